What follows belongs to an exercise in optimizing a design on an open flow for small area, a short achievable clock period and few clock cycles; a production flow would make more cautious choices.
At most, simulation tests tie the RTL to the original design; equivalence was not proved.
Order is by start time. A run may have started before the one above it ended, and the first run may already hold edits.
The series may have gaps, and a smaller design here may also do less where the tests do not look.
No functional check of the RTL was part of runs 15 and 17.

## config.mk

```make
export PLATFORM = sky130hd
export DESIGN_NAME = ProcessingElement
export DESIGN_NICKNAME = ProcessingElement
export VERILOG_FILES = /design/flow/design.v
export SDC_FILE = /design/flow/constraint.sdc
export NUM_CORES = 4
export LEC_CHECK = 0
export CAP_MARGIN = 20
export CORE_MARGIN = 2
export CORE_UTILIZATION = 40
export SLEW_MARGIN = 20
```

## constraint.sdc

```tcl
create_clock -name core_clock -period 8.0 [get_ports {i_clk}]
set_input_delay 1.6000 -clock core_clock [delete_from_list [all_inputs] [get_ports {i_clk}]]
set_output_delay 1.6000 -clock core_clock [all_outputs]
set_load 0.01 [all_outputs]
```

## design.v

```verilog
package PECfg;
    localparam int PixWd = 8;
    localparam int PsumWd = 20;
    typedef logic signed [PixWd-1:0] Pix;
    typedef logic signed [PsumWd-1:0] Psum;
    localparam int DefMaxFiltW = 4;
    localparam int DefMaxOutW = 16;
    localparam int DefMaxCh = 4;
endpackage
package PECtlCfg;
    typedef enum logic [2:0] {
        StIdle,
        StLoad,
        StCompute,
        StFlush,
        StDrain
    } CtlState;
    typedef enum logic {
        PsumZero,
        PsumRead
    } PsumInit;
endpackage
`timescale 1ns/1ps
module PadMem #(
    parameter int Depth = 16,
    parameter int Wd    = 8
) (
    input  logic                     i_clk,
    input  logic                     i_wrEn,
    input  logic [$clog2(Depth)-1:0] i_wrAddr,
    input  logic [Wd-1:0]            i_wrData,
    input  logic [$clog2(Depth)-1:0] i_rdAddr,
    output logic [Wd-1:0]            o_rdData
);
    logic [Wd-1:0] mem [Depth];
    logic [Wd-1:0] rdData;
    always_ff @(posedge i_clk) begin
        if (i_wrEn) begin
            mem[i_wrAddr] <= i_wrData;
        end
    end
    always_ff @(posedge i_clk) begin
        rdData <= mem[i_rdAddr];
    end
    assign o_rdData = rdData;
endmodule
`timescale 1ns/1ps
module DataPathController #(
    parameter int MaxFiltW = PECfg::DefMaxFiltW,
    parameter int MaxOutW  = PECfg::DefMaxOutW,
    parameter int MaxCh    = PECfg::DefMaxCh,
    localparam int FiltWd  = $clog2(MaxFiltW + 1),
    localparam int OutWd   = $clog2(MaxOutW + 1),
    localparam int ChWd    = $clog2(MaxCh + 1),
    localparam int IpDepth = MaxCh * (MaxOutW + MaxFiltW - 1),
    localparam int WpDepth = MaxCh * MaxFiltW,
    localparam int IpAw    = $clog2(IpDepth),
    localparam int WpAw    = $clog2(WpDepth),
    localparam int PpAw    = $clog2(MaxOutW)
) (
    input  logic                i_clk,
    input  logic                i_rstN,
    input  logic                i_start,
    input  logic [FiltWd-1:0]   i_filtW,
    input  logic [OutWd-1:0]    i_outW,
    input  logic [ChWd-1:0]     i_numCh,
    input  logic                i_ipixValid,
    input  logic                i_wpixValid,
    output logic                o_loading,
    output logic                o_ipWrEn,
    output logic                o_wpWrEn,
    output logic [IpAw-1:0]     o_ipWrAddr,
    output logic [WpAw-1:0]     o_wpWrAddr,
    output logic [IpAw-1:0]     o_ipRdAddr,
    output logic [WpAw-1:0]     o_wpRdAddr,
    output logic [PpAw-1:0]     o_ppRdAddr,
    output logic [PpAw-1:0]     o_ppWrAddr,
    output logic                o_FS_valid,
    output logic                o_MS_valid,
    output logic                o_SS_valid,
    output logic                o_SS_fstpix,
    output logic                o_SS_last,
    output PECtlCfg::PsumInit   o_SS_init,
    output logic                o_drainValid,
    output logic                o_done
);
    localparam int IpCntWd = $clog2(IpDepth + 1);
    localparam int WpCntWd = $clog2(WpDepth + 1);
    PECtlCfg::CtlState state;
    logic [FiltWd-1:0] filtW;
    logic [OutWd-1:0]  outW;
    logic [ChWd-1:0]   numCh;
    logic [IpCntWd-1:0] ipCnt, ipCntNx, ipTotal, rowLen, ipRdFull;
    logic [WpCntWd-1:0] wpCnt, wpCntNx, wpTotal, wpRdFull;
    logic               loadDone;
    logic [ChWd-1:0]   chCnt;
    logic [FiltWd-1:0] tapCnt;
    logic [OutWd-1:0]  xCnt;
    logic              xLast, tapLast, chLast, firstTap, issue, issueLast;
    logic              fsValid, msValid, ssValid;
    logic              fsFst, msFst, ssFst;
    logic              fsLast, msLast, ssLast;
    logic [PpAw-1:0]   fsIdx, msIdx, ssIdx;
    PECtlCfg::PsumInit fsInit;
    logic doneD1, doneR;
    assign rowLen  = IpCntWd'(outW) + IpCntWd'(filtW) - IpCntWd'(1);
    assign ipTotal = IpCntWd'(numCh) * rowLen;
    assign wpTotal = WpCntWd'(numCh) * WpCntWd'(filtW);
    assign o_loading = (state == PECtlCfg::StLoad);
    assign o_ipWrEn = o_loading && i_ipixValid && ipCnt != ipTotal;
    assign o_wpWrEn = o_loading && i_wpixValid && wpCnt != wpTotal;
    assign ipCntNx = ipCnt + IpCntWd'(o_ipWrEn);
    assign wpCntNx = wpCnt + WpCntWd'(o_wpWrEn);
    assign loadDone = o_loading && (ipCntNx == ipTotal) && (wpCntNx == wpTotal);
    assign o_ipWrAddr = ipCnt[IpAw-1:0];
    assign o_wpWrAddr = wpCnt[WpAw-1:0];
    assign xLast     = (xCnt == outW - OutWd'(1));
    assign tapLast   = (tapCnt == filtW - FiltWd'(1));
    assign chLast    = (chCnt == numCh - ChWd'(1));
    assign firstTap  = (chCnt == '0) && (tapCnt == '0);
    assign issue     = (state == PECtlCfg::StCompute);
    assign issueLast = xLast && tapLast && chLast;
    assign ipRdFull = IpCntWd'(chCnt) * rowLen + IpCntWd'(xCnt) + IpCntWd'(tapCnt);
    assign wpRdFull = WpCntWd'(chCnt) * WpCntWd'(filtW) + WpCntWd'(tapCnt);
    assign o_ipRdAddr = ipRdFull[IpAw-1:0];
    assign o_wpRdAddr = wpRdFull[WpAw-1:0];
    assign o_ppRdAddr = xCnt[PpAw-1:0];
    always_ff @(posedge i_clk) begin
        if (state == PECtlCfg::StIdle && i_start) begin
            filtW <= i_filtW;
            outW  <= i_outW;
            numCh <= i_numCh;
        end
    end
    always_ff @(posedge i_clk) begin
        if (!i_rstN) begin
            state  <= PECtlCfg::StIdle;
            ipCnt  <= '0;
            wpCnt  <= '0;
            chCnt  <= '0;
            tapCnt <= '0;
            xCnt   <= '0;
        end else begin
            case (state)
                PECtlCfg::StIdle: begin
                    if (i_start) begin
                        ipCnt <= '0;
                        wpCnt <= '0;
                        state <= PECtlCfg::StLoad;
                    end
                end
                PECtlCfg::StLoad: begin
                    ipCnt <= ipCntNx;
                    wpCnt <= wpCntNx;
                    if (loadDone) begin
                        chCnt  <= '0;
                        tapCnt <= '0;
                        xCnt   <= '0;
                        state  <= PECtlCfg::StCompute;
                    end
                end
                PECtlCfg::StCompute: begin
                    if (xLast) begin
                        xCnt <= '0;
                        if (tapLast) begin
                            tapCnt <= '0;
                            chCnt  <= chCnt + ChWd'(1);
                        end else begin
                            tapCnt <= tapCnt + FiltWd'(1);
                        end
                    end else begin
                        xCnt <= xCnt + OutWd'(1);
                    end
                    if (issueLast) begin
                        state <= PECtlCfg::StDrain;
                    end
                end
                PECtlCfg::StDrain: begin
                    xCnt <= xLast ? '0 : xCnt + OutWd'(1);
                    if (xLast) begin
                        state <= PECtlCfg::StIdle;
                    end
                end
                default: state <= PECtlCfg::StIdle;
            endcase
        end
    end
    always_ff @(posedge i_clk) begin
        if (!i_rstN) begin
            fsValid <= 1'b0;
            msValid <= 1'b0;
            ssValid <= 1'b0;
            fsFst   <= 1'b0;
            msFst   <= 1'b0;
            ssFst   <= 1'b0;
            fsLast  <= 1'b0;
            msLast  <= 1'b0;
            ssLast  <= 1'b0;
            doneD1  <= 1'b0;
            doneR   <= 1'b0;
        end else begin
            fsValid <= issue;
            fsFst   <= issue && firstTap;
            fsLast  <= issue && issueLast;
            msValid <= fsValid;
            msFst   <= fsFst;
            msLast  <= fsLast;
            ssValid <= msValid;
            ssFst   <= msFst;
            ssLast  <= msLast;
            doneD1  <= o_drainValid && xLast;
            doneR   <= doneD1;
        end
    end
    always_ff @(posedge i_clk) begin
        fsIdx  <= xCnt[PpAw-1:0];
        fsInit <= firstTap ? PECtlCfg::PsumZero : PECtlCfg::PsumRead;
        msIdx  <= fsIdx;
        ssIdx  <= msIdx;
    end
    assign o_FS_valid   = fsValid;
    assign o_MS_valid   = msValid;
    assign o_SS_valid   = ssValid;
    assign o_SS_fstpix  = ssFst;
    assign o_SS_last    = ssLast;
    assign o_SS_init    = fsInit;
    assign o_ppWrAddr   = ssIdx;
    assign o_drainValid = (state == PECtlCfg::StDrain);
    assign o_done       = doneR;
endmodule
`timescale 1ns/1ps
module MacPipe (
    input  logic              i_clk,
    input  logic              i_rstN,
    input  logic              i_FS_valid,
    input  logic              i_MS_valid,
    input  PECtlCfg::PsumInit i_SS_init,
    input  PECfg::Pix         i_ipix,
    input  PECfg::Pix         i_wpix,
    input  PECfg::Psum        i_ppRd,
    output PECfg::Psum        o_ssSum
);
    logic signed [2*PECfg::PixWd-1:0] prod;
    PECfg::Psum        msProd;
    PECfg::Psum        msPsum;
    PECtlCfg::PsumInit msInit;
    PECfg::Psum base;
    PECfg::Psum ssSum;
    assign prod = i_ipix * i_wpix;
    always_ff @(posedge i_clk) begin
        if (i_FS_valid) begin
            msProd <= PECfg::Psum'(prod);
            msPsum <= i_ppRd;
        end
    end
    always_ff @(posedge i_clk) begin
        if (!i_rstN) begin
            msInit <= PECtlCfg::PsumZero;
        end else if (i_FS_valid) begin
            msInit <= i_SS_init;
        end
    end
    assign base = (msInit == PECtlCfg::PsumZero) ? '0 : msPsum;
    always_ff @(posedge i_clk) begin
        if (i_MS_valid) begin
            ssSum <= base + msProd;
        end
    end
    assign o_ssSum = ssSum;
endmodule
`timescale 1ns/1ps
module ProcessingElement #(
    parameter int MaxFiltW = PECfg::DefMaxFiltW,
    parameter int MaxOutW  = PECfg::DefMaxOutW,
    parameter int MaxCh    = PECfg::DefMaxCh
) (
    input  logic                         i_clk,
    input  logic                         i_rstN,
    input  logic                         i_start,
    input  logic [$clog2(MaxFiltW+1)-1:0] i_filtW,
    input  logic [$clog2(MaxOutW+1)-1:0]  i_outW,
    input  logic [$clog2(MaxCh+1)-1:0]    i_numCh,
    input  logic                         i_ipixValid,
    input  PECfg::Pix                    i_ipix,
    input  logic                         i_wpixValid,
    input  PECfg::Pix                    i_wpix,
    output logic                         o_fwdValid,
    output PECfg::Pix                    o_fwdPix,
    output logic                         o_psumValid,
    output PECfg::Psum                   o_psum,
    output logic                         o_done
);
    localparam int IpDepth = MaxCh * (MaxOutW + MaxFiltW - 1);
    localparam int WpDepth = MaxCh * MaxFiltW;
    localparam int PpDepth = MaxOutW;
    localparam int IpAw    = $clog2(IpDepth);
    localparam int WpAw    = $clog2(WpDepth);
    localparam int PpAw    = $clog2(PpDepth);
    logic [IpAw-1:0] ipWrAddr, ipRdAddr;
    logic [WpAw-1:0] wpWrAddr, wpRdAddr;
    logic [PpAw-1:0] ppWrAddr, ppRdAddr;
    logic              loading, ipWrEn, wpWrEn, fsValid, msValid, ssValid, drainValid;
    PECtlCfg::PsumInit ssInit;
    PECfg::Pix  ipRd, wpRd;
    PECfg::Psum ppRd, ssSum;
    logic      fwdValid, psumValid;
    PECfg::Pix fwdPix;
    DataPathController #(
        .MaxFiltW (MaxFiltW),
        .MaxOutW  (MaxOutW),
        .MaxCh    (MaxCh)
    ) ctl0 (
        .i_clk        (i_clk),
        .i_rstN       (i_rstN),
        .i_start      (i_start),
        .i_filtW      (i_filtW),
        .i_outW       (i_outW),
        .i_numCh      (i_numCh),
        .i_ipixValid  (i_ipixValid),
        .i_wpixValid  (i_wpixValid),
        .o_loading    (loading),
        .o_ipWrEn     (ipWrEn),
        .o_wpWrEn     (wpWrEn),
        .o_ipWrAddr   (ipWrAddr),
        .o_wpWrAddr   (wpWrAddr),
        .o_ipRdAddr   (ipRdAddr),
        .o_wpRdAddr   (wpRdAddr),
        .o_ppRdAddr   (ppRdAddr),
        .o_ppWrAddr   (ppWrAddr),
        .o_FS_valid   (fsValid),
        .o_MS_valid   (msValid),
        .o_SS_valid   (ssValid),
        .o_SS_fstpix  (),
        .o_SS_last    (),
        .o_SS_init    (ssInit),
        .o_drainValid (drainValid),
        .o_done       (o_done)
    );
    PadMem #(.Depth(IpDepth), .Wd(PECfg::PixWd)) ipad0 (
        .i_clk    (i_clk),
        .i_wrEn   (ipWrEn),
        .i_wrAddr (ipWrAddr),
        .i_wrData (i_ipix),
        .i_rdAddr (ipRdAddr),
        .o_rdData (ipRd)
    );
    PadMem #(.Depth(WpDepth), .Wd(PECfg::PixWd)) wpad0 (
        .i_clk    (i_clk),
        .i_wrEn   (wpWrEn),
        .i_wrAddr (wpWrAddr),
        .i_wrData (i_wpix),
        .i_rdAddr (wpRdAddr),
        .o_rdData (wpRd)
    );
    PadMem #(.Depth(PpDepth), .Wd(PECfg::PsumWd)) ppad0 (
        .i_clk    (i_clk),
        .i_wrEn   (ssValid),
        .i_wrAddr (ppWrAddr),
        .i_wrData (ssSum),
        .i_rdAddr (ppRdAddr),
        .o_rdData (ppRd)
    );
    MacPipe mac0 (
        .i_clk      (i_clk),
        .i_rstN     (i_rstN),
        .i_FS_valid (fsValid),
        .i_MS_valid (msValid),
        .i_SS_init  (ssInit),
        .i_ipix     (ipRd),
        .i_wpix     (wpRd),
        .i_ppRd     (ppRd),
        .o_ssSum    (ssSum)
    );
    always_ff @(posedge i_clk) begin
        if (!i_rstN) begin
            fwdValid  <= 1'b0;
            psumValid <= 1'b0;
        end else begin
            fwdValid  <= i_ipixValid;
            psumValid <= drainValid;
        end
    end
    always_ff @(posedge i_clk) begin
        fwdPix <= i_ipix;
    end
    assign o_fwdValid  = fwdValid;
    assign o_fwdPix    = fwdPix;
    assign o_psumValid = psumValid;
    assign o_psum      = ppRd;
endmodule
```

## run.sh

```bash
#!/bin/bash
# synth_recipe.tcl (not shown) runs the flow's synth.tcl, then flattens the netlist and writes it again
# the make line also repeats each setting of config.mk as NAME=value (left out here)
make -C /OpenROAD-flow-scripts/flow DESIGN_CONFIG=/design/flow/config.mk WORK_HOME=/design/flow/orfs CLKGATE_MAP_FILE= SYNTH_SCRIPT=/design/flow/synth_recipe.tcl finish
```

==> impl_metrics.ini, run 1 <==
[outcome]
run_status = timing/DRC/antenna clean

[critical_path]
timing_worst_setup_path_type = reg2reg
crit_family = adder cells
cp_slowest_stage_delay_ns = 0.56
crit_fanout = 11
critPathLaunchType = flop
cp-end-kind = flop
setup.worst_path.start = ctl0.filtW[0]
worst-endpoint-required_ns = 8.60
cp.buffers_inverters = 2
cp_num_cells = 25
ff2ff_path_depth = 25
critPathArrivalTime_ns = 7.63
critical_path.slowest_cell = sky130_fd_sc_hd__fa_1
timing.rr.start = ctl0.filtW[0]

[routing]
drc_errors = 0
detail_route.first_pass.iterations = 5
route.antenna.remaining_nets = 0
routed-via-count = 24700
detail_route.wl_per_cell_um = 25.2
avgViaCountPerCell = 5.45
routed_wl_mm = 114
detail_route.iter0.violations = 2373

[clock_network]
post_cts.repair.setup_buffers = 0
clk_latency_ns = 0.77
cts.reportedPaths.clkPinSlew_ns = 0.06
cts-htree-levels = 4
tritoncts_num_sinks = 1214
ctsHoldBuffers = 0
cts_repair_resize_count = 0
cts_made_buffers = 130
clockRootBuffer = sky130_fd_sc_hd__clkbuf_16
cts_tree = built
cts.path.max_buffers = 3

[grt]
grt_max_degree = 78
grtUsageTotal = 0.177
grt_overflow = 0
grt_antenna_before_repair = 4
number_of_global_route_vias_before_repair = 25900
first_pass_grt_wire_length_mm = 170

[placement]
placement.setup.worst_slack_ns = 1.06
detailedPlacementHpwl_mm = 70.0
routability_congestion_estimate = 0.837
port_buffers = 62

[sta]
clock_skew_ns = 0.0369
drv_slew = 0
fin_tns_setup_ns = 0
final_period_minus_worst_setup_slack_ns = 7.03
final_worst_slack_ns = 0.966
finalCritPeriodShare = 0.879
hold_ws_ns = 0.325
worstMarginPinSlew_ns = 1.07
final-hold-violation-count = 0
unrepaired_setup_endpoints_after_global_routing = no
maxSlewHeadroom = 0.288
final_setup_violations = 0
max_freq_mhz = 142

[layout]
final_layout_size_suffix_gt1_frac = 0.213
insertedDiodeCount = 0
layout.cells.most_common = sky130_fd_sc_hd__edfxtp_1
fin_nets = 2978
postLayoutCoreUtil = 0.460
syn_to_final_growth_pct = 14.0
layout_common_cells = 1123 x sky130_fd_sc_hd__edfxtp_1, 332 x sky130_fd_sc_hd__mux4_2, 163 x sky130_fd_sc_hd__nor2_1
count_of_fill_cells_added_during_filler_insertion = 10400

[synth]
syn_inst = 2638
ys_warn_count = 6
synth_top_cell_area_share = 0.666
share_of_synthesized_flip_flops_with_an_asynchronous_set_or_reset = 0
yosys.area.top_type = sky130_fd_sc_hd__edfxtp_1
synth_top_flop_cell = sky130_fd_sc_hd__edfxtp_1
syn-num-nets = 2836
synth-seq-area-share = 0.702
synthDistinctLibCells = 67
synth_area_per_cell_um2 = 19.2
synth-seq-cells = 1214
synth_edf_count = 1123
mappedNetlistArea_mm2 = 0.0506
yosys-top-cells-area = sky130_fd_sc_hd__edfxtp_1 67%, sky130_fd_sc_hd__mux4_2 15%, sky130_fd_sc_hd__dfxtp_1 3.6%, sky130_fd_sc_hd__fa_1 3.0%, sky130_fd_sc_hd__ha_1 2.2%

[floorplan]
floorplan.die_area_mm2 = 0.129
initial_cell_density_of_the_core = 0.403
dieHeight_um = 360
placement_rows = 130
ioPinCount = 63
die_w_um = 360
core_area_mm2 = 0.126

[min_path]
hp-start = ctl0.fsIdx[0]
timing.hold.worst.class = reg2reg
worst_hold_path.num_cells = 0

[run]
drv.max_cap_violation_count = 0
[registers in the layout, summed over array words and instances (netlist names), 8 cells and up]
signal and flops:
fwdPix 8, ipad0.mem 608, ipad0.rdData 8, mac0.msProd 16, mac0.msPsum 20, mac0.ssSum 20, ppad0.mem 320, ppad0.rdData 20
wpad0.mem 128, wpad0.rdData 8
[metrics by stage]
stage          area [µm²]  cells
6_report            57700   4535
5_1_grt             57700   4535
4_1_cts             57700   4535
3_5_place_dp        53400   4298
3_3_place_gp        53400   4298
2_1_floorplan       50600   2638
[metal layers]
metal	track usage	part of all wire	up-vias
met4	0.0573	0.025	0
met2	0.290	0.49	884
met5	0	0	-
li1	-	-	10700
met1	0.243	0.43	13000
met3	0.0303	0.061	181
[Yosys cell counts (4+ instances only)]
| cell | number |
|---|---|
| sky130_fd_sc_hd__ha_1 | 89 |
| sky130_fd_sc_hd__nand3b_1 | 6 |
| sky130_fd_sc_hd__and3_1 | 6 |
| sky130_fd_sc_hd__nor2_1 | 175 |
| sky130_fd_sc_hd__dfxtp_1 | 91 |
| sky130_fd_sc_hd__a21oi_1 | 44 |
| sky130_fd_sc_hd__xnor2_1 | 74 |
| sky130_fd_sc_hd__o21a_1 | 9 |
| sky130_fd_sc_hd__nor2b_1 | 20 |
| sky130_fd_sc_hd__buf_2 | 15 |
| sky130_fd_sc_hd__fa_1 | 77 |
| sky130_fd_sc_hd__mux4_2 | 332 |
| sky130_fd_sc_hd__a31oi_1 | 4 |
| sky130_fd_sc_hd__nand2_1 | 78 |
| sky130_fd_sc_hd__inv_1 | 122 |
| sky130_fd_sc_hd__xor2_1 | 23 |
| sky130_fd_sc_hd__nand3_1 | 22 |
| sky130_fd_sc_hd__nor3_1 | 26 |
| sky130_fd_sc_hd__clkbuf_1 | 65 |
| sky130_fd_sc_hd__and2_1 | 82 |
| sky130_fd_sc_hd__a21o_1 | 13 |
| sky130_fd_sc_hd__a22oi_1 | 4 |
| sky130_fd_sc_hd__edfxtp_1 | 1123 |
| sky130_fd_sc_hd__nand2b_1 | 19 |
| sky130_fd_sc_hd__mux2i_1 | 11 |
| sky130_fd_sc_hd__o21ai_0 | 30 |
| sky130_fd_sc_hd__buf_1 | 21 |
[kinds of logic (layout without fill, tap and decap cells)]
logic type,Yosys count,in the layout,share of synthesized area
DFF,1214,1214,0.702
AOI/OAI and AO/OA,130,130,0.0163
muxes,344,344,0.150
and+or+nand+nor,459,459,0.0439
buffers and inverters,226,473,0.0173
xor gates and xnor gates,99,99,0.0176
adders and majority gates,166,166,0.0525
[final cells by class]
cell class                      instances  area, µm²  share of cell area
Clock buffer                          173       3550              0.0615
Clock inverter                         64        756              0.0131
Inverter                              124        465             0.00807
Multi-Input combinational cell       1198      14300               0.248
Sequential cell                      1214      35600               0.616
Tap cell                             1650       2060              0.0358
Timing Repair Buffer                  112        993              0.0172
[final timing paths]
kind / to / slack (ns)
max: ctl0.xCnt[3] / 0.97
min: ctl0.msIdx[0] / 0.32
max reg2reg: ctl0.xCnt[3] / 0.97
min reg2reg: ctl0.msIdx[0] / 0.32
Testbench counts, summed over its fixed seeds: cycles 21,446.
Power of run 1 is not shown: the default activity estimate is doubtful for this run.
==> run 2: changes to the inputs <==
==> design.v (replaced) <==
package PECfg;
    localparam int PixWd = 8;
    localparam int PsumWd = 20;
    typedef logic signed [PixWd-1:0] Pix;
    typedef logic signed [PsumWd-1:0] Psum;
    localparam int DefMaxFiltW = 4;
    localparam int DefMaxOutW = 16;
    localparam int DefMaxCh = 4;
endpackage
package PECtlCfg;
    typedef enum logic [2:0] {
        StIdle,
        StLoad,
        StCompute,
        StFlush,
        StDrain
    } CtlState;
    typedef enum logic {
        PsumZero,
        PsumRead
    } PsumInit;
endpackage
`timescale 1ns/1ps
module ProcessingElement #(
    parameter int MaxFiltW = PECfg::DefMaxFiltW,
    parameter int MaxOutW  = PECfg::DefMaxOutW,
    parameter int MaxCh    = PECfg::DefMaxCh
) (
    input  logic                         i_clk,
    input  logic                         i_rstN,
    input  logic                         i_start,
    input  logic [$clog2(MaxFiltW+1)-1:0] i_filtW,
    input  logic [$clog2(MaxOutW+1)-1:0]  i_outW,
    input  logic [$clog2(MaxCh+1)-1:0]    i_numCh,
    input  logic                         i_ipixValid,
    input  PECfg::Pix                    i_ipix,
    input  logic                         i_wpixValid,
    input  PECfg::Pix                    i_wpix,
    output logic                         o_fwdValid,
    output PECfg::Pix                    o_fwdPix,
    output logic                         o_psumValid,
    output PECfg::Psum                   o_psum,
    output logic                         o_done
);
    localparam int NPix = 76;    
    localparam int NPs  = 16;    
    logic [1:0] cC1, cF1;
    logic [3:0] cW1;
    logic [4:0] cR1;
    logic       run;             
    logic       pMore, wMore;    
    logic [4:0] pI;
    logic [1:0] pCh;
    logic [1:0] wJ, wC;          
    logic [2:0] wChDone;         
    logic [6:0] skipCnt;         
    logic       fwdValid, pTake;
    logic [7:0] fwdPix;
    logic       fb, rep, repFin;
    logic [NPix*8-1:0] chain;
    logic [127:0] wslot;
    logic [4:0] eI;
    logic [1:0] eCh;
    logic               aV, aFirst, aLast;
    logic signed [17:0] dotR;
    logic [NPs*20-1:0] ring;
    logic [4:0]  finCnt, dCnt, q;
    logic        psumValid, dLastR, doneR;
    logic [19:0] outR;
    logic        avail, qOk, drainNow, drRot, ringEn, engDone, finStep, lastDrain;
    logic startNow, accP, accW, pRowEnd, pLast, wLast, pMoreN, wMoreN;
    assign startNow = i_start && !run;
    assign accP     = i_ipixValid && pMore;
    assign accW     = i_wpixValid && wMore;
    assign pRowEnd  = (pI == cR1);
    assign pLast    = pRowEnd && (pCh == cC1);
    assign wLast    = (wJ == 2'd0) && (wC == cC1);
    assign pMoreN   = pMore && !(accP && pLast);
    assign wMoreN   = wMore && !(accW && wLast);
    always_ff @(posedge i_clk) begin
        if (startNow) begin
            cC1 <= 2'(i_numCh - 3'd1);
            cF1 <= 2'(i_filtW - 3'd1);
            cW1 <= 4'(i_outW - 5'd1);
            cR1 <= i_outW + 5'(i_filtW) - 5'd2;
        end
    end
    always_ff @(posedge i_clk) begin
        if (startNow) begin
            pI      <= '0;
            pCh     <= '0;
            wJ      <= 2'(i_filtW - 3'd1);
            wC      <= '0;
            wChDone <= '0;
        end else begin
            if (accP) begin
                pI  <= pRowEnd ? 5'd0 : pI + 5'd1;
                pCh <= pCh + 2'(pRowEnd);
            end
            if (accW) begin
                if (wJ == 2'd0) begin
                    wJ      <= cF1;
                    wC      <= wC + 2'd1;
                    wChDone <= wChDone + 3'd1;
                end else begin
                    wJ <= wJ - 2'd1;
                end
            end
        end
    end
    for (genvar k = 0; k < 16; k++) begin : g_wslot
        always_ff @(posedge i_clk) begin
            if (accW && {wC, wJ} == 4'(k)) wslot[8*k +: 8] <= i_wpix;
        end
    end
    logic       ldDone, repRot, evX, winFull, wOK, stepReq, step, eRowEnd;
    logic [7:0] X;
    assign ldDone  = run && !pMore && !wMore;
    assign repRot  = rep && !repFin;
    assign evX     = rep ? (repRot && skipCnt == 7'd0) : pTake;
    assign X       = rep ? chain[7:0] : fwdPix;
    assign winFull = (eI >= 5'(cF1));
    assign wOK     = (3'(eCh) < wChDone);
    assign stepReq = evX && winFull && (rep || !fb);
    assign step    = stepReq && (rep || wOK);
    assign eRowEnd = (eI == cR1);
    always_ff @(posedge i_clk) begin
        fwdPix <= i_ipix;
        if (!i_rstN) begin
            fwdValid <= 1'b0;
            pTake    <= 1'b0;
            run      <= 1'b0;
            pMore    <= 1'b0;
            wMore    <= 1'b0;
            fb       <= 1'b0;
            rep      <= 1'b0;
            repFin   <= 1'b0;
        end else begin
            fwdValid <= i_ipixValid;
            pTake    <= accP;
            if (startNow) begin
                run    <= 1'b1;
                pMore  <= 1'b1;
                wMore  <= 1'b1;
                fb     <= 1'b0;
                rep    <= 1'b0;
                repFin <= 1'b0;
            end else begin
                pMore <= pMoreN;
                wMore <= wMoreN;
                if (lastDrain) run <= 1'b0;
                if (stepReq && !rep && !wOK) fb <= 1'b1;
                if (ldDone && fb && !rep) rep <= 1'b1;
                if (rep && evX && eRowEnd && eCh == cC1) repFin <= 1'b1;
            end
        end
    end
    always_ff @(posedge i_clk) begin
        if (pTake || repRot) chain <= {X, chain[NPix*8-1:8]};
    end
    always_ff @(posedge i_clk) begin
        if (startNow) begin
            skipCnt <= 7'(NPix);
        end else if (pTake || (repRot && skipCnt != 7'd0)) begin
            skipCnt <= skipCnt - 7'd1;
        end
    end
    always_ff @(posedge i_clk) begin
        if (startNow || (ldDone && fb && !rep)) begin
            eI  <= '0;
            eCh <= '0;
        end else if (evX) begin
            eI  <= eRowEnd ? 5'd0 : eI + 5'd1;
            eCh <= eCh + 2'(eRowEnd);
        end
    end
    logic signed [7:0]  win [4];
    logic signed [7:0]  tw  [4];
    logic signed [17:0] dot;
    assign win[0] = X;
    assign win[1] = chain[75*8 +: 8];
    assign win[2] = chain[74*8 +: 8];
    assign win[3] = chain[73*8 +: 8];
    for (genvar j = 0; j < 4; j++) begin : g_tap
        assign tw[j] = (2'(j) <= cF1) ? wslot[8*(4*eCh + j) +: 8] : 8'sd0;
    end
    assign dot = 18'(win[0] * tw[0]) + 18'(win[1] * tw[1])
               + 18'(win[2] * tw[2]) + 18'(win[3] * tw[3]);
    always_ff @(posedge i_clk) begin
        dotR   <= dot;
        aFirst <= (eCh == 2'd0);
        aLast  <= (eCh == cC1);
        if (!i_rstN) aV <= 1'b0;
        else         aV <= step;
    end
    logic [19:0] base, addv, newv;
    assign engDone  = (finCnt == 5'(cW1) + 5'd1);
    assign avail    = (dCnt < finCnt);
    assign qOk      = (q < 5'd4);
    assign drainNow = run && (ldDone || (!pMoreN && !wMoreN)) && avail && qOk;
    assign drRot    = run && ldDone && engDone && avail && qOk;
    assign ringEn   = aV || drRot;
    assign finStep  = aV && aLast;
    assign lastDrain = drainNow && (dCnt == 5'(cW1));
    assign base = (aV && aFirst) ? 20'd0 : ring[19:0];
    assign addv = aV ? 20'(dotR) : 20'd0;
    assign newv = base + addv;
    for (genvar k = 0; k < NPs; k++) begin : g_ring
        if (k < 3) begin : g_lo
            always_ff @(posedge i_clk) begin
                if (ringEn) ring[20*k +: 20] <= ring[20*(k+1) +: 20];
            end
        end else if (k == NPs - 1) begin : g_top
            always_ff @(posedge i_clk) begin
                if (ringEn) ring[20*k +: 20] <= newv;
            end
        end else begin : g_mid
            always_ff @(posedge i_clk) begin
                if (ringEn) ring[20*k +: 20] <= (cW1 <= 4'(k)) ? newv : ring[20*(k+1) +: 20];
            end
        end
    end
    always_ff @(posedge i_clk) begin
        if (startNow) begin
            finCnt <= '0;
            dCnt   <= '0;
            q      <= i_outW;
        end else if (ldDone && fb && !rep) begin
            finCnt <= '0;
            dCnt   <= '0;
            q      <= 5'(cW1) + 5'd1;
        end else begin
            if (finStep) finCnt <= finCnt + 5'd1;
            if (drainNow) dCnt <= dCnt + 5'd1;
            q <= q - 5'(finStep || drRot) + 5'(drainNow);
        end
    end
    always_ff @(posedge i_clk) begin
        outR <= ring[20*q[1:0] +: 20];
        if (!i_rstN) begin
            psumValid <= 1'b0;
            dLastR    <= 1'b0;
            doneR     <= 1'b0;
        end else begin
            psumValid <= drainNow;
            dLastR    <= lastDrain;
            doneR     <= dLastR;
        end
    end
    assign o_fwdValid  = fwdValid;
    assign o_fwdPix    = fwdPix;
    assign o_psumValid = psumValid;
    assign o_psum      = outR;
    assign o_done      = doneR;
endmodule
==> run 2 against run 1 <==
Count of clock-buffer cells in the layout is 27 lower. Register-to-register slack worse by 0.75 ns. Synthesized cell count is 35% higher. Critical endpoint is now dotR[16]. Final cell count is 23% higher. Sequential share of layout area is 4.4 points lower. Critical path type unchanged. Hold slack better by 0.070 ns. Still clean. Routed wire length is 16% lower.
==> impl_metrics.ini, run 2 <==
[outcome]
run_status = timing/DRC/antenna clean

[layout]
layout.cells.most_common = sky130_fd_sc_hd__edfxtp_1
final_layout_size_suffix_gt1_frac = 0.0986
top_register = chain
count_of_fill_cells_added_during_filler_insertion = 11600
multi_input_comb_area_mm2 = 0.0164
postLayoutCoreUtil = 0.456
top_regs = chain (608), ring (320), wslot (128)
syn_to_final_growth_pct = 13.3
insertedDiodeCount = 0
layout.area.seq_mm2 = 0.0342
largest_reg_flops = 608
fin_nets = 4215
layout_common_cells = 1071 x sky130_fd_sc_hd__edfxtp_1, 473 x sky130_fd_sc_hd__inv_1, 370 x sky130_fd_sc_hd__nand2_1
final_cell_area_mm2 = 0.0598

[sta]
max_freq_mhz = 128
final_setup_violations = 0
maxSlewHeadroom = 0.294
final_period_minus_worst_setup_slack_ns = 7.78
fin_tns_setup_ns = 0
worstMarginPinSlew_ns = 1.06
drv_slew = 0
final-hold-violation-count = 0
final_worst_slack_ns = 0.216
clock_skew_ns = 0.0654
finalCritPeriodShare = 0.973

[critical_path]
worst-r2r-setup-slack_ns = 0.22
crit_family = adder cells
timing_worst_setup_path_type = reg2reg
cp.buffers_inverters = 5
cp-end-kind = flop
cp_slowest_stage_delay_ns = 0.59
timing.critical_path.cells = buf_4 -> mux4_2 -> and3_1 -> and2_1 -> fa_1 -> fa_1 -> inv_1 -> fa_1 -> inv_1 -> fa_1 -> fa_1 -> fa_1 -> fa_1 -> inv_1 -> fa_1 -> inv_1 -> ha_1 -> a21o_1 -> a21o_1 -> a2111oi_1 -> a21oi_1 -> a31o_2 -> a21oi_1 -> xnor2_1
crit_fanout = 8
critPathLaunchType = flop
worst-endpoint-required_ns = 8.65
critical_path.most_common_cell = sky130_fd_sc_hd__fa_1
critPathArrivalTime_ns = 8.43
ff2ff_path_depth = 24
cp_num_cells = 24
critical_path.slowest_cell = sky130_fd_sc_hd__fa_1

[placement]
port_buffers = 61
placement.setup.worst_slack_ns = -0.0176
detailedPlacementHpwl_mm = 63.4
placed_area_mm2 = 0.0558
routability_congestion_estimate = 0.824

[synth]
synth_top_cell_area_share = 0.609
ys_warn_count = 3
synthMostInstantiatedCell = sky130_fd_sc_hd__edfxtp_1
share_of_synthesized_flip_flops_with_an_asynchronous_set_or_reset = 0
yosys.area.top_type = sky130_fd_sc_hd__edfxtp_1
synth-seq-area-share = 0.648
synth_top_flop_cell = sky130_fd_sc_hd__edfxtp_1
synth.cells.most_frequent = 1071 x sky130_fd_sc_hd__edfxtp_1, 474 x sky130_fd_sc_hd__inv_1, 372 x sky130_fd_sc_hd__nand2_1, 321 x sky130_fd_sc_hd__fa_1, 197 x sky130_fd_sc_hd__o21ai_0
mappedNetlistArea_mm2 = 0.0528
yosys-top-cells-area = sky130_fd_sc_hd__edfxtp_1 61%, sky130_fd_sc_hd__fa_1 12%, sky130_fd_sc_hd__dfxtp_1 3.8%, sky130_fd_sc_hd__ha_1 3.6%, sky130_fd_sc_hd__inv_1 3.4%
syn-num-nets = 4074
synth-seq-cells = 1172
synthDistinctLibCells = 65
syn_inst = 3570
synth_edf_count = 1071
synth_area_per_cell_um2 = 14.8

[clock_network]
cts_tree = built
clk_latency_ns = 0.75
cts.reportedPaths.clkPinSlew_ns = 0.06
cts_made_buffers = 115
tritoncts_num_sinks = 1172
cts.path.max_buffers = 3
cts-htree-levels = 3
clockRootBuffer = sky130_fd_sc_hd__clkbuf_16
ctsHoldBuffers = 0

[routing]
routed_wl_mm = 96.0
detail_route.first_pass.iterations = 5
route.antenna.remaining_nets = 0
detail_route.wl_per_cell_um = 17.2
routed-via-count = 26400
drc_errors = 0
detail_route.iter0.violations = 2079
avgViaCountPerCell = 4.75

[floorplan]
initial_cell_density_of_the_core = 0.402
placement_rows = 133
floorplan.die_area_mm2 = 0.135
ioPinCount = 63
die_w_um = 367
core_area_mm2 = 0.131
dieHeight_um = 367

[run]
drv.max_cap_violation_count = 0

[min_path]
timing.hold.worst.class = reg2reg
worst_hold_path.num_cells = 0

[grt]
grt_max_degree = 207
number_of_global_route_vias_before_repair = 26800
grt_overflow = 0
first_pass_grt_wire_length_mm = 153
grtUsageTotal = 0.145
grt_antenna_before_repair = 0
[run 2: worst reg2reg max path, delay by kind of cell, from the launching register on]
family	cells	cell delay (ns)
multiplexers	1	0.50
XOR/XNOR	1	0.17
AND/OR/NAND/NOR	2	0.58
flip-flops	1	0.42
AO/OA/AOI/OAI	6	1.25
adder cells (fa/ha/maj)	9	4.36
buffers and inverters	5	0.40
[run 2: worst paths after layout]
path	start	end
worst min-delay path	chain[515]	chain[507]
worst max-delay path	eCh[0]	dotR[16]
worst min register to register	chain[515]	chain[507]
worst max register to register	eCh[0]	dotR[16]
[run 2: cells by family (layout without fill, tap and decap cells)]
kind of cell             Yosys count  count (layout)  synth area share
flip-flops                      1172            1172             0.648
AND/OR/NAND/NOR                  789             789            0.0684
buffers and inverters            589             831            0.0426
adder cells (fa/ha/maj)          472             472             0.158
AO/OA/AOI/OAI                    370             370            0.0403
XOR/XNOR                         102             102            0.0169
multiplexers                      76              76            0.0265
[run 2: metal layers]
layer | up-vias | GRT usage | share of wire
met1 | 13400 | 0.214 | 0.48
met2 | 404 | 0.220 | 0.45
met3 | 135 | 0.0262 | 0.041
met5 | - | 0 | 0
li1 | 12500 | - | -
met4 | 0 | 0.0441 | 0.026
[run 2: layout make-up]
type,instances,area share
inverter,477,0.0302
sequential,1172,0.572
clock inverter,72,0.0111
clock buffer,146,0.0530
tap,1755,0.0367
multi-input combinational,1809,0.275
timing repair buffer,136,0.0217
[run 2: through the flow]
stage          std cells  hold WS [ns]
6_report            5567         0.394
5_1_grt             5567         0.388
4_1_cts             5562         0.380
3_5_place_dp        5344         0.405
3_3_place_gp        5344         0.402
2_1_floorplan       3570         0.400
[run 2: repair_timing]
item                                    CTS  global route
gates resized for setup                   2            15
setup buffers                             0             5
endpoints found under the setup margin    1             4
Testbench counts for the RTL of run 2, summed over its fixed seeds: cycles 8,101.
Power of run 2 is not shown: the default activity estimate is doubtful for this run.
==> run 3: changes to the inputs <==
--- a/design.v
+++ b/design.v
@@ -22,4 +22,1470 @@
 endpackage
 `timescale 1ns/1ps
+module MacPipe (
+    input  logic        i_clk,
+    input  logic [7:0]  a0,
+    input  logic [7:0]  b0,
+    input  logic [7:0]  a1,
+    input  logic [7:0]  b1,
+    input  logic [7:0]  a2,
+    input  logic [7:0]  b2,
+    input  logic [7:0]  a3,
+    input  logic [7:0]  b3,
+    output logic [19:0] o_rowA,
+    output logic [19:0] o_rowB
+);
+    logic pp_0_0_0;
+    logic pp_0_0_1;
+    logic pp_0_0_2;
+    logic pp_0_0_3;
+    logic pp_0_0_4;
+    logic pp_0_0_5;
+    logic pp_0_0_6;
+    logic pp_0_0_7;
+    logic pp_0_1_0;
+    logic pp_0_1_1;
+    logic pp_0_1_2;
+    logic pp_0_1_3;
+    logic pp_0_1_4;
+    logic pp_0_1_5;
+    logic pp_0_1_6;
+    logic pp_0_1_7;
+    logic pp_0_2_0;
+    logic pp_0_2_1;
+    logic pp_0_2_2;
+    logic pp_0_2_3;
+    logic pp_0_2_4;
+    logic pp_0_2_5;
+    logic pp_0_2_6;
+    logic pp_0_2_7;
+    logic pp_0_3_0;
+    logic pp_0_3_1;
+    logic pp_0_3_2;
+    logic pp_0_3_3;
+    logic pp_0_3_4;
+    logic pp_0_3_5;
+    logic pp_0_3_6;
+    logic pp_0_3_7;
+    logic pp_0_4_0;
+    logic pp_0_4_1;
+    logic pp_0_4_2;
+    logic pp_0_4_3;
+    logic pp_0_4_4;
+    logic pp_0_4_5;
+    logic pp_0_4_6;
+    logic pp_0_4_7;
+    logic pp_0_5_0;
+    logic pp_0_5_1;
+    logic pp_0_5_2;
+    logic pp_0_5_3;
+    logic pp_0_5_4;
+    logic pp_0_5_5;
+    logic pp_0_5_6;
+    logic pp_0_5_7;
+    logic pp_0_6_0;
+    logic pp_0_6_1;
+    logic pp_0_6_2;
+    logic pp_0_6_3;
+    logic pp_0_6_4;
+    logic pp_0_6_5;
+    logic pp_0_6_6;
+    logic pp_0_6_7;
+    logic pp_0_7_0;
+    logic pp_0_7_1;
+    logic pp_0_7_2;
+    logic pp_0_7_3;
+    logic pp_0_7_4;
+    logic pp_0_7_5;
+    logic pp_0_7_6;
+    logic pp_0_7_7;
+    logic pp_1_0_0;
+    logic pp_1_0_1;
+    logic pp_1_0_2;
+    logic pp_1_0_3;
+    logic pp_1_0_4;
+    logic pp_1_0_5;
+    logic pp_1_0_6;
+    logic pp_1_0_7;
+    logic pp_1_1_0;
+    logic pp_1_1_1;
+    logic pp_1_1_2;
+    logic pp_1_1_3;
+    logic pp_1_1_4;
+    logic pp_1_1_5;
+    logic pp_1_1_6;
+    logic pp_1_1_7;
+    logic pp_1_2_0;
+    logic pp_1_2_1;
+    logic pp_1_2_2;
+    logic pp_1_2_3;
+    logic pp_1_2_4;
+    logic pp_1_2_5;
+    logic pp_1_2_6;
+    logic pp_1_2_7;
+    logic pp_1_3_0;
+    logic pp_1_3_1;
+    logic pp_1_3_2;
+    logic pp_1_3_3;
+    logic pp_1_3_4;
+    logic pp_1_3_5;
+    logic pp_1_3_6;
+    logic pp_1_3_7;
+    logic pp_1_4_0;
+    logic pp_1_4_1;
+    logic pp_1_4_2;
+    logic pp_1_4_3;
+    logic pp_1_4_4;
+    logic pp_1_4_5;
+    logic pp_1_4_6;
+    logic pp_1_4_7;
+    logic pp_1_5_0;
+    logic pp_1_5_1;
+    logic pp_1_5_2;
+    logic pp_1_5_3;
+    logic pp_1_5_4;
+    logic pp_1_5_5;
+    logic pp_1_5_6;
+    logic pp_1_5_7;
+    logic pp_1_6_0;
+    logic pp_1_6_1;
+    logic pp_1_6_2;
+    logic pp_1_6_3;
+    logic pp_1_6_4;
+    logic pp_1_6_5;
+    logic pp_1_6_6;
+    logic pp_1_6_7;
+    logic pp_1_7_0;
+    logic pp_1_7_1;
+    logic pp_1_7_2;
+    logic pp_1_7_3;
+    logic pp_1_7_4;
+    logic pp_1_7_5;
+    logic pp_1_7_6;
+    logic pp_1_7_7;
+    logic pp_2_0_0;
+    logic pp_2_0_1;
+    logic pp_2_0_2;
+    logic pp_2_0_3;
+    logic pp_2_0_4;
+    logic pp_2_0_5;
+    logic pp_2_0_6;
+    logic pp_2_0_7;
+    logic pp_2_1_0;
+    logic pp_2_1_1;
+    logic pp_2_1_2;
+    logic pp_2_1_3;
+    logic pp_2_1_4;
+    logic pp_2_1_5;
+    logic pp_2_1_6;
+    logic pp_2_1_7;
+    logic pp_2_2_0;
+    logic pp_2_2_1;
+    logic pp_2_2_2;
+    logic pp_2_2_3;
+    logic pp_2_2_4;
+    logic pp_2_2_5;
+    logic pp_2_2_6;
+    logic pp_2_2_7;
+    logic pp_2_3_0;
+    logic pp_2_3_1;
+    logic pp_2_3_2;
+    logic pp_2_3_3;
+    logic pp_2_3_4;
+    logic pp_2_3_5;
+    logic pp_2_3_6;
+    logic pp_2_3_7;
+    logic pp_2_4_0;
+    logic pp_2_4_1;
+    logic pp_2_4_2;
+    logic pp_2_4_3;
+    logic pp_2_4_4;
+    logic pp_2_4_5;
+    logic pp_2_4_6;
+    logic pp_2_4_7;
+    logic pp_2_5_0;
+    logic pp_2_5_1;
+    logic pp_2_5_2;
+    logic pp_2_5_3;
+    logic pp_2_5_4;
+    logic pp_2_5_5;
+    logic pp_2_5_6;
+    logic pp_2_5_7;
+    logic pp_2_6_0;
+    logic pp_2_6_1;
+    logic pp_2_6_2;
+    logic pp_2_6_3;
+    logic pp_2_6_4;
+    logic pp_2_6_5;
+    logic pp_2_6_6;
+    logic pp_2_6_7;
+    logic pp_2_7_0;
+    logic pp_2_7_1;
+    logic pp_2_7_2;
+    logic pp_2_7_3;
+    logic pp_2_7_4;
+    logic pp_2_7_5;
+    logic pp_2_7_6;
+    logic pp_2_7_7;
+    logic pp_3_0_0;
+    logic pp_3_0_1;
+    logic pp_3_0_2;
+    logic pp_3_0_3;
+    logic pp_3_0_4;
+    logic pp_3_0_5;
+    logic pp_3_0_6;
+    logic pp_3_0_7;
+    logic pp_3_1_0;
+    logic pp_3_1_1;
+    logic pp_3_1_2;
+    logic pp_3_1_3;
+    logic pp_3_1_4;
+    logic pp_3_1_5;
+    logic pp_3_1_6;
+    logic pp_3_1_7;
+    logic pp_3_2_0;
+    logic pp_3_2_1;
+    logic pp_3_2_2;
+    logic pp_3_2_3;
+    logic pp_3_2_4;
+    logic pp_3_2_5;
+    logic pp_3_2_6;
+    logic pp_3_2_7;
+    logic pp_3_3_0;
+    logic pp_3_3_1;
+    logic pp_3_3_2;
+    logic pp_3_3_3;
+    logic pp_3_3_4;
+    logic pp_3_3_5;
+    logic pp_3_3_6;
+    logic pp_3_3_7;
+    logic pp_3_4_0;
+    logic pp_3_4_1;
+    logic pp_3_4_2;
+    logic pp_3_4_3;
+    logic pp_3_4_4;
+    logic pp_3_4_5;
+    logic pp_3_4_6;
+    logic pp_3_4_7;
+    logic pp_3_5_0;
+    logic pp_3_5_1;
+    logic pp_3_5_2;
+    logic pp_3_5_3;
+    logic pp_3_5_4;
+    logic pp_3_5_5;
+    logic pp_3_5_6;
+    logic pp_3_5_7;
+    logic pp_3_6_0;
+    logic pp_3_6_1;
+    logic pp_3_6_2;
+    logic pp_3_6_3;
+    logic pp_3_6_4;
+    logic pp_3_6_5;
+    logic pp_3_6_6;
+    logic pp_3_6_7;
+    logic pp_3_7_0;
+    logic pp_3_7_1;
+    logic pp_3_7_2;
+    logic pp_3_7_3;
+    logic pp_3_7_4;
+    logic pp_3_7_5;
+    logic pp_3_7_6;
+    logic pp_3_7_7;
+    logic s1, c2;
+    logic s3, c4;
+    logic s5, c6;
+    logic s7, c8;
+    logic s9, c10;
+    logic s11, c12;
+    logic s13, c14;
+    logic s15, c16;
+    logic s17, c18;
+    logic s19, c20;
+    logic s21, c22;
+    logic s23, c24;
+    logic s25, c26;
+    logic s27, c28;
+    logic s29, c30;
+    logic s31, c32;
+    logic s33, c34;
+    logic s35, c36;
+    logic s37, c38;
+    logic s39, c40;
+    logic s41, c42;
+    logic s43, c44;
+    logic s45, c46;
+    logic s47, c48;
+    logic s49, c50;
+    logic s51, c52;
+    logic s53, c54;
+    logic s55, c56;
+    logic s57, c58;
+    logic s59, c60;
+    logic s61, c62;
+    logic s63, c64;
+    logic s65, c66;
+    logic s67, c68;
+    logic s69, c70;
+    logic s71, c72;
+    logic s73, c74;
+    logic s75, c76;
+    logic s77, c78;
+    logic s79, c80;
+    logic s81, c82;
+    logic s83, c84;
+    logic s85, c86;
+    logic s87, c88;
+    logic s89, c90;
+    logic s91, c92;
+    logic s93, c94;
+    logic s95, c96;
+    logic s97, c98;
+    logic s99, c100;
+    logic s101, c102;
+    logic s103, c104;
+    logic s105, c106;
+    logic s107, c108;
+    logic s109, c110;
+    logic s111, c112;
+    logic s113, c114;
+    logic s115, c116;
+    logic s117, c118;
+    logic s119, c120;
+    logic s121, c122;
+    logic s123, c124;
+    logic s125, c126;
+    logic s127, c128;
+    logic s129, c130;
+    logic s131, c132;
+    logic s133, c134;
+    logic s135, c136;
+    logic s137, c138;
+    logic s139, c140;
+    logic s141, c142;
+    logic s143, c144;
+    logic s145, c146;
+    logic s147, c148;
+    logic s149, c150;
+    logic s151, c152;
+    logic s153, c154;
+    logic s155, c156;
+    logic s157, c158;
+    logic s159, c160;
+    logic s161, c162;
+    logic s163, c164;
+    logic s165, c166;
+    logic s167, c168;
+    logic s169, c170;
+    logic s171, c172;
+    logic s173, c174;
+    logic s175, c176;
+    logic s177, c178;
+    logic s179, c180;
+    logic s181, c182;
+    logic s183, c184;
+    logic s185, c186;
+    logic s187, c188;
+    logic s189, c190;
+    logic s191, c192;
+    logic s193, c194;
+    logic s195, c196;
+    logic s197, c198;
+    logic s199, c200;
+    logic s201, c202;
+    logic s203, c204;
+    logic s205, c206;
+    logic s207, c208;
+    logic s209, c210;
+    logic s211, c212;
+    logic s213, c214;
+    logic s215, c216;
+    logic s217, c218;
+    logic s219, c220;
+    logic s221, c222;
+    logic s223, c224;
+    logic s225, c226;
+    logic s227, c228;
+    logic s229, c230;
+    logic s231, c232;
+    logic s233, c234;
+    logic s235, c236;
+    logic s237, c238;
+    logic s239, c240;
+    logic s241, c242;
+    logic s243, c244;
+    logic s245, c246;
+    logic s247, c248;
+    logic s249, c250;
+    logic s251, c252;
+    logic s253, c254;
+    logic s255, c256;
+    logic s257, c258;
+    logic s259, c260;
+    logic s261, c262;
+    logic s263, c264;
+    logic s265, c266;
+    logic s267, c268;
+    logic s269, c270;
+    logic s271, c272;
+    logic s273, c274;
+    logic s275, c276;
+    logic s277, c278;
+    logic s279, c280;
+    logic s281, c282;
+    logic s283, c284;
+    logic s285, c286;
+    logic s287, c288;
+    logic s289, c290;
+    logic s291, c292;
+    logic s293, c294;
+    logic s295, c296;
+    logic s297, c298;
+    logic s299, c300;
+    logic s301, c302;
+    logic s303, c304;
+    logic s305, c306;
+    logic s307, c308;
+    logic s309, c310;
+    logic s311, c312;
+    logic s313, c314;
+    logic s315, c316;
+    logic s317, c318;
+    logic s319, c320;
+    logic s321, c322;
+    logic s323, c324;
+    logic s325, c326;
+    logic s327, c328;
+    logic s329, c330;
+    logic s331, c332;
+    logic s333, c334;
+    logic s335, c336;
+    logic s337, c338;
+    logic s339, c340;
+    logic s341, c342;
+    logic s343, c344;
+    logic s345, c346;
+    logic s347, c348;
+    logic s349, c350;
+    logic s351, c352;
+    logic s353, c354;
+    logic s355, c356;
+    logic s357, c358;
+    logic s359, c360;
+    logic s361, c362;
+    logic s363, c364;
+    logic s365, c366;
+    logic s367, c368;
+    logic s369, c370;
+    logic s371, c372;
+    logic s373, c374;
+    logic s375, c376;
+    logic s377, c378;
+    logic s379, c380;
+    logic s381, c382;
+    logic s383, c384;
+    logic s385, c386;
+    logic s387, c388;
+    logic s389, c390;
+    logic s391, c392;
+    logic s393, c394;
+    logic s395, c396;
+    logic s397, c398;
+    logic s399, c400;
+    logic s401, c402;
+    logic s403, c404;
+    logic s405, c406;
+    logic s407, c408;
+    logic s409, c410;
+    logic s411, c412;
+    logic s413, c414;
+    logic s415, c416;
+    logic s417, c418;
+    logic s419, c420;
+    logic r1_s171;
+    logic r1_s287;
+    logic r1_s365;
+    logic r1_c366;
+    logic r1_s367;
+    logic r1_c368;
+    logic r1_s369;
+    logic r1_s371;
+    logic r1_c370;
+    logic r1_c372;
+    logic r1_s373;
+    logic r1_s375;
+    logic r1_c374;
+    logic r1_c376;
+    logic r1_s377;
+    logic r1_s379;
+    logic r1_s311;
+    logic r1_c378;
+    logic r1_c380;
+    logic r1_s381;
+    logic r1_s383;
+    logic r1_s385;
+    logic r1_c382;
+    logic r1_c384;
+    logic r1_c386;
+    logic r1_s387;
+    logic r1_s389;
+    logic r1_s391;
+    logic r1_c388;
+    logic r1_c390;
+    logic r1_c392;
+    logic r1_s393;
+    logic r1_s395;
+    logic r1_s397;
+    logic r1_s253;
+    logic r1_c394;
+    logic r1_c396;
+    logic r1_c398;
+    logic r1_s399;
+    logic r1_s401;
+    logic r1_s403;
+    logic r1_c400;
+    logic r1_c402;
+    logic r1_c404;
+    logic r1_s405;
+    logic r1_s407;
+    logic r1_s409;
+    logic r1_c406;
+    logic r1_c408;
+    logic r1_c410;
+    logic r1_s411;
+    logic r1_s413;
+    logic r1_c412;
+    logic r1_c414;
+    logic r1_s415;
+    logic r1_s359;
+    logic r1_c416;
+    logic r1_s417;
+    logic r1_s285;
+    logic r1_c418;
+    logic r1_s419;
+    logic r1_c420;
+    logic r1_c364;
+    logic s421, c422;
+    logic s423, c424;
+    logic s425, c426;
+    logic s427, c428;
+    logic s429, c430;
+    logic s431, c432;
+    logic s433, c434;
+    logic s435, c436;
+    logic s437, c438;
+    logic s439, c440;
+    logic s441, c442;
+    logic s443, c444;
+    logic s445, c446;
+    logic s447, c448;
+    logic s449, c450;
+    logic s451, c452;
+    logic s453, c454;
+    logic s455, c456;
+    logic s457, c458;
+    logic s459, c460;
+    logic s461, c462;
+    logic s463, c464;
+    logic s465, c466;
+    logic s467, c468;
+    logic s469, c470;
+    logic s471, c472;
+    logic s473, c474;
+    logic s475, c476;
+    logic s477, c478;
+    logic s479, c480;
+    logic s481, c482;
+    logic s483, c484;
+    logic s485, c486;
+    logic s487, c488;
+    logic s489, c490;
+    logic s491, c492;
+    logic s493, c494;
+    logic s495, c496;
+    logic s497, c498;
+    logic r2_r1_s171;
+    logic r2_r1_s287;
+    logic r2_r1_s365;
+    logic r2_r1_c366;
+    logic r2_r1_s367;
+    logic r2_s473;
+    logic r2_c474;
+    logic r2_s475;
+    logic r2_c476;
+    logic r2_s477;
+    logic r2_c478;
+    logic r2_s479;
+    logic r2_c480;
+    logic r2_s481;
+    logic r2_c482;
+    logic r2_s483;
+    logic r2_c484;
+    logic r2_s485;
+    logic r2_c486;
+    logic r2_s487;
+    logic r2_c488;
+    logic r2_s489;
+    logic r2_c490;
+    logic r2_s491;
+    logic r2_c492;
+    logic r2_s493;
+    logic r2_c494;
+    logic r2_s495;
+    logic r2_c496;
+    logic r2_s497;
+    logic r2_c498;
+    assign pp_0_0_0 = a0[0] & b0[0];
+    assign pp_0_0_1 = a0[0] & b0[1];
+    assign pp_0_0_2 = a0[0] & b0[2];
+    assign pp_0_0_3 = a0[0] & b0[3];
+    assign pp_0_0_4 = a0[0] & b0[4];
+    assign pp_0_0_5 = a0[0] & b0[5];
+    assign pp_0_0_6 = a0[0] & b0[6];
+    assign pp_0_0_7 = ~(a0[0] & b0[7]);
+    assign pp_0_1_0 = a0[1] & b0[0];
+    assign pp_0_1_1 = a0[1] & b0[1];
+    assign pp_0_1_2 = a0[1] & b0[2];
+    assign pp_0_1_3 = a0[1] & b0[3];
+    assign pp_0_1_4 = a0[1] & b0[4];
+    assign pp_0_1_5 = a0[1] & b0[5];
+    assign pp_0_1_6 = a0[1] & b0[6];
+    assign pp_0_1_7 = ~(a0[1] & b0[7]);
+    assign pp_0_2_0 = a0[2] & b0[0];
+    assign pp_0_2_1 = a0[2] & b0[1];
+    assign pp_0_2_2 = a0[2] & b0[2];
+    assign pp_0_2_3 = a0[2] & b0[3];
+    assign pp_0_2_4 = a0[2] & b0[4];
+    assign pp_0_2_5 = a0[2] & b0[5];
+    assign pp_0_2_6 = a0[2] & b0[6];
+    assign pp_0_2_7 = ~(a0[2] & b0[7]);
+    assign pp_0_3_0 = a0[3] & b0[0];
+    assign pp_0_3_1 = a0[3] & b0[1];
+    assign pp_0_3_2 = a0[3] & b0[2];
+    assign pp_0_3_3 = a0[3] & b0[3];
+    assign pp_0_3_4 = a0[3] & b0[4];
+    assign pp_0_3_5 = a0[3] & b0[5];
+    assign pp_0_3_6 = a0[3] & b0[6];
+    assign pp_0_3_7 = ~(a0[3] & b0[7]);
+    assign pp_0_4_0 = a0[4] & b0[0];
+    assign pp_0_4_1 = a0[4] & b0[1];
+    assign pp_0_4_2 = a0[4] & b0[2];
+    assign pp_0_4_3 = a0[4] & b0[3];
+    assign pp_0_4_4 = a0[4] & b0[4];
+    assign pp_0_4_5 = a0[4] & b0[5];
+    assign pp_0_4_6 = a0[4] & b0[6];
+    assign pp_0_4_7 = ~(a0[4] & b0[7]);
+    assign pp_0_5_0 = a0[5] & b0[0];
+    assign pp_0_5_1 = a0[5] & b0[1];
+    assign pp_0_5_2 = a0[5] & b0[2];
+    assign pp_0_5_3 = a0[5] & b0[3];
+    assign pp_0_5_4 = a0[5] & b0[4];
+    assign pp_0_5_5 = a0[5] & b0[5];
+    assign pp_0_5_6 = a0[5] & b0[6];
+    assign pp_0_5_7 = ~(a0[5] & b0[7]);
+    assign pp_0_6_0 = a0[6] & b0[0];
+    assign pp_0_6_1 = a0[6] & b0[1];
+    assign pp_0_6_2 = a0[6] & b0[2];
+    assign pp_0_6_3 = a0[6] & b0[3];
+    assign pp_0_6_4 = a0[6] & b0[4];
+    assign pp_0_6_5 = a0[6] & b0[5];
+    assign pp_0_6_6 = a0[6] & b0[6];
+    assign pp_0_6_7 = ~(a0[6] & b0[7]);
+    assign pp_0_7_0 = ~(a0[7] & b0[0]);
+    assign pp_0_7_1 = ~(a0[7] & b0[1]);
+    assign pp_0_7_2 = ~(a0[7] & b0[2]);
+    assign pp_0_7_3 = ~(a0[7] & b0[3]);
+    assign pp_0_7_4 = ~(a0[7] & b0[4]);
+    assign pp_0_7_5 = ~(a0[7] & b0[5]);
+    assign pp_0_7_6 = ~(a0[7] & b0[6]);
+    assign pp_0_7_7 = a0[7] & b0[7];
+    assign pp_1_0_0 = a1[0] & b1[0];
+    assign pp_1_0_1 = a1[0] & b1[1];
+    assign pp_1_0_2 = a1[0] & b1[2];
+    assign pp_1_0_3 = a1[0] & b1[3];
+    assign pp_1_0_4 = a1[0] & b1[4];
+    assign pp_1_0_5 = a1[0] & b1[5];
+    assign pp_1_0_6 = a1[0] & b1[6];
+    assign pp_1_0_7 = ~(a1[0] & b1[7]);
+    assign pp_1_1_0 = a1[1] & b1[0];
+    assign pp_1_1_1 = a1[1] & b1[1];
+    assign pp_1_1_2 = a1[1] & b1[2];
+    assign pp_1_1_3 = a1[1] & b1[3];
+    assign pp_1_1_4 = a1[1] & b1[4];
+    assign pp_1_1_5 = a1[1] & b1[5];
+    assign pp_1_1_6 = a1[1] & b1[6];
+    assign pp_1_1_7 = ~(a1[1] & b1[7]);
+    assign pp_1_2_0 = a1[2] & b1[0];
+    assign pp_1_2_1 = a1[2] & b1[1];
+    assign pp_1_2_2 = a1[2] & b1[2];
+    assign pp_1_2_3 = a1[2] & b1[3];
+    assign pp_1_2_4 = a1[2] & b1[4];
+    assign pp_1_2_5 = a1[2] & b1[5];
+    assign pp_1_2_6 = a1[2] & b1[6];
+    assign pp_1_2_7 = ~(a1[2] & b1[7]);
+    assign pp_1_3_0 = a1[3] & b1[0];
+    assign pp_1_3_1 = a1[3] & b1[1];
+    assign pp_1_3_2 = a1[3] & b1[2];
+    assign pp_1_3_3 = a1[3] & b1[3];
+    assign pp_1_3_4 = a1[3] & b1[4];
+    assign pp_1_3_5 = a1[3] & b1[5];
+    assign pp_1_3_6 = a1[3] & b1[6];
+    assign pp_1_3_7 = ~(a1[3] & b1[7]);
+    assign pp_1_4_0 = a1[4] & b1[0];
+    assign pp_1_4_1 = a1[4] & b1[1];
+    assign pp_1_4_2 = a1[4] & b1[2];
+    assign pp_1_4_3 = a1[4] & b1[3];
+    assign pp_1_4_4 = a1[4] & b1[4];
+    assign pp_1_4_5 = a1[4] & b1[5];
+    assign pp_1_4_6 = a1[4] & b1[6];
+    assign pp_1_4_7 = ~(a1[4] & b1[7]);
+    assign pp_1_5_0 = a1[5] & b1[0];
+    assign pp_1_5_1 = a1[5] & b1[1];
+    assign pp_1_5_2 = a1[5] & b1[2];
+    assign pp_1_5_3 = a1[5] & b1[3];
+    assign pp_1_5_4 = a1[5] & b1[4];
+    assign pp_1_5_5 = a1[5] & b1[5];
+    assign pp_1_5_6 = a1[5] & b1[6];
+    assign pp_1_5_7 = ~(a1[5] & b1[7]);
+    assign pp_1_6_0 = a1[6] & b1[0];
+    assign pp_1_6_1 = a1[6] & b1[1];
+    assign pp_1_6_2 = a1[6] & b1[2];
+    assign pp_1_6_3 = a1[6] & b1[3];
+    assign pp_1_6_4 = a1[6] & b1[4];
+    assign pp_1_6_5 = a1[6] & b1[5];
+    assign pp_1_6_6 = a1[6] & b1[6];
+    assign pp_1_6_7 = ~(a1[6] & b1[7]);
+    assign pp_1_7_0 = ~(a1[7] & b1[0]);
+    assign pp_1_7_1 = ~(a1[7] & b1[1]);
+    assign pp_1_7_2 = ~(a1[7] & b1[2]);
+    assign pp_1_7_3 = ~(a1[7] & b1[3]);
+    assign pp_1_7_4 = ~(a1[7] & b1[4]);
+    assign pp_1_7_5 = ~(a1[7] & b1[5]);
+    assign pp_1_7_6 = ~(a1[7] & b1[6]);
+    assign pp_1_7_7 = a1[7] & b1[7];
+    assign pp_2_0_0 = a2[0] & b2[0];
+    assign pp_2_0_1 = a2[0] & b2[1];
+    assign pp_2_0_2 = a2[0] & b2[2];
+    assign pp_2_0_3 = a2[0] & b2[3];
+    assign pp_2_0_4 = a2[0] & b2[4];
+    assign pp_2_0_5 = a2[0] & b2[5];
+    assign pp_2_0_6 = a2[0] & b2[6];
+    assign pp_2_0_7 = ~(a2[0] & b2[7]);
+    assign pp_2_1_0 = a2[1] & b2[0];
+    assign pp_2_1_1 = a2[1] & b2[1];
+    assign pp_2_1_2 = a2[1] & b2[2];
+    assign pp_2_1_3 = a2[1] & b2[3];
+    assign pp_2_1_4 = a2[1] & b2[4];
+    assign pp_2_1_5 = a2[1] & b2[5];
+    assign pp_2_1_6 = a2[1] & b2[6];
+    assign pp_2_1_7 = ~(a2[1] & b2[7]);
+    assign pp_2_2_0 = a2[2] & b2[0];
+    assign pp_2_2_1 = a2[2] & b2[1];
+    assign pp_2_2_2 = a2[2] & b2[2];
+    assign pp_2_2_3 = a2[2] & b2[3];
+    assign pp_2_2_4 = a2[2] & b2[4];
+    assign pp_2_2_5 = a2[2] & b2[5];
+    assign pp_2_2_6 = a2[2] & b2[6];
+    assign pp_2_2_7 = ~(a2[2] & b2[7]);
+    assign pp_2_3_0 = a2[3] & b2[0];
+    assign pp_2_3_1 = a2[3] & b2[1];
+    assign pp_2_3_2 = a2[3] & b2[2];
+    assign pp_2_3_3 = a2[3] & b2[3];
+    assign pp_2_3_4 = a2[3] & b2[4];
+    assign pp_2_3_5 = a2[3] & b2[5];
+    assign pp_2_3_6 = a2[3] & b2[6];
+    assign pp_2_3_7 = ~(a2[3] & b2[7]);
+    assign pp_2_4_0 = a2[4] & b2[0];
+    assign pp_2_4_1 = a2[4] & b2[1];
+    assign pp_2_4_2 = a2[4] & b2[2];
+    assign pp_2_4_3 = a2[4] & b2[3];
+    assign pp_2_4_4 = a2[4] & b2[4];
+    assign pp_2_4_5 = a2[4] & b2[5];
+    assign pp_2_4_6 = a2[4] & b2[6];
+    assign pp_2_4_7 = ~(a2[4] & b2[7]);
+    assign pp_2_5_0 = a2[5] & b2[0];
+    assign pp_2_5_1 = a2[5] & b2[1];
+    assign pp_2_5_2 = a2[5] & b2[2];
+    assign pp_2_5_3 = a2[5] & b2[3];
+    assign pp_2_5_4 = a2[5] & b2[4];
+    assign pp_2_5_5 = a2[5] & b2[5];
+    assign pp_2_5_6 = a2[5] & b2[6];
+    assign pp_2_5_7 = ~(a2[5] & b2[7]);
+    assign pp_2_6_0 = a2[6] & b2[0];
+    assign pp_2_6_1 = a2[6] & b2[1];
+    assign pp_2_6_2 = a2[6] & b2[2];
+    assign pp_2_6_3 = a2[6] & b2[3];
+    assign pp_2_6_4 = a2[6] & b2[4];
+    assign pp_2_6_5 = a2[6] & b2[5];
+    assign pp_2_6_6 = a2[6] & b2[6];
+    assign pp_2_6_7 = ~(a2[6] & b2[7]);
+    assign pp_2_7_0 = ~(a2[7] & b2[0]);
+    assign pp_2_7_1 = ~(a2[7] & b2[1]);
+    assign pp_2_7_2 = ~(a2[7] & b2[2]);
+    assign pp_2_7_3 = ~(a2[7] & b2[3]);
+    assign pp_2_7_4 = ~(a2[7] & b2[4]);
+    assign pp_2_7_5 = ~(a2[7] & b2[5]);
+    assign pp_2_7_6 = ~(a2[7] & b2[6]);
+    assign pp_2_7_7 = a2[7] & b2[7];
+    assign pp_3_0_0 = a3[0] & b3[0];
+    assign pp_3_0_1 = a3[0] & b3[1];
+    assign pp_3_0_2 = a3[0] & b3[2];
+    assign pp_3_0_3 = a3[0] & b3[3];
+    assign pp_3_0_4 = a3[0] & b3[4];
+    assign pp_3_0_5 = a3[0] & b3[5];
+    assign pp_3_0_6 = a3[0] & b3[6];
+    assign pp_3_0_7 = ~(a3[0] & b3[7]);
+    assign pp_3_1_0 = a3[1] & b3[0];
+    assign pp_3_1_1 = a3[1] & b3[1];
+    assign pp_3_1_2 = a3[1] & b3[2];
+    assign pp_3_1_3 = a3[1] & b3[3];
+    assign pp_3_1_4 = a3[1] & b3[4];
+    assign pp_3_1_5 = a3[1] & b3[5];
+    assign pp_3_1_6 = a3[1] & b3[6];
+    assign pp_3_1_7 = ~(a3[1] & b3[7]);
+    assign pp_3_2_0 = a3[2] & b3[0];
+    assign pp_3_2_1 = a3[2] & b3[1];
+    assign pp_3_2_2 = a3[2] & b3[2];
+    assign pp_3_2_3 = a3[2] & b3[3];
+    assign pp_3_2_4 = a3[2] & b3[4];
+    assign pp_3_2_5 = a3[2] & b3[5];
+    assign pp_3_2_6 = a3[2] & b3[6];
+    assign pp_3_2_7 = ~(a3[2] & b3[7]);
+    assign pp_3_3_0 = a3[3] & b3[0];
+    assign pp_3_3_1 = a3[3] & b3[1];
+    assign pp_3_3_2 = a3[3] & b3[2];
+    assign pp_3_3_3 = a3[3] & b3[3];
+    assign pp_3_3_4 = a3[3] & b3[4];
+    assign pp_3_3_5 = a3[3] & b3[5];
+    assign pp_3_3_6 = a3[3] & b3[6];
+    assign pp_3_3_7 = ~(a3[3] & b3[7]);
+    assign pp_3_4_0 = a3[4] & b3[0];
+    assign pp_3_4_1 = a3[4] & b3[1];
+    assign pp_3_4_2 = a3[4] & b3[2];
+    assign pp_3_4_3 = a3[4] & b3[3];
+    assign pp_3_4_4 = a3[4] & b3[4];
+    assign pp_3_4_5 = a3[4] & b3[5];
+    assign pp_3_4_6 = a3[4] & b3[6];
+    assign pp_3_4_7 = ~(a3[4] & b3[7]);
+    assign pp_3_5_0 = a3[5] & b3[0];
+    assign pp_3_5_1 = a3[5] & b3[1];
+    assign pp_3_5_2 = a3[5] & b3[2];
+    assign pp_3_5_3 = a3[5] & b3[3];
+    assign pp_3_5_4 = a3[5] & b3[4];
+    assign pp_3_5_5 = a3[5] & b3[5];
+    assign pp_3_5_6 = a3[5] & b3[6];
+    assign pp_3_5_7 = ~(a3[5] & b3[7]);
+    assign pp_3_6_0 = a3[6] & b3[0];
+    assign pp_3_6_1 = a3[6] & b3[1];
+    assign pp_3_6_2 = a3[6] & b3[2];
+    assign pp_3_6_3 = a3[6] & b3[3];
+    assign pp_3_6_4 = a3[6] & b3[4];
+    assign pp_3_6_5 = a3[6] & b3[5];
+    assign pp_3_6_6 = a3[6] & b3[6];
+    assign pp_3_6_7 = ~(a3[6] & b3[7]);
+    assign pp_3_7_0 = ~(a3[7] & b3[0]);
+    assign pp_3_7_1 = ~(a3[7] & b3[1]);
+    assign pp_3_7_2 = ~(a3[7] & b3[2]);
+    assign pp_3_7_3 = ~(a3[7] & b3[3]);
+    assign pp_3_7_4 = ~(a3[7] & b3[4]);
+    assign pp_3_7_5 = ~(a3[7] & b3[5]);
+    assign pp_3_7_6 = ~(a3[7] & b3[6]);
+    assign pp_3_7_7 = a3[7] & b3[7];
+    assign s1 = pp_0_0_0 ^ pp_1_0_0 ^ pp_2_0_0;
+    assign c2 = (pp_0_0_0 & pp_1_0_0) | (pp_2_0_0 & (pp_0_0_0 ^ pp_1_0_0));
+    assign s3 = pp_0_0_1 ^ pp_0_1_0 ^ pp_1_0_1;
+    assign c4 = (pp_0_0_1 & pp_0_1_0) | (pp_1_0_1 & (pp_0_0_1 ^ pp_0_1_0));
+    assign s5 = pp_1_1_0 ^ pp_2_0_1 ^ pp_2_1_0;
+    assign c6 = (pp_1_1_0 & pp_2_0_1) | (pp_2_1_0 & (pp_1_1_0 ^ pp_2_0_1));
+    assign s7 = pp_3_0_1 ^ pp_3_1_0;
+    assign c8 = pp_3_0_1 & pp_3_1_0;
+    assign s9 = pp_0_0_2 ^ pp_0_1_1 ^ pp_0_2_0;
+    assign c10 = (pp_0_0_2 & pp_0_1_1) | (pp_0_2_0 & (pp_0_0_2 ^ pp_0_1_1));
+    assign s11 = pp_1_0_2 ^ pp_1_1_1 ^ pp_1_2_0;
+    assign c12 = (pp_1_0_2 & pp_1_1_1) | (pp_1_2_0 & (pp_1_0_2 ^ pp_1_1_1));
+    assign s13 = pp_2_0_2 ^ pp_2_1_1 ^ pp_2_2_0;
+    assign c14 = (pp_2_0_2 & pp_2_1_1) | (pp_2_2_0 & (pp_2_0_2 ^ pp_2_1_1));
+    assign s15 = pp_3_0_2 ^ pp_3_1_1 ^ pp_3_2_0;
+    assign c16 = (pp_3_0_2 & pp_3_1_1) | (pp_3_2_0 & (pp_3_0_2 ^ pp_3_1_1));
+    assign s17 = pp_0_0_3 ^ pp_0_1_2 ^ pp_0_2_1;
+    assign c18 = (pp_0_0_3 & pp_0_1_2) | (pp_0_2_1 & (pp_0_0_3 ^ pp_0_1_2));
+    assign s19 = pp_0_3_0 ^ pp_1_0_3 ^ pp_1_1_2;
+    assign c20 = (pp_0_3_0 & pp_1_0_3) | (pp_1_1_2 & (pp_0_3_0 ^ pp_1_0_3));
+    assign s21 = pp_1_2_1 ^ pp_1_3_0 ^ pp_2_0_3;
+    assign c22 = (pp_1_2_1 & pp_1_3_0) | (pp_2_0_3 & (pp_1_2_1 ^ pp_1_3_0));
+    assign s23 = pp_2_1_2 ^ pp_2_2_1 ^ pp_2_3_0;
+    assign c24 = (pp_2_1_2 & pp_2_2_1) | (pp_2_3_0 & (pp_2_1_2 ^ pp_2_2_1));
+    assign s25 = pp_3_0_3 ^ pp_3_1_2 ^ pp_3_2_1;
+    assign c26 = (pp_3_0_3 & pp_3_1_2) | (pp_3_2_1 & (pp_3_0_3 ^ pp_3_1_2));
+    assign s27 = pp_0_0_4 ^ pp_0_1_3 ^ pp_0_2_2;
+    assign c28 = (pp_0_0_4 & pp_0_1_3) | (pp_0_2_2 & (pp_0_0_4 ^ pp_0_1_3));
+    assign s29 = pp_0_3_1 ^ pp_0_4_0 ^ pp_1_0_4;
+    assign c30 = (pp_0_3_1 & pp_0_4_0) | (pp_1_0_4 & (pp_0_3_1 ^ pp_0_4_0));
+    assign s31 = pp_1_1_3 ^ pp_1_2_2 ^ pp_1_3_1;
+    assign c32 = (pp_1_1_3 & pp_1_2_2) | (pp_1_3_1 & (pp_1_1_3 ^ pp_1_2_2));
+    assign s33 = pp_1_4_0 ^ pp_2_0_4 ^ pp_2_1_3;
+    assign c34 = (pp_1_4_0 & pp_2_0_4) | (pp_2_1_3 & (pp_1_4_0 ^ pp_2_0_4));
+    assign s35 = pp_2_2_2 ^ pp_2_3_1 ^ pp_2_4_0;
+    assign c36 = (pp_2_2_2 & pp_2_3_1) | (pp_2_4_0 & (pp_2_2_2 ^ pp_2_3_1));
+    assign s37 = pp_3_0_4 ^ pp_3_1_3 ^ pp_3_2_2;
+    assign c38 = (pp_3_0_4 & pp_3_1_3) | (pp_3_2_2 & (pp_3_0_4 ^ pp_3_1_3));
+    assign s39 = pp_3_3_1 ^ pp_3_4_0;
+    assign c40 = pp_3_3_1 & pp_3_4_0;
+    assign s41 = pp_0_0_5 ^ pp_0_1_4 ^ pp_0_2_3;
+    assign c42 = (pp_0_0_5 & pp_0_1_4) | (pp_0_2_3 & (pp_0_0_5 ^ pp_0_1_4));
+    assign s43 = pp_0_3_2 ^ pp_0_4_1 ^ pp_0_5_0;
+    assign c44 = (pp_0_3_2 & pp_0_4_1) | (pp_0_5_0 & (pp_0_3_2 ^ pp_0_4_1));
+    assign s45 = pp_1_0_5 ^ pp_1_1_4 ^ pp_1_2_3;
+    assign c46 = (pp_1_0_5 & pp_1_1_4) | (pp_1_2_3 & (pp_1_0_5 ^ pp_1_1_4));
+    assign s47 = pp_1_3_2 ^ pp_1_4_1 ^ pp_1_5_0;
+    assign c48 = (pp_1_3_2 & pp_1_4_1) | (pp_1_5_0 & (pp_1_3_2 ^ pp_1_4_1));
+    assign s49 = pp_2_0_5 ^ pp_2_1_4 ^ pp_2_2_3;
+    assign c50 = (pp_2_0_5 & pp_2_1_4) | (pp_2_2_3 & (pp_2_0_5 ^ pp_2_1_4));
+    assign s51 = pp_2_3_2 ^ pp_2_4_1 ^ pp_2_5_0;
+    assign c52 = (pp_2_3_2 & pp_2_4_1) | (pp_2_5_0 & (pp_2_3_2 ^ pp_2_4_1));
+    assign s53 = pp_3_0_5 ^ pp_3_1_4 ^ pp_3_2_3;
+    assign c54 = (pp_3_0_5 & pp_3_1_4) | (pp_3_2_3 & (pp_3_0_5 ^ pp_3_1_4));
+    assign s55 = pp_3_3_2 ^ pp_3_4_1 ^ pp_3_5_0;
+    assign c56 = (pp_3_3_2 & pp_3_4_1) | (pp_3_5_0 & (pp_3_3_2 ^ pp_3_4_1));
+    assign s57 = pp_0_0_6 ^ pp_0_1_5 ^ pp_0_2_4;
+    assign c58 = (pp_0_0_6 & pp_0_1_5) | (pp_0_2_4 & (pp_0_0_6 ^ pp_0_1_5));
+    assign s59 = pp_0_3_3 ^ pp_0_4_2 ^ pp_0_5_1;
+    assign c60 = (pp_0_3_3 & pp_0_4_2) | (pp_0_5_1 & (pp_0_3_3 ^ pp_0_4_2));
+    assign s61 = pp_0_6_0 ^ pp_1_0_6 ^ pp_1_1_5;
+    assign c62 = (pp_0_6_0 & pp_1_0_6) | (pp_1_1_5 & (pp_0_6_0 ^ pp_1_0_6));
+    assign s63 = pp_1_2_4 ^ pp_1_3_3 ^ pp_1_4_2;
+    assign c64 = (pp_1_2_4 & pp_1_3_3) | (pp_1_4_2 & (pp_1_2_4 ^ pp_1_3_3));
+    assign s65 = pp_1_5_1 ^ pp_1_6_0 ^ pp_2_0_6;
+    assign c66 = (pp_1_5_1 & pp_1_6_0) | (pp_2_0_6 & (pp_1_5_1 ^ pp_1_6_0));
+    assign s67 = pp_2_1_5 ^ pp_2_2_4 ^ pp_2_3_3;
+    assign c68 = (pp_2_1_5 & pp_2_2_4) | (pp_2_3_3 & (pp_2_1_5 ^ pp_2_2_4));
+    assign s69 = pp_2_4_2 ^ pp_2_5_1 ^ pp_2_6_0;
+    assign c70 = (pp_2_4_2 & pp_2_5_1) | (pp_2_6_0 & (pp_2_4_2 ^ pp_2_5_1));
+    assign s71 = pp_3_0_6 ^ pp_3_1_5 ^ pp_3_2_4;
+    assign c72 = (pp_3_0_6 & pp_3_1_5) | (pp_3_2_4 & (pp_3_0_6 ^ pp_3_1_5));
+    assign s73 = pp_3_3_3 ^ pp_3_4_2 ^ pp_3_5_1;
+    assign c74 = (pp_3_3_3 & pp_3_4_2) | (pp_3_5_1 & (pp_3_3_3 ^ pp_3_4_2));
+    assign s75 = pp_0_0_7 ^ pp_0_1_6 ^ pp_0_2_5;
+    assign c76 = (pp_0_0_7 & pp_0_1_6) | (pp_0_2_5 & (pp_0_0_7 ^ pp_0_1_6));
+    assign s77 = pp_0_3_4 ^ pp_0_4_3 ^ pp_0_5_2;
+    assign c78 = (pp_0_3_4 & pp_0_4_3) | (pp_0_5_2 & (pp_0_3_4 ^ pp_0_4_3));
+    assign s79 = pp_0_6_1 ^ pp_0_7_0 ^ pp_1_0_7;
+    assign c80 = (pp_0_6_1 & pp_0_7_0) | (pp_1_0_7 & (pp_0_6_1 ^ pp_0_7_0));
+    assign s81 = pp_1_1_6 ^ pp_1_2_5 ^ pp_1_3_4;
+    assign c82 = (pp_1_1_6 & pp_1_2_5) | (pp_1_3_4 & (pp_1_1_6 ^ pp_1_2_5));
+    assign s83 = pp_1_4_3 ^ pp_1_5_2 ^ pp_1_6_1;
+    assign c84 = (pp_1_4_3 & pp_1_5_2) | (pp_1_6_1 & (pp_1_4_3 ^ pp_1_5_2));
+    assign s85 = pp_1_7_0 ^ pp_2_0_7 ^ pp_2_1_6;
+    assign c86 = (pp_1_7_0 & pp_2_0_7) | (pp_2_1_6 & (pp_1_7_0 ^ pp_2_0_7));
+    assign s87 = pp_2_2_5 ^ pp_2_3_4 ^ pp_2_4_3;
+    assign c88 = (pp_2_2_5 & pp_2_3_4) | (pp_2_4_3 & (pp_2_2_5 ^ pp_2_3_4));
+    assign s89 = pp_2_5_2 ^ pp_2_6_1 ^ pp_2_7_0;
+    assign c90 = (pp_2_5_2 & pp_2_6_1) | (pp_2_7_0 & (pp_2_5_2 ^ pp_2_6_1));
+    assign s91 = pp_3_0_7 ^ pp_3_1_6 ^ pp_3_2_5;
+    assign c92 = (pp_3_0_7 & pp_3_1_6) | (pp_3_2_5 & (pp_3_0_7 ^ pp_3_1_6));
+    assign s93 = pp_3_3_4 ^ pp_3_4_3 ^ pp_3_5_2;
+    assign c94 = (pp_3_3_4 & pp_3_4_3) | (pp_3_5_2 & (pp_3_3_4 ^ pp_3_4_3));
+    assign s95 = pp_3_6_1 ^ pp_3_7_0;
+    assign c96 = pp_3_6_1 & pp_3_7_0;
+    assign s97 = pp_0_1_7 ^ pp_0_2_6 ^ pp_0_3_5;
+    assign c98 = (pp_0_1_7 & pp_0_2_6) | (pp_0_3_5 & (pp_0_1_7 ^ pp_0_2_6));
+    assign s99 = pp_0_4_4 ^ pp_0_5_3 ^ pp_0_6_2;
+    assign c100 = (pp_0_4_4 & pp_0_5_3) | (pp_0_6_2 & (pp_0_4_4 ^ pp_0_5_3));
+    assign s101 = pp_0_7_1 ^ pp_1_1_7 ^ pp_1_2_6;
+    assign c102 = (pp_0_7_1 & pp_1_1_7) | (pp_1_2_6 & (pp_0_7_1 ^ pp_1_1_7));
+    assign s103 = pp_1_3_5 ^ pp_1_4_4 ^ pp_1_5_3;
+    assign c104 = (pp_1_3_5 & pp_1_4_4) | (pp_1_5_3 & (pp_1_3_5 ^ pp_1_4_4));
+    assign s105 = pp_1_6_2 ^ pp_1_7_1 ^ pp_2_1_7;
+    assign c106 = (pp_1_6_2 & pp_1_7_1) | (pp_2_1_7 & (pp_1_6_2 ^ pp_1_7_1));
+    assign s107 = pp_2_2_6 ^ pp_2_3_5 ^ pp_2_4_4;
+    assign c108 = (pp_2_2_6 & pp_2_3_5) | (pp_2_4_4 & (pp_2_2_6 ^ pp_2_3_5));
+    assign s109 = pp_2_5_3 ^ pp_2_6_2 ^ pp_2_7_1;
+    assign c110 = (pp_2_5_3 & pp_2_6_2) | (pp_2_7_1 & (pp_2_5_3 ^ pp_2_6_2));
+    assign s111 = pp_3_1_7 ^ pp_3_2_6 ^ pp_3_3_5;
+    assign c112 = (pp_3_1_7 & pp_3_2_6) | (pp_3_3_5 & (pp_3_1_7 ^ pp_3_2_6));
+    assign s113 = pp_3_4_4 ^ pp_3_5_3 ^ pp_3_6_2;
+    assign c114 = (pp_3_4_4 & pp_3_5_3) | (pp_3_6_2 & (pp_3_4_4 ^ pp_3_5_3));
+    assign s115 = pp_0_2_7 ^ pp_0_3_6 ^ pp_0_4_5;
+    assign c116 = (pp_0_2_7 & pp_0_3_6) | (pp_0_4_5 & (pp_0_2_7 ^ pp_0_3_6));
+    assign s117 = pp_0_5_4 ^ pp_0_6_3 ^ pp_0_7_2;
+    assign c118 = (pp_0_5_4 & pp_0_6_3) | (pp_0_7_2 & (pp_0_5_4 ^ pp_0_6_3));
+    assign s119 = pp_1_2_7 ^ pp_1_3_6 ^ pp_1_4_5;
+    assign c120 = (pp_1_2_7 & pp_1_3_6) | (pp_1_4_5 & (pp_1_2_7 ^ pp_1_3_6));
+    assign s121 = pp_1_5_4 ^ pp_1_6_3 ^ pp_1_7_2;
+    assign c122 = (pp_1_5_4 & pp_1_6_3) | (pp_1_7_2 & (pp_1_5_4 ^ pp_1_6_3));
+    assign s123 = pp_2_2_7 ^ pp_2_3_6 ^ pp_2_4_5;
+    assign c124 = (pp_2_2_7 & pp_2_3_6) | (pp_2_4_5 & (pp_2_2_7 ^ pp_2_3_6));
+    assign s125 = pp_2_5_4 ^ pp_2_6_3 ^ pp_2_7_2;
+    assign c126 = (pp_2_5_4 & pp_2_6_3) | (pp_2_7_2 & (pp_2_5_4 ^ pp_2_6_3));
+    assign s127 = pp_3_2_7 ^ pp_3_3_6 ^ pp_3_4_5;
+    assign c128 = (pp_3_2_7 & pp_3_3_6) | (pp_3_4_5 & (pp_3_2_7 ^ pp_3_3_6));
+    assign s129 = pp_3_5_4 ^ pp_3_6_3 ^ pp_3_7_2;
+    assign c130 = (pp_3_5_4 & pp_3_6_3) | (pp_3_7_2 & (pp_3_5_4 ^ pp_3_6_3));
+    assign s131 = pp_0_3_7 ^ pp_0_4_6 ^ pp_0_5_5;
+    assign c132 = (pp_0_3_7 & pp_0_4_6) | (pp_0_5_5 & (pp_0_3_7 ^ pp_0_4_6));
+    assign s133 = pp_0_6_4 ^ pp_0_7_3 ^ pp_1_3_7;
+    assign c134 = (pp_0_6_4 & pp_0_7_3) | (pp_1_3_7 & (pp_0_6_4 ^ pp_0_7_3));
+    assign s135 = pp_1_4_6 ^ pp_1_5_5 ^ pp_1_6_4;
+    assign c136 = (pp_1_4_6 & pp_1_5_5) | (pp_1_6_4 & (pp_1_4_6 ^ pp_1_5_5));
+    assign s137 = pp_1_7_3 ^ pp_2_3_7 ^ pp_2_4_6;
+    assign c138 = (pp_1_7_3 & pp_2_3_7) | (pp_2_4_6 & (pp_1_7_3 ^ pp_2_3_7));
+    assign s139 = pp_2_5_5 ^ pp_2_6_4 ^ pp_2_7_3;
+    assign c140 = (pp_2_5_5 & pp_2_6_4) | (pp_2_7_3 & (pp_2_5_5 ^ pp_2_6_4));
+    assign s141 = pp_3_3_7 ^ pp_3_4_6 ^ pp_3_5_5;
+    assign c142 = (pp_3_3_7 & pp_3_4_6) | (pp_3_5_5 & (pp_3_3_7 ^ pp_3_4_6));
+    assign s143 = pp_3_6_4 ^ pp_3_7_3 ^ 1'b1;
+    assign c144 = (pp_3_6_4 & pp_3_7_3) | (1'b1 & (pp_3_6_4 ^ pp_3_7_3));
+    assign s145 = pp_0_4_7 ^ pp_0_5_6 ^ pp_0_6_5;
+    assign c146 = (pp_0_4_7 & pp_0_5_6) | (pp_0_6_5 & (pp_0_4_7 ^ pp_0_5_6));
+    assign s147 = pp_0_7_4 ^ pp_1_4_7 ^ pp_1_5_6;
+    assign c148 = (pp_0_7_4 & pp_1_4_7) | (pp_1_5_6 & (pp_0_7_4 ^ pp_1_4_7));
+    assign s149 = pp_1_6_5 ^ pp_1_7_4 ^ pp_2_4_7;
+    assign c150 = (pp_1_6_5 & pp_1_7_4) | (pp_2_4_7 & (pp_1_6_5 ^ pp_1_7_4));
+    assign s151 = pp_2_5_6 ^ pp_2_6_5 ^ pp_2_7_4;
+    assign c152 = (pp_2_5_6 & pp_2_6_5) | (pp_2_7_4 & (pp_2_5_6 ^ pp_2_6_5));
+    assign s153 = pp_3_4_7 ^ pp_3_5_6 ^ pp_3_6_5;
+    assign c154 = (pp_3_4_7 & pp_3_5_6) | (pp_3_6_5 & (pp_3_4_7 ^ pp_3_5_6));
+    assign s155 = pp_0_5_7 ^ pp_0_6_6 ^ pp_0_7_5;
+    assign c156 = (pp_0_5_7 & pp_0_6_6) | (pp_0_7_5 & (pp_0_5_7 ^ pp_0_6_6));
+    assign s157 = pp_1_5_7 ^ pp_1_6_6 ^ pp_1_7_5;
+    assign c158 = (pp_1_5_7 & pp_1_6_6) | (pp_1_7_5 & (pp_1_5_7 ^ pp_1_6_6));
+    assign s159 = pp_2_5_7 ^ pp_2_6_6 ^ pp_2_7_5;
+    assign c160 = (pp_2_5_7 & pp_2_6_6) | (pp_2_7_5 & (pp_2_5_7 ^ pp_2_6_6));
+    assign s161 = pp_3_5_7 ^ pp_3_6_6 ^ pp_3_7_5;
+    assign c162 = (pp_3_5_7 & pp_3_6_6) | (pp_3_7_5 & (pp_3_5_7 ^ pp_3_6_6));
+    assign s163 = pp_0_6_7 ^ pp_0_7_6 ^ pp_1_6_7;
+    assign c164 = (pp_0_6_7 & pp_0_7_6) | (pp_1_6_7 & (pp_0_6_7 ^ pp_0_7_6));
+    assign s165 = pp_1_7_6 ^ pp_2_6_7 ^ pp_2_7_6;
+    assign c166 = (pp_1_7_6 & pp_2_6_7) | (pp_2_7_6 & (pp_1_7_6 ^ pp_2_6_7));
+    assign s167 = pp_3_6_7 ^ pp_3_7_6;
+    assign c168 = pp_3_6_7 & pp_3_7_6;
+    assign s169 = pp_0_7_7 ^ pp_1_7_7 ^ pp_2_7_7;
+    assign c170 = (pp_0_7_7 & pp_1_7_7) | (pp_2_7_7 & (pp_0_7_7 ^ pp_1_7_7));
+    assign s171 = s1 ^ pp_3_0_0;
+    assign c172 = s1 & pp_3_0_0;
+    assign s173 = c2 ^ s3 ^ s5;
+    assign c174 = (c2 & s3) | (s5 & (c2 ^ s3));
+    assign s175 = c4 ^ c6 ^ c8;
+    assign c176 = (c4 & c6) | (c8 & (c4 ^ c6));
+    assign s177 = s9 ^ s11 ^ s13;
+    assign c178 = (s9 & s11) | (s13 & (s9 ^ s11));
+    assign s179 = c10 ^ c12 ^ c14;
+    assign c180 = (c10 & c12) | (c14 & (c10 ^ c12));
+    assign s181 = c16 ^ s17 ^ s19;
+    assign c182 = (c16 & s17) | (s19 & (c16 ^ s17));
+    assign s183 = s21 ^ s23 ^ s25;
+    assign c184 = (s21 & s23) | (s25 & (s21 ^ s23));
+    assign s185 = c18 ^ c20 ^ c22;
+    assign c186 = (c18 & c20) | (c22 & (c18 ^ c20));
+    assign s187 = c24 ^ c26 ^ s27;
+    assign c188 = (c24 & c26) | (s27 & (c24 ^ c26));
+    assign s189 = s29 ^ s31 ^ s33;
+    assign c190 = (s29 & s31) | (s33 & (s29 ^ s31));
+    assign s191 = s35 ^ s37 ^ s39;
+    assign c192 = (s35 & s37) | (s39 & (s35 ^ s37));
+    assign s193 = c28 ^ c30 ^ c32;
+    assign c194 = (c28 & c30) | (c32 & (c28 ^ c30));
+    assign s195 = c34 ^ c36 ^ c38;
+    assign c196 = (c34 & c36) | (c38 & (c34 ^ c36));
+    assign s197 = c40 ^ s41 ^ s43;
+    assign c198 = (c40 & s41) | (s43 & (c40 ^ s41));
+    assign s199 = s45 ^ s47 ^ s49;
+    assign c200 = (s45 & s47) | (s49 & (s45 ^ s47));
+    assign s201 = s51 ^ s53 ^ s55;
+    assign c202 = (s51 & s53) | (s55 & (s51 ^ s53));
+    assign s203 = c42 ^ c44 ^ c46;
+    assign c204 = (c42 & c44) | (c46 & (c42 ^ c44));
+    assign s205 = c48 ^ c50 ^ c52;
+    assign c206 = (c48 & c50) | (c52 & (c48 ^ c50));
+    assign s207 = c54 ^ c56 ^ s57;
+    assign c208 = (c54 & c56) | (s57 & (c54 ^ c56));
+    assign s209 = s59 ^ s61 ^ s63;
+    assign c210 = (s59 & s61) | (s63 & (s59 ^ s61));
+    assign s211 = s65 ^ s67 ^ s69;
+    assign c212 = (s65 & s67) | (s69 & (s65 ^ s67));
+    assign s213 = s71 ^ s73 ^ pp_3_6_0;
+    assign c214 = (s71 & s73) | (pp_3_6_0 & (s71 ^ s73));
+    assign s215 = c58 ^ c60 ^ c62;
+    assign c216 = (c58 & c60) | (c62 & (c58 ^ c60));
+    assign s217 = c64 ^ c66 ^ c68;
+    assign c218 = (c64 & c66) | (c68 & (c64 ^ c66));
+    assign s219 = c70 ^ c72 ^ c74;
+    assign c220 = (c70 & c72) | (c74 & (c70 ^ c72));
+    assign s221 = s75 ^ s77 ^ s79;
+    assign c222 = (s75 & s77) | (s79 & (s75 ^ s77));
+    assign s223 = s81 ^ s83 ^ s85;
+    assign c224 = (s81 & s83) | (s85 & (s81 ^ s83));
+    assign s225 = s87 ^ s89 ^ s91;
+    assign c226 = (s87 & s89) | (s91 & (s87 ^ s89));
+    assign s227 = s93 ^ s95;
+    assign c228 = s93 & s95;
+    assign s229 = c76 ^ c78 ^ c80;
+    assign c230 = (c76 & c78) | (c80 & (c76 ^ c78));
+    assign s231 = c82 ^ c84 ^ c86;
+    assign c232 = (c82 & c84) | (c86 & (c82 ^ c84));
+    assign s233 = c88 ^ c90 ^ c92;
+    assign c234 = (c88 & c90) | (c92 & (c88 ^ c90));
+    assign s235 = c94 ^ c96 ^ s97;
+    assign c236 = (c94 & c96) | (s97 & (c94 ^ c96));
+    assign s237 = s99 ^ s101 ^ s103;
+    assign c238 = (s99 & s101) | (s103 & (s99 ^ s101));
+    assign s239 = s105 ^ s107 ^ s109;
+    assign c240 = (s105 & s107) | (s109 & (s105 ^ s107));
+    assign s241 = s111 ^ s113 ^ pp_3_7_1;
+    assign c242 = (s111 & s113) | (pp_3_7_1 & (s111 ^ s113));
+    assign s243 = c98 ^ c100 ^ c102;
+    assign c244 = (c98 & c100) | (c102 & (c98 ^ c100));
+    assign s245 = c104 ^ c106 ^ c108;
+    assign c246 = (c104 & c106) | (c108 & (c104 ^ c106));
+    assign s247 = c110 ^ c112 ^ c114;
+    assign c248 = (c110 & c112) | (c114 & (c110 ^ c112));
+    assign s249 = s115 ^ s117 ^ s119;
+    assign c250 = (s115 & s117) | (s119 & (s115 ^ s117));
+    assign s251 = s121 ^ s123 ^ s125;
+    assign c252 = (s121 & s123) | (s125 & (s121 ^ s123));
+    assign s253 = s127 ^ s129;
+    assign c254 = s127 & s129;
+    assign s255 = c116 ^ c118 ^ c120;
+    assign c256 = (c116 & c118) | (c120 & (c116 ^ c118));
+    assign s257 = c122 ^ c124 ^ c126;
+    assign c258 = (c122 & c124) | (c126 & (c122 ^ c124));
+    assign s259 = c128 ^ c130 ^ s131;
+    assign c260 = (c128 & c130) | (s131 & (c128 ^ c130));
+    assign s261 = s133 ^ s135 ^ s137;
+    assign c262 = (s133 & s135) | (s137 & (s133 ^ s135));
+    assign s263 = s139 ^ s141 ^ s143;
+    assign c264 = (s139 & s141) | (s143 & (s139 ^ s141));
+    assign s265 = c132 ^ c134 ^ c136;
+    assign c266 = (c132 & c134) | (c136 & (c132 ^ c134));
+    assign s267 = c138 ^ c140 ^ c142;
+    assign c268 = (c138 & c140) | (c142 & (c138 ^ c140));
+    assign s269 = c144 ^ s145 ^ s147;
+    assign c270 = (c144 & s145) | (s147 & (c144 ^ s145));
+    assign s271 = s149 ^ s151 ^ s153;
+    assign c272 = (s149 & s151) | (s153 & (s149 ^ s151));
+    assign s273 = c146 ^ c148 ^ c150;
+    assign c274 = (c146 & c148) | (c150 & (c146 ^ c148));
+    assign s275 = c152 ^ c154 ^ s155;
+    assign c276 = (c152 & c154) | (s155 & (c152 ^ c154));
+    assign s277 = s157 ^ s159 ^ s161;
+    assign c278 = (s157 & s159) | (s161 & (s157 ^ s159));
+    assign s279 = c156 ^ c158 ^ c160;
+    assign c280 = (c156 & c158) | (c160 & (c156 ^ c158));
+    assign s281 = c162 ^ s163 ^ s165;
+    assign c282 = (c162 & s163) | (s165 & (c162 ^ s163));
+    assign s283 = c164 ^ c166 ^ c168;
+    assign c284 = (c164 & c166) | (c168 & (c164 ^ c166));
+    assign s285 = s169 ^ pp_3_7_7;
+    assign c286 = s169 & pp_3_7_7;
+    assign s287 = c172 ^ s173 ^ s7;
+    assign c288 = (c172 & s173) | (s7 & (c172 ^ s173));
+    assign s289 = c174 ^ s175 ^ s177;
+    assign c290 = (c174 & s175) | (s177 & (c174 ^ s175));
+    assign s291 = c176 ^ c178 ^ s179;
+    assign c292 = (c176 & c178) | (s179 & (c176 ^ c178));
+    assign s293 = s181 ^ s183 ^ pp_3_3_0;
+    assign c294 = (s181 & s183) | (pp_3_3_0 & (s181 ^ s183));
+    assign s295 = c180 ^ c182 ^ c184;
+    assign c296 = (c180 & c182) | (c184 & (c180 ^ c182));
+    assign s297 = s185 ^ s187 ^ s189;
+    assign c298 = (s185 & s187) | (s189 & (s185 ^ s187));
+    assign s299 = c186 ^ c188 ^ c190;
+    assign c300 = (c186 & c188) | (c190 & (c186 ^ c188));
+    assign s301 = c192 ^ s193 ^ s195;
+    assign c302 = (c192 & s193) | (s195 & (c192 ^ s193));
+    assign s303 = s197 ^ s199 ^ s201;
+    assign c304 = (s197 & s199) | (s201 & (s197 ^ s199));
+    assign s305 = c194 ^ c196 ^ c198;
+    assign c306 = (c194 & c196) | (c198 & (c194 ^ c196));
+    assign s307 = c200 ^ c202 ^ s203;
+    assign c308 = (c200 & c202) | (s203 & (c200 ^ c202));
+    assign s309 = s205 ^ s207 ^ s209;
+    assign c310 = (s205 & s207) | (s209 & (s205 ^ s207));
+    assign s311 = s211 ^ s213;
+    assign c312 = s211 & s213;
+    assign s313 = c204 ^ c206 ^ c208;
+    assign c314 = (c204 & c206) | (c208 & (c204 ^ c206));
+    assign s315 = c210 ^ c212 ^ c214;
+    assign c316 = (c210 & c212) | (c214 & (c210 ^ c212));
+    assign s317 = s215 ^ s217 ^ s219;
+    assign c318 = (s215 & s217) | (s219 & (s215 ^ s217));
+    assign s319 = s221 ^ s223 ^ s225;
+    assign c320 = (s221 & s223) | (s225 & (s221 ^ s223));
+    assign s321 = c216 ^ c218 ^ c220;
+    assign c322 = (c216 & c218) | (c220 & (c216 ^ c218));
+    assign s323 = c222 ^ c224 ^ c226;
+    assign c324 = (c222 & c224) | (c226 & (c222 ^ c224));
+    assign s325 = c228 ^ s229 ^ s231;
+    assign c326 = (c228 & s229) | (s231 & (c228 ^ s229));
+    assign s327 = s233 ^ s235 ^ s237;
+    assign c328 = (s233 & s235) | (s237 & (s233 ^ s235));
+    assign s329 = s239 ^ s241;
+    assign c330 = s239 & s241;
+    assign s331 = c230 ^ c232 ^ c234;
+    assign c332 = (c230 & c232) | (c234 & (c230 ^ c232));
+    assign s333 = c236 ^ c238 ^ c240;
+    assign c334 = (c236 & c238) | (c240 & (c236 ^ c238));
+    assign s335 = c242 ^ s243 ^ s245;
+    assign c336 = (c242 & s243) | (s245 & (c242 ^ s243));
+    assign s337 = s247 ^ s249 ^ s251;
+    assign c338 = (s247 & s249) | (s251 & (s247 ^ s249));
+    assign s339 = c244 ^ c246 ^ c248;
+    assign c340 = (c244 & c246) | (c248 & (c244 ^ c246));
+    assign s341 = c250 ^ c252 ^ c254;
+    assign c342 = (c250 & c252) | (c254 & (c250 ^ c252));
+    assign s343 = s255 ^ s257 ^ s259;
+    assign c344 = (s255 & s257) | (s259 & (s255 ^ s257));
+    assign s345 = s261 ^ s263;
+    assign c346 = s261 & s263;
+    assign s347 = c256 ^ c258 ^ c260;
+    assign c348 = (c256 & c258) | (c260 & (c256 ^ c258));
+    assign s349 = c262 ^ c264 ^ s265;
+    assign c350 = (c262 & c264) | (s265 & (c262 ^ c264));
+    assign s351 = s267 ^ s269 ^ s271;
+    assign c352 = (s267 & s269) | (s271 & (s267 ^ s269));
+    assign s353 = c266 ^ c268 ^ c270;
+    assign c354 = (c266 & c268) | (c270 & (c266 ^ c268));
+    assign s355 = c272 ^ s273 ^ s275;
+    assign c356 = (c272 & s273) | (s275 & (c272 ^ s273));
+    assign s357 = c274 ^ c276 ^ c278;
+    assign c358 = (c274 & c276) | (c278 & (c274 ^ c276));
+    assign s359 = s279 ^ s281 ^ s167;
+    assign c360 = (s279 & s281) | (s167 & (s279 ^ s281));
+    assign s361 = c280 ^ c282 ^ s283;
+    assign c362 = (c280 & c282) | (s283 & (c280 ^ c282));
+    assign s363 = c284 ^ c286 ^ c170;
+    assign c364 = (c284 & c286) | (c170 & (c284 ^ c286));
+    assign s365 = c288 ^ s289 ^ s15;
+    assign c366 = (c288 & s289) | (s15 & (c288 ^ s289));
+    assign s367 = c290 ^ s291 ^ s293;
+    assign c368 = (c290 & s291) | (s293 & (c290 ^ s291));
+    assign s369 = c292 ^ c294 ^ s295;
+    assign c370 = (c292 & c294) | (s295 & (c292 ^ c294));
+    assign s371 = s297 ^ s191;
+    assign c372 = s297 & s191;
+    assign s373 = c296 ^ c298 ^ s299;
+    assign c374 = (c296 & c298) | (s299 & (c296 ^ c298));
+    assign s375 = s301 ^ s303;
+    assign c376 = s301 & s303;
+    assign s377 = c300 ^ c302 ^ c304;
+    assign c378 = (c300 & c302) | (c304 & (c300 ^ c302));
+    assign s379 = s305 ^ s307 ^ s309;
+    assign c380 = (s305 & s307) | (s309 & (s305 ^ s307));
+    assign s381 = c306 ^ c308 ^ c310;
+    assign c382 = (c306 & c308) | (c310 & (c306 ^ c308));
+    assign s383 = c312 ^ s313 ^ s315;
+    assign c384 = (c312 & s313) | (s315 & (c312 ^ s313));
+    assign s385 = s317 ^ s319 ^ s227;
+    assign c386 = (s317 & s319) | (s227 & (s317 ^ s319));
+    assign s387 = c314 ^ c316 ^ c318;
+    assign c388 = (c314 & c316) | (c318 & (c314 ^ c316));
+    assign s389 = c320 ^ s321 ^ s323;
+    assign c390 = (c320 & s321) | (s323 & (c320 ^ s321));
+    assign s391 = s325 ^ s327 ^ s329;
+    assign c392 = (s325 & s327) | (s329 & (s325 ^ s327));
+    assign s393 = c322 ^ c324 ^ c326;
+    assign c394 = (c322 & c324) | (c326 & (c322 ^ c324));
+    assign s395 = c328 ^ c330 ^ s331;
+    assign c396 = (c328 & c330) | (s331 & (c328 ^ c330));
+    assign s397 = s333 ^ s335 ^ s337;
+    assign c398 = (s333 & s335) | (s337 & (s333 ^ s335));
+    assign s399 = c332 ^ c334 ^ c336;
+    assign c400 = (c332 & c334) | (c336 & (c332 ^ c334));
+    assign s401 = c338 ^ s339 ^ s341;
+    assign c402 = (c338 & s339) | (s341 & (c338 ^ s339));
+    assign s403 = s343 ^ s345;
+    assign c404 = s343 & s345;
+    assign s405 = c340 ^ c342 ^ c344;
+    assign c406 = (c340 & c342) | (c344 & (c340 ^ c342));
+    assign s407 = c346 ^ s347 ^ s349;
+    assign c408 = (c346 & s347) | (s349 & (c346 ^ s347));
+    assign s409 = s351 ^ pp_3_7_4;
+    assign c410 = s351 & pp_3_7_4;
+    assign s411 = c348 ^ c350 ^ c352;
+    assign c412 = (c348 & c350) | (c352 & (c348 ^ c350));
+    assign s413 = s353 ^ s355 ^ s277;
+    assign c414 = (s353 & s355) | (s277 & (s353 ^ s355));
+    assign s415 = c354 ^ c356 ^ s357;
+    assign c416 = (c354 & c356) | (s357 & (c354 ^ c356));
+    assign s417 = c358 ^ c360 ^ s361;
+    assign c418 = (c358 & c360) | (s361 & (c358 ^ c360));
+    assign s419 = c362 ^ s363;
+    assign c420 = c362 & s363;
+    assign s421 = r1_c382 ^ r1_c384 ^ r1_c386;
+    assign c422 = (r1_c382 & r1_c384) | (r1_c386 & (r1_c382 ^ r1_c384));
+    assign s423 = r1_c388 ^ r1_c390 ^ r1_c392;
+    assign c424 = (r1_c388 & r1_c390) | (r1_c392 & (r1_c388 ^ r1_c390));
+    assign s425 = r1_s393 ^ r1_s395 ^ r1_s397;
+    assign c426 = (r1_s393 & r1_s395) | (r1_s397 & (r1_s393 ^ r1_s395));
+    assign s427 = r1_c394 ^ r1_c396 ^ r1_c398;
+    assign c428 = (r1_c394 & r1_c396) | (r1_c398 & (r1_c394 ^ r1_c396));
+    assign s429 = r1_s399 ^ r1_s401 ^ r1_s403;
+    assign c430 = (r1_s399 & r1_s401) | (r1_s403 & (r1_s399 ^ r1_s401));
+    assign s431 = r1_c400 ^ r1_c402 ^ r1_c404;
+    assign c432 = (r1_c400 & r1_c402) | (r1_c404 & (r1_c400 ^ r1_c402));
+    assign s433 = r1_s405 ^ r1_s407 ^ r1_s409;
+    assign c434 = (r1_s405 & r1_s407) | (r1_s409 & (r1_s405 ^ r1_s407));
+    assign s435 = r1_c406 ^ r1_c408 ^ r1_c410;
+    assign c436 = (r1_c406 & r1_c408) | (r1_c410 & (r1_c406 ^ r1_c408));
+    assign s437 = r1_c374 ^ r1_c376 ^ r1_s377;
+    assign c438 = (r1_c374 & r1_c376) | (r1_s377 & (r1_c374 ^ r1_c376));
+    assign s439 = r1_c378 ^ r1_c380 ^ r1_s381;
+    assign c440 = (r1_c378 & r1_c380) | (r1_s381 & (r1_c378 ^ r1_c380));
+    assign s441 = s421 ^ r1_s387 ^ r1_s389;
+    assign c442 = (s421 & r1_s387) | (r1_s389 & (s421 ^ r1_s387));
+    assign s443 = c422 ^ s423 ^ s425;
+    assign c444 = (c422 & s423) | (s425 & (c422 ^ s423));
+    assign s445 = c424 ^ c426 ^ s427;
+    assign c446 = (c424 & c426) | (s427 & (c424 ^ c426));
+    assign s447 = c428 ^ c430 ^ s431;
+    assign c448 = (c428 & c430) | (s431 & (c428 ^ c430));
+    assign s449 = c432 ^ c434 ^ s435;
+    assign c450 = (c432 & c434) | (s435 & (c432 ^ c434));
+    assign s451 = c436 ^ r1_c412 ^ r1_c414;
+    assign c452 = (c436 & r1_c412) | (r1_c414 & (c436 ^ r1_c412));
+    assign s453 = r1_c370 ^ r1_c372 ^ r1_s373;
+    assign c454 = (r1_c370 & r1_c372) | (r1_s373 & (r1_c370 ^ r1_c372));
+    assign s455 = s437 ^ r1_s379 ^ r1_s311;
+    assign c456 = (s437 & r1_s379) | (r1_s311 & (s437 ^ r1_s379));
+    assign s457 = c438 ^ s439 ^ r1_s383;
+    assign c458 = (c438 & s439) | (r1_s383 & (c438 ^ s439));
+    assign s459 = c440 ^ s441 ^ r1_s391;
+    assign c460 = (c440 & s441) | (r1_s391 & (c440 ^ s441));
+    assign s461 = c442 ^ s443 ^ r1_s253;
+    assign c462 = (c442 & s443) | (r1_s253 & (c442 ^ s443));
+    assign s463 = c444 ^ s445 ^ s429;
+    assign c464 = (c444 & s445) | (s429 & (c444 ^ s445));
+    assign s465 = c446 ^ s447 ^ s433;
+    assign c466 = (c446 & s447) | (s433 & (c446 ^ s447));
+    assign s467 = c448 ^ s449 ^ r1_s411;
+    assign c468 = (c448 & s449) | (r1_s411 & (c448 ^ s449));
+    assign s469 = c450 ^ s451 ^ r1_s415;
+    assign c470 = (c450 & s451) | (r1_s415 & (c450 ^ s451));
+    assign s471 = c452 ^ r1_c416 ^ r1_s417;
+    assign c472 = (c452 & r1_c416) | (r1_s417 & (c452 ^ r1_c416));
+    assign s473 = r1_c368 ^ r1_s369 ^ r1_s371;
+    assign c474 = (r1_c368 & r1_s369) | (r1_s371 & (r1_c368 ^ r1_s369));
+    assign s475 = s453 ^ r1_s375;
+    assign c476 = s453 & r1_s375;
+    assign s477 = c454 ^ s455;
+    assign c478 = c454 & s455;
+    assign s479 = c456 ^ s457 ^ r1_s385;
+    assign c480 = (c456 & s457) | (r1_s385 & (c456 ^ s457));
+    assign s481 = c458 ^ s459;
+    assign c482 = c458 & s459;
+    assign s483 = c460 ^ s461;
+    assign c484 = c460 & s461;
+    assign s485 = c462 ^ s463;
+    assign c486 = c462 & s463;
+    assign s487 = c464 ^ s465;
+    assign c488 = c464 & s465;
+    assign s489 = c466 ^ s467 ^ r1_s413;
+    assign c490 = (c466 & s467) | (r1_s413 & (c466 ^ s467));
+    assign s491 = c468 ^ s469 ^ r1_s359;
+    assign c492 = (c468 & s469) | (r1_s359 & (c468 ^ s469));
+    assign s493 = c470 ^ s471 ^ r1_s285;
+    assign c494 = (c470 & s471) | (r1_s285 & (c470 ^ s471));
+    assign s495 = c472 ^ r1_c418 ^ r1_s419;
+    assign c496 = (c472 & r1_c418) | (r1_s419 & (c472 ^ r1_c418));
+    assign s497 = r1_c420 ^ r1_c364;
+    assign c498 = r1_c420 & r1_c364;
+    always_ff @(posedge i_clk) begin
+        r1_s171 <= s171;
+        r1_s287 <= s287;
+        r1_s365 <= s365;
+        r1_c366 <= c366;
+        r1_s367 <= s367;
+        r1_c368 <= c368;
+        r1_s369 <= s369;
+        r1_s371 <= s371;
+        r1_c370 <= c370;
+        r1_c372 <= c372;
+        r1_s373 <= s373;
+        r1_s375 <= s375;
+        r1_c374 <= c374;
+        r1_c376 <= c376;
+        r1_s377 <= s377;
+        r1_s379 <= s379;
+        r1_s311 <= s311;
+        r1_c378 <= c378;
+        r1_c380 <= c380;
+        r1_s381 <= s381;
+        r1_s383 <= s383;
+        r1_s385 <= s385;
+        r1_c382 <= c382;
+        r1_c384 <= c384;
+        r1_c386 <= c386;
+        r1_s387 <= s387;
+        r1_s389 <= s389;
+        r1_s391 <= s391;
+        r1_c388 <= c388;
+        r1_c390 <= c390;
+        r1_c392 <= c392;
+        r1_s393 <= s393;
+        r1_s395 <= s395;
+        r1_s397 <= s397;
+        r1_s253 <= s253;
+        r1_c394 <= c394;
+        r1_c396 <= c396;
+        r1_c398 <= c398;
+        r1_s399 <= s399;
+        r1_s401 <= s401;
+        r1_s403 <= s403;
+        r1_c400 <= c400;
+        r1_c402 <= c402;
+        r1_c404 <= c404;
+        r1_s405 <= s405;
+        r1_s407 <= s407;
+        r1_s409 <= s409;
+        r1_c406 <= c406;
+        r1_c408 <= c408;
+        r1_c410 <= c410;
+        r1_s411 <= s411;
+        r1_s413 <= s413;
+        r1_c412 <= c412;
+        r1_c414 <= c414;
+        r1_s415 <= s415;
+        r1_s359 <= s359;
+        r1_c416 <= c416;
+        r1_s417 <= s417;
+        r1_s285 <= s285;
+        r1_c418 <= c418;
+        r1_s419 <= s419;
+        r1_c420 <= c420;
+        r1_c364 <= c364;
+        r2_r1_s171 <= r1_s171;
+        r2_r1_s287 <= r1_s287;
+        r2_r1_s365 <= r1_s365;
+        r2_r1_c366 <= r1_c366;
+        r2_r1_s367 <= r1_s367;
+        r2_s473 <= s473;
+        r2_c474 <= c474;
+        r2_s475 <= s475;
+        r2_c476 <= c476;
+        r2_s477 <= s477;
+        r2_c478 <= c478;
+        r2_s479 <= s479;
+        r2_c480 <= c480;
+        r2_s481 <= s481;
+        r2_c482 <= c482;
+        r2_s483 <= s483;
+        r2_c484 <= c484;
+        r2_s485 <= s485;
+        r2_c486 <= c486;
+        r2_s487 <= s487;
+        r2_c488 <= c488;
+        r2_s489 <= s489;
+        r2_c490 <= c490;
+        r2_s491 <= s491;
+        r2_c492 <= c492;
+        r2_s493 <= s493;
+        r2_c494 <= c494;
+        r2_s495 <= s495;
+        r2_c496 <= c496;
+        r2_s497 <= s497;
+        r2_c498 <= c498;
+    end
+    assign o_rowA = {1'b1, 1'b1, r2_c498, r2_c496, r2_c494, r2_c492, r2_c490, r2_c488, r2_c486, r2_c484, r2_c482, r2_c480, r2_c478, r2_c476, r2_c474, r2_s473, r2_r1_c366, r2_r1_s365, r2_r1_s287, r2_r1_s171};
+    assign o_rowB = {1'b0, 1'b0, 1'b1, r2_s497, r2_s495, r2_s493, r2_s491, r2_s489, r2_s487, r2_s485, r2_s483, r2_s481, r2_s479, r2_s477, r2_s475, 1'b0, r2_r1_s367, 1'b0, 1'b0, 1'b0};
+endmodule
+`timescale 1ns/1ps
 module ProcessingElement #(
     parameter int MaxFiltW = PECfg::DefMaxFiltW,
@@ -62,6 +1528,7 @@
     logic [4:0] eI;
     logic [1:0] eCh;
-    logic               aV, aFirst, aLast;
-    logic signed [17:0] dotR;
+    logic [7:0]  twR [4];
+    logic        v1, z1, l1, v2, z2, l2, aV, aZero, aLast;
+    logic [19:0] rowA, rowB;
     logic [NPs*20-1:0] ring;
     logic [4:0]  finCnt, dCnt, q;
@@ -175,27 +1642,43 @@
         end
     end
-    logic signed [7:0]  win [4];
-    logic signed [7:0]  tw  [4];
-    logic signed [17:0] dot;
-    assign win[0] = X;
-    assign win[1] = chain[75*8 +: 8];
-    assign win[2] = chain[74*8 +: 8];
-    assign win[3] = chain[73*8 +: 8];
     for (genvar j = 0; j < 4; j++) begin : g_tap
-        assign tw[j] = (2'(j) <= cF1) ? wslot[8*(4*eCh + j) +: 8] : 8'sd0;
+        always_ff @(posedge i_clk) begin
+            twR[j] <= (step && 2'(j) <= cF1) ? wslot[8*(4*eCh + j) +: 8] : 8'd0;
+        end
     end
-    assign dot = 18'(win[0] * tw[0]) + 18'(win[1] * tw[1])
-               + 18'(win[2] * tw[2]) + 18'(win[3] * tw[3]);
     always_ff @(posedge i_clk) begin
-        dotR   <= dot;
-        aFirst <= (eCh == 2'd0);
-        aLast  <= (eCh == cC1);
-        if (!i_rstN) aV <= 1'b0;
-        else         aV <= step;
+        z1    <= (eCh == 2'd0);
+        l1    <= (eCh == cC1);
+        z2    <= z1;
+        l2    <= l1;
+        aZero <= v2 && z2;
+        aLast <= l2;
+        if (!i_rstN) begin
+            v1 <= 1'b0;
+            v2 <= 1'b0;
+            aV <= 1'b0;
+        end else begin
+            v1 <= step;
+            v2 <= v1;
+            aV <= v2;
+        end
     end
-    logic [19:0] base, addv, newv;
+    MacPipe mac0 (
+        .i_clk  (i_clk),
+        .a0     (chain[75*8 +: 8]),
+        .b0     (twR[0]),
+        .a1     (chain[74*8 +: 8]),
+        .b1     (twR[1]),
+        .a2     (chain[73*8 +: 8]),
+        .b2     (twR[2]),
+        .a3     (chain[72*8 +: 8]),
+        .b3     (twR[3]),
+        .o_rowA (rowA),
+        .o_rowB (rowB)
+    );
+    logic [19:0] base, newv;
     assign engDone  = (finCnt == 5'(cW1) + 5'd1);
     assign avail    = (dCnt < finCnt);
-    assign qOk      = (q < 5'd4);
+    assign qOk      = (q < 5'd6);
     assign drainNow = run && (ldDone || (!pMoreN && !wMoreN)) && avail && qOk;
     assign drRot    = run && ldDone && engDone && avail && qOk;
@@ -203,7 +1686,6 @@
     assign finStep  = aV && aLast;
     assign lastDrain = drainNow && (dCnt == 5'(cW1));
-    assign base = (aV && aFirst) ? 20'd0 : ring[19:0];
-    assign addv = aV ? 20'(dotR) : 20'd0;
-    assign newv = base + addv;
+    assign base = aZero ? 20'd0 : ring[19:0];
+    assign newv = base + rowA + rowB;
     for (genvar k = 0; k < NPs; k++) begin : g_ring
         if (k < 3) begin : g_lo
@@ -237,5 +1719,12 @@
     end
     always_ff @(posedge i_clk) begin
-        outR <= ring[20*q[1:0] +: 20];
+        case (q[2:0])
+            3'd0:    outR <= ring[0*20 +: 20];
+            3'd1:    outR <= ring[1*20 +: 20];
+            3'd2:    outR <= ring[2*20 +: 20];
+            3'd3:    outR <= ring[3*20 +: 20];
+            3'd4:    outR <= ring[4*20 +: 20];
+            default: outR <= ring[5*20 +: 20];
+        endcase
         if (!i_rstN) begin
             psumValid <= 1'b0;
==> run 3 against run 2 <==
Hold slack got worse by 0.068 ns. Count of clock-buffer cells in the layout rose by 24. Core utilization grew 0.063 points. Fmax grew 68%. Highest routed layer is now met5. Synthesized area shrank 0.73%. Critical path depth shrank 8.
==> impl_metrics.ini, run 3 <==
[layout]
largest_reg_flops = 608
instances_no_fill = 5363
fin_nets = 3874
top_regs = chain (608), ring (320), wslot (128)
syn_to_final_growth_pct = 13.1
postLayoutCoreUtil = 0.456
final_layout_size_suffix_gt1_frac = 0.0870
layout.cells.most_common = sky130_fd_sc_hd__edfxtp_1
top_register = chain
insertedDiodeCount = 0
layout_common_cells = 1071 x sky130_fd_sc_hd__edfxtp_1, 438 x sky130_fd_sc_hd__nand2_1, 296 x sky130_fd_sc_hd__inv_1

[sta]
final_worst_slack_ns = 3.35
fin_tns_setup_ns = 0
final_setup_violations = 0
clock_skew_ns = 0.0249
max_freq_mhz = 215
drv_slew = 0
final-hold-violation-count = 0
final_period_minus_worst_setup_slack_ns = 4.65
unrepaired_setup_endpoints_after_global_routing = no
finalCritPeriodShare = 0.581
maxSlewHeadroom = 0.291
worstMarginPinSlew_ns = 1.06

[min_path]
timing.hold.worst.class = reg2reg
hp-start = l2

[synth]
syn-num-nets = 3759
synth-seq-cells = 1286
yosys-top-cells-area = sky130_fd_sc_hd__edfxtp_1 61%, sky130_fd_sc_hd__fa_1 9.2%, sky130_fd_sc_hd__dfxtp_1 8.2%, sky130_fd_sc_hd__nand2_1 3.2%, sky130_fd_sc_hd__and2_1 2.3%
syn_inst = 3401
mappedNetlistArea_mm2 = 0.0524
ys_warn_count = 4
synth_area_per_cell_um2 = 15.4
synth_top_flop_cell = sky130_fd_sc_hd__edfxtp_1
synthMostInstantiatedCell = sky130_fd_sc_hd__edfxtp_1
share_of_synthesized_flip_flops_with_an_asynchronous_set_or_reset = 0
yosys.area.top_type = sky130_fd_sc_hd__edfxtp_1
synth_top_cell_area_share = 0.614
synth_edf_count = 1071
synth-seq-area-share = 0.696
synthDistinctLibCells = 68
synth.cells.most_frequent = 1071 x sky130_fd_sc_hd__edfxtp_1, 440 x sky130_fd_sc_hd__nand2_1, 296 x sky130_fd_sc_hd__inv_1, 241 x sky130_fd_sc_hd__fa_1, 215 x sky130_fd_sc_hd__dfxtp_1

[critical_path]
crit_fanout = 13
worst-endpoint-required_ns = 8.65
worst-r2r-setup-slack_ns = 3.71
critPathArrivalTime_ns = 5.30
timing.rr.start = cW1[3]
timing_worst_setup_path_type = in2reg
critPathLaunchType = input pin
cp-end-kind = flop
setup.worst_path.start = i_wpixValid

[clock_network]
cts-htree-levels = 4
cts_made_buffers = 131
cts.path.max_buffers = 3
clockRootBuffer = sky130_fd_sc_hd__clkbuf_16
cts_tree = built
ctsHoldBuffers = 0
cts.reportedPaths.clkPinSlew_ns = 0.06
post_cts.repair.setup_buffers = 0
tritoncts_num_sinks = 1286
clk_latency_ns = 0.75
cts_repair_resize_count = 0

[placement]
dpl.cell_count = 5124
detailedPlacementHpwl_mm = 63.6
placement.setup.worst_slack_ns = 2.63
port_buffers = 61
routability_congestion_estimate = 0.813

[floorplan]
initial_cell_density_of_the_core = 0.404
dieHeight_um = 366
ioPinCount = 63
die_w_um = 366
placement_rows = 132
core_area_mm2 = 0.130
floorplan.die_area_mm2 = 0.134

[routing]
detail_route.first_pass.iterations = 5
routed_wl_mm = 99.4
drc_errors = 0
avgViaCountPerCell = 4.84
route.antenna.remaining_nets = 0
routed-via-count = 25900
detail_route.iter0.violations = 2407
detail_route.wl_per_cell_um = 18.5

[outcome]
run_status = timing/DRC/antenna clean

[grt]
number_of_global_route_vias_before_repair = 26300
first_pass_grt_wire_length_mm = 155
grt_max_degree = 190
grt_antenna_before_repair = 8
grt_overflow = 0
grtUsageTotal = 0.151

[run]
drv.max_cap_violation_count = 0
## run 3: critical path, cell delays in order
cell and delay, ns:
sky130_fd_sc_hd__clkdlybuf4s50_1 0.49, sky130_fd_sc_hd__and4bb_2 0.41, sky130_fd_sc_hd__a41oi_1 0.27, sky130_fd_sc_hd__a311o_1 0.41, sky130_fd_sc_hd__nor2_1 0.26, sky130_fd_sc_hd__inv_1 0.16
sky130_fd_sc_hd__ha_1 0.30, sky130_fd_sc_hd__inv_1 0.07, sky130_fd_sc_hd__ha_1 0.16, sky130_fd_sc_hd__inv_1 0.06, sky130_fd_sc_hd__fa_1 0.40, sky130_fd_sc_hd__nor2b_1 0.13
sky130_fd_sc_hd__o21ai_0 0.11, sky130_fd_sc_hd__a21boi_0 0.19, sky130_fd_sc_hd__a211oi_1 0.07, sky130_fd_sc_hd__o31ai_1 0.20
## run 3: cell families after synthesis
| kind of cell | after synthesis | share of synthesized area |
|---|---|---|
| AO/OA/AOI/OAI | 372 | 0.0444 |
| flip-flops | 1286 | 0.696 |
| AND/OR/NAND/NOR | 859 | 0.0775 |
| multiplexers | 87 | 0.0294 |
| buffers and inverters | 405 | 0.0292 |
| adder cells (fa/ha/maj) | 326 | 0.112 |
| XOR/XNOR | 66 | 0.0110 |
## run 3: through the flow
step	hold WS (ns)	cell area (µm²)
after floorplan	0.310	52400
after global placement	0.314	55100
after detailed placement	0.312	55100
after CTS	0.327	59200
after global routing	0.338	59300
final	0.327	59300
## run 3: final timing paths
check	end	cells after the start
setup / recovery	q[4]	16
hold / removal	aLast	0
setup reg to reg	ring[269]	7
hold reg to reg	aLast	0
## run 3: cell type report
type	count	area, µm²
clock buffer	170	3560
clock inverter	68	571
fill	11400	70600
inverter	298	1120
multi-input combinational	1710	14500
sequential	1286	36500
tap	1742	2180
timing repair buffer	89	858
## run 3: layer usage
layer  vias to the layer above  share of wire  GRT usage  wire [µm]
met5                         -        0.00011          0         11
met4                         2          0.024     0.0525       2360
met3                       148          0.064     0.0334       6410
met2                       592           0.44      0.223      43800
met1                     13000           0.47      0.219      46800
li1                      12200              -          -          -
Testbench counts for the RTL of run 3, summed over its fixed seeds: cycles 8,124.
Power of run 3 is not shown: the default activity estimate is doubtful for this run.
==> run 4: changes to the inputs <==
--- a/config.mk
+++ b/config.mk
@@ -6,6 +6,8 @@
 export NUM_CORES = 4
 export LEC_CHECK = 0
+export ABC_CLOCK_PERIOD_IN_PS = 3000
 export CAP_MARGIN = 20
 export CORE_MARGIN = 2
 export CORE_UTILIZATION = 40
+export SETUP_SLACK_MARGIN = 5.0
 export SLEW_MARGIN = 20
==> run 4 against run 3 <==
Core utilization up 3.2 points. Highest routed layer is now met4. Critical endpoint is now ring[97]. Routed wire length grew 11%. Die area stayed put. Critical path type is now reg2reg. Setup slack improved by 1.2 ns. Sequential share of layout area decreased by 4.0 points.
==> impl_metrics.ini, run 4 <==
[critical_path]
worst-endpoint-required_ns = 8.44
critPathLaunchType = flop
crit_fanout = 5
cp-end-kind = flop
critPathArrivalTime_ns = 3.89
timing_worst_setup_path_type = reg2reg

[sta]
unrepaired_setup_endpoints_after_global_routing = yes
max_freq_mhz = 290
final-hold-violation-count = 0
clock_skew_ns = 0.0430
fin_tns_setup_ns = 0
worstMarginPinSlew_ns = 1.15
maxSlewHeadroom = 0.231
drv_slew = 0
hold_ws_ns = 0.327
final_setup_violations = 0
finalCritPeriodShare = 0.431
final_period_minus_worst_setup_slack_ns = 3.45

[synth]
syn_inst = 3401
synthMostInstantiatedCell = sky130_fd_sc_hd__edfxtp_1
synth_area_per_cell_um2 = 15.4
share_of_synthesized_flip_flops_with_an_asynchronous_set_or_reset = 0
ys_warn_count = 4
yosys-top-cells-area = sky130_fd_sc_hd__edfxtp_1 61%, sky130_fd_sc_hd__fa_1 9.2%, sky130_fd_sc_hd__dfxtp_1 8.2%, sky130_fd_sc_hd__nand2_1 3.2%, sky130_fd_sc_hd__and2_1 2.3%
yosys.area.top_type = sky130_fd_sc_hd__edfxtp_1
synth_top_cell_area_share = 0.614
syn-num-nets = 3759
synth.cells.most_frequent = 1071 x sky130_fd_sc_hd__edfxtp_1, 440 x sky130_fd_sc_hd__nand2_1, 296 x sky130_fd_sc_hd__inv_1, 241 x sky130_fd_sc_hd__fa_1, 215 x sky130_fd_sc_hd__dfxtp_1
synthDistinctLibCells = 68
synth-seq-area-share = 0.696
mappedNetlistArea_mm2 = 0.0524
synth_top_flop_cell = sky130_fd_sc_hd__edfxtp_1
synth-seq-cells = 1286
synth_edf_count = 1071

[clock_network]
cts-htree-levels = 3
cts.reportedPaths.clkPinSlew_ns = 0.06
ctsHoldBuffers = 0
cts_tree = built
clockRootBuffer = sky130_fd_sc_hd__clkbuf_16
clk_latency_ns = 0.73
cts_made_buffers = 119
cts.path.max_buffers = 3
tritoncts_num_sinks = 1286

[floorplan]
dieHeight_um = 366
die_w_um = 366
ioPinCount = 63
placement_rows = 132
core_area_mm2 = 0.130
floorplan.die_area_mm2 = 0.134
initial_cell_density_of_the_core = 0.404

[routing]
detail_route.iter0.violations = 2792
routed_wl_mm = 111
avgViaCountPerCell = 5.02
detail_route.first_pass.iterations = 6
drc_errors = 0
detail_route.wl_per_cell_um = 19.9
route.antenna.remaining_nets = 0
routed-via-count = 27900

[layout]
count_of_fill_cells_added_during_filler_insertion = 10900
instances_no_fill = 5552
insertedDiodeCount = 0
fin_nets = 4065
final_layout_size_suffix_gt1_frac = 0.213
layout_common_cells = 1071 x sky130_fd_sc_hd__edfxtp_1, 426 x sky130_fd_sc_hd__nand2_1, 278 x sky130_fd_sc_hd__inv_1
top_register = chain
layout.cells.most_common = sky130_fd_sc_hd__edfxtp_1
syn_to_final_growth_pct = 21.0
top_regs = chain (608), ring (320), wslot (128)
largest_reg_flops = 608

[grt]
grt_overflow = 0
first_pass_grt_wire_length_mm = 162
grt_max_degree = 169
grt_antenna_before_repair = 7
grtUsageTotal = 0.156
number_of_global_route_vias_before_repair = 26900

[placement]
dpl.cell_count = 5122
port_buffers = 61
routability_congestion_estimate = 0.837
detailedPlacementHpwl_mm = 63.7

[outcome]
run_status = timing/DRC/antenna clean

[run]
drv.max_cap_violation_count = 0

[min_path]
timing.hold.worst.class = reg2reg
## run 4: cell counts after synthesis
Identical to the previous run, type by type.
## run 4: through the flow
stage | area (µm²) | setup WS [ns] | utilization
detailed placement | 55100 | 2.79 | 0.424
floorplan | 52400 | 3.88 | -
finish | 63400 | 4.55 | 0.488
global route | 63400 | 4.51 | 0.488
CTS | 61300 | 4.46 | 0.472
global placement | 55100 | 2.76 | 0.424
## run 4: final cells by class
cell class / instances / area [µm²] / area share
Clock buffer: 162 / 3330 / 0.0526
Clock inverter: 62 / 599 / 0.00946
Inverter: 298 / 1130 / 0.0178
Multi-Input combinational cell: 1719 / 16700 / 0.264
Sequential cell: 1286 / 36500 / 0.576
Tap cell: 1742 / 2180 / 0.0344
Timing Repair Buffer: 283 / 2940 / 0.0464
## run 4: final timing paths
path                               from        to  slack, ns  depth (start not counted)
worst max register to register  ring[2]  ring[97]       4.55                         11
worst min register to register       z1        z2       0.33                          0
worst max-delay path            ring[2]  ring[97]       4.55                         11
worst min-delay path                 z1        z2       0.33                          0
## run 4: kinds of logic (layout without fill, tap and decap cells)
family,Yosys count,after routing,share of synthesized area
AO/OA/AOI/OAI,372,375,0.0444
XOR/XNOR,66,67,0.0110
adder cells (fa/ha/maj),326,326,0.112
buffers and inverters,405,805,0.0292
flip-flops,1286,1286,0.696
multiplexers,87,87,0.0294
AND/OR/NAND/NOR,859,864,0.0775
## run 4: routing by layer
layer | GRT usage | vias up | share of wire
met2 | 0.231 | 912 | 0.45
met3 | 0.0301 | 216 | 0.069
met5 | 0 | - | 0
met4 | 0.0431 | 0 | 0.028
li1 | - | 12600 | -
met1 | 0.235 | 14100 | 0.46
## run 4: critical path, cell delays in order, from the launching register on
cell	delay, ns
sky130_fd_sc_hd__edfxtp_1	0.46
sky130_fd_sc_hd__nor2b_1	0.18
sky130_fd_sc_hd__ha_1	0.35
sky130_fd_sc_hd__fa_2	0.45
sky130_fd_sc_hd__a211oi_4	0.31
sky130_fd_sc_hd__buf_4	0.18
sky130_fd_sc_hd__o211a_4	0.20
sky130_fd_sc_hd__o221ai_4	0.16
sky130_fd_sc_hd__buf_6	0.18
sky130_fd_sc_hd__a211oi_4	0.37
sky130_fd_sc_hd__buf_12	0.19
sky130_fd_sc_hd__o41ai_4	0.10
## run 4: timing repair
item | in CTS | in global routing
setup buffers | 113 | 69
gates resized for setup | 284 | 339
gates cloned | 9 | 14
setup endpoints to repair | 602 | 535
pin swaps | 113 | 160
hold endpoints to repair | 0 | 0
Power of run 4 is not shown: the default activity estimate is doubtful for this run.
==> run 5: changes to the inputs <==
--- a/config.mk
+++ b/config.mk
@@ -6,5 +6,4 @@
 export NUM_CORES = 4
 export LEC_CHECK = 0
-export ABC_CLOCK_PERIOD_IN_PS = 3000
 export CAP_MARGIN = 20
 export CORE_MARGIN = 2
==> run 5 against run 4 <==
Clock skew is the same. Sequential share of layout area is the same. Via count is the same. Largest cell class unchanged. Highest routed layer unchanged.
==> impl_metrics.ini, run 5 <==
[outcome]
run_status = timing/DRC/antenna clean

[critical_path]
ff2ff_path_depth = 11
crit_fanout = 5
critPathArrivalTime_ns = 3.89
timing_worst_setup_path_type = reg2reg
critPathLaunchType = flop
worst-endpoint-required_ns = 8.44
worst-r2r-setup-slack_ns = 4.55
cp-end-kind = flop

[synth]
post_synth_xor_area_fraction = 0.0110
synth_area_per_cell_um2 = 15.4
ys_warn_count = 4
post_synth_and_or_nand_nor_area_fraction = 0.0775
synth_edf_count = 1071
share_of_synthesized_flip_flops_with_an_asynchronous_set_or_reset = 0
synthDistinctLibCells = 68
combinational_family_with_the_most_area_after_synthesis = adder cells
yosys.area.top_type = sky130_fd_sc_hd__edfxtp_1
synth-seq-area-share = 0.696
syn_inst = 3401
synthMostInstantiatedCell = sky130_fd_sc_hd__edfxtp_1
synth_adder_area_share = 0.112
synth-seq-cells = 1286
synth_top_flop_cell = sky130_fd_sc_hd__edfxtp_1
mappedNetlistArea_mm2 = 0.0524
synth.cells.most_frequent = 1071 x sky130_fd_sc_hd__edfxtp_1, 440 x sky130_fd_sc_hd__nand2_1, 296 x sky130_fd_sc_hd__inv_1, 241 x sky130_fd_sc_hd__fa_1, 215 x sky130_fd_sc_hd__dfxtp_1
yosys-top-cells-area = sky130_fd_sc_hd__edfxtp_1 61%, sky130_fd_sc_hd__fa_1 9.2%, sky130_fd_sc_hd__dfxtp_1 8.2%, sky130_fd_sc_hd__nand2_1 3.2%, sky130_fd_sc_hd__and2_1 2.3%
synth-compound-area-share = 0.0444
syn-num-nets = 3759
synth_top_cell_area_share = 0.614
synth.area.mux_share = 0.0294

[sta]
drv_slew = 0
maxSlewHeadroom = 0.231
hold_ws_ns = 0.327
fin_tns_setup_ns = 0
finalCritPeriodShare = 0.431
final_period_minus_worst_setup_slack_ns = 3.45
final_setup_violations = 0
worstMarginPinSlew_ns = 1.15
max_freq_mhz = 290
clock_skew_ns = 0.0430
final-hold-violation-count = 0
unrepaired_setup_endpoints_after_global_routing = yes

[placement]
detailedPlacementHpwl_mm = 63.7
routability_congestion_estimate = 0.837
port_buffers = 61
dpl.cell_count = 5122

[grt]
grtUsageTotal = 0.156
grt_antenna_before_repair = 7
grt_max_degree = 169
number_of_global_route_vias_before_repair = 26900
grt_overflow = 0
first_pass_grt_wire_length_mm = 162

[min_path]
timing.hold.worst.class = reg2reg
worst_hold_path.num_cells = 0

[clock_network]
cts.reportedPaths.clkPinSlew_ns = 0.06
cts-htree-levels = 3
cts.path.max_buffers = 3
cts_made_buffers = 119
clockRootBuffer = sky130_fd_sc_hd__clkbuf_16
tritoncts_num_sinks = 1286
clk_latency_ns = 0.73
cts_tree = built

[floorplan]
floorplan.die_area_mm2 = 0.134
dieHeight_um = 366
initial_cell_density_of_the_core = 0.404
placement_rows = 132
ioPinCount = 63
die_w_um = 366
core_area_mm2 = 0.130

[routing]
detail_route.iter0.violations = 2792
routed-via-count = 27900
routed_wl_mm = 111
drc_errors = 0
route.antenna.remaining_nets = 0
detail_route.wl_per_cell_um = 19.9
detail_route.first_pass.iterations = 6
avgViaCountPerCell = 5.02

[layout]
top_regs = chain (608), ring (320), wslot (128)
count_of_fill_cells_added_during_filler_insertion = 10900
layout.area.seq_mm2 = 0.0365
final_layout_size_suffix_gt1_frac = 0.213
fin_nets = 4065
top_register = chain
layout_common_cells = 1071 x sky130_fd_sc_hd__edfxtp_1, 426 x sky130_fd_sc_hd__nand2_1, 278 x sky130_fd_sc_hd__inv_1
instances_no_fill = 5552
multi_input_comb_area_mm2 = 0.0167
syn_to_final_growth_pct = 21.0
layout.cells.most_common = sky130_fd_sc_hd__edfxtp_1
postLayoutCoreUtil = 0.488
insertedDiodeCount = 0
largest_reg_flops = 608

[run]
drv.max_cap_violation_count = 0
[run 5: cell counts after synthesis]
No cell type changed its count.
[run 5: path summary, 6_finish.rpt]
path | start | endpoint
max | ring[2] | ring[97]
min | z1 | z2
max reg2reg | ring[2] | ring[97]
min reg2reg | z1 | z2
[run 5: layer usage]
metal	vias to the layer above	global-route usage	part of all wire	routed length, µm
met3	216	0.0301	0.069	7640
met5	-	0	0	0
met1	14100	0.235	0.46	50400
met2	912	0.231	0.45	49500
li1	12600	-	-	-
met4	0	0.0431	0.028	3140
[run 5: area by class of cell]
class / instances / area share
Clock buffer: 162 / 0.0526
Timing Repair Buffer: 283 / 0.0464
Tap cell: 1742 / 0.0344
Clock inverter: 62 / 0.00946
Sequential cell: 1286 / 0.576
Multi-Input combinational cell: 1719 / 0.264
Inverter: 298 / 0.0178
[run 5: kinds of logic (layout without fill, tap and decap cells)]
| group | count (synthesis) | after routing |
|---|---|---|
| multiplexers | 87 | 87 |
| XOR/XNOR | 66 | 67 |
| flip-flops | 1286 | 1286 |
| AND/OR/NAND/NOR | 859 | 864 |
| adder cells (fa/ha/maj) | 326 | 326 |
| AO/OA/AOI/OAI | 372 | 375 |
| buffers and inverters | 405 | 805 |
[run 5: critical path, cell delays in order (launching register included)]
cell	delay [ns]
sky130_fd_sc_hd__edfxtp_1	0.46
sky130_fd_sc_hd__nor2b_1	0.18
sky130_fd_sc_hd__ha_1	0.35
sky130_fd_sc_hd__fa_2	0.45
sky130_fd_sc_hd__a211oi_4	0.31
sky130_fd_sc_hd__buf_4	0.18
sky130_fd_sc_hd__o211a_4	0.20
sky130_fd_sc_hd__o221ai_4	0.16
sky130_fd_sc_hd__buf_6	0.18
sky130_fd_sc_hd__a211oi_4	0.37
sky130_fd_sc_hd__buf_12	0.19
sky130_fd_sc_hd__o41ai_4	0.10
[run 5: what timing repair did]
action,4_1_cts,5_1_grt
setup endpoints to repair,602,535
cloned,9,14
resized for setup,284,339
pin swaps,113,160
setup buffers,113,69
hold buffers,0,0
[run 5: metrics by stage]
step                      setup WS [ns]  cell area, µm²
after floorplan                    3.88           52400
after global placement             2.76           55100
after detailed placement           2.79           55100
after CTS                          4.46           61300
after global routing               4.51           63400
final                              4.55           63400
Power of run 5 is not shown: the default activity estimate is doubtful for this run.
==> run 6: changes to the inputs <==
--- a/design.v
+++ b/design.v
@@ -1532,17 +1532,17 @@
     logic [19:0] rowA, rowB;
     logic [NPs*20-1:0] ring;
-    logic [4:0]  finCnt, dCnt, q;
+    logic [4:0]  kFin, pend, dCnt, q;    
     logic        psumValid, dLastR, doneR;
     logic [19:0] outR;
-    logic        avail, qOk, drainNow, drRot, ringEn, engDone, finStep, lastDrain;
-    logic startNow, accP, accW, pRowEnd, pLast, wLast, pMoreN, wMoreN;
+    logic        drOK, drainNow, drRot, ringEn, engDone, finStep, lastDrain, ldNow;
+    logic startNow, accP, accW, pRowEnd, pLastR, wLastR, pMoreN, wMoreN;
+    logic [4:0] pI_n;
+    logic [1:0] pCh_n, wJ_n, wC_n;
     assign startNow = i_start && !run;
     assign accP     = i_ipixValid && pMore;
     assign accW     = i_wpixValid && wMore;
     assign pRowEnd  = (pI == cR1);
-    assign pLast    = pRowEnd && (pCh == cC1);
-    assign wLast    = (wJ == 2'd0) && (wC == cC1);
-    assign pMoreN   = pMore && !(accP && pLast);
-    assign wMoreN   = wMore && !(accW && wLast);
+    assign pMoreN   = pMore && !(accP && pLastR);
+    assign wMoreN   = wMore && !(accW && wLastR);
     always_ff @(posedge i_clk) begin
         if (startNow) begin
@@ -1553,4 +1553,18 @@
         end
     end
+    always_comb begin
+        pI_n  = pI;
+        pCh_n = pCh;
+        wJ_n  = wJ;
+        wC_n  = wC;
+        if (accP) begin
+            pI_n  = pRowEnd ? 5'd0 : pI + 5'd1;
+            pCh_n = pCh + 2'(pRowEnd);
+        end
+        if (accW) begin
+            wJ_n = (wJ == 2'd0) ? cF1 : wJ - 2'd1;
+            wC_n = wC + 2'(wJ == 2'd0);
+        end
+    end
     always_ff @(posedge i_clk) begin
         if (startNow) begin
@@ -1560,18 +1574,14 @@
             wC      <= '0;
             wChDone <= '0;
+            pLastR  <= 1'b0;
+            wLastR  <= (i_filtW == 3'd1) && (i_numCh == 3'd1);
         end else begin
-            if (accP) begin
-                pI  <= pRowEnd ? 5'd0 : pI + 5'd1;
-                pCh <= pCh + 2'(pRowEnd);
-            end
-            if (accW) begin
-                if (wJ == 2'd0) begin
-                    wJ      <= cF1;
-                    wC      <= wC + 2'd1;
-                    wChDone <= wChDone + 3'd1;
-                end else begin
-                    wJ <= wJ - 2'd1;
-                end
-            end
+            pI      <= pI_n;
+            pCh     <= pCh_n;
+            wJ      <= wJ_n;
+            wC      <= wC_n;
+            wChDone <= wChDone + 3'(accW && wJ == 2'd0);
+            pLastR  <= (pI_n == cR1) && (pCh_n == cC1);
+            wLastR  <= (wJ_n == 2'd0) && (wC_n == cC1);
         end
     end
@@ -1678,9 +1688,9 @@
     );
     logic [19:0] base, newv;
-    assign engDone  = (finCnt == 5'(cW1) + 5'd1);
-    assign avail    = (dCnt < finCnt);
-    assign qOk      = (q < 5'd6);
-    assign drainNow = run && (ldDone || (!pMoreN && !wMoreN)) && avail && qOk;
-    assign drRot    = run && ldDone && engDone && avail && qOk;
+    assign engDone  = (pend == 5'd0);
+    assign drOK     = run && (kFin != 5'd0) && (q < 5'd6);
+    assign ldNow    = (!pMore || (i_ipixValid && pLastR)) && (!wMore || (i_wpixValid && wLastR));
+    assign drainNow = drOK && ldNow;
+    assign drRot    = drOK && ldDone && engDone;
     assign ringEn   = aV || drRot;
     assign finStep  = aV && aLast;
@@ -1705,15 +1715,18 @@
     always_ff @(posedge i_clk) begin
         if (startNow) begin
-            finCnt <= '0;
-            dCnt   <= '0;
-            q      <= i_outW;
+            kFin <= '0;
+            pend <= i_outW;
+            dCnt <= '0;
+            q    <= i_outW;
         end else if (ldDone && fb && !rep) begin
-            finCnt <= '0;
-            dCnt   <= '0;
-            q      <= 5'(cW1) + 5'd1;
+            kFin <= '0;
+            pend <= 5'(cW1) + 5'd1;
+            dCnt <= '0;
+            q    <= 5'(cW1) + 5'd1;
         end else begin
-            if (finStep) finCnt <= finCnt + 5'd1;
-            if (drainNow) dCnt <= dCnt + 5'd1;
-            q <= q - 5'(finStep || drRot) + 5'(drainNow);
+            if (finStep) pend <= pend - 5'd1;
+            kFin <= drainNow ? kFin + 5'(finStep) - 5'd1 : kFin + 5'(finStep);
+            dCnt <= drainNow ? dCnt + 5'd1 : dCnt;
+            q    <= drainNow ? q - 5'(finStep || drRot) + 5'd1 : q - 5'(finStep || drRot);
         end
     end
==> run 6 against run 5 <==
Register-to-register slack improved by 0.14 ns. Sequential share of layout area rose by 0.62 points. Count of clock-buffer cells in the layout rose by 12. First-iteration DRC count fell by 8.0%. Synthesized cell count rose by 2.6%. Highest routed layer unchanged.
==> impl_metrics.ini, run 6 <==
[synth]
yosys.area.top_type = sky130_fd_sc_hd__edfxtp_1
share_of_synthesized_flip_flops_with_an_asynchronous_set_or_reset = 0
ys_warn_count = 4
synth_edf_count = 1074
synth_area_per_cell_um2 = 15.1
synth_top_flop_cell = sky130_fd_sc_hd__edfxtp_1
synth_top_cell_area_share = 0.611
synth.cells.most_frequent = 1074 x sky130_fd_sc_hd__edfxtp_1, 412 x sky130_fd_sc_hd__nand2_1, 301 x sky130_fd_sc_hd__inv_1, 240 x sky130_fd_sc_hd__fa_1, 219 x sky130_fd_sc_hd__dfxtp_1
synth-seq-cells = 1293
mappedNetlistArea_mm2 = 0.0528
synthMostInstantiatedCell = sky130_fd_sc_hd__edfxtp_1
syn_inst = 3491
synthDistinctLibCells = 70
synth-seq-area-share = 0.694
yosys-top-cells-area = sky130_fd_sc_hd__edfxtp_1 61%, sky130_fd_sc_hd__fa_1 9.1%, sky130_fd_sc_hd__dfxtp_1 8.3%, sky130_fd_sc_hd__nand2_1 2.9%, sky130_fd_sc_hd__and2_1 2.2%
syn-num-nets = 3843

[sta]
finalCritPeriodShare = 0.413
clock_skew_ns = 0.0289
maxSlewHeadroom = 0.330
unrepaired_setup_endpoints_after_global_routing = yes
max_freq_mhz = 302
worstMarginPinSlew_ns = 1.01
final_period_minus_worst_setup_slack_ns = 3.31
drv_slew = 0
hold_ws_ns = 0.319
final_setup_violations = 0
final-hold-violation-count = 0

[clock_network]
ctsHoldBuffers = 0
cts_made_buffers = 133
cts.path.max_buffers = 3
clk_latency_ns = 0.76
clockRootBuffer = sky130_fd_sc_hd__clkbuf_16
cts-htree-levels = 4
tritoncts_num_sinks = 1293
cts.reportedPaths.clkPinSlew_ns = 0.06
cts_tree = built

[placement]
port_buffers = 62
routability_congestion_estimate = 0.833
detailedPlacementHpwl_mm = 66.6
dpl.cell_count = 5211

[min_path]
worst_hold_path.num_cells = 0
hp-start = mac0.r1_s287
worstHoldEndpoint = mac0.r2_r1_s287
timing.hold.worst.class = reg2reg

[critical_path]
crit_family = compound AO/OA/AOI/OAI gates
critical_path.slowest_cell = sky130_fd_sc_hd__edfxtp_1
crit_fanout = 13
timing_worst_setup_path_type = reg2reg
timing.critical_path.cells = nor2b_4 -> fa_1 -> ha_4 -> o21a_1 -> o211ai_1 -> a31oi_4 -> buf_6 -> o31a_1 -> buf_4 -> o21ai_4 -> buf_12 -> a31oi_1
critPathArrivalTime_ns = 3.77
cp-end-kind = flop
ff2ff_path_depth = 12
setup.worst_path.start = ring[8]
critPathLaunchType = flop
cp.buffers_inverters = 3
cp_slowest_stage_delay_ns = 0.50
timing.rr.end = ring[159]
timing.rr.start = ring[8]
worst-endpoint-required_ns = 8.47
worst-r2r-setup-slack_ns = 4.69

[floorplan]
die_w_um = 367
ioPinCount = 63
dieHeight_um = 367
core_area_mm2 = 0.131
floorplan.die_area_mm2 = 0.135
initial_cell_density_of_the_core = 0.402
placement_rows = 133

[routing]
detail_route.first_pass.iterations = 5
detail_route.wl_per_cell_um = 19.8
drc_errors = 0
routed-via-count = 28100
routed_wl_mm = 111
detail_route.iter0.violations = 2570
avgViaCountPerCell = 5.00
route.antenna.remaining_nets = 0

[grt]
first_pass_grt_wire_length_mm = 168
grt_antenna_before_repair = 3
number_of_global_route_vias_before_repair = 27700
grt_max_degree = 225
grtUsageTotal = 0.164
grt_overflow = 0

[layout]
syn_to_final_growth_pct = 19.5
layout.area.seq_mm2 = 0.0367
layout.cells.most_common = sky130_fd_sc_hd__edfxtp_1
final_layout_size_suffix_gt1_frac = 0.183
insertedDiodeCount = 0
layout_common_cells = 1074 x sky130_fd_sc_hd__edfxtp_1, 401 x sky130_fd_sc_hd__nand2_1, 280 x sky130_fd_sc_hd__inv_1
largest_reg_flops = 608
count_of_fill_cells_added_during_filler_insertion = 11200
fin_nets = 4114
top_regs = chain (608), ring (320), wslot (128)
multi_input_comb_area_mm2 = 0.0159
top_register = chain
instances_no_fill = 5621

[run]
drv.max_cap_violation_count = 0

[outcome]
run_status = timing/DRC/antenna clean
run 6: area by class of cell:
type | count | share of cell area
clock buffers | 174 | 0.0577
clock inverters | 65 | 0.0124
inverters | 301 | 0.0180
multi-input cells | 1780 | 0.252
flip-flops and latches | 1293 | 0.582
well taps | 1755 | 0.0348
repair buffers | 253 | 0.0431
run 6: how the worst max path moves through the flow:
| stage | cells after the start | end |
|---|---|---|
| after detailed placement | 6 | pend[2] |
| final | 12 | ring[159] |
| after global placement | 6 | pend[2] |
| after CTS | 10 | ring[179] |
| after global routing | 13 | ring[217] |
| after floorplan | 4 | ring[0] |
run 6: logic make-up (layout without fill, tap and decap cells):
group,after synthesis,count (layout),share of synthesized area
adder cells (fa/ha/maj),320,320,0.110
multiplexers,93,93,0.0288
AO/OA/AOI/OAI,383,385,0.0421
XOR/XNOR,79,79,0.0131
buffers and inverters,423,793,0.0306
flip-flops,1293,1293,0.694
AND/OR/NAND/NOR,900,903,0.0809
run 6: per-layer routing:
layer | GRT usage | part of all wire | vias to the layer above
met3 | 0.0301 | 0.069 | 203
li1 | - | - | 12800
met4 | 0.0616 | 0.027 | 0
met2 | 0.239 | 0.44 | 870
met5 | 0 | 0 | -
met1 | 0.243 | 0.46 | 14200
run 6: stage by stage:
step                TNS [ns]  setup slack [ns]   util  instance area [µm²]
floorplan            -400.86             -1.25      -                53000
detailed placement         0              3.67  0.423                55500
finish                     0              4.69  0.481                63000
global placement           0              3.80  0.423                55500
global route               0              4.61  0.481                63000
CTS                        0              4.74  0.470                61700
run 6: repair_timing:
action,4_1_cts,5_1_grt
endpoints found under the setup margin,688,503
setup buffers,95,60
cloned,10,5
pin swaps,67,88
resized for setup,225,197
run 6: worst register-to-register path: cells and delay by family (launching register included):
kind,cells,cell delay [ns]
flip-flops,1,0.50
AND/OR/NAND/NOR,1,0.18
buffers and inverters,3,0.46
AO/OA/AOI/OAI,6,1.07
adder cells (fa/ha/maj),2,0.80
Testbench counts for the RTL of run 6, summed over its fixed seeds: cycles 8,124.
Power of run 6 is not shown: the default activity estimate is doubtful for this run.
==> run 7: changes to the inputs <==
--- a/config.mk
+++ b/config.mk
@@ -8,5 +8,5 @@
 export CAP_MARGIN = 20
 export CORE_MARGIN = 2
-export CORE_UTILIZATION = 40
+export CORE_UTILIZATION = 60
 export SETUP_SLACK_MARGIN = 5.0
 export SLEW_MARGIN = 20
==> run 7 against run 6 <==
First-iteration DRC count down 5.3%. Routed wire length decreased by 1.4%. Synthesized cell count did not move. Sequential cell count did not move. Still clean on timing, DRC and antenna. Core utilization increased by 23 points. Critical endpoint is now ring[299]. Global-route usage rose by 8.3 points. Sequential share of layout area up 0.94 points. Critical path type unchanged. Hold slack improved by 0.012 ns. Count of clock-buffer cells in the layout is 1 lower.
==> impl_metrics.ini, run 7 <==
[layout]
top_regs = chain (608), ring (320), wslot (128)
top_register = chain
fin_nets = 4095
largest_reg_flops = 608
syn_to_final_growth_pct = 17.5
layout.cells.most_common = sky130_fd_sc_hd__edfxtp_1
final_layout_size_suffix_gt1_frac = 0.185
layout_common_cells = 1074 x sky130_fd_sc_hd__edfxtp_1, 404 x sky130_fd_sc_hd__nand2_1, 284 x sky130_fd_sc_hd__inv_1
postLayoutCoreUtil = 0.713

[sta]
final_period_minus_worst_setup_slack_ns = 3.39
drv_slew = 0
worstMarginPinSlew_ns = 1.13
unrepaired_setup_endpoints_after_global_routing = yes
max_freq_mhz = 295
hold_ws_ns = 0.331
finalCritPeriodShare = 0.424
fin_tns_setup_ns = 0
maxSlewHeadroom = 0.247
final_setup_violations = 0
clock_skew_ns = 0.0224
final-hold-violation-count = 0

[routing]
route.antenna.remaining_nets = 0
routed_wl_mm = 110
drc_errors = 0
routed-via-count = 28200
detail_route.iter0.violations = 2435
detail_route.wl_per_cell_um = 21.9
avgViaCountPerCell = 5.63
detail_route.first_pass.iterations = 5

[outcome]
run_status = timing/DRC/antenna clean

[clock_network]
cts.path.max_buffers = 3
clk_latency_ns = 0.73
tritoncts_num_sinks = 1293
clockRootBuffer = sky130_fd_sc_hd__clkbuf_16
cts_made_buffers = 131
cts-htree-levels = 4
cts_tree = built
cts.reportedPaths.clkPinSlew_ns = 0.06
ctsHoldBuffers = 0

[floorplan]
floorplan.die_area_mm2 = 0.0903
core_area_mm2 = 0.0869
initial_cell_density_of_the_core = 0.607
ioPinCount = 63
dieHeight_um = 301
die_w_um = 301
placement_rows = 108

[synth]
synth-seq-cells = 1293
yosys-top-cells-area = sky130_fd_sc_hd__edfxtp_1 61%, sky130_fd_sc_hd__fa_1 9.1%, sky130_fd_sc_hd__dfxtp_1 8.3%, sky130_fd_sc_hd__nand2_1 2.9%, sky130_fd_sc_hd__and2_1 2.2%
synth_area_per_cell_um2 = 15.1
synth_top_cell_area_share = 0.611
synth-seq-area-share = 0.694
syn_inst = 3491
mappedNetlistArea_mm2 = 0.0528
share_of_synthesized_flip_flops_with_an_asynchronous_set_or_reset = 0
ys_warn_count = 4
yosys.area.top_type = sky130_fd_sc_hd__edfxtp_1
syn-num-nets = 3843
synth_edf_count = 1074
synth_top_flop_cell = sky130_fd_sc_hd__edfxtp_1
synthDistinctLibCells = 70
synthMostInstantiatedCell = sky130_fd_sc_hd__edfxtp_1
synth.cells.most_frequent = 1074 x sky130_fd_sc_hd__edfxtp_1, 412 x sky130_fd_sc_hd__nand2_1, 301 x sky130_fd_sc_hd__inv_1, 240 x sky130_fd_sc_hd__fa_1, 219 x sky130_fd_sc_hd__dfxtp_1

[critical_path]
critPathArrivalTime_ns = 3.95
timing_worst_setup_path_type = reg2reg
crit_fanout = 13
worst-endpoint-required_ns = 8.56
cp-end-kind = flop
critPathLaunchType = flop
worst-r2r-setup-slack_ns = 4.61

[grt]
grt_overflow = 0
first_pass_grt_wire_length_mm = 168
grt_max_degree = 223
number_of_global_route_vias_before_repair = 28900
grtUsageTotal = 0.247
grt_antenna_before_repair = 2

[run]
drv.max_cap_violation_count = 0

[placement]
routability_congestion_estimate = 0.915
detailedPlacementHpwl_mm = 67.7
port_buffers = 62

[min_path]
timing.hold.worst.class = reg2reg
## run 7: cell counts after synthesis
No cell type changed its count.
## run 7: metal layers
| layer | global-route usage | vias up | routed length (µm) |
|---|---|---|---|
| li1 | - | 12700 | - |
| met1 | 0.354 | 14300 | 47600 |
| met2 | 0.388 | 916 | 52100 |
| met3 | 0.0399 | 219 | 6280 |
| met4 | 0.0895 | 0 | 3530 |
| met5 | 0 | - | 0 |
## run 7: cell type report
type | instances | area (µm²)
multi-input combinational | 1778 | 15900
inverter | 301 | 1140
clock buffer | 173 | 3730
fill | 5557 | 24900
clock inverter | 62 | 669
antenna | 1 | 2.50
sequential | 1293 | 36700
tap | 1155 | 1450
timing repair buffer | 238 | 2420
## run 7: final timing paths
check               start        end  cells after the start
setup / recovery  ring[7]  ring[299]                     11
hold / removal         z1         z2                      0
setup reg to reg  ring[7]  ring[299]                     11
hold reg to reg        z1         z2                      0
## run 7: what timing repair did
action | CTS | global route
endpoints found under the setup margin | 604 | 551
gates cloned | 9 | 2
resized for setup | 252 | 217
pin swaps | 71 | 88
setup buffers | 79 | 53
## run 7: per-stage QoR
stage                     area, µm²  instances  worst slack, ns
after floorplan               53000       3491            -1.25
after global placement        54800       4621             4.04
after detailed placement      54800       4621             3.86
after CTS                     60800       4944             4.76
after global routing          62000       5000             4.51
final                         62000       5001             4.61
## run 7: kinds of logic after synthesis
group	after synthesis	share of synthesized area
fa+ha+maj	320	0.110
compound gates	383	0.0421
buf+inv	423	0.0306
simple gates	900	0.0809
flops	1293	0.694
mux	93	0.0288
xor+xnor	79	0.0131
## run 7: critical path, cell delays in order, from the launching register on
cell,delay (ns)
sky130_fd_sc_hd__edfxtp_1,0.42
sky130_fd_sc_hd__nor2b_4,0.16
sky130_fd_sc_hd__fa_2,0.57
sky130_fd_sc_hd__ha_4,0.21
sky130_fd_sc_hd__o21a_1,0.17
sky130_fd_sc_hd__o211ai_1,0.36
sky130_fd_sc_hd__a31oi_4,0.08
sky130_fd_sc_hd__buf_6,0.15
sky130_fd_sc_hd__buf_6,0.12
sky130_fd_sc_hd__o31a_1,0.31
sky130_fd_sc_hd__or3_4,0.45
sky130_fd_sc_hd__a31oi_1,0.22
Power of run 7 is not shown: the default activity estimate is doubtful for this run.
==> run 8: changes to the inputs <==
--- a/design.v
+++ b/design.v
@@ -32,4 +32,5 @@
     input  logic [7:0]  a3,
     input  logic [7:0]  b3,
+    input  logic [19:0] h,
     output logic [19:0] o_rowA,
     output logic [19:0] o_rowB
@@ -603,35 +604,60 @@
     logic s495, c496;
     logic s497, c498;
+    logic s499, c500;
+    logic s501, c502;
+    logic s503, c504;
+    logic s505, c506;
+    logic s507, c508;
+    logic s509, c510;
+    logic s511, c512;
+    logic s513, c514;
+    logic s515, c516;
+    logic s517, c518;
+    logic s519, c520;
+    logic s521, c522;
+    logic s523, c524;
+    logic s525, c526;
+    logic s527, c528;
+    logic s529, c530;
+    logic s531, c532;
     logic r2_r1_s171;
+    logic r2_h_0;
     logic r2_r1_s287;
+    logic r2_h_1;
     logic r2_r1_s365;
-    logic r2_r1_c366;
-    logic r2_r1_s367;
-    logic r2_s473;
-    logic r2_c474;
-    logic r2_s475;
-    logic r2_c476;
-    logic r2_s477;
-    logic r2_c478;
-    logic r2_s479;
-    logic r2_c480;
-    logic r2_s481;
-    logic r2_c482;
-    logic r2_s483;
-    logic r2_c484;
-    logic r2_s485;
-    logic r2_c486;
-    logic r2_s487;
-    logic r2_c488;
-    logic r2_s489;
-    logic r2_c490;
-    logic r2_s491;
-    logic r2_c492;
-    logic r2_s493;
-    logic r2_c494;
-    logic r2_s495;
-    logic r2_c496;
-    logic r2_s497;
-    logic r2_c498;
+    logic r2_h_2;
+    logic r2_s499;
+    logic r2_c500;
+    logic r2_s501;
+    logic r2_c502;
+    logic r2_s503;
+    logic r2_c504;
+    logic r2_s505;
+    logic r2_c506;
+    logic r2_s507;
+    logic r2_c508;
+    logic r2_s509;
+    logic r2_c510;
+    logic r2_s511;
+    logic r2_c512;
+    logic r2_s513;
+    logic r2_c514;
+    logic r2_s515;
+    logic r2_c516;
+    logic r2_s517;
+    logic r2_c518;
+    logic r2_s519;
+    logic r2_c520;
+    logic r2_s521;
+    logic r2_c522;
+    logic r2_s523;
+    logic r2_c524;
+    logic r2_s525;
+    logic r2_c526;
+    logic r2_s527;
+    logic r2_c528;
+    logic r2_s529;
+    logic r2_c530;
+    logic r2_s531;
     assign pp_0_0_0 = a0[0] & b0[0];
     assign pp_0_0_1 = a0[0] & b0[1];
@@ -1326,66 +1352,100 @@
     assign s435 = r1_c406 ^ r1_c408 ^ r1_c410;
     assign c436 = (r1_c406 & r1_c408) | (r1_c410 & (r1_c406 ^ r1_c408));
-    assign s437 = r1_c374 ^ r1_c376 ^ r1_s377;
-    assign c438 = (r1_c374 & r1_c376) | (r1_s377 & (r1_c374 ^ r1_c376));
-    assign s439 = r1_c378 ^ r1_c380 ^ r1_s381;
-    assign c440 = (r1_c378 & r1_c380) | (r1_s381 & (r1_c378 ^ r1_c380));
-    assign s441 = s421 ^ r1_s387 ^ r1_s389;
-    assign c442 = (s421 & r1_s387) | (r1_s389 & (s421 ^ r1_s387));
-    assign s443 = c422 ^ s423 ^ s425;
-    assign c444 = (c422 & s423) | (s425 & (c422 ^ s423));
-    assign s445 = c424 ^ c426 ^ s427;
-    assign c446 = (c424 & c426) | (s427 & (c424 ^ c426));
-    assign s447 = c428 ^ c430 ^ s431;
-    assign c448 = (c428 & c430) | (s431 & (c428 ^ c430));
-    assign s449 = c432 ^ c434 ^ s435;
-    assign c450 = (c432 & c434) | (s435 & (c432 ^ c434));
-    assign s451 = c436 ^ r1_c412 ^ r1_c414;
-    assign c452 = (c436 & r1_c412) | (r1_c414 & (c436 ^ r1_c412));
-    assign s453 = r1_c370 ^ r1_c372 ^ r1_s373;
-    assign c454 = (r1_c370 & r1_c372) | (r1_s373 & (r1_c370 ^ r1_c372));
-    assign s455 = s437 ^ r1_s379 ^ r1_s311;
-    assign c456 = (s437 & r1_s379) | (r1_s311 & (s437 ^ r1_s379));
-    assign s457 = c438 ^ s439 ^ r1_s383;
-    assign c458 = (c438 & s439) | (r1_s383 & (c438 ^ s439));
-    assign s459 = c440 ^ s441 ^ r1_s391;
-    assign c460 = (c440 & s441) | (r1_s391 & (c440 ^ s441));
-    assign s461 = c442 ^ s443 ^ r1_s253;
-    assign c462 = (c442 & s443) | (r1_s253 & (c442 ^ s443));
-    assign s463 = c444 ^ s445 ^ s429;
-    assign c464 = (c444 & s445) | (s429 & (c444 ^ s445));
-    assign s465 = c446 ^ s447 ^ s433;
-    assign c466 = (c446 & s447) | (s433 & (c446 ^ s447));
-    assign s467 = c448 ^ s449 ^ r1_s411;
-    assign c468 = (c448 & s449) | (r1_s411 & (c448 ^ s449));
-    assign s469 = c450 ^ s451 ^ r1_s415;
-    assign c470 = (c450 & s451) | (r1_s415 & (c450 ^ s451));
-    assign s471 = c452 ^ r1_c416 ^ r1_s417;
-    assign c472 = (c452 & r1_c416) | (r1_s417 & (c452 ^ r1_c416));
+    assign s437 = r1_c370 ^ r1_c372 ^ r1_s373;
+    assign c438 = (r1_c370 & r1_c372) | (r1_s373 & (r1_c370 ^ r1_c372));
+    assign s439 = r1_c374 ^ r1_c376 ^ r1_s377;
+    assign c440 = (r1_c374 & r1_c376) | (r1_s377 & (r1_c374 ^ r1_c376));
+    assign s441 = r1_s379 ^ r1_s311 ^ h[6];
+    assign c442 = (r1_s379 & r1_s311) | (h[6] & (r1_s379 ^ r1_s311));
+    assign s443 = r1_c378 ^ r1_c380 ^ r1_s381;
+    assign c444 = (r1_c378 & r1_c380) | (r1_s381 & (r1_c378 ^ r1_c380));
+    assign s445 = r1_s383 ^ r1_s385 ^ h[7];
+    assign c446 = (r1_s383 & r1_s385) | (h[7] & (r1_s383 ^ r1_s385));
+    assign s447 = s421 ^ r1_s387 ^ r1_s389;
+    assign c448 = (s421 & r1_s387) | (r1_s389 & (s421 ^ r1_s387));
+    assign s449 = r1_s391 ^ h[8];
+    assign c450 = r1_s391 & h[8];
+    assign s451 = c422 ^ s423 ^ s425;
+    assign c452 = (c422 & s423) | (s425 & (c422 ^ s423));
+    assign s453 = r1_s253 ^ h[9];
+    assign c454 = r1_s253 & h[9];
+    assign s455 = c424 ^ c426 ^ s427;
+    assign c456 = (c424 & c426) | (s427 & (c424 ^ c426));
+    assign s457 = s429 ^ h[10];
+    assign c458 = s429 & h[10];
+    assign s459 = c428 ^ c430 ^ s431;
+    assign c460 = (c428 & c430) | (s431 & (c428 ^ c430));
+    assign s461 = s433 ^ h[11];
+    assign c462 = s433 & h[11];
+    assign s463 = c432 ^ c434 ^ s435;
+    assign c464 = (c432 & c434) | (s435 & (c432 ^ c434));
+    assign s465 = r1_s411 ^ r1_s413 ^ h[12];
+    assign c466 = (r1_s411 & r1_s413) | (h[12] & (r1_s411 ^ r1_s413));
+    assign s467 = c436 ^ r1_c412 ^ r1_c414;
+    assign c468 = (c436 & r1_c412) | (r1_c414 & (c436 ^ r1_c412));
+    assign s469 = r1_s415 ^ r1_s359 ^ h[13];
+    assign c470 = (r1_s415 & r1_s359) | (h[13] & (r1_s415 ^ r1_s359));
+    assign s471 = r1_c416 ^ r1_s417 ^ r1_s285;
+    assign c472 = (r1_c416 & r1_s417) | (r1_s285 & (r1_c416 ^ r1_s417));
     assign s473 = r1_c368 ^ r1_s369 ^ r1_s371;
     assign c474 = (r1_c368 & r1_s369) | (r1_s371 & (r1_c368 ^ r1_s369));
-    assign s475 = s453 ^ r1_s375;
-    assign c476 = s453 & r1_s375;
-    assign s477 = c454 ^ s455;
-    assign c478 = c454 & s455;
-    assign s479 = c456 ^ s457 ^ r1_s385;
-    assign c480 = (c456 & s457) | (r1_s385 & (c456 ^ s457));
-    assign s481 = c458 ^ s459;
-    assign c482 = c458 & s459;
-    assign s483 = c460 ^ s461;
-    assign c484 = c460 & s461;
-    assign s485 = c462 ^ s463;
-    assign c486 = c462 & s463;
-    assign s487 = c464 ^ s465;
-    assign c488 = c464 & s465;
-    assign s489 = c466 ^ s467 ^ r1_s413;
-    assign c490 = (c466 & s467) | (r1_s413 & (c466 ^ s467));
-    assign s491 = c468 ^ s469 ^ r1_s359;
-    assign c492 = (c468 & s469) | (r1_s359 & (c468 ^ s469));
-    assign s493 = c470 ^ s471 ^ r1_s285;
-    assign c494 = (c470 & s471) | (r1_s285 & (c470 ^ s471));
+    assign s475 = s437 ^ r1_s375 ^ h[5];
+    assign c476 = (s437 & r1_s375) | (h[5] & (s437 ^ r1_s375));
+    assign s477 = c438 ^ s439 ^ s441;
+    assign c478 = (c438 & s439) | (s441 & (c438 ^ s439));
+    assign s479 = c440 ^ c442 ^ s443;
+    assign c480 = (c440 & c442) | (s443 & (c440 ^ c442));
+    assign s481 = c444 ^ c446 ^ s447;
+    assign c482 = (c444 & c446) | (s447 & (c444 ^ c446));
+    assign s483 = c448 ^ c450 ^ s451;
+    assign c484 = (c448 & c450) | (s451 & (c448 ^ c450));
+    assign s485 = c452 ^ c454 ^ s455;
+    assign c486 = (c452 & c454) | (s455 & (c452 ^ c454));
+    assign s487 = c456 ^ c458 ^ s459;
+    assign c488 = (c456 & c458) | (s459 & (c456 ^ c458));
+    assign s489 = c460 ^ c462 ^ s463;
+    assign c490 = (c460 & c462) | (s463 & (c460 ^ c462));
+    assign s491 = c464 ^ c466 ^ s467;
+    assign c492 = (c464 & c466) | (s467 & (c464 ^ c466));
+    assign s493 = c468 ^ c470 ^ s471;
+    assign c494 = (c468 & c470) | (s471 & (c468 ^ c470));
     assign s495 = c472 ^ r1_c418 ^ r1_s419;
     assign c496 = (c472 & r1_c418) | (r1_s419 & (c472 ^ r1_c418));
-    assign s497 = r1_c420 ^ r1_c364;
-    assign c498 = r1_c420 & r1_c364;
+    assign s497 = r1_c420 ^ r1_c364 ^ h[16];
+    assign c498 = (r1_c420 & r1_c364) | (h[16] & (r1_c420 ^ r1_c364));
+    assign s499 = r1_c366 ^ r1_s367 ^ h[3];
+    assign c500 = (r1_c366 & r1_s367) | (h[3] & (r1_c366 ^ r1_s367));
+    assign s501 = s473 ^ h[4];
+    assign c502 = s473 & h[4];
+    assign s503 = c474 ^ s475;
+    assign c504 = c474 & s475;
+    assign s505 = c476 ^ s477;
+    assign c506 = c476 & s477;
+    assign s507 = c478 ^ s479 ^ s445;
+    assign c508 = (c478 & s479) | (s445 & (c478 ^ s479));
+    assign s509 = c480 ^ s481 ^ s449;
+    assign c510 = (c480 & s481) | (s449 & (c480 ^ s481));
+    assign s511 = c482 ^ s483 ^ s453;
+    assign c512 = (c482 & s483) | (s453 & (c482 ^ s483));
+    assign s513 = c484 ^ s485 ^ s457;
+    assign c514 = (c484 & s485) | (s457 & (c484 ^ s485));
+    assign s515 = c486 ^ s487 ^ s461;
+    assign c516 = (c486 & s487) | (s461 & (c486 ^ s487));
+    assign s517 = c488 ^ s489 ^ s465;
+    assign c518 = (c488 & s489) | (s465 & (c488 ^ s489));
+    assign s519 = c490 ^ s491 ^ s469;
+    assign c520 = (c490 & s491) | (s469 & (c490 ^ s491));
+    assign s521 = c492 ^ s493 ^ h[14];
+    assign c522 = (c492 & s493) | (h[14] & (c492 ^ s493));
+    assign s523 = c494 ^ s495 ^ h[15];
+    assign c524 = (c494 & s495) | (h[15] & (c494 ^ s495));
+    assign s525 = c496 ^ s497;
+    assign c526 = c496 & s497;
+    assign s527 = c498 ^ 1'b1 ^ h[17];
+    assign c528 = (c498 & 1'b1) | (h[17] & (c498 ^ 1'b1));
+    assign s529 = 1'b1 ^ h[18];
+    assign c530 = 1'b1 & h[18];
+    assign s531 = 1'b1 ^ h[19];
+    assign c532 = 1'b1 & h[19];
     always_ff @(posedge i_clk) begin
         r1_s171 <= s171;
@@ -1453,37 +1513,45 @@
         r1_c364 <= c364;
         r2_r1_s171 <= r1_s171;
+        r2_h_0 <= h[0];
         r2_r1_s287 <= r1_s287;
+        r2_h_1 <= h[1];
         r2_r1_s365 <= r1_s365;
-        r2_r1_c366 <= r1_c366;
-        r2_r1_s367 <= r1_s367;
-        r2_s473 <= s473;
-        r2_c474 <= c474;
-        r2_s475 <= s475;
-        r2_c476 <= c476;
-        r2_s477 <= s477;
-        r2_c478 <= c478;
-        r2_s479 <= s479;
-        r2_c480 <= c480;
-        r2_s481 <= s481;
-        r2_c482 <= c482;
-        r2_s483 <= s483;
-        r2_c484 <= c484;
-        r2_s485 <= s485;
-        r2_c486 <= c486;
-        r2_s487 <= s487;
-        r2_c488 <= c488;
-        r2_s489 <= s489;
-        r2_c490 <= c490;
-        r2_s491 <= s491;
-        r2_c492 <= c492;
-        r2_s493 <= s493;
-        r2_c494 <= c494;
-        r2_s495 <= s495;
-        r2_c496 <= c496;
-        r2_s497 <= s497;
-        r2_c498 <= c498;
+        r2_h_2 <= h[2];
+        r2_s499 <= s499;
+        r2_c500 <= c500;
+        r2_s501 <= s501;
+        r2_c502 <= c502;
+        r2_s503 <= s503;
+        r2_c504 <= c504;
+        r2_s505 <= s505;
+        r2_c506 <= c506;
+        r2_s507 <= s507;
+        r2_c508 <= c508;
+        r2_s509 <= s509;
+        r2_c510 <= c510;
+        r2_s511 <= s511;
+        r2_c512 <= c512;
+        r2_s513 <= s513;
+        r2_c514 <= c514;
+        r2_s515 <= s515;
+        r2_c516 <= c516;
+        r2_s517 <= s517;
+        r2_c518 <= c518;
+        r2_s519 <= s519;
+        r2_c520 <= c520;
+        r2_s521 <= s521;
+        r2_c522 <= c522;
+        r2_s523 <= s523;
+        r2_c524 <= c524;
+        r2_s525 <= s525;
+        r2_c526 <= c526;
+        r2_s527 <= s527;
+        r2_c528 <= c528;
+        r2_s529 <= s529;
+        r2_c530 <= c530;
+        r2_s531 <= s531;
     end
-    assign o_rowA = {1'b1, 1'b1, r2_c498, r2_c496, r2_c494, r2_c492, r2_c490, r2_c488, r2_c486, r2_c484, r2_c482, r2_c480, r2_c478, r2_c476, r2_c474, r2_s473, r2_r1_c366, r2_r1_s365, r2_r1_s287, r2_r1_s171};
-    assign o_rowB = {1'b0, 1'b0, 1'b1, r2_s497, r2_s495, r2_s493, r2_s491, r2_s489, r2_s487, r2_s485, r2_s483, r2_s481, r2_s479, r2_s477, r2_s475, 1'b0, r2_r1_s367, 1'b0, 1'b0, 1'b0};
+    assign o_rowA = {r2_c530, r2_c528, r2_c526, r2_c524, r2_c522, r2_c520, r2_c518, r2_c516, r2_c514, r2_c512, r2_c510, r2_c508, r2_c506, r2_c504, r2_c502, r2_c500, r2_s499, r2_r1_s365, r2_r1_s287, r2_r1_s171};
+    assign o_rowB = {r2_s531, r2_s529, r2_s527, r2_s525, r2_s523, r2_s521, r2_s519, r2_s517, r2_s515, r2_s513, r2_s511, r2_s509, r2_s507, r2_s505, r2_s503, r2_s501, 1'b0, r2_h_2, r2_h_1, r2_h_0};
 endmodule
 `timescale 1ns/1ps
@@ -1529,6 +1597,6 @@
     logic [1:0] eCh;
     logic [7:0]  twR [4];
-    logic        v1, z1, l1, v2, z2, l2, aV, aZero, aLast;
-    logic [19:0] rowA, rowB;
+    logic        v1, z1, l1, v2, z2, l2, aV, aLast;
+    logic [19:0] rowA, rowB, headNx;
     logic [NPs*20-1:0] ring;
     logic [4:0]  kFin, pend, dCnt, q;    
@@ -1662,5 +1730,4 @@
         z2    <= z1;
         l2    <= l1;
-        aZero <= v2 && z2;
         aLast <= l2;
         if (!i_rstN) begin
@@ -1684,8 +1751,9 @@
         .a3     (chain[72*8 +: 8]),
         .b3     (twR[3]),
+        .h      (headNx),
         .o_rowA (rowA),
         .o_rowB (rowB)
     );
-    logic [19:0] base, newv;
+    logic [19:0] newv;
     assign engDone  = (pend == 5'd0);
     assign drOK     = run && (kFin != 5'd0) && (q < 5'd6);
@@ -1696,6 +1764,6 @@
     assign finStep  = aV && aLast;
     assign lastDrain = drainNow && (dCnt == 5'(cW1));
-    assign base = aZero ? 20'd0 : ring[19:0];
-    assign newv = base + rowA + rowB;
+    assign headNx = (v2 && z2) ? 20'd0 : (ringEn ? ring[20 +: 20] : ring[0 +: 20]);
+    assign newv   = rowA + rowB;
     for (genvar k = 0; k < NPs; k++) begin : g_ring
         if (k < 3) begin : g_lo
==> run 8 against run 7 <==
Register-to-register slack gained 0.05 ns. Die area rose by 1.1%. Final area shrank 1.5%. Sequential cell count is 7 higher. Sequential share of layout area is 0.82 points higher. Largest cell class unchanged. Highest routed layer unchanged.
==> impl_metrics.ini, run 8 <==
[clock_network]
tritoncts_num_sinks = 1300
cts_tree = built
cts_made_buffers = 132
ctsHoldBuffers = 0
clk_latency_ns = 0.74
clockRootBuffer = sky130_fd_sc_hd__clkbuf_16
cts-htree-levels = 4
cts.path.max_buffers = 3
cts.reportedPaths.clkPinSlew_ns = 0.06

[critical_path]
cp_num_cells = 11
timing.critical_path.cells = or4_4 -> o211ai_4 -> nor3_4 -> or2_4 -> buf_16 -> mux2_4 -> nand2_2 -> fa_2 -> inv_2 -> fa_2 -> fa_2
crit_fanout = 11
ff2ff_path_depth = 11
cp-end-kind = flop
crit_family = adder cells
timing.rr.end = mac0.r2_s509
critPathArrivalTime_ns = 4.02
worst-r2r-setup-slack_ns = 4.66
cp_slowest_stage_delay_ns = 0.55
critical_path.slowest_cell = sky130_fd_sc_hd__or4_4
cp.buffers_inverters = 2
worst-endpoint-required_ns = 8.67
timing_worst_setup_path_type = reg2reg
critPathLaunchType = flop
timing.rr.start = kFin[3]
critical_path.most_common_cell = sky130_fd_sc_hd__fa_2

[grt]
grtUsageTotal = 0.253
grt_max_degree = 227
first_pass_grt_wire_length_mm = 173
grt_overflow = 0
number_of_global_route_vias_before_repair = 29400
grt_antenna_before_repair = 2

[routing]
routed-via-count = 28600
detail_route.iter0.violations = 2349
routed_wl_mm = 112
detail_route.wl_per_cell_um = 22.3
drc_errors = 0
detail_route.first_pass.iterations = 5
avgViaCountPerCell = 5.67
route.antenna.remaining_nets = 0

[synth]
post_synth_and_or_nand_nor_area_fraction = 0.0807
post_synth_xor_area_fraction = 0.0133
share_of_synthesized_flip_flops_with_an_asynchronous_set_or_reset = 0
mappedNetlistArea_mm2 = 0.0533
synth-seq-area-share = 0.686
yosys.area.top_type = sky130_fd_sc_hd__edfxtp_1
synth_area_per_cell_um2 = 14.9
synth_adder_area_share = 0.108
synth-compound-area-share = 0.0446
synth-seq-cells = 1300
combinational_family_with_the_most_area_after_synthesis = adder cells
syn_inst = 3570
synthDistinctLibCells = 72
syn-num-nets = 3919
ys_warn_count = 4
synth_edf_count = 1054
synth_top_cell_area_share = 0.594
synthMostInstantiatedCell = sky130_fd_sc_hd__edfxtp_1
synth.area.mux_share = 0.0344
synth.cells.most_frequent = 1054 x sky130_fd_sc_hd__edfxtp_1, 375 x sky130_fd_sc_hd__nand2_1, 319 x sky130_fd_sc_hd__inv_1, 246 x sky130_fd_sc_hd__dfxtp_1, 240 x sky130_fd_sc_hd__fa_1
yosys-top-cells-area = sky130_fd_sc_hd__edfxtp_1 59%, sky130_fd_sc_hd__dfxtp_1 9.2%, sky130_fd_sc_hd__fa_1 9.0%, sky130_fd_sc_hd__nand2_1 2.6%, sky130_fd_sc_hd__and2_1 2.3%
synth_top_flop_cell = sky130_fd_sc_hd__edfxtp_1

[sta]
max_freq_mhz = 299
worstMarginPinSlew_ns = 1.07
clock_skew_ns = 0.0249
fin_tns_setup_ns = 0
unrepaired_setup_endpoints_after_global_routing = yes
maxSlewHeadroom = 0.290
final_period_minus_worst_setup_slack_ns = 3.34
finalCritPeriodShare = 0.418
final_setup_violations = 0
drv_slew = 0
final-hold-violation-count = 0
final_worst_slack_ns = 4.66

[placement]
detailedPlacementHpwl_mm = 69.9
port_buffers = 62
dpl.cell_count = 4699
placement.setup.worst_slack_ns = 3.88
routability_congestion_estimate = 0.891

[layout]
final_layout_size_suffix_gt1_frac = 0.154
layout_common_cells = 1054 x sky130_fd_sc_hd__edfxtp_1, 365 x sky130_fd_sc_hd__nand2_1, 298 x sky130_fd_sc_hd__inv_1
instances_no_fill = 5047
count_of_fill_cells_added_during_filler_insertion = 5897
fin_nets = 4125
top_regs = chain (608), ring (320), wslot (128)
largest_reg_flops = 608
top_register = chain
syn_to_final_growth_pct = 14.5
layout.cells.most_common = sky130_fd_sc_hd__edfxtp_1

[floorplan]
placement_rows = 109
dieHeight_um = 302
core_area_mm2 = 0.0882
die_w_um = 302
floorplan.die_area_mm2 = 0.0913
ioPinCount = 63
initial_cell_density_of_the_core = 0.604

[min_path]
timing.hold.worst.class = reg2reg
worst_hold_path.num_cells = 0
hp-start = l1
worstHoldEndpoint = l2

[run]
drv.max_cap_violation_count = 0

[outcome]
run_status = timing/DRC/antenna clean
==> run 8: layout make-up <==
type                    count  area, µm²  share of cell area
diodes                      1       2.50           0.0000410
clock inverters            68        577             0.00944
flip-flops and latches   1300      36600               0.600
repair buffers            203       1990              0.0326
clock buffers             171       3670              0.0601
inverters                 320       1210              0.0198
multi-input cells        1819      15500               0.255
well taps                1165       1460              0.0239
==> run 8: worst reg2reg max path, delay by kind of cell (launching register included) <==
kind	cells	cell delay [ns]
adders and majority gates	3	1.36
and+or+nand+nor	4	0.92
AOI/OAI and AO/OA	1	0.23
muxes	1	0.22
DFF	1	0.32
buffers and inverters	2	0.23
==> run 8: logic make-up (layout without fill, tap and decap cells) <==
kind of cell / Yosys count / after routing
flip-flops: 1300 / 1300
AND/OR/NAND/NOR: 900 / 901
buffers and inverters: 454 / 762
AO/OA/AOI/OAI: 408 / 410
adder cells (fa/ha/maj): 317 / 317
multiplexers: 110 / 110
XOR/XNOR: 81 / 81
other: 0 / 1
==> run 8: repair_timing <==
item	4_1_cts	5_1_grt
pin swaps	16	48
cloned	8	0
endpoints found under the hold margin	0	0
resized for setup	111	127
endpoints found under the setup margin	305	253
setup buffers	80	19
==> run 8: metal layers <==
layer | global-route usage | up-vias | wire, µm
met3 | 0.0421 | 200 | 6170
met1 | 0.362 | 14600 | 49200
li1 | - | 12900 | -
met4 | 0.0847 | 0 | 3140
met2 | 0.403 | 904 | 53900
met5 | 0 | - | 0
==> run 8: worst max-delay path by stage <==
stage / from / end / slack (ns)
finish: kFin[3] / mac0.r2_s509 / 4.66
detailed placement: q[2] / mac0.r2_s507 / 3.88
floorplan: q[2] / mac0.r2_s507 / 4.29
CTS: kFin[4] / mac0.r2_s507 / 4.62
global placement: q[2] / mac0.r2_s521 / 3.91
global route: kFin[3] / mac0.r2_s507 / 4.56
==> run 8: per-stage QoR <==
stage | hold WS, ns | area (µm²) | utilization
6_report | 0.326 | 61100 | 0.692
5_1_grt | 0.334 | 61100 | 0.692
4_1_cts | 0.327 | 60600 | 0.686
3_5_place_dp | 0.314 | 55300 | 0.627
3_3_place_gp | 0.312 | 55300 | 0.627
2_1_floorplan | 0.310 | 53400 | -
Testbench counts for the RTL of run 8, summed over its fixed seeds: cycles 8,124.
Power of run 8 is not shown: the default activity estimate is doubtful for this run.
==> run 9: changes to the inputs <==
--- a/config.mk
+++ b/config.mk
@@ -9,4 +9,6 @@
 export CORE_MARGIN = 2
 export CORE_UTILIZATION = 60
+export CTS_BUF_LIST = sky130_fd_sc_hd__clkbuf_8
+export CTS_CLUSTER_SIZE = 30
 export SETUP_SLACK_MARGIN = 5.0
 export SLEW_MARGIN = 20
==> run 9 against run 8 <==
Setup slack got worse by 0.0021 ns. Synthesized cell count did not move. Via count rose by 1.9%. Global-route usage rose by 0.11 points. First-iteration DRC count rose by 4.2%. Count of clock-buffer cells in the layout rose by 50. Final cell count rose by 3.0%. Routed wire length rose by 0.29%. Clock skew rose by 0.015 ns.
==> impl_metrics.ini, run 9 <==
[routing]
detail_route.iter0.violations = 2447
routed-via-count = 29100
avgViaCountPerCell = 5.61
drc_errors = 0
detail_route.wl_per_cell_um = 21.7
routed_wl_mm = 113
route.antenna.remaining_nets = 0
detail_route.first_pass.iterations = 7

[clock_network]
cts.path.max_buffers = 3
clockRootBuffer = sky130_fd_sc_hd__clkbuf_8
cts.reportedPaths.clkPinSlew_ns = 0.07
cts_tree = built
tritoncts_num_sinks = 1300
clk_latency_ns = 0.88
cts_made_buffers = 199
cts-htree-levels = 4

[critical_path]
cp-end-kind = flop
critPathLaunchType = flop
timing.rr.start = kFin[3]
timing_worst_setup_path_type = reg2reg
worst-endpoint-required_ns = 8.76
critPathArrivalTime_ns = 4.11
crit_fanout = 11
timing.rr.end = mac0.r2_s521
ff2ff_path_depth = 13
worst-r2r-setup-slack_ns = 4.65

[sta]
maxSlewHeadroom = 0.273
worstMarginPinSlew_ns = 1.09
unrepaired_setup_endpoints_after_global_routing = yes
max_freq_mhz = 299
finalCritPeriodShare = 0.418
fin_tns_setup_ns = 0
hold_ws_ns = 0.326
clock_skew_ns = 0.0396
final_setup_violations = 0
drv_slew = 0
final_period_minus_worst_setup_slack_ns = 3.35
final-hold-violation-count = 0

[synth]
synth.cells.most_frequent = 1054 x sky130_fd_sc_hd__edfxtp_1, 375 x sky130_fd_sc_hd__nand2_1, 319 x sky130_fd_sc_hd__inv_1, 246 x sky130_fd_sc_hd__dfxtp_1, 240 x sky130_fd_sc_hd__fa_1
yosys.area.top_type = sky130_fd_sc_hd__edfxtp_1
synth_top_cell_area_share = 0.594
yosys-top-cells-area = sky130_fd_sc_hd__edfxtp_1 59%, sky130_fd_sc_hd__dfxtp_1 9.2%, sky130_fd_sc_hd__fa_1 9.0%, sky130_fd_sc_hd__nand2_1 2.6%, sky130_fd_sc_hd__and2_1 2.3%
synth_area_per_cell_um2 = 14.9
share_of_synthesized_flip_flops_with_an_asynchronous_set_or_reset = 0
synth-seq-area-share = 0.686
ys_warn_count = 4
syn-num-nets = 3919
mappedNetlistArea_mm2 = 0.0533
synth_edf_count = 1054
synth_top_flop_cell = sky130_fd_sc_hd__edfxtp_1
syn_inst = 3570
synth-seq-cells = 1300
synthDistinctLibCells = 72
synthMostInstantiatedCell = sky130_fd_sc_hd__edfxtp_1

[layout]
fin_nets = 4206
final_layout_size_suffix_gt1_frac = 0.175
top_register = chain
largest_reg_flops = 608
syn_to_final_growth_pct = 14.2
layout_common_cells = 1054 x sky130_fd_sc_hd__edfxtp_1, 368 x sky130_fd_sc_hd__inv_1, 367 x sky130_fd_sc_hd__nand2_1
top_regs = chain (608), ring (320), wslot (128)
layout.cells.most_common = sky130_fd_sc_hd__edfxtp_1

[grt]
grt_max_degree = 227
grtUsageTotal = 0.255
grt_antenna_before_repair = 4
grt_overflow = 0
first_pass_grt_wire_length_mm = 175
number_of_global_route_vias_before_repair = 30000

[min_path]
worst_hold_path.num_cells = 0
worstHoldEndpoint = l2
timing.hold.worst.class = reg2reg
hp-start = l1

[floorplan]
ioPinCount = 63
floorplan.die_area_mm2 = 0.0913
dieHeight_um = 302
die_w_um = 302
core_area_mm2 = 0.0882
initial_cell_density_of_the_core = 0.604
placement_rows = 109

[run]
drv.max_cap_violation_count = 0

[placement]
port_buffers = 62
detailedPlacementHpwl_mm = 69.9
routability_congestion_estimate = 0.891

[outcome]
run_status = timing/DRC/antenna clean
run 9: cell counts after synthesis:
No cell type changed its count.
run 9: worst max-delay path: stages (launching register included):
cell and delay [ns]:
sky130_fd_sc_hd__dfxtp_2 0.32, sky130_fd_sc_hd__or4_4 0.56, sky130_fd_sc_hd__o211ai_4 0.22, sky130_fd_sc_hd__nor3_4 0.06, sky130_fd_sc_hd__or2_4 0.25, sky130_fd_sc_hd__buf_16 0.16
sky130_fd_sc_hd__mux2_4 0.31, sky130_fd_sc_hd__nand2_2 0.07, sky130_fd_sc_hd__fa_2 0.22, sky130_fd_sc_hd__inv_2 0.04, sky130_fd_sc_hd__fa_1 0.46, sky130_fd_sc_hd__inv_1 0.05
sky130_fd_sc_hd__fa_1 0.47, sky130_fd_sc_hd__inv_1 0.04
run 9: how the worst max path moves through the flow:
stage,startpoint,slack [ns],to,cells after the start
floorplan,q[2],4.29,mac0.r2_s507,12
global placement,q[2],3.91,mac0.r2_s521,13
detailed placement,q[2],3.88,mac0.r2_s507,11
CTS,kFin[4],4.61,mac0.r2_s513,12
global route,kFin[3],4.56,mac0.r2_s521,13
finish,kFin[3],4.65,mac0.r2_s521,13
run 9: cells by family after synthesis:
group           share of synthesized area
compound gates                     0.0446
xor+xnor                           0.0133
fa+ha+maj                           0.108
buf+inv                            0.0328
flops                               0.686
mux                                0.0344
simple gates                       0.0807
run 9: area by class of cell:
type	instances	area, µm²
Clock buffer	221	3040
Inverter	320	1210
Multi-Input combinational cell	1819	15500
Fill cell	5994	27300
Tap cell	1165	1460
Clock inverter	150	953
Antenna cell	6	15.0
Timing Repair Buffer	217	2100
Sequential cell	1300	36600
run 9: timing repair:
| action | CTS | global route |
|---|---|---|
| hold buffers | 0 | 0 |
| gates resized for setup | 233 | 82 |
| pin swaps | 19 | 41 |
| gates cloned | 9 | 0 |
| endpoints found under the setup margin | 281 | 207 |
| setup buffers | 91 | 21 |
run 9: routing by layer:
metal / routed length, µm / vias to the layer above / track usage / part of all wire
li1: - / 13100 / - / -
met2: 53400 / 926 / 0.400 / 0.47
met4: 3270 / 4 / 0.0939 / 0.029
met5: 30 / - / 0 / 0.00027
met3: 6340 / 238 / 0.0475 / 0.056
met1: 49700 / 14800 / 0.361 / 0.44
run 9: per-stage QoR:
| stage | instance area (µm²) | util | setup slack, ns | std cells |
|---|---|---|---|---|
| 2_1_floorplan | 53400 | - | 4.29 | 3570 |
| 3_3_place_gp | 55300 | 0.627 | 3.91 | 4699 |
| 6_report | 60900 | 0.690 | 4.65 | 5198 |
| 5_1_grt | 60900 | 0.690 | 4.56 | 5194 |
| 4_1_cts | 60500 | 0.685 | 4.61 | 5170 |
| 3_5_place_dp | 55300 | 0.627 | 3.88 | 4699 |
Power of run 9 is not shown: the default activity estimate is doubtful for this run.
==> run 10: changes to the inputs <==
==> flow/run.sh (new file) <==
#!/bin/bash
# The standard ORFS layout, with two changes: timing repair aims for more
# setup slack than config.mk may ask for, and ports get a plain buffer.
set -euo pipefail
cd "$(dirname "$0")/.."
bash standard.sh SETUP_SLACK_MARGIN=5.6 "BUFFER_PORTS_ARGS=-buffer_cell sky130_fd_sc_hd__buf_2" finish > standard_flow.log 2>&1
==> standard.sh (new file) <==
#!/bin/bash
# synth_recipe.tcl (not shown) runs the flow's synth.tcl, then flattens the netlist and writes it again
# the make line also repeats each setting of config.mk as NAME=value (left out here)
make -C /OpenROAD-flow-scripts/flow DESIGN_CONFIG=/design/flow/config.mk WORK_HOME=/design/flow/orfs CLKGATE_MAP_FILE= SYNTH_SCRIPT=/design/flow/synth_recipe.tcl "${@:-finish}"
--- a/config.mk
+++ b/config.mk
@@ -9,6 +9,3 @@
 export CORE_MARGIN = 2
 export CORE_UTILIZATION = 60
-export CTS_BUF_LIST = sky130_fd_sc_hd__clkbuf_8
-export CTS_CLUSTER_SIZE = 30
-export SETUP_SLACK_MARGIN = 5.0
 export SLEW_MARGIN = 20
removed: run.sh
==> run 10 against run 9 <==
Still clean on timing, DRC and antenna. Critical path depth is 1 lower. Fmax is 2.6% lower. First-iteration DRC count is 14% higher. Synthesized area stayed put. Final area is 8.6% higher. Critical path type unchanged. Highest routed layer unchanged.
==> impl_metrics.ini, run 10 <==
[synth]
yosys-top-cells-area = sky130_fd_sc_hd__edfxtp_1 59%, sky130_fd_sc_hd__dfxtp_1 9.2%, sky130_fd_sc_hd__fa_1 9.0%, sky130_fd_sc_hd__nand2_1 2.6%, sky130_fd_sc_hd__and2_1 2.3%
synthMostInstantiatedCell = sky130_fd_sc_hd__edfxtp_1
syn-num-nets = 3919
syn_inst = 3570
synth-seq-area-share = 0.686
share_of_synthesized_flip_flops_with_an_asynchronous_set_or_reset = 0
synth.cells.most_frequent = 1054 x sky130_fd_sc_hd__edfxtp_1, 375 x sky130_fd_sc_hd__nand2_1, 319 x sky130_fd_sc_hd__inv_1, 246 x sky130_fd_sc_hd__dfxtp_1, 240 x sky130_fd_sc_hd__fa_1
synth_edf_count = 1054
yosys.area.top_type = sky130_fd_sc_hd__edfxtp_1
synth_top_cell_area_share = 0.594
synthDistinctLibCells = 72
ys_warn_count = 4
synth_top_flop_cell = sky130_fd_sc_hd__edfxtp_1
synth-seq-cells = 1300
synth_area_per_cell_um2 = 14.9
mappedNetlistArea_mm2 = 0.0533

[sta]
finalCritPeriodShare = 0.429
final_period_minus_worst_setup_slack_ns = 3.43
maxSlewHeadroom = 0.508
unrepaired_setup_endpoints_after_global_routing = yes
final-hold-violation-count = 0
final_worst_slack_ns = 4.57
worstMarginPinSlew_ns = 0.738
final_setup_violations = 0
drv_slew = 0
fin_tns_setup_ns = 0
max_freq_mhz = 291
clock_skew_ns = 0.0313

[layout]
fin_nets = 4328
largest_reg_flops = 608
layout.cells.most_common = sky130_fd_sc_hd__edfxtp_1
final_cell_area_mm2 = 0.0661
syn_to_final_growth_pct = 24.1
top_regs = chain (608), ring (320), wslot (128)
instances_no_fill = 5251
layout_common_cells = 1054 x sky130_fd_sc_hd__edfxtp_1, 342 x sky130_fd_sc_hd__nand2_1, 211 x sky130_fd_sc_hd__inv_1
final_layout_size_suffix_gt1_frac = 0.321
top_register = chain

[critical_path]
worst-endpoint-required_ns = 8.62
critical_path.most_common_cell = sky130_fd_sc_hd__fa_1
cp_slowest_stage_delay_ns = 0.55
crit_family = adder cells
cp.buffers_inverters = 3
critPathArrivalTime_ns = 4.06
timing_worst_setup_path_type = reg2reg
cp-end-kind = flop
crit_fanout = 4
timing.critical_path.cells = or4_4 -> o211ai_4 -> nor3_4 -> or2_4 -> buf_6 -> clkbuf_16 -> mux2_4 -> nand2_4 -> fa_2 -> inv_2 -> fa_1 -> fa_1
critPathLaunchType = flop
critical_path.slowest_cell = sky130_fd_sc_hd__or4_4

[routing]
detail_route.first_pass.iterations = 6
routed_wl_mm = 124
drc_errors = 0
routed-via-count = 30400
avgViaCountPerCell = 5.78
route.antenna.remaining_nets = 0
detail_route.wl_per_cell_um = 23.6
detail_route.iter0.violations = 2786

[grt]
grt_antenna_before_repair = 2
grtUsageTotal = 0.267
grt_max_degree = 172
number_of_global_route_vias_before_repair = 30500
grt_overflow = 0
first_pass_grt_wire_length_mm = 182

[floorplan]
ioPinCount = 63
die_w_um = 302
dieHeight_um = 302
core_area_mm2 = 0.0882
floorplan.die_area_mm2 = 0.0913
initial_cell_density_of_the_core = 0.604
placement_rows = 109

[clock_network]
cts.path.max_buffers = 3
cts_made_buffers = 133
cts.reportedPaths.clkPinSlew_ns = 0.06
tritoncts_num_sinks = 1300
cts-htree-levels = 4
cts_tree = built
clockRootBuffer = sky130_fd_sc_hd__clkbuf_16
clk_latency_ns = 0.76

[placement]
port_buffers = 62
placed_area_mm2 = 0.0550
placement.setup.worst_slack_ns = 3.56
dpl.cell_count = 4699
detailedPlacementHpwl_mm = 69.2
routability_congestion_estimate = 0.902

[min_path]
timing.hold.worst.class = reg2reg

[run]
drv.max_cap_violation_count = 0

[outcome]
run_status = timing/DRC/antenna clean
run 10: cell counts after synthesis:
No cell type changed its count.
run 10: repair_timing:
action,4_1_cts,5_1_grt
hold buffers,0,0
setup buffers,194,51
gates resized for setup,577,415
gates cloned,36,29
pin swaps,158,168
endpoints found under the setup margin,1335,852
run 10: per-stage QoR:
stage	hold WS, ns	utilization
final	0.325	0.750
after global routing	0.329	0.750
after CTS	0.329	0.722
after detailed placement	0.315	0.623
after global placement	0.312	0.623
after floorplan	0.310	-
run 10: final timing paths:
path | start | cells after the start | to | slack, ns
setup / recovery | kFin[3] | 12 | mac0.r2_s519 | 4.57
setup reg to reg | kFin[3] | 12 | mac0.r2_s519 | 4.57
hold / removal | l1 | 0 | l2 | 0.33
hold reg to reg | l1 | 0 | l2 | 0.33
run 10: cell type report:
type | instances | area [µm²]
flip-flops and latches | 1300 | 36700
fillers | 5213 | 22100
multi-input cells | 1819 | 17300
repair buffers | 405 | 5120
clock buffers | 178 | 3710
well taps | 1165 | 1460
inverters | 320 | 1230
clock inverters | 63 | 636
diodes | 1 | 2.50
run 10: kinds of logic (layout without fill, tap and decap cells):
family	after synthesis	after routing	share of synthesized area
other	0	1	0
buffers and inverters	454	966	0.0328
multiplexers	110	110	0.0344
flip-flops	1300	1300	0.686
adder cells (fa/ha/maj)	317	317	0.108
AND/OR/NAND/NOR	900	903	0.0807
AO/OA/AOI/OAI	408	408	0.0446
XOR/XNOR	81	81	0.0133
run 10: metal layers:
| metal | share of wire | vias to the layer above | track usage |
|---|---|---|---|
| met5 | 0.00011 | - | 0 |
| met4 | 0.045 | 2 | 0.111 |
| met3 | 0.064 | 340 | 0.0445 |
| met2 | 0.47 | 1212 | 0.417 |
| met1 | 0.42 | 15400 | 0.378 |
| li1 | - | 13400 | - |
Power of run 10 is not shown: the default activity estimate is doubtful for this run.
==> run 11: changes to the inputs <==
--- a/design.v
+++ b/design.v
@@ -1756,9 +1756,8 @@
     );
     logic [19:0] newv;
-    assign engDone  = (pend == 5'd0);
     assign drOK     = run && (kFin != 5'd0) && (q < 5'd6);
     assign ldNow    = (!pMore || (i_ipixValid && pLastR)) && (!wMore || (i_wpixValid && wLastR));
     assign drainNow = drOK && ldNow;
-    assign drRot    = drOK && ldDone && engDone;
+    assign drRot    = run && engDone;
     assign ringEn   = aV || drRot;
     assign finStep  = aV && aLast;
@@ -1783,4 +1782,5 @@
     always_ff @(posedge i_clk) begin
         if (startNow) begin
+            engDone <= 1'b0;
             kFin <= '0;
             pend <= i_outW;
@@ -1788,4 +1788,5 @@
             q    <= i_outW;
         end else if (ldDone && fb && !rep) begin
+            engDone <= 1'b0;
             kFin <= '0;
             pend <= 5'(cW1) + 5'd1;
@@ -1794,4 +1795,5 @@
         end else begin
             if (finStep) pend <= pend - 5'd1;
+            engDone <= (pend == 5'd0) || (finStep && pend == 5'd1);
             kFin <= drainNow ? kFin + 5'(finStep) - 5'd1 : kFin + 5'(finStep);
             dCnt <= drainNow ? dCnt + 5'd1 : dCnt;
==> run.sh (new file) <==
#!/bin/bash
# synth_recipe.tcl (not shown) runs the flow's synth.tcl, then flattens the netlist and writes it again
# the make line also repeats each setting of config.mk as NAME=value (left out here)
make -C /OpenROAD-flow-scripts/flow DESIGN_CONFIG=/design/flow/config.mk WORK_HOME=/design/flow/orfs CLKGATE_MAP_FILE= SYNTH_SCRIPT=/design/flow/synth_recipe.tcl finish
--- a/config.mk
+++ b/config.mk
@@ -9,3 +9,4 @@
 export CORE_MARGIN = 2
 export CORE_UTILIZATION = 60
+export SETUP_SLACK_MARGIN = 5.0
 export SLEW_MARGIN = 20
removed: flow/run.sh
removed: standard.sh
==> run 11 against run 10 <==
Sequential share of layout area grew 6.0 points. Final area decreased by 9.9%. Synthesized cell count shrank 2.2%. Count of clock-buffer cells in the layout fell by 8. Global-route usage down 2.2 points. Register-to-register slack improved by 0.45 ns. Die area fell by 1.1%. Via count decreased by 9.5%. Fmax grew 13%. First-iteration DRC count shrank 11%.
==> impl_metrics.ini, run 11 <==
[critical_path]
critPathLaunchType = input pin
timing_worst_setup_path_type = in2reg
critPathArrivalTime_ns = 3.42
worst-endpoint-required_ns = 8.39
crit_fanout = 8
cp-end-kind = flop

[synth]
synthMostInstantiatedCell = sky130_fd_sc_hd__edfxtp_1
synth_area_per_cell_um2 = 15.1
synth_edf_count = 1054
synth-seq-area-share = 0.694
synth-seq-cells = 1301
ys_warn_count = 4
syn-num-nets = 3841
synthDistinctLibCells = 70
yosys.area.top_type = sky130_fd_sc_hd__edfxtp_1
yosys-top-cells-area = sky130_fd_sc_hd__edfxtp_1 60%, sky130_fd_sc_hd__dfxtp_1 9.4%, sky130_fd_sc_hd__fa_1 9.1%, sky130_fd_sc_hd__nand2_1 3.1%, sky130_fd_sc_hd__inv_1 2.2%
syn_inst = 3491
synth.cells.most_frequent = 1054 x sky130_fd_sc_hd__edfxtp_1, 432 x sky130_fd_sc_hd__nand2_1, 311 x sky130_fd_sc_hd__inv_1, 247 x sky130_fd_sc_hd__dfxtp_1, 240 x sky130_fd_sc_hd__fa_1
synth_top_flop_cell = sky130_fd_sc_hd__edfxtp_1
mappedNetlistArea_mm2 = 0.0527
synth_top_cell_area_share = 0.600
share_of_synthesized_flip_flops_with_an_asynchronous_set_or_reset = 0

[run]
drv.max_cap_violation_count = 0

[routing]
avgViaCountPerCell = 5.60
routed-via-count = 27500
detail_route.iter0.violations = 2468
drc_errors = 0
route.antenna.remaining_nets = 0
routed_wl_mm = 107
detail_route.first_pass.iterations = 5
detail_route.wl_per_cell_um = 21.8

[layout]
top_register = chain
syn_to_final_growth_pct = 13.0
layout_common_cells = 1054 x sky130_fd_sc_hd__edfxtp_1, 431 x sky130_fd_sc_hd__nand2_1, 306 x sky130_fd_sc_hd__inv_1
top_regs = chain (608), ring (320), wslot (128)
count_of_fill_cells_added_during_filler_insertion = 5946
layout.cells.most_common = sky130_fd_sc_hd__edfxtp_1
largest_reg_flops = 608
fin_nets = 3994
final_layout_size_suffix_gt1_frac = 0.139

[grt]
grt_max_degree = 197
grt_antenna_before_repair = 2
number_of_global_route_vias_before_repair = 28400
first_pass_grt_wire_length_mm = 166
grt_overflow = 0
grtUsageTotal = 0.245

[floorplan]
initial_cell_density_of_the_core = 0.607
die_w_um = 300
dieHeight_um = 300
core_area_mm2 = 0.0869
placement_rows = 108
floorplan.die_area_mm2 = 0.0902
ioPinCount = 63

[clock_network]
ctsHoldBuffers = 0
clk_latency_ns = 0.74
cts-htree-levels = 4
cts_made_buffers = 132
cts.reportedPaths.clkPinSlew_ns = 0.06
cts.path.max_buffers = 3
cts_tree = built
tritoncts_num_sinks = 1301
clockRootBuffer = sky130_fd_sc_hd__clkbuf_16

[sta]
finalCritPeriodShare = 0.380
drv_slew = 0
fin_tns_setup_ns = 0
final-hold-violation-count = 0
unrepaired_setup_endpoints_after_global_routing = yes
clock_skew_ns = 0.0212
max_freq_mhz = 329
worstMarginPinSlew_ns = 1.12
maxSlewHeadroom = 0.252
final_period_minus_worst_setup_slack_ns = 3.04
final_setup_violations = 0

[outcome]
run_status = timing/DRC/antenna clean

[placement]
detailedPlacementHpwl_mm = 67.6
routability_congestion_estimate = 0.880
port_buffers = 62

[min_path]
timing.hold.worst.class = reg2reg
-- run 11: area by class of cell --
cell class,instances,area (µm²),area share
diodes,1,2.50,0.0000420
clock buffers,170,3530,0.0593
clock inverters,71,608,0.0102
inverters,314,1180,0.0198
multi-input cells,1727,14600,0.246
flip-flops and latches,1301,36600,0.615
well taps,1155,1450,0.0243
repair buffers,168,1540,0.0259
-- run 11: routing by layer --
layer,track usage,routed length (µm)
met1,0.358,48000
met2,0.373,48900
met3,0.0502,7040
met4,0.0835,3300
met5,0,0
-- run 11: repair_timing --
| action | CTS | global route |
|---|---|---|
| gates resized for setup | 83 | 61 |
| endpoints found under the setup margin | 285 | 148 |
| pin swaps | 3 | 18 |
| setup buffers | 37 | 34 |
| hold endpoints to repair | 0 | 0 |
-- run 11: critical path, stage by stage --
cell,delay [ns]
sky130_fd_sc_hd__clkdlybuf4s50_1,0.63
sky130_fd_sc_hd__nand2_1,0.21
sky130_fd_sc_hd__or3_1,0.55
sky130_fd_sc_hd__nor2_2,0.43
-- run 11: cells by family (layout without fill, tap and decap cells) --
kind of cell,after synthesis,in the layout,share of synthesized area
adder cells (fa/ha/maj),318,318,0.110
other,0,1,0
AO/OA/AOI/OAI,363,363,0.0393
AND/OR/NAND/NOR,829,829,0.0702
multiplexers,139,139,0.0401
buffers and inverters,463,723,0.0336
XOR/XNOR,78,78,0.0130
flip-flops,1301,1301,0.694
-- run 11: worst paths after layout --
path | startpoint | to | slack [ns] | depth (start not counted)
max | i_wpixValid | wslot[67] | 4.96 | 4
min | z1 | z2 | 0.32 | 0
max reg2reg | mac0.r2_h_1 | ring[197] | 5.02 | 7
min reg2reg | z1 | z2 | 0.32 | 0
-- run 11: stage by stage --
step | cells | hold WS [ns] | util | setup WS [ns] | area [µm²]
floorplan | 3491 | 0.310 | - | 2.42 | 52800
global placement | 4592 | 0.311 | 0.628 | 3.94 | 54600
detailed placement | 4593 | 0.312 | 0.628 | 3.86 | 54600
CTS | 4871 | 0.323 | 0.680 | 4.79 | 59100
global route | 4906 | 0.330 | 0.686 | 4.92 | 59600
finish | 4907 | 0.320 | 0.686 | 4.96 | 59600
Testbench counts for the RTL of run 11, summed over its fixed seeds: cycles 8,124.
Power of run 11 is not shown: the default activity estimate is doubtful for this run.
==> run 12: changes to the inputs <==
--- a/design.v
+++ b/design.v
@@ -32,7 +32,7 @@
     input  logic [7:0]  a3,
     input  logic [7:0]  b3,
-    input  logic [19:0] h,
-    output logic [19:0] o_rowA,
-    output logic [19:0] o_rowB
+    input  logic [18:0] h,
+    output logic [18:0] o_rowA,
+    output logic [18:0] o_rowB
 );
     logic pp_0_0_0;
@@ -620,5 +620,4 @@
     logic s527, c528;
     logic s529, c530;
-    logic s531, c532;
     logic r2_r1_s171;
     logic r2_h_0;
@@ -658,6 +657,4 @@
     logic r2_c528;
     logic r2_s529;
-    logic r2_c530;
-    logic r2_s531;
     assign pp_0_0_0 = a0[0] & b0[0];
     assign pp_0_0_1 = a0[0] & b0[1];
@@ -1446,6 +1443,4 @@
     assign s529 = 1'b1 ^ h[18];
     assign c530 = 1'b1 & h[18];
-    assign s531 = 1'b1 ^ h[19];
-    assign c532 = 1'b1 & h[19];
     always_ff @(posedge i_clk) begin
         r1_s171 <= s171;
@@ -1549,9 +1544,7 @@
         r2_c528 <= c528;
         r2_s529 <= s529;
-        r2_c530 <= c530;
-        r2_s531 <= s531;
     end
-    assign o_rowA = {r2_c530, r2_c528, r2_c526, r2_c524, r2_c522, r2_c520, r2_c518, r2_c516, r2_c514, r2_c512, r2_c510, r2_c508, r2_c506, r2_c504, r2_c502, r2_c500, r2_s499, r2_r1_s365, r2_r1_s287, r2_r1_s171};
-    assign o_rowB = {r2_s531, r2_s529, r2_s527, r2_s525, r2_s523, r2_s521, r2_s519, r2_s517, r2_s515, r2_s513, r2_s511, r2_s509, r2_s507, r2_s505, r2_s503, r2_s501, 1'b0, r2_h_2, r2_h_1, r2_h_0};
+    assign o_rowA = {r2_c528, r2_c526, r2_c524, r2_c522, r2_c520, r2_c518, r2_c516, r2_c514, r2_c512, r2_c510, r2_c508, r2_c506, r2_c504, r2_c502, r2_c500, r2_s499, r2_r1_s365, r2_r1_s287, r2_r1_s171};
+    assign o_rowB = {r2_s529, r2_s527, r2_s525, r2_s523, r2_s521, r2_s519, r2_s517, r2_s515, r2_s513, r2_s511, r2_s509, r2_s507, r2_s505, r2_s503, r2_s501, 1'b0, r2_h_2, r2_h_1, r2_h_0};
 endmodule
 `timescale 1ns/1ps
@@ -1598,6 +1591,8 @@
     logic [7:0]  twR [4];
     logic        v1, z1, l1, v2, z2, l2, aV, aLast;
-    logic [19:0] rowA, rowB, headNx;
-    logic [NPs*20-1:0] ring;
+    logic [18:0] rowA, rowB, headNx;
+    localparam int RW = 19;
+    logic [NPs*RW-1:0] ring;
+    logic [RW-1:0]     outSel;
     logic [4:0]  kFin, pend, dCnt, q;    
     logic        psumValid, dLastR, doneR;
@@ -1755,5 +1750,5 @@
         .o_rowB (rowB)
     );
-    logic [19:0] newv;
+    logic [RW-1:0] newv;
     assign drOK     = run && (kFin != 5'd0) && (q < 5'd6);
     assign ldNow    = (!pMore || (i_ipixValid && pLastR)) && (!wMore || (i_wpixValid && wLastR));
@@ -1763,18 +1758,18 @@
     assign finStep  = aV && aLast;
     assign lastDrain = drainNow && (dCnt == 5'(cW1));
-    assign headNx = (v2 && z2) ? 20'd0 : (ringEn ? ring[20 +: 20] : ring[0 +: 20]);
+    assign headNx = (v2 && z2) ? 19'd0 : (ringEn ? ring[RW +: RW] : ring[0 +: RW]);
     assign newv   = rowA + rowB;
     for (genvar k = 0; k < NPs; k++) begin : g_ring
         if (k < 3) begin : g_lo
             always_ff @(posedge i_clk) begin
-                if (ringEn) ring[20*k +: 20] <= ring[20*(k+1) +: 20];
+                if (ringEn) ring[RW*k +: RW] <= ring[RW*(k+1) +: RW];
             end
         end else if (k == NPs - 1) begin : g_top
             always_ff @(posedge i_clk) begin
-                if (ringEn) ring[20*k +: 20] <= newv;
+                if (ringEn) ring[RW*k +: RW] <= newv;
             end
         end else begin : g_mid
             always_ff @(posedge i_clk) begin
-                if (ringEn) ring[20*k +: 20] <= (cW1 <= 4'(k)) ? newv : ring[20*(k+1) +: 20];
+                if (ringEn) ring[RW*k +: RW] <= (cW1 <= 4'(k)) ? newv : ring[RW*(k+1) +: RW];
             end
         end
@@ -1801,13 +1796,16 @@
         end
     end
-    always_ff @(posedge i_clk) begin
+    always_comb begin
         case (q[2:0])
-            3'd0:    outR <= ring[0*20 +: 20];
-            3'd1:    outR <= ring[1*20 +: 20];
-            3'd2:    outR <= ring[2*20 +: 20];
-            3'd3:    outR <= ring[3*20 +: 20];
-            3'd4:    outR <= ring[4*20 +: 20];
-            default: outR <= ring[5*20 +: 20];
+            3'd0:    outSel = ring[0*RW +: RW];
+            3'd1:    outSel = ring[1*RW +: RW];
+            3'd2:    outSel = ring[2*RW +: RW];
+            3'd3:    outSel = ring[3*RW +: RW];
+            3'd4:    outSel = ring[4*RW +: RW];
+            default: outSel = ring[5*RW +: RW];
         endcase
+    end
+    always_ff @(posedge i_clk) begin
+        outR <= {outSel[RW-1] && outSel[RW-2:0] != '0, outSel};
         if (!i_rstN) begin
             psumValid <= 1'b0;
==> run 12 against run 11 <==
Still clean. Clock skew grew 0.0012 ns. Final area down 0.68%. Via count is 1.0% higher. Fmax is 3.0% lower. Setup slack lost 0.093 ns. Sequential cell count is 18 lower. Critical endpoint is now wslot[96]. Largest cell class unchanged.
==> impl_metrics.ini, run 12 <==
[outcome]
run_status = timing/DRC/antenna clean

[grt]
grt_overflow = 0
grt_max_degree = 170
grtUsageTotal = 0.246
first_pass_grt_wire_length_mm = 166
number_of_global_route_vias_before_repair = 28100
grt_antenna_before_repair = 1

[sta]
drv_slew = 0
final_worst_slack_ns = 4.87
maxSlewHeadroom = 0.274
unrepaired_setup_endpoints_after_global_routing = yes
final_setup_violations = 0
final_period_minus_worst_setup_slack_ns = 3.13
final-hold-violation-count = 0
fin_tns_setup_ns = 0
clock_skew_ns = 0.0223
finalCritPeriodShare = 0.391
worstMarginPinSlew_ns = 1.09
max_freq_mhz = 319

[critical_path]
timing_worst_setup_path_type = in2reg
critical_path.slowest_cell = sky130_fd_sc_hd__clkdlybuf4s50_1
critPathLaunchType = input pin
cp_slowest_stage_delay_ns = 0.65
worst-endpoint-required_ns = 8.36
critPathArrivalTime_ns = 3.49
cp.buffers_inverters = 1
timing.rr.start = chain[596]
setup.worst_path.start = i_wpixValid
crit_fanout = 8
cp-end-kind = flop
worst-r2r-setup-slack_ns = 5.00
crit_family = simple AND/OR/NAND/NOR gates
timing.critical_path.cells = clkdlybuf4s50_1 -> nand2_1 -> or3_1 -> nor2_1

[synth]
synthDistinctLibCells = 77
synthMostInstantiatedCell = sky130_fd_sc_hd__edfxtp_1
synth-seq-cells = 1283
synth-seq-area-share = 0.690
synth.cells.most_frequent = 1039 x sky130_fd_sc_hd__edfxtp_1, 497 x sky130_fd_sc_hd__nand2_1, 302 x sky130_fd_sc_hd__inv_1, 244 x sky130_fd_sc_hd__dfxtp_1, 240 x sky130_fd_sc_hd__fa_1
syn_inst = 3528
synth_top_cell_area_share = 0.597
yosys-top-cells-area = sky130_fd_sc_hd__edfxtp_1 60%, sky130_fd_sc_hd__dfxtp_1 9.3%, sky130_fd_sc_hd__fa_1 9.2%, sky130_fd_sc_hd__nand2_1 3.6%, sky130_fd_sc_hd__inv_1 2.2%
mappedNetlistArea_mm2 = 0.0523
synth_top_flop_cell = sky130_fd_sc_hd__edfxtp_1
synth_area_per_cell_um2 = 14.8
yosys.area.top_type = sky130_fd_sc_hd__edfxtp_1
ys_warn_count = 4
synth_edf_count = 1039
share_of_synthesized_flip_flops_with_an_asynchronous_set_or_reset = 0
syn-num-nets = 3877

[clock_network]
cts.reportedPaths.clkPinSlew_ns = 0.06
clk_latency_ns = 0.73
cts-htree-levels = 4
ctsHoldBuffers = 0
tritoncts_num_sinks = 1283
cts_made_buffers = 132
cts.path.max_buffers = 3
cts_tree = built
clockRootBuffer = sky130_fd_sc_hd__clkbuf_16

[routing]
avgViaCountPerCell = 5.62
routed-via-count = 27800
routed_wl_mm = 107
drc_errors = 0
detail_route.first_pass.iterations = 5
detail_route.wl_per_cell_um = 21.7
detail_route.iter0.violations = 2174
route.antenna.remaining_nets = 0

[floorplan]
floorplan.die_area_mm2 = 0.0895
core_area_mm2 = 0.0866
die_w_um = 299
dieHeight_um = 299
initial_cell_density_of_the_core = 0.604
placement_rows = 108
ioPinCount = 63

[placement]
dpl.cell_count = 4632
detailedPlacementHpwl_mm = 69.6
port_buffers = 62
routability_congestion_estimate = 0.882
placement.setup.worst_slack_ns = 3.91

[run]
drv.max_cap_violation_count = 0

[layout]
fin_nets = 4029
instances_no_fill = 4943
final_layout_size_suffix_gt1_frac = 0.125
syn_to_final_growth_pct = 13.2
layout.area.seq_mm2 = 0.0361
top_register = chain
postLayoutCoreUtil = 0.683
multi_input_comb_area_mm2 = 0.0146
largest_reg_flops = 608
layout.cells.most_common = sky130_fd_sc_hd__edfxtp_1
top_regs = chain (608), ring (304), wslot (128)
layout_common_cells = 1039 x sky130_fd_sc_hd__edfxtp_1, 494 x sky130_fd_sc_hd__nand2_1, 296 x sky130_fd_sc_hd__inv_1
insertedDiodeCount = 0
count_of_fill_cells_added_during_filler_insertion = 5976

[min_path]
hp-start = z1
timing.hold.worst.class = reg2reg
run 12: repair_timing:
| action | CTS | global route |
|---|---|---|
| pin swaps | 2 | 17 |
| setup endpoints to repair | 402 | 407 |
| gates resized for setup | 81 | 56 |
| gates cloned | 2 | 1 |
| setup buffers | 21 | 45 |
run 12: cell type report:
class,count,share of cell area
flip-flops and latches,1283,0.610
multi-input cells,1790,0.247
clock buffers,175,0.0609
repair buffers,168,0.0254
well taps,1155,0.0244
inverters,304,0.0194
clock inverters,67,0.0128
repair inverters,1,0.000127
run 12: metrics by stage:
step,instance area (µm²),hold WS [ns]
2_1_floorplan,52300,0.310
3_3_place_gp,54100,0.311
3_5_place_dp,54100,0.315
4_1_cts,58700,0.319
5_1_grt,59200,0.326
6_report,59200,0.317
run 12: cell families (layout without fill, tap and decap cells):
group / after synthesis / in the layout / synth area share
AOI/OAI and AO/OA: 401 / 401 / 0.0468
xor gates and xnor gates: 75 / 75 / 0.0126
adders and majority gates: 317 / 317 / 0.110
buffers and inverters: 456 / 715 / 0.0348
DFF: 1283 / 1283 / 0.690
muxes: 104 / 104 / 0.0286
and+or+nand+nor: 892 / 893 / 0.0770
run 12: final timing paths:
kind,to,depth (start not counted)
setup / recovery,wslot[96],4
hold reg to reg,z2,0
setup reg to reg,mac0.r1_s411,7
hold / removal,z2,0
run 12: routing by layer:
layer,global-route usage,vias up,share of wire
met5,0,-,0
met4,0.0892,0,0.033
met3,0.0400,202,0.052
met2,0.395,836,0.48
met1,0.346,14100,0.43
li1,-,12600,-
run 12: worst register-to-register path, stage by stage, from the launching register on:
cell and delay, ns:
sky130_fd_sc_hd__edfxtp_1 0.53, sky130_fd_sc_hd__buf_2 0.24, sky130_fd_sc_hd__and2_1 0.17, sky130_fd_sc_hd__fa_1 0.56
sky130_fd_sc_hd__fa_1 0.46, sky130_fd_sc_hd__fa_1 0.41, sky130_fd_sc_hd__inv_1 0.08, sky130_fd_sc_hd__fa_1 0.42
Testbench counts for the RTL of run 12, summed over its fixed seeds: cycles 8,124.
Power of run 12 is not shown: the default activity estimate is doubtful for this run.
==> run 13: changes to the inputs <==
==> flow/run.sh (new file) <==
#!/bin/bash
# The standard ORFS layout, except that the ports get a plain buffer
# (buf_2) instead of the delay cell buffer_ports picks by default.
set -euo pipefail
cd "$(dirname "$0")/.."
bash standard.sh "BUFFER_PORTS_ARGS=-buffer_cell sky130_fd_sc_hd__buf_2" finish > standard_flow.log 2>&1
==> standard.sh (new file) <==
#!/bin/bash
# synth_recipe.tcl (not shown) runs the flow's synth.tcl, then flattens the netlist and writes it again
# the make line also repeats each setting of config.mk as NAME=value (left out here)
make -C /OpenROAD-flow-scripts/flow DESIGN_CONFIG=/design/flow/config.mk WORK_HOME=/design/flow/orfs CLKGATE_MAP_FILE= SYNTH_SCRIPT=/design/flow/synth_recipe.tcl "${@:-finish}"
removed: run.sh
==> run 13 against run 12 <==
Critical path depth is 3 higher. Register-to-register slack better by 0.04 ns. Setup slack better by 0.17 ns. Core utilization is 0.39 points lower. Final area is 0.57% lower. Still clean on timing, DRC and antenna. Synthesized cell count stayed put. Via count is 0.46% lower. Sequential cell count stayed put. Final cell count is 0.16% lower.
==> impl_metrics.ini, run 13 <==
[outcome]
run_status = timing/DRC/antenna clean

[synth]
synthDistinctLibCells = 77
ys_warn_count = 4
synth-seq-area-share = 0.690
yosys-top-cells-area = sky130_fd_sc_hd__edfxtp_1 60%, sky130_fd_sc_hd__dfxtp_1 9.3%, sky130_fd_sc_hd__fa_1 9.2%, sky130_fd_sc_hd__nand2_1 3.6%, sky130_fd_sc_hd__inv_1 2.2%
syn_inst = 3528
synth_top_cell_area_share = 0.597
mappedNetlistArea_mm2 = 0.0523
synth_area_per_cell_um2 = 14.8
synth_edf_count = 1039
synth_top_flop_cell = sky130_fd_sc_hd__edfxtp_1
synth.cells.most_frequent = 1039 x sky130_fd_sc_hd__edfxtp_1, 497 x sky130_fd_sc_hd__nand2_1, 302 x sky130_fd_sc_hd__inv_1, 244 x sky130_fd_sc_hd__dfxtp_1, 240 x sky130_fd_sc_hd__fa_1
share_of_synthesized_flip_flops_with_an_asynchronous_set_or_reset = 0
synthMostInstantiatedCell = sky130_fd_sc_hd__edfxtp_1
synth-seq-cells = 1283
yosys.area.top_type = sky130_fd_sc_hd__edfxtp_1
syn-num-nets = 3877

[floorplan]
die_w_um = 299
core_area_mm2 = 0.0866
ioPinCount = 63
initial_cell_density_of_the_core = 0.604
dieHeight_um = 299
floorplan.die_area_mm2 = 0.0895
placement_rows = 108

[grt]
grtUsageTotal = 0.247
number_of_global_route_vias_before_repair = 28500
grt_overflow = 0
grt_antenna_before_repair = 6
grt_max_degree = 179
first_pass_grt_wire_length_mm = 166

[placement]
port_buffers = 62
dpl.cell_count = 4624
detailedPlacementHpwl_mm = 70.5
placement.setup.worst_slack_ns = 4.39
routability_congestion_estimate = 0.873

[layout]
top_regs = chain (608), ring (304), wslot (128)
fin_nets = 4016
layout_common_cells = 1039 x sky130_fd_sc_hd__edfxtp_1, 492 x sky130_fd_sc_hd__nand2_1, 298 x sky130_fd_sc_hd__inv_1
largest_reg_flops = 608
top_register = chain
final_layout_size_suffix_gt1_frac = 0.134
postLayoutCoreUtil = 0.679
count_of_fill_cells_added_during_filler_insertion = 6013
layout.cells.most_common = sky130_fd_sc_hd__edfxtp_1
instances_no_fill = 4935
syn_to_final_growth_pct = 12.5

[critical_path]
critPathLaunchType = flop
worst-endpoint-required_ns = 8.60
ff2ff_path_depth = 7
timing.rr.end = mac0.r1_s367
worst-r2r-setup-slack_ns = 5.04
cp-end-kind = flop
timing_worst_setup_path_type = reg2reg
critPathArrivalTime_ns = 3.57
crit_fanout = 6
timing.rr.start = chain[602]

[clock_network]
cts_made_buffers = 133
tritoncts_num_sinks = 1283
clk_latency_ns = 0.75
cts.path.max_buffers = 3
clockRootBuffer = sky130_fd_sc_hd__clkbuf_16
cts-htree-levels = 4
cts_tree = built
cts.reportedPaths.clkPinSlew_ns = 0.06

[sta]
max_freq_mhz = 337
final_worst_slack_ns = 5.04
drv_slew = 0
maxSlewHeadroom = 0.185
clock_skew_ns = 0.0218
worstMarginPinSlew_ns = 1.22
final-hold-violation-count = 0
fin_tns_setup_ns = 0
final_setup_violations = 0
finalCritPeriodShare = 0.370
unrepaired_setup_endpoints_after_global_routing = yes
final_period_minus_worst_setup_slack_ns = 2.96

[min_path]
worst_hold_path.num_cells = 0
hp-start = mac0.r1_s365
worstHoldEndpoint = mac0.r2_r1_s365
timing.hold.worst.class = reg2reg

[routing]
detail_route.wl_per_cell_um = 21.8
drc_errors = 0
routed-via-count = 27600
avgViaCountPerCell = 5.60
route.antenna.remaining_nets = 0
routed_wl_mm = 108
detail_route.iter0.violations = 2420
detail_route.first_pass.iterations = 5

[run]
drv.max_cap_violation_count = 0
[run 13: worst max path at each step]
stage / start / end / slack, ns / cells past startpoint
final: chain[602] / mac0.r1_s367 / 5.04 / 7
after global routing: cW1[0] / ring[265] / 4.88 / 9
after CTS: chain[605] / mac0.r1_s385 / 5.00 / 8
after detailed placement: mac0.r2_h_0 / ring[166] / 4.39 / 9
after global placement: i_wpixValid / wslot[20] / 4.60 / 5
after floorplan: rep / chain[0] / 2.65 / 2
[run 13: timing repair]
| action | 4_1_cts | 5_1_grt |
|---|---|---|
| hold buffers | 0 | 0 |
| setup buffers | 20 | 41 |
| setup endpoints to repair | 107 | 152 |
| endpoints found under the hold margin | 0 | 0 |
| cloned | 1 | 1 |
| gates resized for setup | 19 | 43 |
| pin swaps | 3 | 15 |
[run 13: worst max-delay path, stage by stage, from the launching register on]
cell	delay, ns
sky130_fd_sc_hd__edfxtp_1	0.53
sky130_fd_sc_hd__and2_4	0.23
sky130_fd_sc_hd__fa_1	0.56
sky130_fd_sc_hd__inv_2	0.05
sky130_fd_sc_hd__fa_1	0.51
sky130_fd_sc_hd__inv_1	0.05
sky130_fd_sc_hd__fa_1	0.49
sky130_fd_sc_hd__fa_1	0.42
[run 13: metrics by stage]
step / cell area (µm²) / hold WS, ns
2_1_floorplan: 52300 / 0.310
3_3_place_gp: 53700 / 0.313
3_5_place_dp: 53700 / 0.312
4_1_cts: 58400 / 0.317
5_1_grt: 58800 / 0.317
6_report: 58900 / 0.320
[run 13: layout make-up]
class                           count  area, µm²  area share
Antenna cell                        3       7.51    0.000128
Clock buffer                      177       3680      0.0625
Clock inverter                     68        668      0.0114
Inverter                          304       1150      0.0195
Multi-Input combinational cell   1790      14600       0.248
Sequential cell                  1283      36100       0.614
Tap cell                         1155       1450      0.0246
Timing Repair Buffer              155       1170      0.0198
[run 13: cell families (layout without fill, tap and decap cells)]
kind of cell / after synthesis / count (layout) / synth area share
flip-flops: 1283 / 1283 / 0.690
other: 0 / 3 / 0
multiplexers: 104 / 104 / 0.0286
buffers and inverters: 456 / 704 / 0.0348
AND/OR/NAND/NOR: 892 / 893 / 0.0770
AO/OA/AOI/OAI: 401 / 401 / 0.0468
XOR/XNOR: 75 / 75 / 0.0126
adder cells (fa/ha/maj): 317 / 317 / 0.110
[run 13: layer usage]
layer  share of wire  wire (µm)  track usage  vias up
li1                -          -            -    12600
met1            0.43      45800        0.337    13900
met2            0.49      52800        0.404      850
met3           0.053       5690       0.0432      218
met4           0.032       3430       0.0886        0
met5               0          0            0        -
Power of run 13 is not shown: the default activity estimate is doubtful for this run.
==> run 14: changes to the inputs <==
--- a/design.v
+++ b/design.v
@@ -1579,6 +1579,6 @@
     logic [4:0] pI;
     logic [1:0] pCh;
-    logic [1:0] wJ, wC;          
-    logic [2:0] wChDone;         
+    logic [1:0] wJ;              
+    logic [2:0] wC;              
     logic [6:0] skipCnt;         
     logic       fwdValid, pTake;
@@ -1601,5 +1601,6 @@
     logic startNow, accP, accW, pRowEnd, pLastR, wLastR, pMoreN, wMoreN;
     logic [4:0] pI_n;
-    logic [1:0] pCh_n, wJ_n, wC_n;
+    logic [1:0] pCh_n, wJ_n;
+    logic [2:0] wC_n;
     assign startNow = i_start && !run;
     assign accP     = i_ipixValid && pMore;
@@ -1627,5 +1628,5 @@
         if (accW) begin
             wJ_n = (wJ == 2'd0) ? cF1 : wJ - 2'd1;
-            wC_n = wC + 2'(wJ == 2'd0);
+            wC_n = wC + 3'(wJ == 2'd0);
         end
     end
@@ -1636,5 +1637,4 @@
             wJ      <= 2'(i_filtW - 3'd1);
             wC      <= '0;
-            wChDone <= '0;
             pLastR  <= 1'b0;
             wLastR  <= (i_filtW == 3'd1) && (i_numCh == 3'd1);
@@ -1644,12 +1644,11 @@
             wJ      <= wJ_n;
             wC      <= wC_n;
-            wChDone <= wChDone + 3'(accW && wJ == 2'd0);
             pLastR  <= (pI_n == cR1) && (pCh_n == cC1);
-            wLastR  <= (wJ_n == 2'd0) && (wC_n == cC1);
+            wLastR  <= (wJ_n == 2'd0) && (wC_n == 3'(cC1));
         end
     end
     for (genvar k = 0; k < 16; k++) begin : g_wslot
         always_ff @(posedge i_clk) begin
-            if (accW && {wC, wJ} == 4'(k)) wslot[8*k +: 8] <= i_wpix;
+            if (accW && {wC[1:0], wJ} == 4'(k)) wslot[8*k +: 8] <= i_wpix;
         end
     end
@@ -1661,5 +1660,5 @@
     assign X       = rep ? chain[7:0] : fwdPix;
     assign winFull = (eI >= 5'(cF1));
-    assign wOK     = (3'(eCh) < wChDone);
+    assign wOK     = (3'(eCh) < wC);
     assign stepReq = evX && winFull && (rep || !fb);
     assign step    = stepReq && (rep || wOK);
@@ -1761,9 +1760,9 @@
     assign newv   = rowA + rowB;
     for (genvar k = 0; k < NPs; k++) begin : g_ring
-        if (k < 3) begin : g_lo
+        if (k < 2 || k == NPs - 2) begin : g_shift
             always_ff @(posedge i_clk) begin
                 if (ringEn) ring[RW*k +: RW] <= ring[RW*(k+1) +: RW];
             end
-        end else if (k == NPs - 1) begin : g_top
+        end else if (k == NPs - 1) begin : g_tail
             always_ff @(posedge i_clk) begin
                 if (ringEn) ring[RW*k +: RW] <= newv;
@@ -1771,5 +1770,6 @@
         end else begin : g_mid
             always_ff @(posedge i_clk) begin
-                if (ringEn) ring[RW*k +: RW] <= (cW1 <= 4'(k)) ? newv : ring[RW*(k+1) +: RW];
+                if (ringEn) ring[RW*k +: RW] <= (cW1 <= 4'(k + 1)) ? ring[RW*(NPs-1) +: RW]
+                                                                  : ring[RW*(k+1) +: RW];
             end
         end
@@ -1797,5 +1797,6 @@
     end
     always_comb begin
-        case (q[2:0])
+        if (q == 5'(cW1)) outSel = ring[(NPs-1)*RW +: RW];
+        else case (q[2:0])
             3'd0:    outSel = ring[0*RW +: RW];
             3'd1:    outSel = ring[1*RW +: RW];
==> run 14 against run 13 <==
Still clean on timing, DRC and antenna. Core utilization is 0.26 points higher. Sequential share of layout area is 0.10 points lower. Setup slack worse by 0.17 ns. Final cell count is 5.7% lower. Register-to-register slack worse by 0.17 ns. Routed wire length is 6.0% lower. Die area is 0.51% lower. Final area hardly changed. Global-route usage is 1.4 points lower. Fmax is 5.3% lower. Largest cell class unchanged.
==> impl_metrics.ini, run 14 <==
[sta]
final_period_minus_worst_setup_slack_ns = 3.13
final_setup_violations = 0
unrepaired_setup_endpoints_after_global_routing = yes
clock_skew_ns = 0.0677
final-hold-violation-count = 0
fin_tns_setup_ns = 0
max_freq_mhz = 320
finalCritPeriodShare = 0.391
maxSlewHeadroom = 0.311
worstMarginPinSlew_ns = 1.03
drv_slew = 0

[grt]
grt_antenna_before_repair = 0
grt_max_degree = 201
grt_overflow = 0
first_pass_grt_wire_length_mm = 157
grtUsageTotal = 0.233
number_of_global_route_vias_before_repair = 26800

[layout]
syn_to_final_growth_pct = 13.2
largest_reg_flops = 608
layout.cells.most_common = sky130_fd_sc_hd__edfxtp_1
fin_nets = 3742
top_regs = chain (608), ring (304), wslot (128)
layout_common_cells = 1039 x sky130_fd_sc_hd__edfxtp_1, 310 x sky130_fd_sc_hd__nand2_1, 276 x sky130_fd_sc_hd__inv_1
top_register = chain
final_layout_size_suffix_gt1_frac = 0.223

[routing]
detail_route.first_pass.iterations = 4
wl_met3_mm = 5.14
routed_wl_mm = 101
highest-signal-layer = met4
routed-via-count = 25600
avgViaCountPerCell = 5.50
detail_route.wl_per_cell_um = 21.7
drc_errors = 0
wl_met2_mm = 47.3
route.antenna.remaining_nets = 0
detail_route.iter0.violations = 1991
route.layer.met1.wl_mm = 45.9

[synth]
syn-num-nets = 3560
post_synth_and_or_nand_nor_area_fraction = 0.0566
ys_warn_count = 4
synth.area.mux_share = 0.0759
combinational_family_with_the_most_area_after_synthesis = adder cells
synth_edf_count = 1039
synthMostInstantiatedCell = sky130_fd_sc_hd__edfxtp_1
synth-seq-area-share = 0.693
synth-compound-area-share = 0.0200
share_of_synthesized_flip_flops_with_an_asynchronous_set_or_reset = 0
post_synth_xor_area_fraction = 0.0138
synth_adder_area_share = 0.111
mappedNetlistArea_mm2 = 0.0520
synth_area_per_cell_um2 = 16.2
yosys-top-cells-area = sky130_fd_sc_hd__edfxtp_1 60%, sky130_fd_sc_hd__dfxtp_1 9.3%, sky130_fd_sc_hd__fa_1 9.2%, sky130_fd_sc_hd__mux2_2 5.5%, sky130_fd_sc_hd__nand2_1 2.3%
synthDistinctLibCells = 62
syn_inst = 3212
synth.cells.most_frequent = 1039 x sky130_fd_sc_hd__edfxtp_1, 318 x sky130_fd_sc_hd__nand2_1, 284 x sky130_fd_sc_hd__inv_1, 253 x sky130_fd_sc_hd__mux2_2, 242 x sky130_fd_sc_hd__dfxtp_1
synth-seq-cells = 1281
synth_top_cell_area_share = 0.600
synth_top_flop_cell = sky130_fd_sc_hd__edfxtp_1
yosys.area.top_type = sky130_fd_sc_hd__edfxtp_1

[placement]
routability_congestion_estimate = 0.920
port_buffers = 62
detailedPlacementHpwl_mm = 63.9

[floorplan]
core_area_mm2 = 0.0863
dieHeight_um = 298
placement_rows = 108
die_w_um = 298
ioPinCount = 63
initial_cell_density_of_the_core = 0.603
floorplan.die_area_mm2 = 0.0891

[critical_path]
cp-end-kind = flop
cp_slowest_stage_delay_ns = 0.52
critical_path.most_common_cell = sky130_fd_sc_hd__or4_1
critPathLaunchType = flop
critical_path.slowest_cell = sky130_fd_sc_hd__or4_1
timing.rr.end = outR[19]
timing.critical_path.to = outR[19]
setup.worst_path.start = cW1[3]
ff2ff_path_depth = 7
worst-r2r-setup-slack_ns = 4.87
worst-endpoint-required_ns = 8.59
timing.rr.start = cW1[3]
timing_worst_setup_path_type = reg2reg
timing.critical_path.cells = buf_4 -> xnor2_4 -> nand4_4 -> mux2_2 -> or4_1 -> or4_1 -> o41a_1
crit_fanout = 32
critPathArrivalTime_ns = 3.72

[outcome]
run_status = timing/DRC/antenna clean

[clock_network]
clockRootBuffer = sky130_fd_sc_hd__clkbuf_16
cts.path.max_buffers = 3
cts.reportedPaths.clkPinSlew_ns = 0.07
cts-htree-levels = 3
cts_tree = built
tritoncts_num_sinks = 1281
clk_latency_ns = 0.73
cts_made_buffers = 121

[min_path]
timing.hold.worst.class = reg2reg

[run]
drv.max_cap_violation_count = 0
## run 14: cell count changes in the layout (fill, tap and decap cells not counted), sizes merged, moves of 10 or more
cell	delta
nand2	-179
nand4	-10
a21oi	-16
clkbuf	-19
o31ai	-28
inv	-22
xnor2	+13
nor2b	-12
nor2	-29
buf	+30
mux2	+218
nand3	-15
a31oi	-12
o21ai	-152
## run 14: worst min-delay path by stage
stage / startpoint / to / slack [ns] / cells past startpoint
floorplan: l2 / aLast / 0.31 / 0
global placement: z1 / z2 / 0.31 / 0
detailed placement: l1 / l2 / 0.31 / 0
CTS: mac0.r1_s171 / mac0.r2_r1_s171 / 0.32 / 0
global route: mac0.r1_s287 / mac0.r2_r1_s287 / 0.33 / 0
finish: l2 / aLast / 0.32 / 0
## run 14: kinds of logic after synthesis
logic type,after synthesis
flip-flops,1281
adder cells (fa/ha/maj),316
XOR/XNOR,82
multiplexers,318
buffers and inverters,412
AND/OR/NAND/NOR,638
AO/OA/AOI/OAI,165
## run 14: repair_timing
item / CTS / global route
setup buffers: 62 / 32
gates resized for setup: 54 / 61
hold buffers: 0 / 0
pin swaps: 11 / 39
setup endpoints to repair: 496 / 297
endpoints found under the hold margin: 0 / 0
gates cloned: 2 / 0
## run 14: layer usage
metal  track usage  vias to the layer above
li1              -                    11600
met1         0.339                    13100
met2         0.364                      644
met3        0.0375                      185
met4        0.0780                        0
met5             0                        -
## run 14: cell type report
class,count,area (µm²)
clock inverters,68,843
inverters,286,1080
well taps,1155,1450
repair buffers,183,1400
multi-input cells,1521,14700
clock buffers,159,3340
flip-flops and latches,1281,36100
fillers,5798,27500
diodes,1,2.50
## run 14: worst max-delay path: cells and delay by family (launching register included)
kind	cells	cell delay (ns)
AO/OA/AOI/OAI	1	0.41
XOR/XNOR	1	0.33
buffers and inverters	1	0.28
flip-flops	1	0.35
multiplexers	1	0.36
AND/OR/NAND/NOR	3	1.25
## run 14: stage by stage
step	util	setup slack [ns]	std cells	cell area [µm²]	hold slack, ns
after global placement	0.620	4.31	4329	53600	0.310
after floorplan	-	2.64	3212	52100	0.310
after CTS	0.677	4.78	4621	58400	0.325
final	0.682	4.87	4654	58900	0.322
after global routing	0.682	4.77	4653	58900	0.330
after detailed placement	0.620	4.29	4330	53600	0.312
Testbench counts for the RTL of run 14, summed over its fixed seeds: cycles 8,124.
Power of run 14 is not shown: the default activity estimate is doubtful for this run.
==> run 15: changes to the inputs <==
--- a/design.v
+++ b/design.v
@@ -1599,4 +1599,6 @@
     logic [19:0] outR;
     logic        drOK, drainNow, drRot, ringEn, engDone, finStep, lastDrain, ldNow;
+    logic        ringEnR, qT, engDoneN;
+    logic [4:0]  qN;
     logic startNow, accP, accW, pRowEnd, pLastR, wLastR, pMoreN, wMoreN;
     logic [4:0] pI_n;
@@ -1754,5 +1756,5 @@
     assign drainNow = drOK && ldNow;
     assign drRot    = run && engDone;
-    assign ringEn   = aV || drRot;
+    assign ringEn   = ringEnR;
     assign finStep  = aV && aLast;
     assign lastDrain = drainNow && (dCnt == 5'(cW1));
@@ -1790,12 +1792,23 @@
         end else begin
             if (finStep) pend <= pend - 5'd1;
-            engDone <= (pend == 5'd0) || (finStep && pend == 5'd1);
+            engDone <= engDoneN;
             kFin <= drainNow ? kFin + 5'(finStep) - 5'd1 : kFin + 5'(finStep);
             dCnt <= drainNow ? dCnt + 5'd1 : dCnt;
-            q    <= drainNow ? q - 5'(finStep || drRot) + 5'd1 : q - 5'(finStep || drRot);
+            q    <= qN;
+        end
+    end
+    assign engDoneN = (pend == 5'd0) || (finStep && pend == 5'd1);
+    assign qN       = drainNow ? q - 5'(finStep || drRot) + 5'd1 : q - 5'(finStep || drRot);
+    always_ff @(posedge i_clk) begin
+        if (!i_rstN || startNow || (ldDone && fb && !rep)) begin
+            ringEnR <= 1'b0;
+            qT      <= 1'b0;
+        end else begin
+            ringEnR <= v2 || (run && !lastDrain && engDoneN);
+            qT      <= (qN == 5'(cW1));
         end
     end
     always_comb begin
-        if (q == 5'(cW1)) outSel = ring[(NPs-1)*RW +: RW];
+        if (qT) outSel = ring[(NPs-1)*RW +: RW];
         else case (q[2:0])
             3'd0:    outSel = ring[0*RW +: RW];
==> flow/run.sh (replaced) <==
#!/bin/bash
# The standard ORFS layout, except that the ports get a plain buffer
# (buf_2) instead of the delay cell buffer_ports picks by default, and timing
# repair aims for a little more setup slack than config.mk may ask for.
set -euo pipefail
cd "$(dirname "$0")/.."
bash standard.sh SETUP_SLACK_MARGIN=5.3 "BUFFER_PORTS_ARGS=-buffer_cell sky130_fd_sc_hd__buf_2" finish > standard_flow.log 2>&1
--- a/config.mk
+++ b/config.mk
@@ -9,4 +9,3 @@
 export CORE_MARGIN = 2
 export CORE_UTILIZATION = 60
-export SETUP_SLACK_MARGIN = 5.0
 export SLEW_MARGIN = 20
==> run 15 against run 14 <==
Clock skew shrank 0.040 ns. Final cell count is 0.24% lower. Critical path depth grew 2. Highest routed layer is now met5. Fmax grew 3.7%. Hold slack lost 0.0059 ns. Setup slack gained 0.11 ns. Still clean on timing, DRC and antenna. Critical path type unchanged.
==> impl_metrics.ini, run 15 <==
[critical_path]
critPathLaunchType = flop
critPathArrivalTime_ns = 3.66
ff2ff_path_depth = 9
timing_worst_setup_path_type = reg2reg
worst-endpoint-required_ns = 8.65
timing.rr.end = mac0.r1_s379
cp-end-kind = flop
crit_fanout = 4
setup.worst_path.start = chain[602]
worst-r2r-setup-slack_ns = 4.98
timing.rr.start = chain[602]

[synth]
ys_warn_count = 4
mappedNetlistArea_mm2 = 0.0520
synth_adder_area_share = 0.110
synth_area_per_cell_um2 = 16.5
synth_top_flop_cell = sky130_fd_sc_hd__edfxtp_1
synth.area.mux_share = 0.0760
yosys.area.top_type = sky130_fd_sc_hd__edfxtp_1
synth_edf_count = 1039
synthMostInstantiatedCell = sky130_fd_sc_hd__edfxtp_1
share_of_synthesized_flip_flops_with_an_asynchronous_set_or_reset = 0
synthDistinctLibCells = 70
synth.cells.most_frequent = 1039 x sky130_fd_sc_hd__edfxtp_1, 269 x sky130_fd_sc_hd__inv_1, 260 x sky130_fd_sc_hd__nand2_1, 257 x sky130_fd_sc_hd__mux2_2, 244 x sky130_fd_sc_hd__dfxtp_1
synth-seq-area-share = 0.694
yosys-top-cells-area = sky130_fd_sc_hd__edfxtp_1 60%, sky130_fd_sc_hd__dfxtp_1 9.4%, sky130_fd_sc_hd__fa_1 9.2%, sky130_fd_sc_hd__mux2_2 5.6%, sky130_fd_sc_hd__inv_1 1.9%
synth_top_cell_area_share = 0.600
synth-compound-area-share = 0.0257
syn-num-nets = 3507
post_synth_and_or_nand_nor_area_fraction = 0.0511
combinational_family_with_the_most_area_after_synthesis = adder cells
syn_inst = 3160
post_synth_xor_area_fraction = 0.0140
synth-seq-cells = 1283

[routing]
routed-via-count = 26000
route.antenna.remaining_nets = 0
avgViaCountPerCell = 5.59
detail_route.first_pass.iterations = 5
routed_wl_mm = 103
detail_route.iter0.violations = 2081
detail_route.wl_per_cell_um = 22.1
drc_errors = 0

[layout]
insertedDiodeCount = 0
count_of_fill_cells_added_during_filler_insertion = 5507
syn_to_final_growth_pct = 15.9
fin_nets = 3741
postLayoutCoreUtil = 0.704
final_layout_size_suffix_gt1_frac = 0.292
top_register = chain
layout.cells.most_common = sky130_fd_sc_hd__edfxtp_1
largest_reg_flops = 608
top_regs = chain (608), ring (304), wslot (128)
layout_common_cells = 1039 x sky130_fd_sc_hd__edfxtp_1, 238 x sky130_fd_sc_hd__mux2_2, 234 x sky130_fd_sc_hd__nand2_1
final_cell_area_mm2 = 0.0603

[grt]
grtUsageTotal = 0.236
grt_max_degree = 174
first_pass_grt_wire_length_mm = 159
grt_antenna_before_repair = 3
number_of_global_route_vias_before_repair = 26800
grt_overflow = 0

[clock_network]
tritoncts_num_sinks = 1283
cts_tree = built
clk_latency_ns = 0.75
cts.path.max_buffers = 3
cts_made_buffers = 132
ctsHoldBuffers = 0
cts-htree-levels = 4
cts.reportedPaths.clkPinSlew_ns = 0.06
clockRootBuffer = sky130_fd_sc_hd__clkbuf_16

[floorplan]
core_area_mm2 = 0.0855
floorplan.die_area_mm2 = 0.0891
ioPinCount = 63
initial_cell_density_of_the_core = 0.608
dieHeight_um = 298
placement_rows = 107
die_w_um = 298

[sta]
finalCritPeriodShare = 0.377
unrepaired_setup_endpoints_after_global_routing = yes
final_setup_violations = 0
final-hold-violation-count = 0
drv_slew = 0
hold_ws_ns = 0.316
final_period_minus_worst_setup_slack_ns = 3.02
final_worst_slack_ns = 4.98
max_freq_mhz = 331
maxSlewHeadroom = 0.306
worstMarginPinSlew_ns = 1.04
clock_skew_ns = 0.0273

[min_path]
worst_hold_path.num_cells = 0
worstHoldEndpoint = mac0.r2_r1_s365
hp-start = mac0.r1_s365
timing.hold.worst.class = reg2reg

[placement]
routability_congestion_estimate = 0.881
placed_area_mm2 = 0.0539
placement.setup.worst_slack_ns = 3.87
detailedPlacementHpwl_mm = 63.2
port_buffers = 62

[outcome]
run_status = timing/DRC/antenna clean

[run]
drv.max_cap_violation_count = 0
-- run 15: cell families after synthesis --
family | after synthesis
flip-flops | 1283
AND/OR/NAND/NOR | 563
buffers and inverters | 395
multiplexers | 319
adder cells (fa/ha/maj) | 315
AO/OA/AOI/OAI | 202
XOR/XNOR | 83
-- run 15: layer usage --
layer	vias up	routed length [µm]	GRT usage
met2	796	47900	0.359
met4	2	3020	0.0867
met3	200	5870	0.0443
met5	-	13	0
li1	11700	-	-
met1	13300	45900	0.345
-- run 15: area by class of cell --
class | instances | area (µm²) | area share
Sequential cell | 1283 | 36200 | 0.600
Timing Repair inverter | 2 | 10.0 | 0.000166
Tap cell | 1144 | 1430 | 0.0238
Clock inverter | 65 | 742 | 0.0123
Inverter | 271 | 1070 | 0.0178
Clock buffer | 174 | 3590 | 0.0596
Timing Repair Buffer | 222 | 1970 | 0.0327
Multi-Input combinational cell | 1482 | 15300 | 0.254
-- run 15: critical path: stages, from the launching register on --
cell,delay (ns)
sky130_fd_sc_hd__edfxtp_1,0.48
sky130_fd_sc_hd__buf_4,0.21
sky130_fd_sc_hd__nand2_1,0.07
sky130_fd_sc_hd__fa_2,0.47
sky130_fd_sc_hd__fa_1,0.51
sky130_fd_sc_hd__inv_1,0.06
sky130_fd_sc_hd__fa_2,0.53
sky130_fd_sc_hd__inv_2,0.04
sky130_fd_sc_hd__fa_2,0.51
sky130_fd_sc_hd__inv_1,0.04
-- run 15: stage by stage --
stage / setup TNS (ns) / std cells
after global routing: 0 / 4643
after global placement: 0 / 4269
final: 0 / 4643
after floorplan: -1275.69 / 3160
after detailed placement: 0 / 4269
after CTS: 0 / 4616
-- run 15: timing repair --
action,4_1_cts,5_1_grt
endpoints found under the hold margin,0,0
setup buffers,105,24
gates cloned,3,2
pin swaps,77,38
endpoints found under the setup margin,566,479
resized for setup,211,101
-- run 15: how the worst max path moves through the flow --
stage / end / slack, ns / cells after the start
global route: mac0.r1_s397 / 4.90 / 8
finish: mac0.r1_s379 / 4.98 / 9
CTS: mac0.r1_s385 / 5.00 / 8
floorplan: chain[0] / -2.10 / 3
detailed placement: pLastR / 3.87 / 7
global placement: pLastR / 4.01 / 7
Power of run 15 is not shown: the default activity estimate is doubtful for this run.
==> run 16: changes to the inputs <==
--- a/design.v
+++ b/design.v
@@ -474,4 +474,90 @@
     logic s361, c362;
     logic s363, c364;
+    logic r1_s171;
+    logic r1_s287;
+    logic r1_c288;
+    logic r1_s289;
+    logic r1_s15;
+    logic r1_c290;
+    logic r1_s291;
+    logic r1_s293;
+    logic r1_c292;
+    logic r1_c294;
+    logic r1_s295;
+    logic r1_s297;
+    logic r1_s191;
+    logic r1_c296;
+    logic r1_c298;
+    logic r1_s299;
+    logic r1_s301;
+    logic r1_s303;
+    logic r1_c300;
+    logic r1_c302;
+    logic r1_c304;
+    logic r1_s305;
+    logic r1_s307;
+    logic r1_s309;
+    logic r1_s311;
+    logic r1_c306;
+    logic r1_c308;
+    logic r1_c310;
+    logic r1_c312;
+    logic r1_s313;
+    logic r1_s315;
+    logic r1_s317;
+    logic r1_s319;
+    logic r1_s227;
+    logic r1_c314;
+    logic r1_c316;
+    logic r1_c318;
+    logic r1_c320;
+    logic r1_s321;
+    logic r1_s323;
+    logic r1_s325;
+    logic r1_s327;
+    logic r1_s329;
+    logic r1_c322;
+    logic r1_c324;
+    logic r1_c326;
+    logic r1_c328;
+    logic r1_c330;
+    logic r1_s331;
+    logic r1_s333;
+    logic r1_s335;
+    logic r1_s337;
+    logic r1_s253;
+    logic r1_c332;
+    logic r1_c334;
+    logic r1_c336;
+    logic r1_c338;
+    logic r1_s339;
+    logic r1_s341;
+    logic r1_s343;
+    logic r1_s345;
+    logic r1_c340;
+    logic r1_c342;
+    logic r1_c344;
+    logic r1_c346;
+    logic r1_s347;
+    logic r1_s349;
+    logic r1_s351;
+    logic r1_pp_3_7_4;
+    logic r1_c348;
+    logic r1_c350;
+    logic r1_c352;
+    logic r1_s353;
+    logic r1_s355;
+    logic r1_s277;
+    logic r1_c354;
+    logic r1_c356;
+    logic r1_s357;
+    logic r1_s359;
+    logic r1_c358;
+    logic r1_c360;
+    logic r1_s361;
+    logic r1_s285;
+    logic r1_c362;
+    logic r1_s363;
+    logic r1_c364;
     logic s365, c366;
     logic s367, c368;
@@ -502,67 +588,4 @@
     logic s417, c418;
     logic s419, c420;
-    logic r1_s171;
-    logic r1_s287;
-    logic r1_s365;
-    logic r1_c366;
-    logic r1_s367;
-    logic r1_c368;
-    logic r1_s369;
-    logic r1_s371;
-    logic r1_c370;
-    logic r1_c372;
-    logic r1_s373;
-    logic r1_s375;
-    logic r1_c374;
-    logic r1_c376;
-    logic r1_s377;
-    logic r1_s379;
-    logic r1_s311;
-    logic r1_c378;
-    logic r1_c380;
-    logic r1_s381;
-    logic r1_s383;
-    logic r1_s385;
-    logic r1_c382;
-    logic r1_c384;
-    logic r1_c386;
-    logic r1_s387;
-    logic r1_s389;
-    logic r1_s391;
-    logic r1_c388;
-    logic r1_c390;
-    logic r1_c392;
-    logic r1_s393;
-    logic r1_s395;
-    logic r1_s397;
-    logic r1_s253;
-    logic r1_c394;
-    logic r1_c396;
-    logic r1_c398;
-    logic r1_s399;
-    logic r1_s401;
-    logic r1_s403;
-    logic r1_c400;
-    logic r1_c402;
-    logic r1_c404;
-    logic r1_s405;
-    logic r1_s407;
-    logic r1_s409;
-    logic r1_c406;
-    logic r1_c408;
-    logic r1_c410;
-    logic r1_s411;
-    logic r1_s413;
-    logic r1_c412;
-    logic r1_c414;
-    logic r1_s415;
-    logic r1_s359;
-    logic r1_c416;
-    logic r1_s417;
-    logic r1_s285;
-    logic r1_c418;
-    logic r1_s419;
-    logic r1_c420;
-    logic r1_c364;
     logic s421, c422;
     logic s423, c424;
@@ -599,4 +622,52 @@
     logic s485, c486;
     logic s487, c488;
+    logic r2_r1_s171;
+    logic r2_h_0;
+    logic r2_r1_s287;
+    logic r2_h_1;
+    logic r2_s459;
+    logic r2_h_2;
+    logic r2_c460;
+    logic r2_s461;
+    logic r2_h_3;
+    logic r2_c462;
+    logic r2_s463;
+    logic r2_h_4;
+    logic r2_c464;
+    logic r2_s465;
+    logic r2_c466;
+    logic r2_s467;
+    logic r2_s423;
+    logic r2_c468;
+    logic r2_s469;
+    logic r2_s427;
+    logic r2_c470;
+    logic r2_s471;
+    logic r2_s431;
+    logic r2_c472;
+    logic r2_s473;
+    logic r2_s435;
+    logic r2_c474;
+    logic r2_s475;
+    logic r2_s439;
+    logic r2_c476;
+    logic r2_s477;
+    logic r2_s443;
+    logic r2_c478;
+    logic r2_s479;
+    logic r2_s447;
+    logic r2_c480;
+    logic r2_s481;
+    logic r2_s451;
+    logic r2_c482;
+    logic r2_s483;
+    logic r2_s455;
+    logic r2_c484;
+    logic r2_s485;
+    logic r2_c486;
+    logic r2_s487;
+    logic r2_c488;
+    logic r2_h_17;
+    logic r2_h_18;
     logic s489, c490;
     logic s491, c492;
@@ -615,46 +686,4 @@
     logic s517, c518;
     logic s519, c520;
-    logic s521, c522;
-    logic s523, c524;
-    logic s525, c526;
-    logic s527, c528;
-    logic s529, c530;
-    logic r2_r1_s171;
-    logic r2_h_0;
-    logic r2_r1_s287;
-    logic r2_h_1;
-    logic r2_r1_s365;
-    logic r2_h_2;
-    logic r2_s499;
-    logic r2_c500;
-    logic r2_s501;
-    logic r2_c502;
-    logic r2_s503;
-    logic r2_c504;
-    logic r2_s505;
-    logic r2_c506;
-    logic r2_s507;
-    logic r2_c508;
-    logic r2_s509;
-    logic r2_c510;
-    logic r2_s511;
-    logic r2_c512;
-    logic r2_s513;
-    logic r2_c514;
-    logic r2_s515;
-    logic r2_c516;
-    logic r2_s517;
-    logic r2_c518;
-    logic r2_s519;
-    logic r2_c520;
-    logic r2_s521;
-    logic r2_c522;
-    logic r2_s523;
-    logic r2_c524;
-    logic r2_s525;
-    logic r2_c526;
-    logic r2_s527;
-    logic r2_c528;
-    logic r2_s529;
     assign pp_0_0_0 = a0[0] & b0[0];
     assign pp_0_0_1 = a0[0] & b0[1];
@@ -1277,233 +1306,246 @@
     assign s363 = c284 ^ c286 ^ c170;
     assign c364 = (c284 & c286) | (c170 & (c284 ^ c286));
-    assign s365 = c288 ^ s289 ^ s15;
-    assign c366 = (c288 & s289) | (s15 & (c288 ^ s289));
-    assign s367 = c290 ^ s291 ^ s293;
-    assign c368 = (c290 & s291) | (s293 & (c290 ^ s291));
-    assign s369 = c292 ^ c294 ^ s295;
-    assign c370 = (c292 & c294) | (s295 & (c292 ^ c294));
-    assign s371 = s297 ^ s191;
-    assign c372 = s297 & s191;
-    assign s373 = c296 ^ c298 ^ s299;
-    assign c374 = (c296 & c298) | (s299 & (c296 ^ c298));
-    assign s375 = s301 ^ s303;
-    assign c376 = s301 & s303;
-    assign s377 = c300 ^ c302 ^ c304;
-    assign c378 = (c300 & c302) | (c304 & (c300 ^ c302));
-    assign s379 = s305 ^ s307 ^ s309;
-    assign c380 = (s305 & s307) | (s309 & (s305 ^ s307));
-    assign s381 = c306 ^ c308 ^ c310;
-    assign c382 = (c306 & c308) | (c310 & (c306 ^ c308));
-    assign s383 = c312 ^ s313 ^ s315;
-    assign c384 = (c312 & s313) | (s315 & (c312 ^ s313));
-    assign s385 = s317 ^ s319 ^ s227;
-    assign c386 = (s317 & s319) | (s227 & (s317 ^ s319));
-    assign s387 = c314 ^ c316 ^ c318;
-    assign c388 = (c314 & c316) | (c318 & (c314 ^ c316));
-    assign s389 = c320 ^ s321 ^ s323;
-    assign c390 = (c320 & s321) | (s323 & (c320 ^ s321));
-    assign s391 = s325 ^ s327 ^ s329;
-    assign c392 = (s325 & s327) | (s329 & (s325 ^ s327));
-    assign s393 = c322 ^ c324 ^ c326;
-    assign c394 = (c322 & c324) | (c326 & (c322 ^ c324));
-    assign s395 = c328 ^ c330 ^ s331;
-    assign c396 = (c328 & c330) | (s331 & (c328 ^ c330));
-    assign s397 = s333 ^ s335 ^ s337;
-    assign c398 = (s333 & s335) | (s337 & (s333 ^ s335));
-    assign s399 = c332 ^ c334 ^ c336;
-    assign c400 = (c332 & c334) | (c336 & (c332 ^ c334));
-    assign s401 = c338 ^ s339 ^ s341;
-    assign c402 = (c338 & s339) | (s341 & (c338 ^ s339));
-    assign s403 = s343 ^ s345;
-    assign c404 = s343 & s345;
-    assign s405 = c340 ^ c342 ^ c344;
-    assign c406 = (c340 & c342) | (c344 & (c340 ^ c342));
-    assign s407 = c346 ^ s347 ^ s349;
-    assign c408 = (c346 & s347) | (s349 & (c346 ^ s347));
-    assign s409 = s351 ^ pp_3_7_4;
-    assign c410 = s351 & pp_3_7_4;
-    assign s411 = c348 ^ c350 ^ c352;
-    assign c412 = (c348 & c350) | (c352 & (c348 ^ c350));
-    assign s413 = s353 ^ s355 ^ s277;
-    assign c414 = (s353 & s355) | (s277 & (s353 ^ s355));
-    assign s415 = c354 ^ c356 ^ s357;
-    assign c416 = (c354 & c356) | (s357 & (c354 ^ c356));
-    assign s417 = c358 ^ c360 ^ s361;
-    assign c418 = (c358 & c360) | (s361 & (c358 ^ c360));
-    assign s419 = c362 ^ s363;
-    assign c420 = c362 & s363;
-    assign s421 = r1_c382 ^ r1_c384 ^ r1_c386;
-    assign c422 = (r1_c382 & r1_c384) | (r1_c386 & (r1_c382 ^ r1_c384));
-    assign s423 = r1_c388 ^ r1_c390 ^ r1_c392;
-    assign c424 = (r1_c388 & r1_c390) | (r1_c392 & (r1_c388 ^ r1_c390));
-    assign s425 = r1_s393 ^ r1_s395 ^ r1_s397;
-    assign c426 = (r1_s393 & r1_s395) | (r1_s397 & (r1_s393 ^ r1_s395));
-    assign s427 = r1_c394 ^ r1_c396 ^ r1_c398;
-    assign c428 = (r1_c394 & r1_c396) | (r1_c398 & (r1_c394 ^ r1_c396));
-    assign s429 = r1_s399 ^ r1_s401 ^ r1_s403;
-    assign c430 = (r1_s399 & r1_s401) | (r1_s403 & (r1_s399 ^ r1_s401));
-    assign s431 = r1_c400 ^ r1_c402 ^ r1_c404;
-    assign c432 = (r1_c400 & r1_c402) | (r1_c404 & (r1_c400 ^ r1_c402));
-    assign s433 = r1_s405 ^ r1_s407 ^ r1_s409;
-    assign c434 = (r1_s405 & r1_s407) | (r1_s409 & (r1_s405 ^ r1_s407));
-    assign s435 = r1_c406 ^ r1_c408 ^ r1_c410;
-    assign c436 = (r1_c406 & r1_c408) | (r1_c410 & (r1_c406 ^ r1_c408));
-    assign s437 = r1_c370 ^ r1_c372 ^ r1_s373;
-    assign c438 = (r1_c370 & r1_c372) | (r1_s373 & (r1_c370 ^ r1_c372));
-    assign s439 = r1_c374 ^ r1_c376 ^ r1_s377;
-    assign c440 = (r1_c374 & r1_c376) | (r1_s377 & (r1_c374 ^ r1_c376));
-    assign s441 = r1_s379 ^ r1_s311 ^ h[6];
-    assign c442 = (r1_s379 & r1_s311) | (h[6] & (r1_s379 ^ r1_s311));
-    assign s443 = r1_c378 ^ r1_c380 ^ r1_s381;
-    assign c444 = (r1_c378 & r1_c380) | (r1_s381 & (r1_c378 ^ r1_c380));
-    assign s445 = r1_s383 ^ r1_s385 ^ h[7];
-    assign c446 = (r1_s383 & r1_s385) | (h[7] & (r1_s383 ^ r1_s385));
-    assign s447 = s421 ^ r1_s387 ^ r1_s389;
-    assign c448 = (s421 & r1_s387) | (r1_s389 & (s421 ^ r1_s387));
-    assign s449 = r1_s391 ^ h[8];
-    assign c450 = r1_s391 & h[8];
-    assign s451 = c422 ^ s423 ^ s425;
-    assign c452 = (c422 & s423) | (s425 & (c422 ^ s423));
-    assign s453 = r1_s253 ^ h[9];
-    assign c454 = r1_s253 & h[9];
-    assign s455 = c424 ^ c426 ^ s427;
-    assign c456 = (c424 & c426) | (s427 & (c424 ^ c426));
-    assign s457 = s429 ^ h[10];
-    assign c458 = s429 & h[10];
-    assign s459 = c428 ^ c430 ^ s431;
-    assign c460 = (c428 & c430) | (s431 & (c428 ^ c430));
-    assign s461 = s433 ^ h[11];
-    assign c462 = s433 & h[11];
-    assign s463 = c432 ^ c434 ^ s435;
-    assign c464 = (c432 & c434) | (s435 & (c432 ^ c434));
-    assign s465 = r1_s411 ^ r1_s413 ^ h[12];
-    assign c466 = (r1_s411 & r1_s413) | (h[12] & (r1_s411 ^ r1_s413));
-    assign s467 = c436 ^ r1_c412 ^ r1_c414;
-    assign c468 = (c436 & r1_c412) | (r1_c414 & (c436 ^ r1_c412));
-    assign s469 = r1_s415 ^ r1_s359 ^ h[13];
-    assign c470 = (r1_s415 & r1_s359) | (h[13] & (r1_s415 ^ r1_s359));
-    assign s471 = r1_c416 ^ r1_s417 ^ r1_s285;
-    assign c472 = (r1_c416 & r1_s417) | (r1_s285 & (r1_c416 ^ r1_s417));
-    assign s473 = r1_c368 ^ r1_s369 ^ r1_s371;
-    assign c474 = (r1_c368 & r1_s369) | (r1_s371 & (r1_c368 ^ r1_s369));
-    assign s475 = s437 ^ r1_s375 ^ h[5];
-    assign c476 = (s437 & r1_s375) | (h[5] & (s437 ^ r1_s375));
-    assign s477 = c438 ^ s439 ^ s441;
-    assign c478 = (c438 & s439) | (s441 & (c438 ^ s439));
-    assign s479 = c440 ^ c442 ^ s443;
-    assign c480 = (c440 & c442) | (s443 & (c440 ^ c442));
-    assign s481 = c444 ^ c446 ^ s447;
-    assign c482 = (c444 & c446) | (s447 & (c444 ^ c446));
-    assign s483 = c448 ^ c450 ^ s451;
-    assign c484 = (c448 & c450) | (s451 & (c448 ^ c450));
-    assign s485 = c452 ^ c454 ^ s455;
-    assign c486 = (c452 & c454) | (s455 & (c452 ^ c454));
-    assign s487 = c456 ^ c458 ^ s459;
-    assign c488 = (c456 & c458) | (s459 & (c456 ^ c458));
-    assign s489 = c460 ^ c462 ^ s463;
-    assign c490 = (c460 & c462) | (s463 & (c460 ^ c462));
-    assign s491 = c464 ^ c466 ^ s467;
-    assign c492 = (c464 & c466) | (s467 & (c464 ^ c466));
-    assign s493 = c468 ^ c470 ^ s471;
-    assign c494 = (c468 & c470) | (s471 & (c468 ^ c470));
-    assign s495 = c472 ^ r1_c418 ^ r1_s419;
-    assign c496 = (c472 & r1_c418) | (r1_s419 & (c472 ^ r1_c418));
-    assign s497 = r1_c420 ^ r1_c364 ^ h[16];
-    assign c498 = (r1_c420 & r1_c364) | (h[16] & (r1_c420 ^ r1_c364));
-    assign s499 = r1_c366 ^ r1_s367 ^ h[3];
-    assign c500 = (r1_c366 & r1_s367) | (h[3] & (r1_c366 ^ r1_s367));
-    assign s501 = s473 ^ h[4];
-    assign c502 = s473 & h[4];
-    assign s503 = c474 ^ s475;
-    assign c504 = c474 & s475;
-    assign s505 = c476 ^ s477;
-    assign c506 = c476 & s477;
-    assign s507 = c478 ^ s479 ^ s445;
-    assign c508 = (c478 & s479) | (s445 & (c478 ^ s479));
-    assign s509 = c480 ^ s481 ^ s449;
-    assign c510 = (c480 & s481) | (s449 & (c480 ^ s481));
-    assign s511 = c482 ^ s483 ^ s453;
-    assign c512 = (c482 & s483) | (s453 & (c482 ^ s483));
-    assign s513 = c484 ^ s485 ^ s457;
-    assign c514 = (c484 & s485) | (s457 & (c484 ^ s485));
-    assign s515 = c486 ^ s487 ^ s461;
-    assign c516 = (c486 & s487) | (s461 & (c486 ^ s487));
-    assign s517 = c488 ^ s489 ^ s465;
-    assign c518 = (c488 & s489) | (s465 & (c488 ^ s489));
-    assign s519 = c490 ^ s491 ^ s469;
-    assign c520 = (c490 & s491) | (s469 & (c490 ^ s491));
-    assign s521 = c492 ^ s493 ^ h[14];
-    assign c522 = (c492 & s493) | (h[14] & (c492 ^ s493));
-    assign s523 = c494 ^ s495 ^ h[15];
-    assign c524 = (c494 & s495) | (h[15] & (c494 ^ s495));
-    assign s525 = c496 ^ s497;
-    assign c526 = c496 & s497;
-    assign s527 = c498 ^ 1'b1 ^ h[17];
-    assign c528 = (c498 & 1'b1) | (h[17] & (c498 ^ 1'b1));
-    assign s529 = 1'b1 ^ h[18];
-    assign c530 = 1'b1 & h[18];
+    assign s365 = r1_c306 ^ r1_c308 ^ r1_c310;
+    assign c366 = (r1_c306 & r1_c308) | (r1_c310 & (r1_c306 ^ r1_c308));
+    assign s367 = r1_c314 ^ r1_c316 ^ r1_c318;
+    assign c368 = (r1_c314 & r1_c316) | (r1_c318 & (r1_c314 ^ r1_c316));
+    assign s369 = r1_c320 ^ r1_s321 ^ r1_s323;
+    assign c370 = (r1_c320 & r1_s321) | (r1_s323 & (r1_c320 ^ r1_s321));
+    assign s371 = r1_c322 ^ r1_c324 ^ r1_c326;
+    assign c372 = (r1_c322 & r1_c324) | (r1_c326 & (r1_c322 ^ r1_c324));
+    assign s373 = r1_c328 ^ r1_c330 ^ r1_s331;
+    assign c374 = (r1_c328 & r1_c330) | (r1_s331 & (r1_c328 ^ r1_c330));
+    assign s375 = r1_s333 ^ r1_s335 ^ r1_s337;
+    assign c376 = (r1_s333 & r1_s335) | (r1_s337 & (r1_s333 ^ r1_s335));
+    assign s377 = r1_c332 ^ r1_c334 ^ r1_c336;
+    assign c378 = (r1_c332 & r1_c334) | (r1_c336 & (r1_c332 ^ r1_c334));
+    assign s379 = r1_c338 ^ r1_s339 ^ r1_s341;
+    assign c380 = (r1_c338 & r1_s339) | (r1_s341 & (r1_c338 ^ r1_s339));
+    assign s381 = r1_c340 ^ r1_c342 ^ r1_c344;
+    assign c382 = (r1_c340 & r1_c342) | (r1_c344 & (r1_c340 ^ r1_c342));
+    assign s383 = r1_c346 ^ r1_s347 ^ r1_s349;
+    assign c384 = (r1_c346 & r1_s347) | (r1_s349 & (r1_c346 ^ r1_s347));
+    assign s385 = r1_c348 ^ r1_c350 ^ r1_c352;
+    assign c386 = (r1_c348 & r1_c350) | (r1_c352 & (r1_c348 ^ r1_c350));
+    assign s387 = r1_c300 ^ r1_c302 ^ r1_c304;
+    assign c388 = (r1_c300 & r1_c302) | (r1_c304 & (r1_c300 ^ r1_c302));
+    assign s389 = s365 ^ r1_c312 ^ r1_s313;
+    assign c390 = (s365 & r1_c312) | (r1_s313 & (s365 ^ r1_c312));
+    assign s391 = r1_s315 ^ r1_s317 ^ r1_s319;
+    assign c392 = (r1_s315 & r1_s317) | (r1_s319 & (r1_s315 ^ r1_s317));
+    assign s393 = c366 ^ s367 ^ s369;
+    assign c394 = (c366 & s367) | (s369 & (c366 ^ s367));
+    assign s395 = r1_s325 ^ r1_s327 ^ r1_s329;
+    assign c396 = (r1_s325 & r1_s327) | (r1_s329 & (r1_s325 ^ r1_s327));
+    assign s397 = c368 ^ c370 ^ s371;
+    assign c398 = (c368 & c370) | (s371 & (c368 ^ c370));
+    assign s399 = s373 ^ s375 ^ r1_s253;
+    assign c400 = (s373 & s375) | (r1_s253 & (s373 ^ s375));
+    assign s401 = c372 ^ c374 ^ c376;
+    assign c402 = (c372 & c374) | (c376 & (c372 ^ c374));
+    assign s403 = s377 ^ s379 ^ r1_s343;
+    assign c404 = (s377 & s379) | (r1_s343 & (s377 ^ s379));
+    assign s405 = c378 ^ c380 ^ s381;
+    assign c406 = (c378 & c380) | (s381 & (c378 ^ c380));
+    assign s407 = s383 ^ r1_s351 ^ r1_pp_3_7_4;
+    assign c408 = (s383 & r1_s351) | (r1_pp_3_7_4 & (s383 ^ r1_s351));
+    assign s409 = c382 ^ c384 ^ s385;
+    assign c410 = (c382 & c384) | (s385 & (c382 ^ c384));
+    assign s411 = r1_s353 ^ r1_s355 ^ r1_s277;
+    assign c412 = (r1_s353 & r1_s355) | (r1_s277 & (r1_s353 ^ r1_s355));
+    assign s413 = c386 ^ r1_c354 ^ r1_c356;
+    assign c414 = (c386 & r1_c354) | (r1_c356 & (c386 ^ r1_c354));
+    assign s415 = r1_c292 ^ r1_c294 ^ r1_s295;
+    assign c416 = (r1_c292 & r1_c294) | (r1_s295 & (r1_c292 ^ r1_c294));
+    assign s417 = r1_c296 ^ r1_c298 ^ r1_s299;
+    assign c418 = (r1_c296 & r1_c298) | (r1_s299 & (r1_c296 ^ r1_c298));
+    assign s419 = r1_s301 ^ r1_s303 ^ h[5];
+    assign c420 = (r1_s301 & r1_s303) | (h[5] & (r1_s301 ^ r1_s303));
+    assign s421 = s387 ^ r1_s305 ^ r1_s307;
+    assign c422 = (s387 & r1_s305) | (r1_s307 & (s387 ^ r1_s305));
+    assign s423 = r1_s309 ^ r1_s311 ^ h[6];
+    assign c424 = (r1_s309 & r1_s311) | (h[6] & (r1_s309 ^ r1_s311));
+    assign s425 = c388 ^ s389 ^ s391;
+    assign c426 = (c388 & s389) | (s391 & (c388 ^ s389));
+    assign s427 = r1_s227 ^ h[7];
+    assign c428 = r1_s227 & h[7];
+    assign s429 = c390 ^ c392 ^ s393;
+    assign c430 = (c390 & c392) | (s393 & (c390 ^ c392));
+    assign s431 = s395 ^ h[8];
+    assign c432 = s395 & h[8];
+    assign s433 = c394 ^ c396 ^ s397;
+    assign c434 = (c394 & c396) | (s397 & (c394 ^ c396));
+    assign s435 = s399 ^ h[9];
+    assign c436 = s399 & h[9];
+    assign s437 = c398 ^ c400 ^ s401;
+    assign c438 = (c398 & c400) | (s401 & (c398 ^ c400));
+    assign s439 = s403 ^ r1_s345 ^ h[10];
+    assign c440 = (s403 & r1_s345) | (h[10] & (s403 ^ r1_s345));
+    assign s441 = c402 ^ c404 ^ s405;
+    assign c442 = (c402 & c404) | (s405 & (c402 ^ c404));
+    assign s443 = s407 ^ h[11];
+    assign c444 = s407 & h[11];
+    assign s445 = c406 ^ c408 ^ s409;
+    assign c446 = (c406 & c408) | (s409 & (c406 ^ c408));
+    assign s447 = s411 ^ h[12];
+    assign c448 = s411 & h[12];
+    assign s449 = c410 ^ c412 ^ s413;
+    assign c450 = (c410 & c412) | (s413 & (c410 ^ c412));
+    assign s451 = r1_s357 ^ r1_s359 ^ h[13];
+    assign c452 = (r1_s357 & r1_s359) | (h[13] & (r1_s357 ^ r1_s359));
+    assign s453 = c414 ^ r1_c358 ^ r1_c360;
+    assign c454 = (c414 & r1_c358) | (r1_c360 & (c414 ^ r1_c358));
+    assign s455 = r1_s361 ^ r1_s285 ^ h[14];
+    assign c456 = (r1_s361 & r1_s285) | (h[14] & (r1_s361 ^ r1_s285));
+    assign s457 = r1_c362 ^ r1_s363 ^ h[15];
+    assign c458 = (r1_c362 & r1_s363) | (h[15] & (r1_c362 ^ r1_s363));
+    assign s459 = r1_c288 ^ r1_s289 ^ r1_s15;
+    assign c460 = (r1_c288 & r1_s289) | (r1_s15 & (r1_c288 ^ r1_s289));
+    assign s461 = r1_c290 ^ r1_s291 ^ r1_s293;
+    assign c462 = (r1_c290 & r1_s291) | (r1_s293 & (r1_c290 ^ r1_s291));
+    assign s463 = s415 ^ r1_s297 ^ r1_s191;
+    assign c464 = (s415 & r1_s297) | (r1_s191 & (s415 ^ r1_s297));
+    assign s465 = c416 ^ s417 ^ s419;
+    assign c466 = (c416 & s417) | (s419 & (c416 ^ s417));
+    assign s467 = c418 ^ c420 ^ s421;
+    assign c468 = (c418 & c420) | (s421 & (c418 ^ c420));
+    assign s469 = c422 ^ c424 ^ s425;
+    assign c470 = (c422 & c424) | (s425 & (c422 ^ c424));
+    assign s471 = c426 ^ c428 ^ s429;
+    assign c472 = (c426 & c428) | (s429 & (c426 ^ c428));
+    assign s473 = c430 ^ c432 ^ s433;
+    assign c474 = (c430 & c432) | (s433 & (c430 ^ c432));
+    assign s475 = c434 ^ c436 ^ s437;
+    assign c476 = (c434 & c436) | (s437 & (c434 ^ c436));
+    assign s477 = c438 ^ c440 ^ s441;
+    assign c478 = (c438 & c440) | (s441 & (c438 ^ c440));
+    assign s479 = c442 ^ c444 ^ s445;
+    assign c480 = (c442 & c444) | (s445 & (c442 ^ c444));
+    assign s481 = c446 ^ c448 ^ s449;
+    assign c482 = (c446 & c448) | (s449 & (c446 ^ c448));
+    assign s483 = c450 ^ c452 ^ s453;
+    assign c484 = (c450 & c452) | (s453 & (c450 ^ c452));
+    assign s485 = c454 ^ c456 ^ s457;
+    assign c486 = (c454 & c456) | (s457 & (c454 ^ c456));
+    assign s487 = c458 ^ r1_c364 ^ h[16];
+    assign c488 = (c458 & r1_c364) | (h[16] & (c458 ^ r1_c364));
+    assign s489 = r2_c460 ^ r2_s461 ^ r2_h_3;
+    assign c490 = (r2_c460 & r2_s461) | (r2_h_3 & (r2_c460 ^ r2_s461));
+    assign s491 = r2_c462 ^ r2_s463 ^ r2_h_4;
+    assign c492 = (r2_c462 & r2_s463) | (r2_h_4 & (r2_c462 ^ r2_s463));
+    assign s493 = r2_c464 ^ r2_s465;
+    assign c494 = r2_c464 & r2_s465;
+    assign s495 = r2_c466 ^ r2_s467 ^ r2_s423;
+    assign c496 = (r2_c466 & r2_s467) | (r2_s423 & (r2_c466 ^ r2_s467));
+    assign s497 = r2_c468 ^ r2_s469 ^ r2_s427;
+    assign c498 = (r2_c468 & r2_s469) | (r2_s427 & (r2_c468 ^ r2_s469));
+    assign s499 = r2_c470 ^ r2_s471 ^ r2_s431;
+    assign c500 = (r2_c470 & r2_s471) | (r2_s431 & (r2_c470 ^ r2_s471));
+    assign s501 = r2_c472 ^ r2_s473 ^ r2_s435;
+    assign c502 = (r2_c472 & r2_s473) | (r2_s435 & (r2_c472 ^ r2_s473));
+    assign s503 = r2_c474 ^ r2_s475 ^ r2_s439;
+    assign c504 = (r2_c474 & r2_s475) | (r2_s439 & (r2_c474 ^ r2_s475));
+    assign s505 = r2_c476 ^ r2_s477 ^ r2_s443;
+    assign c506 = (r2_c476 & r2_s477) | (r2_s443 & (r2_c476 ^ r2_s477));
+    assign s507 = r2_c478 ^ r2_s479 ^ r2_s447;
+    assign c508 = (r2_c478 & r2_s479) | (r2_s447 & (r2_c478 ^ r2_s479));
+    assign s509 = r2_c480 ^ r2_s481 ^ r2_s451;
+    assign c510 = (r2_c480 & r2_s481) | (r2_s451 & (r2_c480 ^ r2_s481));
+    assign s511 = r2_c482 ^ r2_s483 ^ r2_s455;
+    assign c512 = (r2_c482 & r2_s483) | (r2_s455 & (r2_c482 ^ r2_s483));
+    assign s513 = r2_c484 ^ r2_s485;
+    assign c514 = r2_c484 & r2_s485;
+    assign s515 = r2_c486 ^ r2_s487;
+    assign c516 = r2_c486 & r2_s487;
+    assign s517 = r2_c488 ^ 1'b1 ^ r2_h_17;
+    assign c518 = (r2_c488 & 1'b1) | (r2_h_17 & (r2_c488 ^ 1'b1));
+    assign s519 = 1'b1 ^ r2_h_18;
+    assign c520 = 1'b1 & r2_h_18;
     always_ff @(posedge i_clk) begin
         r1_s171 <= s171;
         r1_s287 <= s287;
-        r1_s365 <= s365;
-        r1_c366 <= c366;
-        r1_s367 <= s367;
-        r1_c368 <= c368;
-        r1_s369 <= s369;
-        r1_s371 <= s371;
-        r1_c370 <= c370;
-        r1_c372 <= c372;
-        r1_s373 <= s373;
-        r1_s375 <= s375;
-        r1_c374 <= c374;
-        r1_c376 <= c376;
-        r1_s377 <= s377;
-        r1_s379 <= s379;
+        r1_c288 <= c288;
+        r1_s289 <= s289;
+        r1_s15 <= s15;
+        r1_c290 <= c290;
+        r1_s291 <= s291;
+        r1_s293 <= s293;
+        r1_c292 <= c292;
+        r1_c294 <= c294;
+        r1_s295 <= s295;
+        r1_s297 <= s297;
+        r1_s191 <= s191;
+        r1_c296 <= c296;
+        r1_c298 <= c298;
+        r1_s299 <= s299;
+        r1_s301 <= s301;
+        r1_s303 <= s303;
+        r1_c300 <= c300;
+        r1_c302 <= c302;
+        r1_c304 <= c304;
+        r1_s305 <= s305;
+        r1_s307 <= s307;
+        r1_s309 <= s309;
         r1_s311 <= s311;
-        r1_c378 <= c378;
-        r1_c380 <= c380;
-        r1_s381 <= s381;
-        r1_s383 <= s383;
-        r1_s385 <= s385;
-        r1_c382 <= c382;
-        r1_c384 <= c384;
-        r1_c386 <= c386;
-        r1_s387 <= s387;
-        r1_s389 <= s389;
-        r1_s391 <= s391;
-        r1_c388 <= c388;
-        r1_c390 <= c390;
-        r1_c392 <= c392;
-        r1_s393 <= s393;
-        r1_s395 <= s395;
-        r1_s397 <= s397;
+        r1_c306 <= c306;
+        r1_c308 <= c308;
+        r1_c310 <= c310;
+        r1_c312 <= c312;
+        r1_s313 <= s313;
+        r1_s315 <= s315;
+        r1_s317 <= s317;
+        r1_s319 <= s319;
+        r1_s227 <= s227;
+        r1_c314 <= c314;
+        r1_c316 <= c316;
+        r1_c318 <= c318;
+        r1_c320 <= c320;
+        r1_s321 <= s321;
+        r1_s323 <= s323;
+        r1_s325 <= s325;
+        r1_s327 <= s327;
+        r1_s329 <= s329;
+        r1_c322 <= c322;
+        r1_c324 <= c324;
+        r1_c326 <= c326;
+        r1_c328 <= c328;
+        r1_c330 <= c330;
+        r1_s331 <= s331;
+        r1_s333 <= s333;
+        r1_s335 <= s335;
+        r1_s337 <= s337;
         r1_s253 <= s253;
-        r1_c394 <= c394;
-        r1_c396 <= c396;
-        r1_c398 <= c398;
-        r1_s399 <= s399;
-        r1_s401 <= s401;
-        r1_s403 <= s403;
-        r1_c400 <= c400;
-        r1_c402 <= c402;
-        r1_c404 <= c404;
-        r1_s405 <= s405;
-        r1_s407 <= s407;
-        r1_s409 <= s409;
-        r1_c406 <= c406;
-        r1_c408 <= c408;
-        r1_c410 <= c410;
-        r1_s411 <= s411;
-        r1_s413 <= s413;
-        r1_c412 <= c412;
-        r1_c414 <= c414;
-        r1_s415 <= s415;
+        r1_c332 <= c332;
+        r1_c334 <= c334;
+        r1_c336 <= c336;
+        r1_c338 <= c338;
+        r1_s339 <= s339;
+        r1_s341 <= s341;
+        r1_s343 <= s343;
+        r1_s345 <= s345;
+        r1_c340 <= c340;
+        r1_c342 <= c342;
+        r1_c344 <= c344;
+        r1_c346 <= c346;
+        r1_s347 <= s347;
+        r1_s349 <= s349;
+        r1_s351 <= s351;
+        r1_pp_3_7_4 <= pp_3_7_4;
+        r1_c348 <= c348;
+        r1_c350 <= c350;
+        r1_c352 <= c352;
+        r1_s353 <= s353;
+        r1_s355 <= s355;
+        r1_s277 <= s277;
+        r1_c354 <= c354;
+        r1_c356 <= c356;
+        r1_s357 <= s357;
         r1_s359 <= s359;
-        r1_c416 <= c416;
-        r1_s417 <= s417;
+        r1_c358 <= c358;
+        r1_c360 <= c360;
+        r1_s361 <= s361;
         r1_s285 <= s285;
-        r1_c418 <= c418;
-        r1_s419 <= s419;
-        r1_c420 <= c420;
+        r1_c362 <= c362;
+        r1_s363 <= s363;
         r1_c364 <= c364;
         r2_r1_s171 <= r1_s171;
@@ -1511,40 +1553,51 @@
         r2_r1_s287 <= r1_s287;
         r2_h_1 <= h[1];
-        r2_r1_s365 <= r1_s365;
+        r2_s459 <= s459;
         r2_h_2 <= h[2];
-        r2_s499 <= s499;
-        r2_c500 <= c500;
-        r2_s501 <= s501;
-        r2_c502 <= c502;
-        r2_s503 <= s503;
-        r2_c504 <= c504;
-        r2_s505 <= s505;
-        r2_c506 <= c506;
-        r2_s507 <= s507;
-        r2_c508 <= c508;
-        r2_s509 <= s509;
-        r2_c510 <= c510;
-        r2_s511 <= s511;
-        r2_c512 <= c512;
-        r2_s513 <= s513;
-        r2_c514 <= c514;
-        r2_s515 <= s515;
-        r2_c516 <= c516;
-        r2_s517 <= s517;
-        r2_c518 <= c518;
-        r2_s519 <= s519;
-        r2_c520 <= c520;
-        r2_s521 <= s521;
-        r2_c522 <= c522;
-        r2_s523 <= s523;
-        r2_c524 <= c524;
-        r2_s525 <= s525;
-        r2_c526 <= c526;
-        r2_s527 <= s527;
-        r2_c528 <= c528;
-        r2_s529 <= s529;
+        r2_c460 <= c460;
+        r2_s461 <= s461;
+        r2_h_3 <= h[3];
+        r2_c462 <= c462;
+        r2_s463 <= s463;
+        r2_h_4 <= h[4];
+        r2_c464 <= c464;
+        r2_s465 <= s465;
+        r2_c466 <= c466;
+        r2_s467 <= s467;
+        r2_s423 <= s423;
+        r2_c468 <= c468;
+        r2_s469 <= s469;
+        r2_s427 <= s427;
+        r2_c470 <= c470;
+        r2_s471 <= s471;
+        r2_s431 <= s431;
+        r2_c472 <= c472;
+        r2_s473 <= s473;
+        r2_s435 <= s435;
+        r2_c474 <= c474;
+        r2_s475 <= s475;
+        r2_s439 <= s439;
+        r2_c476 <= c476;
+        r2_s477 <= s477;
+        r2_s443 <= s443;
+        r2_c478 <= c478;
+        r2_s479 <= s479;
+        r2_s447 <= s447;
+        r2_c480 <= c480;
+        r2_s481 <= s481;
+        r2_s451 <= s451;
+        r2_c482 <= c482;
+        r2_s483 <= s483;
+        r2_s455 <= s455;
+        r2_c484 <= c484;
+        r2_s485 <= s485;
+        r2_c486 <= c486;
+        r2_s487 <= s487;
+        r2_c488 <= c488;
+        r2_h_17 <= h[17];
+        r2_h_18 <= h[18];
     end
-    assign o_rowA = {r2_c528, r2_c526, r2_c524, r2_c522, r2_c520, r2_c518, r2_c516, r2_c514, r2_c512, r2_c510, r2_c508, r2_c506, r2_c504, r2_c502, r2_c500, r2_s499, r2_r1_s365, r2_r1_s287, r2_r1_s171};
-    assign o_rowB = {r2_s529, r2_s527, r2_s525, r2_s523, r2_s521, r2_s519, r2_s517, r2_s515, r2_s513, r2_s511, r2_s509, r2_s507, r2_s505, r2_s503, r2_s501, 1'b0, r2_h_2, r2_h_1, r2_h_0};
+    assign o_rowA = {c518, c516, c514, c512, c510, c508, c506, c504, c502, c500, c498, c496, c494, c492, c490, s489, r2_s459, r2_r1_s287, r2_r1_s171};
+    assign o_rowB = {s519, s517, s515, s513, s511, s509, s507, s505, s503, s501, s499, s497, s495, s493, s491, 1'b0, r2_h_2, r2_h_1, r2_h_0};
 endmodule
 `timescale 1ns/1ps
==> flow/run.sh (replaced) <==
#!/bin/bash
# The standard ORFS layout, except that the ports get a plain buffer
# (buf_2) instead of the delay cell buffer_ports picks by default.
set -euo pipefail
cd "$(dirname "$0")/.."
bash standard.sh "BUFFER_PORTS_ARGS=-buffer_cell sky130_fd_sc_hd__buf_2" finish > standard_flow.log 2>&1
--- a/config.mk
+++ b/config.mk
@@ -9,3 +9,4 @@
 export CORE_MARGIN = 2
 export CORE_UTILIZATION = 60
+export SETUP_SLACK_MARGIN = 5.0
 export SLEW_MARGIN = 20
==> run 16 against run 15 <==
Still clean. Global-route usage is 0.69 points lower. Via count is 0.71% lower. Critical path depth is 3 lower. Sequential share of layout area is 1.9 points higher. Final area is 1.5% lower. Core utilization is 3.0 points lower. Synthesized area is 2.0% higher. Non-clock buffer count is 121 lower. Hold slack better by 0.0093 ns. Largest cell class unchanged.
==> impl_metrics.ini, run 16 <==
[grt]
grt_max_degree = 164
first_pass_grt_wire_length_mm = 156
grt_antenna_before_repair = 2
grtUsageTotal = 0.229
number_of_global_route_vias_before_repair = 26400
grt_overflow = 0

[routing]
route.antenna.remaining_nets = 0
routed_wl_mm = 101
avgViaCountPerCell = 5.57
detail_route.wl_per_cell_um = 21.7
detail_route.iter0.violations = 1997
drc_errors = 0
detail_route.first_pass.iterations = 5
routed-via-count = 25800

[placement]
detailedPlacementHpwl_mm = 65.5
routability_congestion_estimate = 0.860
port_buffers = 62

[critical_path]
crit_family = simple AND/OR/NAND/NOR gates
critPathArrivalTime_ns = 3.54
critPathLaunchType = flop
crit_fanout = 24
cp_slowest_stage_delay_ns = 0.63
critical_path.slowest_cell = sky130_fd_sc_hd__inv_1
timing.critical_path.cells = buf_4 -> inv_1 -> nand2_1 -> o221a_2 -> nor3_1 -> a41oi_1
timing.rr.start = qT
cp-end-kind = flop
cp.buffers_inverters = 2
timing_worst_setup_path_type = reg2reg
cp_num_cells = 6
worst-r2r-setup-slack_ns = 5.04
ff2ff_path_depth = 6
timing.rr.end = outR[19]
worst-endpoint-required_ns = 8.58

[floorplan]
die_w_um = 301
ioPinCount = 63
initial_cell_density_of_the_core = 0.603
dieHeight_um = 301
core_area_mm2 = 0.0880
placement_rows = 109
floorplan.die_area_mm2 = 0.0908

[sta]
drv_slew = 0
maxSlewHeadroom = 0.238
clock_skew_ns = 0.0446
max_freq_mhz = 338
final-hold-violation-count = 0
unrepaired_setup_endpoints_after_global_routing = no
worstMarginPinSlew_ns = 1.13
fin_tns_setup_ns = 0
final_setup_violations = 0
finalCritPeriodShare = 0.370
final_period_minus_worst_setup_slack_ns = 2.96

[run]
drv.max_cap_violation_count = 0

[synth]
synth_top_cell_area_share = 0.588
synth.cells.most_frequent = 1039 x sky130_fd_sc_hd__edfxtp_1, 297 x sky130_fd_sc_hd__inv_1, 278 x sky130_fd_sc_hd__dfxtp_1, 261 x sky130_fd_sc_hd__mux2_2, 240 x sky130_fd_sc_hd__fa_1
synthDistinctLibCells = 79
synth_top_flop_cell = sky130_fd_sc_hd__edfxtp_1
post_synth_xor_area_fraction = 0.0127
synth_area_per_cell_um2 = 16.5
synth-compound-area-share = 0.0250
yosys.area.top_type = sky130_fd_sc_hd__edfxtp_1
synth_edf_count = 1039
syn_inst = 3211
synth.area.mux_share = 0.0750
synth-seq-cells = 1317
synth_adder_area_share = 0.107
yosys-top-cells-area = sky130_fd_sc_hd__edfxtp_1 59%, sky130_fd_sc_hd__dfxtp_1 10%, sky130_fd_sc_hd__fa_1 9.1%, sky130_fd_sc_hd__mux2_2 5.5%, sky130_fd_sc_hd__and2_1 2.3%
synth-seq-area-share = 0.693
share_of_synthesized_flip_flops_with_an_asynchronous_set_or_reset = 0
ys_warn_count = 4
post_synth_and_or_nand_nor_area_fraction = 0.0594
synthMostInstantiatedCell = sky130_fd_sc_hd__edfxtp_1
mappedNetlistArea_mm2 = 0.0530
syn-num-nets = 3553
combinational_family_with_the_most_area_after_synthesis = adder cells

[layout]
top_regs = chain (608), ring (304), wslot (128)
postLayoutCoreUtil = 0.675
insertedDiodeCount = 0
syn_to_final_growth_pct = 11.9
multi_input_comb_area_mm2 = 0.0149
fin_nets = 3703
layout.area.seq_mm2 = 0.0368
largest_reg_flops = 608
count_of_fill_cells_added_during_filler_insertion = 5932
final_layout_size_suffix_gt1_frac = 0.183
top_register = chain
layout_common_cells = 1039 x sky130_fd_sc_hd__edfxtp_1, 297 x sky130_fd_sc_hd__inv_1, 274 x sky130_fd_sc_hd__dfxtp_1
layout.cells.most_common = sky130_fd_sc_hd__edfxtp_1

[clock_network]
cts-htree-levels = 4
tritoncts_num_sinks = 1317
clk_latency_ns = 0.75
ctsHoldBuffers = 0
cts.path.max_buffers = 3
cts_tree = built
clockRootBuffer = sky130_fd_sc_hd__clkbuf_16
cts.reportedPaths.clkPinSlew_ns = 0.06
cts_made_buffers = 135

[outcome]
run_status = timing/DRC/antenna clean

[min_path]
worstHoldEndpoint = mac0.r2_r1_s171
worst_hold_path.num_cells = 0
hp-start = mac0.r1_s171
timing.hold.worst.class = reg2reg
[run 16: how the worst max path moves through the flow]
stage                startpoint            to
floorplan               ringEnR  mac0.r2_s465
global placement    i_ipixValid            qT
detailed placement  i_ipixValid            qT
CTS                 mac0.r2_h_4     ring[303]
global route        mac0.r2_h_4     ring[299]
finish                       qT      outR[19]
[run 16: area by class of cell]
cell class | instances | area share
sequential | 1317 | 0.620
inverter | 299 | 0.0190
tap | 1165 | 0.0246
timing repair buffer | 101 | 0.0111
clock buffer | 183 | 0.0638
multi-input combinational | 1507 | 0.252
clock inverter | 62 | 0.0102
[run 16: through the flow]
| stage | worst slack, ns | cell area, µm² | cells | hold slack, ns |
|---|---|---|---|---|
| 3_3_place_gp | 4.30 | 54800 | 4379 | 0.311 |
| 6_report | 5.04 | 59300 | 4634 | 0.325 |
| 3_5_place_dp | 4.25 | 54800 | 4380 | 0.313 |
| 5_1_grt | 4.97 | 59300 | 4634 | 0.330 |
| 4_1_cts | 5.01 | 59200 | 4626 | 0.327 |
| 2_1_floorplan | 3.71 | 53100 | 3211 | 0.310 |
[run 16: logic make-up after synthesis]
kind of cell               Yosys count
AOI/OAI and AO/OA                  202
xor gates and xnor gates            77
muxes                              317
DFF                               1317
adders and majority gates          310
and+or+nand+nor                    601
buffers and inverters              387
[run 16: layer usage]
metal  track usage  up-vias  part of all wire
met1         0.326    13200              0.44
met4        0.0790        0             0.028
met3        0.0450      183             0.054
met5             0        -                 0
li1              -    11700                 -
met2         0.357      712              0.47
[run 16: repair_timing]
action / 4_1_cts / 5_1_grt
setup endpoints to repair: 21 / 21
setup buffers: 1 / 8
resized for setup: 7 / 9
pin swaps: 1 / 7
Testbench counts for the RTL of run 16, summed over its fixed seeds: cycles 8,124.
Power of run 16 is not shown: the default activity estimate is doubtful for this run.
==> run 17: changes to the inputs <==
--- a/design.v
+++ b/design.v
@@ -1699,6 +1699,8 @@
             wJ      <= wJ_n;
             wC      <= wC_n;
-            pLastR  <= (pI_n == cR1) && (pCh_n == cC1);
-            wLastR  <= (wJ_n == 2'd0) && (wC_n == 3'(cC1));
+            if (accP) pLastR <= pRowEnd ? (cR1 == 5'd0 && pCh + 2'd1 == cC1)
+                                        : (pI + 5'd1 == cR1 && pCh == cC1);
+            if (accW) wLastR <= (wJ == 2'd0) ? (cF1 == 2'd0 && wC + 3'd1 == 3'(cC1))
+                                             : (wJ == 2'd1 && wC == 3'(cC1));
         end
     end
==> flow/run.sh (replaced) <==
#!/bin/bash
# The standard ORFS layout, except that the ports get a plain buffer
# (buf_2) instead of the delay cell buffer_ports picks by default, and timing
# repair aims for a little more setup slack than config.mk may ask for.
set -euo pipefail
cd "$(dirname "$0")/.."
bash standard.sh SETUP_SLACK_MARGIN=5.3 "BUFFER_PORTS_ARGS=-buffer_cell sky130_fd_sc_hd__buf_2" finish > standard_flow.log 2>&1
--- a/config.mk
+++ b/config.mk
@@ -9,4 +9,3 @@
 export CORE_MARGIN = 2
 export CORE_UTILIZATION = 60
-export SETUP_SLACK_MARGIN = 5.0
 export SLEW_MARGIN = 20
==> run 17 against run 16 <==
Core utilization increased by 0.90 points. Hold slack about the same. Final area increased by 1.6%. Via count increased by 1.3%. Routed wire length increased by 1.8%. Non-clock buffer count increased by 40. Final cell count increased by 1.2%. First-iteration DRC count increased by 2.7%. Synthesized cell count increased by 0.56%. Sequential cell count unchanged. Global-route usage increased by 0.34 points. Count of clock-buffer cells in the layout decreased by 12. Critical endpoint is now o_fwdPix[3]. Largest cell class unchanged. Highest routed layer unchanged.
==> impl_metrics.ini, run 17 <==
[routing]
routed-via-count = 26100
detail_route.wl_per_cell_um = 21.9
routed_wl_mm = 103
drc_errors = 0
detail_route.first_pass.iterations = 6
detail_route.iter0.violations = 2051
route.antenna.remaining_nets = 0
avgViaCountPerCell = 5.57

[grt]
first_pass_grt_wire_length_mm = 159
grt_max_degree = 97
grt_overflow = 0
grtUsageTotal = 0.232
grt_antenna_before_repair = 4
number_of_global_route_vias_before_repair = 27000

[synth]
synth-seq-cells = 1317
ys_warn_count = 4
syn-num-nets = 3576
post_synth_and_or_nand_nor_area_fraction = 0.0597
synth_area_per_cell_um2 = 16.5
synth-compound-area-share = 0.0235
mappedNetlistArea_mm2 = 0.0533
synth_adder_area_share = 0.108
yosys.area.top_type = sky130_fd_sc_hd__edfxtp_1
synth_top_flop_cell = sky130_fd_sc_hd__edfxtp_1
syn_inst = 3229
combinational_family_with_the_most_area_after_synthesis = adder cells
yosys-top-cells-area = sky130_fd_sc_hd__edfxtp_1 59%, sky130_fd_sc_hd__dfxtp_1 10%, sky130_fd_sc_hd__fa_1 9.0%, sky130_fd_sc_hd__mux2_2 5.4%, sky130_fd_sc_hd__and2_1 2.5%
post_synth_xor_area_fraction = 0.0133
synth_top_cell_area_share = 0.588
share_of_synthesized_flip_flops_with_an_asynchronous_set_or_reset = 0
synth.cells.most_frequent = 1042 x sky130_fd_sc_hd__edfxtp_1, 305 x sky130_fd_sc_hd__inv_1, 275 x sky130_fd_sc_hd__dfxtp_1, 256 x sky130_fd_sc_hd__mux2_2, 240 x sky130_fd_sc_hd__fa_1
synth-seq-area-share = 0.691
synthDistinctLibCells = 70
synth_edf_count = 1042
synthMostInstantiatedCell = sky130_fd_sc_hd__edfxtp_1
synth.area.mux_share = 0.0757

[critical_path]
timing_worst_setup_path_type = reg2out
timing.rr.start = mac0.r2_c462
cp_num_cells = 1
critPathLaunchType = flop
timing.rr.end = ring[303]
worst-endpoint-required_ns = 6.40
cp.buffers_inverters = 1
cp-end-kind = primary output
critical_path.slowest_cell = sky130_fd_sc_hd__dfxtp_4
crit_fanout = 2
critPathArrivalTime_ns = 1.28
timing.critical_path.cells = buf_6
crit_family = flip-flops
ff2ff_path_depth = 10
worst-r2r-setup-slack_ns = 5.32
cp_slowest_stage_delay_ns = 0.42
setup.worst_path.start = fwdPix[3]

[run]
drv.max_cap_violation_count = 0

[sta]
drv_slew = 0
final_period_minus_worst_setup_slack_ns = 2.88
final_setup_violations = 0
worstMarginPinSlew_ns = 0.805
final-hold-violation-count = 0
maxSlewHeadroom = 0.463
fin_tns_setup_ns = 0
clock_skew_ns = 0.0234
max_freq_mhz = 347
finalCritPeriodShare = 0.360
unrepaired_setup_endpoints_after_global_routing = yes

[floorplan]
initial_cell_density_of_the_core = 0.604
placement_rows = 109
die_w_um = 302
floorplan.die_area_mm2 = 0.0912
dieHeight_um = 302
core_area_mm2 = 0.0882
ioPinCount = 63

[layout]
count_of_fill_cells_added_during_filler_insertion = 5913
top_regs = chain (608), ring (304), wslot (128)
largest_reg_flops = 608
layout.cells.most_common = sky130_fd_sc_hd__edfxtp_1
top_register = chain
final_layout_size_suffix_gt1_frac = 0.204
syn_to_final_growth_pct = 13.3
layout_common_cells = 1042 x sky130_fd_sc_hd__edfxtp_1, 302 x sky130_fd_sc_hd__inv_1, 256 x sky130_fd_sc_hd__mux2_2
fin_nets = 3764

[min_path]
worstHoldEndpoint = l2
worst_hold_path.num_cells = 0
hp-start = l1
timing.hold.worst.class = reg2reg

[clock_network]
clockRootBuffer = sky130_fd_sc_hd__clkbuf_16
tritoncts_num_sinks = 1317
cts_tree = built
clk_latency_ns = 0.74
cts.path.max_buffers = 3
cts.reportedPaths.clkPinSlew_ns = 0.06
cts_made_buffers = 135
cts-htree-levels = 4
ctsHoldBuffers = 0

[outcome]
run_status = timing/DRC/antenna clean

[placement]
port_buffers = 62
detailedPlacementHpwl_mm = 65.5
routability_congestion_estimate = 0.880
==> run 17: changes by cell type after synthesis, sizes merged, moves of 10 or more <==
cell | previous run | this run
and2 | 192 | 216
mux2i | 18 | 38
nor2 | 102 | 88
o221ai | 0 | 11
and3 | 8 | 18
nand2 | 144 | 154
nor2b | 40 | 30
==> run 17: how the worst max path moves through the flow <==
stage	to
2_1_floorplan	chain[0]
4_1_cts	o_fwdPix[3]
3_3_place_gp	kFin[4]
5_1_grt	o_fwdPix[3]
6_report	o_fwdPix[3]
3_5_place_dp	kFin[4]
==> run 17: cell families (layout without fill, tap and decap cells) <==
family,Yosys count,after routing
xor gates and xnor gates,81,81
adders and majority gates,315,315
and+or+nand+nor,606,607
muxes,328,328
other,0,1
buffers and inverters,398,691
DFF,1317,1317
AOI/OAI and AO/OA,184,185
==> run 17: routing by layer <==
layer | global-route usage | share of wire | vias up
met5 | 0 | 0 | -
met2 | 0.353 | 0.46 | 792
li1 | - | - | 11800
met1 | 0.338 | 0.45 | 13300
met4 | 0.0896 | 0.032 | 0
met3 | 0.0436 | 0.058 | 201
==> run 17: area by class of cell <==
type                            count  area (µm²)  area share
Inverter                          306        1150      0.0191
Tap cell                         1165        1460      0.0242
Multi-Input combinational cell   1516       15100       0.251
Clock buffer                      171        3700      0.0613
Timing Repair Buffer              141        1310      0.0217
Sequential cell                  1317       36800       0.611
Clock inverter                     73         717      0.0119
Antenna cell                        1        2.50   0.0000415
==> run 17: stage by stage <==
step,utilization,hold slack (ns),instances,worst slack (ns),area [µm²]
after global placement,0.622,0.311,4387,4.34,54900
after floorplan,-,0.310,3229,2.86,53300
after global routing,0.684,0.329,4689,5.06,60300
final,0.684,0.325,4690,5.12,60300
after CTS,0.678,0.328,4650,5.05,59800
after detailed placement,0.622,0.314,4387,4.24,54900
==> run 17: timing repair <==
item | CTS | global route
cloned | 4 | 1
setup buffers | 15 | 38
pin swaps | 7 | 8
gates resized for setup | 75 | 35
setup endpoints to repair | 602 | 350
Power of run 17 is not shown: the default activity estimate is doubtful for this run.
==> run 18: changes to the inputs <==
--- a/design.v
+++ b/design.v
@@ -1624,5 +1624,4 @@
 );
     localparam int NPix = 76;    
-    localparam int NPs  = 16;    
     logic [1:0] cC1, cF1;
     logic [3:0] cW1;
@@ -1643,15 +1642,14 @@
     logic [1:0] eCh;
     logic [7:0]  twR [4];
-    logic        v1, z1, l1, v2, z2, l2, aV, aLast;
+    logic        v1, z1, f1, v2, z2, f2, aF;
     logic [18:0] rowA, rowB, headNx;
     localparam int RW = 19;
-    logic [NPs*RW-1:0] ring;
-    logic [RW-1:0]     outSel;
-    logic [4:0]  kFin, pend, dCnt, q;    
-    logic        psumValid, dLastR, doneR;
+    localparam int NL = 17;
+    logic [NL*RW-1:0] ring;
+    logic [RW-1:0]    newR, outSel, fAge;
+    logic [4:0]  dCnt;
+    logic        psumValid, dLastR, doneR, drAct, f0Made, f0New, useF;
     logic [19:0] outR;
-    logic        drOK, drainNow, drRot, ringEn, engDone, finStep, lastDrain, ldNow;
-    logic        ringEnR, qT, engDoneN;
-    logic [4:0]  qN;
+    logic        drainNow, drStart, lastDrain, ldNow, pAny;
     logic startNow, accP, accW, pRowEnd, pLastR, wLastR, pMoreN, wMoreN;
     logic [4:0] pI_n;
@@ -1692,4 +1690,5 @@
             wJ      <= 2'(i_filtW - 3'd1);
             wC      <= '0;
+            pAny    <= 1'b0;
             pLastR  <= 1'b0;
             wLastR  <= (i_filtW == 3'd1) && (i_numCh == 3'd1);
@@ -1699,4 +1698,5 @@
             wJ      <= wJ_n;
             wC      <= wC_n;
+            if (accP) pAny <= 1'b1;
             if (accP) pLastR <= pRowEnd ? (cR1 == 5'd0 && pCh + 2'd1 == cC1)
                                         : (pI + 5'd1 == cR1 && pCh == cC1);
@@ -1746,5 +1746,5 @@
                 wMore <= wMoreN;
                 if (lastDrain) run <= 1'b0;
-                if (stepReq && !rep && !wOK) fb <= 1'b1;
+                if ((stepReq && !rep && !wOK) || (pMore && pAny && !i_ipixValid)) fb <= 1'b1;
                 if (ldDone && fb && !rep) rep <= 1'b1;
                 if (rep && evX && eRowEnd && eCh == cC1) repFin <= 1'b1;
@@ -1777,17 +1777,18 @@
     end
     always_ff @(posedge i_clk) begin
-        z1    <= (eCh == 2'd0);
-        l1    <= (eCh == cC1);
-        z2    <= z1;
-        l2    <= l1;
-        aLast <= l2;
+        z1 <= (eCh == 2'd0);
+        z2 <= z1;
         if (!i_rstN) begin
             v1 <= 1'b0;
             v2 <= 1'b0;
-            aV <= 1'b0;
+            f1 <= 1'b0;
+            f2 <= 1'b0;
+            aF <= 1'b0;
         end else begin
             v1 <= step;
             v2 <= v1;
-            aV <= v2;
+            f1 <= step && eCh == cC1 && eI == 5'(cF1);
+            f2 <= f1;
+            aF <= f2;
         end
     end
@@ -1806,72 +1807,53 @@
         .o_rowB (rowB)
     );
-    logic [RW-1:0] newv;
-    assign drOK     = run && (kFin != 5'd0) && (q < 5'd6);
-    assign ldNow    = (!pMore || (i_ipixValid && pLastR)) && (!wMore || (i_wpixValid && wLastR));
-    assign drainNow = drOK && ldNow;
-    assign drRot    = run && engDone;
-    assign ringEn   = ringEnR;
-    assign finStep  = aV && aLast;
-    assign lastDrain = drainNow && (dCnt == 5'(cW1));
-    assign headNx = (v2 && z2) ? 19'd0 : (ringEn ? ring[RW +: RW] : ring[0 +: RW]);
-    assign newv   = rowA + rowB;
-    for (genvar k = 0; k < NPs; k++) begin : g_ring
-        if (k < 2 || k == NPs - 2) begin : g_shift
+    assign headNx = (v2 && z2) ? 19'd0 : ring[0 +: RW];
+    always_ff @(posedge i_clk) begin
+        newR <= rowA + rowB;
+    end
+    for (genvar k = 0; k < NL; k++) begin : g_ring
+        if (k == 0) begin : g_head
             always_ff @(posedge i_clk) begin
-                if (ringEn) ring[RW*k +: RW] <= ring[RW*(k+1) +: RW];
+                ring[0 +: RW] <= ring[RW +: RW];
             end
-        end else if (k == NPs - 1) begin : g_tail
+        end else if (k == NL - 1) begin : g_top
             always_ff @(posedge i_clk) begin
-                if (ringEn) ring[RW*k +: RW] <= newv;
+                ring[RW*k +: RW] <= newR;
             end
         end else begin : g_mid
             always_ff @(posedge i_clk) begin
-                if (ringEn) ring[RW*k +: RW] <= (cW1 <= 4'(k + 1)) ? ring[RW*(NPs-1) +: RW]
-                                                                  : ring[RW*(k+1) +: RW];
+                ring[RW*k +: RW] <= (cR1 <= 5'(k + 2)) ? newR : ring[RW*(k+1) +: RW];
             end
         end
     end
+    assign ldNow     = (!pMore || (i_ipixValid && pLastR)) && (!wMore || (i_wpixValid && wLastR));
+    assign drStart   = run && !drAct && !(fb && !rep) &&
+                       (useF ? (ldNow && f0Made) : (f0New && (ldDone || ldNow)));
+    assign drainNow  = drAct || drStart;
+    assign lastDrain = drainNow && (dCnt == 5'(cW1));
     always_ff @(posedge i_clk) begin
-        if (startNow) begin
-            engDone <= 1'b0;
-            kFin <= '0;
-            pend <= i_outW;
-            dCnt <= '0;
-            q    <= i_outW;
-        end else if (ldDone && fb && !rep) begin
-            engDone <= 1'b0;
-            kFin <= '0;
-            pend <= 5'(cW1) + 5'd1;
-            dCnt <= '0;
-            q    <= 5'(cW1) + 5'd1;
+        if (!i_rstN || startNow || (ldDone && fb && !rep)) begin
+            f0Made <= 1'b0;
+            f0New  <= 1'b0;
+            drAct  <= 1'b0;
+            dCnt   <= '0;
         end else begin
-            if (finStep) pend <= pend - 5'd1;
-            engDone <= engDoneN;
-            kFin <= drainNow ? kFin + 5'(finStep) - 5'd1 : kFin + 5'(finStep);
-            dCnt <= drainNow ? dCnt + 5'd1 : dCnt;
-            q    <= qN;
+            if (aF) f0Made <= 1'b1;
+            f0New <= aF;
+            if (lastDrain) drAct <= 1'b0;
+            else if (drStart) drAct <= 1'b1;
+            if (drainNow) dCnt <= dCnt + 5'd1;
         end
     end
-    assign engDoneN = (pend == 5'd0) || (finStep && pend == 5'd1);
-    assign qN       = drainNow ? q - 5'(finStep || drRot) + 5'd1 : q - 5'(finStep || drRot);
     always_ff @(posedge i_clk) begin
-        if (!i_rstN || startNow || (ldDone && fb && !rep)) begin
-            ringEnR <= 1'b0;
-            qT      <= 1'b0;
-        end else begin
-            ringEnR <= v2 || (run && !lastDrain && engDoneN);
-            qT      <= (qN == 5'(cW1));
-        end
+        useF <= !rep && cW1 >= 4'd6;
     end
     always_comb begin
-        if (qT) outSel = ring[(NPs-1)*RW +: RW];
-        else case (q[2:0])
-            3'd0:    outSel = ring[0*RW +: RW];
-            3'd1:    outSel = ring[1*RW +: RW];
-            3'd2:    outSel = ring[2*RW +: RW];
-            3'd3:    outSel = ring[3*RW +: RW];
-            3'd4:    outSel = ring[4*RW +: RW];
-            default: outSel = ring[5*RW +: RW];
+        case (cF1)
+            2'd0:    fAge = ring[4*RW +: RW];
+            2'd1:    fAge = ring[5*RW +: RW];
+            2'd2:    fAge = ring[6*RW +: RW];
+            default: fAge = ring[7*RW +: RW];
         endcase
+        outSel = useF ? fAge : newR;
     end
     always_ff @(posedge i_clk) begin
==> flow/run.sh (replaced) <==
#!/bin/bash
# The standard ORFS layout, except that the ports get a plain buffer
# (buf_2) instead of the delay cell buffer_ports picks by default.
set -euo pipefail
cd "$(dirname "$0")/.."
bash standard.sh "BUFFER_PORTS_ARGS=-buffer_cell sky130_fd_sc_hd__buf_2" finish > standard_flow.log 2>&1
--- a/config.mk
+++ b/config.mk
@@ -9,3 +9,4 @@
 export CORE_MARGIN = 2
 export CORE_UTILIZATION = 60
+export SETUP_SLACK_MARGIN = 5.0
 export SLEW_MARGIN = 20
==> run 18 against run 17 <==
Sequential share of layout area decreased by 0.095 points. Sequential cell count rose by 24. First-iteration DRC count fell by 20%. Core utilization grew 0.075 points. Still clean on timing, DRC and antenna. Non-clock buffer count is 56 lower. Critical path type unchanged.
==> impl_metrics.ini, run 18 <==
[floorplan]
core_area_mm2 = 0.0824
floorplan.die_area_mm2 = 0.0858
placement_rows = 105
initial_cell_density_of_the_core = 0.608
die_w_um = 293
ioPinCount = 63
dieHeight_um = 293

[routing]
routed-via-count = 24000
drc_errors = 0
avgViaCountPerCell = 5.45
route.antenna.remaining_nets = 0
detail_route.first_pass.iterations = 6
detail_route.wl_per_cell_um = 21.4
routed_wl_mm = 94.3
detail_route.iter0.violations = 1648

[critical_path]
cp_num_cells = 1
critical_path.slowest_cell = sky130_fd_sc_hd__dfxtp_4
cp.buffers_inverters = 1
critPathLaunchType = flop
cp_slowest_stage_delay_ns = 0.43
ff2ff_path_depth = 3
crit_family = flip-flops
crit_fanout = 2
worst-endpoint-required_ns = 6.40
timing.critical_path.cells = buf_2
cp-end-kind = primary output
timing_worst_setup_path_type = reg2out
critPathArrivalTime_ns = 1.34

[clock_network]
post_cts.repair.setup_buffers = 0
clk_latency_ns = 0.73
cts.path.max_buffers = 3
cts_tree = built
cts.reportedPaths.clkPinSlew_ns = 0.06
cts_made_buffers = 135
clockRootBuffer = sky130_fd_sc_hd__clkbuf_16
ctsHoldBuffers = 0
cts-htree-levels = 4
tritoncts_num_sinks = 1341

[sta]
unrepaired_setup_endpoints_after_global_routing = no
clock_skew_ns = 0.0157
final_period_minus_worst_setup_slack_ns = 2.94
fin_tns_setup_ns = 0
final_setup_violations = 0
finalCritPeriodShare = 0.368
maxSlewHeadroom = 0.262
max_freq_mhz = 340
final-hold-violation-count = 0
worstMarginPinSlew_ns = 1.11
hold_ws_ns = 0.325
drv_slew = 0

[synth]
syn-num-nets = 3412
synth_top_flop_cell = sky130_fd_sc_hd__edfxtp_1
yosys.area.top_type = sky130_fd_sc_hd__edfxtp_1
synth-seq-cells = 1341
synth.cells.most_frequent = 752 x sky130_fd_sc_hd__edfxtp_1, 589 x sky130_fd_sc_hd__dfxtp_1, 311 x sky130_fd_sc_hd__mux2_2, 269 x sky130_fd_sc_hd__inv_1, 240 x sky130_fd_sc_hd__fa_1
syn_inst = 3077
synth_area_per_cell_um2 = 16.3
ys_warn_count = 4
synth_edf_count = 752
synth_top_cell_area_share = 0.451
share_of_synthesized_flip_flops_with_an_asynchronous_set_or_reset = 0
yosys-top-cells-area = sky130_fd_sc_hd__edfxtp_1 45%, sky130_fd_sc_hd__dfxtp_1 24%, sky130_fd_sc_hd__fa_1 9.6%, sky130_fd_sc_hd__mux2_2 7.0%, sky130_fd_sc_hd__inv_1 2.0%
synth-seq-area-share = 0.687
synthDistinctLibCells = 63
synthMostInstantiatedCell = sky130_fd_sc_hd__edfxtp_1
mappedNetlistArea_mm2 = 0.0501

[layout]
fin_nets = 3550
top_register = chain
layout.cells.most_common = sky130_fd_sc_hd__edfxtp_1
largest_reg_flops = 608
postLayoutCoreUtil = 0.684
multi_input_comb_area_mm2 = 0.0144
layout.area.seq_mm2 = 0.0344
syn_to_final_growth_pct = 12.6
final_layout_size_suffix_gt1_frac = 0.204
count_of_fill_cells_added_during_filler_insertion = 5508
top_regs = chain (608), ring (323), wslot (128)
layout_common_cells = 752 x sky130_fd_sc_hd__edfxtp_1, 584 x sky130_fd_sc_hd__dfxtp_1, 311 x sky130_fd_sc_hd__mux2_2

[min_path]
worst_hold_path.num_cells = 0
timing.hold.worst.class = reg2reg

[grt]
grt_antenna_before_repair = 1
use_met2 = 0.367
first_pass_grt_wire_length_mm = 147
grt_max_degree = 194
global_routing_met1_resource_utilization = 0.313
most_crowded_layer_after_global_routing = met2
gr-usage-met3 = 0.0442
number_of_global_route_vias_before_repair = 25600
grtUsageTotal = 0.228
grt_overflow = 0

[outcome]
run_status = timing/DRC/antenna clean

[placement]
routability_congestion_estimate = 0.879
detailedPlacementHpwl_mm = 61.2
port_buffers = 62

[run]
drv.max_cap_violation_count = 0
==> run 18: cell types whose count changed in the layout (fill, tap and decap cells not counted), moves of 36 or more <==
cell / change
sky130_fd_sc_hd__edfxtp_1: -290
sky130_fd_sc_hd__and2_1: -71
sky130_fd_sc_hd__mux2_2: +55
sky130_fd_sc_hd__dfxtp_1: +340
sky130_fd_sc_hd__buf_4: -41
sky130_fd_sc_hd__nand2_1: +36
==> run 18: cells by family after synthesis <==
| family | count (synthesis) | share of synthesized area |
|---|---|---|
| simple gates | 534 | 0.0543 |
| flops | 1341 | 0.687 |
| fa+ha+maj | 303 | 0.112 |
| buf+inv | 354 | 0.0275 |
| mux | 367 | 0.0946 |
| compound gates | 124 | 0.0160 |
| xor+xnor | 54 | 0.00945 |
==> run 18: path summary, 6_finish.rpt <==
check	start	endpoint	slack, ns
max reg2reg	cR1[3]	ring[47]	5.19
max	fwdPix[3]	o_fwdPix[3]	5.06
min reg2reg	z1	z2	0.32
min	z1	z2	0.32
==> run 18: through the flow <==
step                      instance area (µm²)  setup slack [ns]  cells
after floorplan                         50100              2.86   3077
after CTS                               56300              5.01   4395
after global placement                  51600              4.42   4146
after detailed placement                51600              4.29   4146
final                                   56400              5.06   4398
after global routing                    56400              5.01   4397
==> run 18: worst register-to-register path: stages (launching register included) <==
cell	delay, ns
sky130_fd_sc_hd__edfxtp_1	0.80
sky130_fd_sc_hd__or2_1	0.72
sky130_fd_sc_hd__a21o_1	0.73
sky130_fd_sc_hd__mux2_2	0.43
==> run 18: final cells by class <==
class,instances,share of cell area
clock inverter,68,0.0153
timing repair buffer,85,0.00966
antenna,1,0.0000444
sequential,1341,0.610
inverter,269,0.0179
tap,1070,0.0237
clock buffer,181,0.0672
multi-input combinational,1383,0.256
==> run 18: what timing repair did <==
item | CTS | global route
endpoints found under the setup margin | 276 | 316
gates resized for setup | 9 | 3
cloned | 0 | 2
pin swaps | 0 | 1
==> run 18: per-layer routing <==
layer	wire, µm	part of all wire
met5	0	0
met4	2860	0.030
met3	4430	0.047
met2	44900	0.48
met1	42100	0.45
Testbench counts for the RTL of run 18, summed over its fixed seeds: cycles 8,124.
Power of run 18 is not shown: the default activity estimate is doubtful for this run.
==> run 19: changes to the inputs <==
==> flow/run.sh (replaced) <==
#!/bin/bash
# The standard ORFS layout, except that the ports get a plain buffer
# (buf_2) instead of the delay cell buffer_ports picks by default, and timing
# repair aims for a little more setup slack than config.mk may ask for.
set -euo pipefail
cd "$(dirname "$0")/.."
bash standard.sh SETUP_SLACK_MARGIN=5.3 "BUFFER_PORTS_ARGS=-buffer_cell sky130_fd_sc_hd__buf_2" finish > standard_flow.log 2>&1
--- a/config.mk
+++ b/config.mk
@@ -9,4 +9,3 @@
 export CORE_MARGIN = 2
 export CORE_UTILIZATION = 60
-export SETUP_SLACK_MARGIN = 5.0
 export SLEW_MARGIN = 20
==> run 19 against run 18 <==
Register-to-register slack improved by 0.18 ns. Core utilization increased by 0.67 points. Critical path depth is the same. Die area is the same. Count of clock-buffer cells in the layout fell by 5. Final cell count rose by 0.57%. First-iteration DRC count fell by 14%. Synthesized cell count is the same. Setup slack gained 0.056 ns. Hold slack better by 0.00073 ns. Critical endpoint unchanged.
==> impl_metrics.ini, run 19 <==
[sta]
unrepaired_setup_endpoints_after_global_routing = yes
clock_skew_ns = 0.0231
worstMarginPinSlew_ns = 1.13
maxSlewHeadroom = 0.243
finalCritPeriodShare = 0.361
final-hold-violation-count = 0
final_period_minus_worst_setup_slack_ns = 2.89
final_setup_violations = 0
fin_tns_setup_ns = 0
drv_slew = 0
max_freq_mhz = 346

[synth]
synthDistinctLibCells = 63
synth_top_flop_cell = sky130_fd_sc_hd__edfxtp_1
yosys-top-cells-area = sky130_fd_sc_hd__edfxtp_1 45%, sky130_fd_sc_hd__dfxtp_1 24%, sky130_fd_sc_hd__fa_1 9.6%, sky130_fd_sc_hd__mux2_2 7.0%, sky130_fd_sc_hd__inv_1 2.0%
synth_area_per_cell_um2 = 16.3
post_synth_xor_area_fraction = 0.00945
synth_edf_count = 752
combinational_family_with_the_most_area_after_synthesis = adder cells
syn_inst = 3077
synth.area.mux_share = 0.0946
syn-num-nets = 3412
synthMostInstantiatedCell = sky130_fd_sc_hd__edfxtp_1
synth_top_cell_area_share = 0.451
synth-compound-area-share = 0.0160
share_of_synthesized_flip_flops_with_an_asynchronous_set_or_reset = 0
synth.cells.most_frequent = 752 x sky130_fd_sc_hd__edfxtp_1, 589 x sky130_fd_sc_hd__dfxtp_1, 311 x sky130_fd_sc_hd__mux2_2, 269 x sky130_fd_sc_hd__inv_1, 240 x sky130_fd_sc_hd__fa_1
synth-seq-area-share = 0.687
mappedNetlistArea_mm2 = 0.0501
post_synth_and_or_nand_nor_area_fraction = 0.0543
synth_adder_area_share = 0.112
synth-seq-cells = 1341
ys_warn_count = 4
yosys.area.top_type = sky130_fd_sc_hd__edfxtp_1

[clock_network]
tritoncts_num_sinks = 1341
ctsHoldBuffers = 0
cts_tree = built
clk_latency_ns = 0.72
cts.reportedPaths.clkPinSlew_ns = 0.06
cts.path.max_buffers = 3
cts-htree-levels = 4
cts_made_buffers = 134
clockRootBuffer = sky130_fd_sc_hd__clkbuf_16

[floorplan]
die_w_um = 293
core_area_mm2 = 0.0824
placement_rows = 105
dieHeight_um = 293
initial_cell_density_of_the_core = 0.608
floorplan.die_area_mm2 = 0.0858
ioPinCount = 63

[layout]
final_layout_size_suffix_gt1_frac = 0.227
largest_reg_flops = 608
count_of_fill_cells_added_during_filler_insertion = 5476
top_regs = chain (608), ring (323), wslot (128)
insertedDiodeCount = 0
layout_common_cells = 752 x sky130_fd_sc_hd__edfxtp_1, 561 x sky130_fd_sc_hd__dfxtp_1, 311 x sky130_fd_sc_hd__mux2_2
layout.cells.most_common = sky130_fd_sc_hd__edfxtp_1
top_register = chain
multi_input_comb_area_mm2 = 0.0147
fin_nets = 3583
layout.area.seq_mm2 = 0.0344
syn_to_final_growth_pct = 13.7

[critical_path]
timing.critical_path.cells = buf_6
crit_fanout = 2
timing_worst_setup_path_type = reg2out
cp.buffers_inverters = 1
worst-endpoint-required_ns = 6.40
timing.rr.start = twR[0][4]
ff2ff_path_depth = 5
critical_path.slowest_cell = sky130_fd_sc_hd__dfxtp_4
cp-end-kind = primary output
critPathLaunchType = flop
crit_family = flip-flops
timing.rr.end = mac0.r1_s337
worst-r2r-setup-slack_ns = 5.37
critPathArrivalTime_ns = 1.29
cp_slowest_stage_delay_ns = 0.43

[grt]
number_of_global_route_vias_before_repair = 25800
grt_max_degree = 202
first_pass_grt_wire_length_mm = 149
grt_antenna_before_repair = 3
grt_overflow = 0
grtUsageTotal = 0.230

[routing]
detail_route.iter0.violations = 1422
route.antenna.remaining_nets = 0
routed_wl_mm = 95.0
drc_errors = 0
avgViaCountPerCell = 5.48
detail_route.wl_per_cell_um = 21.5
routed-via-count = 24200
detail_route.first_pass.iterations = 5

[min_path]
timing.hold.worst.class = reg2reg
worstHoldEndpoint = ring[18]
hp-start = ring[37]
worst_hold_path.num_cells = 0

[outcome]
run_status = timing/DRC/antenna clean

[placement]
routability_congestion_estimate = 0.885
detailedPlacementHpwl_mm = 61.1
port_buffers = 62

[run]
drv.max_cap_violation_count = 0
-- run 19: cell counts after synthesis --
No cell type changed its count.
-- run 19: final cells by class --
cell class	instances	area share
flip-flops and latches	1341	0.605
multi-input cells	1383	0.257
clock buffers	176	0.0648
well taps	1070	0.0235
inverters	269	0.0184
repair buffers	118	0.0183
clock inverters	65	0.0129
repair inverters	1	0.000132
-- run 19: how the worst max path moves through the flow --
| stage | startpoint | cells after the start | slack, ns | to |
|---|---|---|---|---|
| 3_5_place_dp | i_start | 6 | 4.37 | drAct |
| 6_report | fwdPix[3] | 1 | 5.11 | o_fwdPix[3] |
| 3_3_place_gp | i_start | 6 | 4.51 | drAct |
| 4_1_cts | fwdPix[3] | 1 | 5.08 | o_fwdPix[3] |
| 2_1_floorplan | pTake | 2 | 2.86 | chain[0] |
| 5_1_grt | fwdPix[3] | 1 | 5.08 | o_fwdPix[3] |
-- run 19: cells by family (layout without fill, tap and decap cells) --
logic type      after synthesis  after routing
simple gates                534            534
buf+inv                     354            629
compound gates              124            125
flops                      1341           1341
fa+ha+maj                   303            303
mux                         367            367
xor+xnor                     54             54
-- run 19: through the flow --
| step | setup slack (ns) | hold slack (ns) | util | std cells | instance area (µm²) |
|---|---|---|---|---|---|
| after floorplan | 2.86 | 0.310 | - | 3077 | 50300 |
| after global placement | 4.51 | 0.315 | 0.630 | 4149 | 51900 |
| after detailed placement | 4.37 | 0.313 | 0.630 | 4149 | 51900 |
| after CTS | 5.08 | 0.325 | 0.687 | 4404 | 56600 |
| after global routing | 5.08 | 0.335 | 0.691 | 4423 | 56900 |
| final | 5.11 | 0.326 | 0.691 | 4423 | 56900 |
-- run 19: repair_timing --
| item | CTS | global route |
|---|---|---|
| pin swaps | 3 | 3 |
| gates resized for setup | 49 | 25 |
| endpoints found under the setup margin | 236 | 94 |
| setup buffers | 11 | 19 |
| gates cloned | 3 | 0 |
-- run 19: per-layer routing --
| layer | global-route usage | part of all wire | wire length [µm] |
|---|---|---|---|
| met5 | 0 | 0.00012 | 11 |
| met4 | 0.0819 | 0.029 | 2770 |
| met3 | 0.0431 | 0.049 | 4700 |
| met2 | 0.367 | 0.48 | 45400 |
| met1 | 0.319 | 0.44 | 42100 |
Power of run 19 is not shown: the default activity estimate is doubtful for this run.
==> run 20: changes to the inputs <==
--- a/design.v
+++ b/design.v
@@ -1635,5 +1635,5 @@
     logic [6:0] skipCnt;         
     logic       fwdValid, pTake;
-    logic [7:0] fwdPix;
+    logic [7:0] fwdPix, takePix;    
     logic       fb, rep, repFin;
     logic [NPix*8-1:0] chain;
@@ -1715,5 +1715,5 @@
     assign repRot  = rep && !repFin;
     assign evX     = rep ? (repRot && skipCnt == 7'd0) : pTake;
-    assign X       = rep ? chain[7:0] : fwdPix;
+    assign X       = rep ? chain[7:0] : takePix;
     assign winFull = (eI >= 5'(cF1));
     assign wOK     = (3'(eCh) < wC);
@@ -1723,4 +1723,5 @@
     always_ff @(posedge i_clk) begin
         fwdPix <= i_ipix;
+        if (accP) takePix <= i_ipix;
         if (!i_rstN) begin
             fwdValid <= 1'b0;
==> run 20 against run 19 <==
Still clean on timing, DRC and antenna. Register-to-register slack got worse by 0.02 ns. Synthesized cell count barely moved. Setup slack improved by 0.098 ns. Critical path type unchanged. Largest cell class unchanged.
==> impl_metrics.ini, run 20 <==
[floorplan]
ioPinCount = 63
placement_rows = 106
die_w_um = 294
dieHeight_um = 294
floorplan.die_area_mm2 = 0.0862
core_area_mm2 = 0.0833
initial_cell_density_of_the_core = 0.604

[critical_path]
timing.rr.end = mac0.r1_s303
ff2ff_path_depth = 6
crit_family = flip-flops
critical_path.slowest_cell = sky130_fd_sc_hd__dfxtp_2
worst-r2r-setup-slack_ns = 5.35
worst-endpoint-required_ns = 6.40
critPathLaunchType = flop
critPathArrivalTime_ns = 1.19
cp.buffers_inverters = 1
timing_worst_setup_path_type = reg2out
timing.rr.start = chain[579]
timing.critical_path.cells = buf_6
crit_fanout = 1
cp-end-kind = primary output
cp_slowest_stage_delay_ns = 0.36

[sta]
hold_ws_ns = 0.318
fin_tns_setup_ns = 0
final_period_minus_worst_setup_slack_ns = 2.79
maxSlewHeadroom = 0.376
max_freq_mhz = 358
clock_skew_ns = 0.0318
unrepaired_setup_endpoints_after_global_routing = yes
final-hold-violation-count = 0
drv_slew = 0
worstMarginPinSlew_ns = 0.935
final_setup_violations = 0
finalCritPeriodShare = 0.349

[synth]
yosys-top-cells-area = sky130_fd_sc_hd__edfxtp_1 45%, sky130_fd_sc_hd__dfxtp_1 23%, sky130_fd_sc_hd__fa_1 9.5%, sky130_fd_sc_hd__mux2_2 7.0%, sky130_fd_sc_hd__inv_1 2.0%
mappedNetlistArea_mm2 = 0.0503
ys_warn_count = 4
syn-num-nets = 3415
synth_top_flop_cell = sky130_fd_sc_hd__edfxtp_1
synth.cells.most_frequent = 760 x sky130_fd_sc_hd__edfxtp_1, 589 x sky130_fd_sc_hd__dfxtp_1, 313 x sky130_fd_sc_hd__mux2_2, 272 x sky130_fd_sc_hd__inv_1, 240 x sky130_fd_sc_hd__fa_1
synthDistinctLibCells = 64
synth_area_per_cell_um2 = 16.3
syn_inst = 3080
synthMostInstantiatedCell = sky130_fd_sc_hd__edfxtp_1
synth_top_cell_area_share = 0.454
share_of_synthesized_flip_flops_with_an_asynchronous_set_or_reset = 0
synth-seq-area-share = 0.688
synth_edf_count = 760
yosys.area.top_type = sky130_fd_sc_hd__edfxtp_1
synth-seq-cells = 1349

[routing]
detail_route.iter0.violations = 1424
detail_route.wl_per_cell_um = 21.3
route.antenna.remaining_nets = 0
drc_errors = 0
routed_wl_mm = 94.3
routed-via-count = 23900
detail_route.first_pass.iterations = 5
avgViaCountPerCell = 5.40

[min_path]
timing.hold.worst.class = reg2reg
worst_hold_path.num_cells = 0
worstHoldEndpoint = ring[15]
hp-start = ring[34]

[placement]
routability_congestion_estimate = 0.884
placed_area_mm2 = 0.0520
port_buffers = 62
detailedPlacementHpwl_mm = 61.8

[layout]
postLayoutCoreUtil = 0.679
layout_common_cells = 760 x sky130_fd_sc_hd__edfxtp_1, 573 x sky130_fd_sc_hd__dfxtp_1, 313 x sky130_fd_sc_hd__mux2_2
fin_nets = 3577
top_regs = chain (608), ring (323), wslot (128)
final_cell_area_mm2 = 0.0566
final_layout_size_suffix_gt1_frac = 0.211
multi_input_comb_area_mm2 = 0.0145
syn_to_final_growth_pct = 12.5
count_of_fill_cells_added_during_filler_insertion = 5684
layout.area.seq_mm2 = 0.0346
largest_reg_flops = 608
top_register = chain
layout.cells.most_common = sky130_fd_sc_hd__edfxtp_1

[clock_network]
cts-htree-levels = 4
cts.path.max_buffers = 3
ctsHoldBuffers = 0
clockRootBuffer = sky130_fd_sc_hd__clkbuf_16
clk_latency_ns = 0.72
cts_made_buffers = 133
tritoncts_num_sinks = 1349
cts_tree = built
cts.reportedPaths.clkPinSlew_ns = 0.06

[grt]
grt_max_degree = 178
grt_antenna_before_repair = 1
first_pass_grt_wire_length_mm = 148
grtUsageTotal = 0.227
grt_overflow = 0
number_of_global_route_vias_before_repair = 25400

[run]
drv.max_cap_violation_count = 0

[outcome]
run_status = timing/DRC/antenna clean
-- run 20: cell types whose count changed in the layout (fill, tap and decap cells not counted), moves of 8 or more --
cell	change
sky130_fd_sc_hd__and2_2	+12
sky130_fd_sc_hd__buf_2	+10
sky130_fd_sc_hd__buf_4	-11
sky130_fd_sc_hd__buf_6	-10
sky130_fd_sc_hd__clkbuf_1	+8
sky130_fd_sc_hd__clkinv_1	+13
sky130_fd_sc_hd__clkinv_2	-12
sky130_fd_sc_hd__clkinvlp_4	-8
sky130_fd_sc_hd__dfxtp_1	+12
sky130_fd_sc_hd__edfxtp_1	+8
sky130_fd_sc_hd__nand2_1	+9
sky130_fd_sc_hd__nor2_4	-13
-- run 20: worst max-delay path by stage --
stage,cells past startpoint,end,startpoint,slack (ns)
2_1_floorplan,2,chain[0],pTake,2.86
3_3_place_gp,7,drAct,i_start,4.84
3_5_place_dp,7,drAct,i_start,4.78
4_1_cts,1,o_psum[19],outR[19],5.17
5_1_grt,1,o_psum[19],outR[19],5.17
6_report,1,o_psum[19],outR[19],5.21
-- run 20: area by class of cell --
cell class	count	share of cell area
diodes	1	0.0000442
flip-flops and latches	1349	0.612
clock inverters	55	0.00946
multi-input cells	1381	0.256
well taps	1080	0.0239
inverters	272	0.0186
clock buffers	182	0.0646
repair buffers	105	0.0151
-- run 20: stage by stage --
stage	std cells	worst slack (ns)
after global routing	4424	5.17
after global placement	4167	4.84
after floorplan	3080	2.86
after detailed placement	4167	4.78
final	4425	5.21
after CTS	4404	5.17
-- run 20: repair_timing --
item	4_1_cts	5_1_grt
pin swaps	0	1
resized for setup	18	25
cloned	0	2
setup buffers	0	18
endpoints found under the setup margin	129	138
-- run 20: cell families (layout without fill, tap and decap cells) --
family	count (synthesis)	after routing	share of synthesized area
compound gates	127	127	0.0165
xor+xnor	55	55	0.00957
fa+ha+maj	303	303	0.111
buf+inv	350	614	0.0275
flops	1349	1349	0.688
mux	368	368	0.0944
other cells	0	1	0
simple gates	528	528	0.0530
-- run 20: layer usage --
metal	vias up	global-route usage	routed length [µm]
li1	11000	-	-
met1	12100	0.323	43000
met2	587	0.351	43400
met3	181	0.0458	4900
met4	0	0.0844	2960
met5	-	0	0
Testbench counts for the RTL of run 20, summed over its fixed seeds: cycles 8,124.
Power of run 20 is not shown: the default activity estimate is doubtful for this run.
==> run 21: changes to the inputs <==
--- a/design.v
+++ b/design.v
@@ -1645,6 +1645,9 @@
     logic [18:0] rowA, rowB, headNx;
     localparam int RW = 19;
-    localparam int NL = 17;
+    localparam int NL = 8;
     logic [NL*RW-1:0] ring;
+    logic [RW-1:0]    segA, segB [2], segC [2], segD [4], dA, dB, dC, dD;
+    logic [4:0]       uLen;        
+    logic             uOn;
     logic [RW-1:0]    newR, outSel, fAge;
     logic [4:0]  dCnt;
@@ -1812,4 +1815,21 @@
         newR <= rowA + rowB;
     end
+    assign uOn  = (cR1 >= 5'd10);
+    assign uLen = cR1 - 5'd9;
+    assign dA = uLen[0] ? segA : newR;
+    assign dB = (uLen >= 5'd2 && uLen != 5'd4 && uLen != 5'd5) ? segB[1] : dA;
+    assign dC = (uLen >= 5'd8) ? segC[1] : dB;
+    assign dD = (uLen >= 5'd4) ? segD[3] : dC;
+    always_ff @(posedge i_clk) begin
+        segA    <= newR;
+        segB[0] <= dA;
+        segB[1] <= segB[0];
+        segC[0] <= dB;
+        segC[1] <= segC[0];
+        segD[0] <= dC;
+        segD[1] <= segD[0];
+        segD[2] <= segD[1];
+        segD[3] <= segD[2];
+    end
     for (genvar k = 0; k < NL; k++) begin : g_ring
         if (k == 0) begin : g_head
@@ -1819,5 +1839,5 @@
         end else if (k == NL - 1) begin : g_top
             always_ff @(posedge i_clk) begin
-                ring[RW*k +: RW] <= newR;
+                ring[RW*k +: RW] <= uOn ? dD : newR;
             end
         end else begin : g_mid
==> run 21 against run 20 <==
Still clean on timing, DRC and antenna. Hold slack improved by 0.0030 ns. Sequential cell count did not move. Synthesized cell count increased by 2.2%. Final cell count up 1.2%. Register-to-register slack worse by 0.06 ns.
==> impl_metrics.ini, run 21 <==
[critical_path]
worst-endpoint-required_ns = 6.40
cp.buffers_inverters = 1
cp_slowest_stage_delay_ns = 0.32
timing_worst_setup_path_type = reg2out
crit_fanout = 1
critPathLaunchType = flop
cp-end-kind = primary output
timing.rr.start = cR1[0]
critical_path.slowest_cell = sky130_fd_sc_hd__dfxtp_1
timing.critical_path.cells = buf_2
timing.rr.end = ring[141]
worst-r2r-setup-slack_ns = 5.29
crit_family = flip-flops
ff2ff_path_depth = 9
critPathArrivalTime_ns = 1.16

[routing]
routed_wl_mm = 93.9
detail_route.first_pass.iterations = 5
drc_errors = 0
avgViaCountPerCell = 5.38
detail_route.wl_per_cell_um = 21.0
routed-via-count = 24100
detail_route.iter0.violations = 1421
route.antenna.remaining_nets = 0

[clock_network]
clk_latency_ns = 0.73
clockRootBuffer = sky130_fd_sc_hd__clkbuf_16
cts.reportedPaths.clkPinSlew_ns = 0.06
cts.path.max_buffers = 3
cts-htree-levels = 4
cts_made_buffers = 133
tritoncts_num_sinks = 1349
cts_tree = built

[sta]
fin_tns_setup_ns = 0
final-hold-violation-count = 0
final_period_minus_worst_setup_slack_ns = 2.76
worstMarginPinSlew_ns = 1.12
hold_ws_ns = 0.321
unrepaired_setup_endpoints_after_global_routing = yes
drv_slew = 0
final_setup_violations = 0
max_freq_mhz = 362
final_worst_slack_ns = 5.24
maxSlewHeadroom = 0.256
finalCritPeriodShare = 0.345
clock_skew_ns = 0.0290

[layout]
insertedDiodeCount = 0
largest_reg_flops = 608
syn_to_final_growth_pct = 13.3
fin_nets = 3644
instances_no_fill = 4479
final_layout_size_suffix_gt1_frac = 0.171
top_register = chain
layout_common_cells = 760 x sky130_fd_sc_hd__edfxtp_1, 564 x sky130_fd_sc_hd__dfxtp_1, 294 x sky130_fd_sc_hd__inv_1
top_regs = chain (608), ring (152), wslot (128)
layout.cells.most_common = sky130_fd_sc_hd__edfxtp_1

[grt]
number_of_global_route_vias_before_repair = 25200
first_pass_grt_wire_length_mm = 146
grt_overflow = 0
grt_antenna_before_repair = 3
grt_max_degree = 227
grtUsageTotal = 0.225

[placement]
detailedPlacementHpwl_mm = 59.9
dpl.cell_count = 4214
routability_congestion_estimate = 0.895
port_buffers = 62
placement.setup.worst_slack_ns = 3.79

[synth]
synth_edf_count = 760
synth-seq-area-share = 0.695
synth.cells.most_frequent = 760 x sky130_fd_sc_hd__edfxtp_1, 589 x sky130_fd_sc_hd__dfxtp_1, 304 x sky130_fd_sc_hd__inv_1, 240 x sky130_fd_sc_hd__fa_1, 212 x sky130_fd_sc_hd__and2_1
synth-seq-cells = 1349
syn-num-nets = 3489
ys_warn_count = 10
share_of_synthesized_flip_flops_with_an_asynchronous_set_or_reset = 0
yosys-top-cells-area = sky130_fd_sc_hd__edfxtp_1 46%, sky130_fd_sc_hd__dfxtp_1 24%, sky130_fd_sc_hd__fa_1 9.7%, sky130_fd_sc_hd__mux2_2 3.2%, sky130_fd_sc_hd__and2_1 2.7%
synth_top_cell_area_share = 0.459
yosys.area.top_type = sky130_fd_sc_hd__edfxtp_1
synthMostInstantiatedCell = sky130_fd_sc_hd__edfxtp_1
synth_top_flop_cell = sky130_fd_sc_hd__edfxtp_1
synthDistinctLibCells = 66
syn_inst = 3148
synth_area_per_cell_um2 = 15.8
mappedNetlistArea_mm2 = 0.0498

[run]
drv.max_cap_violation_count = 0

[floorplan]
ioPinCount = 63
initial_cell_density_of_the_core = 0.606
die_w_um = 292
core_area_mm2 = 0.0821
placement_rows = 105
dieHeight_um = 292
floorplan.die_area_mm2 = 0.0853

[min_path]
timing.hold.worst.class = reg2reg
hp-start = z1
worstHoldEndpoint = z2
worst_hold_path.num_cells = 0

[outcome]
run_status = timing/DRC/antenna clean
run 21: cell count changes in the layout (fill, tap and decap cells not counted), sizes merged, moves of 13 or more:
cell	previous run	this run
mux2	313	141
o21ai	18	92
and2	155	212
inv	278	308
mux2i	4	25
nor2	62	83
a22oi	1	21
xnor2	22	35
run 21: cell type report:
type	instances	area (µm²)
Fill cell	5518	25700
Clock inverter	62	661
Tap cell	1070	1340
Clock buffer	179	3710
Inverter	306	1190
Sequential cell	1349	34600
Timing Repair Buffer	100	917
Multi-Input combinational cell	1413	13900
run 21: timing repair:
action	4_1_cts	5_1_grt
gates resized for setup	45	39
cloned	2	5
endpoints found under the setup margin	665	345
hold buffers	0	0
pin swaps	1	8
setup buffers	2	15
run 21: worst max path at each step:
stage / to / start / slack [ns] / cells after the start
after floorplan: chain[0] / rep / 2.69 / 2
after global placement: drAct / i_start / 3.91 / 6
after detailed placement: drAct / i_start / 3.79 / 6
after CTS: o_psum[13] / outR[13] / 5.18 / 1
after global routing: ring[139] / cR1[0] / 5.17 / 9
final: o_psum[17] / outR[17] / 5.24 / 1
run 21: kinds of logic (layout without fill, tap and decap cells):
group                    count (synthesis)  count (layout)  share of synthesized area
flip-flops                            1349            1349                      0.695
AND/OR/NAND/NOR                        611             614                     0.0643
buffers and inverters                  389             647                     0.0301
adder cells (fa/ha/maj)                309             309                      0.114
multiplexers                           217             217                     0.0600
AO/OA/AOI/OAI                          209             209                     0.0249
XOR/XNOR                                64              64                     0.0113
run 21: metrics by stage:
step,util,cell area [µm²]
after global placement,0.626,51400
after CTS,0.682,56000
after floorplan,-,49900
after global routing,0.686,56400
final,0.686,56400
after detailed placement,0.626,51400
run 21: metal layers:
layer  vias up  wire length (µm)  GRT usage
met4         2              2300     0.0735
met2       554             44200      0.354
met3       177              4360     0.0454
met5         -                13          0
met1     12300             43000      0.318
li1      11100                 -          -
Testbench counts for the RTL of run 21, summed over its fixed seeds: cycles 8,124.
Power of run 21 is not shown: the default activity estimate is doubtful for this run.
==> run 22: changes to the inputs <==
--- a/config.mk
+++ b/config.mk
@@ -9,3 +9,4 @@
 export CORE_MARGIN = 2
 export CORE_UTILIZATION = 60
+export CTS_CLUSTER_SIZE = 30
 export SLEW_MARGIN = 20
==> run 22 against run 21 <==
Still clean on timing, DRC and antenna. Via count did not move. Synthesized cell count stayed put. Count of clock-buffer cells in the layout is the same. Global-route usage did not move. Routed wire length unchanged. Non-clock buffer count is the same. Setup slack unchanged. Critical path type unchanged. Highest routed layer unchanged.
==> impl_metrics.ini, run 22 <==
[synth]
synth-seq-cells = 1349
synth-seq-area-share = 0.695
share_of_synthesized_flip_flops_with_an_asynchronous_set_or_reset = 0
synthMostInstantiatedCell = sky130_fd_sc_hd__edfxtp_1
yosys-top-cells-area = sky130_fd_sc_hd__edfxtp_1 46%, sky130_fd_sc_hd__dfxtp_1 24%, sky130_fd_sc_hd__fa_1 9.7%, sky130_fd_sc_hd__mux2_2 3.2%, sky130_fd_sc_hd__and2_1 2.7%
ys_warn_count = 10
synth_top_cell_area_share = 0.459
syn_inst = 3148
syn-num-nets = 3489
synth.cells.most_frequent = 760 x sky130_fd_sc_hd__edfxtp_1, 589 x sky130_fd_sc_hd__dfxtp_1, 304 x sky130_fd_sc_hd__inv_1, 240 x sky130_fd_sc_hd__fa_1, 212 x sky130_fd_sc_hd__and2_1
mappedNetlistArea_mm2 = 0.0498
synth_top_flop_cell = sky130_fd_sc_hd__edfxtp_1
synthDistinctLibCells = 66
yosys.area.top_type = sky130_fd_sc_hd__edfxtp_1
synth_edf_count = 760
synth_area_per_cell_um2 = 15.8

[run]
drv.max_cap_violation_count = 0

[floorplan]
dieHeight_um = 292
initial_cell_density_of_the_core = 0.606
die_w_um = 292
floorplan.die_area_mm2 = 0.0853
core_area_mm2 = 0.0821
placement_rows = 105
ioPinCount = 63

[layout]
final_layout_size_suffix_gt1_frac = 0.171
fin_nets = 3644
largest_reg_flops = 608
instances_no_fill = 4479
layout.cells.most_common = sky130_fd_sc_hd__edfxtp_1
syn_to_final_growth_pct = 13.3
insertedDiodeCount = 0
top_register = chain
layout_common_cells = 760 x sky130_fd_sc_hd__edfxtp_1, 564 x sky130_fd_sc_hd__dfxtp_1, 294 x sky130_fd_sc_hd__inv_1
top_regs = chain (608), ring (152), wslot (128)

[grt]
grt_antenna_before_repair = 3
grt_overflow = 0
number_of_global_route_vias_before_repair = 25200
first_pass_grt_wire_length_mm = 146
grt_max_degree = 227
grtUsageTotal = 0.225

[routing]
avgViaCountPerCell = 5.38
drc_errors = 0
detail_route.wl_per_cell_um = 21.0
detail_route.iter0.violations = 1421
route.antenna.remaining_nets = 0
detail_route.first_pass.iterations = 5
routed-via-count = 24100
routed_wl_mm = 93.9

[clock_network]
cts.reportedPaths.clkPinSlew_ns = 0.06
clockRootBuffer = sky130_fd_sc_hd__clkbuf_16
ctsHoldBuffers = 0
clk_latency_ns = 0.73
cts_tree = built
cts-htree-levels = 4
cts_made_buffers = 133
tritoncts_num_sinks = 1349
cts.path.max_buffers = 3

[sta]
fin_tns_setup_ns = 0
max_freq_mhz = 362
final_worst_slack_ns = 5.24
final_period_minus_worst_setup_slack_ns = 2.76
maxSlewHeadroom = 0.256
clock_skew_ns = 0.0290
drv_slew = 0
unrepaired_setup_endpoints_after_global_routing = yes
final-hold-violation-count = 0
finalCritPeriodShare = 0.345
hold_ws_ns = 0.321
final_setup_violations = 0
worstMarginPinSlew_ns = 1.12

[critical_path]
timing.critical_path.cells = buf_2
cp_slowest_stage_delay_ns = 0.32
timing_worst_setup_path_type = reg2out
critPathLaunchType = flop
cp-end-kind = primary output
cp.buffers_inverters = 1
critPathArrivalTime_ns = 1.16
crit_fanout = 1
critical_path.slowest_cell = sky130_fd_sc_hd__dfxtp_1
worst-endpoint-required_ns = 6.40
crit_family = flip-flops

[placement]
dpl.cell_count = 4214
port_buffers = 62
placement.setup.worst_slack_ns = 3.79
routability_congestion_estimate = 0.895
detailedPlacementHpwl_mm = 59.9

[outcome]
run_status = timing/DRC/antenna clean

[min_path]
timing.hold.worst.class = reg2reg
run 22: metal layers:
metal	wire length (µm)	GRT usage	vias up
met5	13	0	-
met4	2300	0.0735	2
met2	44200	0.354	554
met3	4360	0.0454	177
li1	-	-	11100
met1	43000	0.318	12300
run 22: path summary, 6_finish.rpt:
| path | startpoint | endpoint | slack (ns) | cells after the start |
|---|---|---|---|---|
| max | outR[17] | o_psum[17] | 5.24 | 1 |
| min | z1 | z2 | 0.32 | 0 |
| min reg2reg | z1 | z2 | 0.32 | 0 |
| max reg2reg | cR1[0] | ring[141] | 5.29 | 9 |
run 22: through the flow:
step | instance area, µm² | utilization
finish | 56400 | 0.686
global route | 56400 | 0.686
CTS | 56000 | 0.682
detailed placement | 51400 | 0.626
global placement | 51400 | 0.626
floorplan | 49900 | -
run 22: final cells by class:
type / instances / area, µm²
Clock buffer: 179 / 3710
Clock inverter: 62 / 661
Fill cell: 5518 / 25700
Inverter: 306 / 1190
Multi-Input combinational cell: 1413 / 13900
Sequential cell: 1349 / 34600
Tap cell: 1070 / 1340
Timing Repair Buffer: 100 / 917
run 22: repair_timing:
item	4_1_cts	5_1_grt
pin swaps	1	8
gates resized for setup	45	39
endpoints found under the setup margin	665	345
setup buffers	2	15
cloned	2	5
run 22: cell families after synthesis:
logic type,after synthesis,synth area share
buf+inv,389,0.0301
xor+xnor,64,0.0113
compound gates,209,0.0249
flops,1349,0.695
fa+ha+maj,309,0.114
simple gates,611,0.0643
mux,217,0.0600
Power of run 22 is not shown: the default activity estimate is doubtful for this run.
==> run 23: changes to the inputs <==
--- a/flow/run.sh
+++ b/flow/run.sh
@@ -5,3 +5,3 @@
 set -euo pipefail
 cd "$(dirname "$0")/.."
-bash standard.sh SETUP_SLACK_MARGIN=5.3 "BUFFER_PORTS_ARGS=-buffer_cell sky130_fd_sc_hd__buf_2" finish > standard_flow.log 2>&1
+bash standard.sh SETUP_SLACK_MARGIN=5.2 "BUFFER_PORTS_ARGS=-buffer_cell sky130_fd_sc_hd__buf_2" finish > standard_flow.log 2>&1
--- a/config.mk
+++ b/config.mk
@@ -8,5 +8,4 @@
 export CAP_MARGIN = 20
 export CORE_MARGIN = 2
-export CORE_UTILIZATION = 60
-export CTS_CLUSTER_SIZE = 30
+export CORE_UTILIZATION = 70
 export SLEW_MARGIN = 20
==> run 23 against run 22 <==
Core utilization up 11 points. Setup slack got worse by 0.033 ns. Final cell count decreased by 3.2%. Fmax is 1.2% lower. Final area is 0.92% lower. Register-to-register slack lost 0.03 ns. Synthesized area did not move. Synthesized cell count stayed put. Critical path depth stayed put. Global-route usage increased by 6.5 points.
==> impl_metrics.ini, run 23 <==
[sta]
final_worst_slack_ns = 5.21
finalCritPeriodShare = 0.349
final_setup_violations = 0
unrepaired_setup_endpoints_after_global_routing = yes
clock_skew_ns = 0.0344
fin_tns_setup_ns = 0
maxSlewHeadroom = 0.262
final_period_minus_worst_setup_slack_ns = 2.79
final-hold-violation-count = 0
worstMarginPinSlew_ns = 1.11
drv_slew = 0
max_freq_mhz = 358

[clock_network]
clockRootBuffer = sky130_fd_sc_hd__clkbuf_16
cts.path.max_buffers = 3
cts-htree-levels = 4
cts.reportedPaths.clkPinSlew_ns = 0.07
clk_latency_ns = 0.72
cts_tree = built
ctsHoldBuffers = 0
cts_made_buffers = 130
tritoncts_num_sinks = 1349

[floorplan]
die_w_um = 271
dieHeight_um = 271
placement_rows = 97
initial_cell_density_of_the_core = 0.708
ioPinCount = 63
floorplan.die_area_mm2 = 0.0732
core_area_mm2 = 0.0703

[synth]
synth_top_flop_cell = sky130_fd_sc_hd__edfxtp_1
synth-seq-area-share = 0.695
ys_warn_count = 10
mappedNetlistArea_mm2 = 0.0498
synth_top_cell_area_share = 0.459
yosys.area.top_type = sky130_fd_sc_hd__edfxtp_1
syn-num-nets = 3489
synthDistinctLibCells = 66
synth.cells.most_frequent = 760 x sky130_fd_sc_hd__edfxtp_1, 589 x sky130_fd_sc_hd__dfxtp_1, 304 x sky130_fd_sc_hd__inv_1, 240 x sky130_fd_sc_hd__fa_1, 212 x sky130_fd_sc_hd__and2_1
share_of_synthesized_flip_flops_with_an_asynchronous_set_or_reset = 0
syn_inst = 3148
synthMostInstantiatedCell = sky130_fd_sc_hd__edfxtp_1
synth-seq-cells = 1349
synth_area_per_cell_um2 = 15.8
synth_edf_count = 760
yosys-top-cells-area = sky130_fd_sc_hd__edfxtp_1 46%, sky130_fd_sc_hd__dfxtp_1 24%, sky130_fd_sc_hd__fa_1 9.7%, sky130_fd_sc_hd__mux2_2 3.2%, sky130_fd_sc_hd__and2_1 2.7%

[min_path]
hp-start = ring[23]
worstHoldEndpoint = ring[4]
worst_hold_path.num_cells = 0
timing.hold.worst.class = reg2reg

[routing]
detail_route.wl_per_cell_um = 23.8
route.antenna.remaining_nets = 0
avgViaCountPerCell = 5.79
detail_route.first_pass.iterations = 5
detail_route.iter0.violations = 2229
routed_wl_mm = 103
drc_errors = 0
routed-via-count = 25100

[layout]
count_of_fill_cells_added_during_filler_insertion = 3663
largest_reg_flops = 608
top_regs = chain (608), ring (152), wslot (128)
layout_common_cells = 760 x sky130_fd_sc_hd__edfxtp_1, 572 x sky130_fd_sc_hd__dfxtp_1, 296 x sky130_fd_sc_hd__inv_1
fin_nets = 3629
layout.cells.most_common = sky130_fd_sc_hd__edfxtp_1
top_register = chain
syn_to_final_growth_pct = 12.2
final_layout_size_suffix_gt1_frac = 0.162

[critical_path]
timing.rr.end = ring[135]
timing.rr.start = cR1[1]
cp-end-kind = primary output
critPathLaunchType = flop
critical_path.slowest_cell = sky130_fd_sc_hd__dfxtp_2
timing.critical_path.cells = buf_6
setup.worst_path.start = outR[3]
crit_fanout = 1
worst-r2r-setup-slack_ns = 5.26
crit_family = flip-flops
ff2ff_path_depth = 10
worst-endpoint-required_ns = 6.40
critPathArrivalTime_ns = 1.19
cp_slowest_stage_delay_ns = 0.37
timing_worst_setup_path_type = reg2out
cp.buffers_inverters = 1

[grt]
first_pass_grt_wire_length_mm = 159
grt_max_degree = 176
grt_overflow = 0
number_of_global_route_vias_before_repair = 26600
grtUsageTotal = 0.290
grt_antenna_before_repair = 3

[outcome]
run_status = timing/DRC/antenna clean

[placement]
detailedPlacementHpwl_mm = 60.0
port_buffers = 62
placement.setup.worst_slack_ns = 3.74
routability_congestion_estimate = 0.917

[run]
drv.max_cap_violation_count = 0
run 23: worst max-delay path by stage:
stage / cells past startpoint / slack [ns] / to
floorplan: 2 / 2.69 / chain[0]
global placement: 6 / 3.87 / drAct
detailed placement: 6 / 3.74 / drAct
CTS: 10 / 5.13 / newR[17]
global route: 10 / 5.13 / newR[11]
finish: 1 / 5.21 / o_psum[3]
run 23: layer usage:
layer  GRT usage  wire, µm  up-vias
met5           0         0        -
met2       0.479     51200     1025
met4       0.121      4100        0
met1       0.387     41400    12700
li1            -         -    11100
met3      0.0510      6480      273
run 23: cell type report:
cell class                 instances  area, µm²  share of cell area
antenna                            2       5.00           0.0000896
clock buffer                     180       3740              0.0671
clock inverter                    57        577              0.0103
inverter                         306       1170              0.0210
multi-input combinational       1411      13800               0.248
sequential                      1349      34600               0.620
tap                              940       1180              0.0211
timing repair buffer              90        709              0.0127
run 23: repair_timing:
item | 4_1_cts | 5_1_grt
cloned | 1 | 1
gates resized for setup | 50 | 12
endpoints found under the setup margin | 442 | 56
setup buffers | 4 | 4
pin swaps | 0 | 2
run 23: kinds of logic (layout without fill, tap and decap cells):
kind of cell,count (synthesis),after routing,share of synthesized area
DFF,1349,1349,0.695
other,0,2,0
AOI/OAI and AO/OA,209,209,0.0249
buffers and inverters,389,633,0.0301
xor gates and xnor gates,64,64,0.0113
and+or+nand+nor,611,612,0.0643
muxes,217,217,0.0600
adders and majority gates,309,309,0.114
run 23: through the flow:
| stage | area (µm²) | utilization | instances | hold slack [ns] |
|---|---|---|---|---|
| 2_1_floorplan | 49800 | - | 3148 | 0.310 |
| 3_3_place_gp | 51200 | 0.729 | 4086 | 0.310 |
| 3_5_place_dp | 51200 | 0.729 | 4086 | 0.312 |
| 4_1_cts | 55700 | 0.793 | 4328 | 0.311 |
| 5_1_grt | 55800 | 0.795 | 4333 | 0.325 |
| 6_report | 55800 | 0.795 | 4335 | 0.310 |
Power of run 23 is not shown: the default activity estimate is doubtful for this run.
==> run 24: changes to the inputs <==
--- a/design.v
+++ b/design.v
@@ -943,515 +943,515 @@
     assign pp_3_7_7 = a3[7] & b3[7];
     assign s1 = pp_0_0_0 ^ pp_1_0_0 ^ pp_2_0_0;
-    assign c2 = (pp_0_0_0 & pp_1_0_0) | (pp_2_0_0 & (pp_0_0_0 ^ pp_1_0_0));
+    assign c2 = (pp_0_0_0 & pp_1_0_0) | (pp_0_0_0 & pp_2_0_0) | (pp_1_0_0 & pp_2_0_0);
     assign s3 = pp_0_0_1 ^ pp_0_1_0 ^ pp_1_0_1;
-    assign c4 = (pp_0_0_1 & pp_0_1_0) | (pp_1_0_1 & (pp_0_0_1 ^ pp_0_1_0));
+    assign c4 = (pp_0_0_1 & pp_0_1_0) | (pp_0_0_1 & pp_1_0_1) | (pp_0_1_0 & pp_1_0_1);
     assign s5 = pp_1_1_0 ^ pp_2_0_1 ^ pp_2_1_0;
-    assign c6 = (pp_1_1_0 & pp_2_0_1) | (pp_2_1_0 & (pp_1_1_0 ^ pp_2_0_1));
+    assign c6 = (pp_1_1_0 & pp_2_0_1) | (pp_1_1_0 & pp_2_1_0) | (pp_2_0_1 & pp_2_1_0);
     assign s7 = pp_3_0_1 ^ pp_3_1_0;
     assign c8 = pp_3_0_1 & pp_3_1_0;
     assign s9 = pp_0_0_2 ^ pp_0_1_1 ^ pp_0_2_0;
-    assign c10 = (pp_0_0_2 & pp_0_1_1) | (pp_0_2_0 & (pp_0_0_2 ^ pp_0_1_1));
+    assign c10 = (pp_0_0_2 & pp_0_1_1) | (pp_0_0_2 & pp_0_2_0) | (pp_0_1_1 & pp_0_2_0);
     assign s11 = pp_1_0_2 ^ pp_1_1_1 ^ pp_1_2_0;
-    assign c12 = (pp_1_0_2 & pp_1_1_1) | (pp_1_2_0 & (pp_1_0_2 ^ pp_1_1_1));
+    assign c12 = (pp_1_0_2 & pp_1_1_1) | (pp_1_0_2 & pp_1_2_0) | (pp_1_1_1 & pp_1_2_0);
     assign s13 = pp_2_0_2 ^ pp_2_1_1 ^ pp_2_2_0;
-    assign c14 = (pp_2_0_2 & pp_2_1_1) | (pp_2_2_0 & (pp_2_0_2 ^ pp_2_1_1));
+    assign c14 = (pp_2_0_2 & pp_2_1_1) | (pp_2_0_2 & pp_2_2_0) | (pp_2_1_1 & pp_2_2_0);
     assign s15 = pp_3_0_2 ^ pp_3_1_1 ^ pp_3_2_0;
-    assign c16 = (pp_3_0_2 & pp_3_1_1) | (pp_3_2_0 & (pp_3_0_2 ^ pp_3_1_1));
+    assign c16 = (pp_3_0_2 & pp_3_1_1) | (pp_3_0_2 & pp_3_2_0) | (pp_3_1_1 & pp_3_2_0);
     assign s17 = pp_0_0_3 ^ pp_0_1_2 ^ pp_0_2_1;
-    assign c18 = (pp_0_0_3 & pp_0_1_2) | (pp_0_2_1 & (pp_0_0_3 ^ pp_0_1_2));
+    assign c18 = (pp_0_0_3 & pp_0_1_2) | (pp_0_0_3 & pp_0_2_1) | (pp_0_1_2 & pp_0_2_1);
     assign s19 = pp_0_3_0 ^ pp_1_0_3 ^ pp_1_1_2;
-    assign c20 = (pp_0_3_0 & pp_1_0_3) | (pp_1_1_2 & (pp_0_3_0 ^ pp_1_0_3));
+    assign c20 = (pp_0_3_0 & pp_1_0_3) | (pp_0_3_0 & pp_1_1_2) | (pp_1_0_3 & pp_1_1_2);
     assign s21 = pp_1_2_1 ^ pp_1_3_0 ^ pp_2_0_3;
-    assign c22 = (pp_1_2_1 & pp_1_3_0) | (pp_2_0_3 & (pp_1_2_1 ^ pp_1_3_0));
+    assign c22 = (pp_1_2_1 & pp_1_3_0) | (pp_1_2_1 & pp_2_0_3) | (pp_1_3_0 & pp_2_0_3);
     assign s23 = pp_2_1_2 ^ pp_2_2_1 ^ pp_2_3_0;
-    assign c24 = (pp_2_1_2 & pp_2_2_1) | (pp_2_3_0 & (pp_2_1_2 ^ pp_2_2_1));
+    assign c24 = (pp_2_1_2 & pp_2_2_1) | (pp_2_1_2 & pp_2_3_0) | (pp_2_2_1 & pp_2_3_0);
     assign s25 = pp_3_0_3 ^ pp_3_1_2 ^ pp_3_2_1;
-    assign c26 = (pp_3_0_3 & pp_3_1_2) | (pp_3_2_1 & (pp_3_0_3 ^ pp_3_1_2));
+    assign c26 = (pp_3_0_3 & pp_3_1_2) | (pp_3_0_3 & pp_3_2_1) | (pp_3_1_2 & pp_3_2_1);
     assign s27 = pp_0_0_4 ^ pp_0_1_3 ^ pp_0_2_2;
-    assign c28 = (pp_0_0_4 & pp_0_1_3) | (pp_0_2_2 & (pp_0_0_4 ^ pp_0_1_3));
+    assign c28 = (pp_0_0_4 & pp_0_1_3) | (pp_0_0_4 & pp_0_2_2) | (pp_0_1_3 & pp_0_2_2);
     assign s29 = pp_0_3_1 ^ pp_0_4_0 ^ pp_1_0_4;
-    assign c30 = (pp_0_3_1 & pp_0_4_0) | (pp_1_0_4 & (pp_0_3_1 ^ pp_0_4_0));
+    assign c30 = (pp_0_3_1 & pp_0_4_0) | (pp_0_3_1 & pp_1_0_4) | (pp_0_4_0 & pp_1_0_4);
     assign s31 = pp_1_1_3 ^ pp_1_2_2 ^ pp_1_3_1;
-    assign c32 = (pp_1_1_3 & pp_1_2_2) | (pp_1_3_1 & (pp_1_1_3 ^ pp_1_2_2));
+    assign c32 = (pp_1_1_3 & pp_1_2_2) | (pp_1_1_3 & pp_1_3_1) | (pp_1_2_2 & pp_1_3_1);
     assign s33 = pp_1_4_0 ^ pp_2_0_4 ^ pp_2_1_3;
-    assign c34 = (pp_1_4_0 & pp_2_0_4) | (pp_2_1_3 & (pp_1_4_0 ^ pp_2_0_4));
+    assign c34 = (pp_1_4_0 & pp_2_0_4) | (pp_1_4_0 & pp_2_1_3) | (pp_2_0_4 & pp_2_1_3);
     assign s35 = pp_2_2_2 ^ pp_2_3_1 ^ pp_2_4_0;
-    assign c36 = (pp_2_2_2 & pp_2_3_1) | (pp_2_4_0 & (pp_2_2_2 ^ pp_2_3_1));
+    assign c36 = (pp_2_2_2 & pp_2_3_1) | (pp_2_2_2 & pp_2_4_0) | (pp_2_3_1 & pp_2_4_0);
     assign s37 = pp_3_0_4 ^ pp_3_1_3 ^ pp_3_2_2;
-    assign c38 = (pp_3_0_4 & pp_3_1_3) | (pp_3_2_2 & (pp_3_0_4 ^ pp_3_1_3));
+    assign c38 = (pp_3_0_4 & pp_3_1_3) | (pp_3_0_4 & pp_3_2_2) | (pp_3_1_3 & pp_3_2_2);
     assign s39 = pp_3_3_1 ^ pp_3_4_0;
     assign c40 = pp_3_3_1 & pp_3_4_0;
     assign s41 = pp_0_0_5 ^ pp_0_1_4 ^ pp_0_2_3;
-    assign c42 = (pp_0_0_5 & pp_0_1_4) | (pp_0_2_3 & (pp_0_0_5 ^ pp_0_1_4));
+    assign c42 = (pp_0_0_5 & pp_0_1_4) | (pp_0_0_5 & pp_0_2_3) | (pp_0_1_4 & pp_0_2_3);
     assign s43 = pp_0_3_2 ^ pp_0_4_1 ^ pp_0_5_0;
-    assign c44 = (pp_0_3_2 & pp_0_4_1) | (pp_0_5_0 & (pp_0_3_2 ^ pp_0_4_1));
+    assign c44 = (pp_0_3_2 & pp_0_4_1) | (pp_0_3_2 & pp_0_5_0) | (pp_0_4_1 & pp_0_5_0);
     assign s45 = pp_1_0_5 ^ pp_1_1_4 ^ pp_1_2_3;
-    assign c46 = (pp_1_0_5 & pp_1_1_4) | (pp_1_2_3 & (pp_1_0_5 ^ pp_1_1_4));
+    assign c46 = (pp_1_0_5 & pp_1_1_4) | (pp_1_0_5 & pp_1_2_3) | (pp_1_1_4 & pp_1_2_3);
     assign s47 = pp_1_3_2 ^ pp_1_4_1 ^ pp_1_5_0;
-    assign c48 = (pp_1_3_2 & pp_1_4_1) | (pp_1_5_0 & (pp_1_3_2 ^ pp_1_4_1));
+    assign c48 = (pp_1_3_2 & pp_1_4_1) | (pp_1_3_2 & pp_1_5_0) | (pp_1_4_1 & pp_1_5_0);
     assign s49 = pp_2_0_5 ^ pp_2_1_4 ^ pp_2_2_3;
-    assign c50 = (pp_2_0_5 & pp_2_1_4) | (pp_2_2_3 & (pp_2_0_5 ^ pp_2_1_4));
+    assign c50 = (pp_2_0_5 & pp_2_1_4) | (pp_2_0_5 & pp_2_2_3) | (pp_2_1_4 & pp_2_2_3);
     assign s51 = pp_2_3_2 ^ pp_2_4_1 ^ pp_2_5_0;
-    assign c52 = (pp_2_3_2 & pp_2_4_1) | (pp_2_5_0 & (pp_2_3_2 ^ pp_2_4_1));
+    assign c52 = (pp_2_3_2 & pp_2_4_1) | (pp_2_3_2 & pp_2_5_0) | (pp_2_4_1 & pp_2_5_0);
     assign s53 = pp_3_0_5 ^ pp_3_1_4 ^ pp_3_2_3;
-    assign c54 = (pp_3_0_5 & pp_3_1_4) | (pp_3_2_3 & (pp_3_0_5 ^ pp_3_1_4));
+    assign c54 = (pp_3_0_5 & pp_3_1_4) | (pp_3_0_5 & pp_3_2_3) | (pp_3_1_4 & pp_3_2_3);
     assign s55 = pp_3_3_2 ^ pp_3_4_1 ^ pp_3_5_0;
-    assign c56 = (pp_3_3_2 & pp_3_4_1) | (pp_3_5_0 & (pp_3_3_2 ^ pp_3_4_1));
+    assign c56 = (pp_3_3_2 & pp_3_4_1) | (pp_3_3_2 & pp_3_5_0) | (pp_3_4_1 & pp_3_5_0);
     assign s57 = pp_0_0_6 ^ pp_0_1_5 ^ pp_0_2_4;
-    assign c58 = (pp_0_0_6 & pp_0_1_5) | (pp_0_2_4 & (pp_0_0_6 ^ pp_0_1_5));
+    assign c58 = (pp_0_0_6 & pp_0_1_5) | (pp_0_0_6 & pp_0_2_4) | (pp_0_1_5 & pp_0_2_4);
     assign s59 = pp_0_3_3 ^ pp_0_4_2 ^ pp_0_5_1;
-    assign c60 = (pp_0_3_3 & pp_0_4_2) | (pp_0_5_1 & (pp_0_3_3 ^ pp_0_4_2));
+    assign c60 = (pp_0_3_3 & pp_0_4_2) | (pp_0_3_3 & pp_0_5_1) | (pp_0_4_2 & pp_0_5_1);
     assign s61 = pp_0_6_0 ^ pp_1_0_6 ^ pp_1_1_5;
-    assign c62 = (pp_0_6_0 & pp_1_0_6) | (pp_1_1_5 & (pp_0_6_0 ^ pp_1_0_6));
+    assign c62 = (pp_0_6_0 & pp_1_0_6) | (pp_0_6_0 & pp_1_1_5) | (pp_1_0_6 & pp_1_1_5);
     assign s63 = pp_1_2_4 ^ pp_1_3_3 ^ pp_1_4_2;
-    assign c64 = (pp_1_2_4 & pp_1_3_3) | (pp_1_4_2 & (pp_1_2_4 ^ pp_1_3_3));
+    assign c64 = (pp_1_2_4 & pp_1_3_3) | (pp_1_2_4 & pp_1_4_2) | (pp_1_3_3 & pp_1_4_2);
     assign s65 = pp_1_5_1 ^ pp_1_6_0 ^ pp_2_0_6;
-    assign c66 = (pp_1_5_1 & pp_1_6_0) | (pp_2_0_6 & (pp_1_5_1 ^ pp_1_6_0));
+    assign c66 = (pp_1_5_1 & pp_1_6_0) | (pp_1_5_1 & pp_2_0_6) | (pp_1_6_0 & pp_2_0_6);
     assign s67 = pp_2_1_5 ^ pp_2_2_4 ^ pp_2_3_3;
-    assign c68 = (pp_2_1_5 & pp_2_2_4) | (pp_2_3_3 & (pp_2_1_5 ^ pp_2_2_4));
+    assign c68 = (pp_2_1_5 & pp_2_2_4) | (pp_2_1_5 & pp_2_3_3) | (pp_2_2_4 & pp_2_3_3);
     assign s69 = pp_2_4_2 ^ pp_2_5_1 ^ pp_2_6_0;
-    assign c70 = (pp_2_4_2 & pp_2_5_1) | (pp_2_6_0 & (pp_2_4_2 ^ pp_2_5_1));
+    assign c70 = (pp_2_4_2 & pp_2_5_1) | (pp_2_4_2 & pp_2_6_0) | (pp_2_5_1 & pp_2_6_0);
     assign s71 = pp_3_0_6 ^ pp_3_1_5 ^ pp_3_2_4;
-    assign c72 = (pp_3_0_6 & pp_3_1_5) | (pp_3_2_4 & (pp_3_0_6 ^ pp_3_1_5));
+    assign c72 = (pp_3_0_6 & pp_3_1_5) | (pp_3_0_6 & pp_3_2_4) | (pp_3_1_5 & pp_3_2_4);
     assign s73 = pp_3_3_3 ^ pp_3_4_2 ^ pp_3_5_1;
-    assign c74 = (pp_3_3_3 & pp_3_4_2) | (pp_3_5_1 & (pp_3_3_3 ^ pp_3_4_2));
+    assign c74 = (pp_3_3_3 & pp_3_4_2) | (pp_3_3_3 & pp_3_5_1) | (pp_3_4_2 & pp_3_5_1);
     assign s75 = pp_0_0_7 ^ pp_0_1_6 ^ pp_0_2_5;
-    assign c76 = (pp_0_0_7 & pp_0_1_6) | (pp_0_2_5 & (pp_0_0_7 ^ pp_0_1_6));
+    assign c76 = (pp_0_0_7 & pp_0_1_6) | (pp_0_0_7 & pp_0_2_5) | (pp_0_1_6 & pp_0_2_5);
     assign s77 = pp_0_3_4 ^ pp_0_4_3 ^ pp_0_5_2;
-    assign c78 = (pp_0_3_4 & pp_0_4_3) | (pp_0_5_2 & (pp_0_3_4 ^ pp_0_4_3));
+    assign c78 = (pp_0_3_4 & pp_0_4_3) | (pp_0_3_4 & pp_0_5_2) | (pp_0_4_3 & pp_0_5_2);
     assign s79 = pp_0_6_1 ^ pp_0_7_0 ^ pp_1_0_7;
-    assign c80 = (pp_0_6_1 & pp_0_7_0) | (pp_1_0_7 & (pp_0_6_1 ^ pp_0_7_0));
+    assign c80 = (pp_0_6_1 & pp_0_7_0) | (pp_0_6_1 & pp_1_0_7) | (pp_0_7_0 & pp_1_0_7);
     assign s81 = pp_1_1_6 ^ pp_1_2_5 ^ pp_1_3_4;
-    assign c82 = (pp_1_1_6 & pp_1_2_5) | (pp_1_3_4 & (pp_1_1_6 ^ pp_1_2_5));
+    assign c82 = (pp_1_1_6 & pp_1_2_5) | (pp_1_1_6 & pp_1_3_4) | (pp_1_2_5 & pp_1_3_4);
     assign s83 = pp_1_4_3 ^ pp_1_5_2 ^ pp_1_6_1;
-    assign c84 = (pp_1_4_3 & pp_1_5_2) | (pp_1_6_1 & (pp_1_4_3 ^ pp_1_5_2));
+    assign c84 = (pp_1_4_3 & pp_1_5_2) | (pp_1_4_3 & pp_1_6_1) | (pp_1_5_2 & pp_1_6_1);
     assign s85 = pp_1_7_0 ^ pp_2_0_7 ^ pp_2_1_6;
-    assign c86 = (pp_1_7_0 & pp_2_0_7) | (pp_2_1_6 & (pp_1_7_0 ^ pp_2_0_7));
+    assign c86 = (pp_1_7_0 & pp_2_0_7) | (pp_1_7_0 & pp_2_1_6) | (pp_2_0_7 & pp_2_1_6);
     assign s87 = pp_2_2_5 ^ pp_2_3_4 ^ pp_2_4_3;
-    assign c88 = (pp_2_2_5 & pp_2_3_4) | (pp_2_4_3 & (pp_2_2_5 ^ pp_2_3_4));
+    assign c88 = (pp_2_2_5 & pp_2_3_4) | (pp_2_2_5 & pp_2_4_3) | (pp_2_3_4 & pp_2_4_3);
     assign s89 = pp_2_5_2 ^ pp_2_6_1 ^ pp_2_7_0;
-    assign c90 = (pp_2_5_2 & pp_2_6_1) | (pp_2_7_0 & (pp_2_5_2 ^ pp_2_6_1));
+    assign c90 = (pp_2_5_2 & pp_2_6_1) | (pp_2_5_2 & pp_2_7_0) | (pp_2_6_1 & pp_2_7_0);
     assign s91 = pp_3_0_7 ^ pp_3_1_6 ^ pp_3_2_5;
-    assign c92 = (pp_3_0_7 & pp_3_1_6) | (pp_3_2_5 & (pp_3_0_7 ^ pp_3_1_6));
+    assign c92 = (pp_3_0_7 & pp_3_1_6) | (pp_3_0_7 & pp_3_2_5) | (pp_3_1_6 & pp_3_2_5);
     assign s93 = pp_3_3_4 ^ pp_3_4_3 ^ pp_3_5_2;
-    assign c94 = (pp_3_3_4 & pp_3_4_3) | (pp_3_5_2 & (pp_3_3_4 ^ pp_3_4_3));
+    assign c94 = (pp_3_3_4 & pp_3_4_3) | (pp_3_3_4 & pp_3_5_2) | (pp_3_4_3 & pp_3_5_2);
     assign s95 = pp_3_6_1 ^ pp_3_7_0;
     assign c96 = pp_3_6_1 & pp_3_7_0;
     assign s97 = pp_0_1_7 ^ pp_0_2_6 ^ pp_0_3_5;
-    assign c98 = (pp_0_1_7 & pp_0_2_6) | (pp_0_3_5 & (pp_0_1_7 ^ pp_0_2_6));
+    assign c98 = (pp_0_1_7 & pp_0_2_6) | (pp_0_1_7 & pp_0_3_5) | (pp_0_2_6 & pp_0_3_5);
     assign s99 = pp_0_4_4 ^ pp_0_5_3 ^ pp_0_6_2;
-    assign c100 = (pp_0_4_4 & pp_0_5_3) | (pp_0_6_2 & (pp_0_4_4 ^ pp_0_5_3));
+    assign c100 = (pp_0_4_4 & pp_0_5_3) | (pp_0_4_4 & pp_0_6_2) | (pp_0_5_3 & pp_0_6_2);
     assign s101 = pp_0_7_1 ^ pp_1_1_7 ^ pp_1_2_6;
-    assign c102 = (pp_0_7_1 & pp_1_1_7) | (pp_1_2_6 & (pp_0_7_1 ^ pp_1_1_7));
+    assign c102 = (pp_0_7_1 & pp_1_1_7) | (pp_0_7_1 & pp_1_2_6) | (pp_1_1_7 & pp_1_2_6);
     assign s103 = pp_1_3_5 ^ pp_1_4_4 ^ pp_1_5_3;
-    assign c104 = (pp_1_3_5 & pp_1_4_4) | (pp_1_5_3 & (pp_1_3_5 ^ pp_1_4_4));
+    assign c104 = (pp_1_3_5 & pp_1_4_4) | (pp_1_3_5 & pp_1_5_3) | (pp_1_4_4 & pp_1_5_3);
     assign s105 = pp_1_6_2 ^ pp_1_7_1 ^ pp_2_1_7;
-    assign c106 = (pp_1_6_2 & pp_1_7_1) | (pp_2_1_7 & (pp_1_6_2 ^ pp_1_7_1));
+    assign c106 = (pp_1_6_2 & pp_1_7_1) | (pp_1_6_2 & pp_2_1_7) | (pp_1_7_1 & pp_2_1_7);
     assign s107 = pp_2_2_6 ^ pp_2_3_5 ^ pp_2_4_4;
-    assign c108 = (pp_2_2_6 & pp_2_3_5) | (pp_2_4_4 & (pp_2_2_6 ^ pp_2_3_5));
+    assign c108 = (pp_2_2_6 & pp_2_3_5) | (pp_2_2_6 & pp_2_4_4) | (pp_2_3_5 & pp_2_4_4);
     assign s109 = pp_2_5_3 ^ pp_2_6_2 ^ pp_2_7_1;
-    assign c110 = (pp_2_5_3 & pp_2_6_2) | (pp_2_7_1 & (pp_2_5_3 ^ pp_2_6_2));
+    assign c110 = (pp_2_5_3 & pp_2_6_2) | (pp_2_5_3 & pp_2_7_1) | (pp_2_6_2 & pp_2_7_1);
     assign s111 = pp_3_1_7 ^ pp_3_2_6 ^ pp_3_3_5;
-    assign c112 = (pp_3_1_7 & pp_3_2_6) | (pp_3_3_5 & (pp_3_1_7 ^ pp_3_2_6));
+    assign c112 = (pp_3_1_7 & pp_3_2_6) | (pp_3_1_7 & pp_3_3_5) | (pp_3_2_6 & pp_3_3_5);
     assign s113 = pp_3_4_4 ^ pp_3_5_3 ^ pp_3_6_2;
-    assign c114 = (pp_3_4_4 & pp_3_5_3) | (pp_3_6_2 & (pp_3_4_4 ^ pp_3_5_3));
+    assign c114 = (pp_3_4_4 & pp_3_5_3) | (pp_3_4_4 & pp_3_6_2) | (pp_3_5_3 & pp_3_6_2);
     assign s115 = pp_0_2_7 ^ pp_0_3_6 ^ pp_0_4_5;
-    assign c116 = (pp_0_2_7 & pp_0_3_6) | (pp_0_4_5 & (pp_0_2_7 ^ pp_0_3_6));
+    assign c116 = (pp_0_2_7 & pp_0_3_6) | (pp_0_2_7 & pp_0_4_5) | (pp_0_3_6 & pp_0_4_5);
     assign s117 = pp_0_5_4 ^ pp_0_6_3 ^ pp_0_7_2;
-    assign c118 = (pp_0_5_4 & pp_0_6_3) | (pp_0_7_2 & (pp_0_5_4 ^ pp_0_6_3));
+    assign c118 = (pp_0_5_4 & pp_0_6_3) | (pp_0_5_4 & pp_0_7_2) | (pp_0_6_3 & pp_0_7_2);
     assign s119 = pp_1_2_7 ^ pp_1_3_6 ^ pp_1_4_5;
-    assign c120 = (pp_1_2_7 & pp_1_3_6) | (pp_1_4_5 & (pp_1_2_7 ^ pp_1_3_6));
+    assign c120 = (pp_1_2_7 & pp_1_3_6) | (pp_1_2_7 & pp_1_4_5) | (pp_1_3_6 & pp_1_4_5);
     assign s121 = pp_1_5_4 ^ pp_1_6_3 ^ pp_1_7_2;
-    assign c122 = (pp_1_5_4 & pp_1_6_3) | (pp_1_7_2 & (pp_1_5_4 ^ pp_1_6_3));
+    assign c122 = (pp_1_5_4 & pp_1_6_3) | (pp_1_5_4 & pp_1_7_2) | (pp_1_6_3 & pp_1_7_2);
     assign s123 = pp_2_2_7 ^ pp_2_3_6 ^ pp_2_4_5;
-    assign c124 = (pp_2_2_7 & pp_2_3_6) | (pp_2_4_5 & (pp_2_2_7 ^ pp_2_3_6));
+    assign c124 = (pp_2_2_7 & pp_2_3_6) | (pp_2_2_7 & pp_2_4_5) | (pp_2_3_6 & pp_2_4_5);
     assign s125 = pp_2_5_4 ^ pp_2_6_3 ^ pp_2_7_2;
-    assign c126 = (pp_2_5_4 & pp_2_6_3) | (pp_2_7_2 & (pp_2_5_4 ^ pp_2_6_3));
+    assign c126 = (pp_2_5_4 & pp_2_6_3) | (pp_2_5_4 & pp_2_7_2) | (pp_2_6_3 & pp_2_7_2);
     assign s127 = pp_3_2_7 ^ pp_3_3_6 ^ pp_3_4_5;
-    assign c128 = (pp_3_2_7 & pp_3_3_6) | (pp_3_4_5 & (pp_3_2_7 ^ pp_3_3_6));
+    assign c128 = (pp_3_2_7 & pp_3_3_6) | (pp_3_2_7 & pp_3_4_5) | (pp_3_3_6 & pp_3_4_5);
     assign s129 = pp_3_5_4 ^ pp_3_6_3 ^ pp_3_7_2;
-    assign c130 = (pp_3_5_4 & pp_3_6_3) | (pp_3_7_2 & (pp_3_5_4 ^ pp_3_6_3));
+    assign c130 = (pp_3_5_4 & pp_3_6_3) | (pp_3_5_4 & pp_3_7_2) | (pp_3_6_3 & pp_3_7_2);
     assign s131 = pp_0_3_7 ^ pp_0_4_6 ^ pp_0_5_5;
-    assign c132 = (pp_0_3_7 & pp_0_4_6) | (pp_0_5_5 & (pp_0_3_7 ^ pp_0_4_6));
+    assign c132 = (pp_0_3_7 & pp_0_4_6) | (pp_0_3_7 & pp_0_5_5) | (pp_0_4_6 & pp_0_5_5);
     assign s133 = pp_0_6_4 ^ pp_0_7_3 ^ pp_1_3_7;
-    assign c134 = (pp_0_6_4 & pp_0_7_3) | (pp_1_3_7 & (pp_0_6_4 ^ pp_0_7_3));
+    assign c134 = (pp_0_6_4 & pp_0_7_3) | (pp_0_6_4 & pp_1_3_7) | (pp_0_7_3 & pp_1_3_7);
     assign s135 = pp_1_4_6 ^ pp_1_5_5 ^ pp_1_6_4;
-    assign c136 = (pp_1_4_6 & pp_1_5_5) | (pp_1_6_4 & (pp_1_4_6 ^ pp_1_5_5));
+    assign c136 = (pp_1_4_6 & pp_1_5_5) | (pp_1_4_6 & pp_1_6_4) | (pp_1_5_5 & pp_1_6_4);
     assign s137 = pp_1_7_3 ^ pp_2_3_7 ^ pp_2_4_6;
-    assign c138 = (pp_1_7_3 & pp_2_3_7) | (pp_2_4_6 & (pp_1_7_3 ^ pp_2_3_7));
+    assign c138 = (pp_1_7_3 & pp_2_3_7) | (pp_1_7_3 & pp_2_4_6) | (pp_2_3_7 & pp_2_4_6);
     assign s139 = pp_2_5_5 ^ pp_2_6_4 ^ pp_2_7_3;
-    assign c140 = (pp_2_5_5 & pp_2_6_4) | (pp_2_7_3 & (pp_2_5_5 ^ pp_2_6_4));
+    assign c140 = (pp_2_5_5 & pp_2_6_4) | (pp_2_5_5 & pp_2_7_3) | (pp_2_6_4 & pp_2_7_3);
     assign s141 = pp_3_3_7 ^ pp_3_4_6 ^ pp_3_5_5;
-    assign c142 = (pp_3_3_7 & pp_3_4_6) | (pp_3_5_5 & (pp_3_3_7 ^ pp_3_4_6));
+    assign c142 = (pp_3_3_7 & pp_3_4_6) | (pp_3_3_7 & pp_3_5_5) | (pp_3_4_6 & pp_3_5_5);
     assign s143 = pp_3_6_4 ^ pp_3_7_3 ^ 1'b1;
-    assign c144 = (pp_3_6_4 & pp_3_7_3) | (1'b1 & (pp_3_6_4 ^ pp_3_7_3));
+    assign c144 = (pp_3_6_4 & pp_3_7_3) | (pp_3_6_4 & 1'b1) | (pp_3_7_3 & 1'b1);
     assign s145 = pp_0_4_7 ^ pp_0_5_6 ^ pp_0_6_5;
-    assign c146 = (pp_0_4_7 & pp_0_5_6) | (pp_0_6_5 & (pp_0_4_7 ^ pp_0_5_6));
+    assign c146 = (pp_0_4_7 & pp_0_5_6) | (pp_0_4_7 & pp_0_6_5) | (pp_0_5_6 & pp_0_6_5);
     assign s147 = pp_0_7_4 ^ pp_1_4_7 ^ pp_1_5_6;
-    assign c148 = (pp_0_7_4 & pp_1_4_7) | (pp_1_5_6 & (pp_0_7_4 ^ pp_1_4_7));
+    assign c148 = (pp_0_7_4 & pp_1_4_7) | (pp_0_7_4 & pp_1_5_6) | (pp_1_4_7 & pp_1_5_6);
     assign s149 = pp_1_6_5 ^ pp_1_7_4 ^ pp_2_4_7;
-    assign c150 = (pp_1_6_5 & pp_1_7_4) | (pp_2_4_7 & (pp_1_6_5 ^ pp_1_7_4));
+    assign c150 = (pp_1_6_5 & pp_1_7_4) | (pp_1_6_5 & pp_2_4_7) | (pp_1_7_4 & pp_2_4_7);
     assign s151 = pp_2_5_6 ^ pp_2_6_5 ^ pp_2_7_4;
-    assign c152 = (pp_2_5_6 & pp_2_6_5) | (pp_2_7_4 & (pp_2_5_6 ^ pp_2_6_5));
+    assign c152 = (pp_2_5_6 & pp_2_6_5) | (pp_2_5_6 & pp_2_7_4) | (pp_2_6_5 & pp_2_7_4);
     assign s153 = pp_3_4_7 ^ pp_3_5_6 ^ pp_3_6_5;
-    assign c154 = (pp_3_4_7 & pp_3_5_6) | (pp_3_6_5 & (pp_3_4_7 ^ pp_3_5_6));
+    assign c154 = (pp_3_4_7 & pp_3_5_6) | (pp_3_4_7 & pp_3_6_5) | (pp_3_5_6 & pp_3_6_5);
     assign s155 = pp_0_5_7 ^ pp_0_6_6 ^ pp_0_7_5;
-    assign c156 = (pp_0_5_7 & pp_0_6_6) | (pp_0_7_5 & (pp_0_5_7 ^ pp_0_6_6));
+    assign c156 = (pp_0_5_7 & pp_0_6_6) | (pp_0_5_7 & pp_0_7_5) | (pp_0_6_6 & pp_0_7_5);
     assign s157 = pp_1_5_7 ^ pp_1_6_6 ^ pp_1_7_5;
-    assign c158 = (pp_1_5_7 & pp_1_6_6) | (pp_1_7_5 & (pp_1_5_7 ^ pp_1_6_6));
+    assign c158 = (pp_1_5_7 & pp_1_6_6) | (pp_1_5_7 & pp_1_7_5) | (pp_1_6_6 & pp_1_7_5);
     assign s159 = pp_2_5_7 ^ pp_2_6_6 ^ pp_2_7_5;
-    assign c160 = (pp_2_5_7 & pp_2_6_6) | (pp_2_7_5 & (pp_2_5_7 ^ pp_2_6_6));
+    assign c160 = (pp_2_5_7 & pp_2_6_6) | (pp_2_5_7 & pp_2_7_5) | (pp_2_6_6 & pp_2_7_5);
     assign s161 = pp_3_5_7 ^ pp_3_6_6 ^ pp_3_7_5;
-    assign c162 = (pp_3_5_7 & pp_3_6_6) | (pp_3_7_5 & (pp_3_5_7 ^ pp_3_6_6));
+    assign c162 = (pp_3_5_7 & pp_3_6_6) | (pp_3_5_7 & pp_3_7_5) | (pp_3_6_6 & pp_3_7_5);
     assign s163 = pp_0_6_7 ^ pp_0_7_6 ^ pp_1_6_7;
-    assign c164 = (pp_0_6_7 & pp_0_7_6) | (pp_1_6_7 & (pp_0_6_7 ^ pp_0_7_6));
+    assign c164 = (pp_0_6_7 & pp_0_7_6) | (pp_0_6_7 & pp_1_6_7) | (pp_0_7_6 & pp_1_6_7);
     assign s165 = pp_1_7_6 ^ pp_2_6_7 ^ pp_2_7_6;
-    assign c166 = (pp_1_7_6 & pp_2_6_7) | (pp_2_7_6 & (pp_1_7_6 ^ pp_2_6_7));
+    assign c166 = (pp_1_7_6 & pp_2_6_7) | (pp_1_7_6 & pp_2_7_6) | (pp_2_6_7 & pp_2_7_6);
     assign s167 = pp_3_6_7 ^ pp_3_7_6;
     assign c168 = pp_3_6_7 & pp_3_7_6;
     assign s169 = pp_0_7_7 ^ pp_1_7_7 ^ pp_2_7_7;
-    assign c170 = (pp_0_7_7 & pp_1_7_7) | (pp_2_7_7 & (pp_0_7_7 ^ pp_1_7_7));
+    assign c170 = (pp_0_7_7 & pp_1_7_7) | (pp_0_7_7 & pp_2_7_7) | (pp_1_7_7 & pp_2_7_7);
     assign s171 = s1 ^ pp_3_0_0;
     assign c172 = s1 & pp_3_0_0;
     assign s173 = c2 ^ s3 ^ s5;
-    assign c174 = (c2 & s3) | (s5 & (c2 ^ s3));
+    assign c174 = (c2 & s3) | (c2 & s5) | (s3 & s5);
     assign s175 = c4 ^ c6 ^ c8;
-    assign c176 = (c4 & c6) | (c8 & (c4 ^ c6));
+    assign c176 = (c4 & c6) | (c4 & c8) | (c6 & c8);
     assign s177 = s9 ^ s11 ^ s13;
-    assign c178 = (s9 & s11) | (s13 & (s9 ^ s11));
+    assign c178 = (s9 & s11) | (s9 & s13) | (s11 & s13);
     assign s179 = c10 ^ c12 ^ c14;
-    assign c180 = (c10 & c12) | (c14 & (c10 ^ c12));
+    assign c180 = (c10 & c12) | (c10 & c14) | (c12 & c14);
     assign s181 = c16 ^ s17 ^ s19;
-    assign c182 = (c16 & s17) | (s19 & (c16 ^ s17));
+    assign c182 = (c16 & s17) | (c16 & s19) | (s17 & s19);
     assign s183 = s21 ^ s23 ^ s25;
-    assign c184 = (s21 & s23) | (s25 & (s21 ^ s23));
+    assign c184 = (s21 & s23) | (s21 & s25) | (s23 & s25);
     assign s185 = c18 ^ c20 ^ c22;
-    assign c186 = (c18 & c20) | (c22 & (c18 ^ c20));
+    assign c186 = (c18 & c20) | (c18 & c22) | (c20 & c22);
     assign s187 = c24 ^ c26 ^ s27;
-    assign c188 = (c24 & c26) | (s27 & (c24 ^ c26));
+    assign c188 = (c24 & c26) | (c24 & s27) | (c26 & s27);
     assign s189 = s29 ^ s31 ^ s33;
-    assign c190 = (s29 & s31) | (s33 & (s29 ^ s31));
+    assign c190 = (s29 & s31) | (s29 & s33) | (s31 & s33);
     assign s191 = s35 ^ s37 ^ s39;
-    assign c192 = (s35 & s37) | (s39 & (s35 ^ s37));
+    assign c192 = (s35 & s37) | (s35 & s39) | (s37 & s39);
     assign s193 = c28 ^ c30 ^ c32;
-    assign c194 = (c28 & c30) | (c32 & (c28 ^ c30));
+    assign c194 = (c28 & c30) | (c28 & c32) | (c30 & c32);
     assign s195 = c34 ^ c36 ^ c38;
-    assign c196 = (c34 & c36) | (c38 & (c34 ^ c36));
+    assign c196 = (c34 & c36) | (c34 & c38) | (c36 & c38);
     assign s197 = c40 ^ s41 ^ s43;
-    assign c198 = (c40 & s41) | (s43 & (c40 ^ s41));
+    assign c198 = (c40 & s41) | (c40 & s43) | (s41 & s43);
     assign s199 = s45 ^ s47 ^ s49;
-    assign c200 = (s45 & s47) | (s49 & (s45 ^ s47));
+    assign c200 = (s45 & s47) | (s45 & s49) | (s47 & s49);
     assign s201 = s51 ^ s53 ^ s55;
-    assign c202 = (s51 & s53) | (s55 & (s51 ^ s53));
+    assign c202 = (s51 & s53) | (s51 & s55) | (s53 & s55);
     assign s203 = c42 ^ c44 ^ c46;
-    assign c204 = (c42 & c44) | (c46 & (c42 ^ c44));
+    assign c204 = (c42 & c44) | (c42 & c46) | (c44 & c46);
     assign s205 = c48 ^ c50 ^ c52;
-    assign c206 = (c48 & c50) | (c52 & (c48 ^ c50));
+    assign c206 = (c48 & c50) | (c48 & c52) | (c50 & c52);
     assign s207 = c54 ^ c56 ^ s57;
-    assign c208 = (c54 & c56) | (s57 & (c54 ^ c56));
+    assign c208 = (c54 & c56) | (c54 & s57) | (c56 & s57);
     assign s209 = s59 ^ s61 ^ s63;
-    assign c210 = (s59 & s61) | (s63 & (s59 ^ s61));
+    assign c210 = (s59 & s61) | (s59 & s63) | (s61 & s63);
     assign s211 = s65 ^ s67 ^ s69;
-    assign c212 = (s65 & s67) | (s69 & (s65 ^ s67));
+    assign c212 = (s65 & s67) | (s65 & s69) | (s67 & s69);
     assign s213 = s71 ^ s73 ^ pp_3_6_0;
-    assign c214 = (s71 & s73) | (pp_3_6_0 & (s71 ^ s73));
+    assign c214 = (s71 & s73) | (s71 & pp_3_6_0) | (s73 & pp_3_6_0);
     assign s215 = c58 ^ c60 ^ c62;
-    assign c216 = (c58 & c60) | (c62 & (c58 ^ c60));
+    assign c216 = (c58 & c60) | (c58 & c62) | (c60 & c62);
     assign s217 = c64 ^ c66 ^ c68;
-    assign c218 = (c64 & c66) | (c68 & (c64 ^ c66));
+    assign c218 = (c64 & c66) | (c64 & c68) | (c66 & c68);
     assign s219 = c70 ^ c72 ^ c74;
-    assign c220 = (c70 & c72) | (c74 & (c70 ^ c72));
+    assign c220 = (c70 & c72) | (c70 & c74) | (c72 & c74);
     assign s221 = s75 ^ s77 ^ s79;
-    assign c222 = (s75 & s77) | (s79 & (s75 ^ s77));
+    assign c222 = (s75 & s77) | (s75 & s79) | (s77 & s79);
     assign s223 = s81 ^ s83 ^ s85;
-    assign c224 = (s81 & s83) | (s85 & (s81 ^ s83));
+    assign c224 = (s81 & s83) | (s81 & s85) | (s83 & s85);
     assign s225 = s87 ^ s89 ^ s91;
-    assign c226 = (s87 & s89) | (s91 & (s87 ^ s89));
+    assign c226 = (s87 & s89) | (s87 & s91) | (s89 & s91);
     assign s227 = s93 ^ s95;
     assign c228 = s93 & s95;
     assign s229 = c76 ^ c78 ^ c80;
-    assign c230 = (c76 & c78) | (c80 & (c76 ^ c78));
+    assign c230 = (c76 & c78) | (c76 & c80) | (c78 & c80);
     assign s231 = c82 ^ c84 ^ c86;
-    assign c232 = (c82 & c84) | (c86 & (c82 ^ c84));
+    assign c232 = (c82 & c84) | (c82 & c86) | (c84 & c86);
     assign s233 = c88 ^ c90 ^ c92;
-    assign c234 = (c88 & c90) | (c92 & (c88 ^ c90));
+    assign c234 = (c88 & c90) | (c88 & c92) | (c90 & c92);
     assign s235 = c94 ^ c96 ^ s97;
-    assign c236 = (c94 & c96) | (s97 & (c94 ^ c96));
+    assign c236 = (c94 & c96) | (c94 & s97) | (c96 & s97);
     assign s237 = s99 ^ s101 ^ s103;
-    assign c238 = (s99 & s101) | (s103 & (s99 ^ s101));
+    assign c238 = (s99 & s101) | (s99 & s103) | (s101 & s103);
     assign s239 = s105 ^ s107 ^ s109;
-    assign c240 = (s105 & s107) | (s109 & (s105 ^ s107));
+    assign c240 = (s105 & s107) | (s105 & s109) | (s107 & s109);
     assign s241 = s111 ^ s113 ^ pp_3_7_1;
-    assign c242 = (s111 & s113) | (pp_3_7_1 & (s111 ^ s113));
+    assign c242 = (s111 & s113) | (s111 & pp_3_7_1) | (s113 & pp_3_7_1);
     assign s243 = c98 ^ c100 ^ c102;
-    assign c244 = (c98 & c100) | (c102 & (c98 ^ c100));
+    assign c244 = (c98 & c100) | (c98 & c102) | (c100 & c102);
     assign s245 = c104 ^ c106 ^ c108;
-    assign c246 = (c104 & c106) | (c108 & (c104 ^ c106));
+    assign c246 = (c104 & c106) | (c104 & c108) | (c106 & c108);
     assign s247 = c110 ^ c112 ^ c114;
-    assign c248 = (c110 & c112) | (c114 & (c110 ^ c112));
+    assign c248 = (c110 & c112) | (c110 & c114) | (c112 & c114);
     assign s249 = s115 ^ s117 ^ s119;
-    assign c250 = (s115 & s117) | (s119 & (s115 ^ s117));
+    assign c250 = (s115 & s117) | (s115 & s119) | (s117 & s119);
     assign s251 = s121 ^ s123 ^ s125;
-    assign c252 = (s121 & s123) | (s125 & (s121 ^ s123));
+    assign c252 = (s121 & s123) | (s121 & s125) | (s123 & s125);
     assign s253 = s127 ^ s129;
     assign c254 = s127 & s129;
     assign s255 = c116 ^ c118 ^ c120;
-    assign c256 = (c116 & c118) | (c120 & (c116 ^ c118));
+    assign c256 = (c116 & c118) | (c116 & c120) | (c118 & c120);
     assign s257 = c122 ^ c124 ^ c126;
-    assign c258 = (c122 & c124) | (c126 & (c122 ^ c124));
+    assign c258 = (c122 & c124) | (c122 & c126) | (c124 & c126);
     assign s259 = c128 ^ c130 ^ s131;
-    assign c260 = (c128 & c130) | (s131 & (c128 ^ c130));
+    assign c260 = (c128 & c130) | (c128 & s131) | (c130 & s131);
     assign s261 = s133 ^ s135 ^ s137;
-    assign c262 = (s133 & s135) | (s137 & (s133 ^ s135));
+    assign c262 = (s133 & s135) | (s133 & s137) | (s135 & s137);
     assign s263 = s139 ^ s141 ^ s143;
-    assign c264 = (s139 & s141) | (s143 & (s139 ^ s141));
+    assign c264 = (s139 & s141) | (s139 & s143) | (s141 & s143);
     assign s265 = c132 ^ c134 ^ c136;
-    assign c266 = (c132 & c134) | (c136 & (c132 ^ c134));
+    assign c266 = (c132 & c134) | (c132 & c136) | (c134 & c136);
     assign s267 = c138 ^ c140 ^ c142;
-    assign c268 = (c138 & c140) | (c142 & (c138 ^ c140));
+    assign c268 = (c138 & c140) | (c138 & c142) | (c140 & c142);
     assign s269 = c144 ^ s145 ^ s147;
-    assign c270 = (c144 & s145) | (s147 & (c144 ^ s145));
+    assign c270 = (c144 & s145) | (c144 & s147) | (s145 & s147);
     assign s271 = s149 ^ s151 ^ s153;
-    assign c272 = (s149 & s151) | (s153 & (s149 ^ s151));
+    assign c272 = (s149 & s151) | (s149 & s153) | (s151 & s153);
     assign s273 = c146 ^ c148 ^ c150;
-    assign c274 = (c146 & c148) | (c150 & (c146 ^ c148));
+    assign c274 = (c146 & c148) | (c146 & c150) | (c148 & c150);
     assign s275 = c152 ^ c154 ^ s155;
-    assign c276 = (c152 & c154) | (s155 & (c152 ^ c154));
+    assign c276 = (c152 & c154) | (c152 & s155) | (c154 & s155);
     assign s277 = s157 ^ s159 ^ s161;
-    assign c278 = (s157 & s159) | (s161 & (s157 ^ s159));
+    assign c278 = (s157 & s159) | (s157 & s161) | (s159 & s161);
     assign s279 = c156 ^ c158 ^ c160;
-    assign c280 = (c156 & c158) | (c160 & (c156 ^ c158));
+    assign c280 = (c156 & c158) | (c156 & c160) | (c158 & c160);
     assign s281 = c162 ^ s163 ^ s165;
-    assign c282 = (c162 & s163) | (s165 & (c162 ^ s163));
+    assign c282 = (c162 & s163) | (c162 & s165) | (s163 & s165);
     assign s283 = c164 ^ c166 ^ c168;
-    assign c284 = (c164 & c166) | (c168 & (c164 ^ c166));
+    assign c284 = (c164 & c166) | (c164 & c168) | (c166 & c168);
     assign s285 = s169 ^ pp_3_7_7;
     assign c286 = s169 & pp_3_7_7;
     assign s287 = c172 ^ s173 ^ s7;
-    assign c288 = (c172 & s173) | (s7 & (c172 ^ s173));
+    assign c288 = (c172 & s173) | (c172 & s7) | (s173 & s7);
     assign s289 = c174 ^ s175 ^ s177;
-    assign c290 = (c174 & s175) | (s177 & (c174 ^ s175));
+    assign c290 = (c174 & s175) | (c174 & s177) | (s175 & s177);
     assign s291 = c176 ^ c178 ^ s179;
-    assign c292 = (c176 & c178) | (s179 & (c176 ^ c178));
+    assign c292 = (c176 & c178) | (c176 & s179) | (c178 & s179);
     assign s293 = s181 ^ s183 ^ pp_3_3_0;
-    assign c294 = (s181 & s183) | (pp_3_3_0 & (s181 ^ s183));
+    assign c294 = (s181 & s183) | (s181 & pp_3_3_0) | (s183 & pp_3_3_0);
     assign s295 = c180 ^ c182 ^ c184;
-    assign c296 = (c180 & c182) | (c184 & (c180 ^ c182));
+    assign c296 = (c180 & c182) | (c180 & c184) | (c182 & c184);
     assign s297 = s185 ^ s187 ^ s189;
-    assign c298 = (s185 & s187) | (s189 & (s185 ^ s187));
+    assign c298 = (s185 & s187) | (s185 & s189) | (s187 & s189);
     assign s299 = c186 ^ c188 ^ c190;
-    assign c300 = (c186 & c188) | (c190 & (c186 ^ c188));
+    assign c300 = (c186 & c188) | (c186 & c190) | (c188 & c190);
     assign s301 = c192 ^ s193 ^ s195;
-    assign c302 = (c192 & s193) | (s195 & (c192 ^ s193));
+    assign c302 = (c192 & s193) | (c192 & s195) | (s193 & s195);
     assign s303 = s197 ^ s199 ^ s201;
-    assign c304 = (s197 & s199) | (s201 & (s197 ^ s199));
+    assign c304 = (s197 & s199) | (s197 & s201) | (s199 & s201);
     assign s305 = c194 ^ c196 ^ c198;
-    assign c306 = (c194 & c196) | (c198 & (c194 ^ c196));
+    assign c306 = (c194 & c196) | (c194 & c198) | (c196 & c198);
     assign s307 = c200 ^ c202 ^ s203;
-    assign c308 = (c200 & c202) | (s203 & (c200 ^ c202));
+    assign c308 = (c200 & c202) | (c200 & s203) | (c202 & s203);
     assign s309 = s205 ^ s207 ^ s209;
-    assign c310 = (s205 & s207) | (s209 & (s205 ^ s207));
+    assign c310 = (s205 & s207) | (s205 & s209) | (s207 & s209);
     assign s311 = s211 ^ s213;
     assign c312 = s211 & s213;
     assign s313 = c204 ^ c206 ^ c208;
-    assign c314 = (c204 & c206) | (c208 & (c204 ^ c206));
+    assign c314 = (c204 & c206) | (c204 & c208) | (c206 & c208);
     assign s315 = c210 ^ c212 ^ c214;
-    assign c316 = (c210 & c212) | (c214 & (c210 ^ c212));
+    assign c316 = (c210 & c212) | (c210 & c214) | (c212 & c214);
     assign s317 = s215 ^ s217 ^ s219;
-    assign c318 = (s215 & s217) | (s219 & (s215 ^ s217));
+    assign c318 = (s215 & s217) | (s215 & s219) | (s217 & s219);
     assign s319 = s221 ^ s223 ^ s225;
-    assign c320 = (s221 & s223) | (s225 & (s221 ^ s223));
+    assign c320 = (s221 & s223) | (s221 & s225) | (s223 & s225);
     assign s321 = c216 ^ c218 ^ c220;
-    assign c322 = (c216 & c218) | (c220 & (c216 ^ c218));
+    assign c322 = (c216 & c218) | (c216 & c220) | (c218 & c220);
     assign s323 = c222 ^ c224 ^ c226;
-    assign c324 = (c222 & c224) | (c226 & (c222 ^ c224));
+    assign c324 = (c222 & c224) | (c222 & c226) | (c224 & c226);
     assign s325 = c228 ^ s229 ^ s231;
-    assign c326 = (c228 & s229) | (s231 & (c228 ^ s229));
+    assign c326 = (c228 & s229) | (c228 & s231) | (s229 & s231);
     assign s327 = s233 ^ s235 ^ s237;
-    assign c328 = (s233 & s235) | (s237 & (s233 ^ s235));
+    assign c328 = (s233 & s235) | (s233 & s237) | (s235 & s237);
     assign s329 = s239 ^ s241;
     assign c330 = s239 & s241;
     assign s331 = c230 ^ c232 ^ c234;
-    assign c332 = (c230 & c232) | (c234 & (c230 ^ c232));
+    assign c332 = (c230 & c232) | (c230 & c234) | (c232 & c234);
     assign s333 = c236 ^ c238 ^ c240;
-    assign c334 = (c236 & c238) | (c240 & (c236 ^ c238));
+    assign c334 = (c236 & c238) | (c236 & c240) | (c238 & c240);
     assign s335 = c242 ^ s243 ^ s245;
-    assign c336 = (c242 & s243) | (s245 & (c242 ^ s243));
+    assign c336 = (c242 & s243) | (c242 & s245) | (s243 & s245);
     assign s337 = s247 ^ s249 ^ s251;
-    assign c338 = (s247 & s249) | (s251 & (s247 ^ s249));
+    assign c338 = (s247 & s249) | (s247 & s251) | (s249 & s251);
     assign s339 = c244 ^ c246 ^ c248;
-    assign c340 = (c244 & c246) | (c248 & (c244 ^ c246));
+    assign c340 = (c244 & c246) | (c244 & c248) | (c246 & c248);
     assign s341 = c250 ^ c252 ^ c254;
-    assign c342 = (c250 & c252) | (c254 & (c250 ^ c252));
+    assign c342 = (c250 & c252) | (c250 & c254) | (c252 & c254);
     assign s343 = s255 ^ s257 ^ s259;
-    assign c344 = (s255 & s257) | (s259 & (s255 ^ s257));
+    assign c344 = (s255 & s257) | (s255 & s259) | (s257 & s259);
     assign s345 = s261 ^ s263;
     assign c346 = s261 & s263;
     assign s347 = c256 ^ c258 ^ c260;
-    assign c348 = (c256 & c258) | (c260 & (c256 ^ c258));
+    assign c348 = (c256 & c258) | (c256 & c260) | (c258 & c260);
     assign s349 = c262 ^ c264 ^ s265;
-    assign c350 = (c262 & c264) | (s265 & (c262 ^ c264));
+    assign c350 = (c262 & c264) | (c262 & s265) | (c264 & s265);
     assign s351 = s267 ^ s269 ^ s271;
-    assign c352 = (s267 & s269) | (s271 & (s267 ^ s269));
+    assign c352 = (s267 & s269) | (s267 & s271) | (s269 & s271);
     assign s353 = c266 ^ c268 ^ c270;
-    assign c354 = (c266 & c268) | (c270 & (c266 ^ c268));
+    assign c354 = (c266 & c268) | (c266 & c270) | (c268 & c270);
     assign s355 = c272 ^ s273 ^ s275;
-    assign c356 = (c272 & s273) | (s275 & (c272 ^ s273));
+    assign c356 = (c272 & s273) | (c272 & s275) | (s273 & s275);
     assign s357 = c274 ^ c276 ^ c278;
-    assign c358 = (c274 & c276) | (c278 & (c274 ^ c276));
+    assign c358 = (c274 & c276) | (c274 & c278) | (c276 & c278);
     assign s359 = s279 ^ s281 ^ s167;
-    assign c360 = (s279 & s281) | (s167 & (s279 ^ s281));
+    assign c360 = (s279 & s281) | (s279 & s167) | (s281 & s167);
     assign s361 = c280 ^ c282 ^ s283;
-    assign c362 = (c280 & c282) | (s283 & (c280 ^ c282));
+    assign c362 = (c280 & c282) | (c280 & s283) | (c282 & s283);
     assign s363 = c284 ^ c286 ^ c170;
-    assign c364 = (c284 & c286) | (c170 & (c284 ^ c286));
+    assign c364 = (c284 & c286) | (c284 & c170) | (c286 & c170);
     assign s365 = r1_c306 ^ r1_c308 ^ r1_c310;
-    assign c366 = (r1_c306 & r1_c308) | (r1_c310 & (r1_c306 ^ r1_c308));
+    assign c366 = (r1_c306 & r1_c308) | (r1_c306 & r1_c310) | (r1_c308 & r1_c310);
     assign s367 = r1_c314 ^ r1_c316 ^ r1_c318;
-    assign c368 = (r1_c314 & r1_c316) | (r1_c318 & (r1_c314 ^ r1_c316));
+    assign c368 = (r1_c314 & r1_c316) | (r1_c314 & r1_c318) | (r1_c316 & r1_c318);
     assign s369 = r1_c320 ^ r1_s321 ^ r1_s323;
-    assign c370 = (r1_c320 & r1_s321) | (r1_s323 & (r1_c320 ^ r1_s321));
+    assign c370 = (r1_c320 & r1_s321) | (r1_c320 & r1_s323) | (r1_s321 & r1_s323);
     assign s371 = r1_c322 ^ r1_c324 ^ r1_c326;
-    assign c372 = (r1_c322 & r1_c324) | (r1_c326 & (r1_c322 ^ r1_c324));
+    assign c372 = (r1_c322 & r1_c324) | (r1_c322 & r1_c326) | (r1_c324 & r1_c326);
     assign s373 = r1_c328 ^ r1_c330 ^ r1_s331;
-    assign c374 = (r1_c328 & r1_c330) | (r1_s331 & (r1_c328 ^ r1_c330));
+    assign c374 = (r1_c328 & r1_c330) | (r1_c328 & r1_s331) | (r1_c330 & r1_s331);
     assign s375 = r1_s333 ^ r1_s335 ^ r1_s337;
-    assign c376 = (r1_s333 & r1_s335) | (r1_s337 & (r1_s333 ^ r1_s335));
+    assign c376 = (r1_s333 & r1_s335) | (r1_s333 & r1_s337) | (r1_s335 & r1_s337);
     assign s377 = r1_c332 ^ r1_c334 ^ r1_c336;
-    assign c378 = (r1_c332 & r1_c334) | (r1_c336 & (r1_c332 ^ r1_c334));
+    assign c378 = (r1_c332 & r1_c334) | (r1_c332 & r1_c336) | (r1_c334 & r1_c336);
     assign s379 = r1_c338 ^ r1_s339 ^ r1_s341;
-    assign c380 = (r1_c338 & r1_s339) | (r1_s341 & (r1_c338 ^ r1_s339));
+    assign c380 = (r1_c338 & r1_s339) | (r1_c338 & r1_s341) | (r1_s339 & r1_s341);
     assign s381 = r1_c340 ^ r1_c342 ^ r1_c344;
-    assign c382 = (r1_c340 & r1_c342) | (r1_c344 & (r1_c340 ^ r1_c342));
+    assign c382 = (r1_c340 & r1_c342) | (r1_c340 & r1_c344) | (r1_c342 & r1_c344);
     assign s383 = r1_c346 ^ r1_s347 ^ r1_s349;
-    assign c384 = (r1_c346 & r1_s347) | (r1_s349 & (r1_c346 ^ r1_s347));
+    assign c384 = (r1_c346 & r1_s347) | (r1_c346 & r1_s349) | (r1_s347 & r1_s349);
     assign s385 = r1_c348 ^ r1_c350 ^ r1_c352;
-    assign c386 = (r1_c348 & r1_c350) | (r1_c352 & (r1_c348 ^ r1_c350));
+    assign c386 = (r1_c348 & r1_c350) | (r1_c348 & r1_c352) | (r1_c350 & r1_c352);
     assign s387 = r1_c300 ^ r1_c302 ^ r1_c304;
-    assign c388 = (r1_c300 & r1_c302) | (r1_c304 & (r1_c300 ^ r1_c302));
+    assign c388 = (r1_c300 & r1_c302) | (r1_c300 & r1_c304) | (r1_c302 & r1_c304);
     assign s389 = s365 ^ r1_c312 ^ r1_s313;
-    assign c390 = (s365 & r1_c312) | (r1_s313 & (s365 ^ r1_c312));
+    assign c390 = (s365 & r1_c312) | (s365 & r1_s313) | (r1_c312 & r1_s313);
     assign s391 = r1_s315 ^ r1_s317 ^ r1_s319;
-    assign c392 = (r1_s315 & r1_s317) | (r1_s319 & (r1_s315 ^ r1_s317));
+    assign c392 = (r1_s315 & r1_s317) | (r1_s315 & r1_s319) | (r1_s317 & r1_s319);
     assign s393 = c366 ^ s367 ^ s369;
-    assign c394 = (c366 & s367) | (s369 & (c366 ^ s367));
+    assign c394 = (c366 & s367) | (c366 & s369) | (s367 & s369);
     assign s395 = r1_s325 ^ r1_s327 ^ r1_s329;
-    assign c396 = (r1_s325 & r1_s327) | (r1_s329 & (r1_s325 ^ r1_s327));
+    assign c396 = (r1_s325 & r1_s327) | (r1_s325 & r1_s329) | (r1_s327 & r1_s329);
     assign s397 = c368 ^ c370 ^ s371;
-    assign c398 = (c368 & c370) | (s371 & (c368 ^ c370));
+    assign c398 = (c368 & c370) | (c368 & s371) | (c370 & s371);
     assign s399 = s373 ^ s375 ^ r1_s253;
-    assign c400 = (s373 & s375) | (r1_s253 & (s373 ^ s375));
+    assign c400 = (s373 & s375) | (s373 & r1_s253) | (s375 & r1_s253);
     assign s401 = c372 ^ c374 ^ c376;
-    assign c402 = (c372 & c374) | (c376 & (c372 ^ c374));
+    assign c402 = (c372 & c374) | (c372 & c376) | (c374 & c376);
     assign s403 = s377 ^ s379 ^ r1_s343;
-    assign c404 = (s377 & s379) | (r1_s343 & (s377 ^ s379));
+    assign c404 = (s377 & s379) | (s377 & r1_s343) | (s379 & r1_s343);
     assign s405 = c378 ^ c380 ^ s381;
-    assign c406 = (c378 & c380) | (s381 & (c378 ^ c380));
+    assign c406 = (c378 & c380) | (c378 & s381) | (c380 & s381);
     assign s407 = s383 ^ r1_s351 ^ r1_pp_3_7_4;
-    assign c408 = (s383 & r1_s351) | (r1_pp_3_7_4 & (s383 ^ r1_s351));
+    assign c408 = (s383 & r1_s351) | (s383 & r1_pp_3_7_4) | (r1_s351 & r1_pp_3_7_4);
     assign s409 = c382 ^ c384 ^ s385;
-    assign c410 = (c382 & c384) | (s385 & (c382 ^ c384));
+    assign c410 = (c382 & c384) | (c382 & s385) | (c384 & s385);
     assign s411 = r1_s353 ^ r1_s355 ^ r1_s277;
-    assign c412 = (r1_s353 & r1_s355) | (r1_s277 & (r1_s353 ^ r1_s355));
+    assign c412 = (r1_s353 & r1_s355) | (r1_s353 & r1_s277) | (r1_s355 & r1_s277);
     assign s413 = c386 ^ r1_c354 ^ r1_c356;
-    assign c414 = (c386 & r1_c354) | (r1_c356 & (c386 ^ r1_c354));
+    assign c414 = (c386 & r1_c354) | (c386 & r1_c356) | (r1_c354 & r1_c356);
     assign s415 = r1_c292 ^ r1_c294 ^ r1_s295;
-    assign c416 = (r1_c292 & r1_c294) | (r1_s295 & (r1_c292 ^ r1_c294));
+    assign c416 = (r1_c292 & r1_c294) | (r1_c292 & r1_s295) | (r1_c294 & r1_s295);
     assign s417 = r1_c296 ^ r1_c298 ^ r1_s299;
-    assign c418 = (r1_c296 & r1_c298) | (r1_s299 & (r1_c296 ^ r1_c298));
+    assign c418 = (r1_c296 & r1_c298) | (r1_c296 & r1_s299) | (r1_c298 & r1_s299);
     assign s419 = r1_s301 ^ r1_s303 ^ h[5];
-    assign c420 = (r1_s301 & r1_s303) | (h[5] & (r1_s301 ^ r1_s303));
+    assign c420 = (r1_s301 & r1_s303) | (r1_s301 & h[5]) | (r1_s303 & h[5]);
     assign s421 = s387 ^ r1_s305 ^ r1_s307;
-    assign c422 = (s387 & r1_s305) | (r1_s307 & (s387 ^ r1_s305));
+    assign c422 = (s387 & r1_s305) | (s387 & r1_s307) | (r1_s305 & r1_s307);
     assign s423 = r1_s309 ^ r1_s311 ^ h[6];
-    assign c424 = (r1_s309 & r1_s311) | (h[6] & (r1_s309 ^ r1_s311));
+    assign c424 = (r1_s309 & r1_s311) | (r1_s309 & h[6]) | (r1_s311 & h[6]);
     assign s425 = c388 ^ s389 ^ s391;
-    assign c426 = (c388 & s389) | (s391 & (c388 ^ s389));
+    assign c426 = (c388 & s389) | (c388 & s391) | (s389 & s391);
     assign s427 = r1_s227 ^ h[7];
     assign c428 = r1_s227 & h[7];
     assign s429 = c390 ^ c392 ^ s393;
-    assign c430 = (c390 & c392) | (s393 & (c390 ^ c392));
+    assign c430 = (c390 & c392) | (c390 & s393) | (c392 & s393);
     assign s431 = s395 ^ h[8];
     assign c432 = s395 & h[8];
     assign s433 = c394 ^ c396 ^ s397;
-    assign c434 = (c394 & c396) | (s397 & (c394 ^ c396));
+    assign c434 = (c394 & c396) | (c394 & s397) | (c396 & s397);
     assign s435 = s399 ^ h[9];
     assign c436 = s399 & h[9];
     assign s437 = c398 ^ c400 ^ s401;
-    assign c438 = (c398 & c400) | (s401 & (c398 ^ c400));
+    assign c438 = (c398 & c400) | (c398 & s401) | (c400 & s401);
     assign s439 = s403 ^ r1_s345 ^ h[10];
-    assign c440 = (s403 & r1_s345) | (h[10] & (s403 ^ r1_s345));
+    assign c440 = (s403 & r1_s345) | (s403 & h[10]) | (r1_s345 & h[10]);
     assign s441 = c402 ^ c404 ^ s405;
-    assign c442 = (c402 & c404) | (s405 & (c402 ^ c404));
+    assign c442 = (c402 & c404) | (c402 & s405) | (c404 & s405);
     assign s443 = s407 ^ h[11];
     assign c444 = s407 & h[11];
     assign s445 = c406 ^ c408 ^ s409;
-    assign c446 = (c406 & c408) | (s409 & (c406 ^ c408));
+    assign c446 = (c406 & c408) | (c406 & s409) | (c408 & s409);
     assign s447 = s411 ^ h[12];
     assign c448 = s411 & h[12];
     assign s449 = c410 ^ c412 ^ s413;
-    assign c450 = (c410 & c412) | (s413 & (c410 ^ c412));
+    assign c450 = (c410 & c412) | (c410 & s413) | (c412 & s413);
     assign s451 = r1_s357 ^ r1_s359 ^ h[13];
-    assign c452 = (r1_s357 & r1_s359) | (h[13] & (r1_s357 ^ r1_s359));
+    assign c452 = (r1_s357 & r1_s359) | (r1_s357 & h[13]) | (r1_s359 & h[13]);
     assign s453 = c414 ^ r1_c358 ^ r1_c360;
-    assign c454 = (c414 & r1_c358) | (r1_c360 & (c414 ^ r1_c358));
+    assign c454 = (c414 & r1_c358) | (c414 & r1_c360) | (r1_c358 & r1_c360);
     assign s455 = r1_s361 ^ r1_s285 ^ h[14];
-    assign c456 = (r1_s361 & r1_s285) | (h[14] & (r1_s361 ^ r1_s285));
+    assign c456 = (r1_s361 & r1_s285) | (r1_s361 & h[14]) | (r1_s285 & h[14]);
     assign s457 = r1_c362 ^ r1_s363 ^ h[15];
-    assign c458 = (r1_c362 & r1_s363) | (h[15] & (r1_c362 ^ r1_s363));
+    assign c458 = (r1_c362 & r1_s363) | (r1_c362 & h[15]) | (r1_s363 & h[15]);
     assign s459 = r1_c288 ^ r1_s289 ^ r1_s15;
-    assign c460 = (r1_c288 & r1_s289) | (r1_s15 & (r1_c288 ^ r1_s289));
+    assign c460 = (r1_c288 & r1_s289) | (r1_c288 & r1_s15) | (r1_s289 & r1_s15);
     assign s461 = r1_c290 ^ r1_s291 ^ r1_s293;
-    assign c462 = (r1_c290 & r1_s291) | (r1_s293 & (r1_c290 ^ r1_s291));
+    assign c462 = (r1_c290 & r1_s291) | (r1_c290 & r1_s293) | (r1_s291 & r1_s293);
     assign s463 = s415 ^ r1_s297 ^ r1_s191;
-    assign c464 = (s415 & r1_s297) | (r1_s191 & (s415 ^ r1_s297));
+    assign c464 = (s415 & r1_s297) | (s415 & r1_s191) | (r1_s297 & r1_s191);
     assign s465 = c416 ^ s417 ^ s419;
-    assign c466 = (c416 & s417) | (s419 & (c416 ^ s417));
+    assign c466 = (c416 & s417) | (c416 & s419) | (s417 & s419);
     assign s467 = c418 ^ c420 ^ s421;
-    assign c468 = (c418 & c420) | (s421 & (c418 ^ c420));
+    assign c468 = (c418 & c420) | (c418 & s421) | (c420 & s421);
     assign s469 = c422 ^ c424 ^ s425;
-    assign c470 = (c422 & c424) | (s425 & (c422 ^ c424));
+    assign c470 = (c422 & c424) | (c422 & s425) | (c424 & s425);
     assign s471 = c426 ^ c428 ^ s429;
-    assign c472 = (c426 & c428) | (s429 & (c426 ^ c428));
+    assign c472 = (c426 & c428) | (c426 & s429) | (c428 & s429);
     assign s473 = c430 ^ c432 ^ s433;
-    assign c474 = (c430 & c432) | (s433 & (c430 ^ c432));
+    assign c474 = (c430 & c432) | (c430 & s433) | (c432 & s433);
     assign s475 = c434 ^ c436 ^ s437;
-    assign c476 = (c434 & c436) | (s437 & (c434 ^ c436));
+    assign c476 = (c434 & c436) | (c434 & s437) | (c436 & s437);
     assign s477 = c438 ^ c440 ^ s441;
-    assign c478 = (c438 & c440) | (s441 & (c438 ^ c440));
+    assign c478 = (c438 & c440) | (c438 & s441) | (c440 & s441);
     assign s479 = c442 ^ c444 ^ s445;
-    assign c480 = (c442 & c444) | (s445 & (c442 ^ c444));
+    assign c480 = (c442 & c444) | (c442 & s445) | (c444 & s445);
     assign s481 = c446 ^ c448 ^ s449;
-    assign c482 = (c446 & c448) | (s449 & (c446 ^ c448));
+    assign c482 = (c446 & c448) | (c446 & s449) | (c448 & s449);
     assign s483 = c450 ^ c452 ^ s453;
-    assign c484 = (c450 & c452) | (s453 & (c450 ^ c452));
+    assign c484 = (c450 & c452) | (c450 & s453) | (c452 & s453);
     assign s485 = c454 ^ c456 ^ s457;
-    assign c486 = (c454 & c456) | (s457 & (c454 ^ c456));
+    assign c486 = (c454 & c456) | (c454 & s457) | (c456 & s457);
     assign s487 = c458 ^ r1_c364 ^ h[16];
-    assign c488 = (c458 & r1_c364) | (h[16] & (c458 ^ r1_c364));
+    assign c488 = (c458 & r1_c364) | (c458 & h[16]) | (r1_c364 & h[16]);
     assign s489 = r2_c460 ^ r2_s461 ^ r2_h_3;
-    assign c490 = (r2_c460 & r2_s461) | (r2_h_3 & (r2_c460 ^ r2_s461));
+    assign c490 = (r2_c460 & r2_s461) | (r2_c460 & r2_h_3) | (r2_s461 & r2_h_3);
     assign s491 = r2_c462 ^ r2_s463 ^ r2_h_4;
-    assign c492 = (r2_c462 & r2_s463) | (r2_h_4 & (r2_c462 ^ r2_s463));
+    assign c492 = (r2_c462 & r2_s463) | (r2_c462 & r2_h_4) | (r2_s463 & r2_h_4);
     assign s493 = r2_c464 ^ r2_s465;
     assign c494 = r2_c464 & r2_s465;
     assign s495 = r2_c466 ^ r2_s467 ^ r2_s423;
-    assign c496 = (r2_c466 & r2_s467) | (r2_s423 & (r2_c466 ^ r2_s467));
+    assign c496 = (r2_c466 & r2_s467) | (r2_c466 & r2_s423) | (r2_s467 & r2_s423);
     assign s497 = r2_c468 ^ r2_s469 ^ r2_s427;
-    assign c498 = (r2_c468 & r2_s469) | (r2_s427 & (r2_c468 ^ r2_s469));
+    assign c498 = (r2_c468 & r2_s469) | (r2_c468 & r2_s427) | (r2_s469 & r2_s427);
     assign s499 = r2_c470 ^ r2_s471 ^ r2_s431;
-    assign c500 = (r2_c470 & r2_s471) | (r2_s431 & (r2_c470 ^ r2_s471));
+    assign c500 = (r2_c470 & r2_s471) | (r2_c470 & r2_s431) | (r2_s471 & r2_s431);
     assign s501 = r2_c472 ^ r2_s473 ^ r2_s435;
-    assign c502 = (r2_c472 & r2_s473) | (r2_s435 & (r2_c472 ^ r2_s473));
+    assign c502 = (r2_c472 & r2_s473) | (r2_c472 & r2_s435) | (r2_s473 & r2_s435);
     assign s503 = r2_c474 ^ r2_s475 ^ r2_s439;
-    assign c504 = (r2_c474 & r2_s475) | (r2_s439 & (r2_c474 ^ r2_s475));
+    assign c504 = (r2_c474 & r2_s475) | (r2_c474 & r2_s439) | (r2_s475 & r2_s439);
     assign s505 = r2_c476 ^ r2_s477 ^ r2_s443;
-    assign c506 = (r2_c476 & r2_s477) | (r2_s443 & (r2_c476 ^ r2_s477));
+    assign c506 = (r2_c476 & r2_s477) | (r2_c476 & r2_s443) | (r2_s477 & r2_s443);
     assign s507 = r2_c478 ^ r2_s479 ^ r2_s447;
-    assign c508 = (r2_c478 & r2_s479) | (r2_s447 & (r2_c478 ^ r2_s479));
+    assign c508 = (r2_c478 & r2_s479) | (r2_c478 & r2_s447) | (r2_s479 & r2_s447);
     assign s509 = r2_c480 ^ r2_s481 ^ r2_s451;
-    assign c510 = (r2_c480 & r2_s481) | (r2_s451 & (r2_c480 ^ r2_s481));
+    assign c510 = (r2_c480 & r2_s481) | (r2_c480 & r2_s451) | (r2_s481 & r2_s451);
     assign s511 = r2_c482 ^ r2_s483 ^ r2_s455;
-    assign c512 = (r2_c482 & r2_s483) | (r2_s455 & (r2_c482 ^ r2_s483));
+    assign c512 = (r2_c482 & r2_s483) | (r2_c482 & r2_s455) | (r2_s483 & r2_s455);
     assign s513 = r2_c484 ^ r2_s485;
     assign c514 = r2_c484 & r2_s485;
@@ -1459,5 +1459,5 @@
     assign c516 = r2_c486 & r2_s487;
     assign s517 = r2_c488 ^ 1'b1 ^ r2_h_17;
-    assign c518 = (r2_c488 & 1'b1) | (r2_h_17 & (r2_c488 ^ 1'b1));
+    assign c518 = (r2_c488 & 1'b1) | (r2_c488 & r2_h_17) | (1'b1 & r2_h_17);
     assign s519 = 1'b1 ^ r2_h_18;
     assign c520 = 1'b1 & r2_h_18;
--- a/flow/run.sh
+++ b/flow/run.sh
@@ -5,3 +5,3 @@
 set -euo pipefail
 cd "$(dirname "$0")/.."
-bash standard.sh SETUP_SLACK_MARGIN=5.2 "BUFFER_PORTS_ARGS=-buffer_cell sky130_fd_sc_hd__buf_2" finish > standard_flow.log 2>&1
+bash standard.sh SETUP_SLACK_MARGIN=5.3 "BUFFER_PORTS_ARGS=-buffer_cell sky130_fd_sc_hd__buf_2" finish > standard_flow.log 2>&1
--- a/config.mk
+++ b/config.mk
@@ -8,4 +8,4 @@
 export CAP_MARGIN = 20
 export CORE_MARGIN = 2
-export CORE_UTILIZATION = 70
+export CORE_UTILIZATION = 60
 export SLEW_MARGIN = 20
==> run 24 against run 23 <==
Highest routed layer unchanged. Still clean on timing, DRC and antenna. Final cell count rose by 1.8%. Critical path type unchanged. Count of clock-buffer cells in the layout rose by 5. Clock skew fell by 0.011 ns. Register-to-register slack improved by 0.14 ns. Core utilization fell by 10 points. Largest cell class unchanged. Critical path depth did not move.
==> impl_metrics.ini, run 24 <==
[placement]
port_buffers = 62
routability_congestion_estimate = 0.918
detailedPlacementHpwl_mm = 59.5

[layout]
layout_common_cells = 760 x sky130_fd_sc_hd__edfxtp_1, 573 x sky130_fd_sc_hd__dfxtp_1, 263 x sky130_fd_sc_hd__inv_1
fin_nets = 3575
largest_reg_flops = 608
layout.cells.most_common = sky130_fd_sc_hd__edfxtp_1
top_register = chain
top_regs = chain (608), ring (152), wslot (128)
syn_to_final_growth_pct = 14.1
final_layout_size_suffix_gt1_frac = 0.193

[critical_path]
timing_worst_setup_path_type = reg2out
timing.critical_path.to = o_psum[19]
worst-r2r-setup-slack_ns = 5.40
critical_path.slowest_cell = sky130_fd_sc_hd__dfxtp_4
crit_fanout = 1
worst-endpoint-required_ns = 6.40
cp-end-kind = primary output
ff2ff_path_depth = 6
critPathArrivalTime_ns = 1.21
setup.worst_path.start = outR[19]
timing.rr.end = mac0.r1_s327
cp.buffers_inverters = 1
timing.critical_path.cells = buf_6
cp_slowest_stage_delay_ns = 0.36
crit_family = flip-flops
cp_num_cells = 1
critPathLaunchType = flop
timing.rr.start = chain[605]

[outcome]
run_status = timing/DRC/antenna clean

[synth]
syn-num-nets = 3398
synthDistinctLibCells = 63
yosys.area.top_type = sky130_fd_sc_hd__edfxtp_1
ys_warn_count = 10
synth-seq-area-share = 0.699
synth_edf_count = 760
synth_area_per_cell_um2 = 16.2
syn_inst = 3057
synth-seq-cells = 1349
synth.cells.most_frequent = 760 x sky130_fd_sc_hd__edfxtp_1, 589 x sky130_fd_sc_hd__dfxtp_1, 274 x sky130_fd_sc_hd__inv_1, 243 x sky130_fd_sc_hd__nand2_1, 240 x sky130_fd_sc_hd__fa_1
yosys-top-cells-area = sky130_fd_sc_hd__edfxtp_1 46%, sky130_fd_sc_hd__dfxtp_1 24%, sky130_fd_sc_hd__fa_1 9.7%, sky130_fd_sc_hd__mux2_2 4.5%, sky130_fd_sc_hd__and2_1 2.2%
synth_top_cell_area_share = 0.461
synth_top_flop_cell = sky130_fd_sc_hd__edfxtp_1
synthMostInstantiatedCell = sky130_fd_sc_hd__edfxtp_1
share_of_synthesized_flip_flops_with_an_asynchronous_set_or_reset = 0
mappedNetlistArea_mm2 = 0.0496

[floorplan]
initial_cell_density_of_the_core = 0.604
ioPinCount = 63
placement_rows = 105
core_area_mm2 = 0.0820
floorplan.die_area_mm2 = 0.0849
dieHeight_um = 291
die_w_um = 291

[sta]
final-hold-violation-count = 0
clock_skew_ns = 0.0234
fin_tns_setup_ns = 0
unrepaired_setup_endpoints_after_global_routing = yes
drv_slew = 0
max_freq_mhz = 356
final_setup_violations = 0
hold_ws_ns = 0.321
final_period_minus_worst_setup_slack_ns = 2.81
maxSlewHeadroom = 0.262
finalCritPeriodShare = 0.351
worstMarginPinSlew_ns = 1.11

[clock_network]
clockRootBuffer = sky130_fd_sc_hd__clkbuf_16
cts_tree = built
ctsHoldBuffers = 0
tritoncts_num_sinks = 1349
clk_latency_ns = 0.73
cts.path.max_buffers = 3
cts_made_buffers = 135
cts.reportedPaths.clkPinSlew_ns = 0.06
cts-htree-levels = 4

[routing]
avgViaCountPerCell = 5.38
route.antenna.remaining_nets = 0
routed_wl_mm = 92.9
detail_route.wl_per_cell_um = 21.1
drc_errors = 0
routed-via-count = 23700
detail_route.iter0.violations = 1665
detail_route.first_pass.iterations = 5

[grt]
number_of_global_route_vias_before_repair = 25400
grt_max_degree = 207
grtUsageTotal = 0.227
grt_antenna_before_repair = 2
grt_overflow = 0
first_pass_grt_wire_length_mm = 147

[run]
drv.max_cap_violation_count = 0

[min_path]
timing.hold.worst.class = reg2reg
-- run 24: cell types whose count changed in the layout (fill, tap and decap cells not counted), moves of 13 or more --
| cell | delta |
|---|---|
| sky130_fd_sc_hd__a22oi_1 | -19 |
| sky130_fd_sc_hd__nand2_1 | +44 |
| sky130_fd_sc_hd__mux2_2 | +58 |
| sky130_fd_sc_hd__a21oi_1 | -13 |
| sky130_fd_sc_hd__nor2_1 | -26 |
| sky130_fd_sc_hd__and2_1 | -37 |
| sky130_fd_sc_hd__inv_1 | -33 |
| sky130_fd_sc_hd__buf_4 | +15 |
| sky130_fd_sc_hd__o21ai_0 | -57 |
-- run 24: metrics by stage --
stage	cells	util	setup slack, ns	cell area [µm²]
global placement	4135	0.626	4.50	51300
finish	4411	0.690	5.19	56500
floorplan	3057	-	2.66	49800
CTS	4389	0.684	5.14	56100
global route	4410	0.690	5.15	56500
detailed placement	4135	0.626	4.45	51300
-- run 24: what timing repair did --
action                                 4_1_cts  5_1_grt
setup buffers                                8       18
pin swaps                                    0        3
cloned                                       3        3
endpoints found under the hold margin        0        0
resized for setup                           33       49
setup endpoints to repair                  534      142
-- run 24: area by class of cell --
type / count / area, µm²
Timing Repair Buffer: 110 / 1010
Clock inverter: 58 / 699
Antenna cell: 1 / 2.50
Fill cell: 5530 / 25400
Sequential cell: 1349 / 34600
Multi-Input combinational cell: 1361 / 13900
Timing Repair inverter: 2 / 12.5
Inverter: 275 / 1070
Tap cell: 1070 / 1340
Clock buffer: 185 / 3840
-- run 24: how the worst min path moves through the flow --
stage / start / endpoint / slack, ns / cells past startpoint
final: segB[0][3] / segB[1][3] / 0.32 / 0
after floorplan: mac0.r1_s171 / mac0.r2_r1_s171 / 0.31 / 0
after CTS: segB[0][3] / segB[1][3] / 0.32 / 0
after detailed placement: segB[0][1] / segB[1][1] / 0.31 / 0
after global routing: segC[0][18] / segC[1][18] / 0.32 / 0
after global placement: segD[1][18] / segD[2][18] / 0.31 / 0
-- run 24: cells by family after synthesis --
logic type | count (synthesis) | synth area share
compound gates | 115 | 0.0144
xor+xnor | 63 | 0.0111
fa+ha+maj | 309 | 0.114
buf+inv | 348 | 0.0281
flops | 1349 | 0.699
mux | 272 | 0.0732
simple gates | 601 | 0.0602
-- run 24: routing by layer --
metal  routed length (µm)  vias to the layer above  GRT usage
li1                     -                    10800          -
met1                41900                    12100      0.324
met2                42800                      622      0.351
met3                 5300                      211     0.0489
met4                 2870                        0     0.0793
met5                    0                        -          0
Testbench counts for the RTL of run 24, summed over its fixed seeds: cycles 8,124.
Power of run 24 is not shown: the default activity estimate is doubtful for this run.
==> run 25: changes to the inputs <==
--- a/config.mk
+++ b/config.mk
@@ -9,3 +9,5 @@
 export CORE_MARGIN = 2
 export CORE_UTILIZATION = 60
+export CTS_CLUSTER_DIAMETER = 100
+export CTS_CLUSTER_SIZE = 30
 export SLEW_MARGIN = 20
==> run 25 against run 24 <==
Die area unchanged. Clock skew increased by 0.0052 ns. Count of clock-buffer cells in the layout fell by 107. Routed wire length decreased by 2.9%. Critical path type unchanged. Setup slack better by 0.062 ns. Non-clock buffer count rose by 1. Still clean on timing, DRC and antenna. Sequential share of layout area grew 3.4 points. Sequential cell count unchanged. Core utilization is 3.7 points lower. Fmax up 2.3%.
==> impl_metrics.ini, run 25 <==
[clock_network]
cts.reportedPaths.clkPinSlew_ns = 0.11
clockRootBuffer = sky130_fd_sc_hd__clkbuf_16
cts_tree = built
tritoncts_num_sinks = 1349
cts-htree-levels = 2
cts.path.max_buffers = 3
ctsHoldBuffers = 0
cts_made_buffers = 52
clk_latency_ns = 0.66

[synth]
synth_top_flop_cell = sky130_fd_sc_hd__edfxtp_1
syn-num-nets = 3398
synthDistinctLibCells = 63
syn_inst = 3057
ys_warn_count = 10
synth_edf_count = 760
yosys-top-cells-area = sky130_fd_sc_hd__edfxtp_1 46%, sky130_fd_sc_hd__dfxtp_1 24%, sky130_fd_sc_hd__fa_1 9.7%, sky130_fd_sc_hd__mux2_2 4.5%, sky130_fd_sc_hd__and2_1 2.2%
synthMostInstantiatedCell = sky130_fd_sc_hd__edfxtp_1
synth-seq-cells = 1349
mappedNetlistArea_mm2 = 0.0496
synth_top_cell_area_share = 0.461
yosys.area.top_type = sky130_fd_sc_hd__edfxtp_1
synth_area_per_cell_um2 = 16.2
synth.cells.most_frequent = 760 x sky130_fd_sc_hd__edfxtp_1, 589 x sky130_fd_sc_hd__dfxtp_1, 274 x sky130_fd_sc_hd__inv_1, 243 x sky130_fd_sc_hd__nand2_1, 240 x sky130_fd_sc_hd__fa_1
synth-seq-area-share = 0.699
share_of_synthesized_flip_flops_with_an_asynchronous_set_or_reset = 0

[critical_path]
critPathLaunchType = flop
worst-endpoint-required_ns = 6.40
cp.buffers_inverters = 1
critPathArrivalTime_ns = 1.14
crit_family = flip-flops
timing.critical_path.cells = buf_6
cp_slowest_stage_delay_ns = 0.37
crit_fanout = 1
timing_worst_setup_path_type = reg2out
critical_path.slowest_cell = sky130_fd_sc_hd__dfxtp_4
cp-end-kind = primary output

[routing]
routed_wl_mm = 90.2
detail_route.first_pass.iterations = 5
detail_route.iter0.violations = 1616
drc_errors = 0
avgViaCountPerCell = 5.41
routed-via-count = 23000
detail_route.wl_per_cell_um = 21.2
route.antenna.remaining_nets = 0

[sta]
drv_slew = 0
clock_skew_ns = 0.0286
fin_tns_setup_ns = 0
max_freq_mhz = 365
final_setup_violations = 0
final-hold-violation-count = 0
final_period_minus_worst_setup_slack_ns = 2.74
maxSlewHeadroom = 0.248
unrepaired_setup_endpoints_after_global_routing = yes
finalCritPeriodShare = 0.343
worstMarginPinSlew_ns = 1.13

[grt]
first_pass_grt_wire_length_mm = 142
grt_antenna_before_repair = 4
grt_max_degree = 207
grtUsageTotal = 0.218
number_of_global_route_vias_before_repair = 24300
grt_overflow = 0

[min_path]
timing.hold.worst.class = reg2reg

[floorplan]
ioPinCount = 63
core_area_mm2 = 0.0820
die_w_um = 291
initial_cell_density_of_the_core = 0.604
placement_rows = 105
dieHeight_um = 291
floorplan.die_area_mm2 = 0.0849

[layout]
final_layout_size_suffix_gt1_frac = 0.158
top_regs = chain (608), ring (152), wslot (128)
top_register = chain
layout_common_cells = 760 x sky130_fd_sc_hd__edfxtp_1, 573 x sky130_fd_sc_hd__dfxtp_1, 263 x sky130_fd_sc_hd__inv_1
count_of_fill_cells_added_during_filler_insertion = 5854
layout.cells.most_common = sky130_fd_sc_hd__edfxtp_1
largest_reg_flops = 608
fin_nets = 3493
syn_to_final_growth_pct = 8.07

[placement]
detailedPlacementHpwl_mm = 59.5
port_buffers = 62
routability_congestion_estimate = 0.918

[outcome]
run_status = timing/DRC/antenna clean

[run]
drv.max_cap_violation_count = 0
==> run 25: metal layers <==
layer  share of wire  up-vias  global-route usage
met5               0        -                   0
met4           0.025        0              0.0559
met3           0.045      138              0.0269
met2            0.47      488               0.348
met1            0.46    11800               0.323
li1                -    10600                   -
==> run 25: path summary, 6_finish.rpt <==
kind | start | endpoint | slack [ns] | cells past startpoint
worst max register to register | cF1[0] | outR[19] | 5.37 | 7
worst min register to register | segC[0][9] | segC[1][9] | 0.33 | 0
worst max-delay path | outR[19] | o_psum[19] | 5.26 | 1
worst min-delay path | segC[0][9] | segC[1][9] | 0.33 | 0
==> run 25: cell type report <==
class | count | area [µm²] | area share
diodes | 2 | 5.00 | 0.0000935
flip-flops and latches | 1349 | 34600 | 0.647
inverters | 275 | 1070 | 0.0199
well taps | 1070 | 1340 | 0.0250
clock buffers | 78 | 1420 | 0.0265
repair inverters | 2 | 12.5 | 0.000234
multi-input cells | 1361 | 13900 | 0.260
clock inverters | 9 | 119 | 0.00222
repair buffers | 111 | 1000 | 0.0187
==> run 25: stage by stage <==
step / util / hold WS [ns] / setup WS (ns) / area, µm² / instances
2_1_floorplan: - / 0.310 / 2.66 / 49800 / 3057
3_5_place_dp: 0.626 / 0.312 / 4.45 / 51300 / 4135
4_1_cts: 0.648 / 0.332 / 5.21 / 53100 / 4235
6_report: 0.653 / 0.335 / 5.26 / 53500 / 4257
3_3_place_gp: 0.626 / 0.310 / 4.50 / 51300 / 4135
5_1_grt: 0.653 / 0.333 / 5.21 / 53500 / 4255
==> run 25: kinds of logic (layout without fill, tap and decap cells) <==
kind of cell | Yosys count | count (layout) | synth area share
compound gates | 115 | 115 | 0.0144
xor+xnor | 63 | 63 | 0.0111
fa+ha+maj | 309 | 309 | 0.114
buf+inv | 348 | 475 | 0.0281
flops | 1349 | 1349 | 0.699
mux | 272 | 272 | 0.0732
other cells | 0 | 2 | 0
simple gates | 601 | 602 | 0.0602
==> run 25: repair_timing <==
item / CTS / global route
gates cloned: 3 / 3
gates resized for setup: 36 / 46
pin swaps: 0 / 3
setup buffers: 10 / 17
setup endpoints to repair: 584 / 143
Power of run 25 is not shown: the default activity estimate is doubtful for this run.
==> run 26: changes to the inputs <==
--- a/config.mk
+++ b/config.mk
@@ -9,5 +9,5 @@
 export CORE_MARGIN = 2
 export CORE_UTILIZATION = 60
-export CTS_CLUSTER_DIAMETER = 100
+export CTS_CLUSTER_DIAMETER = 120
 export CTS_CLUSTER_SIZE = 30
 export SLEW_MARGIN = 20
==> run 26 against run 25 <==
Still clean on timing, DRC and antenna. Final cell count is 0.23% lower. Count of clock-buffer cells in the layout is 1 higher. Synthesized cell count stayed put. First-iteration DRC count down 3.4%. Clock skew is 0.0026 ns lower. Setup slack improved by 0.012 ns. Hold slack improved by 0.00070 ns. Fmax up 0.44%. Sequential cell count is the same. Final area decreased by 0.30%. Non-clock buffer count is 1 lower. Critical path depth unchanged. Critical endpoint unchanged.
==> impl_metrics.ini, run 26 <==
[synth]
synth.cells.most_frequent = 760 x sky130_fd_sc_hd__edfxtp_1, 589 x sky130_fd_sc_hd__dfxtp_1, 274 x sky130_fd_sc_hd__inv_1, 243 x sky130_fd_sc_hd__nand2_1, 240 x sky130_fd_sc_hd__fa_1
yosys.area.top_type = sky130_fd_sc_hd__edfxtp_1
ys_warn_count = 10
synthDistinctLibCells = 63
syn-num-nets = 3398
synth-seq-cells = 1349
synth_top_flop_cell = sky130_fd_sc_hd__edfxtp_1
synth_area_per_cell_um2 = 16.2
mappedNetlistArea_mm2 = 0.0496
synth_top_cell_area_share = 0.461
synthMostInstantiatedCell = sky130_fd_sc_hd__edfxtp_1
syn_inst = 3057
yosys-top-cells-area = sky130_fd_sc_hd__edfxtp_1 46%, sky130_fd_sc_hd__dfxtp_1 24%, sky130_fd_sc_hd__fa_1 9.7%, sky130_fd_sc_hd__mux2_2 4.5%, sky130_fd_sc_hd__and2_1 2.2%
share_of_synthesized_flip_flops_with_an_asynchronous_set_or_reset = 0
synth-seq-area-share = 0.699
synth_edf_count = 760

[clock_network]
cts_made_buffers = 50
clockRootBuffer = sky130_fd_sc_hd__clkbuf_16
cts.path.max_buffers = 3
tritoncts_num_sinks = 1349
cts.reportedPaths.clkPinSlew_ns = 0.11
clk_latency_ns = 0.65
cts-htree-levels = 2
cts_tree = built

[grt]
global_routing_met1_resource_utilization = 0.324
grtUsageTotal = 0.218
grt_antenna_before_repair = 3
gr-usage-met3 = 0.0259
grt_overflow = 0
most_crowded_layer_after_global_routing = met2
grt_max_degree = 207
use_met2 = 0.347
number_of_global_route_vias_before_repair = 24300
first_pass_grt_wire_length_mm = 142

[placement]
routability_congestion_estimate = 0.918
detailedPlacementHpwl_mm = 59.5
port_buffers = 62

[layout]
final_layout_size_suffix_gt1_frac = 0.156
layout.cells.most_common = sky130_fd_sc_hd__edfxtp_1
layout_common_cells = 760 x sky130_fd_sc_hd__edfxtp_1, 572 x sky130_fd_sc_hd__dfxtp_1, 263 x sky130_fd_sc_hd__inv_1
largest_reg_flops = 608
fin_nets = 3490
top_register = chain
top_regs = chain (608), ring (152), wslot (128)
insertedDiodeCount = 0
syn_to_final_growth_pct = 7.74

[run]
drv.max_cap_violation_count = 0

[routing]
avgViaCountPerCell = 5.42
detail_route.wl_per_cell_um = 21.2
detail_route.iter0.violations = 1561
detail_route.first_pass.iterations = 7
route.antenna.remaining_nets = 0
routed_wl_mm = 90.2
drc_errors = 0
routed-via-count = 23000

[floorplan]
placement_rows = 105
dieHeight_um = 291
die_w_um = 291
ioPinCount = 63
initial_cell_density_of_the_core = 0.604
core_area_mm2 = 0.0820
floorplan.die_area_mm2 = 0.0849

[critical_path]
critical_path.slowest_cell = sky130_fd_sc_hd__dfxtp_4
crit_family = flip-flops
ff2ff_path_depth = 11
cp_slowest_stage_delay_ns = 0.38
timing.rr.end = newR[16]
timing_worst_setup_path_type = reg2out
cp-end-kind = primary output
timing.rr.start = mac0.r2_h_4
worst-r2r-setup-slack_ns = 5.37
critPathArrivalTime_ns = 1.13
worst-endpoint-required_ns = 6.40
timing.critical_path.cells = buf_6
cp.buffers_inverters = 1
crit_fanout = 1
critPathLaunchType = flop

[outcome]
run_status = timing/DRC/antenna clean

[min_path]
worstHoldEndpoint = segC[1][3]
hp-start = segC[0][3]
worst_hold_path.num_cells = 0
timing.hold.worst.class = reg2reg

[sta]
max_freq_mhz = 366
final-hold-violation-count = 0
maxSlewHeadroom = 0.266
drv_slew = 0
clock_skew_ns = 0.0259
fin_tns_setup_ns = 0
final_setup_violations = 0
final_period_minus_worst_setup_slack_ns = 2.73
worstMarginPinSlew_ns = 1.10
finalCritPeriodShare = 0.341
unrepaired_setup_endpoints_after_global_routing = yes
[run 26: final cells by class]
cell class / instances / area (µm²)
inverters: 275 / 1070
flip-flops and latches: 1349 / 34600
clock buffers: 79 / 1360
well taps: 1070 / 1340
multi-input cells: 1361 / 14000
repair inverters: 2 / 10.0
clock inverters: 1 / 16.3
fillers: 5860 / 28600
repair buffers: 110 / 1000
[run 26: kinds of logic (layout without fill, tap and decap cells)]
logic type      after synthesis  count (layout)  share of synthesized area
mux                         272             272                     0.0732
xor+xnor                     63              63                     0.0111
compound gates              115             115                     0.0144
buf+inv                     348             467                     0.0281
flops                      1349            1349                      0.699
fa+ha+maj                   309             309                      0.114
simple gates                601             602                     0.0602
[run 26: worst max path at each step]
| stage | cells past startpoint | endpoint | slack [ns] | start |
|---|---|---|---|---|
| 5_1_grt | 1 | o_psum[19] | 5.22 | outR[19] |
| 6_report | 1 | o_psum[19] | 5.27 | outR[19] |
| 3_3_place_gp | 5 | wJ[0] | 4.50 | i_start |
| 3_5_place_dp | 5 | wJ[0] | 4.45 | i_start |
| 4_1_cts | 1 | o_psum[19] | 5.23 | outR[19] |
| 2_1_floorplan | 2 | chain[0] | 2.66 | rep |
[run 26: stage by stage]
| step | setup slack (ns) | util | instance area (µm²) | hold slack [ns] | instances |
|---|---|---|---|---|---|
| 2_1_floorplan | 2.66 | - | 49800 | 0.310 | 3057 |
| 3_3_place_gp | 4.50 | 0.626 | 51300 | 0.310 | 4135 |
| 3_5_place_dp | 4.45 | 0.626 | 51300 | 0.312 | 4135 |
| 4_1_cts | 5.23 | 0.646 | 52900 | 0.337 | 4225 |
| 5_1_grt | 5.22 | 0.651 | 53400 | 0.337 | 4247 |
| 6_report | 5.27 | 0.651 | 53400 | 0.336 | 4247 |
[run 26: repair_timing]
item	in CTS	in global routing
pin swaps	0	3
hold buffers	0	0
resized for setup	40	43
setup buffers	7	19
gates cloned	3	3
setup endpoints to repair	574	137
[run 26: layer usage]
layer  vias to the layer above  part of all wire  routed length [µm]
met1                     11800              0.46               41900
met5                         -                 0                   0
met4                         0             0.025                2260
met2                       486              0.47               42100
li1                      10600                 -                   -
met3                       143             0.044                3970
[run 26: worst reg2reg max path, delay by kind of cell (launching register included)]
family                     cells  cell delay (ns)
xor gates and xnor gates       1             0.13
DFF                            1             0.34
buffers and inverters          3             0.28
adders and majority gates      2             0.82
and+or+nand+nor                1             0.09
AOI/OAI and AO/OA              4             0.85
Power of run 26 is not shown: the default activity estimate is doubtful for this run.

-- static timing again, ports no longer ideal --
In the flow no input, the clock included, has a driving cell. The finished layouts below were timed again as built, in two steps.
Step 1: set_driving_cell puts a clkbuf_16 on i_clk and a buf_2 on each other input, an assumption about the parent block.
Step 2 moves the port delays by t, midway between the first and last clock arrival at a register: inputs arrive t later, outputs are due t later. That takes back most of the time a late clock gives input paths.
Slacks: ideal ports / drivers / drivers and shift; pairs: ideal ports / drivers.
run | shift t [ns] | setup slack, ns | hold WS [ns] | worst setup path at the end | slew at the worst register clock pin (ns)
run 1 | 0.820 | 0.966 / 0.966 / 0.966 | 0.325 / 0.325 / 0.325 | register to register | 0.06 / 0.06
run 2 | 0.795 | 0.216 / 0.216 / 0.216 | 0.394 / 0.394 / 0.394 | register to register | 0.07 / 0.07
run 3 | 0.812 | 3.354 / 3.362 / 2.549 | 0.327 / 0.327 / 0.327 | input to register | 0.07 / 0.07
run 4 | 0.783 | 4.552 / 4.552 / 3.779 | 0.327 / 0.327 / 0.327 | input to register | 0.07 / 0.07
run 5 | 0.783 | 4.552 / 4.552 / 3.779 | 0.327 / 0.327 / 0.327 | input to register | 0.07 / 0.07
run 6 | 0.820 | 4.694 / 4.694 / 4.281 | 0.319 / 0.319 / 0.319 | input to register | 0.07 / 0.07
run 7 | 0.786 | 4.609 / 4.609 / 4.273 | 0.331 / 0.331 / 0.331 | input to register | 0.07 / 0.07
run 8 | 0.792 | 4.656 / 4.656 / 4.290 | 0.326 / 0.326 / 0.326 | input to register | 0.07 / 0.07
run 9 | 0.925 | 4.654 / 4.654 / 4.110 | 0.326 / 0.326 / 0.326 | input to register | 0.07 / 0.07
run 10 | 0.809 | 4.567 / 4.567 / 4.567 | 0.325 / 0.325 / 0.325 | register to register | 0.07 / 0.07
run 11 | 0.788 | 4.962 / 4.949 / 4.160 | 0.320 / 0.320 / 0.320 | input to register | 0.07 / 0.07
run 12 | 0.788 | 4.869 / 4.911 / 4.123 | 0.317 / 0.317 / 0.317 | input to register | 0.06 / 0.06
run 13 | 0.804 | 5.036 / 5.004 / 4.510 | 0.320 / 0.320 / 0.320 | input to register | 0.07 / 0.07
run 14 | 0.763 | 4.871 / 4.871 / 4.475 | 0.322 / 0.322 / 0.322 | input to register | 0.07 / 0.07
run 15 | 0.808 | 4.981 / 4.981 / 4.685 | 0.316 / 0.316 / 0.316 | input to register | 0.07 / 0.07
run 16 | 0.792 | 5.038 / 5.038 / 4.292 | 0.325 / 0.325 / 0.325 | input to register | 0.07 / 0.07
run 17 | 0.790 | 5.120 / 5.056 / 4.614 | 0.325 / 0.325 / 0.325 | input to register | 0.07 / 0.07
run 18 | 0.796 | 5.056 / 4.988 / 4.631 | 0.325 / 0.325 / 0.325 | input to register | 0.07 / 0.07
run 19 | 0.783 | 5.112 / 5.038 / 4.681 | 0.326 / 0.326 / 0.326 | input to register | 0.07 / 0.07
run 20 | 0.776 | 5.210 / 5.143 / 4.686 | 0.318 / 0.318 / 0.318 | input to register | 0.07 / 0.07
run 21 | 0.785 | 5.239 / 5.169 / 4.820 | 0.321 / 0.321 / 0.321 | input to register | 0.07 / 0.07
run 22 | 0.785 | 5.239 / 5.169 / 4.820 | 0.321 / 0.321 / 0.321 | input to register | 0.07 / 0.07
run 23 | 0.774 | 5.206 / 5.139 / 4.626 | 0.310 / 0.310 / 0.310 | input to register | 0.08 / 0.08
run 24 | 0.788 | 5.194 / 5.126 / 4.744 | 0.321 / 0.321 / 0.321 | input to register | 0.07 / 0.07
run 25 | 0.712 | 5.257 / 5.192 / 4.749 | 0.335 / 0.335 / 0.335 | input to register | 0.11 / 0.11
run 26 | 0.699 | 5.269 / 5.203 / 4.771 | 0.336 / 0.336 / 0.336 | input to register | 0.12 / 0.12
After both steps every run listed still meets setup and hold. For run 3, which loses most, drivers alone change the setup slack by +0.008 ns; drivers and shift together by -0.805 ns.
